Background: an optimization exercise with open tools, aiming at small area and a short achievable clock period. Do not read the settings as production practice. At most, simulation tests tie the RTL to the original design; equivalence was not proved. Runs are listed by start time; runs that overlapped did not see each other's results, and the first one shown may already differ from the original design. Not every run is shown, and edits may drop behaviour that the tests do not exercise. Function not checked in runs 2 to 7, 10, 14, 15, 18, 19, 21, 29 to 31, 34 and 35: the RTL went through the layout flow alone. Power is estimated from default activity; no workload was simulated.

<file path="flow/config.mk">
export PLATFORM = sky130hd
export DESIGN_NAME = apb_adv_timer_top
export DESIGN_NICKNAME = apb_adv_timer_top
export VERILOG_FILES = /design/flow/design.v
export SDC_FILE = /design/flow/constraint.sdc
export NUM_CORES = 4
export LEC_CHECK = 0
export CAP_MARGIN = 20
export CORE_MARGIN = 2
export CORE_UTILIZATION = 40
export SLEW_MARGIN = 20
</file>
<file path="flow/constraint.sdc">
create_clock -name core_clock -period 7.0 [get_ports {clk_i}]
set_input_delay 1.4000 -clock core_clock [delete_from_list [all_inputs] [get_ports {clk_i}]]
set_output_delay 1.4000 -clock core_clock [all_outputs]
set_load 0.01 [all_outputs]
</file>
<file path="flow/design.v">
`default_nettype none
package timer_pkg;
   typedef logic [15:0] cnt_t;    
   typedef logic [7:0]  presc_t;  
   typedef logic [7:0]  addr_t;
   typedef logic [31:0] data_t;
   typedef enum logic [2:0] {
      OP_SET     = 3'd0,  
      OP_TOGGLE  = 3'd1,  
      OP_CLEAR   = 3'd2,  
      OP_SET_CLR = 3'd3,  
      OP_CLR_SET = 3'd4   
   } comp_op_e;
   typedef struct packed {
      presc_t   presc;
      logic     sawtooth;   
      cnt_t     cnt_start;
      cnt_t     cnt_end;
      cnt_t     comp0;
      comp_op_e op0;
      cnt_t     comp1;
      comp_op_e op1;
   } timer_cfg_t;
   typedef struct packed {
      logic start;
      logic stop;
      logic rst;
      logic update;
   } timer_cmd_t;
   localparam int CNT_W = 16;
   localparam int CFG_W = 79;
   localparam int CMD_W = 4;
   localparam addr_t TIMER_STRIDE = 8'h20;
   localparam addr_t REG_CMD      = 8'h00;
   localparam addr_t REG_CFG      = 8'h04;  
   localparam addr_t REG_TH       = 8'h08;  
   localparam addr_t REG_CH0      = 8'h0C;  
   localparam addr_t REG_CH1      = 8'h10;
   localparam addr_t REG_COUNTER  = 8'h14;  
   localparam addr_t REG_EVENT    = 8'h80;  
   localparam int CMD_START_BIT  = 0;
   localparam int CMD_STOP_BIT   = 1;
   localparam int CMD_RST_BIT    = 2;
   localparam int CMD_UPDATE_BIT = 3;
endpackage
`default_nettype wire
`timescale 1ns/1ps
`default_nettype none
module timer_counter (
   input  logic                  clk_i,
   input  logic                  reset_i,
   input  logic                  enable_i,
   input  logic                  rst_cnt_i,
   input  timer_pkg::timer_cfg_t cfg_i,
   output timer_pkg::cnt_t       count_o,
   output logic                  step_o,
   output logic                  end_o
);
   timer_pkg::presc_t presc_q;
   timer_pkg::cnt_t   count_q;
   timer_pkg::cnt_t   cnt_inc;
   timer_pkg::cnt_t   cnt_dec;
   logic              dir_down_q;  
   logic              tick;
   logic              cfg_ok;
   logic              in_range;
   assign tick    = enable_i && (presc_q >= cfg_i.presc);
   assign cnt_inc = count_q + 16'd1;
   assign cnt_dec = count_q - 16'd1;
   always_ff @(posedge clk_i) begin
      if (reset_i) begin
         presc_q    <= '0;
         count_q    <= '0;
         dir_down_q <= 1'b0;
         step_o     <= 1'b0;
         end_o      <= 1'b0;
      end else if (rst_cnt_i) begin
         presc_q    <= '0;
         count_q    <= cfg_i.cnt_start;
         dir_down_q <= 1'b0;
         step_o     <= 1'b0;
         end_o      <= 1'b0;
      end else begin
         step_o <= tick;  
         end_o  <= 1'b0;
         if (enable_i) begin
            presc_q <= tick ? '0 : presc_q + 8'd1;
         end
         if (tick) begin
            if (cfg_i.sawtooth) begin
               dir_down_q <= 1'b0;
               if (count_q == cfg_i.cnt_end) begin
                  count_q <= cfg_i.cnt_start;  
                  end_o   <= 1'b1;
               end else begin
                  count_q <= cnt_inc;
               end
            end else if (!dir_down_q) begin
               if (count_q == cfg_i.cnt_end) begin
                  count_q <= cfg_i.cnt_start;
                  end_o   <= 1'b1;
               end else begin
                  count_q    <= cnt_inc;
                  dir_down_q <= (cnt_inc == cfg_i.cnt_end);  
               end
            end else begin
               count_q <= cnt_dec;
               if (cnt_dec == cfg_i.cnt_start) begin
                  dir_down_q <= 1'b0;
                  end_o      <= 1'b1;  
               end
            end
         end
      end
   end
   assign count_o = count_q;
   assign cfg_ok   = (cfg_i.cnt_start <= cfg_i.cnt_end);
   assign in_range = (count_q >= cfg_i.cnt_start) && (count_q <= cfg_i.cnt_end);
endmodule
`default_nettype wire
`timescale 1ns/1ps
`default_nettype none
module timer_compare (
   input  logic                clk_i,
   input  logic                reset_i,
   input  logic                step_i,
   input  logic                end_i,
   input  timer_pkg::cnt_t     count_i,
   input  timer_pkg::cnt_t     comp_i,
   input  timer_pkg::comp_op_e op_i,
   output logic                pwm_o
);
   logic match;
   logic end_act;
   assign match   = step_i && (count_i == comp_i);
   assign end_act = end_i &&
                    ((op_i == timer_pkg::OP_SET_CLR) || (op_i == timer_pkg::OP_CLR_SET));
   always_ff @(posedge clk_i) begin
      if (reset_i) begin
         pwm_o <= 1'b0;
      end else if (end_act) begin
         pwm_o <= (op_i == timer_pkg::OP_CLR_SET);  
      end else if (match) begin
         case (op_i)
            timer_pkg::OP_SET:     pwm_o <= 1'b1;
            timer_pkg::OP_TOGGLE:  pwm_o <= ~pwm_o;
            timer_pkg::OP_CLEAR:   pwm_o <= 1'b0;
            timer_pkg::OP_SET_CLR: pwm_o <= 1'b1;
            timer_pkg::OP_CLR_SET: pwm_o <= 1'b0;
            default:               pwm_o <= pwm_o;  
         endcase
      end
   end
endmodule
`default_nettype wire
`timescale 1ns/1ps
`default_nettype none
module adv_timer (
   input  logic                  clk_i,
   input  logic                  reset_i,
   input  timer_pkg::timer_cfg_t cfg_i,    
   input  timer_pkg::timer_cmd_t cmd_i,
   output timer_pkg::cnt_t       count_o,
   output logic                  end_o,
   output logic [1:0]            pwm_o
);
   timer_pkg::timer_cfg_t act_cfg_q;
   logic                  run_q;
   logic                  cnt_step;
   logic                  cnt_end_p;
   always_ff @(posedge clk_i) begin
      if (reset_i) begin
         act_cfg_q <= '0;
         run_q     <= 1'b0;
      end else begin
         if (cmd_i.update) begin
            act_cfg_q <= cfg_i;  
         end
         if (cmd_i.stop) begin
            run_q <= 1'b0;  
         end else if (cmd_i.start) begin
            run_q <= 1'b1;
         end
      end
   end
   timer_counter u_cnt (
      .clk_i     (clk_i),
      .reset_i   (reset_i),
      .enable_i  (run_q),
      .rst_cnt_i (cmd_i.rst),
      .cfg_i     (act_cfg_q),
      .count_o   (count_o),
      .step_o    (cnt_step),
      .end_o     (cnt_end_p)
   );
   timer_compare u_cmp0 (
      .clk_i   (clk_i),
      .reset_i (reset_i),
      .step_i  (cnt_step),
      .end_i   (cnt_end_p),
      .count_i (count_o),
      .comp_i  (act_cfg_q.comp0),
      .op_i    (act_cfg_q.op0),
      .pwm_o   (pwm_o[0])
   );
   timer_compare u_cmp1 (
      .clk_i   (clk_i),
      .reset_i (reset_i),
      .step_i  (cnt_step),
      .end_i   (cnt_end_p),
      .count_i (count_o),
      .comp_i  (act_cfg_q.comp1),
      .op_i    (act_cfg_q.op1),
      .pwm_o   (pwm_o[1])
   );
   assign end_o = cnt_end_p;
endmodule
`default_nettype wire
`timescale 1ns/1ps
`default_nettype none
module apb_timer_regs #(
   parameter int NUM_TIMERS = 4  
) (
   input  logic                  clk_i,
   input  logic                  reset_i,
   input  logic                  psel_i,
   input  logic                  penable_i,
   input  logic                  pwrite_i,
   input  timer_pkg::addr_t      paddr_i,
   input  timer_pkg::data_t      pwdata_i,
   output timer_pkg::data_t      prdata_o,
   output logic                  pslverr_o,
   output logic [NUM_TIMERS*timer_pkg::CFG_W-1:0] cfg_o,    
   output logic [NUM_TIMERS*timer_pkg::CMD_W-1:0] cmd_o,
   input  logic [NUM_TIMERS*timer_pkg::CNT_W-1:0]       count_i,
   input  logic [NUM_TIMERS-1:0] end_i,
   output logic [NUM_TIMERS-1:0] events_o
);
   localparam int CFG_W = timer_pkg::CFG_W;
   localparam int CMD_W = timer_pkg::CMD_W;
   localparam int CNT_W = timer_pkg::CNT_W;
   logic [NUM_TIMERS-1:0] events_q;
   logic [NUM_TIMERS-1:0] ev_clr;
   logic [2:0]            tmr_idx;
   timer_pkg::addr_t      off;
   logic                  access;
   logic                  wr_en;
   logic                  rd_en;
   logic                  in_timer;
   logic                  is_event;
   logic                  off_ok;
   logic                  addr_ok;
   timer_pkg::timer_cfg_t sel_cfg;
   timer_pkg::cnt_t       sel_cnt;
   timer_pkg::data_t      rdata;
   assign tmr_idx  = paddr_i[7:5];
   assign off      = timer_pkg::addr_t'(paddr_i[4:0]);
   assign in_timer = paddr_i < timer_pkg::addr_t'(NUM_TIMERS * timer_pkg::TIMER_STRIDE);
   assign is_event = (paddr_i == timer_pkg::REG_EVENT);
   assign off_ok   = (off == timer_pkg::REG_CMD) || (off == timer_pkg::REG_CFG) ||
                     (off == timer_pkg::REG_TH)  || (off == timer_pkg::REG_CH0) ||
                     (off == timer_pkg::REG_CH1) || (off == timer_pkg::REG_COUNTER);
   assign addr_ok  = (in_timer && off_ok) || is_event;
   assign access    = psel_i && penable_i;
   assign wr_en     = access && pwrite_i && addr_ok;
   assign rd_en     = access && !pwrite_i;
   assign pslverr_o = access && !addr_ok;
   assign ev_clr = (wr_en && is_event) ? pwdata_i[NUM_TIMERS-1:0] : '0;
   for (genvar i = 0; i < NUM_TIMERS; i++) begin : gen_reg
      timer_pkg::timer_cfg_t shadow_q;
      timer_pkg::timer_cmd_t cmd_q;
      always_ff @(posedge clk_i) begin
         if (reset_i) begin
            shadow_q <= '0;
            cmd_q    <= '0;
         end else begin
            cmd_q <= '0;  
            if (wr_en && in_timer && (tmr_idx == 3'(i))) begin
               case (off)
                  timer_pkg::REG_CMD: begin
                     cmd_q.start  <= pwdata_i[timer_pkg::CMD_START_BIT];
                     cmd_q.stop   <= pwdata_i[timer_pkg::CMD_STOP_BIT];
                     cmd_q.rst    <= pwdata_i[timer_pkg::CMD_RST_BIT];
                     cmd_q.update <= pwdata_i[timer_pkg::CMD_UPDATE_BIT];
                  end
                  timer_pkg::REG_CFG: begin
                     shadow_q.presc    <= pwdata_i[7:0];
                     shadow_q.sawtooth <= pwdata_i[8];
                  end
                  timer_pkg::REG_TH: begin
                     shadow_q.cnt_start <= pwdata_i[15:0];
                     shadow_q.cnt_end   <= pwdata_i[31:16];
                  end
                  timer_pkg::REG_CH0: begin
                     shadow_q.comp0 <= pwdata_i[15:0];
                     shadow_q.op0   <= timer_pkg::comp_op_e'(pwdata_i[18:16]);
                  end
                  timer_pkg::REG_CH1: begin
                     shadow_q.comp1 <= pwdata_i[15:0];
                     shadow_q.op1   <= timer_pkg::comp_op_e'(pwdata_i[18:16]);
                  end
                  default: ;  
               endcase
            end
         end
      end
      assign cfg_o[i*CFG_W +: CFG_W] = shadow_q;
      assign cmd_o[i*CMD_W +: CMD_W] = cmd_q;
   end
   always_ff @(posedge clk_i) begin
      if (reset_i) begin
         events_q <= '0;
      end else begin
         events_q <= (events_q & ~ev_clr) | end_i;  
      end
   end
   always_comb begin
      sel_cfg = cfg_o[0 +: CFG_W];
      sel_cnt = count_i[0 +: CNT_W];
      for (int i = 0; i < NUM_TIMERS; i++) begin
         if (tmr_idx == 3'(i)) begin
            sel_cfg = cfg_o[i*CFG_W +: CFG_W];
            sel_cnt = count_i[i*CNT_W +: CNT_W];
         end
      end
   end
   always_comb begin
      rdata = '0;
      if (is_event) begin
         rdata = timer_pkg::data_t'(events_q);
      end else if (in_timer) begin
         case (off)
            timer_pkg::REG_CFG:     rdata = {23'b0, sel_cfg.sawtooth, sel_cfg.presc};
            timer_pkg::REG_TH:      rdata = {sel_cfg.cnt_end, sel_cfg.cnt_start};
            timer_pkg::REG_CH0:     rdata = {13'b0, sel_cfg.op0, sel_cfg.comp0};
            timer_pkg::REG_CH1:     rdata = {13'b0, sel_cfg.op1, sel_cfg.comp1};
            timer_pkg::REG_COUNTER: rdata = {16'b0, sel_cnt};
            default:                rdata = '0;  
         endcase
      end
   end
   assign prdata_o = rd_en ? rdata : '0;
   assign events_o = events_q;
endmodule
`default_nettype wire
`timescale 1ns/1ps
`default_nettype none
module apb_adv_timer_top #(
   parameter int NUM_TIMERS = 4
) (
   input  logic                    clk_i,
   input  logic                    reset_i,
   input  logic                    psel_i,
   input  logic                    penable_i,
   input  logic                    pwrite_i,
   input  timer_pkg::addr_t        paddr_i,
   input  timer_pkg::data_t        pwdata_i,
   output timer_pkg::data_t        prdata_o,
   output logic                    pslverr_o,
   output logic [2*NUM_TIMERS-1:0] pwm_o,     
   output logic [NUM_TIMERS-1:0]   events_o
);
   logic [NUM_TIMERS*timer_pkg::CFG_W-1:0] tmr_cfg;
   logic [NUM_TIMERS*timer_pkg::CMD_W-1:0] tmr_cmd;
   logic [NUM_TIMERS*timer_pkg::CNT_W-1:0] tmr_count;
   logic [NUM_TIMERS-1:0] tmr_end;
   apb_timer_regs #(
      .NUM_TIMERS (NUM_TIMERS)
   ) u_regs (
      .clk_i     (clk_i),
      .reset_i   (reset_i),
      .psel_i    (psel_i),
      .penable_i (penable_i),
      .pwrite_i  (pwrite_i),
      .paddr_i   (paddr_i),
      .pwdata_i  (pwdata_i),
      .prdata_o  (prdata_o),
      .pslverr_o (pslverr_o),
      .cfg_o     (tmr_cfg),
      .cmd_o     (tmr_cmd),
      .count_i   (tmr_count),
      .end_i     (tmr_end),
      .events_o  (events_o)
   );
   for (genvar i = 0; i < NUM_TIMERS; i++) begin : gen_timer
      adv_timer u_tim (
         .clk_i   (clk_i),
         .reset_i (reset_i),
         .cfg_i   (tmr_cfg[i*timer_pkg::CFG_W +: timer_pkg::CFG_W]),
         .cmd_i   (tmr_cmd[i*timer_pkg::CMD_W +: timer_pkg::CMD_W]),
         .count_o (tmr_count[i*timer_pkg::CNT_W +: timer_pkg::CNT_W]),
         .end_o   (tmr_end[i]),
         .pwm_o   (pwm_o[2*i +: 2])
      );
   end
endmodule
`default_nettype wire
</file>
<file path="flow/run.sh">
#!/bin/bash
# synth_recipe.tcl (not shown) runs the flow's synth.tcl, then flattens the netlist and writes it again
# the make line also repeats each setting of config.mk as NAME=value (left out here)
make -C /OpenROAD-flow-scripts/flow DESIGN_CONFIG=/design/flow/config.mk WORK_HOME=/design/flow/orfs CLKGATE_MAP_FILE= SYNTH_SCRIPT=/design/flow/synth_recipe.tcl finish
</file>
==> impl_metrics.yaml, run 1 <==
placement:
  place_congestion: 1.042
  hpwl_mm: 124.2
  portBuffers: 89
  pre_cts_slack_ns: 0.4913
sta:
  worst_slack_ns: 0.3392
  rsz0062_at_grt: "no"
  clock_skew_ns: 0.02474
  drv_slew: 0
  fmax_mhz: 150.1
  worst_slew_pin_slew_ns: 1.144
  finalHoldViolations: 0
  timing.slew.headroom_pct: 23.67
  setup_viol: 0
  period_share_pct: 95.15
  setup_tns_ns: 0
  period_minus_slack_ns: 6.661
synthesis:
  synth-edff-count: 0
  synth.yosys.seq_area_share_pct: 38.42
  synth_fa_ha_area_share_pct: 1.368
  ys_dominant_reg_cell: "dfxtp_1"
  yosys.area_share.simple_pct: 21.50
  synth-seq-cells: 772
  synthArstFlopShare_pct: 0
  syn_avg_cell_area_sq_um: 7.960
  yosysWarnings: 4
  muxShareOfSynthArea_pct: 10.38
  synth_comb_area_leader: "simple AND/OR/NAND/NOR gates"
  syn_nets: 5143
  syn_area_sq_um: 40230
  synth_compound_area_share_pct: 15.45
  synth_cell_types: 90
  synth_xor_area_share_pct: 8.133
  syn_inst: 5054
outcome:
  status: "finished clean"
final_layout:
  nNetsFinal: 5057
  area_growth_pct: 12.26
  final_common_cell: "nand2_1"
  mostFrequentLayoutCells: "nand2_1, dfxtp_1, nor2_1"
  n_antenna_cell: 0
  drive_gt1_share_pct: 7.170
worst_setup_path:
  r2r_setup_slack_ns: 3.10
  critPathRequiredTime_ns: 5.60
  worstSetupStartpointType: "primary input"
  critPathKind: "in2out"
  path_cells: "clkdlybuf4s50_1 > nor3_1 > and2_1 > nand2_1 > buf_4 > or4_1 > a211oi_1 > clkdlybuf4s50_1"
  cp-end-kind: "output pin"
  cp_top_family: "simple AND/OR/NAND/NOR gates"
  worst_path_most_repeated_cell: "clkdlybuf4s50_1"
  cp_slowest_cell: "or4_1"
  reg2reg_from: "gen_timer[2].u_tim.u_cnt.count_q[1]"
  path_buf_inv: 3
  cp-startpoint: "paddr_i[4]"
  cp_data_arrival_time_ns: 5.26
  crit_fanout: 13
  critPathMaxStageDelay_ns: 0.79
power_and_ir_drop:
  ir_drop_mv: 0.1938
  p_leak_nw: 15.48
  power.density_nw_per_um2: 210.1
floorplanning:
  start_util_pct: 40.29
  core-area_sq_um: 99860
  chipWidth_microns: 321.1
  dieHeight_microns: 321.1
  num_rows: 116
  dieArea_sq_um: 103100
  ios: 90
detailed_routing:
  routed_wl_mm: 170.5
  num_vias: 38030
  ant_nets: 0
  vias_per_cell: 6.005
  first_pass_iters: 6
  drtIter0Drc: 5165
  route.detailed.drc: 0
  routedWlPerCell_microns: 26.92
cts:
  cts_resized: 0
  cts_root_buf: "clkbuf_16"
  clock-sinks: 772
  ctsHtreeMaxLevel: 3
  cts_buffers: 86
  cts_hold_buf: 0
  clock_latency_ns: 0.69
  cts_tree: "built"
  clockBufferDepth: 3
  path_clk_slew_ns: 0.06
  post_cts_buffers: 0
job:
  timing.max_cap.violations: 0
global_route:
  antenna_found_initial: 10
  track_usage_pct: 32.11
  grt_pass1_vias: 34060
  grt_overflow_total: 0
  grt_pass1_wl_mm: 243.8
  grt_max_degree: 167
hold_path:
  hold_class: "reg2reg"
  worstHoldStart: "u_regs.gen_reg[0].cmd_q[2]"
## kinds of logic (layout without fill, tap and decap cells)
| group | count (synthesis) | after routing |
|---|---|---|
| fa+ha+maj | 44 | 44 |
| flops | 772 | 772 |
| xor+xnor | 372 | 372 |
| buf+inv | 476 | 457 |
| mux | 415 | 415 |
| compound gates | 1016 | 1016 |
| simple gates | 1959 | 1959 |
## report_power, final
part | switching [mW] | internal (mW)
sequential | 0.00166 | 4.39
clock | 1.99 | 2.74
combinational | 0.279 | 0.0826
## cells in the mapped netlist, types with 32 or more instances
master    count  area, sq um
a211oi_1     59        442.9
a21oi_1     463         2317
a31oi_1      41        256.5
buf_1        64        240.2
buf_2        45        225.2
clkbuf_1    278         1044
dfxtp_1     772        15450
ha_1         44        550.5
inv_1        73        274.0
mux2i_1     407         4074
nand2_1     827         3104
nand2b_1     32        200.2
nand3_1     106        530.5
nand4_1      72        450.4
nor2_1      608         2282
nor2b_1      38        237.7
nor3_1       89        445.4
nor4_1       46        287.8
o21ai_0     185        925.9
xnor2_1     235         2058
xor2_1      136         1191
## registers in the layout, summed over array words and instances (netlist names)
signal / count
gen_timer.u_tim.act_cfg_q: 316
u_regs.gen.shadow_q: 316
gen_timer.u_tim.u_cnt.step_o: 4
gen_timer.u_tim.u_cnt.count_q: 64
u_regs.events_q: 4
gen_timer.u_tim.u_cmp1.pwm_o: 4
gen_timer.u_tim.u_cmp0.pwm_o: 4
gen_timer.u_tim.run_q: 4
u_regs.gen.cmd_q: 16
gen_timer.u_tim.u_cnt.dir_down_q: 4
gen_timer.u_tim.u_cnt.presc_q: 32
gen_timer.u_tim.u_cnt.end_o: 4
## per-layer routing
metal	up-vias	track usage [%]	wire length, microns
li1	17350	-	-
met1	18300	45.20	72970
met2	1985	47.35	72150
met3	389	6.555	17310
met4	14	13.76	7981
met5	-	0	103
## through the flow
stage          utilization [%]  area, sq um  hold slack (ns)  total power [mW]  cells
2_1_floorplan                -        40230           0.3732             4.672   5054
3_3_place_gp             42.30        42240           0.3781             4.840   6178
3_5_place_dp             42.30        42240           0.3786             4.839   6178
4_1_cts                  45.22        45160           0.3762             9.531   6333
5_1_grt                  45.22        45160           0.4049             9.745   6333
6_report                 45.22        45160           0.3768             9.488   6333
## final cells by class
type	count	area, sq um
Clock buffer	112	2402
Clock inverter	43	519.2
Fill cell	9956	54700
Inverter	73	274.0
Multi-Input combinational cell	3806	22890
Sequential cell	772	15470
Tap cell	1298	1624
Timing Repair Buffer	229	1977
## final timing paths
check	to	depth (start not counted)
max	prdata_o[20]	8
min	gen_timer[0].u_tim.run_q	1
max reg2reg	gen_timer[2].u_tim.u_cnt.end_o	9
min reg2reg	gen_timer[0].u_tim.run_q	1
==> run 2, diff against run 1 <==
==> flow/design.v (replaced) <==
`default_nettype none
package timer_pkg;
   typedef logic [15:0] cnt_t;    
   typedef logic [7:0]  presc_t;  
   typedef logic [7:0]  addr_t;
   typedef logic [31:0] data_t;
   typedef enum logic [2:0] {
      OP_SET     = 3'd0,  
      OP_TOGGLE  = 3'd1,  
      OP_CLEAR   = 3'd2,  
      OP_SET_CLR = 3'd3,  
      OP_CLR_SET = 3'd4   
   } comp_op_e;
   typedef struct packed {
      presc_t   presc;
      logic     sawtooth;   
      cnt_t     cnt_start;
      cnt_t     cnt_end;
      cnt_t     comp0;
      comp_op_e op0;
      cnt_t     comp1;
      comp_op_e op1;
   } timer_cfg_t;
   typedef struct packed {
      logic start;
      logic stop;
      logic rst;
      logic update;
   } timer_cmd_t;
   localparam int CNT_W = 16;
   localparam int CFG_W = 79;
   localparam int CMD_W = 4;
   localparam addr_t TIMER_STRIDE = 8'h20;
   localparam addr_t REG_CMD      = 8'h00;
   localparam addr_t REG_CFG      = 8'h04;  
   localparam addr_t REG_TH       = 8'h08;  
   localparam addr_t REG_CH0      = 8'h0C;  
   localparam addr_t REG_CH1      = 8'h10;
   localparam addr_t REG_COUNTER  = 8'h14;  
   localparam addr_t REG_EVENT    = 8'h80;  
   localparam int CMD_START_BIT  = 0;
   localparam int CMD_STOP_BIT   = 1;
   localparam int CMD_RST_BIT    = 2;
   localparam int CMD_UPDATE_BIT = 3;
endpackage
`default_nettype wire
`timescale 1ns/1ps
`default_nettype none
module timer_compare (
   input  logic        clk_i,
   input  logic        reset_i,
   input  logic        step_i,
   input  logic        end_i,
   input  logic [15:0] count_i,
   input  logic [15:0] comp_i,
   input  logic [2:0]  op_i,
   output logic        pwm_o
);
   logic match;
   logic end_act;
   logic pwm_q;
   assign match   = step_i && (count_i == comp_i);
   assign end_act = end_i && ((op_i == 3'd3) || (op_i == 3'd4));
   always_ff @(posedge clk_i) begin
      if (reset_i) begin
         pwm_q <= 1'b0;
      end else if (end_act) begin
         pwm_q <= (op_i == 3'd4);  
      end else if (match) begin
         case (op_i)
            3'd0:    pwm_q <= 1'b1;
            3'd1:    pwm_q <= ~pwm_q;
            3'd2:    pwm_q <= 1'b0;
            3'd3:    pwm_q <= 1'b1;
            3'd4:    pwm_q <= 1'b0;
            default: pwm_q <= pwm_q;  
         endcase
      end
   end
   assign pwm_o = pwm_q;
endmodule
`default_nettype wire
`timescale 1ns/1ps
`default_nettype none
module adv_timer (
   input  logic        clk_i,
   input  logic        reset_i,
   input  logic        rst_dly_i,   
   input  logic [7:0]  presc_i,
   input  logic        saw_i,
   input  logic [15:0] start_i,
   input  logic [15:0] end_i,
   input  logic [15:0] comp0_i,
   input  logic [2:0]  op0_i,
   input  logic [15:0] comp1_i,
   input  logic [2:0]  op1_i,
   input  logic [3:0]  cmd_i,       
   output logic [15:0] count_nxt_o,
   output logic        end_o,
   output logic [1:0]  pwm_o
);
   logic cmd_start, cmd_stop, cmd_rst, cmd_update;
   assign {cmd_update, cmd_rst, cmd_stop, cmd_start} = cmd_i;
   logic [7:0]  a_presc;
   logic        a_saw;
   logic [15:0] a_start, a_end, a_comp0, a_comp1;
   logic [2:0]  a_op0, a_op1;
   logic        a_load;
   assign a_load = cmd_update || rst_dly_i;
   always_ff @(posedge clk_i) begin
      if (a_load) begin
         a_presc <= presc_i;
         a_saw   <= saw_i;
         a_start <= start_i;
         a_end   <= end_i;
         a_comp0 <= comp0_i;
         a_op0   <= op0_i;
         a_comp1 <= comp1_i;
         a_op1   <= op1_i;
      end
   end
   logic [7:0] a_presc_nxt;
   assign a_presc_nxt = a_load ? presc_i : a_presc;
   logic run_q, run_nxt;
   assign run_nxt = !reset_i && !cmd_stop && (cmd_start || run_q);
   always_ff @(posedge clk_i) run_q <= run_nxt;
   logic [7:0]  presc_q, presc_nxt;
   logic        tick_q;
   logic [15:0] count_q;
   logic        dir_q, step_q, end_q;
   assign presc_nxt = (reset_i || cmd_rst) ? 8'd0 :
                      !run_q               ? presc_q :
                      tick_q               ? 8'd0 : presc_q + 8'd1;
   always_ff @(posedge clk_i) begin
      presc_q <= presc_nxt;
      tick_q  <= run_nxt && (presc_nxt >= a_presc_nxt);
   end
   logic [15:0] cnt_inc, cnt_dec;
   logic        at_end, inc_at_end, dec_at_start;
   logic        dir_nxt, end_nxt, step_nxt;
   assign cnt_inc      = count_q + 16'd1;
   assign cnt_dec      = count_q - 16'd1;
   assign at_end       = (count_q == a_end);
   assign inc_at_end   = (cnt_inc == a_end);
   assign dec_at_start = (cnt_dec == a_start);
   always_comb begin
      count_nxt_o = count_q;
      dir_nxt     = dir_q;
      end_nxt     = 1'b0;
      step_nxt    = tick_q;
      if (reset_i) begin
         count_nxt_o = '0;
         dir_nxt     = 1'b0;
         step_nxt    = 1'b0;
      end else if (cmd_rst) begin
         count_nxt_o = a_start;
         dir_nxt     = 1'b0;
         step_nxt    = 1'b0;
      end else if (tick_q) begin
         if (a_saw) begin
            dir_nxt = 1'b0;
            if (at_end) begin
               count_nxt_o = a_start;
               end_nxt     = 1'b1;
            end else begin
               count_nxt_o = cnt_inc;
            end
         end else if (!dir_q) begin
            if (at_end) begin
               count_nxt_o = a_start;
               end_nxt     = 1'b1;
            end else begin
               count_nxt_o = cnt_inc;
               dir_nxt     = inc_at_end;
            end
         end else begin
            count_nxt_o = cnt_dec;
            if (dec_at_start) begin
               dir_nxt = 1'b0;
               end_nxt = 1'b1;
            end
         end
      end
   end
   always_ff @(posedge clk_i) begin
      count_q <= count_nxt_o;
      dir_q   <= dir_nxt;
      step_q  <= step_nxt;
      end_q   <= end_nxt;
   end
   assign end_o = end_q;
   timer_compare u_cmp0 (
      .clk_i   (clk_i),
      .reset_i (reset_i),
      .step_i  (step_q),
      .end_i   (end_q),
      .count_i (count_q),
      .comp_i  (a_comp0),
      .op_i    (a_op0),
      .pwm_o   (pwm_o[0])
   );
   timer_compare u_cmp1 (
      .clk_i   (clk_i),
      .reset_i (reset_i),
      .step_i  (step_q),
      .end_i   (end_q),
      .count_i (count_q),
      .comp_i  (a_comp1),
      .op_i    (a_op1),
      .pwm_o   (pwm_o[1])
   );
endmodule
`default_nettype wire
`timescale 1ns/1ps
`default_nettype none
module apb_timer_regs #(
   parameter int NUM_TIMERS = 4
) (
   input  logic                      clk_i,
   input  logic                      reset_i,
   input  logic                      psel_i,
   input  logic                      penable_i,
   input  logic                      pwrite_i,
   input  timer_pkg::addr_t          paddr_i,
   input  timer_pkg::data_t          pwdata_i,
   output timer_pkg::data_t          prdata_o,
   output logic                      pslverr_o,
   output logic [NUM_TIMERS*8-1:0]   presc_o,
   output logic [NUM_TIMERS-1:0]     saw_o,
   output logic [NUM_TIMERS*16-1:0]  start_o,
   output logic [NUM_TIMERS*16-1:0]  end_o,
   output logic [NUM_TIMERS*16-1:0]  comp0_o,
   output logic [NUM_TIMERS*3-1:0]   op0_o,
   output logic [NUM_TIMERS*16-1:0]  comp1_o,
   output logic [NUM_TIMERS*3-1:0]   op1_o,
   output logic [NUM_TIMERS*4-1:0]   cmd_o,
   input  logic [NUM_TIMERS*16-1:0]  count_nxt_i,  
   input  logic [NUM_TIMERS-1:0]     end_i,
   output logic [NUM_TIMERS-1:0]     events_o
);
   logic [NUM_TIMERS-1:0] d_tmr;
   logic [5:0]            d_reg;    
   logic                  d_ev;
   logic                  d_ok;
   always_comb begin
      for (int i = 0; i < NUM_TIMERS; i++)
         d_tmr[i] = !paddr_i[7] && (paddr_i[6:5] == 2'(i));
      for (int r = 0; r < 6; r++)
         d_reg[r] = (paddr_i[4:0] == 5'(4 * r));
      d_ev = (paddr_i == timer_pkg::REG_EVENT);
      d_ok = (!paddr_i[7] && (|d_reg)) || d_ev;
   end
   logic [NUM_TIMERS-1:0] ws_tmr_q;
   logic [4:0]            ws_reg_q;
   logic                  ws_ev_q;
   logic                  err_q;
   logic                  setup_wr;
   assign setup_wr = psel_i && !penable_i && pwrite_i;
   always_ff @(posedge clk_i) begin
      ws_tmr_q <= d_tmr & {NUM_TIMERS{setup_wr}};
      ws_reg_q <= d_reg[4:0];
      ws_ev_q  <= d_ev && setup_wr;
      err_q    <= !d_ok;
   end
   assign pslverr_o = err_q;
   timer_pkg::data_t wd;
   assign wd = pwdata_i & {32{!reset_i}};
   logic [NUM_TIMERS-1:0] events_q;
   logic [NUM_TIMERS-1:0] ev_clr;
   assign ev_clr = (penable_i && ws_ev_q) ? pwdata_i[NUM_TIMERS-1:0] : '0;
   for (genvar i = 0; i < NUM_TIMERS; i++) begin : gen_reg
      logic wr;
      assign wr = penable_i && ws_tmr_q[i];
      always_ff @(posedge clk_i) begin
         if (reset_i || (wr && ws_reg_q[1])) begin
            presc_o[8*i +: 8] <= wd[7:0];
            saw_o[i]          <= wd[8];
         end
         if (reset_i || (wr && ws_reg_q[2])) begin
            start_o[16*i +: 16] <= wd[15:0];
            end_o[16*i +: 16]   <= wd[31:16];
         end
         if (reset_i || (wr && ws_reg_q[3])) begin
            comp0_o[16*i +: 16] <= wd[15:0];
            op0_o[3*i +: 3]     <= wd[18:16];
         end
         if (reset_i || (wr && ws_reg_q[4])) begin
            comp1_o[16*i +: 16] <= wd[15:0];
            op1_o[3*i +: 3]     <= wd[18:16];
         end
         if (reset_i || !(wr && ws_reg_q[0])) begin
            cmd_o[4*i +: 4] <= 4'b0;  
         end else begin
            cmd_o[4*i +: 4] <= pwdata_i[3:0];
         end
      end
   end
   always_ff @(posedge clk_i) begin
      if (reset_i) begin
         events_q <= '0;
      end else begin
         events_q <= (events_q & ~ev_clr) | end_i;  
      end
   end
   assign events_o = events_q;
   timer_pkg::data_t rdata;
   timer_pkg::data_t rdata_q;
   always_comb begin
      rdata = '0;
      for (int i = 0; i < NUM_TIMERS; i++) begin
         if (d_tmr[i] && d_reg[1]) rdata = rdata | {23'b0, saw_o[i], presc_o[8*i +: 8]};
         if (d_tmr[i] && d_reg[2]) rdata = rdata | {end_o[16*i +: 16], start_o[16*i +: 16]};
         if (d_tmr[i] && d_reg[3]) rdata = rdata | {13'b0, op0_o[3*i +: 3], comp0_o[16*i +: 16]};
         if (d_tmr[i] && d_reg[4]) rdata = rdata | {13'b0, op1_o[3*i +: 3], comp1_o[16*i +: 16]};
         if (d_tmr[i] && d_reg[5]) rdata = rdata | {16'b0, count_nxt_i[16*i +: 16]};
      end
      if (d_ev) rdata = rdata | 32'(events_q | end_i);
   end
   always_ff @(posedge clk_i) begin
      rdata_q <= rdata;
   end
   assign prdata_o = rdata_q;
endmodule
`default_nettype wire
`timescale 1ns/1ps
`default_nettype none
module apb_adv_timer_top #(
   parameter int NUM_TIMERS = 4
) (
   input  logic                    clk_i,
   input  logic                    reset_i,
   input  logic                    psel_i,
   input  logic                    penable_i,
   input  logic                    pwrite_i,
   input  timer_pkg::addr_t        paddr_i,
   input  timer_pkg::data_t        pwdata_i,
   output timer_pkg::data_t        prdata_o,
   output logic                    pslverr_o,
   output logic [2*NUM_TIMERS-1:0] pwm_o,     
   output logic [NUM_TIMERS-1:0]   events_o
);
   logic [NUM_TIMERS*8-1:0]  presc;
   logic [NUM_TIMERS-1:0]    saw;
   logic [NUM_TIMERS*16-1:0] cstart, cend, comp0, comp1, count_nxt;
   logic [NUM_TIMERS*3-1:0]  op0, op1;
   logic [NUM_TIMERS*4-1:0]  cmd;
   logic [NUM_TIMERS-1:0]    tmr_end;
   logic                     rst_dly_q;
   always_ff @(posedge clk_i) rst_dly_q <= reset_i;
   apb_timer_regs #(
      .NUM_TIMERS (NUM_TIMERS)
   ) u_regs (
      .clk_i       (clk_i),
      .reset_i     (reset_i),
      .psel_i      (psel_i),
      .penable_i   (penable_i),
      .pwrite_i    (pwrite_i),
      .paddr_i     (paddr_i),
      .pwdata_i    (pwdata_i),
      .prdata_o    (prdata_o),
      .pslverr_o   (pslverr_o),
      .presc_o     (presc),
      .saw_o       (saw),
      .start_o     (cstart),
      .end_o       (cend),
      .comp0_o     (comp0),
      .op0_o       (op0),
      .comp1_o     (comp1),
      .op1_o       (op1),
      .cmd_o       (cmd),
      .count_nxt_i (count_nxt),
      .end_i       (tmr_end),
      .events_o    (events_o)
   );
   for (genvar i = 0; i < NUM_TIMERS; i++) begin : gen_timer
      adv_timer u_tim (
         .clk_i       (clk_i),
         .reset_i     (reset_i),
         .rst_dly_i   (rst_dly_q),
         .presc_i     (presc[8*i +: 8]),
         .saw_i       (saw[i]),
         .start_i     (cstart[16*i +: 16]),
         .end_i       (cend[16*i +: 16]),
         .comp0_i     (comp0[16*i +: 16]),
         .op0_i       (op0[3*i +: 3]),
         .comp1_i     (comp1[16*i +: 16]),
         .op1_i       (op1[3*i +: 3]),
         .cmd_i       (cmd[4*i +: 4]),
         .count_nxt_o (count_nxt[16*i +: 16]),
         .end_o       (tmr_end[i]),
         .pwm_o       (pwm_o[2*i +: 2])
      );
   end
endmodule
`default_nettype wire
--- a/flow/config.mk
+++ b/flow/config.mk
@@ -5,7 +5,9 @@
 export SDC_FILE = /design/flow/constraint.sdc
 export NUM_CORES = 4
 export LEC_CHECK = 0
+export ABC_CLOCK_PERIOD_IN_PS = 2500
 export CAP_MARGIN = 20
 export CORE_MARGIN = 2
 export CORE_UTILIZATION = 40
+export SETUP_SLACK_MARGIN = 4.4
 export SLEW_MARGIN = 20
==> run 2 against run 1 <==
Against the previous run: register-to-register slack improved by 0.94 ns; clock-buffer cell count stayed put; combinational power grew to 3.0 times the previous value; clock skew rose by 0.0030 ns; critical endpoint is now u_regs.rdata_q[15]; sequential power rose by 37%; clock power grew 2%; wire length rose by 1.1%; synthesized cell count down 33%; flip-flop and latch count grew 48; fmax grew 120%; global-route usage rose by 1.6 points; non-clock buffer count increased by 210.
==> impl_metrics.yaml, run 2 <==
power_and_ir_drop:
  power.density_nw_per_um2: 241.2
  p_leak_nw: 17.73
  ir_drop_mv: 0.1726
  combPwrFrac_pct: 9.2
  p_sw_share_pct: 25.92
  p_int_mw: 8.861
  clkPwrFrac_pct: 40.3
  seq_power_share_pct: 50.4
  p_sw_mw: 3.101
worst_setup_path:
  cp_data_arrival_time_ns: 3.59
  worstSetupStartpointType: "primary input"
  cp.depth: 12
  r2r_end: "u_regs.rdata_q[0]"
  path_buf_inv: 5
  r2r_setup_slack_ns: 4.04
  critPathKind: "in2reg"
  crit_fanout: 15
  cp_top_family: "compound AO/OA/AOI/OAI gates"
  path_cells: "buf_8 > buf_12 > nor3b_4 > buf_6 > buf_4 > buf_6 > a22oi_2 > a21oi_2 > a311oi_2 > nand4_1 > a211o_1 > a211o_1"
  reg2reg_from: "gen_timer[3].u_tim.a_end[6]"
  r2r_cells: 9
  cp-end-kind: "register"
  critPathMaxStageDelay_ns: 0.36
  cp_slowest_cell: "a211o_1"
  critPathRequiredTime_ns: 7.56
floorplanning:
  chipWidth_microns: 315.6
  core-area_sq_um: 96420
  num_rows: 114
  start_util_pct: 40.29
  dieHeight_microns: 315.6
  dieArea_sq_um: 99630
  ios: 90
cts:
  path_clk_slew_ns: 0.07
  cts_buffers: 86
  clockBufferDepth: 3
  ctsHtreeMaxLevel: 3
  cts_root_buf: "clkbuf_16"
  clock_latency_ns: 0.68
  clock-sinks: 820
  cts_tree: "built"
sta:
  timing.slew.headroom_pct: 16.29
  setup_tns_ns: 0
  period_share_pct: 43.25
  drv_slew: 0
  rsz0062_at_grt: "yes"
  clock_skew_ns: 0.02775
  finalHoldViolations: 0
  worst_slew_pin_slew_ns: 1.250
  setup_viol: 0
  period_minus_slack_ns: 3.027
  fmax_mhz: 330.3
detailed_routing:
  route.detailed.drc: 0
  first_pass_iters: 8
  vias_per_cell: 6.339
  drtIter0Drc: 5101
  num_vias: 32240
  ant_nets: 0
  routedWlPerCell_microns: 33.91
  routed_wl_mm: 172.5
synthesis:
  yosysTopAreaCellShare_pct: 46.38
  synth-edff-count: 600
  netlist_top_cells_count: "edfxtp_1, nor2_1, nand2_1"
  synth_cell_types: 93
  synth_top_area_cell: "edfxtp_1"
  yosysMostFrequentCell: "edfxtp_1"
  yosysWarnings: 4
  synth.yosys.seq_area_share_pct: 57.72
  synthArstFlopShare_pct: 0
  ys_dominant_reg_cell: "edfxtp_1"
  syn_inst: 3403
  syn_area_sq_um: 38850
  syn_avg_cell_area_sq_um: 11.42
  syn_nets: 3492
  ys_top_cells_by_area: "edfxtp_1, dfxtp_1, xnor2_1"
  synth-seq-cells: 820
hold_path:
  worstHoldStart: "u_regs.cmd_o[13]"
  hold_depth: 1
  hold_class: "reg2reg"
  whs_endpoint: "gen_timer[3].u_tim.run_q"
final_layout:
  final_common_cell: "edfxtp_1"
  drive_gt1_share_pct: 27.98
  mostFrequentLayoutCells: "edfxtp_1, buf_4, xnor2_1"
  nNetsFinal: 3821
  area_growth_pct: 27.65
  utilization_pct: 51.43
  fill_cells: 8387
global_route:
  track_usage_pct: 33.74
  grt_overflow_total: 0
  antenna_found_initial: 15
  grt_pass1_wl_mm: 234.1
  grt_max_degree: 72
  grt_pass1_vias: 29350
placement:
  portBuffers: 89
  place_congestion: 1.028
  hpwl_mm: 122.1
job:
  timing.max_cap.violations: 0
outcome:
  status: "finished clean"
==> run 2: cell count changes in the layout (fill, tap and decap cells not counted), sizes merged, moves of 330 or more <==
cell    before  now
edfxtp       0  600
nor2       614  238
a21oi      463  133
nand2      828  237
dfxtp      772  220
mux2i      407   65
==> run 2: cells by family (layout without fill, tap and decap cells) <==
kind of cell | count (synthesis) | in the layout | synth area share [%]
flip-flops | 820 | 820 | 57.72
other | 0 | 4 | 0
buffers and inverters | 306 | 706 | 3.166
AO/OA/AOI/OAI | 707 | 707 | 12.55
XOR/XNOR | 379 | 379 | 8.615
adder cells (fa/ha/maj) | 44 | 44 | 1.417
multiplexers | 94 | 94 | 2.747
AND/OR/NAND/NOR | 1053 | 1056 | 13.79
==> run 2: worst register-to-register path, stage by stage, from the launching register on <==
cell and delay, ns:
edfxtp_1 0.57, xor2_2 0.25, nor4_4 0.33, nand4_1 0.15
buf_6 0.18, or4_1 0.42, o31ai_2 0.15, a2111oi_2 0.14
a311o_1 0.40, a211o_1 0.25
==> run 2: through the flow <==
step	hold slack [ns]	setup slack, ns	power (mW)	area [sq um]	cells
finish	0.4057	3.973	11.96	49590	5086
global route	0.4349	3.965	12.23	49580	5082
CTS	0.4020	3.988	11.86	47730	4972
detailed placement	0.3915	1.789	6.976	41470	4638
global placement	0.3915	1.993	6.970	41470	4638
floorplan	0.3815	3.845	6.437	39620	3403
==> run 2: power by group through the flow <==
stage / Clock [mW] / Sequential, mW / Combinational [mW]
finish: 4.82 / 6.03 / 1.10
global route: 5.03 / 6.03 / 1.16
CTS: 4.83 / 6.01 / 1.02
detailed placement: 0 / 6.12 / 0.859
global placement: 0 / 6.12 / 0.851
floorplan: 0 / 5.84 / 0.593
==> run 2: what timing repair did <==
action / in CTS / in global routing
endpoints found under the setup margin: 502 / 85
gates resized for setup: 711 / 203
setup buffers: 163 / 106
hold buffers: 0 / 0
pin swaps: 117 / 142
cloned: 9 / 4
==> run 2: area by class of cell <==
cell class / instances / area [sq um] / share of cell area, %
multi-input cells: 2280 / 17800 / 35.89
clock buffers: 112 / 2352 / 4.743
inverters: 103 / 457.9 / 0.9234
well taps: 1276 / 1597 / 3.219
diodes: 4 / 10.01 / 0.02018
repair buffers: 439 / 4105 / 8.278
flip-flops and latches: 820 / 22670 / 45.71
clock inverters: 50 / 586.8 / 1.183
repair inverters: 2 / 13.76 / 0.02775
==> run 2: routing by layer <==
metal  share of wire [%]  GRT usage, %  vias up  wire, microns
li1                    -             -    13470              -
met1                  39         46.10    15930          66460
met2                  43         50.18     2368          74180
met3                  12         7.320      464          20170
met4                 6.7         18.12       10          11570
met5               0.035             0        -             60
==> run 2: how the worst max path moves through the flow <==
stage	start	to	slack [ns]
finish	paddr_i[7]	u_regs.rdata_q[15]	3.97
global route	paddr_i[5]	u_regs.rdata_q[0]	3.97
CTS	paddr_i[5]	u_regs.rdata_q[0]	3.99
detailed placement	paddr_i[7]	u_regs.rdata_q[4]	1.79
global placement	paddr_i[7]	u_regs.rdata_q[4]	1.99
floorplan	reset_i	gen_timer[1].u_tim.tick_q	3.85
==> run 3, diff against run 2 <==
--- a/flow/config.mk
+++ b/flow/config.mk
@@ -5,9 +5,7 @@
 export SDC_FILE = /design/flow/constraint.sdc
 export NUM_CORES = 4
 export LEC_CHECK = 0
-export ABC_CLOCK_PERIOD_IN_PS = 2500
 export CAP_MARGIN = 20
 export CORE_MARGIN = 2
 export CORE_UTILIZATION = 40
-export SETUP_SLACK_MARGIN = 4.4
 export SLEW_MARGIN = 20
==> run 3 against run 2 <==
Against the previous run: highest routed layer unchanged; final area down 11%; global-route usage down 1.7 points; critical path depth down 4; critical path type is now reg2reg.
==> impl_metrics.yaml, run 3 <==
power_and_ir_drop:
  combPwrFrac_pct: 7.5
  p_total_mw: 11.56
  p_sw_mw: 2.955
  power.density_nw_per_um2: 262.1
  p_leak_nw: 15.35
  p_int_mw: 8.608
  seq_power_share_pct: 52.0
  p_sw_share_pct: 25.55
  clkPwrFrac_pct: 40.5
  ir_drop_mv: 0.2002
placement:
  placed_area_sq_um: 41270
  place_inst: 4660
  pre_cts_slack_ns: 2.092
  hpwl_mm: 121.0
  place_congestion: 1.018
  portBuffers: 89
worst_setup_path:
  critPathRequiredTime_ns: 7.57
  cp-end-kind: "register"
  cp_data_arrival_time_ns: 5.00
  worstSetupStartpointType: "register"
  r2r_cells: 8
  critPathKind: "reg2reg"
  crit_fanout: 14
final_layout:
  final_common_cell: "edfxtp_1"
  drive_gt1_share_pct: 8.665
  nNetsFinal: 3561
  utilization_pct: 45.75
  mostFrequentLayoutCells: "edfxtp_1, nor2_1, nand2_1"
  finalNonFillerCells: 4819
  n_antenna_cell: 0
  design_area_sq_um: 44110
  area_growth_pct: 13.55
cts:
  cts_tree: "built"
  cts_resized: 0
  clockBufferDepth: 3
  clock_latency_ns: 0.68
  cts_root_buf: "clkbuf_16"
  ctsHtreeMaxLevel: 3
  cts_hold_buf: 0
  post_cts_buffers: 0
  cts_buffers: 86
  path_clk_slew_ns: 0.07
  clock-sinks: 820
synthesis:
  yosysTopAreaCellShare_pct: 46.38
  yosysWarnings: 4
  ys_top_cells_by_area: "edfxtp_1, dfxtp_1, xnor2_1"
  synth.yosys.seq_area_share_pct: 57.72
  syn_area_sq_um: 38850
  ys_dominant_reg_cell: "edfxtp_1"
  synth_cell_types: 93
  syn_avg_cell_area_sq_um: 11.42
  syn_inst: 3403
  synth_top_area_cell: "edfxtp_1"
  yosysMostFrequentCell: "edfxtp_1"
  synth-edff-count: 600
  syn_nets: 3492
  netlist_top_cells_count: "edfxtp_1, nor2_1, nand2_1"
  synth-seq-cells: 820
  synthArstFlopShare_pct: 0
floorplanning:
  ios: 90
  core-area_sq_um: 96420
  dieHeight_microns: 315.6
  chipWidth_microns: 315.6
  start_util_pct: 40.29
  num_rows: 114
  dieArea_sq_um: 99630
global_route:
  grt_pass1_wl_mm: 220.9
  grt_util_met2_pct: 49.78
  antenna_found_initial: 11
  met3_usage_pct: 4.709
  met1_usage_pct: 43.92
  grt-busiest-layer: "met2"
  track_usage_pct: 32.03
  grt_max_degree: 72
  grt_overflow_total: 0
  grt_pass1_vias: 27740
sta:
  worst_slack_ns: 2.573
  hold_ws_ns: 0.4030
  rsz0062_at_grt: "no"
  period_share_pct: 63.24
  worst_slew_pin_slew_ns: 1.205
  drv_slew: 0
  fmax_mhz: 225.9
  timing.slew.headroom_pct: 18.83
  setup_viol: 0
  period_minus_slack_ns: 4.427
  clock_skew_ns: 0.04139
  finalHoldViolations: 0
  setup_tns_ns: 0
detailed_routing:
  routedWlPerCell_microns: 33.52
  vias_per_cell: 6.227
  drtIter0Drc: 4667
  num_vias: 30010
  first_pass_iters: 7
  routed_wl_mm: 161.5
  ant_nets: 0
  route.detailed.drc: 0
hold_path:
  hold_class: "reg2reg"
  hold_depth: 1
outcome:
  status: "finished clean"
job:
  timing.max_cap.violations: 0
-- run 3: cell counts after synthesis --
Identical to the previous run, type by type.
-- run 3: layer usage --
metal	wire length, microns	vias to the layer above
li1	-	12920
met1	65670	15000
met2	72670	1766
met3	13750	322
met4	9400	4
met5	23	-
-- run 3: cell type report --
type                    count  area, sq um
fillers                  8957        52310
flip-flops and latches    820        22420
multi-input cells        2277        15270
clock buffers             109         2311
well taps                1276         1597
repair buffers            184         1592
clock inverters            50        533.0
inverters                 103        386.6
-- run 3: final timing paths --
check	startpoint	slack, ns	to
worst min register to register	u_regs.cmd_o[5]	0.40	gen_timer[1].u_tim.run_q
worst min-delay path	u_regs.cmd_o[5]	0.40	gen_timer[1].u_tim.run_q
worst max register to register	gen_timer[1].u_tim.count_q[4]	2.57	u_regs.rdata_q[10]
worst max-delay path	gen_timer[1].u_tim.count_q[4]	2.57	u_regs.rdata_q[10]
-- run 3: kinds of logic after synthesis --
family,Yosys count,synth area share [%]
AOI/OAI and AO/OA,707,12.55
xor gates and xnor gates,379,8.615
buffers and inverters,306,3.166
muxes,94,2.747
adders and majority gates,44,1.417
and+or+nand+nor,1053,13.79
DFF,820,57.72
-- run 3: power groups by stage --
stage          Combinational (mW)  Sequential [mW]  Clock (mW)
2_1_floorplan               0.566             5.84           0
4_1_cts                     0.854             6.01        4.73
5_1_grt                     0.925             6.02        4.91
3_3_place_gp                0.847             6.10           0
6_report                    0.866             6.01        4.69
3_5_place_dp                0.848             6.10           0
-- run 3: critical path, stage by stage, from the launching register on --
cell	delay, ns
dfxtp_1	0.89
xor2_1	0.26
or4_1	0.58
nor2_1	0.62
nand2_1	0.49
mux2i_1	0.21
o21ai_0	0.94
a211oi_1	0.19
o311ai_0	0.16
==> run 4, diff against run 3 <==
--- a/flow/design.v
+++ b/flow/design.v
@@ -124,68 +124,65 @@
    logic run_q, run_nxt;
    assign run_nxt = !reset_i && !cmd_stop && (cmd_start || run_q);
    always_ff @(posedge clk_i) run_q <= run_nxt;
-   logic [7:0]  presc_q, presc_nxt;
+   logic [7:0]  presc_q, presc_inc;
    logic        tick_q;
    logic [15:0] count_q;
    logic        dir_q, step_q, end_q;
-   assign presc_nxt = (reset_i || cmd_rst) ? 8'd0 :
-                      !run_q               ? presc_q :
-                      tick_q               ? 8'd0 : presc_q + 8'd1;
+   logic        ge_hold, ge_inc, ge_zero, tick_nxt;
+   assign presc_inc = presc_q + 8'd1;
+   assign ge_hold   = (presc_q >= a_presc_nxt);
+   assign ge_inc    = (presc_inc >= a_presc_nxt);
+   assign ge_zero   = (a_presc_nxt == 8'd0);
+   always_comb begin
+      if (rst_dly_i || cmd_rst || (run_q && tick_q)) tick_nxt = ge_zero;
+      else if (run_q)                                tick_nxt = ge_inc;
+      else                                           tick_nxt = ge_hold;
+      tick_nxt = tick_nxt && run_nxt;
+   end
    always_ff @(posedge clk_i) begin
-      presc_q <= presc_nxt;
-      tick_q  <= run_nxt && (presc_nxt >= a_presc_nxt);
+      if (rst_dly_i || cmd_rst || (run_q && tick_q)) presc_q <= 8'd0;
+      else if (run_q)                                presc_q <= presc_inc;
+      tick_q <= tick_nxt;
+   end
+   function automatic logic eq_inc(input logic [15:0] a, input logic [15:0] b);
+      logic [15:0] x;
+      logic        r;
+      x = a ^ b;
+      r = x[0];
+      for (int i = 1; i < 16; i++) r = r && (x[i] == (x[i-1] && a[i-1]));
+      eq_inc = r;
+   endfunction
+   logic        down;
+   logic [15:0] pm_mask, cnt_pm, cnt_base;
+   logic        at_end, inc_at_end, dec_at_start, wrap;
+   logic        dir_nxt, end_nxt;
+   assign down = dir_q && !a_saw;
+   always_comb begin
+      pm_mask[0] = 1'b1;
+      for (int i = 1; i < 16; i++) pm_mask[i] = pm_mask[i-1] && (count_q[i-1] ^ down);
    end
-   logic [15:0] cnt_inc, cnt_dec;
-   logic        at_end, inc_at_end, dec_at_start;
-   logic        dir_nxt, end_nxt, step_nxt;
-   assign cnt_inc      = count_q + 16'd1;
-   assign cnt_dec      = count_q - 16'd1;
+   assign cnt_pm       = count_q ^ pm_mask;           
    assign at_end       = (count_q == a_end);
-   assign inc_at_end   = (cnt_inc == a_end);
-   assign dec_at_start = (cnt_dec == a_start);
+   assign inc_at_end   = eq_inc(count_q, a_end);
+   assign dec_at_start = eq_inc(a_start, count_q);    
+   assign wrap         = !down && at_end;
+   assign cnt_base    = tick_q ? cnt_pm : count_q;
+   assign count_nxt_o = rst_dly_i ? 16'd0 :
+                        (cmd_rst || (tick_q && wrap)) ? a_start : cnt_base;
    always_comb begin
-      count_nxt_o = count_q;
-      dir_nxt     = dir_q;
-      end_nxt     = 1'b0;
-      step_nxt    = tick_q;
-      if (reset_i) begin
-         count_nxt_o = '0;
-         dir_nxt     = 1'b0;
-         step_nxt    = 1'b0;
-      end else if (cmd_rst) begin
-         count_nxt_o = a_start;
-         dir_nxt     = 1'b0;
-         step_nxt    = 1'b0;
-      end else if (tick_q) begin
-         if (a_saw) begin
-            dir_nxt = 1'b0;
-            if (at_end) begin
-               count_nxt_o = a_start;
-               end_nxt     = 1'b1;
-            end else begin
-               count_nxt_o = cnt_inc;
-            end
-         end else if (!dir_q) begin
-            if (at_end) begin
-               count_nxt_o = a_start;
-               end_nxt     = 1'b1;
-            end else begin
-               count_nxt_o = cnt_inc;
-               dir_nxt     = inc_at_end;
-            end
-         end else begin
-            count_nxt_o = cnt_dec;
-            if (dec_at_start) begin
-               dir_nxt = 1'b0;
-               end_nxt = 1'b1;
-            end
-         end
+      dir_nxt = dir_q;
+      if (rst_dly_i || cmd_rst) dir_nxt = 1'b0;
+      else if (tick_q) begin
+         if (a_saw)       dir_nxt = 1'b0;
+         else if (!dir_q) dir_nxt = !at_end && inc_at_end;
+         else             dir_nxt = !dec_at_start;
       end
    end
+   assign end_nxt = !reset_i && !cmd_rst && tick_q && (down ? dec_at_start : at_end);
    always_ff @(posedge clk_i) begin
       count_q <= count_nxt_o;
       dir_q   <= dir_nxt;
-      step_q  <= step_nxt;
+      step_q  <= !reset_i && !cmd_rst && tick_q;
       end_q   <= end_nxt;
    end
    assign end_o = end_q;
--- a/flow/config.mk
+++ b/flow/config.mk
@@ -7,5 +7,6 @@
 export LEC_CHECK = 0
 export CAP_MARGIN = 20
 export CORE_MARGIN = 2
-export CORE_UTILIZATION = 40
+export CORE_UTILIZATION = 60
+export SETUP_SLACK_MARGIN = 4.4
 export SLEW_MARGIN = 20
==> run 4 against run 3 <==
Against the previous run: still clean on timing, DRC and antenna; final cell count is 14% lower; global-route usage is 12 points higher; first-iteration DRC count is 8.2% lower; final area is 2.6% higher; synthesized area is 2.9% lower; core utilization is 27 points higher; critical endpoint is now u_regs.rdata_q[12]; largest power group unchanged; highest routed layer unchanged.
==> impl_metrics.yaml, run 4 <==
final_layout:
  area_growth_pct: 20.01
  mostFrequentLayoutCells: "edfxtp_1, xnor2_1, ha_1"
  fill_cells: 3985
  drive_gt1_share_pct: 22.18
  nNetsFinal: 3448
  final_common_cell: "edfxtp_1"
cts:
  path_clk_slew_ns: 0.06
  clockBufferDepth: 3
  cts_tree: "built"
  clock_latency_ns: 0.66
  ctsHtreeMaxLevel: 3
  clock-sinks: 820
  cts_buffers: 85
  cts_root_buf: "clkbuf_16"
global_route:
  grt_overflow_total: 0
  antenna_found_initial: 7
  grt_pass1_wl_mm: 195.2
  track_usage_pct: 43.66
  grt_max_degree: 72
  grt_pass1_vias: 27080
power_and_ir_drop:
  ir_drop_mv: 0.2282
  p_leak_nw: 16.66
  power.density_nw_per_um2: 258.2
worst_setup_path:
  worstSetupStartpointType: "primary input"
  critPathKind: "in2reg"
  critPathRequiredTime_ns: 7.51
  cp_data_arrival_time_ns: 3.39
  cp-end-kind: "register"
  crit_fanout: 7
detailed_routing:
  num_vias: 27840
  ant_nets: 0
  drtIter0Drc: 4282
  vias_per_cell: 6.742
  first_pass_iters: 9
  routedWlPerCell_microns: 34.45
  route.detailed.drc: 0
  routed_wl_mm: 142.2
sta:
  worst_slew_pin_slew_ns: 1.227
  fmax_mhz: 347.8
  worst_slack_ns: 4.125
  period_share_pct: 41.07
  drv_slew: 0
  period_minus_slack_ns: 2.875
  rsz0062_at_grt: "yes"
  setup_tns_ns: 0
  clock_skew_ns: 0.02639
  timing.slew.headroom_pct: 17.81
  setup_viol: 0
  finalHoldViolations: 0
placement:
  portBuffers: 89
  hpwl_mm: 102.7
  pre_cts_slack_ns: 2.298
  place_congestion: 1.039
floorplanning:
  num_rows: 91
  dieHeight_microns: 254.7
  ios: 90
  dieArea_sq_um: 64870
  start_util_pct: 60.88
  core-area_sq_um: 61940
  chipWidth_microns: 254.7
synthesis:
  synth-edff-count: 600
  ys_top_cells_by_area: "edfxtp_1, dfxtp_1, ha_1"
  syn_inst: 3000
  yosysMostFrequentCell: "edfxtp_1"
  synth.yosys.seq_area_share_pct: 59.46
  yosysTopAreaCellShare_pct: 47.78
  ys_dominant_reg_cell: "edfxtp_1"
  netlist_top_cells_count: "edfxtp_1, xnor2_1, dfxtp_1"
  yosysWarnings: 4
  syn_avg_cell_area_sq_um: 12.57
  syn_nets: 3233
  synth_top_area_cell: "edfxtp_1"
  synth-seq-cells: 820
  synth_cell_types: 93
  synthArstFlopShare_pct: 0
  syn_area_sq_um: 37710
hold_path:
  hold_class: "reg2reg"
outcome:
  status: "finished clean"
job:
  timing.max_cap.violations: 0
[run 4: cell count changes after synthesis, moves of 54 or more]
cell / before / now
clkbuf_1: 135 / 81
nor2_1: 237 / 181
o21ai_0: 142 / 61
inv_1: 101 / 181
a21oi_1: 133 / 55
ha_1: 44 / 188
nand2_1: 236 / 111
[run 4: worst paths after layout]
path | start | end | slack [ns] | depth (start not counted)
setup reg to reg | gen_timer[0].u_tim.a_end[12] | u_regs.rdata_q[8] | 4.19 | 10
hold reg to reg | u_regs.cmd_o[5] | gen_timer[1].u_tim.run_q | 0.44 | 1
hold / removal | u_regs.cmd_o[5] | gen_timer[1].u_tim.run_q | 0.44 | 1
setup / recovery | paddr_i[4] | u_regs.rdata_q[12] | 4.12 | 9
[run 4: worst max-delay path, stage by stage]
cell	delay, ns
buf_8	0.11
or3b_4	0.29
buf_6	0.12
nor4_4	0.05
buf_12	0.15
buf_4	0.14
a222oi_1	0.50
o311ai_1	0.20
or4_1	0.41
[run 4: logic make-up after synthesis]
kind of cell	after synthesis	share of synthesized area, %
flip-flops	820	59.46
AND/OR/NAND/NOR	779	10.94
AO/OA/AOI/OAI	434	8.583
XOR/XNOR	376	8.733
buffers and inverters	322	3.474
adder cells (fa/ha/maj)	188	6.238
multiplexers	81	2.575
[run 4: layer usage]
layer / track usage [%] / up-vias / wire (microns)
li1: - / 11610 / -
met1: 54.36 / 13540 / 49250
met2: 66.67 / 2116 / 62820
met3: 8.522 / 571 / 15580
met4: 35.42 / 2 / 14570
met5: 0 / - / 13
[run 4: area by class of cell]
| class | instances | area (sq um) | share of cell area [%] |
|---|---|---|---|
| inverter | 181 | 694.4 | 1.534 |
| sequential | 820 | 22570 | 49.86 |
| clock inverter | 48 | 571.8 | 1.263 |
| antenna | 5 | 12.51 | 0.02765 |
| tap | 837 | 1047 | 2.314 |
| clock buffer | 111 | 2449 | 5.410 |
| multi-input combinational | 1858 | 15330 | 33.88 |
| timing repair buffer | 269 | 2584 | 5.709 |
[run 4: repair_timing]
action	CTS	global route
setup endpoints to repair	554	230
pin swaps	68	62
hold buffers	0	0
setup buffers	85	45
gates resized for setup	507	129
cloned	4	1
[run 4: through the flow]
stage          std cells  utilization (%)  hold slack, ns  instance area, sq um  total power [mW]
3_5_place_dp        3830            64.03          0.4299                 39660             6.782
6_report            4129            73.07          0.4370                 45260             11.69
5_1_grt             4124            73.05          0.4687                 45250             11.91
2_1_floorplan       3000                -          0.3961                 38100             6.316
3_3_place_gp        3830            64.00          0.4337                 39640             6.738
4_1_cts             4078            71.78          0.4392                 44460             11.60
[run 4: power breakdown]
group | internal (mW) | total, mW | switching [mW]
clock | 2.86 | 4.87 | 2.00
combinational | 0.350 | 0.857 | 0.507
sequential | 5.61 | 5.96 | 0.353
total | 8.82 | 11.7 | 2.86
==> run 5, diff against run 4 <==
--- a/flow/config.mk
+++ b/flow/config.mk
@@ -7,6 +7,6 @@
 export LEC_CHECK = 0
 export CAP_MARGIN = 20
 export CORE_MARGIN = 2
-export CORE_UTILIZATION = 60
+export CORE_UTILIZATION = 40
 export SETUP_SLACK_MARGIN = 4.4
 export SLEW_MARGIN = 20
==> run 5 against run 4 <==
Against the previous run: highest routed layer unchanged; combinational power barely moved; via count fell by 2.8%; setup slack got worse by 0.11 ns; flip-flop and latch count did not move; critical path type unchanged.
==> impl_metrics.yaml, run 5 <==
power_and_ir_drop:
  p_sw_share_pct: 24.20
  ir_drop_mv: 0.2062
  clkPwrFrac_pct: 41.6
  p_leak_nw: 16.86
  combPwrFrac_pct: 7.3
  power.density_nw_per_um2: 252.8
  p_sw_mw: 2.828
  p_int_mw: 8.861
  seq_power_share_pct: 51.0
sta:
  worst_slack_ns: 4.015
  clock_skew_ns: 0.02948
  timing.slew.headroom_pct: 22.51
  setup_tns_ns: 0
  finalHoldViolations: 0
  fmax_mhz: 335.1
  worst_slew_pin_slew_ns: 1.157
  rsz0062_at_grt: "yes"
  setup_viol: 0
  period_minus_slack_ns: 2.985
  period_share_pct: 42.64
  drv_slew: 0
cts:
  clockBufferDepth: 3
  cts_buffers: 89
  cts_root_buf: "clkbuf_16"
  clock-sinks: 820
  path_clk_slew_ns: 0.06
  ctsHtreeMaxLevel: 3
  cts_tree: "built"
  clock_latency_ns: 0.66
synthesis:
  syn_nets: 3233
  ys_top_cells_by_area: "edfxtp_1, dfxtp_1, ha_1"
  yosysTopAreaCellShare_pct: 47.78
  syn_area_sq_um: 37710
  syn_avg_cell_area_sq_um: 12.57
  synth.yosys.seq_area_share_pct: 59.46
  synth_top_area_cell: "edfxtp_1"
  synth-edff-count: 600
  ys_dominant_reg_cell: "edfxtp_1"
  synth-seq-cells: 820
  netlist_top_cells_count: "edfxtp_1, xnor2_1, dfxtp_1"
  synth_cell_types: 93
  yosysWarnings: 4
  synthArstFlopShare_pct: 0
  syn_inst: 3000
  yosysMostFrequentCell: "edfxtp_1"
global_route:
  track_usage_pct: 29.67
  grt_util_met2_pct: 47.96
  grt-busiest-layer: "met2"
  grt_pass1_wl_mm: 201.7
  met1_usage_pct: 39.45
  met3_usage_pct: 3.732
  grt_max_degree: 72
  antenna_found_initial: 5
  grt_overflow_total: 0
  grt_pass1_vias: 26190
detailed_routing:
  num_vias: 27040
  first_pass_iters: 8
  routed_wl_mm: 147.3
  drtIter0Drc: 3579
  route.detailed.drc: 0
  routedWlPerCell_microns: 32.23
  vias_per_cell: 5.919
  ant_nets: 0
final_layout:
  mostFrequentLayoutCells: "edfxtp_1, xnor2_1, ha_1"
  final-seq-area_sq_um: 22580
  utilization_pct: 49.55
  nNetsFinal: 3474
  area_growth_pct: 22.63
  fill_cells: 8211
  drive_gt1_share_pct: 22.12
  multi_input_comb_area_sq_um: 15550
  final_common_cell: "edfxtp_1"
floorplanning:
  num_rows: 112
  chipWidth_microns: 311.0
  dieArea_sq_um: 96750
  start_util_pct: 40.41
  dieHeight_microns: 311.0
  ios: 90
  core-area_sq_um: 93330
worst_setup_path:
  cp-end-kind: "register"
  critPathKind: "in2reg"
  critPathRequiredTime_ns: 7.47
  cp_data_arrival_time_ns: 3.45
  crit_fanout: 8
  worstSetupStartpointType: "primary input"
hold_path:
  hold_class: "reg2reg"
placement:
  hpwl_mm: 109.0
  pre_cts_slack_ns: 2.180
  portBuffers: 89
  place_congestion: 0.9332
job:
  timing.max_cap.violations: 0
outcome:
  status: "finished clean"
[run 5: cell count changes in the layout (fill, tap and decap cells not counted), moves of 8 or more]
cell	before	now
mux2i_2	1	9
a31o_4	4	16
buf_4	125	140
dfxtp_2	68	54
a31o_2	15	7
mux2i_1	45	37
clkbuf_8	17	2
clkbuf_1	7	15
[run 5: path summary, 6_finish.rpt]
| kind | slack [ns] | from | to | cells past startpoint |
|---|---|---|---|---|
| max | 4.02 | paddr_i[6] | u_regs.rdata_q[17] | 9 |
| min | 0.42 | u_regs.cmd_o[1] | gen_timer[0].u_tim.run_q | 1 |
| max reg2reg | 4.20 | gen_timer[0].u_tim.a_saw | u_regs.rdata_q[12] | 8 |
| min reg2reg | 0.42 | u_regs.cmd_o[1] | gen_timer[0].u_tim.run_q | 1 |
[run 5: timing repair]
action,4_1_cts,5_1_grt
resized for setup,533,134
endpoints found under the hold margin,0,0
hold buffers,0,0
gates cloned,10,3
endpoints found under the setup margin,322,222
pin swaps,55,70
setup buffers,103,34
[run 5: cells by family after synthesis]
logic type,share of synthesized area (%)
buffers and inverters,3.474
and+or+nand+nor,10.94
xor gates and xnor gates,8.733
DFF,59.46
AOI/OAI and AO/OA,8.583
adders and majority gates,6.238
muxes,2.575
[run 5: worst max-delay path, cell delays in order]
cell and delay (ns):
buf_16 0.12, buf_12 0.12, or3b_4 0.27, nor3_4 0.06
buf_4 0.14, buf_6 0.12, buf_4 0.13, a222oi_1 0.93
nand3_1 0.15
[run 5: metal layers]
| metal | vias to the layer above | routed length (microns) |
|---|---|---|
| li1 | 11680 | - |
| met3 | 283 | 11290 |
| met2 | 1439 | 68220 |
| met5 | - | 12 |
| met1 | 13650 | 58960 |
| met4 | 2 | 8782 |
[run 5: through the flow]
stage / power, mW / hold WS (ns) / instance area, sq um / cells
2_1_floorplan: 6.316 / 0.3961 / 38100 / 3000
3_3_place_gp: 6.790 / 0.4253 / 40210 / 4254
3_5_place_dp: 6.807 / 0.4266 / 40220 / 4254
4_1_cts: 11.70 / 0.4332 / 45420 / 4531
5_1_grt: 12.01 / 0.4327 / 46240 / 4568
6_report: 11.69 / 0.4248 / 46240 / 4569
[run 5: power by group through the flow]
stage | clock, mW | combinational (mW) | sequential [mW]
2_1_floorplan | 0 | 0.498 | 5.82
3_3_place_gp | 0 | 0.725 | 6.06
3_5_place_dp | 0 | 0.741 | 6.07
4_1_cts | 4.92 | 0.816 | 5.96
5_1_grt | 5.11 | 0.921 | 5.97
6_report | 4.87 | 0.854 | 5.97
[run 5: area by class of cell]
class | count | share of cell area, %
diodes | 1 | 0.005411
repair buffers | 287 | 6.131
well taps | 1254 | 3.393
flip-flops and latches | 820 | 48.82
multi-input cells | 1862 | 33.63
clock buffers | 108 | 5.106
inverters | 181 | 1.502
clock inverters | 56 | 1.420
==> run 6, diff against run 5 <==
--- a/flow/config.mk
+++ b/flow/config.mk
@@ -7,6 +7,7 @@
 export LEC_CHECK = 0
 export CAP_MARGIN = 20
 export CORE_MARGIN = 2
-export CORE_UTILIZATION = 40
+export CORE_UTILIZATION = 60
+export CTS_BUF_LIST = sky130_fd_sc_hd__clkbuf_8
 export SETUP_SLACK_MARGIN = 4.4
 export SLEW_MARGIN = 20
==> run 6 against run 5 <==
Against the previous run: final area down 2.9%; final cell count down 7.7%; die area down 33%; critical endpoint is now u_regs.rdata_q[9]; synthesized area unchanged; sequential share of layout area up 1.5 points; critical path type is now reg2reg; power down 5.8%; synthesized cell count unchanged; via count up 4.4%; clock-buffer cell count up 44.
==> impl_metrics.yaml, run 6 <==
sta:
  setup_tns_ns: 0
  setup_viol: 0
  fmax_mhz: 357.9
  finalHoldViolations: 0
  clock_skew_ns: 0.05249
  hold_ws_ns: 0.4541
  period_share_pct: 39.92
  drv_slew: 0
  worst_slack_ns: 4.206
  period_minus_slack_ns: 2.794
  worst_slew_pin_slew_ns: 1.235
  rsz0062_at_grt: "yes"
  timing.slew.headroom_pct: 17.29
global_route:
  antenna_found_initial: 7
  grt_max_degree: 72
  track_usage_pct: 43.74
  grt_overflow_total: 0
  grt_pass1_wl_mm: 195.1
  grt_pass1_vias: 27600
final_layout:
  area_growth_pct: 19.06
  nNetsFinal: 3494
  drive_gt1_share_pct: 23.09
  final_common_cell: "edfxtp_1"
  fill_cells: 4042
  multi_input_comb_area_sq_um: 15210
  finalNonFillerCells: 4219
  design_area_sq_um: 44900
  mostFrequentLayoutCells: "edfxtp_1, xnor2_1, inv_1"
  final-seq-area_sq_um: 22610
  utilization_pct: 72.49
worst_setup_path:
  r2r_cells: 10
  critPathMaxStageDelay_ns: 0.52
  worstSetupStartpointType: "register"
  path_buf_inv: 3
  critPathKind: "reg2reg"
  cp_slowest_cell: "or4_4"
  path_cells: "inv_2 > ha_4 > nand4_1 > or4_4 > o41a_1 > buf_6 > buf_8 > mux2i_4 > o221ai_2 > a211o_1"
  cp-startpoint: "gen_timer[0].u_tim.a_end[14]"
  cp-end-kind: "register"
  crit_fanout: 5
  critPathRequiredTime_ns: 7.69
  cp_data_arrival_time_ns: 3.48
  reg2reg_from: "gen_timer[0].u_tim.a_end[14]"
  cp_top_family: "compound AO/OA/AOI/OAI gates"
  r2r_setup_slack_ns: 4.21
  r2r_end: "u_regs.rdata_q[9]"
detailed_routing:
  drtIter0Drc: 4174
  route.detailed.drc: 0
  ant_nets: 0
  first_pass_iters: 8
  vias_per_cell: 6.693
  routed_wl_mm: 142.1
  num_vias: 28240
  routedWlPerCell_microns: 33.68
floorplanning:
  core-area_sq_um: 61940
  chipWidth_microns: 254.7
  start_util_pct: 60.88
  num_rows: 91
  dieHeight_microns: 254.7
  ios: 90
  dieArea_sq_um: 64870
cts:
  clock-sinks: 820
  path_clk_slew_ns: 0.06
  cts_tree: "built"
  cts_root_buf: "clkbuf_8"
  clock_latency_ns: 0.82
  clockBufferDepth: 3
  ctsHtreeMaxLevel: 4
  cts_buffers: 135
power_and_ir_drop:
  power.density_nw_per_um2: 245.4
  ir_drop_mv: 0.2198
  p_total_mw: 11.02
  p_leak_nw: 16.73
placement:
  place_congestion: 1.039
  placed_area_sq_um: 39660
  portBuffers: 89
  hpwl_mm: 102.7
  pre_cts_slack_ns: 2.298
  place_inst: 3830
synthesis:
  synth.yosys.seq_area_share_pct: 59.46
  syn_nets: 3233
  synth_cell_types: 93
  syn_avg_cell_area_sq_um: 12.57
  syn_inst: 3000
  synth-edff-count: 600
  syn_area_sq_um: 37710
  ys_dominant_reg_cell: "edfxtp_1"
  yosysMostFrequentCell: "edfxtp_1"
  yosysTopAreaCellShare_pct: 47.78
  yosysWarnings: 4
  netlist_top_cells_count: "edfxtp_1, xnor2_1, dfxtp_1"
  synthArstFlopShare_pct: 0
  ys_top_cells_by_area: "edfxtp_1, dfxtp_1, ha_1"
  synth-seq-cells: 820
  synth_top_area_cell: "edfxtp_1"
outcome:
  status: "finished clean"
hold_path:
  hold_depth: 0
  whs_endpoint: "gen_timer[2].u_tim.a_start[13]"
  worstHoldStart: "u_regs.start_o[45]"
  hold_class: "reg2reg"
job:
  timing.max_cap.violations: 0
-- run 6: cell counts after synthesis --
No cell type changed its count.
-- run 6: kinds of logic after synthesis --
group,synth area share (%)
buffers and inverters,3.474
AND/OR/NAND/NOR,10.94
AO/OA/AOI/OAI,8.583
flip-flops,59.46
XOR/XNOR,8.733
multiplexers,2.575
adder cells (fa/ha/maj),6.238
-- run 6: how the worst max path moves through the flow --
stage,slack [ns],endpoint,cells past startpoint
after global placement,1.63,u_regs.rdata_q[18],8
after floorplan,3.87,u_regs.rdata_q[15],8
after global routing,4.15,u_regs.rdata_q[3],10
after detailed placement,2.30,u_regs.rdata_q[3],9
final,4.21,u_regs.rdata_q[9],10
after CTS,4.25,prdata_o[17],1
-- run 6: final cells by class --
| class | count | area share [%] |
|---|---|---|
| well taps | 837 | 2.332 |
| diodes | 8 | 0.04459 |
| inverters | 181 | 1.538 |
| clock inverters | 98 | 1.365 |
| flip-flops and latches | 820 | 50.36 |
| repair buffers | 265 | 5.824 |
| clock buffers | 152 | 4.659 |
| multi-input cells | 1858 | 33.87 |
-- run 6: routing by layer --
layer / vias to the layer above / part of all wire [%] / global-route usage (%)
li1: 11710 / - / -
met1: 13680 / 35 / 53.26
met2: 2270 / 44 / 66.59
met3: 575 / 11 / 9.543
met4: 2 / 10 / 37.23
met5: - / 0.0091 / 0
-- run 6: worst reg2reg max path: stages (launching register included) --
cell and delay, ns:
edfxtp_1 0.37, inv_2 0.07, ha_4 0.27, nand4_1 0.09, or4_4 0.52, o41a_1 0.46, buf_6 0.16, buf_8 0.14
mux2i_4 0.24, o221ai_2 0.12, a211o_1 0.28
-- run 6: what timing repair did --
| action | 4_1_cts | 5_1_grt |
|---|---|---|
| hold buffers | 0 | 0 |
| gates cloned | 3 | 2 |
| setup buffers | 79 | 47 |
| endpoints found under the setup margin | 446 | 112 |
| pin swaps | 36 | 44 |
| resized for setup | 547 | 102 |
-- run 6: power by group --
part | total, mW | internal (mW) | switching [mW]
combinational | 0.847 | 0.344 | 0.503
sequential | 5.96 | 5.61 | 0.352
clock | 4.21 | 2.20 | 2.01
==> run 7, diff against run 6 <==
--- a/flow/design.v
+++ b/flow/design.v
@@ -128,44 +128,36 @@
    logic        tick_q;
    logic [15:0] count_q;
    logic        dir_q, step_q, end_q;
-   logic        ge_hold, ge_inc, ge_zero, tick_nxt;
+   logic [7:0]  presc_nxt;
+   logic        tick_nxt;
    assign presc_inc = presc_q + 8'd1;
-   assign ge_hold   = (presc_q >= a_presc_nxt);
-   assign ge_inc    = (presc_inc >= a_presc_nxt);
-   assign ge_zero   = (a_presc_nxt == 8'd0);
-   always_comb begin
-      if (rst_dly_i || cmd_rst || (run_q && tick_q)) tick_nxt = ge_zero;
-      else if (run_q)                                tick_nxt = ge_inc;
-      else                                           tick_nxt = ge_hold;
-      tick_nxt = tick_nxt && run_nxt;
-   end
+   assign presc_nxt = (rst_dly_i || cmd_rst || (run_q && tick_q)) ? 8'd0 :
+                      run_q ? presc_inc : presc_q;
+   assign tick_nxt  = run_nxt && (presc_nxt >= a_presc_nxt);
    always_ff @(posedge clk_i) begin
-      if (rst_dly_i || cmd_rst || (run_q && tick_q)) presc_q <= 8'd0;
-      else if (run_q)                                presc_q <= presc_inc;
-      tick_q <= tick_nxt;
-   end
-   function automatic logic eq_inc(input logic [15:0] a, input logic [15:0] b);
-      logic [15:0] x;
-      logic        r;
-      x = a ^ b;
-      r = x[0];
-      for (int i = 1; i < 16; i++) r = r && (x[i] == (x[i-1] && a[i-1]));
-      eq_inc = r;
-   endfunction
+      presc_q <= presc_nxt;
+      tick_q  <= tick_nxt;
+   end
    logic        down;
-   logic [15:0] pm_mask, cnt_pm, cnt_base;
-   logic        at_end, inc_at_end, dec_at_start, wrap;
+   logic [15:0] dstep, pm_mask, cnt_pm, cnt_base, tgt, x;
+   logic        at_tgt, pm_at_tgt, at_end, inc_at_end, dec_at_start, wrap;
    logic        dir_nxt, end_nxt;
-   assign down = dir_q && !a_saw;
+   assign down  = dir_q && !a_saw;
+   assign dstep = count_q ^ {16{down}};    
+   assign tgt   = down ? a_start : a_end;
+   assign x     = count_q ^ tgt;
    always_comb begin
       pm_mask[0] = 1'b1;
-      for (int i = 1; i < 16; i++) pm_mask[i] = pm_mask[i-1] && (count_q[i-1] ^ down);
-   end
-   assign cnt_pm       = count_q ^ pm_mask;           
-   assign at_end       = (count_q == a_end);
-   assign inc_at_end   = eq_inc(count_q, a_end);
-   assign dec_at_start = eq_inc(a_start, count_q);    
-   assign wrap         = !down && at_end;
+      for (int i = 1; i < 16; i++) pm_mask[i] = pm_mask[i-1] && dstep[i-1];
+      pm_at_tgt = x[0];
+      for (int i = 1; i < 16; i++) pm_at_tgt = pm_at_tgt && (x[i] == (x[i-1] && dstep[i-1]));
+   end
+   assign at_tgt       = (x == 16'd0);
+   assign cnt_pm       = count_q ^ pm_mask;    
+   assign at_end       = at_tgt;               
+   assign inc_at_end   = pm_at_tgt;
+   assign dec_at_start = pm_at_tgt;            
+   assign wrap         = !down && at_tgt;
    assign cnt_base    = tick_q ? cnt_pm : count_q;
    assign count_nxt_o = rst_dly_i ? 16'd0 :
                         (cmd_rst || (tick_q && wrap)) ? a_start : cnt_base;
@@ -265,6 +257,9 @@
    logic [NUM_TIMERS-1:0] events_q;
    logic [NUM_TIMERS-1:0] ev_clr;
    assign ev_clr = (penable_i && ws_ev_q) ? pwdata_i[NUM_TIMERS-1:0] : '0;
+   logic [NUM_TIMERS-1:0] cmd_sel_q;
+   logic [3:0]            cmd_dat_q;
+   always_ff @(posedge clk_i) cmd_dat_q <= pwdata_i[3:0];
    for (genvar i = 0; i < NUM_TIMERS; i++) begin : gen_reg
       logic wr;
       assign wr = penable_i && ws_tmr_q[i];
@@ -285,12 +280,9 @@
             comp1_o[16*i +: 16] <= wd[15:0];
             op1_o[3*i +: 3]     <= wd[18:16];
          end
-         if (reset_i || !(wr && ws_reg_q[0])) begin
-            cmd_o[4*i +: 4] <= 4'b0;  
-         end else begin
-            cmd_o[4*i +: 4] <= pwdata_i[3:0];
-         end
+         cmd_sel_q[i] <= !reset_i && wr && ws_reg_q[0];  
       end
+      assign cmd_o[4*i +: 4] = cmd_sel_q[i] ? cmd_dat_q : 4'b0;
    end
    always_ff @(posedge clk_i) begin
       if (reset_i) begin
==> run 7 against run 6 <==
Against the previous run: still clean on timing, DRC and antenna; global-route usage is 0.30 points higher; synthesized cell count is 4.8% lower; sequential share of layout area is 0.22 points lower; core utilization is 3.1 points higher; wire length is 1.3% lower; power is 1.6% lower; final cell count is 3.9% lower; combinational power is 11% lower; clock skew is 0.013 ns lower; final area is 0.51% lower; sequential power hardly changed.
==> impl_metrics.yaml, run 7 <==
synthesis:
  ys_dominant_reg_cell: "edfxtp_1"
  yosysWarnings: 4
  syn_inst: 2856
  synthArstFlopShare_pct: 0
  synth-edff-count: 600
  syn_nets: 2937
  syn_area_sq_um: 35960
  yosysTopAreaCellShare_pct: 50.11
  synth_top_area_cell: "edfxtp_1"
  ys_top_cells_by_area: "edfxtp_1, dfxtp_1, xnor2_1"
  synth_cell_types: 85
  yosysMostFrequentCell: "edfxtp_1"
  netlist_top_cells_count: "edfxtp_1, xnor2_1, dfxtp_1, nor2_1, mux2i_1"
  synth.yosys.seq_area_share_pct: 61.91
  synth-seq-cells: 812
  syn_avg_cell_area_sq_um: 12.59
global_route:
  grt_pass1_wl_mm: 191.1
  antenna_found_initial: 10
  grt_max_degree: 72
  grt_overflow_total: 0
  track_usage_pct: 44.04
  grt_pass1_vias: 26730
final_layout:
  nNetsFinal: 3247
  area_growth_pct: 24.23
  mostFrequentLayoutCells: "edfxtp_1, xnor2_1, nor2_1"
  drive_gt1_share_pct: 26.77
  final_common_cell: "edfxtp_1"
cts:
  cts_tree: "built"
  clockBufferDepth: 3
  ctsHtreeMaxLevel: 4
  clock-sinks: 812
  cts_root_buf: "clkbuf_8"
  cts_hold_buf: 0
  clock_latency_ns: 0.81
  path_clk_slew_ns: 0.06
  cts_buffers: 132
detailed_routing:
  num_vias: 27720
  routedWlPerCell_microns: 34.57
  routed_wl_mm: 140.2
  first_pass_iters: 7
  drtIter0Drc: 4237
  ant_nets: 0
  route.detailed.drc: 0
  vias_per_cell: 6.836
outcome:
  status: "finished clean"
sta:
  rsz0062_at_grt: "yes"
  drv_slew: 0
  worst_slew_pin_slew_ns: 1.259
  hold_ws_ns: 0.4411
  period_minus_slack_ns: 3.529
  setup_tns_ns: 0
  setup_viol: 0
  finalHoldViolations: 0
  fmax_mhz: 283.4
  period_share_pct: 50.41
  clock_skew_ns: 0.03899
  timing.slew.headroom_pct: 15.72
worst_setup_path:
  r2r_setup_slack_ns: 3.47
  cp-startpoint: "gen_timer[2].u_tim.a_saw"
  r2r_cells: 14
  crit_fanout: 8
  r2r_end: "u_regs.rdata_q[5]"
  worstSetupStartpointType: "register"
  critPathKind: "reg2reg"
  endpoint: "u_regs.rdata_q[5]"
  reg2reg_from: "gen_timer[2].u_tim.a_saw"
  critPathRequiredTime_ns: 7.66
  cp-end-kind: "register"
  cp_data_arrival_time_ns: 4.19
hold_path:
  hold_class: "reg2reg"
power_and_ir_drop:
  ir_drop_mv: 0.2262
  p_leak_nw: 15.93
  combPwrFrac_pct: 7.0
  p_int_mw: 7.991
  p_sw_share_pct: 26.25
  seq_power_share_pct: 55.1
  p_sw_mw: 2.844
  clkPwrFrac_pct: 38.0
  power.density_nw_per_um2: 242.6
floorplanning:
  ios: 90
  dieHeight_microns: 248.8
  dieArea_sq_um: 61900
  chipWidth_microns: 248.8
  core-area_sq_um: 59130
  start_util_pct: 60.81
  num_rows: 89
placement:
  place_congestion: 1.034
  portBuffers: 89
  hpwl_mm: 95.01
job:
  timing.max_cap.violations: 0
[run 7: changes by cell type after synthesis, moves of 22 or more]
cell,delta
inv_1,-115
a211oi_1,-36
nand4_1,-43
a21oi_1,+32
nor2_1,+31
mux2i_1,+115
ha_1,-152
buf_2,-22
nand2b_1,+30
clkbuf_1,+36
o22ai_1,+41
o21ai_0,+32
[run 7: worst min path at each step]
stage | startpoint | end | slack [ns] | cells after the start
detailed placement | u_regs.comp0_o[5] | gen_timer[0].u_tim.a_comp0[5] | 0.44 | 0
global route | u_regs.end_o[20] | gen_timer[1].u_tim.a_end[4] | 0.45 | 0
finish | u_regs.comp1_o[8] | gen_timer[0].u_tim.a_comp1[8] | 0.44 | 0
floorplan | u_regs.comp1_o[49] | gen_timer[3].u_tim.a_comp1[1] | 0.42 | 0
global placement | u_regs.comp1_o[12] | gen_timer[0].u_tim.a_comp1[12] | 0.43 | 0
CTS | u_regs.comp1_o[8] | gen_timer[0].u_tim.a_comp1[8] | 0.44 | 0
[run 7: logic make-up after synthesis]
group,count (synthesis),synth area share [%]
adders and majority gates,36,1.253
xor gates and xnor gates,351,8.588
buffers and inverters,233,2.801
DFF,812,61.91
and+or+nand+nor,766,11.07
AOI/OAI and AO/OA,470,8.912
muxes,188,5.463
[run 7: power groups by stage]
| stage | Combinational [mW] | Clock (mW) | Sequential (mW) |
|---|---|---|---|
| after floorplan | 0.412 | 0 | 5.78 |
| after global placement | 0.587 | 0 | 6.00 |
| after detailed placement | 0.612 | 0 | 6.01 |
| after CTS | 0.694 | 4.10 | 5.93 |
| after global routing | 0.788 | 4.32 | 5.96 |
| final | 0.755 | 4.11 | 5.97 |
[run 7: through the flow]
step	instances	setup slack [ns]	utilization [%]	total power, mW	cell area [sq um]
after detailed placement	3591	2.095	63.88	6.625	37770
after floorplan	2856	3.873	-	6.191	36590
after global placement	3591	2.255	63.88	6.591	37770
after global routing	4051	3.386	75.53	11.07	44660
final	4055	3.471	75.55	10.84	44670
after CTS	3994	3.660	73.72	10.72	43590
[run 7: layout make-up]
| type | instances | area [sq um] |
|---|---|---|
| diodes | 6 | 15.01 |
| clock buffers | 143 | 1968 |
| clock inverters | 101 | 666.9 |
| fillers | 3398 | 14460 |
| inverters | 67 | 271.5 |
| multi-input cells | 1818 | 14940 |
| flip-flops and latches | 812 | 22400 |
| well taps | 773 | 967.2 |
| repair buffers | 335 | 3437 |
[run 7: worst max-delay path, stage by stage (launching register included)]
cell and delay, ns:
edfxtp_1 0.45, nor2b_4 0.20, buf_6 0.15, buf_16 0.14
mux2i_4 0.25, xnor2_2 0.12, nor4_2 0.27, nand2_1 0.17
o31ai_4 0.31, buf_12 0.15, buf_12 0.15, buf_12 0.14
mux2i_4 0.37, o22ai_1 0.14, or3_1 0.38
[run 7: routing by layer]
| layer | track usage (%) | up-vias | part of all wire [%] |
|---|---|---|---|
| met4 | 34.74 | 2 | 9.6 |
| met1 | 56.01 | 13420 | 34 |
| met3 | 11.87 | 623 | 14 |
| li1 | - | 11270 | - |
| met2 | 64.16 | 2403 | 43 |
| met5 | 0 | - | 0.0078 |
[run 7: repair_timing]
| action | in CTS | in global routing |
|---|---|---|
| pin swaps | 55 | 41 |
| setup buffers | 141 | 53 |
| cloned | 18 | 2 |
| resized for setup | 594 | 158 |
| setup endpoints to repair | 354 | 232 |
==> run 8, diff against run 7 <==
--- a/flow/design.v
+++ b/flow/design.v
@@ -112,13 +112,13 @@
          a_presc <= presc_i;
          a_saw   <= saw_i;
          a_start <= start_i;
-         a_end   <= end_i;
          a_comp0 <= comp0_i;
          a_op0   <= op0_i;
          a_comp1 <= comp1_i;
          a_op1   <= op1_i;
       end
    end
+   always_ff @(posedge clk_i) a_end <= a_end_nxt;
    logic [7:0] a_presc_nxt;
    assign a_presc_nxt = a_load ? presc_i : a_presc;
    logic run_q, run_nxt;
@@ -138,13 +138,16 @@
       presc_q <= presc_nxt;
       tick_q  <= tick_nxt;
    end
-   logic        down;
+   logic        a_saw_nxt;
+   logic [15:0] a_end_nxt;
+   logic        at_end_q, down_q;
+   assign a_saw_nxt = a_load ? saw_i : a_saw;
+   assign a_end_nxt = a_load ? end_i : a_end;
    logic [15:0] dstep, pm_mask, cnt_pm, cnt_base, tgt, x;
-   logic        at_tgt, pm_at_tgt, at_end, inc_at_end, dec_at_start, wrap;
+   logic        pm_at_tgt, wrap;
    logic        dir_nxt, end_nxt;
-   assign down  = dir_q && !a_saw;
-   assign dstep = count_q ^ {16{down}};    
-   assign tgt   = down ? a_start : a_end;
+   assign dstep = count_q ^ {16{down_q}};    
+   assign tgt   = down_q ? a_start : a_end;
    assign x     = count_q ^ tgt;
    always_comb begin
       pm_mask[0] = 1'b1;
@@ -152,12 +155,8 @@
       pm_at_tgt = x[0];
       for (int i = 1; i < 16; i++) pm_at_tgt = pm_at_tgt && (x[i] == (x[i-1] && dstep[i-1]));
    end
-   assign at_tgt       = (x == 16'd0);
-   assign cnt_pm       = count_q ^ pm_mask;    
-   assign at_end       = at_tgt;               
-   assign inc_at_end   = pm_at_tgt;
-   assign dec_at_start = pm_at_tgt;            
-   assign wrap         = !down && at_tgt;
+   assign cnt_pm = count_q ^ pm_mask;    
+   assign wrap   = !down_q && at_end_q;
    assign cnt_base    = tick_q ? cnt_pm : count_q;
    assign count_nxt_o = rst_dly_i ? 16'd0 :
                         (cmd_rst || (tick_q && wrap)) ? a_start : cnt_base;
@@ -166,16 +165,18 @@
       if (rst_dly_i || cmd_rst) dir_nxt = 1'b0;
       else if (tick_q) begin
          if (a_saw)       dir_nxt = 1'b0;
-         else if (!dir_q) dir_nxt = !at_end && inc_at_end;
-         else             dir_nxt = !dec_at_start;
+         else if (!dir_q) dir_nxt = !at_end_q && pm_at_tgt;
+         else             dir_nxt = !pm_at_tgt;
       end
    end
-   assign end_nxt = !reset_i && !cmd_rst && tick_q && (down ? dec_at_start : at_end);
+   assign end_nxt = !reset_i && !cmd_rst && tick_q && (down_q ? pm_at_tgt : at_end_q);
    always_ff @(posedge clk_i) begin
-      count_q <= count_nxt_o;
-      dir_q   <= dir_nxt;
-      step_q  <= !reset_i && !cmd_rst && tick_q;
-      end_q   <= end_nxt;
+      count_q  <= count_nxt_o;
+      dir_q    <= dir_nxt;
+      down_q   <= dir_nxt && !a_saw_nxt;
+      at_end_q <= (count_nxt_o == a_end_nxt);
+      step_q   <= !reset_i && !cmd_rst && tick_q;
+      end_q    <= end_nxt;
    end
    assign end_o = end_q;
    timer_compare u_cmp0 (
==> run 8 against run 7 <==
Against the previous run: clock skew grew 0.0073 ns; clock power grew 9.0%; via count grew 3.3%; register-to-register slack gained 0.66 ns; combinational power grew 15%; wire length grew 2.1%; power grew 4.5%; first-iteration DRC count grew 8.4%; flip-flop and latch count grew 8; final cell count grew 3.9%; die area grew 2.5%; global-route usage grew 0.50 points; critical endpoint is now gen_timer[0].u_tim.at_end_q; largest cell class unchanged.
==> impl_metrics.yaml, run 8 <==
worst_setup_path:
  critPathRequiredTime_ns: 7.70
  r2r_setup_slack_ns: 4.13
  r2r_cells: 8
  r2r_end: "gen_timer[0].u_tim.at_end_q"
  reg2reg_from: "gen_timer[0].u_tim.count_q[7]"
  critPathKind: "reg2reg"
  cp_data_arrival_time_ns: 3.57
  worstSetupStartpointType: "register"
  crit_fanout: 10
  cp-end-kind: "register"
job:
  timing.max_cap.violations: 0
power_and_ir_drop:
  p_total_mw: 11.32
  combPwrFrac_pct: 7.7
  p_int_mw: 8.422
  clkPwrFrac_pct: 39.6
  ir_drop_mv: 0.2268
  p_sw_mw: 2.896
  power.density_nw_per_um2: 251.0
  p_leak_nw: 16.36
  seq_power_share_pct: 52.7
  p_sw_share_pct: 25.59
hold_path:
  hold_class: "reg2reg"
  whs_endpoint: "gen_timer[1].u_tim.a_start[15]"
  hold_depth: 0
  worstHoldStart: "u_regs.start_o[31]"
sta:
  period_minus_slack_ns: 2.870
  period_share_pct: 41.01
  rsz0062_at_grt: "yes"
  hold_ws_ns: 0.4511
  finalHoldViolations: 0
  setup_tns_ns: 0
  drv_slew: 0
  setup_viol: 0
  worst_slack_ns: 4.130
  fmax_mhz: 348.4
  timing.slew.headroom_pct: 12.17
  clock_skew_ns: 0.04625
  worst_slew_pin_slew_ns: 1.311
detailed_routing:
  route.detailed.drc: 0
  highest_layer: "met5"
  routedWlPerCell_microns: 33.97
  m1WireLength_mm: 49.95
  ant_nets: 0
  drtIter0Drc: 4594
  wl_met3_mm: 18.96
  first_pass_iters: 9
  wl_met2_mm: 62.54
  num_vias: 28640
  vias_per_cell: 6.797
  routed_wl_mm: 143.2
final_layout:
  drive_gt1_share_pct: 26.03
  nNetsFinal: 3405
  mostFrequentLayoutCells: "edfxtp_1, xnor2_1, dfxtp_1"
  fill_cells: 3665
  area_growth_pct: 22.28
  final_common_cell: "edfxtp_1"
cts:
  path_clk_slew_ns: 0.06
  cts_hold_buf: 0
  clockBufferDepth: 3
  cts_tree: "built"
  clock-sinks: 820
  cts_root_buf: "clkbuf_8"
  ctsHtreeMaxLevel: 4
  cts_buffers: 133
  clock_latency_ns: 0.82
global_route:
  grt_overflow_total: 0
  grt_max_degree: 55
  grt_pass1_vias: 27240
  antenna_found_initial: 8
  grt_pass1_wl_mm: 196.7
  track_usage_pct: 44.55
floorplanning:
  core-area_sq_um: 60580
  chipWidth_microns: 251.9
  ios: 90
  dieHeight_microns: 251.9
  dieArea_sq_um: 63470
  num_rows: 90
  start_util_pct: 60.88
placement:
  portBuffers: 89
  pre_cts_slack_ns: 2.418
  hpwl_mm: 101.0
  place_congestion: 0.9901
synthesis:
  synth.yosys.seq_area_share_pct: 58.94
  netlist_top_cells_count: "edfxtp_1, dfxtp_1, xnor2_1"
  synth-edff-count: 532
  ys_dominant_reg_cell: "edfxtp_1"
  syn_area_sq_um: 36880
  yosysWarnings: 4
  syn_inst: 3027
  ys_top_cells_by_area: "edfxtp_1, dfxtp_1, xnor2_1"
  syn_avg_cell_area_sq_um: 12.19
  syn_nets: 3108
  yosysMostFrequentCell: "edfxtp_1"
  yosysTopAreaCellShare_pct: 43.31
  synth_top_area_cell: "edfxtp_1"
  synth_cell_types: 88
  synth-seq-cells: 820
  synthArstFlopShare_pct: 0
outcome:
  status: "finished clean"
[run 8: changes by cell type after synthesis, sizes merged, moves of 26 or more]
cell	before	now
a211oi	19	69
nor2b	60	88
dfxtp	212	288
inv	66	92
nor2	212	167
mux2	16	77
edfxtp	600	532
mux2i	167	99
[run 8: repair_timing]
item,in CTS,in global routing
gates resized for setup,527,136
setup buffers,114,65
endpoints found under the setup margin,152,176
pin swaps,71,64
cloned,15,3
[run 8: worst max-delay path, stage by stage, from the launching register on]
cell      delay (ns)
dfxtp_1         0.74
nand2_1         0.22
o22ai_4         0.27
nand3_1         0.15
xor2_1          0.20
a211oi_4        0.57
xnor2_1         0.19
nand2_1         0.10
nor4b_2         0.32
[run 8: per-stage QoR]
stage / cell area [sq um] / utilization, % / cells
2_1_floorplan: 37440 / - / 3027
3_3_place_gp: 38650 / 63.80 / 3771
3_5_place_dp: 38720 / 63.91 / 3774
4_1_cts: 44020 / 72.66 / 4144
5_1_grt: 45100 / 74.45 / 4214
6_report: 45100 / 74.45 / 4214
[run 8: metal layers]
layer / vias to the layer above / track usage, %
met5: - / 0
met4: 6 / 30.48
met3: 538 / 11.20
met2: 2324 / 66.62
met1: 13880 / 57.37
li1: 11900 / -
[run 8: worst max path at each step]
stage                                        from                          end  slack, ns
finish              gen_timer[0].u_tim.count_q[7]  gen_timer[0].u_tim.at_end_q       4.13
global route        gen_timer[0].u_tim.count_q[7]  gen_timer[0].u_tim.at_end_q       4.09
floorplan                              paddr_i[6]            u_regs.rdata_q[5]       4.12
detailed placement                     paddr_i[5]           u_regs.rdata_q[12]       2.42
CTS                     gen_timer[2].u_tim.down_q  gen_timer[2].u_tim.at_end_q       4.21
global placement                       paddr_i[5]            u_regs.rdata_q[4]       2.09
[run 8: kinds of logic after synthesis]
logic type	after synthesis	synth area share, %
adder cells (fa/ha/maj)	36	1.221
buffers and inverters	267	2.985
flip-flops	820	58.94
multiplexers	178	5.160
XOR/XNOR	385	9.142
AND/OR/NAND/NOR	786	11.71
AO/OA/AOI/OAI	555	10.84
[run 8: layout make-up]
type / count / area, sq um / share of cell area [%]
well taps: 782 / 978.4 / 2.169
inverters: 92 / 359.1 / 0.7962
repair buffers: 336 / 3558 / 7.890
flip-flops and latches: 820 / 21900 / 48.56
diodes: 2 / 5.005 / 0.01110
clock buffers: 145 / 1996 / 4.425
clock inverters: 96 / 838.3 / 1.859
multi-input cells: 1941 / 15460 / 34.29
[run 8: power groups by stage]
stage	clock network, mW	logic [mW]	registers [mW]
floorplan	0	0.536	5.79
detailed placement	0	0.742	6.05
global route	4.67	0.921	5.97
CTS	4.45	0.809	5.94
global placement	0	0.714	6.03
finish	4.48	0.872	5.97
==> run 9, diff against run 8 <==
--- a/flow/config.mk
+++ b/flow/config.mk
@@ -8,6 +8,5 @@
 export CAP_MARGIN = 20
 export CORE_MARGIN = 2
 export CORE_UTILIZATION = 60
-export CTS_BUF_LIST = sky130_fd_sc_hd__clkbuf_8
 export SETUP_SLACK_MARGIN = 4.4
 export SLEW_MARGIN = 20
==> run 9 against run 8 <==
Against the previous run: sequential power is essentially flat; clock power grew 0.9%; synthesized cell count is the same; flip-flop and latch count is the same; clock-buffer cell count shrank 33; wire length shrank 0.98%; non-clock buffer count shrank 17; combinational power shrank 2%; critical path type unchanged.
==> impl_metrics.yaml, run 9 <==
power_and_ir_drop:
  power.density_nw_per_um2: 253.6
  combPwrFrac_pct: 7.6
  clkPwrFrac_pct: 39.9
  p_int_mw: 8.490
  p_sw_share_pct: 25.19
  p_sw_mw: 2.858
  seq_power_share_pct: 52.6
  p_total_mw: 11.35
  p_leak_nw: 16.05
  ir_drop_mv: 0.2610
global_route:
  antenna_found_initial: 11
  grt_pass1_vias: 26690
  grt_overflow_total: 0
  track_usage_pct: 43.97
  grt_max_degree: 55
  grt_pass1_wl_mm: 194.5
sta:
  setup_tns_ns: 0
  fmax_mhz: 350.0
  period_share_pct: 40.82
  worst_slew_pin_slew_ns: 1.329
  rsz0062_at_grt: "yes"
  finalHoldViolations: 0
  timing.slew.headroom_pct: 10.99
  setup_viol: 0
  drv_slew: 0
  period_minus_slack_ns: 2.857
  clock_skew_ns: 0.03160
hold_path:
  hold_class: "reg2reg"
worst_setup_path:
  cp-end-kind: "register"
  critPathKind: "reg2reg"
  cp_data_arrival_time_ns: 3.41
  worstSetupStartpointType: "register"
  critPathRequiredTime_ns: 7.55
  crit_fanout: 10
final_layout:
  nNetsFinal: 3337
  mostFrequentLayoutCells: "edfxtp_1, xnor2_1, dfxtp_1"
  area_growth_pct: 21.30
  finalNonFillerCells: 4114
  final_common_cell: "edfxtp_1"
  design_area_sq_um: 44740
  drive_gt1_share_pct: 23.75
synthesis:
  syn_avg_cell_area_sq_um: 12.19
  synth_top_area_cell: "edfxtp_1"
  synth.yosys.seq_area_share_pct: 58.94
  synth_cell_types: 88
  syn_area_sq_um: 36880
  synthArstFlopShare_pct: 0
  syn_inst: 3027
  syn_nets: 3108
  synth-edff-count: 532
  netlist_top_cells_count: "edfxtp_1, dfxtp_1, xnor2_1"
  yosysTopAreaCellShare_pct: 43.31
  yosysMostFrequentCell: "edfxtp_1"
  ys_dominant_reg_cell: "edfxtp_1"
  ys_top_cells_by_area: "edfxtp_1, dfxtp_1, xnor2_1"
  yosysWarnings: 4
  synth-seq-cells: 820
detailed_routing:
  vias_per_cell: 6.876
  routed_wl_mm: 141.8
  first_pass_iters: 8
  ant_nets: 0
  num_vias: 28290
  drtIter0Drc: 4478
  route.detailed.drc: 0
  routedWlPerCell_microns: 34.46
floorplanning:
  start_util_pct: 60.88
  dieArea_sq_um: 63470
  core-area_sq_um: 60580
  dieHeight_microns: 251.9
  num_rows: 90
  chipWidth_microns: 251.9
  ios: 90
cts:
  cts_tree: "built"
  path_clk_slew_ns: 0.07
  clock-sinks: 820
  clock_latency_ns: 0.66
  cts_buffers: 83
  cts_root_buf: "clkbuf_16"
  ctsHtreeMaxLevel: 3
  clockBufferDepth: 3
placement:
  portBuffers: 89
  hpwl_mm: 101.0
  place_inst: 3774
  placed_area_sq_um: 38720
  place_congestion: 0.9901
job:
  timing.max_cap.violations: 0
outcome:
  status: "finished clean"
## run 9: changes by cell type in the layout (fill, tap and decap cells not counted), sizes merged, moves of 4 or more
cell / change
clkinv: -10
buf: -26
clkbuf: -29
clkdlybuf4s15: +4
inv: -31
bufinv: -9
diode: +4
## run 9: per-layer routing
layer  track usage, %  vias to the layer above  share of wire [%]
met5                0                        -              0.025
met4            29.54                        6                8.3
met3            9.522                      473                 13
met2            66.49                     2184                 44
met1            57.25                    13850                 35
li1                 -                    11770                  -
## run 9: layout make-up
cell class | count | area [sq um]
timing repair buffer | 319 | 3284
clock inverter | 43 | 461.7
clock buffer | 112 | 2297
multi-input combinational | 1940 | 15470
sequential | 820 | 21870
inverter | 92 | 366.6
fill | 3639 | 15840
antenna | 6 | 15.01
tap | 782 | 978.4
## run 9: through the flow
stage	util, %	setup slack, ns	hold slack (ns)
3_5_place_dp	63.91	2.418	0.4460
6_report	73.85	4.143	0.4598
4_1_cts	72.43	4.107	0.4563
5_1_grt	73.82	4.096	0.4560
3_3_place_gp	63.80	2.091	0.4480
2_1_floorplan	-	4.124	0.4204
## run 9: critical path: stages (launching register included)
cell and delay, ns:
dfxtp_2 0.41, nand2b_1 0.25, o32a_1 0.47, or3_1 0.42, a311oi_4 0.40, xnor2_1 0.17, and4b_1 0.20, nand4b_1 0.11
nor4b_2 0.32
## run 9: power groups by stage
| stage | Clock [mW] | Sequential (mW) | Combinational, mW |
|---|---|---|---|
| 2_1_floorplan | 0 | 5.79 | 0.536 |
| 3_3_place_gp | 0 | 6.03 | 0.714 |
| 5_1_grt | 4.70 | 5.97 | 0.906 |
| 6_report | 4.52 | 5.97 | 0.857 |
| 3_5_place_dp | 0 | 6.05 | 0.742 |
| 4_1_cts | 4.52 | 5.94 | 0.807 |
## run 9: path summary, 6_finish.rpt
check                                 from                       endpoint  slack [ns]  cells after the start
max          gen_timer[0].u_tim.count_q[1]    gen_timer[0].u_tim.at_end_q        4.14                      8
min                     u_regs.comp1_o[19]  gen_timer[1].u_tim.a_comp1[3]        0.46                      0
max reg2reg  gen_timer[0].u_tim.count_q[1]    gen_timer[0].u_tim.at_end_q        4.14                      8
min reg2reg             u_regs.comp1_o[19]  gen_timer[1].u_tim.a_comp1[3]        0.46                      0
## run 9: cells by family after synthesis
logic type      synth area share, %
simple gates                  11.71
compound gates                10.84
xor+xnor                      9.142
flops                         58.94
mux                           5.160
fa+ha+maj                     1.221
buf+inv                       2.985
## run 9: timing repair
action / in CTS / in global routing
hold buffers: 0 / 0
setup buffers: 116 / 46
setup endpoints to repair: 464 / 120
cloned: 14 / 3
gates resized for setup: 490 / 115
pin swaps: 79 / 71
==> run 10, diff against run 9 <==
--- a/flow/design.v
+++ b/flow/design.v
@@ -112,13 +112,13 @@
          a_presc <= presc_i;
          a_saw   <= saw_i;
          a_start <= start_i;
+         a_end   <= end_i;
          a_comp0 <= comp0_i;
          a_op0   <= op0_i;
          a_comp1 <= comp1_i;
          a_op1   <= op1_i;
       end
    end
-   always_ff @(posedge clk_i) a_end <= a_end_nxt;
    logic [7:0] a_presc_nxt;
    assign a_presc_nxt = a_load ? presc_i : a_presc;
    logic run_q, run_nxt;
@@ -138,25 +138,28 @@
       presc_q <= presc_nxt;
       tick_q  <= tick_nxt;
    end
-   logic        a_saw_nxt;
-   logic [15:0] a_end_nxt;
-   logic        at_end_q, down_q;
-   assign a_saw_nxt = a_load ? saw_i : a_saw;
-   assign a_end_nxt = a_load ? end_i : a_end;
-   logic [15:0] dstep, pm_mask, cnt_pm, cnt_base, tgt, x;
-   logic        pm_at_tgt, wrap;
+   function automatic logic eq_inc(input logic [15:0] a, input logic [15:0] b);
+      logic [15:0] x;
+      logic        r;
+      x = a ^ b;
+      r = x[0];
+      for (int i = 1; i < 16; i++) r = r && (x[i] == (x[i-1] && a[i-1]));
+      eq_inc = r;
+   endfunction
+   logic        down;
+   logic [15:0] pm_mask, cnt_pm, cnt_base;
+   logic        at_end, inc_at_end, dec_at_start, wrap;
    logic        dir_nxt, end_nxt;
-   assign dstep = count_q ^ {16{down_q}};    
-   assign tgt   = down_q ? a_start : a_end;
-   assign x     = count_q ^ tgt;
+   assign down = dir_q && !a_saw;
    always_comb begin
       pm_mask[0] = 1'b1;
-      for (int i = 1; i < 16; i++) pm_mask[i] = pm_mask[i-1] && dstep[i-1];
-      pm_at_tgt = x[0];
-      for (int i = 1; i < 16; i++) pm_at_tgt = pm_at_tgt && (x[i] == (x[i-1] && dstep[i-1]));
+      for (int i = 1; i < 16; i++) pm_mask[i] = pm_mask[i-1] && (count_q[i-1] ^ down);
    end
-   assign cnt_pm = count_q ^ pm_mask;    
-   assign wrap   = !down_q && at_end_q;
+   assign cnt_pm       = count_q ^ pm_mask;           
+   assign at_end       = (count_q == a_end);
+   assign inc_at_end   = eq_inc(count_q, a_end);
+   assign dec_at_start = eq_inc(a_start, count_q);    
+   assign wrap         = !down && at_end;
    assign cnt_base    = tick_q ? cnt_pm : count_q;
    assign count_nxt_o = rst_dly_i ? 16'd0 :
                         (cmd_rst || (tick_q && wrap)) ? a_start : cnt_base;
@@ -165,18 +168,16 @@
       if (rst_dly_i || cmd_rst) dir_nxt = 1'b0;
       else if (tick_q) begin
          if (a_saw)       dir_nxt = 1'b0;
-         else if (!dir_q) dir_nxt = !at_end_q && pm_at_tgt;
-         else             dir_nxt = !pm_at_tgt;
+         else if (!dir_q) dir_nxt = !at_end && inc_at_end;
+         else             dir_nxt = !dec_at_start;
       end
    end
-   assign end_nxt = !reset_i && !cmd_rst && tick_q && (down_q ? pm_at_tgt : at_end_q);
+   assign end_nxt = !reset_i && !cmd_rst && tick_q && (down ? dec_at_start : at_end);
    always_ff @(posedge clk_i) begin
-      count_q  <= count_nxt_o;
-      dir_q    <= dir_nxt;
-      down_q   <= dir_nxt && !a_saw_nxt;
-      at_end_q <= (count_nxt_o == a_end_nxt);
-      step_q   <= !reset_i && !cmd_rst && tick_q;
-      end_q    <= end_nxt;
+      count_q <= count_nxt_o;
+      dir_q   <= dir_nxt;
+      step_q  <= !reset_i && !cmd_rst && tick_q;
+      end_q   <= end_nxt;
    end
    assign end_o = end_q;
    timer_compare u_cmp0 (
==> run 10 against run 9 <==
Against the previous run: still clean on timing, DRC and antenna; wire length up 0.98%; via count down 2.9%; register-to-register slack worse by 0.03 ns; clock power up 0.9%; critical path depth up 2; fmax down 4.0%; critical endpoint is now u_regs.rdata_q[8]; largest power group unchanged; highest routed layer unchanged.
==> impl_metrics.yaml, run 10 <==
synthesis:
  synthArstFlopShare_pct: 0
  synth_top_area_cell: "edfxtp_1"
  synth-seq-cells: 812
  synth-edff-count: 600
  yosysMostFrequentCell: "edfxtp_1"
  syn_area_sq_um: 36660
  syn_inst: 2896
  yosysTopAreaCellShare_pct: 49.15
  yosysWarnings: 4
  netlist_top_cells_count: "edfxtp_1, xnor2_1, dfxtp_1"
  syn_avg_cell_area_sq_um: 12.66
  synth.yosys.seq_area_share_pct: 60.73
  ys_dominant_reg_cell: "edfxtp_1"
  synth_cell_types: 94
  ys_top_cells_by_area: "edfxtp_1, dfxtp_1, xnor2_1"
  syn_nets: 3097
floorplanning:
  start_util_pct: 60.73
  core-area_sq_um: 60360
  dieArea_sq_um: 63080
  num_rows: 90
  ios: 90
  dieHeight_microns: 251.2
  chipWidth_microns: 251.2
placement:
  hpwl_mm: 101.0
  place_congestion: 1.036
  portBuffers: 89
final_layout:
  nNetsFinal: 3351
  final_common_cell: "edfxtp_1"
  area_growth_pct: 21.83
  n_antenna_cell: 0
  fill_cells: 3813
  mostFrequentLayoutCells: "edfxtp_1, xnor2_1, inv_1"
  drive_gt1_share_pct: 24.39
detailed_routing:
  routed_wl_mm: 143.2
  drtIter0Drc: 4421
  ant_nets: 0
  route.detailed.drc: 0
  vias_per_cell: 6.862
  first_pass_iters: 7
  routedWlPerCell_microns: 35.78
  num_vias: 27460
hold_path:
  hold_class: "reg2reg"
  whs_endpoint: "gen_timer[0].u_tim.a_start[11]"
  worstHoldStart: "u_regs.start_o[11]"
  hold_depth: 0
worst_setup_path:
  critPathRequiredTime_ns: 7.58
  cp_data_arrival_time_ns: 3.55
  r2r_end: "u_regs.rdata_q[10]"
  worstSetupStartpointType: "primary input"
  reg2reg_from: "gen_timer[2].u_tim.a_end[2]"
  path_cells: "buf_8 > buf_4 > buf_4 > or3_2 > nor2_1 > a22oi_1 > nand3_1 > nor3_2 > o31ai_1 > or4_1"
  critPathKind: "in2reg"
  worst_path_most_repeated_cell: "buf_4"
  r2r_setup_slack_ns: 4.11
  cp_slowest_cell: "nor2_1"
  crit_fanout: 5
  critPathMaxStageDelay_ns: 0.69
  cp_top_family: "simple AND/OR/NAND/NOR gates"
  path_buf_inv: 3
  r2r_cells: 13
  cp-end-kind: "register"
sta:
  drv_slew: 0
  fmax_mhz: 335.8
  setup_tns_ns: 0
  setup_viol: 0
  period_share_pct: 42.54
  period_minus_slack_ns: 2.978
  finalHoldViolations: 0
  rsz0062_at_grt: "yes"
  worst_slew_pin_slew_ns: 1.110
  timing.slew.headroom_pct: 25.63
  clock_skew_ns: 0.02060
cts:
  cts_buffers: 81
  clockBufferDepth: 3
  ctsHtreeMaxLevel: 3
  cts_tree: "built"
  clock_latency_ns: 0.65
  cts_root_buf: "clkbuf_16"
  cts_hold_buf: 0
  clock-sinks: 812
  path_clk_slew_ns: 0.06
power_and_ir_drop:
  p_int_mw: 8.517
  clkPwrFrac_pct: 40.3
  power.density_nw_per_um2: 253.4
  combPwrFrac_pct: 7.3
  p_sw_mw: 2.798
  p_sw_share_pct: 24.73
  seq_power_share_pct: 52.4
  p_total_mw: 11.32
  ir_drop_mv: 0.2273
  p_leak_nw: 16.46
global_route:
  grt_pass1_wl_mm: 195.4
  grt_max_degree: 72
  grt_overflow_total: 0
  grt_pass1_vias: 26380
  antenna_found_initial: 9
  track_usage_pct: 44.88
job:
  timing.max_cap.violations: 0
outcome:
  status: "finished clean"
run 10: cell types whose count changed in the layout (fill, tap and decap cells not counted), moves of 21 or more:
cell	delta
nand2b_1	-21
o21ai_0	-34
nand4_1	+25
edfxtp_1	+68
inv_1	+84
nor2b_1	-43
dfxtp_1	-106
mux2i_1	-33
ha_1	+112
a211oi_2	-23
mux2_2	-62
a22oi_1	-39
run 10: worst register-to-register path, cell delays in order, from the launching register on:
cell	delay, ns
edfxtp_1	0.39
inv_2	0.19
ha_4	0.24
nand3_2	0.08
nor4_4	0.05
buf_4	0.18
a32oi_4	0.32
buf_6	0.15
buf_6	0.10
buf_16	0.13
buf_8	0.15
a2111oi_2	0.07
buf_4	0.19
or4b_1	0.51
run 10: routing by layer:
metal	up-vias	GRT usage [%]	routed length, microns	part of all wire [%]
met1	13370	57.32	49460	35
li1	11300	-	-	-
met3	541	11.22	19000	13
met2	2231	66.44	60790	42
met4	6	33.81	13840	9.7
met5	-	0	72	0.050
run 10: power by group through the flow:
stage               combinational (mW)  sequential (mW)  clock, mW
global route                     0.866             5.93       4.74
detailed placement               0.684             6.01          0
finish                           0.821             5.93       4.56
CTS                              0.764             5.90       4.55
global placement                 0.663             6.00          0
floorplan                        0.463             5.77          0
run 10: cell type report:
| class | count | area [sq um] | share of cell area (%) |
|---|---|---|---|
| Sequential cell | 812 | 22450 | 50.28 |
| Multi-Input combinational cell | 1766 | 14710 | 32.95 |
| Timing Repair Buffer | 305 | 3000 | 6.719 |
| Clock buffer | 107 | 2276 | 5.096 |
| Tap cell | 782 | 978.4 | 2.191 |
| Inverter | 184 | 709.4 | 1.589 |
| Clock inverter | 45 | 525.5 | 1.177 |
run 10: per-stage QoR:
stage | setup slack (ns) | util [%] | hold slack (ns) | instance area [sq um] | cells
2_1_floorplan | 3.884 | - | 0.4176 | 37130 | 2896
3_3_place_gp | 2.023 | 63.81 | 0.4321 | 38520 | 3665
3_5_place_dp | 1.897 | 63.83 | 0.4376 | 38520 | 3665
4_1_cts | 4.148 | 72.23 | 0.4559 | 43600 | 3934
5_1_grt | 4.068 | 73.99 | 0.4615 | 44660 | 4001
6_report | 4.022 | 73.99 | 0.4638 | 44660 | 4001
run 10: repair_timing:
action                                  4_1_cts  5_1_grt
endpoints found under the setup margin      492      108
resized for setup                           545      139
pin swaps                                    54       58
cloned                                       19        2
setup buffers                                98       65
run 10: worst max-delay path by stage:
stage | from | to | slack (ns) | depth (start not counted)
3_3_place_gp | paddr_i[5] | u_regs.rdata_q[8] | 2.02 | 8
4_1_cts | gen_timer[3].u_tim.a_saw | u_regs.rdata_q[15] | 4.15 | 7
2_1_floorplan | paddr_i[7] | u_regs.rdata_q[8] | 3.88 | 10
5_1_grt | gen_timer[2].u_tim.a_saw | u_regs.rdata_q[10] | 4.07 | 7
3_5_place_dp | paddr_i[5] | u_regs.rdata_q[4] | 1.90 | 11
6_report | paddr_i[3] | u_regs.rdata_q[8] | 4.02 | 10
run 10: cells by family (layout without fill, tap and decap cells):
| group | Yosys count | in the layout | share of synthesized area (%) |
|---|---|---|---|
| AND/OR/NAND/NOR | 718 | 720 | 10.27 |
| multiplexers | 88 | 88 | 2.577 |
| AO/OA/AOI/OAI | 439 | 445 | 8.858 |
| flip-flops | 812 | 812 | 60.73 |
| buffers and inverters | 326 | 641 | 3.710 |
| adder cells (fa/ha/maj) | 156 | 156 | 5.325 |
| XOR/XNOR | 357 | 357 | 8.530 |
==> run 11, diff against run 10 <==
==> flow/design.v: back to that of run 8 <==
--- a/flow/config.mk
+++ b/flow/config.mk
@@ -8,5 +8,7 @@
 export CAP_MARGIN = 20
 export CORE_MARGIN = 2
 export CORE_UTILIZATION = 60
+export CTS_CLUSTER_DIAMETER = 100
+export CTS_CLUSTER_SIZE = 30
 export SETUP_SLACK_MARGIN = 4.4
 export SLEW_MARGIN = 20
==> run 11 against run 10 <==
Against the previous run: wire length shrank 2.3%; register-to-register slack is essentially flat; first-iteration DRC count grew 2.1%; setup slack gained 0.097 ns; critical path type is now reg2reg; largest power group unchanged.
==> impl_metrics.yaml, run 11 <==
synthesis:
  syn_avg_cell_area_sq_um: 12.19
  synth_top_area_cell: "edfxtp_1"
  synth_xor_area_share_pct: 9.142
  yosysTopAreaCellShare_pct: 43.31
  synth_fa_ha_area_share_pct: 1.221
  syn_inst: 3027
  ys_top_cells_by_area: "edfxtp_1, dfxtp_1, xnor2_1"
  muxShareOfSynthArea_pct: 5.160
  ys_dominant_reg_cell: "edfxtp_1"
  synth_cell_types: 88
  synth_comb_area_leader: "simple AND/OR/NAND/NOR gates"
  syn_nets: 3108
  synth-edff-count: 532
  synthArstFlopShare_pct: 0
  yosysMostFrequentCell: "edfxtp_1"
  yosysWarnings: 4
  syn_area_sq_um: 36880
  synth-seq-cells: 820
  netlist_top_cells_count: "edfxtp_1, dfxtp_1, xnor2_1"
  synth.yosys.seq_area_share_pct: 58.94
  yosys.area_share.simple_pct: 11.71
  synth_compound_area_share_pct: 10.84
sta:
  hold_ws_ns: 0.4724
  drv_slew: 0
  setup_viol: 0
  worst_slew_pin_slew_ns: 1.318
  timing.slew.headroom_pct: 11.72
  rsz0062_at_grt: "yes"
  setup_tns_ns: 0
  clock_skew_ns: 0.02453
  period_minus_slack_ns: 2.881
  finalHoldViolations: 0
  period_share_pct: 41.16
  fmax_mhz: 347.1
detailed_routing:
  routed_wl_mm: 139.8
  drtIter0Drc: 4514
  first_pass_iters: 6
  ant_nets: 0
  routedWlPerCell_microns: 34.74
  vias_per_cell: 6.953
  num_vias: 27980
  route.detailed.drc: 0
final_layout:
  mostFrequentLayoutCells: "edfxtp_1, xnor2_1, dfxtp_1"
  multi_input_comb_area_sq_um: 15710
  final-seq-area_sq_um: 21890
  drive_gt1_share_pct: 22.77
  nNetsFinal: 3296
  final_common_cell: "edfxtp_1"
  utilization_pct: 71.73
  area_growth_pct: 17.83
  design_area_sq_um: 43460
  fill_cells: 3885
power_and_ir_drop:
  p_leak_nw: 15.29
  power.density_nw_per_um2: 217.2
  ir_drop_mv: 0.1859
floorplanning:
  dieHeight_microns: 251.9
  core-area_sq_um: 60580
  ios: 90
  num_rows: 90
  chipWidth_microns: 251.9
  dieArea_sq_um: 63470
  start_util_pct: 60.88
cts:
  clockBufferDepth: 3
  clock-sinks: 820
  clock_latency_ns: 0.61
  cts_buffers: 36
  cts_root_buf: "clkbuf_16"
  ctsHtreeMaxLevel: 2
  cts_tree: "built"
  path_clk_slew_ns: 0.11
  cts_hold_buf: 0
global_route:
  grt_max_degree: 55
  grt_overflow_total: 0
  grt_pass1_wl_mm: 189.8
  grt_pass1_vias: 25890
  track_usage_pct: 42.83
  antenna_found_initial: 10
placement:
  hpwl_mm: 101.0
  place_congestion: 0.9901
  portBuffers: 89
  placed_area_sq_um: 38720
worst_setup_path:
  worstSetupStartpointType: "register"
  crit_fanout: 13
  critPathKind: "reg2reg"
  critPathRequiredTime_ns: 7.52
  cp-end-kind: "register"
  cp_data_arrival_time_ns: 3.40
hold_path:
  hold_class: "reg2reg"
outcome:
  status: "finished clean"
job:
  timing.max_cap.violations: 0
==> run 11: cell types whose count changed in the layout (fill, tap and decap cells not counted), sizes merged, moves of 55 or more <==
cell,change
inv,-90
dfxtp,+76
clkbuf,-55
mux2,+66
ha,-120
edfxtp,-68
==> run 11: cell type report <==
cell class | instances | area share [%]
flip-flops and latches | 820 | 50.38
multi-input cells | 1944 | 36.14
repair buffers | 321 | 7.779
clock buffers | 54 | 2.323
well taps | 782 | 2.251
inverters | 92 | 0.8263
clock inverters | 10 | 0.2937
diodes | 1 | 0.005758
==> run 11: where the power goes <==
group,switching (mW),internal (mW)
Sequential,0.409,5.55
Combinational,0.491,0.388
Clock,1.55,1.06
Total,2.45,6.99
==> run 11: metrics by stage <==
stage               instances  total power, mW  setup WS (ns)
floorplan                3027            6.324          4.124
global placement         3771            6.748          2.091
detailed placement       3774            6.788          2.418
CTS                      3974            9.334          4.134
global route             4023            9.641          4.068
finish                   4024            9.437          4.119
==> run 11: cell families after synthesis <==
| group | after synthesis |
|---|---|
| buffers and inverters | 267 |
| adders and majority gates | 36 |
| DFF | 820 |
| AOI/OAI and AO/OA | 555 |
| xor gates and xnor gates | 385 |
| and+or+nand+nor | 786 |
| muxes | 178 |
==> run 11: path summary, 6_finish.rpt <==
check	start	to	slack (ns)	depth (start not counted)
max	gen_timer[0].u_tim.down_q	gen_timer[0].u_tim.at_end_q	4.12	10
min reg2reg	u_regs.comp0_o[17]	gen_timer[1].u_tim.a_comp0[1]	0.47	0
min	u_regs.comp0_o[17]	gen_timer[1].u_tim.a_comp0[1]	0.47	0
max reg2reg	gen_timer[0].u_tim.down_q	gen_timer[0].u_tim.at_end_q	4.12	10
==> run 11: metal layers <==
metal | vias to the layer above | wire length, microns | global-route usage, %
met3 | 436 | 17290 | 7.438
met4 | 12 | 10870 | 27.24
met2 | 2229 | 61200 | 64.78
met5 | - | 89 | 0
met1 | 13700 | 50360 | 57.65
li1 | 11600 | - | -
==> run 11: timing repair <==
| action | in CTS | in global routing |
|---|---|---|
| pin swaps | 76 | 74 |
| endpoints found under the setup margin | 465 | 187 |
| setup buffers | 123 | 40 |
| gates resized for setup | 475 | 146 |
| cloned | 13 | 9 |
==> run 11: critical path: stages, from the launching register on <==
cell	delay, ns
dfxtp_4	0.41
buf_12	0.15
or4b_4	0.48
o22ai_4	0.16
buf_4	0.14
o2111ai_1	0.18
mux2i_1	0.35
a32oi_2	0.20
and4b_1	0.27
nand4b_1	0.11
nor4b_2	0.32
==> run 12, diff against run 11 <==
--- a/flow/config.mk
+++ b/flow/config.mk
@@ -8,7 +8,5 @@
 export CAP_MARGIN = 20
 export CORE_MARGIN = 2
 export CORE_UTILIZATION = 60
-export CTS_CLUSTER_DIAMETER = 100
-export CTS_CLUSTER_SIZE = 30
-export SETUP_SLACK_MARGIN = 4.4
+export SETUP_SLACK_MARGIN = 4.0
 export SLEW_MARGIN = 20
==> run 12 against run 11 <==
Against the previous run: final area down 1.4%; synthesized area unchanged; hold slack got worse by 0.021 ns; fmax shrank 6.3%; clock skew is 0.0075 ns lower; still clean on timing, DRC and antenna; global-route usage is 0.12 points higher; setup slack got worse by 0.19 ns; first-iteration DRC count decreased by 1.0%.
==> impl_metrics.yaml, run 12 <==
detailed_routing:
  routed_wl_mm: 138.0
  drtIter0Drc: 4467
  first_pass_iters: 8
  num_vias: 27630
  vias_per_cell: 6.904
  ant_nets: 0
  route.detailed.drc: 0
  routedWlPerCell_microns: 34.49
hold_path:
  hold_class: "reg2reg"
final_layout:
  finalNonFillerCells: 4002
  drive_gt1_share_pct: 15.91
  area_growth_pct: 16.16
  final_common_cell: "edfxtp_1"
  multi_input_comb_area_sq_um: 14870
  utilization_pct: 70.72
  nNetsFinal: 3232
  fill_cells: 4085
  final-seq-area_sq_um: 21790
  mostFrequentLayoutCells: "edfxtp_1, dfxtp_1, xnor2_1"
global_route:
  antenna_found_initial: 5
  grt_max_degree: 55
  grt_overflow_total: 0
  grt_pass1_vias: 26020
  grt_pass1_wl_mm: 190.4
  track_usage_pct: 42.96
cts:
  ctsHtreeMaxLevel: 3
  clockBufferDepth: 3
  cts_root_buf: "clkbuf_16"
  clock_latency_ns: 0.64
  path_clk_slew_ns: 0.06
  cts_buffers: 82
  cts_tree: "built"
  cts_hold_buf: 0
  clock-sinks: 820
worst_setup_path:
  r2r_setup_slack_ns: 3.92
  crit_fanout: 10
  worstSetupStartpointType: "register"
  cp_data_arrival_time_ns: 3.61
  critPathKind: "reg2reg"
  cp-end-kind: "register"
  critPathRequiredTime_ns: 7.53
placement:
  portBuffers: 89
  place_inst: 3783
  place_congestion: 1.037
  hpwl_mm: 100.6
floorplanning:
  dieHeight_microns: 251.9
  chipWidth_microns: 251.9
  core-area_sq_um: 60580
  dieArea_sq_um: 63470
  ios: 90
  num_rows: 90
  start_util_pct: 60.88
power_and_ir_drop:
  p_leak_nw: 15.03
  p_total_mw: 11.15
  power.density_nw_per_um2: 260.2
  ir_drop_mv: 0.1901
sta:
  clock_skew_ns: 0.01707
  period_share_pct: 43.93
  setup_tns_ns: 0
  finalHoldViolations: 0
  timing.slew.headroom_pct: 19.42
  setup_viol: 0
  drv_slew: 0
  worst_slew_pin_slew_ns: 1.206
  fmax_mhz: 325.2
  rsz0062_at_grt: "yes"
  period_minus_slack_ns: 3.075
synthesis:
  synth_top_area_cell: "edfxtp_1"
  yosysTopAreaCellShare_pct: 43.31
  synth_comb_area_leader: "simple AND/OR/NAND/NOR gates"
  ys_top_cells_by_area: "edfxtp_1, dfxtp_1, xnor2_1"
  muxShareOfSynthArea_pct: 5.160
  synth_fa_ha_area_share_pct: 1.221
  synth_xor_area_share_pct: 9.142
  yosysWarnings: 4
  syn_nets: 3108
  ys_dominant_reg_cell: "edfxtp_1"
  synth.yosys.seq_area_share_pct: 58.94
  syn_area_sq_um: 36880
  netlist_top_cells_count: "edfxtp_1, dfxtp_1, xnor2_1"
  synthArstFlopShare_pct: 0
  synth-edff-count: 532
  syn_inst: 3027
  yosys.area_share.simple_pct: 11.71
  syn_avg_cell_area_sq_um: 12.19
  synth-seq-cells: 820
  yosysMostFrequentCell: "edfxtp_1"
  synth_compound_area_share_pct: 10.84
  synth_cell_types: 88
job:
  timing.max_cap.violations: 0
outcome:
  status: "finished clean"
[run 12: changes by cell type in the layout (fill, tap and decap cells not counted), moves of 16 or more]
cell and change:
buf_4 -77, dfxtp_1 +49, clkbuf_16 +48, clkdlybuf4s50_1 +35, dfxtp_2 -33, buf_2 -23, clkinv_2 +16, dfxtp_4 -16
[run 12: cell families after synthesis]
family / Yosys count
simple gates: 786
fa+ha+maj: 36
xor+xnor: 385
flops: 820
buf+inv: 267
mux: 178
compound gates: 555
[run 12: worst paths after layout]
path                                           startpoint                             end  cells past startpoint
worst max-delay path            gen_timer[0].u_tim.tick_q     gen_timer[0].u_tim.at_end_q                      7
worst min register to register         u_regs.start_o[47]  gen_timer[2].u_tim.a_start[15]                      0
worst max register to register  gen_timer[0].u_tim.tick_q     gen_timer[0].u_tim.at_end_q                      7
worst min-delay path                   u_regs.start_o[47]  gen_timer[2].u_tim.a_start[15]                      0
[run 12: worst max-delay path, cell delays in order, from the launching register on]
cell and delay [ns]:
dfxtp_1 0.60, nand2b_1 0.24, o32ai_4 0.47, xnor2_1 0.17
a211oi_4 0.42, xor2_1 0.12, or4_1 0.65, nor4b_1 0.31
[run 12: timing repair]
item / CTS / global route
setup buffers: 40 / 17
cloned: 4 / 5
pin swaps: 23 / 25
gates resized for setup: 153 / 88
setup endpoints to repair: 138 / 28
[run 12: power breakdown]
group	leakage [nW]	internal, mW	switching, mW
clock	1.30	2.52	1.88
sequential	7.54	5.56	0.392
combinational	6.20	0.337	0.465
[run 12: layer usage]
layer | part of all wire [%] | vias up | global-route usage (%)
met5 | 0.025 | - | 0
met4 | 7.4 | 4 | 26.75
met3 | 12 | 426 | 8.357
met2 | 45 | 2128 | 65.57
met1 | 36 | 13560 | 56.90
li1 | - | 11510 | -
[run 12: area by class of cell]
class	count	area share, %
Sequential cell	820	50.86
Tap cell	782	2.284
Timing Repair Buffer	214	5.142
Clock inverter	41	0.8323
Multi-Input combinational cell	1941	34.71
Inverter	92	0.8118
Antenna cell	2	0.01168
Clock buffer	110	5.347
[run 12: through the flow]
stage | cell area [sq um] | setup slack, ns | hold slack (ns)
floorplan | 37000 | 3.952 | 0.4204
global placement | 38560 | 2.363 | 0.4365
detailed placement | 38580 | 2.492 | 0.4380
CTS | 42220 | 3.802 | 0.4512
global route | 42840 | 3.858 | 0.4537
finish | 42850 | 3.925 | 0.4514
==> run 13, diff against run 12 <==
--- a/flow/config.mk
+++ b/flow/config.mk
@@ -8,5 +8,7 @@
 export CAP_MARGIN = 20
 export CORE_MARGIN = 2
 export CORE_UTILIZATION = 60
-export SETUP_SLACK_MARGIN = 4.0
+export CTS_CLUSTER_DIAMETER = 100
+export CTS_CLUSTER_SIZE = 25
+export SETUP_SLACK_MARGIN = 4.7
 export SLEW_MARGIN = 20
==> run 13 against run 12 <==
Against the previous run: still clean; clock skew increased by 0.0071 ns; final cell count increased by 3.2%; global-route usage increased by 1.3 points; clock power decreased by 39%; first-iteration DRC count increased by 5.1%; sequential share of layout area decreased by 2.6 points; fmax increased by 8.0%; sequential power about the same; combinational power increased by 19%; synthesized cell count unchanged; critical endpoint is now gen_timer[2].u_tim.at_end_q; largest cell class unchanged; largest power group unchanged.
==> impl_metrics.yaml, run 13 <==
floorplanning:
  ios: 90
  num_rows: 90
  core-area_sq_um: 60580
  chipWidth_microns: 251.9
  dieArea_sq_um: 63470
  start_util_pct: 60.88
  dieHeight_microns: 251.9
detailed_routing:
  route.detailed.drc: 0
  routedWlPerCell_microns: 34.65
  routed_wl_mm: 143.1
  ant_nets: 0
  first_pass_iters: 6
  drtIter0Drc: 4696
  vias_per_cell: 6.917
  num_vias: 28560
global_route:
  grt_pass1_wl_mm: 195.9
  track_usage_pct: 44.22
  grt_max_degree: 50
  grt_overflow_total: 0
  grt_pass1_vias: 26810
  antenna_found_initial: 9
synthesis:
  syn_nets: 3108
  netlist_top_cells_count: "edfxtp_1, dfxtp_1, xnor2_1"
  synth.yosys.seq_area_share_pct: 58.94
  ys_top_cells_by_area: "edfxtp_1, dfxtp_1, xnor2_1"
  synth-seq-cells: 820
  yosysMostFrequentCell: "edfxtp_1"
  syn_area_sq_um: 36880
  syn_inst: 3027
  synth_cell_types: 88
  ys_dominant_reg_cell: "edfxtp_1"
  synth_top_area_cell: "edfxtp_1"
  synthArstFlopShare_pct: 0
  yosysTopAreaCellShare_pct: 43.31
  syn_avg_cell_area_sq_um: 12.19
  yosysWarnings: 4
  synth-edff-count: 532
power_and_ir_drop:
  p_sw_share_pct: 25.93
  ir_drop_mv: 0.2203
  clkPwrFrac_pct: 27.9
  combPwrFrac_pct: 10.0
  seq_power_share_pct: 62.1
  p_int_mw: 7.084
  power.density_nw_per_um2: 210.1
  p_sw_mw: 2.479
  p_total_mw: 9.563
  p_leak_nw: 16.20
sta:
  clock_skew_ns: 0.02421
  worst_slack_ns: 4.153
  hold_ws_ns: 0.4700
  setup_viol: 0
  finalHoldViolations: 0
  timing.slew.headroom_pct: 39.65
  worst_slew_pin_slew_ns: 0.9011
  fmax_mhz: 351.3
  rsz0062_at_grt: "yes"
  period_minus_slack_ns: 2.847
  drv_slew: 0
  setup_tns_ns: 0
  period_share_pct: 40.67
worst_setup_path:
  crit_fanout: 6
  critPathRequiredTime_ns: 7.57
  path_cells: "buf_12 > or3b_4 > o32ai_4 > buf_4 > buf_6 > nand3_2 > xor2_4 > o211ai_2 > nand4b_1 > or4_4 > nor3_2"
  critPathKind: "reg2reg"
  worstSetupStartpointType: "register"
  cp-end-kind: "register"
  cp_data_arrival_time_ns: 3.42
  critPathMaxStageDelay_ns: 0.55
  r2r_cells: 11
  cp_slowest_cell: "or4_4"
cts:
  cts_buffers: 39
  clock-sinks: 820
  cts_root_buf: "clkbuf_16"
  cts_tree: "built"
  clock_latency_ns: 0.63
  cts_hold_buf: 0
  path_clk_slew_ns: 0.11
  ctsHtreeMaxLevel: 2
  clockBufferDepth: 3
hold_path:
  hold_depth: 0
  hold_class: "reg2reg"
placement:
  place_congestion: 1.014
  pre_cts_slack_ns: 2.386
  hpwl_mm: 100.1
  place_inst: 3759
  portBuffers: 89
final_layout:
  nNetsFinal: 3392
  area_growth_pct: 23.39
  drive_gt1_share_pct: 28.40
  final_common_cell: "edfxtp_1"
  fill_cells: 3808
  mostFrequentLayoutCells: "edfxtp_1, xnor2_1, buf_4"
  finalNonFillerCells: 4129
job:
  timing.max_cap.violations: 0
outcome:
  status: "finished clean"
run 13: logic make-up (layout without fill, tap and decap cells):
logic type | count (synthesis) | after routing | synth area share [%]
buffers and inverters | 267 | 576 | 2.985
DFF | 820 | 820 | 58.94
muxes | 178 | 178 | 5.160
and+or+nand+nor | 786 | 787 | 11.71
other | 0 | 5 | 0
adders and majority gates | 36 | 36 | 1.221
AOI/OAI and AO/OA | 555 | 560 | 10.84
xor gates and xnor gates | 385 | 385 | 9.142
run 13: cell type report:
| class | instances | area [sq um] | share of cell area, % |
|---|---|---|---|
| multi-input combinational | 1946 | 16430 | 36.10 |
| antenna | 5 | 12.51 | 0.02749 |
| tap | 782 | 978.4 | 2.150 |
| clock inverter | 7 | 67.56 | 0.1485 |
| timing repair inverter | 1 | 7.507 | 0.01649 |
| timing repair buffer | 411 | 4598 | 10.10 |
| clock buffer | 65 | 1105 | 2.427 |
| sequential | 820 | 21950 | 48.22 |
| inverter | 92 | 364.1 | 0.8000 |
run 13: power by group through the flow:
stage                     sequential, mW  combinational (mW)  clock [mW]
final                               5.94               0.955        2.67
after global routing                5.95                1.00        2.82
after CTS                           5.92               0.876        2.66
after detailed placement            6.03               0.756           0
after global placement              6.02               0.727           0
after floorplan                     5.79               0.544           0
run 13: worst paths after layout:
check / start / endpoint / slack, ns
max reg2reg: gen_timer[2].u_tim.down_q / gen_timer[2].u_tim.at_end_q / 4.15
min reg2reg: u_regs.comp1_o[22] / gen_timer[1].u_tim.a_comp1[6] / 0.47
max: gen_timer[2].u_tim.down_q / gen_timer[2].u_tim.at_end_q / 4.15
min: u_regs.comp1_o[22] / gen_timer[1].u_tim.a_comp1[6] / 0.47
run 13: repair_timing:
item                                    4_1_cts  5_1_grt
gates resized for setup                     698      152
endpoints found under the setup margin      931      563
setup buffers                               196       74
cloned                                       21        2
pin swaps                                   153       99
run 13: worst max-delay path, delay by kind of cell, from the launching register on:
| kind | cells | cell delay [ns] |
|---|---|---|
| AO/OA/AOI/OAI | 2 | 0.47 |
| AND/OR/NAND/NOR | 5 | 1.30 |
| XOR/XNOR | 1 | 0.20 |
| flip-flops | 1 | 0.40 |
| buffers and inverters | 3 | 0.40 |
run 13: layer usage:
| metal | routed length (microns) | GRT usage, % | part of all wire, % | vias up |
|---|---|---|---|---|
| met4 | 11760 | 27.95 | 8.2 | 2 |
| met5 | 16 | 0 | 0.011 | - |
| met3 | 19380 | 9.987 | 14 | 475 |
| met1 | 50540 | 58.99 | 35 | 13960 |
| li1 | - | - | - | 11830 |
| met2 | 61370 | 65.77 | 43 | 2301 |
run 13: through the flow:
step / instance area (sq um) / util, %
4_1_cts: 44120 / 72.83
3_5_place_dp: 38910 / 64.23
3_3_place_gp: 38870 / 64.17
5_1_grt: 45500 / 75.11
2_1_floorplan: 37890 / -
6_report: 45510 / 75.12
==> run 14, diff against run 13 <==
--- a/flow/design.v
+++ b/flow/design.v
@@ -86,6 +86,7 @@
    input  logic        clk_i,
    input  logic        reset_i,
    input  logic        rst_dly_i,   
+   input  logic        rst_dly2_i,  
    input  logic [7:0]  presc_i,
    input  logic        saw_i,
    input  logic [15:0] start_i,
@@ -106,7 +107,7 @@
    logic [15:0] a_start, a_end, a_comp0, a_comp1;
    logic [2:0]  a_op0, a_op1;
    logic        a_load;
-   assign a_load = cmd_update || rst_dly_i;
+   assign a_load = cmd_update || rst_dly2_i;
    always_ff @(posedge clk_i) begin
       if (a_load) begin
          a_presc <= presc_i;
@@ -208,6 +209,7 @@
 ) (
    input  logic                      clk_i,
    input  logic                      reset_i,
+   input  logic                      rst_dly_i,   
    input  logic                      psel_i,
    input  logic                      penable_i,
    input  logic                      pwrite_i,
@@ -254,30 +256,30 @@
    end
    assign pslverr_o = err_q;
    timer_pkg::data_t wd;
-   assign wd = pwdata_i & {32{!reset_i}};
+   assign wd = pwdata_i & {32{!rst_dly_i}};
    logic [NUM_TIMERS-1:0] events_q;
    logic [NUM_TIMERS-1:0] ev_clr;
-   assign ev_clr = (penable_i && ws_ev_q) ? pwdata_i[NUM_TIMERS-1:0] : '0;
+   assign ev_clr = ws_ev_q ? pwdata_i[NUM_TIMERS-1:0] : '0;
    logic [NUM_TIMERS-1:0] cmd_sel_q;
    logic [3:0]            cmd_dat_q;
    always_ff @(posedge clk_i) cmd_dat_q <= pwdata_i[3:0];
    for (genvar i = 0; i < NUM_TIMERS; i++) begin : gen_reg
       logic wr;
-      assign wr = penable_i && ws_tmr_q[i];
+      assign wr = ws_tmr_q[i];
       always_ff @(posedge clk_i) begin
-         if (reset_i || (wr && ws_reg_q[1])) begin
+         if (rst_dly_i || (wr && ws_reg_q[1])) begin
             presc_o[8*i +: 8] <= wd[7:0];
             saw_o[i]          <= wd[8];
          end
-         if (reset_i || (wr && ws_reg_q[2])) begin
+         if (rst_dly_i || (wr && ws_reg_q[2])) begin
             start_o[16*i +: 16] <= wd[15:0];
             end_o[16*i +: 16]   <= wd[31:16];
          end
-         if (reset_i || (wr && ws_reg_q[3])) begin
+         if (rst_dly_i || (wr && ws_reg_q[3])) begin
             comp0_o[16*i +: 16] <= wd[15:0];
             op0_o[3*i +: 3]     <= wd[18:16];
          end
-         if (reset_i || (wr && ws_reg_q[4])) begin
+         if (rst_dly_i || (wr && ws_reg_q[4])) begin
             comp1_o[16*i +: 16] <= wd[15:0];
             op1_o[3*i +: 3]     <= wd[18:16];
          end
@@ -307,7 +309,7 @@
       if (d_ev) rdata = rdata | 32'(events_q | end_i);
    end
    always_ff @(posedge clk_i) begin
-      rdata_q <= rdata;
+      rdata_q <= rst_dly_i ? '0 : rdata;
    end
    assign prdata_o = rdata_q;
 endmodule
@@ -335,13 +337,17 @@
    logic [NUM_TIMERS*3-1:0]  op0, op1;
    logic [NUM_TIMERS*4-1:0]  cmd;
    logic [NUM_TIMERS-1:0]    tmr_end;
-   logic                     rst_dly_q;
-   always_ff @(posedge clk_i) rst_dly_q <= reset_i;
+   logic                     rst_dly_q, rst_dly2_q;
+   always_ff @(posedge clk_i) begin
+      rst_dly_q  <= reset_i;
+      rst_dly2_q <= rst_dly_q;
+   end
    apb_timer_regs #(
       .NUM_TIMERS (NUM_TIMERS)
    ) u_regs (
       .clk_i       (clk_i),
       .reset_i     (reset_i),
+      .rst_dly_i   (rst_dly_q),
       .psel_i      (psel_i),
       .penable_i   (penable_i),
       .pwrite_i    (pwrite_i),
@@ -367,6 +373,7 @@
          .clk_i       (clk_i),
          .reset_i     (reset_i),
          .rst_dly_i   (rst_dly_q),
+         .rst_dly2_i  (rst_dly2_q),
          .presc_i     (presc[8*i +: 8]),
          .saw_i       (saw[i]),
          .start_i     (cstart[16*i +: 16]),
--- a/flow/config.mk
+++ b/flow/config.mk
@@ -10,5 +10,5 @@
 export CORE_UTILIZATION = 60
 export CTS_CLUSTER_DIAMETER = 100
 export CTS_CLUSTER_SIZE = 25
-export SETUP_SLACK_MARGIN = 4.7
+export SETUP_SLACK_MARGIN = 4.4
 export SLEW_MARGIN = 20
==> run 14 against run 13 <==
Against the previous run: still clean; clock power about the same; die area increased by 2.1%; fmax decreased by 9.0%; combinational power decreased by 17%; power decreased by 4.4%; global-route usage decreased by 0.25 points; sequential share of layout area increased by 0.11 points; wire length increased by 1.0%; largest power group unchanged.
==> impl_metrics.yaml, run 14 <==
global_route:
  grt_pass1_wl_mm: 198.2
  antenna_found_initial: 7
  grt_pass1_vias: 27320
  grt_overflow_total: 0
  grt_max_degree: 55
  track_usage_pct: 43.97
placement:
  place_inst: 3952
  portBuffers: 89
  placed_area_sq_um: 39660
  place_congestion: 1.022
  hpwl_mm: 100.6
  pre_cts_slack_ns: 2.458
final_layout:
  finalNonFillerCells: 4257
  final_common_cell: "edfxtp_1"
  utilization_pct: 73.28
  final-seq-area_sq_um: 21940
  area_growth_pct: 20.44
  drive_gt1_share_pct: 25.88
  nNetsFinal: 3470
  n_antenna_cell: 0
  fill_cells: 4098
  mostFrequentLayoutCells: "edfxtp_1, xnor2_1, dfxtp_1"
  multi_input_comb_area_sq_um: 16900
  design_area_sq_um: 45390
synthesis:
  muxShareOfSynthArea_pct: 5.312
  synth_compound_area_share_pct: 11.77
  syn_inst: 3156
  yosysWarnings: 4
  syn_nets: 3237
  synth-edff-count: 532
  synth_top_area_cell: "edfxtp_1"
  synth-seq-cells: 821
  syn_avg_cell_area_sq_um: 11.94
  synth_comb_area_leader: "simple AND/OR/NAND/NOR gates"
  yosysMostFrequentCell: "edfxtp_1"
  synth_cell_types: 95
  yosysTopAreaCellShare_pct: 42.39
  synth_xor_area_share_pct: 8.576
  ys_top_cells_by_area: "edfxtp_1, dfxtp_1, xnor2_1"
  ys_dominant_reg_cell: "edfxtp_1"
  netlist_top_cells_count: "edfxtp_1, dfxtp_1, xnor2_1"
  synth_fa_ha_area_share_pct: 1.195
  yosys.area_share.simple_pct: 12.31
  synth.yosys.seq_area_share_pct: 57.74
  synthArstFlopShare_pct: 0
  syn_area_sq_um: 37680
worst_setup_path:
  r2r_setup_slack_ns: 3.87
  crit_fanout: 6
  worstSetupStartpointType: "register"
  critPathRequiredTime_ns: 7.50
  cp_top_family: "simple AND/OR/NAND/NOR gates"
  critPathKind: "reg2reg"
  r2r_end: "gen_timer[3].u_tim.at_end_q"
  critPathMaxStageDelay_ns: 0.49
  endpoint: "gen_timer[3].u_tim.at_end_q"
  r2r_cells: 9
  cp.depth: 9
  path_buf_inv: 1
  reg2reg_from: "gen_timer[3].u_tim.down_q"
  cp_data_arrival_time_ns: 3.63
  path_cells: "buf_12 > or4b_4 > a2111oi_4 > o21ai_2 > nand3_2 > or4b_4 > a311oi_4 > nand4_1 > nor4b_2"
  cp_slowest_cell: "or4b_4"
  worst_path_most_repeated_cell: "or4b_4"
  cp-startpoint: "gen_timer[3].u_tim.down_q"
  cp-end-kind: "register"
power_and_ir_drop:
  combPwrFrac_pct: 8.6
  p_sw_mw: 2.282
  p_leak_nw: 16.01
  power.density_nw_per_um2: 201.5
  p_sw_share_pct: 24.95
  seq_power_share_pct: 62.2
  ir_drop_mv: 0.1881
  clkPwrFrac_pct: 29.2
  p_int_mw: 6.864
floorplanning:
  chipWidth_microns: 254.6
  start_util_pct: 60.84
  dieArea_sq_um: 64830
  dieHeight_microns: 254.6
  num_rows: 91
  ios: 90
  core-area_sq_um: 61940
hold_path:
  worstHoldStart: "u_regs.comp0_o[47]"
  hold_class: "reg2reg"
outcome:
  status: "finished clean"
sta:
  worst_slew_pin_slew_ns: 1.295
  clock_skew_ns: 0.04365
  finalHoldViolations: 0
  drv_slew: 0
  setup_tns_ns: 0
  setup_viol: 0
  fmax_mhz: 319.8
  worst_slack_ns: 3.873
  period_minus_slack_ns: 3.127
  timing.slew.headroom_pct: 13.29
  rsz0062_at_grt: "yes"
  period_share_pct: 44.67
job:
  timing.max_cap.violations: 0
cts:
  cts_buffers: 39
  cts_hold_buf: 0
  ctsHtreeMaxLevel: 2
  path_clk_slew_ns: 0.11
  clock-sinks: 821
  clock_latency_ns: 0.64
  cts_tree: "built"
  cts_root_buf: "clkbuf_16"
  clockBufferDepth: 3
detailed_routing:
  routedWlPerCell_microns: 33.95
  num_vias: 29440
  drtIter0Drc: 4667
  ant_nets: 0
  first_pass_iters: 8
  route.detailed.drc: 0
  vias_per_cell: 6.916
  routed_wl_mm: 144.5
run 14: layout make-up:
cell class                 instances  area share, %
tap                              837          2.307
clock buffer                      66          2.451
clock inverter                     6         0.1296
timing repair buffer             363          8.615
multi-input combinational       2059          37.24
sequential                       821          48.33
inverter                         105         0.9262
run 14: worst min-delay path by stage:
stage	endpoint	depth (start not counted)
6_report	gen_timer[2].u_tim.a_comp0[15]	0
2_1_floorplan	rst_dly2_q	0
5_1_grt	gen_timer[2].u_tim.a_comp0[15]	0
4_1_cts	gen_timer[2].u_tim.a_comp0[15]	0
3_5_place_dp	gen_timer[2].u_tim.a_comp0[1]	0
3_3_place_gp	gen_timer[2].u_tim.a_presc[3]	2
run 14: power by group through the flow:
stage	Combinational [mW]	Clock, mW	Sequential [mW]
floorplan	0.448	0	5.62
global placement	0.613	0	5.78
detailed placement	0.635	0	5.79
CTS	0.736	2.66	5.67
global route	0.827	2.82	5.69
finish	0.790	2.67	5.69
run 14: timing repair:
action	CTS	global route
cloned	22	3
endpoints found under the setup margin	385	70
gates resized for setup	519	210
pin swaps	94	118
setup buffers	150	58
run 14: worst register-to-register path: cells and delay by family (launching register included):
family | cells | cell delay, ns
AND/OR/NAND/NOR | 5 | 1.67
flip-flops | 1 | 0.41
buffers and inverters | 1 | 0.14
AO/OA/AOI/OAI | 3 | 0.80
run 14: metrics by stage:
| stage | power, mW | hold WS, ns |
|---|---|---|
| after floorplan | 6.073 | 0.3672 |
| after global placement | 6.390 | 0.4527 |
| after detailed placement | 6.421 | 0.4459 |
| after CTS | 9.062 | 0.4602 |
| after global routing | 9.337 | 0.4706 |
| final | 9.147 | 0.4506 |
run 14: logic make-up after synthesis:
family / count (synthesis)
compound gates: 625
flops: 821
buf+inv: 282
simple gates: 841
xor+xnor: 369
fa+ha+maj: 36
mux: 182
run 14: routing by layer:
layer / track usage [%] / up-vias / share of wire, % / wire [microns]
li1: - / 12230 / - / -
met1: 59.65 / 14410 / 36 / 52020
met2: 64.34 / 2305 / 43 / 61620
met3: 9.757 / 493 / 13 / 19410
met4: 27.94 / 4 / 7.9 / 11460
met5: 0 / - / 0.017 / 24
==> run 15, diff against run 14 <==
--- a/flow/design.v
+++ b/flow/design.v
@@ -86,7 +86,6 @@
    input  logic        clk_i,
    input  logic        reset_i,
    input  logic        rst_dly_i,   
-   input  logic        rst_dly2_i,  
    input  logic [7:0]  presc_i,
    input  logic        saw_i,
    input  logic [15:0] start_i,
@@ -107,19 +106,19 @@
    logic [15:0] a_start, a_end, a_comp0, a_comp1;
    logic [2:0]  a_op0, a_op1;
    logic        a_load;
-   assign a_load = cmd_update || rst_dly2_i;
+   assign a_load = cmd_update || rst_dly_i;
    always_ff @(posedge clk_i) begin
       if (a_load) begin
          a_presc <= presc_i;
          a_saw   <= saw_i;
          a_start <= start_i;
+         a_end   <= end_i;
          a_comp0 <= comp0_i;
          a_op0   <= op0_i;
          a_comp1 <= comp1_i;
          a_op1   <= op1_i;
       end
    end
-   always_ff @(posedge clk_i) a_end <= a_end_nxt;
    logic [7:0] a_presc_nxt;
    assign a_presc_nxt = a_load ? presc_i : a_presc;
    logic run_q, run_nxt;
@@ -139,16 +138,13 @@
       presc_q <= presc_nxt;
       tick_q  <= tick_nxt;
    end
-   logic        a_saw_nxt;
-   logic [15:0] a_end_nxt;
-   logic        at_end_q, down_q;
+   logic        down, a_saw_nxt;
    assign a_saw_nxt = a_load ? saw_i : a_saw;
-   assign a_end_nxt = a_load ? end_i : a_end;
    logic [15:0] dstep, pm_mask, cnt_pm, cnt_base, tgt, x;
-   logic        pm_at_tgt, wrap;
+   logic        at_tgt, pm_at_tgt, at_end, inc_at_end, dec_at_start, wrap;
    logic        dir_nxt, end_nxt;
-   assign dstep = count_q ^ {16{down_q}};    
-   assign tgt   = down_q ? a_start : a_end;
+   assign dstep = count_q ^ {16{down}};    
+   assign tgt   = down ? a_start : a_end;
    assign x     = count_q ^ tgt;
    always_comb begin
       pm_mask[0] = 1'b1;
@@ -156,8 +152,12 @@
       pm_at_tgt = x[0];
       for (int i = 1; i < 16; i++) pm_at_tgt = pm_at_tgt && (x[i] == (x[i-1] && dstep[i-1]));
    end
-   assign cnt_pm = count_q ^ pm_mask;    
-   assign wrap   = !down_q && at_end_q;
+   assign at_tgt       = (x == 16'd0);
+   assign cnt_pm       = count_q ^ pm_mask;    
+   assign at_end       = at_tgt;               
+   assign inc_at_end   = pm_at_tgt;
+   assign dec_at_start = pm_at_tgt;            
+   assign wrap         = !down && at_tgt;
    assign cnt_base    = tick_q ? cnt_pm : count_q;
    assign count_nxt_o = rst_dly_i ? 16'd0 :
                         (cmd_rst || (tick_q && wrap)) ? a_start : cnt_base;
@@ -166,18 +166,17 @@
       if (rst_dly_i || cmd_rst) dir_nxt = 1'b0;
       else if (tick_q) begin
          if (a_saw)       dir_nxt = 1'b0;
-         else if (!dir_q) dir_nxt = !at_end_q && pm_at_tgt;
-         else             dir_nxt = !pm_at_tgt;
+         else if (!dir_q) dir_nxt = !at_end && inc_at_end;
+         else             dir_nxt = !dec_at_start;
       end
    end
-   assign end_nxt = !reset_i && !cmd_rst && tick_q && (down_q ? pm_at_tgt : at_end_q);
+   assign end_nxt = !reset_i && !cmd_rst && tick_q && (down ? dec_at_start : at_end);
    always_ff @(posedge clk_i) begin
-      count_q  <= count_nxt_o;
-      dir_q    <= dir_nxt;
-      down_q   <= dir_nxt && !a_saw_nxt;
-      at_end_q <= (count_nxt_o == a_end_nxt);
-      step_q   <= !reset_i && !cmd_rst && tick_q;
-      end_q    <= end_nxt;
+      count_q <= count_nxt_o;
+      dir_q   <= dir_nxt;
+      down    <= dir_nxt && !a_saw_nxt;  
+      step_q  <= !reset_i && !cmd_rst && tick_q;
+      end_q   <= end_nxt;
    end
    assign end_o = end_q;
    timer_compare u_cmp0 (
@@ -209,7 +208,6 @@
 ) (
    input  logic                      clk_i,
    input  logic                      reset_i,
-   input  logic                      rst_dly_i,   
    input  logic                      psel_i,
    input  logic                      penable_i,
    input  logic                      pwrite_i,
@@ -256,30 +254,30 @@
    end
    assign pslverr_o = err_q;
    timer_pkg::data_t wd;
-   assign wd = pwdata_i & {32{!rst_dly_i}};
+   assign wd = pwdata_i & {32{!reset_i}};
    logic [NUM_TIMERS-1:0] events_q;
    logic [NUM_TIMERS-1:0] ev_clr;
-   assign ev_clr = ws_ev_q ? pwdata_i[NUM_TIMERS-1:0] : '0;
+   assign ev_clr = (penable_i && ws_ev_q) ? pwdata_i[NUM_TIMERS-1:0] : '0;
    logic [NUM_TIMERS-1:0] cmd_sel_q;
    logic [3:0]            cmd_dat_q;
    always_ff @(posedge clk_i) cmd_dat_q <= pwdata_i[3:0];
    for (genvar i = 0; i < NUM_TIMERS; i++) begin : gen_reg
       logic wr;
-      assign wr = ws_tmr_q[i];
+      assign wr = penable_i && ws_tmr_q[i];
       always_ff @(posedge clk_i) begin
-         if (rst_dly_i || (wr && ws_reg_q[1])) begin
+         if (reset_i || (wr && ws_reg_q[1])) begin
             presc_o[8*i +: 8] <= wd[7:0];
             saw_o[i]          <= wd[8];
          end
-         if (rst_dly_i || (wr && ws_reg_q[2])) begin
+         if (reset_i || (wr && ws_reg_q[2])) begin
             start_o[16*i +: 16] <= wd[15:0];
             end_o[16*i +: 16]   <= wd[31:16];
          end
-         if (rst_dly_i || (wr && ws_reg_q[3])) begin
+         if (reset_i || (wr && ws_reg_q[3])) begin
             comp0_o[16*i +: 16] <= wd[15:0];
             op0_o[3*i +: 3]     <= wd[18:16];
          end
-         if (rst_dly_i || (wr && ws_reg_q[4])) begin
+         if (reset_i || (wr && ws_reg_q[4])) begin
             comp1_o[16*i +: 16] <= wd[15:0];
             op1_o[3*i +: 3]     <= wd[18:16];
          end
@@ -309,7 +307,7 @@
       if (d_ev) rdata = rdata | 32'(events_q | end_i);
    end
    always_ff @(posedge clk_i) begin
-      rdata_q <= rst_dly_i ? '0 : rdata;
+      rdata_q <= rdata;
    end
    assign prdata_o = rdata_q;
 endmodule
@@ -337,17 +335,13 @@
    logic [NUM_TIMERS*3-1:0]  op0, op1;
    logic [NUM_TIMERS*4-1:0]  cmd;
    logic [NUM_TIMERS-1:0]    tmr_end;
-   logic                     rst_dly_q, rst_dly2_q;
-   always_ff @(posedge clk_i) begin
-      rst_dly_q  <= reset_i;
-      rst_dly2_q <= rst_dly_q;
-   end
+   logic                     rst_dly_q;
+   always_ff @(posedge clk_i) rst_dly_q <= reset_i;
    apb_timer_regs #(
       .NUM_TIMERS (NUM_TIMERS)
    ) u_regs (
       .clk_i       (clk_i),
       .reset_i     (reset_i),
-      .rst_dly_i   (rst_dly_q),
       .psel_i      (psel_i),
       .penable_i   (penable_i),
       .pwrite_i    (pwrite_i),
@@ -373,7 +367,6 @@
          .clk_i       (clk_i),
          .reset_i     (reset_i),
          .rst_dly_i   (rst_dly_q),
-         .rst_dly2_i  (rst_dly2_q),
          .presc_i     (presc[8*i +: 8]),
          .saw_i       (saw[i]),
          .start_i     (cstart[16*i +: 16]),
==> run 15 against run 14 <==
Against the previous run: still clean; synthesized cell count is 6.4% lower; fmax is 3.3% lower; core utilization up 0.97 points; wire length is 2.5% lower; clock power about the same; global-route usage decreased by 0.91 points; register-to-register slack worse by 0.03 ns; final cell count shrank 5.5%; critical path depth unchanged; non-clock buffer count rose by 16; via count shrank 5.2%; critical endpoint is now u_regs.rdata_q[1].
==> impl_metrics.yaml, run 15 <==
global_route:
  grt_pass1_wl_mm: 189.8
  track_usage_pct: 43.06
  grt_overflow_total: 0
  antenna_found_initial: 5
  grt_max_degree: 71
  grt_pass1_vias: 25980
final_layout:
  design_area_sq_um: 44900
  final_common_cell: "edfxtp_1"
  area_growth_pct: 22.15
  finalNonFillerCells: 4021
  n_antenna_cell: 0
  nNetsFinal: 3289
  drive_gt1_share_pct: 26.71
  mostFrequentLayoutCells: "edfxtp_1, xnor2_1, buf_4"
placement:
  place_inst: 3698
  portBuffers: 89
  placed_area_sq_um: 38390
  hpwl_mm: 96.28
  place_congestion: 0.9917
worst_setup_path:
  cp-end-kind: "register"
  crit_fanout: 17
  worstSetupStartpointType: "primary input"
  critPathKind: "in2reg"
  critPathRequiredTime_ns: 7.51
  cp_data_arrival_time_ns: 3.74
cts:
  clock-sinks: 816
  cts_hold_buf: 0
  path_clk_slew_ns: 0.11
  cts_buffers: 39
  clockBufferDepth: 3
  cts_tree: "built"
  cts_root_buf: "clkbuf_16"
  ctsHtreeMaxLevel: 2
  clock_latency_ns: 0.64
sta:
  period_share_pct: 46.18
  period_minus_slack_ns: 3.233
  drv_slew: 0
  rsz0062_at_grt: "yes"
  setup_tns_ns: 0
  setup_viol: 0
  finalHoldViolations: 0
  fmax_mhz: 309.3
  worst_slew_pin_slew_ns: 1.085
  clock_skew_ns: 0.02925
  timing.slew.headroom_pct: 27.66
synthesis:
  synth_comb_area_leader: "simple AND/OR/NAND/NOR gates"
  synth_top_area_cell: "edfxtp_1"
  synth_fa_ha_area_share_pct: 1.225
  muxShareOfSynthArea_pct: 5.531
  syn_nets: 3035
  yosysMostFrequentCell: "edfxtp_1"
  synthArstFlopShare_pct: 0
  synth_cell_types: 99
  synth-edff-count: 596
  netlist_top_cells_count: "edfxtp_1, xnor2_1, dfxtp_1"
  ys_dominant_reg_cell: "edfxtp_1"
  synth_xor_area_share_pct: 8.163
  synth.yosys.seq_area_share_pct: 60.67
  syn_inst: 2954
  yosys.area_share.simple_pct: 11.09
  syn_area_sq_um: 36760
  yosysTopAreaCellShare_pct: 48.69
  synth_compound_area_share_pct: 10.23
  yosysWarnings: 4
  syn_avg_cell_area_sq_um: 12.44
  synth-seq-cells: 816
  ys_top_cells_by_area: "edfxtp_1, dfxtp_1, xnor2_1"
detailed_routing:
  ant_nets: 0
  vias_per_cell: 6.942
  drtIter0Drc: 4546
  route.detailed.drc: 0
  routed_wl_mm: 141.0
  first_pass_iters: 5
  num_vias: 27920
  routedWlPerCell_microns: 35.06
power_and_ir_drop:
  p_total_mw: 9.491
  p_leak_nw: 15.75
  ir_drop_mv: 0.2157
  power.density_nw_per_um2: 211.4
floorplanning:
  dieArea_sq_um: 63260
  dieHeight_microns: 251.5
  core-area_sq_um: 60470
  chipWidth_microns: 251.5
  ios: 90
  num_rows: 90
  start_util_pct: 60.79
job:
  timing.max_cap.violations: 0
hold_path:
  hold_class: "reg2reg"
outcome:
  status: "finished clean"
-- run 15: area by class of cell --
type / instances / area (sq um)
clock buffer: 66 / 1077
clock inverter: 6 / 90.09
fill: 3697 / 15570
inverter: 90 / 347.8
multi-input combinational: 1882 / 16000
sequential: 816 / 22410
tap: 782 / 978.4
timing repair buffer: 379 / 3993
-- run 15: where the power goes --
group | internal [mW] | switching, mW
clock | 1.09 | 1.58
sequential | 5.58 | 0.391
combinational | 0.362 | 0.485
total | 7.04 | 2.46
-- run 15: through the flow --
stage	worst slack, ns	hold WS, ns	utilization, %
after floorplan	3.628	0.4204	-
after global placement	1.861	0.4294	63.49
after detailed placement	1.849	0.4364	63.49
after CTS	3.897	0.4564	71.02
after global routing	3.743	0.4683	74.25
final	3.767	0.4580	74.25
-- run 15: kinds of logic after synthesis --
logic type | count (synthesis)
buffers and inverters | 263
adder cells (fa/ha/maj) | 36
XOR/XNOR | 341
multiplexers | 194
flip-flops | 816
AND/OR/NAND/NOR | 772
AO/OA/AOI/OAI | 532
-- run 15: final timing paths --
kind,start,end,slack [ns],cells after the start
max,paddr_i[6],u_regs.rdata_q[1],3.77,9
min,u_regs.start_o[15],gen_timer[0].u_tim.a_start[15],0.46,0
max reg2reg,gen_timer[0].u_tim.down,u_regs.rdata_q[0],3.84,11
min reg2reg,u_regs.start_o[15],gen_timer[0].u_tim.a_start[15],0.46,0
-- run 15: repair_timing --
action                     in CTS  in global routing
cloned                         19                  5
pin swaps                      84                 99
setup endpoints to repair     675                172
gates resized for setup       596                284
setup buffers                 154                 73
-- run 15: worst max-delay path, stage by stage --
cell and delay [ns]:
buf_12 0.14, buf_12 0.13, nand3b_1 0.17, nor2_4 0.05, a222oi_1 0.55, nand4_1 0.35, a31o_2 0.31, a21o_1 0.15
or4_1 0.47
-- run 15: metal layers --
layer | vias to the layer above | wire length [microns] | global-route usage, %
met2 | 2279 | 62100 | 66.17
met1 | 13680 | 50100 | 58.30
met4 | 4 | 11860 | 26.82
met3 | 493 | 16890 | 6.149
met5 | - | 23 | 0
li1 | 11460 | - | -
==> run 16, diff against run 15 <==
==> flow/design.v: back to that of run 8 <==
==> run 16 against run 15 <==
Against the previous run: power is 0.91% higher; hold slack hardly changed; final area is 3.2% lower; largest power group unchanged; critical path depth stayed put; still clean on timing, DRC and antenna; register-to-register slack better by 0.32 ns.
==> impl_metrics.yaml, run 16 <==
cts:
  clock-sinks: 820
  path_clk_slew_ns: 0.10
  cts_hold_buf: 0
  cts_tree: "built"
  cts_root_buf: "clkbuf_16"
  ctsHtreeMaxLevel: 2
  clockBufferDepth: 3
  clock_latency_ns: 0.62
  cts_buffers: 40
final_layout:
  area_growth_pct: 17.85
  finalNonFillerCells: 4034
  utilization_pct: 71.75
  multi_input_comb_area_sq_um: 15600
  mostFrequentLayoutCells: "edfxtp_1, xnor2_1, dfxtp_1"
  final-seq-area_sq_um: 21880
  drive_gt1_share_pct: 22.40
  fill_cells: 3934
  final_common_cell: "edfxtp_1"
  nNetsFinal: 3301
synthesis:
  synth_top_area_cell: "edfxtp_1"
  synth_cell_types: 88
  ys_dominant_reg_cell: "edfxtp_1"
  ys_top_cells_by_area: "edfxtp_1, dfxtp_1, xnor2_1"
  syn_avg_cell_area_sq_um: 12.19
  syn_nets: 3108
  yosysWarnings: 4
  yosysMostFrequentCell: "edfxtp_1"
  syn_area_sq_um: 36880
  synth.yosys.seq_area_share_pct: 58.94
  netlist_top_cells_count: "edfxtp_1, dfxtp_1, xnor2_1"
  synth-seq-cells: 820
  syn_inst: 3027
  synthArstFlopShare_pct: 0
  synth-edff-count: 532
  yosysTopAreaCellShare_pct: 43.31
detailed_routing:
  routed_wl_mm: 139.5
  num_vias: 27860
  route.detailed.drc: 0
  routedWlPerCell_microns: 34.59
  vias_per_cell: 6.905
  drtIter0Drc: 4614
  first_pass_iters: 7
  ant_nets: 0
placement:
  pre_cts_slack_ns: 2.418
  place_inst: 3774
  hpwl_mm: 101.0
  portBuffers: 89
  place_congestion: 0.9901
worst_setup_path:
  worstSetupStartpointType: "register"
  cp_data_arrival_time_ns: 3.36
  critPathKind: "reg2reg"
  r2r_setup_slack_ns: 4.16
  critPathRequiredTime_ns: 7.51
  crit_fanout: 26
  cp-end-kind: "register"
floorplanning:
  num_rows: 90
  ios: 90
  dieHeight_microns: 251.9
  chipWidth_microns: 251.9
  core-area_sq_um: 60580
  start_util_pct: 60.88
  dieArea_sq_um: 63470
sta:
  setup_viol: 0
  setup_tns_ns: 0
  finalHoldViolations: 0
  period_minus_slack_ns: 2.841
  worst_slack_ns: 4.159
  worst_slew_pin_slew_ns: 1.309
  fmax_mhz: 351.9
  clock_skew_ns: 0.02647
  drv_slew: 0
  timing.slew.headroom_pct: 12.35
  rsz0062_at_grt: "yes"
  period_share_pct: 40.59
outcome:
  status: "finished clean"
hold_path:
  hold_class: "reg2reg"
global_route:
  grt_max_degree: 55
  grt_overflow_total: 0
  grt_pass1_wl_mm: 190.3
  antenna_found_initial: 10
  track_usage_pct: 43.04
  grt_pass1_vias: 25870
power_and_ir_drop:
  power.density_nw_per_um2: 220.3
  p_total_mw: 9.577
  p_leak_nw: 15.32
  ir_drop_mv: 0.1984
job:
  timing.max_cap.violations: 0
## run 16: cell types whose count changed after synthesis, moves of 31 or more
cell / change
mux2i_1: -62
dfxtp_1: +68
edfxtp_1: -64
a211oi_1: +40
nand3_1: +31
mux2_2: +50
## run 16: worst paths after layout
check / from / endpoint / depth (start not counted)
max: gen_timer[0].u_tim.down_q / gen_timer[0].u_tim.at_end_q / 9
min: u_regs.comp0_o[17] / gen_timer[1].u_tim.a_comp0[1] / 0
max reg2reg: gen_timer[0].u_tim.down_q / gen_timer[0].u_tim.at_end_q / 9
min reg2reg: u_regs.comp0_o[17] / gen_timer[1].u_tim.a_comp0[1] / 0
## run 16: timing repair
item,CTS,global route
cloned,14,4
gates resized for setup,463,140
setup endpoints to repair,465,173
setup buffers,118,50
pin swaps,83,78
## run 16: stage by stage
stage | instance area [sq um] | hold WS, ns
2_1_floorplan | 37440 | 0.4204
6_report | 43470 | 0.4578
3_3_place_gp | 38650 | 0.4480
5_1_grt | 43460 | 0.4783
4_1_cts | 42470 | 0.4638
3_5_place_dp | 38720 | 0.4460
## run 16: area by class of cell
cell class / instances / area share (%)
clock buffers: 66 / 2.625
multi-input cells: 1942 / 35.88
well taps: 782 / 2.251
flip-flops and latches: 820 / 50.34
inverters: 92 / 0.8405
clock inverters: 6 / 0.1986
repair buffers: 324 / 7.850
diodes: 2 / 0.01151
## run 16: kinds of logic after synthesis
family | Yosys count | synth area share, %
DFF | 820 | 58.94
buffers and inverters | 267 | 2.985
xor gates and xnor gates | 385 | 9.142
muxes | 178 | 5.160
adders and majority gates | 36 | 1.221
and+or+nand+nor | 786 | 11.71
AOI/OAI and AO/OA | 555 | 10.84
## run 16: report_power, final
part           switching [mW]  internal (mW)
logic                   0.488          0.388
clock network            1.56           1.19
registers               0.408           5.55
## run 16: metal layers
layer  GRT usage, %  vias up  share of wire (%)
met1          57.83    13700                 36
met3          8.191      429                 13
met5              0        -              0.034
met4          25.73        8                7.7
met2          65.42     2083                 44
li1               -    11630                  -
## run 16: critical path, stage by stage, from the launching register on
cell	delay (ns)
dfxtp_2	0.39
buf_12	0.20
nand2b_2	0.13
o32a_1	0.41
or3_1	0.42
a311oi_4	0.39
xnor2_1	0.18
and4b_1	0.20
nand4b_1	0.11
nor4b_2	0.32
==> run 17, diff against run 16 <==
--- a/flow/config.mk
+++ b/flow/config.mk
@@ -7,7 +7,7 @@
 export LEC_CHECK = 0
 export CAP_MARGIN = 20
 export CORE_MARGIN = 2
-export CORE_UTILIZATION = 60
+export CORE_UTILIZATION = 66
 export CTS_CLUSTER_DIAMETER = 100
 export CTS_CLUSTER_SIZE = 25
 export SETUP_SLACK_MARGIN = 4.4
==> run 17 against run 16 <==
Against the previous run: global-route usage is 5.2 points higher; via count is 4.2% higher; core utilization up 7.4 points; setup slack got worse by 0.063 ns; die area fell by 9.0%; clock-buffer cell count rose by 1; combinational power increased by 0.7%; power fell by 0.83%; non-clock buffer count increased by 13; clock skew up 0.0099 ns; critical endpoint is now gen_timer[2].u_tim.at_end_q; largest cell class unchanged; highest routed layer unchanged.
==> impl_metrics.yaml, run 17 <==
outcome:
  status: "finished clean"
final_layout:
  drive_gt1_share_pct: 23.61
  mostFrequentLayoutCells: "edfxtp_1, xnor2_1, dfxtp_1"
  multi_input_comb_area_sq_um: 15860
  nNetsFinal: 3316
  finalNonFillerCells: 4019
  final-seq-area_sq_um: 21900
  fill_cells: 3081
  design_area_sq_um: 43720
  utilization_pct: 79.20
  area_growth_pct: 18.52
  final_common_cell: "edfxtp_1"
power_and_ir_drop:
  power.density_nw_per_um2: 217.3
  ir_drop_mv: 0.2511
  p_leak_nw: 15.44
  p_total_mw: 9.498
detailed_routing:
  num_vias: 29030
  routedWlPerCell_microns: 35.62
  drtIter0Drc: 5175
  routed_wl_mm: 143.2
  vias_per_cell: 7.223
  first_pass_iters: 7
  route.detailed.drc: 0
  ant_nets: 0
sta:
  setup_viol: 0
  drv_slew: 0
  period_share_pct: 41.49
  setup_tns_ns: 0
  clock_skew_ns: 0.03636
  finalHoldViolations: 0
  rsz0062_at_grt: "yes"
  period_minus_slack_ns: 2.904
  timing.slew.headroom_pct: 14.97
  worst_slack_ns: 4.096
  worst_slew_pin_slew_ns: 1.270
  hold_ws_ns: 0.4766
  fmax_mhz: 344.3
placement:
  portBuffers: 89
  place_congestion: 1.028
  hpwl_mm: 98.36
  place_inst: 3736
  placed_area_sq_um: 38610
  pre_cts_slack_ns: 2.635
floorplanning:
  ios: 90
  start_util_pct: 66.82
  chipWidth_microns: 240.4
  dieArea_sq_um: 57790
  core-area_sq_um: 55200
  num_rows: 86
  dieHeight_microns: 240.4
global_route:
  grt_max_degree: 55
  antenna_found_initial: 5
  grt_pass1_wl_mm: 193.9
  grt_overflow_total: 0
  track_usage_pct: 48.23
  grt_pass1_vias: 27300
cts:
  cts_buffers: 39
  clock_latency_ns: 0.63
  ctsHtreeMaxLevel: 2
  clock-sinks: 820
  cts_hold_buf: 0
  cts_root_buf: "clkbuf_16"
  path_clk_slew_ns: 0.10
  cts_tree: "built"
  clockBufferDepth: 3
synthesis:
  synth-seq-cells: 820
  synth_xor_area_share_pct: 9.142
  muxShareOfSynthArea_pct: 5.160
  yosysMostFrequentCell: "edfxtp_1"
  yosys.area_share.simple_pct: 11.71
  syn_inst: 3027
  ys_top_cells_by_area: "edfxtp_1, dfxtp_1, xnor2_1"
  yosysWarnings: 4
  synthArstFlopShare_pct: 0
  ys_dominant_reg_cell: "edfxtp_1"
  synth_fa_ha_area_share_pct: 1.221
  netlist_top_cells_count: "edfxtp_1, dfxtp_1, xnor2_1"
  syn_avg_cell_area_sq_um: 12.19
  synth_top_area_cell: "edfxtp_1"
  synth-edff-count: 532
  synth_compound_area_share_pct: 10.84
  synth_cell_types: 88
  yosysTopAreaCellShare_pct: 43.31
  synth.yosys.seq_area_share_pct: 58.94
  syn_nets: 3108
  synth_comb_area_leader: "simple AND/OR/NAND/NOR gates"
  syn_area_sq_um: 36880
worst_setup_path:
  critPathKind: "reg2reg"
  cp-end-kind: "register"
  crit_fanout: 10
  worstSetupStartpointType: "register"
  critPathRequiredTime_ns: 7.54
  cp_data_arrival_time_ns: 3.44
hold_path:
  hold_class: "reg2reg"
job:
  timing.max_cap.violations: 0
## run 17: cell count changes in the layout (fill, tap and decap cells not counted), sizes merged, moves of 3 or more
| cell | previous run | this run |
|---|---|---|
| a31o | 17 | 20 |
| buf | 249 | 273 |
| bufbuf | 12 | 7 |
| clkdlybuf4s15 | 21 | 16 |
| diode | 2 | 5 |
## run 17: cell families (layout without fill, tap and decap cells)
kind of cell | count (synthesis) | in the layout
xor+xnor | 385 | 385
mux | 178 | 178
buf+inv | 267 | 501
fa+ha+maj | 36 | 36
other cells | 0 | 5
compound gates | 555 | 559
simple gates | 786 | 787
flops | 820 | 820
## run 17: path summary, 6_finish.rpt
path | start | to | slack [ns] | depth (start not counted)
min reg2reg | u_regs.comp1_o[19] | gen_timer[1].u_tim.a_comp1[3] | 0.48 | 0
max reg2reg | gen_timer[2].u_tim.count_q[10] | gen_timer[2].u_tim.at_end_q | 4.10 | 8
max | gen_timer[2].u_tim.count_q[10] | gen_timer[2].u_tim.at_end_q | 4.10 | 8
min | u_regs.comp1_o[19] | gen_timer[1].u_tim.a_comp1[3] | 0.48 | 0
## run 17: routing by layer
| layer | routed length [microns] | up-vias | GRT usage [%] |
|---|---|---|---|
| met5 | 39 | - | 0 |
| met4 | 13260 | 6 | 33.99 |
| met3 | 21140 | 706 | 12.39 |
| met2 | 61310 | 2726 | 72.04 |
| met1 | 47410 | 13940 | 61.68 |
| li1 | - | 11650 | - |
## run 17: power breakdown
part | leakage, nW | internal, mW | total, mW | switching [mW]
Clock | 0.554 | 1.10 | 2.65 | 1.55
Sequential | 7.57 | 5.55 | 5.96 | 0.415
Combinational | 7.31 | 0.376 | 0.882 | 0.507
Total | 15.4 | 7.03 | 9.50 | 2.47
## run 17: final cells by class
type	instances	share of cell area, %
Inverter	92	0.8243
Antenna cell	5	0.02862
Clock buffer	67	2.521
Tap cell	748	2.141
Timing Repair Buffer	337	7.988
Clock inverter	5	0.1317
Sequential cell	820	50.09
Multi-Input combinational cell	1945	36.27
## run 17: timing repair
item / 4_1_cts / 5_1_grt
pin swaps: 94 / 91
gates cloned: 16 / 7
resized for setup: 498 / 165
endpoints found under the setup margin: 432 / 328
setup buffers: 136 / 47
## run 17: critical path, cell delays in order, from the launching register on
cell and delay (ns):
dfxtp_1 0.49, or3_1 0.47, o32ai_1 0.48, nand3_4 0.12
xor2_2 0.18, o211ai_2 0.26, nand4b_1 0.25, or4_4 0.47
nor3_2 0.11
==> run 18, diff against run 17 <==
--- a/flow/design.v
+++ b/flow/design.v
@@ -112,13 +112,13 @@
          a_presc <= presc_i;
          a_saw   <= saw_i;
          a_start <= start_i;
+         a_end   <= end_i;
          a_comp0 <= comp0_i;
          a_op0   <= op0_i;
          a_comp1 <= comp1_i;
          a_op1   <= op1_i;
       end
    end
-   always_ff @(posedge clk_i) a_end <= a_end_nxt;
    logic [7:0] a_presc_nxt;
    assign a_presc_nxt = a_load ? presc_i : a_presc;
    logic run_q, run_nxt;
@@ -139,10 +139,9 @@
       tick_q  <= tick_nxt;
    end
    logic        a_saw_nxt;
-   logic [15:0] a_end_nxt;
-   logic        at_end_q, down_q;
+   logic        at_end, down_q;
    assign a_saw_nxt = a_load ? saw_i : a_saw;
-   assign a_end_nxt = a_load ? end_i : a_end;
+   assign at_end    = (count_q == a_end);
    logic [15:0] dstep, pm_mask, cnt_pm, cnt_base, tgt, x;
    logic        pm_at_tgt, wrap;
    logic        dir_nxt, end_nxt;
@@ -156,7 +155,7 @@
       for (int i = 1; i < 16; i++) pm_at_tgt = pm_at_tgt && (x[i] == (x[i-1] && dstep[i-1]));
    end
    assign cnt_pm = count_q ^ pm_mask;    
-   assign wrap   = !down_q && at_end_q;
+   assign wrap   = !down_q && at_end;
    assign cnt_base    = tick_q ? cnt_pm : count_q;
    assign count_nxt_o = rst_dly_i ? 16'd0 :
                         (cmd_rst || (tick_q && wrap)) ? a_start : cnt_base;
@@ -165,16 +164,15 @@
       if (rst_dly_i || cmd_rst) dir_nxt = 1'b0;
       else if (tick_q) begin
          if (a_saw)       dir_nxt = 1'b0;
-         else if (!dir_q) dir_nxt = !at_end_q && pm_at_tgt;
+         else if (!dir_q) dir_nxt = !at_end && pm_at_tgt;
          else             dir_nxt = !pm_at_tgt;
       end
    end
-   assign end_nxt = !reset_i && !cmd_rst && tick_q && (down_q ? pm_at_tgt : at_end_q);
+   assign end_nxt = !reset_i && !cmd_rst && tick_q && (down_q ? pm_at_tgt : at_end);
    always_ff @(posedge clk_i) begin
       count_q  <= count_nxt_o;
       dir_q    <= dir_nxt;
       down_q   <= dir_nxt && !a_saw_nxt;
-      at_end_q <= (count_nxt_o == a_end_nxt);
       step_q   <= !reset_i && !cmd_rst && tick_q;
       end_q    <= end_nxt;
    end
--- a/flow/config.mk
+++ b/flow/config.mk
@@ -7,7 +7,7 @@
 export LEC_CHECK = 0
 export CAP_MARGIN = 20
 export CORE_MARGIN = 2
-export CORE_UTILIZATION = 66
+export CORE_UTILIZATION = 60
 export CTS_CLUSTER_DIAMETER = 100
 export CTS_CLUSTER_SIZE = 25
 export SETUP_SLACK_MARGIN = 4.4
==> run 18 against run 17 <==
Against the previous run: critical endpoint is now u_regs.rdata_q[11]; power about the same; combinational power shrank 7.8%; final cell count is 0.75% higher.
==> impl_metrics.yaml, run 18 <==
power_and_ir_drop:
  p_int_mw: 7.059
  ir_drop_mv: 0.2170
  p_total_mw: 9.494
  power.density_nw_per_um2: 214.7
  combPwrFrac_pct: 8.6
  p_sw_share_pct: 25.65
  clkPwrFrac_pct: 28.6
  p_sw_mw: 2.435
  seq_power_share_pct: 62.9
  p_leak_nw: 15.43
synthesis:
  synth.yosys.seq_area_share_pct: 60.21
  synth_cell_types: 95
  yosysTopAreaCellShare_pct: 48.32
  synth-edff-count: 596
  syn_inst: 2983
  syn_nets: 3064
  synth_top_area_cell: "edfxtp_1"
  ys_top_cells_by_area: "edfxtp_1, dfxtp_1, xnor2_1"
  yosysMostFrequentCell: "edfxtp_1"
  synth-seq-cells: 816
  syn_avg_cell_area_sq_um: 12.42
  yosysWarnings: 4
  ys_dominant_reg_cell: "edfxtp_1"
  syn_area_sq_um: 37040
  netlist_top_cells_count: "edfxtp_1, xnor2_1, dfxtp_1"
  synthArstFlopShare_pct: 0
detailed_routing:
  routed_wl_mm: 141.3
  first_pass_iters: 8
  num_vias: 27810
  vias_per_cell: 6.869
  route.detailed.drc: 0
  routedWlPerCell_microns: 34.89
  ant_nets: 0
  drtIter0Drc: 4570
outcome:
  status: "finished clean"
final_layout:
  fill_cells: 4044
  nNetsFinal: 3307
  design_area_sq_um: 44220
  final_common_cell: "edfxtp_1"
  area_growth_pct: 19.38
  drive_gt1_share_pct: 25.14
  mostFrequentLayoutCells: "edfxtp_1, xnor2_1, buf_4"
global_route:
  grt_pass1_wl_mm: 190.3
  antenna_found_initial: 6
  track_usage_pct: 43.18
  grt_overflow_total: 0
  grt_pass1_vias: 26010
  grt_max_degree: 71
cts:
  cts_root_buf: "clkbuf_16"
  clock_latency_ns: 0.62
  cts_tree: "built"
  path_clk_slew_ns: 0.10
  ctsHtreeMaxLevel: 2
  clock-sinks: 816
  cts_buffers: 40
  clockBufferDepth: 3
sta:
  drv_slew: 0
  clock_skew_ns: 0.03501
  setup_tns_ns: 0
  worst_slack_ns: 4.076
  setup_viol: 0
  period_share_pct: 41.77
  hold_ws_ns: 0.4722
  period_minus_slack_ns: 2.924
  worst_slew_pin_slew_ns: 1.265
  finalHoldViolations: 0
  rsz0062_at_grt: "yes"
  fmax_mhz: 342.0
  timing.slew.headroom_pct: 15.29
floorplanning:
  dieHeight_microns: 252.5
  chipWidth_microns: 252.5
  core-area_sq_um: 61370
  dieArea_sq_um: 63740
  num_rows: 91
  ios: 90
  start_util_pct: 60.36
job:
  timing.max_cap.violations: 0
hold_path:
  hold_depth: 0
  hold_class: "reg2reg"
placement:
  placed_area_sq_um: 38690
  hpwl_mm: 97.68
  place_congestion: 0.9937
  pre_cts_slack_ns: 2.027
  portBuffers: 89
worst_setup_path:
  cp_data_arrival_time_ns: 3.41
  worstSetupStartpointType: "primary input"
  r2r_cells: 10
  crit_fanout: 7
  critPathRequiredTime_ns: 7.49
  critPathKind: "in2reg"
  cp-end-kind: "register"
[run 18: final timing paths]
path / from / endpoint / slack [ns]
hold / removal: u_regs.end_o[23] / gen_timer[1].u_tim.a_end[7] / 0.47
setup reg to reg: gen_timer[0].u_tim.a_end[11] / u_regs.rdata_q[11] / 4.16
setup / recovery: paddr_i[2] / u_regs.rdata_q[11] / 4.08
hold reg to reg: u_regs.end_o[23] / gen_timer[1].u_tim.a_end[7] / 0.47
[run 18: kinds of logic after synthesis]
| group | Yosys count | synth area share [%] |
|---|---|---|
| XOR/XNOR | 374 | 8.843 |
| AO/OA/AOI/OAI | 543 | 10.26 |
| multiplexers | 146 | 4.347 |
| AND/OR/NAND/NOR | 794 | 11.72 |
| flip-flops | 816 | 60.21 |
| buffers and inverters | 269 | 3.273 |
| adder cells (fa/ha/maj) | 41 | 1.351 |
[run 18: critical path: stages]
cell and delay (ns):
buf_8 0.09, or4_4 0.12, or2_4 0.24, nor2_4 0.07
buf_6 0.12, buf_6 0.11, a22o_1 0.20, a221oi_2 0.23
and3_4 0.23, o31ai_2 0.05, or4_1 0.53
[run 18: repair_timing]
action,4_1_cts,5_1_grt
gates cloned,16,7
setup buffers,122,93
hold buffers,0,0
gates resized for setup,566,203
pin swaps,83,89
setup endpoints to repair,377,57
[run 18: per-layer routing]
metal / GRT usage (%) / part of all wire, %
met5: 0 / 0.018
met3: 7.446 / 12
met1: 57.59 / 36
met2: 64.84 / 43
met4: 29.96 / 8.9
[run 18: layout make-up]
class | instances | area, sq um | share of cell area [%]
Antenna cell | 1 | 2.502 | 0.005659
Clock buffer | 66 | 1120 | 2.532
Clock inverter | 8 | 117.6 | 0.2660
Inverter | 93 | 401.6 | 0.9083
Multi-Input combinational cell | 1904 | 15350 | 34.72
Sequential cell | 816 | 22520 | 50.93
Tap cell | 790 | 988.4 | 2.235
Timing Repair Buffer | 371 | 3719 | 8.409
[run 18: through the flow]
stage                     std cells  util, %
after floorplan                2983        -
after global placement         3736    63.01
after detailed placement       3736    63.05
after CTS                      3948    69.32
after global routing           4048    72.05
final                          4049    72.05
[run 18: power groups by stage]
stage / clock [mW] / combinational (mW) / sequential [mW]
after floorplan: 0 / 0.436 / 5.82
after global placement: 0 / 0.630 / 6.05
after detailed placement: 0 / 0.654 / 6.06
after CTS: 2.70 / 0.734 / 5.95
after global routing: 2.86 / 0.853 / 5.97
final: 2.71 / 0.813 / 5.97
==> run 19, diff against run 18 <==
--- a/flow/design.v
+++ b/flow/design.v
@@ -130,9 +130,8 @@
    logic        dir_q, step_q, end_q;
    logic [7:0]  presc_nxt;
    logic        tick_nxt;
-   assign presc_inc = presc_q + 8'd1;
-   assign presc_nxt = (rst_dly_i || cmd_rst || (run_q && tick_q)) ? 8'd0 :
-                      run_q ? presc_inc : presc_q;
+   assign presc_inc = presc_q + {7'd0, run_q};
+   assign presc_nxt = (rst_dly_i || cmd_rst || (run_q && tick_q)) ? 8'd0 : presc_inc;
    assign tick_nxt  = run_nxt && (presc_nxt >= a_presc_nxt);
    always_ff @(posedge clk_i) begin
       presc_q <= presc_nxt;
@@ -149,14 +148,14 @@
    assign tgt   = down_q ? a_start : a_end;
    assign x     = count_q ^ tgt;
    always_comb begin
-      pm_mask[0] = 1'b1;
+      pm_mask[0] = tick_q;   
       for (int i = 1; i < 16; i++) pm_mask[i] = pm_mask[i-1] && dstep[i-1];
       pm_at_tgt = x[0];
       for (int i = 1; i < 16; i++) pm_at_tgt = pm_at_tgt && (x[i] == (x[i-1] && dstep[i-1]));
    end
    assign cnt_pm = count_q ^ pm_mask;    
    assign wrap   = !down_q && at_end;
-   assign cnt_base    = tick_q ? cnt_pm : count_q;
+   assign cnt_base    = cnt_pm;
    assign count_nxt_o = rst_dly_i ? 16'd0 :
                         (cmd_rst || (tick_q && wrap)) ? a_start : cnt_base;
    always_comb begin
==> run 19 against run 18 <==
Against the previous run: via count decreased by 0.58%; synthesized area is 0.67% lower; global-route usage fell by 1.2 points; fmax down 6.3%; synthesized cell count fell by 0.34%; critical path type is now reg2reg; register-to-register slack got worse by 0.28 ns; clock power hardly changed; largest power group unchanged.
==> impl_metrics.yaml, run 19 <==
detailed_routing:
  routed_wl_mm: 138.0
  drtIter0Drc: 4194
  num_vias: 27650
  first_pass_iters: 7
  vias_per_cell: 6.865
  route.detailed.drc: 0
  ant_nets: 0
  routedWlPerCell_microns: 34.27
worst_setup_path:
  cp-startpoint: "gen_timer[3].u_tim.a_end[2]"
  critPathRequiredTime_ns: 7.48
  path_buf_inv: 2
  crit_fanout: 6
  cp_data_arrival_time_ns: 3.60
  critPathMaxStageDelay_ns: 0.51
  cp-end-kind: "register"
  path_cells: "xnor2_2 > nand4_1 > nor4_4 > buf_6 > a32o_2 > buf_12 > mux2i_4 > o22ai_1 > or4b_1"
  critPathKind: "reg2reg"
  worstSetupStartpointType: "register"
  reg2reg_from: "gen_timer[3].u_tim.a_end[2]"
  cp_slowest_cell: "or4b_1"
  cp_top_family: "simple AND/OR/NAND/NOR gates"
cts:
  clock-sinks: 816
  clockBufferDepth: 3
  cts_buffers: 41
  cts_tree: "built"
  cts_root_buf: "clkbuf_16"
  ctsHtreeMaxLevel: 2
  path_clk_slew_ns: 0.11
  clock_latency_ns: 0.63
synthesis:
  ys_top_cells_by_area: "edfxtp_1, dfxtp_1, xnor2_1"
  netlist_top_cells_count: "edfxtp_1, xnor2_1, dfxtp_1"
  syn_area_sq_um: 36800
  synth_top_area_cell: "edfxtp_1"
  ys_dominant_reg_cell: "edfxtp_1"
  synth_cell_types: 94
  syn_avg_cell_area_sq_um: 12.38
  synthArstFlopShare_pct: 0
  syn_inst: 2973
  yosysWarnings: 4
  synth.yosys.seq_area_share_pct: 60.61
  yosysTopAreaCellShare_pct: 48.64
  synth-edff-count: 596
  syn_nets: 3058
  synth-seq-cells: 816
  yosysMostFrequentCell: "edfxtp_1"
outcome:
  status: "finished clean"
global_route:
  grt_max_degree: 71
  track_usage_pct: 42.01
  grt_pass1_wl_mm: 185.2
  grt_overflow_total: 0
  antenna_found_initial: 3
  grt_pass1_vias: 25520
final_layout:
  fill_cells: 3832
  final-seq-area_sq_um: 22490
  n_antenna_cell: 0
  nNetsFinal: 3299
  final_common_cell: "edfxtp_1"
  drive_gt1_share_pct: 24.95
  mostFrequentLayoutCells: "edfxtp_1, xnor2_1, buf_4"
  design_area_sq_um: 44100
  finalNonFillerCells: 4028
  multi_input_comb_area_sq_um: 15250
  area_growth_pct: 19.84
floorplanning:
  dieArea_sq_um: 63320
  num_rows: 90
  ios: 90
  core-area_sq_um: 60470
  chipWidth_microns: 251.6
  start_util_pct: 60.85
  dieHeight_microns: 251.6
power_and_ir_drop:
  seq_power_share_pct: 63.3
  ir_drop_mv: 0.2435
  p_sw_share_pct: 25.36
  power.density_nw_per_um2: 214.0
  p_int_mw: 7.043
  combPwrFrac_pct: 8.0
  p_sw_mw: 2.393
  clkPwrFrac_pct: 28.7
  p_leak_nw: 15.56
sta:
  fmax_mhz: 320.5
  period_share_pct: 44.57
  rsz0062_at_grt: "yes"
  timing.slew.headroom_pct: 23.45
  worst_slew_pin_slew_ns: 1.143
  setup_viol: 0
  clock_skew_ns: 0.03870
  finalHoldViolations: 0
  setup_tns_ns: 0
  period_minus_slack_ns: 3.120
  drv_slew: 0
hold_path:
  hold_class: "reg2reg"
  worstHoldStart: "u_regs.end_o[31]"
placement:
  portBuffers: 89
  hpwl_mm: 95.09
  place_congestion: 1.010
  place_inst: 3723
  placed_area_sq_um: 38390
job:
  timing.max_cap.violations: 0
-- run 19: cell types whose count changed in the layout (fill, tap and decap cells not counted), moves of 13 or more --
cell     change
xor2_1      -21
buf_4       -28
nand3_1     +13
buf_6       +20
xnor2_1     +17
o21ai_0     +27
and3_1      +17
mux2i_1     -25
-- run 19: final cells by class --
cell class	instances	area share, %
Sequential cell	816	51.01
Multi-Input combinational cell	1903	34.58
Timing Repair Buffer	362	8.538
Clock buffer	65	2.554
Tap cell	782	2.219
Inverter	90	0.8370
Clock inverter	10	0.2667
-- run 19: worst paths after layout --
check | to | slack [ns] | depth (start not counted)
max | u_regs.rdata_q[5] | 3.88 | 9
min | gen_timer[1].u_tim.a_end[15] | 0.46 | 0
max reg2reg | u_regs.rdata_q[5] | 3.88 | 9
min reg2reg | gen_timer[1].u_tim.a_end[15] | 0.46 | 0
-- run 19: power by group through the flow --
stage                     Clock [mW]  Sequential, mW  Combinational [mW]
after floorplan                    0            5.82               0.426
after detailed placement           0            6.05               0.628
after CTS                       2.71            5.94               0.676
final                           2.71            5.97               0.758
after global routing            2.87            5.98               0.800
after global placement             0            6.04               0.606
-- run 19: timing repair --
action                                  in CTS  in global routing
endpoints found under the setup margin     216                188
resized for setup                          551                252
hold buffers                                 0                  0
setup buffers                              133                 75
gates cloned                                15                  7
pin swaps                                   93                 98
-- run 19: cell families (layout without fill, tap and decap cells) --
logic type	Yosys count	count (layout)	share of synthesized area, %
DFF	816	816	60.61
adders and majority gates	40	40	1.360
AOI/OAI and AO/OA	569	573	10.69
xor gates and xnor gates	373	373	8.879
buffers and inverters	261	527	3.258
muxes	119	119	3.356
and+or+nand+nor	795	798	11.85
-- run 19: worst register-to-register path, stage by stage (launching register included) --
cell and delay [ns]:
edfxtp_1 0.50, xnor2_2 0.36, nand4_1 0.20, nor4_4 0.32, buf_6 0.18, a32o_2 0.33
buf_12 0.18, mux2i_4 0.30, o22ai_1 0.11, or4b_1 0.51
-- run 19: routing by layer --
layer	global-route usage, %	wire [microns]	vias to the layer above
li1	-	-	11560
met1	56.07	49330	13560
met2	63.02	60250	2106
met3	8.387	17220	431
met4	27.50	11230	2
met5	0	13	-
-- run 19: metrics by stage --
step	setup slack (ns)	util [%]	hold WS (ns)	power [mW]
floorplan	3.851	-	0.4204	6.248
global placement	1.971	63.48	0.4328	6.650
detailed placement	1.946	63.49	0.4363	6.683
CTS	4.058	70.11	0.4591	9.327
global route	3.871	72.92	0.4660	9.643
finish	3.880	72.92	0.4631	9.436
==> run 20, diff against run 19 <==
==> flow/design.v: back to that of run 8 <==
--- a/flow/config.mk
+++ b/flow/config.mk
@@ -5,10 +5,10 @@
 export SDC_FILE = /design/flow/constraint.sdc
 export NUM_CORES = 4
 export LEC_CHECK = 0
-export CAP_MARGIN = 20
+export CAP_MARGIN = 0
 export CORE_MARGIN = 2
 export CORE_UTILIZATION = 60
 export CTS_CLUSTER_DIAMETER = 100
 export CTS_CLUSTER_SIZE = 25
 export SETUP_SLACK_MARGIN = 4.4
-export SLEW_MARGIN = 20
+export SLEW_MARGIN = 0
==> run 20 against run 19 <==
Against the previous run: largest cell class unchanged; flip-flop and latch count increased by 4; clock power about the same; critical endpoint is now gen_timer[2].u_tim.at_end_q; global-route usage increased by 1.1 points; clock-buffer cell count unchanged; power increased by 1.0%; core utilization decreased by 0.66 points; critical path depth increased by 3; wire length increased by 1.3%; combinational power increased by 17%.
==> impl_metrics.yaml, run 20 <==
outcome:
  status: "finished clean"
detailed_routing:
  routed_wl_mm: 139.8
  num_vias: 27880
  wl_met3_mm: 17.36
  wl_met2_mm: 61.37
  drtIter0Drc: 4502
  vias_per_cell: 6.871
  highest_layer: "met5"
  routedWlPerCell_microns: 34.46
  route.detailed.drc: 0
  ant_nets: 0
  m1WireLength_mm: 50.31
  first_pass_iters: 7
global_route:
  grt_pass1_wl_mm: 191.1
  grt_max_degree: 55
  antenna_found_initial: 12
  grt_pass1_vias: 26110
  track_usage_pct: 43.14
  grt_overflow_total: 0
sta:
  timing.slew.headroom_pct: 13.44
  period_share_pct: 41.16
  rsz0062_at_grt: "yes"
  drv_slew: 0
  finalHoldViolations: 0
  period_minus_slack_ns: 2.882
  fmax_mhz: 347.0
  clock_skew_ns: 0.01679
  setup_tns_ns: 0
  worst_slew_pin_slew_ns: 1.293
  setup_viol: 0
final_layout:
  mostFrequentLayoutCells: "edfxtp_1, xnor2_1, dfxtp_1"
  utilization_pct: 72.26
  final_common_cell: "edfxtp_1"
  area_growth_pct: 18.69
  nNetsFinal: 3326
  drive_gt1_share_pct: 23.55
worst_setup_path:
  worstSetupStartpointType: "register"
  crit_fanout: 5
  path_cells: "buf_12 > or3b_4 > o32ai_4 > buf_12 > buf_8 > buf_4 > nand2_1 > xor2_1 > a211oi_2 > xnor2_1 > nand4_1 > nor3_2"
  r2r_setup_slack_ns: 4.12
  cp-startpoint: "gen_timer[2].u_tim.down_q"
  path_buf_inv: 4
  worst_path_most_repeated_cell: "buf_12"
  cp-end-kind: "register"
  cp_slowest_cell: "a211oi_2"
  critPathKind: "reg2reg"
  critPathMaxStageDelay_ns: 0.57
  reg2reg_from: "gen_timer[2].u_tim.down_q"
  critPathRequiredTime_ns: 7.54
  cp_data_arrival_time_ns: 3.43
  cp_top_family: "compound AO/OA/AOI/OAI gates"
synthesis:
  syn_inst: 3027
  yosysMostFrequentCell: "edfxtp_1"
  syn_nets: 3108
  synth_top_area_cell: "edfxtp_1"
  ys_dominant_reg_cell: "edfxtp_1"
  synth-edff-count: 532
  synth.yosys.seq_area_share_pct: 58.94
  yosysWarnings: 4
  yosysTopAreaCellShare_pct: 43.31
  ys_top_cells_by_area: "edfxtp_1, dfxtp_1, xnor2_1"
  synth_cell_types: 88
  synth-seq-cells: 820
  syn_avg_cell_area_sq_um: 12.19
  synthArstFlopShare_pct: 0
  netlist_top_cells_count: "edfxtp_1, dfxtp_1, xnor2_1"
  syn_area_sq_um: 36880
power_and_ir_drop:
  p_leak_nw: 15.50
  ir_drop_mv: 0.3244
  power.density_nw_per_um2: 217.8
cts:
  clock-sinks: 820
  cts_hold_buf: 0
  cts_tree: "built"
  ctsHtreeMaxLevel: 2
  path_clk_slew_ns: 0.10
  clock_latency_ns: 0.61
  clockBufferDepth: 3
  cts_buffers: 40
  cts_root_buf: "clkbuf_16"
floorplanning:
  start_util_pct: 60.88
  num_rows: 90
  ios: 90
  core-area_sq_um: 60580
  chipWidth_microns: 251.9
  dieArea_sq_um: 63470
  dieHeight_microns: 251.9
hold_path:
  worstHoldStart: "u_regs.comp1_o[0]"
  hold_class: "reg2reg"
placement:
  place_congestion: 0.9901
  hpwl_mm: 101.2
  portBuffers: 89
job:
  timing.max_cap.violations: 0
==> run 20: cell types whose count changed in the layout (fill, tap and decap cells not counted), sizes merged, moves of 28 or more <==
| cell | change |
|---|---|
| a22oi | +28 |
| dfxtp | +68 |
| edfxtp | -64 |
| mux2 | +62 |
| nor2 | -34 |
| o21ai | -49 |
| xor2 | +31 |
==> run 20: kinds of logic after synthesis <==
family | Yosys count | share of synthesized area [%]
DFF | 820 | 58.94
and+or+nand+nor | 786 | 11.71
AOI/OAI and AO/OA | 555 | 10.84
adders and majority gates | 36 | 1.221
buffers and inverters | 267 | 2.985
xor gates and xnor gates | 385 | 9.142
muxes | 178 | 5.160
==> run 20: power by group <==
part	switching (mW)	internal, mW	total [mW]
sequential	0.408	5.55	5.96
combinational	0.488	0.396	0.884
clock	1.56	1.14	2.69
==> run 20: path summary, 6_finish.rpt <==
path,endpoint,cells after the start
setup / recovery,gen_timer[2].u_tim.at_end_q,12
hold / removal,gen_timer[0].u_tim.a_comp1[0],0
setup reg to reg,gen_timer[2].u_tim.at_end_q,12
hold reg to reg,gen_timer[0].u_tim.a_comp1[0],0
==> run 20: area by class of cell <==
| type | count | area (sq um) |
|---|---|---|
| Clock inverter | 6 | 67.56 |
| Sequential cell | 820 | 21890 |
| Tap cell | 782 | 978.4 |
| Fill cell | 3948 | 16800 |
| Multi-Input combinational cell | 1941 | 15640 |
| Clock buffer | 65 | 1126 |
| Antenna cell | 2 | 5.005 |
| Timing Repair Buffer | 350 | 3720 |
| Inverter | 92 | 351.6 |
==> run 20: per-stage QoR <==
stage	total power [mW]	worst slack (ns)	hold slack (ns)	area [sq um]	std cells
3_5_place_dp	6.787	2.428	0.4452	38660	3771
4_1_cts	9.425	4.132	0.4704	42720	3994
5_1_grt	9.724	4.088	0.4761	43770	4056
3_3_place_gp	6.748	2.091	0.4480	38650	3771
6_report	9.533	4.119	0.4666	43780	4058
2_1_floorplan	6.324	4.124	0.4204	37440	3027
==> run 20: what timing repair did <==
action                     in CTS  in global routing
setup buffers                 135                 58
setup endpoints to repair     470                 59
pin swaps                      76                 77
cloned                         17                  4
gates resized for setup       481                159
==> run 20: per-layer routing <==
layer / global-route usage [%] / vias to the layer above
met5: 0 / -
met4: 26.54 / 10
met3: 8.357 / 414
met2: 65.34 / 2101
met1: 57.77 / 13690
li1: - / 11670
==> run 21, diff against run 20 <==
--- a/flow/design.v
+++ b/flow/design.v
@@ -130,9 +130,8 @@
    logic        dir_q, step_q, end_q;
    logic [7:0]  presc_nxt;
    logic        tick_nxt;
-   assign presc_inc = presc_q + 8'd1;
-   assign presc_nxt = (rst_dly_i || cmd_rst || (run_q && tick_q)) ? 8'd0 :
-                      run_q ? presc_inc : presc_q;
+   assign presc_inc = presc_q + {7'd0, run_q};
+   assign presc_nxt = (rst_dly_i || cmd_rst || (run_q && tick_q)) ? 8'd0 : presc_inc;
    assign tick_nxt  = run_nxt && (presc_nxt >= a_presc_nxt);
    always_ff @(posedge clk_i) begin
       presc_q <= presc_nxt;
@@ -150,14 +149,14 @@
    assign tgt   = down_q ? a_start : a_end;
    assign x     = count_q ^ tgt;
    always_comb begin
-      pm_mask[0] = 1'b1;
+      pm_mask[0] = tick_q;   
       for (int i = 1; i < 16; i++) pm_mask[i] = pm_mask[i-1] && dstep[i-1];
       pm_at_tgt = x[0];
       for (int i = 1; i < 16; i++) pm_at_tgt = pm_at_tgt && (x[i] == (x[i-1] && dstep[i-1]));
    end
    assign cnt_pm = count_q ^ pm_mask;    
    assign wrap   = !down_q && at_end_q;
-   assign cnt_base    = tick_q ? cnt_pm : count_q;
+   assign cnt_base    = cnt_pm;
    assign count_nxt_o = rst_dly_i ? 16'd0 :
                         (cmd_rst || (tick_q && wrap)) ? a_start : cnt_base;
    always_comb begin
--- a/flow/config.mk
+++ b/flow/config.mk
@@ -5,10 +5,10 @@
 export SDC_FILE = /design/flow/constraint.sdc
 export NUM_CORES = 4
 export LEC_CHECK = 0
-export CAP_MARGIN = 0
+export CAP_MARGIN = 20
 export CORE_MARGIN = 2
 export CORE_UTILIZATION = 60
 export CTS_CLUSTER_DIAMETER = 100
 export CTS_CLUSTER_SIZE = 25
 export SETUP_SLACK_MARGIN = 4.4
-export SLEW_MARGIN = 0
+export SLEW_MARGIN = 20
==> run 21 against run 20 <==
Against the previous run: clock skew up 0.0088 ns; clock power hardly changed; final cell count is 0.17% higher; combinational power is 1% higher; via count up 0.93%; synthesized cell count shrank 0.69%; critical path depth down 2; clock-buffer cell count is 3 higher; register-to-register slack got worse by 0.27 ns; flip-flop and latch count stayed put; critical path type unchanged; largest power group unchanged.
==> impl_metrics.yaml, run 21 <==
sta:
  fmax_mhz: 317.2
  setup_tns_ns: 0
  drv_slew: 0
  clock_skew_ns: 0.02558
  period_share_pct: 45.04
  worst_slew_pin_slew_ns: 1.206
  finalHoldViolations: 0
  period_minus_slack_ns: 3.153
  timing.slew.headroom_pct: 19.21
  setup_viol: 0
  rsz0062_at_grt: "yes"
final_layout:
  multi_input_comb_area_sq_um: 15860
  area_growth_pct: 19.47
  final-seq-area_sq_um: 21920
  final_common_cell: "edfxtp_1"
  mostFrequentLayoutCells: "edfxtp_1, xnor2_1, dfxtp_1"
  drive_gt1_share_pct: 24.83
  finalNonFillerCells: 4065
  design_area_sq_um: 43940
  nNetsFinal: 3333
  fill_cells: 3969
worst_setup_path:
  critPathRequiredTime_ns: 7.52
  path_cells: "buf_12 > nand3b_1 > and2_1 > buf_4 > nor2_1 > a211oi_2 > xnor2_1 > nand4b_1 > or4_4 > nor4_4"
  cp_slowest_cell: "or4_4"
  crit_fanout: 28
  cp_data_arrival_time_ns: 3.67
  critPathKind: "reg2reg"
  path_buf_inv: 2
  worstSetupStartpointType: "register"
  cp_top_family: "simple AND/OR/NAND/NOR gates"
  critPathMaxStageDelay_ns: 0.62
  cp-end-kind: "register"
synthesis:
  ys_top_cells_by_area: "edfxtp_1, dfxtp_1, xnor2_1"
  synth-seq-cells: 820
  ys_dominant_reg_cell: "edfxtp_1"
  synth_cell_types: 81
  yosysWarnings: 4
  synthArstFlopShare_pct: 0
  synth_top_area_cell: "edfxtp_1"
  yosysTopAreaCellShare_pct: 43.43
  yosysMostFrequentCell: "edfxtp_1"
  netlist_top_cells_count: "edfxtp_1, dfxtp_1, xnor2_1"
  syn_area_sq_um: 36780
  syn_avg_cell_area_sq_um: 12.24
  synth.yosys.seq_area_share_pct: 59.11
  syn_inst: 3006
  syn_nets: 3091
  synth-edff-count: 532
detailed_routing:
  vias_per_cell: 6.923
  ant_nets: 0
  routed_wl_mm: 142.2
  route.detailed.drc: 0
  first_pass_iters: 6
  drtIter0Drc: 4567
  num_vias: 28140
  routedWlPerCell_microns: 34.98
floorplanning:
  dieHeight_microns: 251.6
  chipWidth_microns: 251.6
  dieArea_sq_um: 63300
  start_util_pct: 60.82
  ios: 90
  core-area_sq_um: 60470
  num_rows: 90
global_route:
  grt_max_degree: 55
  antenna_found_initial: 16
  grt_pass1_vias: 26260
  track_usage_pct: 43.91
  grt_overflow_total: 0
  grt_pass1_wl_mm: 193.8
cts:
  ctsHtreeMaxLevel: 2
  cts_root_buf: "clkbuf_16"
  clock-sinks: 820
  cts_buffers: 39
  clockBufferDepth: 3
  path_clk_slew_ns: 0.10
  cts_tree: "built"
  clock_latency_ns: 0.61
power_and_ir_drop:
  power.density_nw_per_um2: 217.2
  ir_drop_mv: 0.1713
  p_leak_nw: 15.48
  p_total_mw: 9.542
placement:
  hpwl_mm: 99.15
  place_congestion: 1.011
  portBuffers: 89
  place_inst: 3762
  placed_area_sq_um: 38690
outcome:
  status: "finished clean"
hold_path:
  hold_class: "reg2reg"
job:
  timing.max_cap.violations: 0
## run 21: changes by cell type after synthesis, sizes merged, moves of 8 or more
cell	previous run	this run
nor2	167	193
nand4	69	57
o22ai	32	24
xor2	130	98
and3	14	26
a221oi	25	37
nand2	123	97
nor3	48	32
nand3	74	61
buf	73	56
xnor2	255	284
## run 21: cell type report
type,count,area share [%]
clock inverter,3,0.1424
sequential,820,49.89
multi-input combinational,1933,36.10
inverter,98,0.8571
antenna,5,0.02847
clock buffer,68,2.588
tap,782,2.227
timing repair buffer,356,8.167
## run 21: power by group
| part | switching (mW) | total, mW | internal (mW) |
|---|---|---|---|
| logic | 0.510 | 0.895 | 0.384 |
| registers | 0.399 | 5.94 | 5.54 |
| clock network | 1.54 | 2.71 | 1.17 |
## run 21: layer usage
layer / global-route usage (%) / wire length (microns) / vias to the layer above
met4: 27.99 / 11690 / 14
met5: 0 / 136 / -
li1: - / - / 11640
met1: 57.85 / 51250 / 13790
met3: 10.81 / 18360 / 504
met2: 65.36 / 60750 / 2197
## run 21: through the flow
step	hold slack (ns)	util, %	worst slack, ns
finish	0.4500	72.67	3.848
global route	0.4748	72.64	3.796
CTS	0.4556	70.74	3.922
detailed placement	0.4374	63.98	2.414
global placement	0.4443	63.88	2.480
floorplan	0.4207	-	3.959
## run 21: final timing paths
check                                                      to                      start  slack, ns  cells past startpoint
worst max-delay path              gen_timer[2].u_tim.at_end_q  gen_timer[2].u_tim.down_q       3.85                     10
worst min-delay path            gen_timer[0].u_tim.a_comp0[7]          u_regs.comp0_o[7]       0.45                      0
worst max register to register    gen_timer[2].u_tim.at_end_q  gen_timer[2].u_tim.down_q       3.85                     10
worst min register to register  gen_timer[0].u_tim.a_comp0[7]          u_regs.comp0_o[7]       0.45                      0
## run 21: logic make-up (layout without fill, tap and decap cells)
group	Yosys count	in the layout	synth area share [%]
AO/OA/AOI/OAI	559	562	10.95
XOR/XNOR	382	382	9.096
other	0	5	0
buffers and inverters	262	525	2.888
multiplexers	171	171	5.014
flip-flops	820	820	59.11
adder cells (fa/ha/maj)	40	40	1.361
AND/OR/NAND/NOR	772	778	11.58
## run 21: worst reg2reg max path: cells and delay by family, from the launching register on
family / cells / cell delay [ns]
simple gates: 6 / 1.57
buf+inv: 2 / 0.55
flops: 1 / 0.43
compound gates: 1 / 0.34
xor+xnor: 1 / 0.17
## run 21: repair_timing
item                                    4_1_cts  5_1_grt
endpoints found under the hold margin         0        0
endpoints found under the setup margin      478      114
setup buffers                               148       56
hold buffers                                  0        0
resized for setup                           490      182
pin swaps                                    89       76
cloned                                       20        3
==> run 22, diff against run 21 <==
--- a/flow/design.v
+++ b/flow/design.v
@@ -130,8 +130,9 @@
    logic        dir_q, step_q, end_q;
    logic [7:0]  presc_nxt;
    logic        tick_nxt;
-   assign presc_inc = presc_q + {7'd0, run_q};
-   assign presc_nxt = (rst_dly_i || cmd_rst || (run_q && tick_q)) ? 8'd0 : presc_inc;
+   assign presc_inc = presc_q + 8'd1;
+   assign presc_nxt = (rst_dly_i || cmd_rst || (run_q && tick_q)) ? 8'd0 :
+                      run_q ? presc_inc : presc_q;
    assign tick_nxt  = run_nxt && (presc_nxt >= a_presc_nxt);
    always_ff @(posedge clk_i) begin
       presc_q <= presc_nxt;
@@ -149,14 +150,14 @@
    assign tgt   = down_q ? a_start : a_end;
    assign x     = count_q ^ tgt;
    always_comb begin
-      pm_mask[0] = tick_q;   
+      pm_mask[0] = 1'b1;
       for (int i = 1; i < 16; i++) pm_mask[i] = pm_mask[i-1] && dstep[i-1];
       pm_at_tgt = x[0];
       for (int i = 1; i < 16; i++) pm_at_tgt = pm_at_tgt && (x[i] == (x[i-1] && dstep[i-1]));
    end
    assign cnt_pm = count_q ^ pm_mask;    
    assign wrap   = !down_q && at_end_q;
-   assign cnt_base    = cnt_pm;
+   assign cnt_base    = tick_q ? cnt_pm : count_q;
    assign count_nxt_o = rst_dly_i ? 16'd0 :
                         (cmd_rst || (tick_q && wrap)) ? a_start : cnt_base;
    always_comb begin
--- a/flow/config.mk
+++ b/flow/config.mk
@@ -10,5 +10,6 @@
 export CORE_UTILIZATION = 60
 export CTS_CLUSTER_DIAMETER = 100
 export CTS_CLUSTER_SIZE = 25
+export PLACE_DENSITY = 0.72
 export SETUP_SLACK_MARGIN = 4.4
 export SLEW_MARGIN = 20
==> run 22 against run 21 <==
Against the previous run: core utilization increased by 0.27 points; final cell count rose by 0.76%; global-route usage increased by 0.18 points; synthesized cell count grew 0.70%; setup slack improved by 0.21 ns; clock skew about the same; critical path depth is the same; final area is 0.55% higher; hold slack better by 0.016 ns; sequential share of layout area shrank 0.29 points.
==> impl_metrics.yaml, run 22 <==
outcome:
  status: "finished clean"
synthesis:
  synth_cell_types: 88
  ys_top_cells_by_area: "edfxtp_1, dfxtp_1, xnor2_1"
  netlist_top_cells_count: "edfxtp_1, dfxtp_1, xnor2_1"
  yosysMostFrequentCell: "edfxtp_1"
  ys_dominant_reg_cell: "edfxtp_1"
  syn_area_sq_um: 36880
  syn_inst: 3027
  yosysTopAreaCellShare_pct: 43.31
  synth-edff-count: 532
  yosysWarnings: 4
  syn_nets: 3108
  synth_top_area_cell: "edfxtp_1"
  syn_avg_cell_area_sq_um: 12.19
  synthArstFlopShare_pct: 0
  synth.yosys.seq_area_share_pct: 58.94
  synth-seq-cells: 820
final_layout:
  mostFrequentLayoutCells: "edfxtp_1, xnor2_1, buf_4"
  area_growth_pct: 19.79
  nNetsFinal: 3362
  final-seq-area_sq_um: 21910
  fill_cells: 3909
  drive_gt1_share_pct: 25.10
  multi_input_comb_area_sq_um: 15960
  final_common_cell: "edfxtp_1"
placement:
  place_congestion: 1.018
  hpwl_mm: 100.8
  portBuffers: 89
cts:
  cts_tree: "built"
  clockBufferDepth: 3
  path_clk_slew_ns: 0.11
  clock_latency_ns: 0.62
  clock-sinks: 820
  cts_buffers: 39
  ctsHtreeMaxLevel: 2
  cts_root_buf: "clkbuf_16"
hold_path:
  hold_class: "reg2reg"
detailed_routing:
  route.detailed.drc: 0
  num_vias: 28200
  routedWlPerCell_microns: 34.67
  vias_per_cell: 6.886
  first_pass_iters: 6
  routed_wl_mm: 142.0
  ant_nets: 0
  drtIter0Drc: 4222
sta:
  setup_tns_ns: 0
  timing.slew.headroom_pct: 28.66
  hold_ws_ns: 0.4662
  period_minus_slack_ns: 2.942
  fmax_mhz: 339.9
  finalHoldViolations: 0
  period_share_pct: 42.03
  setup_viol: 0
  clock_skew_ns: 0.02557
  rsz0062_at_grt: "yes"
  worst_slew_pin_slew_ns: 1.065
  drv_slew: 0
floorplanning:
  num_rows: 90
  core-area_sq_um: 60580
  start_util_pct: 60.88
  chipWidth_microns: 251.9
  dieArea_sq_um: 63470
  ios: 90
  dieHeight_microns: 251.9
global_route:
  track_usage_pct: 44.09
  grt_overflow_total: 0
  grt_max_degree: 55
  grt_pass1_vias: 26840
  grt_pass1_wl_mm: 195.6
  antenna_found_initial: 5
power_and_ir_drop:
  ir_drop_mv: 0.2896
  power.density_nw_per_um2: 215.4
  p_leak_nw: 15.73
  p_total_mw: 9.518
worst_setup_path:
  critPathKind: "reg2reg"
  critPathRequiredTime_ns: 7.51
  crit_fanout: 8
  cp-end-kind: "register"
  worstSetupStartpointType: "register"
  cp_data_arrival_time_ns: 3.46
job:
  timing.max_cap.violations: 0
-- run 22: cell count changes in the layout (fill, tap and decap cells not counted), sizes merged, moves of 12 or more --
| cell | change |
|---|---|
| xor2 | +32 |
| xnor2 | -29 |
| buf | +28 |
| nor2 | -28 |
| nand2 | +26 |
| nor3 | +16 |
| nand3 | +13 |
| a221oi | -12 |
| and3 | -12 |
| nand4 | +12 |
-- run 22: critical path, cell delays in order, from the launching register on --
cell	delay, ns
dfxtp_4	0.42
buf_12	0.14
or4b_4	0.49
mux2i_4	0.26
buf_4	0.17
nand3_1	0.08
xor2_1	0.17
a211oi_2	0.44
xor2_1	0.14
nor3_1	0.23
nor4bb_2	0.27
-- run 22: final cells by class --
cell class                      instances  share of cell area, %
Sequential cell                       820                  49.60
Clock inverter                          6                 0.1473
Clock buffer                           65                  2.478
Timing Repair Buffer                  382                  8.637
Inverter                               92                 0.7957
Antenna cell                            3                0.01699
Tap cell                              782                  2.214
Multi-Input combinational cell       1946                  36.11
-- run 22: metal layers --
metal | up-vias | wire, microns | global-route usage [%]
met5 | - | 0 | 0
met4 | 0 | 11100 | 27.13
met3 | 468 | 17850 | 8.769
met2 | 2223 | 61740 | 66.25
met1 | 13780 | 51340 | 59.35
li1 | 11740 | - | -
-- run 22: worst paths after layout --
path	slack (ns)	end	startpoint	cells past startpoint
max	4.06	gen_timer[3].u_tim.at_end_q	gen_timer[3].u_tim.down_q	10
min	0.47	gen_timer[1].u_tim.a_comp0[3]	u_regs.comp0_o[19]	0
max reg2reg	4.06	gen_timer[3].u_tim.at_end_q	gen_timer[3].u_tim.down_q	10
min reg2reg	0.47	gen_timer[1].u_tim.a_comp0[3]	u_regs.comp0_o[19]	0
-- run 22: cell families (layout without fill, tap and decap cells) --
logic type	count (synthesis)	count (layout)	share of synthesized area [%]
AOI/OAI and AO/OA	555	558	10.84
DFF	820	820	58.94
adders and majority gates	36	36	1.221
xor gates and xnor gates	385	385	9.142
buffers and inverters	267	545	2.985
other	0	3	0
and+or+nand+nor	786	789	11.71
muxes	178	178	5.160
-- run 22: power by group --
group          internal [mW]  switching (mW)  total, mW
clock network           1.10            1.57       2.67
logic                  0.399           0.507      0.906
registers               5.54           0.395       5.94
total                   7.04            2.47       9.52
-- run 22: what timing repair did --
| action | CTS | global route |
|---|---|---|
| hold buffers | 0 | 0 |
| setup buffers | 186 | 47 |
| pin swaps | 107 | 86 |
| gates resized for setup | 535 | 171 |
| endpoints found under the setup margin | 592 | 225 |
| gates cloned | 17 | 0 |
-- run 22: per-stage QoR --
stage	utilization (%)	std cells	worst slack, ns	cell area [sq um]
after floorplan	-	3027	4.124	37440
after global placement	63.78	3768	1.934	38640
after detailed placement	63.92	3772	2.145	38720
after CTS	71.26	4046	4.160	43170
after global routing	72.92	4093	4.039	44180
final	72.93	4096	4.058	44180
==> run 23, diff against run 22 <==
--- a/flow/config.mk
+++ b/flow/config.mk
@@ -10,6 +10,6 @@
 export CORE_UTILIZATION = 60
 export CTS_CLUSTER_DIAMETER = 100
 export CTS_CLUSTER_SIZE = 25
-export PLACE_DENSITY = 0.72
+export GPL_ROUTABILITY_DRIVEN = 0
 export SETUP_SLACK_MARGIN = 4.4
 export SLEW_MARGIN = 20
==> run 23 against run 22 <==
Against the previous run: fmax shrank 2.8%; hold slack gained 0.0018 ns; register-to-register slack gained 0.10 ns; clock-buffer cell count grew 1; non-clock buffer count shrank 36; die area is the same; critical path depth is the same; via count grew 0.11%; synthesized area is the same; power shrank 1.1%; wire length shrank 4.5%; largest power group unchanged.
==> impl_metrics.yaml, run 23 <==
outcome:
  status: "finished clean"
final_layout:
  final_common_cell: "edfxtp_1"
  n_antenna_cell: 0
  drive_gt1_share_pct: 24.26
  area_growth_pct: 18.82
  nNetsFinal: 3321
  finalNonFillerCells: 4051
  utilization_pct: 72.34
  mostFrequentLayoutCells: "edfxtp_1, xnor2_1, dfxtp_1"
  design_area_sq_um: 43830
synthesis:
  synth-seq-cells: 820
  yosysMostFrequentCell: "edfxtp_1"
  synth_cell_types: 88
  synthArstFlopShare_pct: 0
  syn_nets: 3108
  syn_inst: 3027
  synth-edff-count: 532
  netlist_top_cells_count: "edfxtp_1, dfxtp_1, xnor2_1"
  ys_top_cells_by_area: "edfxtp_1, dfxtp_1, xnor2_1"
  synth.yosys.seq_area_share_pct: 58.94
  syn_area_sq_um: 36880
  yosysWarnings: 4
  yosysTopAreaCellShare_pct: 43.31
  synth_top_area_cell: "edfxtp_1"
  syn_avg_cell_area_sq_um: 12.19
  ys_dominant_reg_cell: "edfxtp_1"
sta:
  drv_slew: 0
  worst_slew_pin_slew_ns: 1.361
  period_minus_slack_ns: 3.028
  period_share_pct: 43.26
  fmax_mhz: 330.2
  hold_ws_ns: 0.4680
  setup_tns_ns: 0
  clock_skew_ns: 0.03253
  timing.slew.headroom_pct: 8.838
  setup_viol: 0
  rsz0062_at_grt: "yes"
  finalHoldViolations: 0
worst_setup_path:
  crit_fanout: 6
  cp-startpoint: "paddr_i[3]"
  path_cells: "buf_8 > nor4b_4 > buf_4 > nand2b_4 > nor2_4 > buf_12 > a222oi_1 > nand4_1 > a221o_1 > a211o_1"
  critPathMaxStageDelay_ns: 0.43
  cp_top_family: "compound AO/OA/AOI/OAI gates"
  critPathKind: "in2reg"
  r2r_end: "gen_timer[0].u_tim.at_end_q"
  cp-end-kind: "register"
  r2r_cells: 9
  endpoint: "u_regs.rdata_q[12]"
  cp.depth: 10
  path_buf_inv: 3
  r2r_setup_slack_ns: 4.16
  reg2reg_from: "gen_timer[0].u_tim.down_q"
  critPathRequiredTime_ns: 7.52
  worstSetupStartpointType: "primary input"
  cp_data_arrival_time_ns: 3.54
  cp_slowest_cell: "nand4_1"
global_route:
  track_usage_pct: 41.79
  grt_pass1_vias: 26290
  grt_overflow_total: 0
  grt_max_degree: 55
  grt_pass1_wl_mm: 187.0
  antenna_found_initial: 3
job:
  timing.max_cap.violations: 0
detailed_routing:
  route.detailed.drc: 0
  ant_nets: 0
  vias_per_cell: 6.970
  drtIter0Drc: 4881
  num_vias: 28230
  routed_wl_mm: 135.7
  routedWlPerCell_microns: 33.49
  first_pass_iters: 20
power_and_ir_drop:
  ir_drop_mv: 0.2020
  power.density_nw_per_um2: 214.9
  p_leak_nw: 15.47
cts:
  clockBufferDepth: 3
  cts_buffers: 38
  cts_tree: "built"
  cts_hold_buf: 0
  clock-sinks: 820
  clock_latency_ns: 0.64
  cts_root_buf: "clkbuf_16"
  ctsHtreeMaxLevel: 2
  path_clk_slew_ns: 0.10
placement:
  hpwl_mm: 94.95
  place_inst: 3773
  placed_area_sq_um: 38670
  portBuffers: 89
floorplanning:
  num_rows: 90
  chipWidth_microns: 251.9
  ios: 90
  core-area_sq_um: 60580
  dieHeight_microns: 251.9
  start_util_pct: 60.88
  dieArea_sq_um: 63470
hold_path:
  hold_depth: 0
  hold_class: "reg2reg"
## run 23: worst min-delay path by stage
stage / from / to / slack, ns
2_1_floorplan: u_regs.comp1_o[22] / gen_timer[1].u_tim.a_comp1[6] / 0.42
3_3_place_gp: u_regs.comp0_o[31] / gen_timer[1].u_tim.a_comp0[15] / 0.44
3_5_place_dp: u_regs.comp1_o[3] / gen_timer[0].u_tim.a_comp1[3] / 0.44
4_1_cts: u_regs.comp1_o[3] / gen_timer[0].u_tim.a_comp1[3] / 0.46
5_1_grt: u_regs.comp0_o[11] / gen_timer[0].u_tim.a_comp0[11] / 0.48
6_report: u_regs.comp1_o[21] / gen_timer[1].u_tim.a_comp1[5] / 0.47
## run 23: cell families after synthesis
logic type / share of synthesized area, %
muxes: 5.160
AOI/OAI and AO/OA: 10.84
adders and majority gates: 1.221
buffers and inverters: 2.985
and+or+nand+nor: 11.71
xor gates and xnor gates: 9.142
DFF: 58.94
## run 23: layout make-up
| cell class | count | area (sq um) |
|---|---|---|
| Sequential cell | 820 | 21910 |
| Fill cell | 4083 | 16760 |
| Multi-Input combinational cell | 1942 | 15810 |
| Timing Repair Buffer | 346 | 3657 |
| Clock buffer | 66 | 1066 |
| Tap cell | 782 | 978.4 |
| Inverter | 92 | 357.8 |
| Clock inverter | 3 | 41.29 |
## run 23: report_power, final
part	internal [mW]	leakage, nW	switching [mW]
Combinational	0.385	7.38	0.484
Clock	1.06	0.528	1.55
Sequential	5.54	7.57	0.396
## run 23: routing by layer
| metal | part of all wire (%) | vias up | track usage (%) |
|---|---|---|---|
| met2 | 42 | 2245 | 60.72 |
| met5 | 0.0088 | - | 0 |
| li1 | - | 11640 | - |
| met4 | 9.0 | 2 | 28.15 |
| met1 | 36 | 13760 | 56.06 |
| met3 | 13 | 583 | 9.801 |
## run 23: per-stage QoR
| stage | worst slack, ns | total power [mW] |
|---|---|---|
| after floorplan | 4.124 | 6.324 |
| after CTS | 4.162 | 9.317 |
| after global routing | 3.970 | 9.622 |
| final | 3.972 | 9.417 |
| after global placement | 2.152 | 6.735 |
| after detailed placement | 2.521 | 6.764 |
## run 23: what timing repair did
action | in CTS | in global routing
pin swaps | 116 | 84
resized for setup | 539 | 141
endpoints found under the setup margin | 442 | 70
setup buffers | 132 | 54
gates cloned | 19 | 4
==> run 24, diff against run 23 <==
--- a/flow/config.mk
+++ b/flow/config.mk
@@ -10,6 +10,6 @@
 export CORE_UTILIZATION = 60
 export CTS_CLUSTER_DIAMETER = 100
 export CTS_CLUSTER_SIZE = 25
-export GPL_ROUTABILITY_DRIVEN = 0
 export SETUP_SLACK_MARGIN = 4.4
 export SLEW_MARGIN = 20
+export TNS_END_PERCENT = 5
==> run 24 against run 23 <==
Against the previous run: critical path depth decreased by 1; critical path type is now reg2reg; global-route usage rose by 1.6 points; still clean on timing, DRC and antenna; combinational power is 3.7% lower; non-clock buffer count decreased by 35.
==> impl_metrics.yaml, run 24 <==
worst_setup_path:
  reg2reg_from: "gen_timer[1].u_tim.down_q"
  worstSetupStartpointType: "register"
  critPathKind: "reg2reg"
  critPathMaxStageDelay_ns: 0.51
  worst_path_most_repeated_cell: "nand2_1"
  cp_slowest_cell: "a21boi_1"
  critPathRequiredTime_ns: 7.44
  cp_data_arrival_time_ns: 3.53
  cp-startpoint: "gen_timer[1].u_tim.down_q"
  path_buf_inv: 1
  crit_fanout: 12
  cp-end-kind: "register"
  cp_top_family: "simple AND/OR/NAND/NOR gates"
  path_cells: "bufbuf_16 > nand2b_1 > o22ai_1 > xnor2_1 > nor4_1 > nand2_1 > nor4_2 > nand2_1 > a21boi_1"
sta:
  drv_slew: 0
  timing.slew.headroom_pct: 24.98
  setup_tns_ns: 0
  fmax_mhz: 323.0
  period_minus_slack_ns: 3.096
  worst_slew_pin_slew_ns: 1.123
  finalHoldViolations: 0
  worst_slack_ns: 3.904
  setup_viol: 0
  period_share_pct: 44.23
  clock_skew_ns: 0.03255
  rsz0062_at_grt: "yes"
global_route:
  grt_pass1_vias: 25960
  track_usage_pct: 43.34
  grt_max_degree: 55
  grt_overflow_total: 0
  grt_pass1_wl_mm: 191.7
  antenna_found_initial: 8
synthesis:
  syn_inst: 3027
  synth-seq-cells: 820
  yosysMostFrequentCell: "edfxtp_1"
  synth_compound_area_share_pct: 10.84
  synthArstFlopShare_pct: 0
  syn_avg_cell_area_sq_um: 12.19
  yosysWarnings: 4
  muxShareOfSynthArea_pct: 5.160
  synth-edff-count: 532
  syn_nets: 3108
  yosys.area_share.simple_pct: 11.71
  synth_cell_types: 88
  synth_comb_area_leader: "simple AND/OR/NAND/NOR gates"
  ys_dominant_reg_cell: "edfxtp_1"
  netlist_top_cells_count: "edfxtp_1, dfxtp_1, xnor2_1"
  synth_xor_area_share_pct: 9.142
  syn_area_sq_um: 36880
  synth_fa_ha_area_share_pct: 1.221
  yosysTopAreaCellShare_pct: 43.31
  synth.yosys.seq_area_share_pct: 58.94
  synth_top_area_cell: "edfxtp_1"
  ys_top_cells_by_area: "edfxtp_1, dfxtp_1, xnor2_1"
cts:
  cts_root_buf: "clkbuf_16"
  cts_tree: "built"
  path_clk_slew_ns: 0.10
  clockBufferDepth: 3
  cts_buffers: 39
  ctsHtreeMaxLevel: 2
  clock_latency_ns: 0.62
  cts_hold_buf: 0
  clock-sinks: 820
hold_path:
  hold_class: "reg2reg"
  worstHoldStart: "u_regs.comp0_o[5]"
power_and_ir_drop:
  ir_drop_mv: 0.2146
  p_sw_share_pct: 25.53
  clkPwrFrac_pct: 28.1
  seq_power_share_pct: 63.1
  p_leak_nw: 15.16
  combPwrFrac_pct: 8.9
  p_int_mw: 7.025
  power.density_nw_per_um2: 220.2
  p_sw_mw: 2.408
outcome:
  status: "finished clean"
placement:
  portBuffers: 89
  place_congestion: 1.022
  hpwl_mm: 102.4
  pre_cts_slack_ns: 2.563
final_layout:
  drive_gt1_share_pct: 19.28
  mostFrequentLayoutCells: "edfxtp_1, xnor2_1, dfxtp_1"
  fill_cells: 4089
  final_common_cell: "edfxtp_1"
  nNetsFinal: 3287
  area_growth_pct: 16.15
floorplanning:
  dieHeight_microns: 251.9
  num_rows: 90
  dieArea_sq_um: 63470
  ios: 90
  chipWidth_microns: 251.9
  start_util_pct: 60.88
  core-area_sq_um: 60580
detailed_routing:
  ant_nets: 0
  drtIter0Drc: 4230
  first_pass_iters: 8
  num_vias: 27870
  route.detailed.drc: 0
  vias_per_cell: 6.931
  routed_wl_mm: 140.4
  routedWlPerCell_microns: 34.91
job:
  timing.max_cap.violations: 0
run 24: what timing repair did:
item                                    4_1_cts  5_1_grt
setup buffers                               103       52
endpoints found under the setup margin      542      360
pin swaps                                    72       30
resized for setup                           332       82
gates cloned                                 10        5
run 24: worst reg2reg max path, stage by stage, from the launching register on:
cell,delay (ns)
dfxtp_4,0.39
bufbuf_16,0.30
nand2b_1,0.19
o22ai_1,0.27
xnor2_1,0.12
nor4_1,0.48
nand2_1,0.15
nor4_2,0.40
nand2_1,0.11
a21boi_1,0.51
run 24: per-stage QoR:
stage	instances	total power, mW	hold slack, ns	instance area, sq um	util [%]
5_1_grt	4018	9.627	0.4826	42830	70.70
2_1_floorplan	3027	6.321	0.4204	37370	-
3_3_place_gp	3775	6.747	0.4480	38620	63.74
6_report	4021	9.433	0.4654	42840	70.72
4_1_cts	3961	9.356	0.4709	41970	69.28
3_5_place_dp	3777	6.786	0.4485	38680	63.84
run 24: logic make-up after synthesis:
logic type | count (synthesis)
compound gates | 555
fa+ha+maj | 36
xor+xnor | 385
mux | 178
simple gates | 786
buf+inv | 267
flops | 820
run 24: layer usage:
layer | part of all wire [%] | vias up | wire (microns) | track usage (%)
li1 | - | 11590 | - | -
met1 | 36 | 13780 | 49830 | 57.04
met2 | 44 | 2083 | 62370 | 66.49
met3 | 13 | 410 | 17730 | 9.471
met4 | 7.4 | 6 | 10390 | 25.49
met5 | 0.030 | - | 42 | 0
run 24: power groups by stage:
stage / Clock [mW] / Sequential [mW] / Combinational [mW]
floorplan: 0 / 5.79 / 0.533
global placement: 0 / 6.03 / 0.713
detailed placement: 0 / 6.05 / 0.741
CTS: 2.63 / 5.93 / 0.798
global route: 2.79 / 5.95 / 0.884
finish: 2.65 / 5.95 / 0.837
run 24: final cells by class:
type                            instances  area [sq um]  share of cell area (%)
Multi-Input combinational cell       1942         15340                   35.81
Tap cell                              782         978.4                   2.284
Sequential cell                       820         21850                   51.00
Timing Repair Buffer                  311          3159                   7.374
Antenna cell                            3         7.507                 0.01752
Clock inverter                          6         41.29                 0.09638
Inverter                               92         351.6                  0.8207
Clock buffer                           65          1116                   2.605
run 24: final timing paths:
check                                  endpoint  slack [ns]  cells after the start
hold / removal    gen_timer[0].u_tim.a_comp0[5]        0.47                      0
hold reg to reg   gen_timer[0].u_tim.a_comp0[5]        0.47                      0
setup reg to reg       gen_timer[1].u_tim.end_q        3.90                      9
setup / recovery       gen_timer[1].u_tim.end_q        3.90                      9
==> run 25, diff against run 24 <==
--- a/flow/config.mk
+++ b/flow/config.mk
@@ -8,8 +8,7 @@
 export CAP_MARGIN = 20
 export CORE_MARGIN = 2
 export CORE_UTILIZATION = 60
-export CTS_CLUSTER_DIAMETER = 100
-export CTS_CLUSTER_SIZE = 25
+export CTS_CLUSTER_DIAMETER = 80
+export CTS_CLUSTER_SIZE = 20
 export SETUP_SLACK_MARGIN = 4.4
 export SLEW_MARGIN = 20
-export TNS_END_PERCENT = 5
==> run 25 against run 24 <==
Against the previous run: synthesized area stayed put; wire length stayed put; setup slack better by 0.19 ns; synthesized cell count stayed put; highest routed layer unchanged; clock power is 13% higher; power is 4.1% higher; hold slack worse by 0.011 ns; clock-buffer cell count is 14 higher; largest cell class unchanged; non-clock buffer count is 22 higher; first-iteration DRC count is 0.78% higher; global-route usage is 0.30 points lower; critical endpoint is now gen_timer[2].u_tim.at_end_q; largest power group unchanged; combinational power is 4.9% higher.
==> impl_metrics.yaml, run 25 <==
final_layout:
  drive_gt1_share_pct: 23.12
  nNetsFinal: 3320
  mostFrequentLayoutCells: "edfxtp_1, xnor2_1, dfxtp_1"
  area_growth_pct: 18.85
  utilization_pct: 72.36
  final_common_cell: "edfxtp_1"
synthesis:
  synthArstFlopShare_pct: 0
  ys_dominant_reg_cell: "edfxtp_1"
  syn_avg_cell_area_sq_um: 12.19
  ys_top_cells_by_area: "edfxtp_1, dfxtp_1, xnor2_1"
  yosysTopAreaCellShare_pct: 43.31
  syn_nets: 3108
  synth-seq-cells: 820
  synth_cell_types: 88
  synth_top_area_cell: "edfxtp_1"
  netlist_top_cells_count: "edfxtp_1, dfxtp_1, xnor2_1"
  syn_inst: 3027
  synth-edff-count: 532
  syn_area_sq_um: 36880
  synth.yosys.seq_area_share_pct: 58.94
  yosysMostFrequentCell: "edfxtp_1"
  yosysWarnings: 4
detailed_routing:
  drtIter0Drc: 4263
  routedWlPerCell_microns: 34.55
  route.detailed.drc: 0
  first_pass_iters: 8
  num_vias: 28060
  vias_per_cell: 6.905
  ant_nets: 0
  routed_wl_mm: 140.4
power_and_ir_drop:
  p_int_mw: 7.320
  p_sw_mw: 2.503
  p_sw_share_pct: 25.48
  seq_power_share_pct: 60.6
  clkPwrFrac_pct: 30.4
  power.density_nw_per_um2: 224.1
  ir_drop_mv: 0.2073
  p_leak_nw: 15.52
  combPwrFrac_pct: 8.9
worst_setup_path:
  worstSetupStartpointType: "register"
  cp-end-kind: "register"
  critPathKind: "reg2reg"
  critPathMaxStageDelay_ns: 0.60
  r2r_cells: 8
  path_cells: "xnor2_1 > or3_1 > a311oi_4 > xnor2_1 > nand4_1 > nand4b_1 > or4_4 > nor3_2"
  reg2reg_from: "gen_timer[2].u_tim.count_q[0]"
  r2r_setup_slack_ns: 4.09
  cp_slowest_cell: "dfxtp_1"
  critPathRequiredTime_ns: 7.55
  worst_path_most_repeated_cell: "xnor2_1"
  r2r_end: "gen_timer[2].u_tim.at_end_q"
  crit_fanout: 10
  cp_data_arrival_time_ns: 3.45
sta:
  period_minus_slack_ns: 2.908
  clock_skew_ns: 0.01646
  period_share_pct: 41.54
  worst_slew_pin_slew_ns: 1.027
  hold_ws_ns: 0.4540
  setup_tns_ns: 0
  setup_viol: 0
  timing.slew.headroom_pct: 31.23
  drv_slew: 0
  fmax_mhz: 343.9
  finalHoldViolations: 0
  rsz0062_at_grt: "yes"
cts:
  cts_buffers: 49
  clock_latency_ns: 0.62
  cts_hold_buf: 0
  cts_root_buf: "clkbuf_16"
  clock-sinks: 820
  ctsHtreeMaxLevel: 2
  path_clk_slew_ns: 0.08
  cts_tree: "built"
  clockBufferDepth: 3
hold_path:
  hold_class: "reg2reg"
  whs_endpoint: "gen_timer[1].u_tim.a_comp1[3]"
  worstHoldStart: "u_regs.comp1_o[19]"
  hold_depth: 0
placement:
  portBuffers: 89
  place_congestion: 0.9901
  hpwl_mm: 101.0
floorplanning:
  core-area_sq_um: 60580
  ios: 90
  dieHeight_microns: 251.9
  start_util_pct: 60.88
  dieArea_sq_um: 63470
  chipWidth_microns: 251.9
  num_rows: 90
global_route:
  track_usage_pct: 43.04
  grt_overflow_total: 0
  grt_max_degree: 55
  antenna_found_initial: 7
  grt_pass1_wl_mm: 190.7
  grt_pass1_vias: 26040
job:
  timing.max_cap.violations: 0
outcome:
  status: "finished clean"
## run 25: cell count changes in the layout (fill, tap and decap cells not counted), sizes merged, moves of 2 or more
cell,previous run,this run
buf,219,263
dlygate4sd2,42,1
clkbuf,71,87
clkdlybuf4s15,0,14
bufbuf,6,12
clkdlybuf4s50,38,35
inv,93,96
a31o,16,18
## run 25: critical path, delay by kind of cell, from the launching register on
family,cells,cell delay (ns)
XOR/XNOR,2,0.42
flip-flops,1,0.60
AO/OA/AOI/OAI,1,0.50
AND/OR/NAND/NOR,5,1.31
## run 25: per-layer routing
metal	vias up	track usage, %	wire length [microns]
met2	2170	64.95	61040
met3	448	8.687	18370
met4	6	26.54	11080
li1	11690	-	-
met1	13740	57.59	49740
met5	-	0	132
## run 25: power by group through the flow
stage	registers (mW)	logic, mW	clock network (mW)
2_1_floorplan	5.79	0.536	0
3_3_place_gp	6.03	0.714	0
3_5_place_dp	6.05	0.742	0
4_1_cts	5.93	0.809	2.99
5_1_grt	5.96	0.926	3.15
6_report	5.96	0.878	2.99
## run 25: final cells by class
cell class | count | area, sq um
Sequential cell | 820 | 21880
Fill cell | 3810 | 16750
Multi-Input combinational cell | 1943 | 15670
Timing Repair Buffer | 333 | 3476
Clock buffer | 79 | 1350
Tap cell | 782 | 978.4
Inverter | 92 | 362.8
Clock inverter | 12 | 117.6
Antenna cell | 2 | 5.005
## run 25: through the flow
| stage | cells | power, mW | instance area [sq um] | worst slack (ns) |
|---|---|---|---|---|
| after detailed placement | 3774 | 6.788 | 38720 | 2.418 |
| after CTS | 4002 | 9.724 | 42710 | 4.091 |
| final | 4063 | 9.823 | 43840 | 4.092 |
| after global placement | 3771 | 6.748 | 38650 | 2.091 |
| after floorplan | 3027 | 6.324 | 37440 | 4.124 |
| after global routing | 4061 | 10.03 | 43830 | 4.074 |
## run 25: worst max-delay path by stage
| stage | start | end | slack [ns] | cells past startpoint |
|---|---|---|---|---|
| floorplan | paddr_i[6] | u_regs.rdata_q[5] | 4.12 | 8 |
| CTS | gen_timer[0].u_tim.count_q[2] | gen_timer[0].u_tim.at_end_q | 4.09 | 8 |
| global route | gen_timer[2].u_tim.a_start[1] | gen_timer[2].u_tim.down_q | 4.07 | 9 |
| finish | gen_timer[2].u_tim.count_q[0] | gen_timer[2].u_tim.at_end_q | 4.09 | 8 |
| detailed placement | paddr_i[5] | u_regs.rdata_q[12] | 2.42 | 8 |
| global placement | paddr_i[5] | u_regs.rdata_q[4] | 2.09 | 5 |
## run 25: cells by family (layout without fill, tap and decap cells)
group / after synthesis / count (layout) / share of synthesized area (%)
AO/OA/AOI/OAI: 555 / 557 / 10.84
multiplexers: 178 / 178 / 5.160
flip-flops: 820 / 820 / 58.94
adder cells (fa/ha/maj): 36 / 36 / 1.221
buffers and inverters: 267 / 516 / 2.985
other: 0 / 2 / 0
AND/OR/NAND/NOR: 786 / 787 / 11.71
XOR/XNOR: 385 / 385 / 9.142
## run 25: repair_timing
item / in CTS / in global routing
cloned: 14 / 6
setup buffers: 123 / 53
gates resized for setup: 478 / 146
pin swaps: 74 / 83
setup endpoints to repair: 465 / 198
==> run 26, diff against run 25 <==
--- a/flow/config.mk
+++ b/flow/config.mk
@@ -8,7 +8,7 @@
 export CAP_MARGIN = 20
 export CORE_MARGIN = 2
 export CORE_UTILIZATION = 60
-export CTS_CLUSTER_DIAMETER = 80
-export CTS_CLUSTER_SIZE = 20
-export SETUP_SLACK_MARGIN = 4.4
+export CTS_CLUSTER_DIAMETER = 100
+export CTS_CLUSTER_SIZE = 25
+export SETUP_SLACK_MARGIN = 4.5
 export SLEW_MARGIN = 20
==> run 26 against run 25 <==
Against the previous run: setup slack gained 0.096 ns; synthesized cell count unchanged; register-to-register slack better by 0.096 ns; first-iteration DRC count increased by 7.8%; final area grew 2.1%; flip-flop and latch count stayed put; highest routed layer unchanged.
==> impl_metrics.yaml, run 26 <==
sta:
  setup_viol: 0
  clock_skew_ns: 0.03098
  setup_tns_ns: 0
  worst_slew_pin_slew_ns: 0.9466
  period_share_pct: 40.16
  fmax_mhz: 355.7
  finalHoldViolations: 0
  drv_slew: 0
  rsz0062_at_grt: "yes"
  timing.slew.headroom_pct: 36.89
  period_minus_slack_ns: 2.811
cts:
  clockBufferDepth: 3
  cts_hold_buf: 0
  path_clk_slew_ns: 0.10
  clock-sinks: 820
  cts_tree: "built"
  cts_buffers: 39
  ctsHtreeMaxLevel: 2
  cts_root_buf: "clkbuf_16"
  clock_latency_ns: 0.63
power_and_ir_drop:
  p_leak_nw: 15.93
  power.density_nw_per_um2: 212.4
  p_sw_share_pct: 25.82
  clkPwrFrac_pct: 27.8
  ir_drop_mv: 0.2045
  p_total_mw: 9.505
  p_int_mw: 7.050
  p_sw_mw: 2.455
  combPwrFrac_pct: 9.6
  seq_power_share_pct: 62.6
floorplanning:
  dieArea_sq_um: 63470
  core-area_sq_um: 60580
  ios: 90
  chipWidth_microns: 251.9
  start_util_pct: 60.88
  dieHeight_microns: 251.9
  num_rows: 90
synthesis:
  yosysMostFrequentCell: "edfxtp_1"
  synth-seq-cells: 820
  synth-edff-count: 532
  syn_area_sq_um: 36880
  syn_nets: 3108
  yosysTopAreaCellShare_pct: 43.31
  synth.yosys.seq_area_share_pct: 58.94
  ys_dominant_reg_cell: "edfxtp_1"
  yosysWarnings: 4
  synth_cell_types: 88
  synthArstFlopShare_pct: 0
  syn_avg_cell_area_sq_um: 12.19
  syn_inst: 3027
  synth_top_area_cell: "edfxtp_1"
  netlist_top_cells_count: "edfxtp_1, dfxtp_1, xnor2_1"
  ys_top_cells_by_area: "edfxtp_1, dfxtp_1, xnor2_1"
worst_setup_path:
  critPathRequiredTime_ns: 7.53
  path_cells: "buf_12 > nand3b_1 > buf_4 > o32ai_4 > nand4_1 > xnor2_2 > a211oi_2 > xor2_1 > or4_4 > nor4b_4"
  r2r_setup_slack_ns: 4.19
  critPathKind: "reg2reg"
  critPathMaxStageDelay_ns: 0.46
  worstSetupStartpointType: "register"
  cp_data_arrival_time_ns: 3.34
  cp-end-kind: "register"
  crit_fanout: 13
  cp_slowest_cell: "or4_4"
global_route:
  grt_max_degree: 55
  grt_overflow_total: 0
  track_usage_pct: 43.83
  grt_pass1_wl_mm: 194.0
  antenna_found_initial: 5
  grt_pass1_vias: 26770
detailed_routing:
  routedWlPerCell_microns: 34.76
  vias_per_cell: 6.909
  route.detailed.drc: 0
  first_pass_iters: 15
  ant_nets: 0
  num_vias: 28300
  drtIter0Drc: 4594
  routed_wl_mm: 142.4
hold_path:
  hold_class: "reg2reg"
placement:
  portBuffers: 89
  placed_area_sq_um: 38700
  place_congestion: 1.019
  place_inst: 3767
  hpwl_mm: 99.20
job:
  timing.max_cap.violations: 0
final_layout:
  final_common_cell: "edfxtp_1"
  drive_gt1_share_pct: 26.64
  finalNonFillerCells: 4096
  mostFrequentLayoutCells: "edfxtp_1, xnor2_1, buf_4"
  n_antenna_cell: 0
  utilization_pct: 73.87
  design_area_sq_um: 44750
  area_growth_pct: 21.34
  nNetsFinal: 3364
outcome:
  status: "finished clean"
-- run 26: cell counts after synthesis --
No cell type changed its count.
-- run 26: repair_timing --
action,in CTS,in global routing
gates resized for setup,624,185
setup endpoints to repair,721,258
gates cloned,21,5
setup buffers,176,55
pin swaps,124,114
-- run 26: area by class of cell --
cell class / count / area (sq um)
Sequential cell: 820 / 21920
Multi-Input combinational cell: 1948 / 16240
Fill cell: 3879 / 15830
Timing Repair Buffer: 382 / 4101
Clock buffer: 65 / 1095
Tap cell: 782 / 978.4
Inverter: 92 / 351.6
Clock inverter: 7 / 66.31
-- run 26: power groups by stage --
stage | registers, mW | logic [mW] | clock network [mW]
floorplan | 5.79 | 0.536 | 0
global placement | 6.03 | 0.711 | 0
detailed placement | 6.04 | 0.739 | 0
CTS | 5.92 | 0.840 | 2.63
global route | 5.95 | 0.958 | 2.79
finish | 5.95 | 0.909 | 2.64
-- run 26: cells by family after synthesis --
family / share of synthesized area, %
AOI/OAI and AO/OA: 10.84
xor gates and xnor gates: 9.142
adders and majority gates: 1.221
buffers and inverters: 2.985
DFF: 58.94
muxes: 5.160
and+or+nand+nor: 11.71
-- run 26: worst paths after layout --
kind,cells after the start,from,endpoint
worst max-delay path,10,gen_timer[0].u_tim.down_q,gen_timer[0].u_tim.at_end_q
worst min-delay path,0,u_regs.comp1_o[19],gen_timer[1].u_tim.a_comp1[3]
worst max register to register,10,gen_timer[0].u_tim.down_q,gen_timer[0].u_tim.at_end_q
worst min register to register,0,u_regs.comp1_o[19],gen_timer[1].u_tim.a_comp1[3]
-- run 26: metrics by stage --
| stage | hold slack [ns] | worst slack (ns) |
|---|---|---|
| 3_5_place_dp | 0.4453 | 2.360 |
| 4_1_cts | 0.4492 | 4.213 |
| 6_report | 0.4433 | 4.189 |
| 2_1_floorplan | 0.4204 | 4.124 |
| 3_3_place_gp | 0.4474 | 1.905 |
| 5_1_grt | 0.4741 | 4.110 |
-- run 26: critical path: cells and delay by family, from the launching register on --
| kind | cells | cell delay [ns] |
|---|---|---|
| compound gates | 2 | 0.45 |
| xor+xnor | 2 | 0.29 |
| buf+inv | 2 | 0.35 |
| simple gates | 4 | 1.24 |
| flops | 1 | 0.38 |
-- run 26: per-layer routing --
| metal | GRT usage (%) | vias to the layer above | share of wire, % |
|---|---|---|---|
| met5 | 0 | - | 0.028 |
| met4 | 31.04 | 6 | 8.7 |
| met3 | 9.099 | 492 | 13 |
| met2 | 64.34 | 2213 | 42 |
| met1 | 58.42 | 13830 | 36 |
| li1 | - | 11760 | - |
==> run 27, diff against run 26 <==
--- a/flow/config.mk
+++ b/flow/config.mk
@@ -8,7 +8,8 @@
 export CAP_MARGIN = 20
 export CORE_MARGIN = 2
 export CORE_UTILIZATION = 60
+export CTS_BUF_LIST = sky130_fd_sc_hd__clkbuf_8 sky130_fd_sc_hd__clkbuf_16
 export CTS_CLUSTER_DIAMETER = 100
 export CTS_CLUSTER_SIZE = 25
-export SETUP_SLACK_MARGIN = 4.5
+export SETUP_SLACK_MARGIN = 4.4
 export SLEW_MARGIN = 20
==> run 27 against run 26 <==
Against the previous run: still clean; wire length is 2.0% lower; first-iteration DRC count is 4.6% higher; hold slack better by 0.015 ns; flip-flop and latch count stayed put; combinational power is 4.8% lower; clock-buffer cell count is 23 lower; largest cell class unchanged; largest power group unchanged.
==> impl_metrics.yaml, run 27 <==
synthesis:
  yosysTopAreaCellShare_pct: 43.31
  synth-seq-cells: 820
  synth_cell_types: 88
  syn_area_sq_um: 36880
  yosysMostFrequentCell: "edfxtp_1"
  syn_nets: 3108
  syn_avg_cell_area_sq_um: 12.19
  netlist_top_cells_count: "edfxtp_1, dfxtp_1, xnor2_1"
  synth-edff-count: 532
  ys_top_cells_by_area: "edfxtp_1, dfxtp_1, xnor2_1"
  ys_dominant_reg_cell: "edfxtp_1"
  synth_top_area_cell: "edfxtp_1"
  syn_inst: 3027
  yosysWarnings: 4
  synth.yosys.seq_area_share_pct: 58.94
  synthArstFlopShare_pct: 0
worst_setup_path:
  critPathRequiredTime_ns: 7.53
  r2r_setup_slack_ns: 4.14
  cp_data_arrival_time_ns: 3.39
  reg2reg_from: "gen_timer[2].u_tim.down_q"
  crit_fanout: 6
  cp-end-kind: "register"
  worstSetupStartpointType: "register"
  r2r_cells: 11
  r2r_end: "gen_timer[2].u_tim.at_end_q"
  critPathKind: "reg2reg"
global_route:
  grt_pass1_wl_mm: 189.8
  grt_overflow_total: 0
  track_usage_pct: 42.90
  antenna_found_initial: 8
  grt_pass1_vias: 25840
  grt_max_degree: 55
detailed_routing:
  ant_nets: 0
  routedWlPerCell_microns: 34.72
  vias_per_cell: 6.916
  routed_wl_mm: 139.6
  route.detailed.drc: 0
  drtIter0Drc: 4807
  first_pass_iters: 8
  num_vias: 27800
final_layout:
  area_growth_pct: 17.39
  final_common_cell: "edfxtp_1"
  drive_gt1_share_pct: 21.72
  nNetsFinal: 3287
  mostFrequentLayoutCells: "edfxtp_1, xnor2_1, dfxtp_1"
cts:
  cts_buffers: 40
  cts_root_buf: "clkbuf_16"
  path_clk_slew_ns: 0.10
  cts_hold_buf: 0
  cts_tree: "built"
  clock-sinks: 820
  clock_latency_ns: 0.62
  clockBufferDepth: 3
  ctsHtreeMaxLevel: 2
sta:
  setup_tns_ns: 0
  drv_slew: 0
  timing.slew.headroom_pct: 12.63
  setup_viol: 0
  finalHoldViolations: 0
  fmax_mhz: 350.2
  period_share_pct: 40.79
  period_minus_slack_ns: 2.855
  clock_skew_ns: 0.03562
  rsz0062_at_grt: "yes"
  worst_slew_pin_slew_ns: 1.305
outcome:
  status: "finished clean"
job:
  timing.max_cap.violations: 0
floorplanning:
  core-area_sq_um: 60580
  dieHeight_microns: 251.9
  chipWidth_microns: 251.9
  dieArea_sq_um: 63470
  num_rows: 90
  ios: 90
  start_util_pct: 60.88
placement:
  portBuffers: 89
  hpwl_mm: 101.0
  place_congestion: 0.9901
hold_path:
  whs_endpoint: "gen_timer[1].u_tim.a_comp0[1]"
  hold_class: "reg2reg"
  hold_depth: 0
  worstHoldStart: "u_regs.comp0_o[17]"
power_and_ir_drop:
  p_leak_nw: 15.33
  ir_drop_mv: 0.1961
  power.density_nw_per_um2: 220.2
  p_total_mw: 9.535
-- run 27: cell counts after synthesis --
Identical to the previous run, type by type.
-- run 27: cells by family after synthesis --
group,share of synthesized area (%)
and+or+nand+nor,11.71
muxes,5.160
adders and majority gates,1.221
xor gates and xnor gates,9.142
buffers and inverters,2.985
AOI/OAI and AO/OA,10.84
DFF,58.94
-- run 27: worst max-delay path, cell delays in order, from the launching register on --
cell and delay (ns):
dfxtp_4 0.37, buf_12 0.10, buf_4 0.17, or4b_1 0.50, o22ai_4 0.20, buf_4 0.17, o2111ai_1 0.18, xor2_1 0.20
a21oi_2 0.36, xnor2_1 0.20, nand4_1 0.14, nor3_2 0.18
-- run 27: worst max-delay path by stage --
stage                                         start                     endpoint  slack [ns]  cells past startpoint
final                     gen_timer[2].u_tim.down_q  gen_timer[2].u_tim.at_end_q        4.14                     11
after global placement                   paddr_i[5]            u_regs.rdata_q[4]        2.09                      5
after floorplan                          paddr_i[6]            u_regs.rdata_q[5]        4.12                      8
after detailed placement                 paddr_i[5]           u_regs.rdata_q[12]        2.42                      8
after CTS                 gen_timer[0].u_tim.down_q  gen_timer[0].u_tim.at_end_q        4.13                      9
after global routing      gen_timer[0].u_tim.down_q  gen_timer[0].u_tim.at_end_q        4.12                      9
-- run 27: metrics by stage --
stage	setup WS (ns)	hold WS [ns]	utilization [%]	instance area [sq um]	cells
after detailed placement	2.418	0.4460	63.91	38720	3774
final	4.145	0.4588	71.47	43300	4019
after CTS	4.134	0.4639	69.86	42320	3969
after global routing	4.119	0.4787	71.46	43290	4018
after global placement	2.091	0.4480	63.80	38650	3771
after floorplan	4.124	0.4204	-	37440	3027
-- run 27: final cells by class --
class                   instances  area, sq um
clock inverters                30        176.4
well taps                     782        978.4
fillers                      3936        17290
inverters                      92        357.8
flip-flops and latches        820        21880
multi-input cells            1942        15550
repair buffers                310         3299
diodes                          1        2.502
clock buffers                  42         1051
-- run 27: repair_timing --
action                     in CTS  in global routing
setup buffers                 111                 42
setup endpoints to repair     465                165
pin swaps                      76                 73
gates resized for setup       458                127
gates cloned                   12                  7
-- run 27: power by group --
part	internal [mW]	switching, mW
Clock	1.15	1.56
Sequential	5.55	0.407
Combinational	0.379	0.485
-- run 27: routing by layer --
layer / up-vias / share of wire [%] / track usage (%)
met1: 13650 / 36 / 57.58
met2: 2114 / 44 / 65.34
met5: - / 0.024 / 0
met3: 428 / 12 / 8.274
li1: 11600 / - / -
met4: 6 / 7.5 / 25.27
==> run 28, diff against run 27 <==
--- a/flow/config.mk
+++ b/flow/config.mk
@@ -5,10 +5,10 @@
 export SDC_FILE = /design/flow/constraint.sdc
 export NUM_CORES = 4
 export LEC_CHECK = 0
+export ABC_AREA = 1
 export CAP_MARGIN = 20
 export CORE_MARGIN = 2
 export CORE_UTILIZATION = 60
-export CTS_BUF_LIST = sky130_fd_sc_hd__clkbuf_8 sky130_fd_sc_hd__clkbuf_16
 export CTS_CLUSTER_DIAMETER = 100
 export CTS_CLUSTER_SIZE = 25
 export SETUP_SLACK_MARGIN = 4.4
==> run 28 against run 27 <==
Against the previous run: global-route usage up 0.61 points; fmax up 1.4%; setup slack better by 0.040 ns; sequential share of layout area down 1.6 points; critical path depth up 6; via count up 24%; final cell count up 40%; die area up 5.5%; first-iteration DRC count up 14%; hold slack worse by 0.0085 ns; critical path type unchanged; critical endpoint is now gen_timer[1].u_tim.tick_q.
==> impl_metrics.yaml, run 28 <==
cts:
  clock-sinks: 820
  cts_root_buf: "clkbuf_16"
  cts_hold_buf: 0
  path_clk_slew_ns: 0.11
  ctsHtreeMaxLevel: 2
  clockBufferDepth: 3
  cts_tree: "built"
  cts_buffers: 39
  clock_latency_ns: 0.64
sta:
  setup_viol: 0
  period_minus_slack_ns: 2.816
  clock_skew_ns: 0.04074
  setup_tns_ns: 0
  worst_slew_pin_slew_ns: 1.230
  rsz0062_at_grt: "yes"
  drv_slew: 0
  finalHoldViolations: 0
  fmax_mhz: 355.2
  period_share_pct: 40.22
  timing.slew.headroom_pct: 17.88
synthesis:
  synth.yosys.seq_area_share_pct: 55.81
  ys_dominant_reg_cell: "edfxtp_1"
  synth_cell_types: 55
  synthArstFlopShare_pct: 0
  syn_avg_cell_area_sq_um: 8.614
  synth-seq-cells: 820
  syn_area_sq_um: 38950
  yosysWarnings: 4
  ys_top_cells_by_area: "edfxtp_1, dfxtp_1, nand2_1"
  synth-edff-count: 532
  yosysMostFrequentCell: "nand2_1"
  yosysTopAreaCellShare_pct: 41.01
  syn_inst: 4522
  syn_nets: 4603
  netlist_top_cells_count: "nand2_1, inv_1, edfxtp_1"
  synth_top_area_cell: "edfxtp_1"
detailed_routing:
  route.detailed.drc: 0
  ant_nets: 0
  drtIter0Drc: 5488
  first_pass_iters: 8
  routed_wl_mm: 149.1
  num_vias: 34460
  routedWlPerCell_microns: 26.58
  vias_per_cell: 6.145
final_layout:
  final_common_cell: "nand2_1"
  mostFrequentLayoutCells: "nand2_1, inv_1, edfxtp_1"
  drive_gt1_share_pct: 13.11
  final-seq-area_sq_um: 21860
  fill_cells: 5075
  multi_input_comb_area_sq_um: 15170
  nNetsFinal: 4794
  finalNonFillerCells: 5607
  area_growth_pct: 14.65
worst_setup_path:
  crit_fanout: 7
  worstSetupStartpointType: "register"
  r2r_end: "gen_timer[1].u_tim.tick_q"
  critPathMaxStageDelay_ns: 0.38
  cp_slowest_cell: "dfxtp_4"
  cp_data_arrival_time_ns: 3.34
  path_buf_inv: 5
  cp-end-kind: "register"
  critPathRequiredTime_ns: 7.52
  critPathKind: "reg2reg"
  cp_top_family: "compound AO/OA/AOI/OAI gates"
  worst_path_most_repeated_cell: "o21ai_1"
  r2r_cells: 17
  r2r_setup_slack_ns: 4.18
  path_cells: "buf_16 > nor2_4 > clkinvlp_4 > a21oi_4 > inv_2 > nor3_4 > inv_1 > ha_1 > o21ai_1 > nand2_1 > a21o_1 > a21oi_2 > o21ai_1 > a21oi_1 > nor2_1 > o21ai_1 > inv_1"
  reg2reg_from: "rst_dly_q"
power_and_ir_drop:
  power.density_nw_per_um2: 210.3
  ir_drop_mv: 0.2166
  p_leak_nw: 19.36
floorplanning:
  dieArea_sq_um: 66970
  ios: 90
  core-area_sq_um: 64350
  chipWidth_microns: 258.8
  dieHeight_microns: 258.8
  num_rows: 93
  start_util_pct: 60.53
global_route:
  track_usage_pct: 43.51
  grt_pass1_vias: 30910
  grt_pass1_wl_mm: 208.1
  grt_overflow_total: 0
  grt_max_degree: 60
  antenna_found_initial: 13
hold_path:
  worstHoldStart: "gen_timer[1].u_tim.presc_q[7]"
  whs_endpoint: "gen_timer[1].u_tim.presc_q[7]"
  hold_class: "reg2reg"
  hold_depth: 1
placement:
  hpwl_mm: 108.2
  place_inst: 5378
  portBuffers: 89
  place_congestion: 1.014
outcome:
  status: "finished clean"
job:
  timing.max_cap.violations: 0
[run 28: cell families (layout without fill, tap and decap cells)]
family                     Yosys count  in the layout  share of synthesized area [%]
adders and majority gates           36             36                          1.156
DFF                                820            820                          55.81
and+or+nand+nor                   2276           2283                          24.52
xor gates and xnor gates            90             90                          2.120
buffers and inverters              765            980                          8.191
muxes                                8              8                         0.2313
AOI/OAI and AO/OA                  527            527                          7.969
other                                0              8                              0
[run 28: cell type report]
class	count	share of cell area, %
antenna	8	0.04483
clock buffer	67	2.468
clock inverter	5	0.1373
inverter	635	5.685
multi-input combinational	2944	33.96
sequential	820	48.96
tap	855	2.395
timing repair buffer	270	6.295
timing repair inverter	3	0.05323
[run 28: how the worst max path moves through the flow]
stage | from | to | slack (ns) | depth (start not counted)
floorplan | rst_dly_q | gen_timer[3].u_tim.tick_q | 4.13 | 18
global placement | paddr_i[1] | u_regs.rdata_q[6] | 2.71 | 10
detailed placement | paddr_i[1] | u_regs.rdata_q[6] | 2.64 | 10
CTS | u_regs.cmd_dat_q[2] | gen_timer[1].u_tim.tick_q | 4.14 | 18
global route | rst_dly_q | gen_timer[1].u_tim.tick_q | 4.07 | 17
finish | rst_dly_q | gen_timer[1].u_tim.tick_q | 4.18 | 17
[run 28: per-layer routing]
metal	global-route usage, %	vias up	routed length, microns
li1	-	15290	-
met1	59.53	16050	54410
met2	62.64	2604	61970
met3	11.83	502	21990
met4	24.87	8	10640
met5	0	-	55
[run 28: timing repair]
action / 4_1_cts / 5_1_grt
endpoints found under the setup margin: 641 / 198
cloned: 16 / 8
resized for setup: 413 / 163
setup buffers: 84 / 41
pin swaps: 47 / 44
[run 28: per-stage QoR]
stage	total power [mW]	utilization, %	hold slack, ns	area (sq um)	setup WS [ns]
after CTS	9.296	67.97	0.4525	43740	4.141
after global routing	9.618	69.37	0.4771	44640	4.071
after global placement	6.663	63.23	0.4337	40690	2.710
after detailed placement	6.681	63.26	0.4395	40710	2.641
final	9.391	69.40	0.4502	44660	4.184
after floorplan	6.237	-	0.4203	39270	4.132
[run 28: power by group]
group | internal (mW) | switching (mW) | total [mW]
registers | 5.52 | 0.307 | 5.83
logic | 0.266 | 0.598 | 0.864
clock network | 1.11 | 1.59 | 2.70
==> run 29, diff against run 28 <==
--- a/flow/design.v
+++ b/flow/design.v
@@ -155,11 +155,20 @@
       pm_at_tgt = x[0];
       for (int i = 1; i < 16; i++) pm_at_tgt = pm_at_tgt && (x[i] == (x[i-1] && dstep[i-1]));
    end
-   assign cnt_pm = count_q ^ pm_mask;    
+   logic [15:0] stepm, y;
+   logic        ls, at_end_nxt;
+   assign stepm  = pm_mask & {16{tick_q}};    
+   assign cnt_pm = count_q ^ stepm;           
    assign wrap   = !down_q && at_end_q;
-   assign cnt_base    = tick_q ? cnt_pm : count_q;
-   assign count_nxt_o = rst_dly_i ? 16'd0 :
-                        (cmd_rst || (tick_q && wrap)) ? a_start : cnt_base;
+   assign ls     = cmd_rst || (tick_q && wrap);
+   assign cnt_base    = cnt_pm;
+   assign count_nxt_o = rst_dly_i ? 16'd0 : ls ? a_start : cnt_base;
+   assign y = count_q ^ a_end_nxt;
+   always_comb begin
+      if (rst_dly_i) at_end_nxt = (a_end_nxt == 16'd0);
+      else if (ls)   at_end_nxt = (a_start == a_end_nxt);
+      else           at_end_nxt = (y == stepm);
+   end
    always_comb begin
       dir_nxt = dir_q;
       if (rst_dly_i || cmd_rst) dir_nxt = 1'b0;
@@ -174,7 +183,7 @@
       count_q  <= count_nxt_o;
       dir_q    <= dir_nxt;
       down_q   <= dir_nxt && !a_saw_nxt;
-      at_end_q <= (count_nxt_o == a_end_nxt);
+      at_end_q <= at_end_nxt;
       step_q   <= !reset_i && !cmd_rst && tick_q;
       end_q    <= end_nxt;
    end
==> run 29 against run 28 <==
Against the previous run: still clean on timing, DRC and antenna; critical path depth down 6; sequential power about the same; clock-buffer cell count down 3; flip-flop and latch count unchanged; wire length up 4.5%; largest cell class unchanged; highest routed layer unchanged.
==> impl_metrics.yaml, run 29 <==
outcome:
  status: "finished clean"
placement:
  place_congestion: 1.018
  hpwl_mm: 112.1
  portBuffers: 89
global_route:
  grt_pass1_vias: 30450
  track_usage_pct: 45.21
  grt_max_degree: 70
  antenna_found_initial: 6
  grt_overflow_total: 0
  grt_pass1_wl_mm: 213.5
power_and_ir_drop:
  clkPwrFrac_pct: 28.9
  p_int_mw: 7.100
  power.density_nw_per_um2: 208.5
  p_sw_mw: 2.653
  seq_power_share_pct: 60.0
  p_leak_nw: 19.62
  combPwrFrac_pct: 11.2
  p_sw_share_pct: 27.20
  ir_drop_mv: 0.2150
sta:
  hold_ws_ns: 0.4582
  rsz0062_at_grt: "yes"
  setup_viol: 0
  setup_tns_ns: 0
  worst_slew_pin_slew_ns: 1.148
  finalHoldViolations: 0
  fmax_mhz: 351.5
  timing.slew.headroom_pct: 23.35
  clock_skew_ns: 0.02636
  drv_slew: 0
  period_share_pct: 40.64
  period_minus_slack_ns: 2.845
hold_path:
  hold_class: "reg2reg"
  worstHoldStart: "u_regs.comp1_o[46]"
synthesis:
  synth_cell_types: 68
  syn_area_sq_um: 38880
  synth-edff-count: 532
  netlist_top_cells_count: "nand2_1, inv_1, edfxtp_1"
  yosysMostFrequentCell: "nand2_1"
  ys_dominant_reg_cell: "edfxtp_1"
  yosysTopAreaCellShare_pct: 41.08
  syn_inst: 4067
  yosysWarnings: 4
  synth-seq-cells: 820
  ys_top_cells_by_area: "edfxtp_1, dfxtp_1, nand2_1"
  synth_top_area_cell: "edfxtp_1"
  synth.yosys.seq_area_share_pct: 55.91
  synthArstFlopShare_pct: 0
  syn_avg_cell_area_sq_um: 9.561
  syn_nets: 4148
detailed_routing:
  routed_wl_mm: 155.8
  first_pass_iters: 7
  ant_nets: 0
  drtIter0Drc: 5985
  route.detailed.drc: 0
  vias_per_cell: 6.342
  routedWlPerCell_microns: 29.61
  num_vias: 33380
floorplanning:
  ios: 90
  dieArea_sq_um: 66860
  start_util_pct: 60.54
  dieHeight_microns: 258.6
  core-area_sq_um: 64230
  chipWidth_microns: 258.6
  num_rows: 93
worst_setup_path:
  cp_data_arrival_time_ns: 3.42
  critPathMaxStageDelay_ns: 0.71
  cp-end-kind: "register"
  cp_slowest_cell: "a2111oi_1"
  critPathRequiredTime_ns: 7.57
  worstSetupStartpointType: "register"
  reg2reg_from: "rst_dly_q"
  worst_path_most_repeated_cell: "nand2_1"
  crit_fanout: 7
  cp-startpoint: "rst_dly_q"
  critPathKind: "reg2reg"
  path_cells: "inv_16 > buf_16 > nand2_8 > buf_4 > o21ai_0 > xor2_1 > a2111oi_1 > nand4_1 > nand2_1 > nand2_1 > nand2_1"
final_layout:
  final_common_cell: "nand2_1"
  mostFrequentLayoutCells: "nand2_1, inv_1, edfxtp_1"
  nNetsFinal: 4454
  drive_gt1_share_pct: 20.03
  area_growth_pct: 20.31
cts:
  clock-sinks: 820
  cts_buffers: 40
  cts_tree: "built"
  clockBufferDepth: 3
  cts_hold_buf: 0
  clock_latency_ns: 0.63
  cts_root_buf: "clkbuf_16"
  path_clk_slew_ns: 0.10
  ctsHtreeMaxLevel: 2
job:
  timing.max_cap.violations: 0
==> run 29: per-stage QoR <==
| step | worst slack, ns | util, % | cells | total power, mW | cell area, sq um |
|---|---|---|---|---|---|
| after floorplan | 4.235 | - | 4067 | 6.318 | 39550 |
| after global placement | 2.946 | 63.67 | 4905 | 6.796 | 40900 |
| after detailed placement | 2.816 | 63.71 | 4906 | 6.810 | 40920 |
| after CTS | 4.195 | 70.12 | 5168 | 9.582 | 45040 |
| after global routing | 4.007 | 72.82 | 5259 | 9.952 | 46770 |
| final | 4.155 | 72.83 | 5263 | 9.753 | 46780 |
==> run 29: routing by layer <==
layer | routed length, microns | global-route usage [%]
met2 | 65470 | 65.94
met3 | 24030 | 13.20
met4 | 10480 | 24.41
met1 | 55850 | 61.10
met5 | 13 | 0
==> run 29: final timing paths <==
kind	slack, ns	to	cells past startpoint
worst min register to register	0.46	gen_timer[2].u_tim.a_comp1[14]	0
worst max register to register	4.16	gen_timer[0].u_tim.at_end_q	11
worst max-delay path	4.16	gen_timer[0].u_tim.at_end_q	11
worst min-delay path	0.46	gen_timer[2].u_tim.a_comp1[14]	0
==> run 29: cell type report <==
class	instances	area, sq um
Antenna cell	4	10.01
Clock buffer	64	1122
Clock inverter	9	131.4
Fill cell	4734	17450
Inverter	621	2575
Multi-Input combinational cell	2500	16280
Sequential cell	820	21850
Tap cell	855	1070
Timing Repair Buffer	384	3691
Timing Repair inverter	6	45.04
==> run 29: logic make-up after synthesis <==
| logic type | share of synthesized area [%] |
|---|---|
| simple gates | 16.18 |
| flops | 55.91 |
| buf+inv | 7.677 |
| compound gates | 11.09 |
| xor+xnor | 7.896 |
| fa+ha+maj | 1.158 |
| mux | 0.08687 |
==> run 29: what timing repair did <==
| action | in CTS | in global routing |
|---|---|---|
| setup buffers | 166 | 83 |
| resized for setup | 516 | 308 |
| endpoints found under the setup margin | 534 | 267 |
| gates cloned | 23 | 8 |
| pin swaps | 86 | 134 |
==> run 29: critical path: cells and delay by family (launching register included) <==
kind | cells | cell delay, ns
AO/OA/AOI/OAI | 2 | 1.12
XOR/XNOR | 1 | 0.30
buffers and inverters | 3 | 0.46
flip-flops | 1 | 0.42
AND/OR/NAND/NOR | 5 | 0.50
==> run 29: power by group through the flow <==
| stage | registers [mW] | logic (mW) | clock network [mW] |
|---|---|---|---|
| floorplan | 5.74 | 0.573 | 0 |
| global placement | 5.93 | 0.862 | 0 |
| detailed placement | 5.94 | 0.873 | 0 |
| CTS | 5.82 | 0.978 | 2.78 |
| global route | 5.85 | 1.15 | 2.94 |
| finish | 5.85 | 1.09 | 2.81 |
==> run 30, diff against run 29 <==
--- a/flow/config.mk
+++ b/flow/config.mk
@@ -5,7 +5,6 @@
 export SDC_FILE = /design/flow/constraint.sdc
 export NUM_CORES = 4
 export LEC_CHECK = 0
-export ABC_AREA = 1
 export CAP_MARGIN = 20
 export CORE_MARGIN = 2
 export CORE_UTILIZATION = 60
==> run 30 against run 29 <==
Against the previous run: non-clock buffer count is 40 lower; core utilization is 0.38 points lower; clock power hardly changed; still clean; combinational power hardly changed; sequential share of layout area is 1.4 points higher; fmax is 0.39% higher; clock skew is 0.00096 ns lower; synthesized area is 2.1% lower; clock-buffer cell count is 2 higher; synthesized cell count is 20% lower; via count is 11% lower; largest cell class unchanged.
==> impl_metrics.yaml, run 30 <==
outcome:
  status: "finished clean"
worst_setup_path:
  cp_data_arrival_time_ns: 3.33
  worst_path_most_repeated_cell: "buf_6"
  worstSetupStartpointType: "primary input"
  crit_fanout: 4
  critPathRequiredTime_ns: 7.50
  reg2reg_from: "rst_dly_q"
  cp-startpoint: "paddr_i[4]"
  cp_slowest_cell: "a211oi_2"
  critPathMaxStageDelay_ns: 0.33
  path_cells: "buf_8 > nor3_4 > nand3b_1 > buf_6 > buf_6 > buf_6 > nor2_4 > buf_6 > buf_6 > a222oi_1 > nand4_1 > a211oi_2 > nand3_1"
  critPathKind: "in2reg"
  cp-end-kind: "register"
final_layout:
  final_common_cell: "edfxtp_1"
  mostFrequentLayoutCells: "edfxtp_1, xnor2_1, dfxtp_1"
  design_area_sq_um: 45540
  nNetsFinal: 3537
  utilization_pct: 72.46
  finalNonFillerCells: 4339
  area_growth_pct: 19.65
  drive_gt1_share_pct: 22.43
detailed_routing:
  route.detailed.drc: 0
  routed_wl_mm: 150.5
  ant_nets: 0
  routedWlPerCell_microns: 34.68
  first_pass_iters: 6
  num_vias: 29790
  drtIter0Drc: 5027
  vias_per_cell: 6.866
sta:
  fmax_mhz: 352.9
  worst_slew_pin_slew_ns: 0.9920
  rsz0062_at_grt: "yes"
  period_share_pct: 40.48
  timing.slew.headroom_pct: 33.17
  period_minus_slack_ns: 2.834
  setup_tns_ns: 0
  hold_ws_ns: 0.4794
  clock_skew_ns: 0.02540
  worst_slack_ns: 4.166
  drv_slew: 0
  finalHoldViolations: 0
  setup_viol: 0
synthesis:
  syn_inst: 3240
  synth_compound_area_share_pct: 10.34
  synth_cell_types: 85
  synth-edff-count: 532
  synthArstFlopShare_pct: 0
  synth_comb_area_leader: "simple AND/OR/NAND/NOR gates"
  netlist_top_cells_count: "edfxtp_1, xnor2_1, dfxtp_1"
  muxShareOfSynthArea_pct: 4.783
  synth_xor_area_share_pct: 10.73
  yosys.area_share.simple_pct: 12.34
  synth.yosys.seq_area_share_pct: 57.12
  syn_nets: 3321
  synth-seq-cells: 820
  yosysMostFrequentCell: "edfxtp_1"
  synth_fa_ha_area_share_pct: 1.183
  synth_top_area_cell: "edfxtp_1"
  yosysWarnings: 4
  ys_dominant_reg_cell: "edfxtp_1"
  yosysTopAreaCellShare_pct: 41.97
  syn_area_sq_um: 38060
  ys_top_cells_by_area: "edfxtp_1, dfxtp_1, xnor2_1"
  syn_avg_cell_area_sq_um: 11.75
placement:
  hpwl_mm: 106.3
  place_inst: 4034
  placed_area_sq_um: 39780
  portBuffers: 89
  place_congestion: 1.019
  pre_cts_slack_ns: 2.453
global_route:
  grt_pass1_vias: 27510
  grt_overflow_total: 0
  track_usage_pct: 43.81
  grt_pass1_wl_mm: 202.2
  grt_max_degree: 63
  antenna_found_initial: 6
cts:
  ctsHtreeMaxLevel: 2
  cts_root_buf: "clkbuf_16"
  clockBufferDepth: 3
  clock_latency_ns: 0.63
  clock-sinks: 820
  cts_tree: "built"
  cts_buffers: 40
  path_clk_slew_ns: 0.10
floorplanning:
  dieHeight_microns: 255.9
  chipWidth_microns: 255.9
  dieArea_sq_um: 65460
  ios: 90
  core-area_sq_um: 62850
  num_rows: 92
  start_util_pct: 60.56
job:
  timing.max_cap.violations: 0
power_and_ir_drop:
  p_total_mw: 9.892
  ir_drop_mv: 0.2233
  p_leak_nw: 16.31
  power.density_nw_per_um2: 217.2
hold_path:
  worstHoldStart: "u_regs.comp0_o[31]"
  hold_class: "reg2reg"
==> run 30: worst paths after layout <==
check | endpoint | slack [ns] | cells past startpoint
setup / recovery | u_regs.rdata_q[7] | 4.17 | 13
hold / removal | gen_timer[1].u_tim.a_comp0[15] | 0.48 | 0
setup reg to reg | gen_timer[3].u_tim.at_end_q | 4.17 | 12
hold reg to reg | gen_timer[1].u_tim.a_comp0[15] | 0.48 | 0
==> run 30: area by class of cell <==
cell class,instances,area [sq um]
Sequential cell,820,21900
Fill cell,4266,17310
Multi-Input combinational cell,2099,17050
Timing Repair Buffer,344,3691
Clock buffer,66,1141
Tap cell,846,1059
Inverter,151,575.6
Clock inverter,7,103.9
Antenna cell,6,15.01
==> run 30: kinds of logic (layout without fill, tap and decap cells) <==
| family | after synthesis | in the layout |
|---|---|---|
| xor+xnor | 463 | 463 |
| mux | 177 | 177 |
| compound gates | 551 | 554 |
| simple gates | 867 | 869 |
| other cells | 0 | 6 |
| buf+inv | 326 | 568 |
| fa+ha+maj | 36 | 36 |
| flops | 820 | 820 |
==> run 30: routing by layer <==
| layer | up-vias | routed length (microns) | GRT usage (%) |
|---|---|---|---|
| met5 | - | 65 | 0 |
| met2 | 2449 | 64070 | 64.33 |
| met3 | 455 | 20880 | 10.60 |
| met4 | 4 | 10680 | 25.86 |
| met1 | 14590 | 54800 | 59.49 |
| li1 | 12290 | - | - |
==> run 30: critical path, delay by kind of cell <==
kind | cells | cell delay, ns
compound gates | 2 | 0.61
buf+inv | 6 | 0.69
simple gates | 5 | 0.62
==> run 30: repair_timing <==
| item | 4_1_cts | 5_1_grt |
|---|---|---|
| endpoints found under the setup margin | 668 | 151 |
| hold buffers | 0 | 0 |
| resized for setup | 485 | 269 |
| gates cloned | 14 | 13 |
| pin swaps | 67 | 120 |
| setup buffers | 108 | 91 |
==> run 30: report_power, final <==
part | switching [mW] | internal, mW
clock network | 1.59 | 1.19
registers | 0.463 | 5.55
logic | 0.625 | 0.477
total | 2.68 | 7.21
==> run 31, diff against run 30 <==
==> flow/design.v: back to that of run 14 <==
--- a/flow/config.mk
+++ b/flow/config.mk
@@ -8,6 +8,7 @@
 export CAP_MARGIN = 20
 export CORE_MARGIN = 2
 export CORE_UTILIZATION = 60
+export CTS_BUF_LIST = sky130_fd_sc_hd__clkbuf_8 sky130_fd_sc_hd__clkbuf_16
 export CTS_CLUSTER_DIAMETER = 100
 export CTS_CLUSTER_SIZE = 25
 export SETUP_SLACK_MARGIN = 4.4
==> run 31 against run 30 <==
Against the previous run: sequential power down 5.3%; via count down 1.2%; synthesized area down 0.99%; critical endpoint is now gen_timer[3].u_tim.at_end_q.
==> impl_metrics.yaml, run 31 <==
outcome:
  status: "finished clean"
worst_setup_path:
  critPathRequiredTime_ns: 7.50
  reg2reg_from: "gen_timer[3].u_tim.down_q"
  cp-end-kind: "register"
  critPathMaxStageDelay_ns: 0.49
  worst_path_most_repeated_cell: "or4b_4"
  path_buf_inv: 1
  cp_data_arrival_time_ns: 3.65
  crit_fanout: 6
  path_cells: "buf_12 > or4b_4 > a2111oi_4 > o21ai_2 > nand3_2 > or4b_4 > a311oi_4 > nand4_1 > nor4b_2"
  r2r_setup_slack_ns: 3.85
  r2r_end: "gen_timer[3].u_tim.at_end_q"
  r2r_cells: 9
  critPathKind: "reg2reg"
  cp_slowest_cell: "or4b_4"
  worstSetupStartpointType: "register"
  cp_top_family: "simple AND/OR/NAND/NOR gates"
cts:
  path_clk_slew_ns: 0.11
  cts_tree: "built"
  clock_latency_ns: 0.64
  cts_hold_buf: 0
  ctsHtreeMaxLevel: 2
  clock-sinks: 821
  cts_buffers: 39
  cts_root_buf: "clkbuf_16"
  clockBufferDepth: 3
sta:
  period_share_pct: 44.99
  clock_skew_ns: 0.05061
  fmax_mhz: 317.5
  timing.slew.headroom_pct: 13.15
  finalHoldViolations: 0
  period_minus_slack_ns: 3.149
  worst_slew_pin_slew_ns: 1.297
  rsz0062_at_grt: "yes"
  drv_slew: 0
  setup_viol: 0
  setup_tns_ns: 0
placement:
  placed_area_sq_um: 39660
  portBuffers: 89
  place_congestion: 1.022
  hpwl_mm: 100.6
job:
  timing.max_cap.violations: 0
detailed_routing:
  route.detailed.drc: 0
  m1WireLength_mm: 51.64
  highest_layer: "met4"
  vias_per_cell: 6.910
  wl_met3_mm: 20.22
  routedWlPerCell_microns: 34.00
  drtIter0Drc: 4547
  num_vias: 29440
  first_pass_iters: 6
  ant_nets: 0
  routed_wl_mm: 144.8
  wl_met2_mm: 61.16
final_layout:
  drive_gt1_share_pct: 25.88
  mostFrequentLayoutCells: "edfxtp_1, xnor2_1, dfxtp_1"
  nNetsFinal: 3470
  area_growth_pct: 20.47
  design_area_sq_um: 45400
  final_common_cell: "edfxtp_1"
  fill_cells: 4101
hold_path:
  whs_endpoint: "gen_timer[2].u_tim.a_comp0[15]"
  hold_depth: 0
  worstHoldStart: "u_regs.comp0_o[47]"
  hold_class: "reg2reg"
synthesis:
  synth.yosys.seq_area_share_pct: 57.74
  synth-edff-count: 532
  syn_inst: 3156
  syn_nets: 3237
  netlist_top_cells_count: "edfxtp_1, dfxtp_1, xnor2_1"
  ys_dominant_reg_cell: "edfxtp_1"
  yosysTopAreaCellShare_pct: 42.39
  ys_top_cells_by_area: "edfxtp_1, dfxtp_1, xnor2_1"
  yosysMostFrequentCell: "edfxtp_1"
  synth_top_area_cell: "edfxtp_1"
  syn_area_sq_um: 37680
  synth-seq-cells: 821
  synthArstFlopShare_pct: 0
  syn_avg_cell_area_sq_um: 11.94
  synth_cell_types: 95
  yosysWarnings: 4
power_and_ir_drop:
  power.density_nw_per_um2: 200.6
  p_leak_nw: 16.11
  ir_drop_mv: 0.1875
floorplanning:
  start_util_pct: 60.84
  dieHeight_microns: 254.6
  chipWidth_microns: 254.6
  num_rows: 91
  dieArea_sq_um: 64830
  core-area_sq_um: 61940
  ios: 90
global_route:
  grt_pass1_vias: 27340
  track_usage_pct: 43.98
  grt_overflow_total: 0
  grt_max_degree: 55
  antenna_found_initial: 7
  grt_pass1_wl_mm: 198.3
run 31: cell types whose count changed after synthesis, moves of 11 or more:
cell	change
xnor2_1	-73
a31oi_1	+20
nor2_1	-19
nor4_1	-15
inv_1	-49
a31o_2	-15
mux2i_1	-56
mux2_2	+56
nand4_1	-16
a211oi_1	-11
xor2_1	-19
a22o_1	-12
a21oi_1	+34
run 31: cell type report:
type | count | area (sq um) | share of cell area (%)
sequential | 821 | 21940 | 48.32
multi-input combinational | 2059 | 16910 | 37.25
timing repair buffer | 363 | 3910 | 8.613
tap | 837 | 1047 | 2.307
clock buffer | 41 | 1015 | 2.235
inverter | 105 | 420.4 | 0.9260
clock inverter | 31 | 152.6 | 0.3362
antenna | 3 | 7.507 | 0.01654
run 31: metal layers:
layer,vias to the layer above,track usage (%)
li1,12240,-
met1,14350,59.68
met2,2342,64.34
met3,504,9.757
met4,0,27.94
met5,-,0
run 31: where the power goes:
part,internal (mW),leakage [nW],switching (mW)
Clock,1.07,0.662,1.55
Combinational,0.332,7.60,0.458
Sequential,5.42,7.85,0.269
Total,6.82,16.1,2.28
run 31: repair_timing:
action / in CTS / in global routing
cloned: 22 / 3
setup buffers: 151 / 57
endpoints found under the setup margin: 385 / 70
resized for setup: 518 / 212
pin swaps: 93 / 117
endpoints found under the hold margin: 0 / 0
run 31: worst max-delay path by stage:
| stage | to | from | cells after the start |
|---|---|---|---|
| finish | gen_timer[3].u_tim.at_end_q | gen_timer[3].u_tim.down_q | 9 |
| global route | gen_timer[3].u_tim.at_end_q | gen_timer[3].u_tim.down_q | 9 |
| CTS | gen_timer[3].u_tim.at_end_q | gen_timer[3].u_tim.down_q | 9 |
| detailed placement | u_regs.rdata_q[5] | paddr_i[7] | 7 |
| global placement | u_regs.rdata_q[5] | paddr_i[7] | 7 |
| floorplan | u_regs.rdata_q[14] | paddr_i[2] | 8 |
run 31: metrics by stage:
| step | hold slack (ns) | utilization, % | cells | setup slack, ns | total power, mW |
|---|---|---|---|---|---|
| 2_1_floorplan | 0.3672 | - | 3156 | 4.078 | 6.073 |
| 3_3_place_gp | 0.4527 | 64.01 | 3952 | 2.475 | 6.390 |
| 3_5_place_dp | 0.4459 | 64.03 | 3952 | 2.458 | 6.421 |
| 4_1_cts | 0.4602 | 71.04 | 4197 | 3.961 | 9.025 |
| 5_1_grt | 0.4706 | 73.28 | 4257 | 3.810 | 9.300 |
| 6_report | 0.4442 | 73.30 | 4260 | 3.851 | 9.106 |
run 31: logic make-up after synthesis:
| family | Yosys count | synth area share [%] |
|---|---|---|
| flops | 821 | 57.74 |
| compound gates | 625 | 11.77 |
| fa+ha+maj | 36 | 1.195 |
| buf+inv | 282 | 3.094 |
| simple gates | 841 | 12.31 |
| mux | 182 | 5.312 |
| xor+xnor | 369 | 8.576 |
==> run 32, diff against run 31 <==
==> flow/design.v: back to that of run 8 <==
--- a/flow/config.mk
+++ b/flow/config.mk
@@ -7,8 +7,7 @@
 export LEC_CHECK = 0
 export CAP_MARGIN = 20
 export CORE_MARGIN = 2
-export CORE_UTILIZATION = 60
-export CTS_BUF_LIST = sky130_fd_sc_hd__clkbuf_8 sky130_fd_sc_hd__clkbuf_16
+export CORE_UTILIZATION = 55
 export CTS_CLUSTER_DIAMETER = 100
 export CTS_CLUSTER_SIZE = 25
 export SETUP_SLACK_MARGIN = 4.4
==> run 32 against run 31 <==
Against the previous run: flip-flop and latch count shrank 1; synthesized cell count shrank 4.1%; via count shrank 4.9%; global-route usage shrank 3.8 points; final cell count shrank 1.7%; hold slack gained 0.032 ns.
==> impl_metrics.yaml, run 32 <==
synthesis:
  yosysMostFrequentCell: "edfxtp_1"
  syn_inst: 3027
  syn_nets: 3108
  synth-edff-count: 532
  synth_cell_types: 88
  synth-seq-cells: 820
  synthArstFlopShare_pct: 0
  syn_area_sq_um: 36880
  ys_dominant_reg_cell: "edfxtp_1"
  synth_top_area_cell: "edfxtp_1"
  yosysWarnings: 4
  ys_top_cells_by_area: "edfxtp_1, dfxtp_1, xnor2_1"
  syn_avg_cell_area_sq_um: 12.19
  netlist_top_cells_count: "edfxtp_1, dfxtp_1, xnor2_1"
  yosysTopAreaCellShare_pct: 43.31
  synth.yosys.seq_area_share_pct: 58.94
final_layout:
  finalNonFillerCells: 4186
  mostFrequentLayoutCells: "edfxtp_1, xnor2_1, buf_4"
  nNetsFinal: 3369
  final_common_cell: "edfxtp_1"
  drive_gt1_share_pct: 25.35
  utilization_pct: 67.20
  area_growth_pct: 20.42
  design_area_sq_um: 44420
worst_setup_path:
  r2r_end: "gen_timer[0].u_tim.at_end_q"
  crit_fanout: 11
  r2r_setup_slack_ns: 4.09
  cp-startpoint: "gen_timer[0].u_tim.down_q"
  cp_data_arrival_time_ns: 3.43
  reg2reg_from: "gen_timer[0].u_tim.down_q"
  critPathKind: "reg2reg"
  r2r_cells: 9
  critPathRequiredTime_ns: 7.52
  cp-end-kind: "register"
  worstSetupStartpointType: "register"
detailed_routing:
  vias_per_cell: 6.690
  routedWlPerCell_microns: 34.57
  drtIter0Drc: 4330
  route.detailed.drc: 0
  ant_nets: 0
  num_vias: 28000
  routed_wl_mm: 144.7
  first_pass_iters: 5
cts:
  cts_hold_buf: 0
  cts_root_buf: "clkbuf_16"
  path_clk_slew_ns: 0.10
  clock_latency_ns: 0.62
  ctsHtreeMaxLevel: 2
  cts_buffers: 39
  cts_tree: "built"
  clockBufferDepth: 3
  clock-sinks: 820
sta:
  finalHoldViolations: 0
  period_minus_slack_ns: 2.912
  setup_viol: 0
  fmax_mhz: 343.4
  hold_ws_ns: 0.4766
  clock_skew_ns: 0.02533
  timing.slew.headroom_pct: 32.51
  worst_slew_pin_slew_ns: 1.008
  rsz0062_at_grt: "yes"
  setup_tns_ns: 0
  drv_slew: 0
  period_share_pct: 41.60
global_route:
  grt_max_degree: 55
  antenna_found_initial: 5
  grt_overflow_total: 0
  grt_pass1_wl_mm: 195.1
  grt_pass1_vias: 25920
  track_usage_pct: 40.19
job:
  timing.max_cap.violations: 0
floorplanning:
  core-area_sq_um: 66100
  ios: 90
  chipWidth_microns: 263.0
  dieHeight_microns: 263.0
  num_rows: 94
  start_util_pct: 55.80
  dieArea_sq_um: 69150
outcome:
  status: "finished clean"
hold_path:
  worstHoldStart: "u_regs.comp0_o[27]"
  hold_depth: 0
  hold_class: "reg2reg"
  whs_endpoint: "gen_timer[1].u_tim.a_comp0[11]"
placement:
  hpwl_mm: 102.6
  place_congestion: 0.9840
  place_inst: 3860
  portBuffers: 89
  placed_area_sq_um: 38840
power_and_ir_drop:
  ir_drop_mv: 0.1907
  p_leak_nw: 15.84
  power.density_nw_per_um2: 214.3
[run 32: cells by family after synthesis]
kind of cell	Yosys count	share of synthesized area (%)
fa+ha+maj	36	1.221
mux	178	5.160
buf+inv	267	2.985
simple gates	786	11.71
xor+xnor	385	9.142
flops	820	58.94
compound gates	555	10.84
[run 32: how the worst max path moves through the flow]
| stage | cells after the start | slack, ns | to |
|---|---|---|---|
| after floorplan | 8 | 4.12 | u_regs.rdata_q[5] |
| after global placement | 5 | 2.03 | u_regs.rdata_q[4] |
| after detailed placement | 8 | 2.44 | u_regs.rdata_q[12] |
| after CTS | 10 | 4.15 | gen_timer[3].u_tim.at_end_q |
| after global routing | 11 | 4.06 | gen_timer[2].u_tim.at_end_q |
| final | 9 | 4.09 | gen_timer[0].u_tim.at_end_q |
[run 32: routing by layer]
metal  global-route usage (%)  routed length [microns]
met4                    25.42                    10950
met5                        0                       37
met2                    59.82                    62670
met3                    7.609                    17470
met1                    54.41                    53580
[run 32: cell type report]
type / count / area [sq um]
tap: 864 / 1081
timing repair buffer: 390 / 3990
multi-input combinational: 1945 / 15890
antenna: 4 / 10.01
inverter: 92 / 355.3
clock buffer: 66 / 1129
sequential: 820 / 21900
clock inverter: 5 / 55.05
fill: 4781 / 21680
[run 32: report_power, final]
| group | internal, mW | total, mW | switching [mW] |
|---|---|---|---|
| clock | 1.13 | 2.68 | 1.55 |
| combinational | 0.389 | 0.887 | 0.498 |
| sequential | 5.54 | 5.95 | 0.404 |
| total | 7.06 | 9.52 | 2.46 |
[run 32: what timing repair did]
item | in CTS | in global routing
endpoints found under the hold margin | 0 | 0
gates resized for setup | 514 | 190
gates cloned | 20 | 4
setup endpoints to repair | 411 | 138
setup buffers | 139 | 88
pin swaps | 103 | 116
[run 32: worst max-delay path: stages, from the launching register on]
cell,delay [ns]
dfxtp_4,0.41
buf_12,0.14
or4b_1,0.49
o22ai_4,0.20
nand4_1,0.21
xnor2_2,0.21
a211oi_2,0.24
xor2_1,0.13
or4_4,0.47
nor4b_4,0.29
[run 32: stage by stage]
stage / setup WS, ns / power [mW]
after floorplan: 4.124 / 6.324
after global placement: 2.035 / 6.758
after detailed placement: 2.437 / 6.795
after CTS: 4.154 / 9.439
after global routing: 4.055 / 9.738
final: 4.088 / 9.518
==> run 33, diff against run 32 <==
--- a/flow/config.mk
+++ b/flow/config.mk
@@ -5,10 +5,11 @@
 export SDC_FILE = /design/flow/constraint.sdc
 export NUM_CORES = 4
 export LEC_CHECK = 0
+export ABC_AREA = 1
 export CAP_MARGIN = 20
 export CORE_MARGIN = 2
-export CORE_UTILIZATION = 55
+export CORE_UTILIZATION = 60
 export CTS_CLUSTER_DIAMETER = 100
 export CTS_CLUSTER_SIZE = 25
-export SETUP_SLACK_MARGIN = 4.4
+export SETUP_SLACK_MARGIN = 4.5
 export SLEW_MARGIN = 20
==> run 33 against run 32 <==
Against the previous run: critical endpoint is now gen_timer[3].u_tim.tick_q; largest cell class unchanged; still clean; final cell count is 35% higher; non-clock buffer count is 78 lower; clock power hardly changed; first-iteration DRC count is 37% higher.
==> impl_metrics.yaml, run 33 <==
cts:
  cts_buffers: 39
  clock-sinks: 820
  clockBufferDepth: 3
  cts_root_buf: "clkbuf_16"
  cts_hold_buf: 0
  cts_tree: "built"
  ctsHtreeMaxLevel: 2
  clock_latency_ns: 0.64
  path_clk_slew_ns: 0.11
detailed_routing:
  drtIter0Drc: 5937
  vias_per_cell: 6.166
  first_pass_iters: 8
  routed_wl_mm: 154.1
  ant_nets: 0
  num_vias: 34850
  route.detailed.drc: 0
  routedWlPerCell_microns: 27.26
synthesis:
  netlist_top_cells_count: "nand2_1, inv_1, edfxtp_1"
  ys_top_cells_by_area: "edfxtp_1, dfxtp_1, nand2_1"
  synth.yosys.seq_area_share_pct: 55.81
  synth_top_area_cell: "edfxtp_1"
  synth_compound_area_share_pct: 7.969
  synthArstFlopShare_pct: 0
  synth-edff-count: 532
  syn_inst: 4522
  muxShareOfSynthArea_pct: 0.2313
  synth_xor_area_share_pct: 2.120
  syn_area_sq_um: 38950
  syn_avg_cell_area_sq_um: 8.614
  yosysMostFrequentCell: "nand2_1"
  synth-seq-cells: 820
  syn_nets: 4603
  yosys.area_share.simple_pct: 24.52
  synth_cell_types: 55
  synth_comb_area_leader: "simple AND/OR/NAND/NOR gates"
  synth_fa_ha_area_share_pct: 1.156
  yosysWarnings: 4
  ys_dominant_reg_cell: "edfxtp_1"
  yosysTopAreaCellShare_pct: 41.01
power_and_ir_drop:
  p_leak_nw: 19.93
  ir_drop_mv: 0.2397
  power.density_nw_per_um2: 205.6
  p_total_mw: 9.440
floorplanning:
  chipWidth_microns: 258.8
  num_rows: 93
  dieArea_sq_um: 66970
  dieHeight_microns: 258.8
  start_util_pct: 60.53
  ios: 90
  core-area_sq_um: 64350
sta:
  hold_ws_ns: 0.4574
  finalHoldViolations: 0
  drv_slew: 0
  period_share_pct: 38.50
  setup_tns_ns: 0
  worst_slew_pin_slew_ns: 1.192
  fmax_mhz: 371.1
  rsz0062_at_grt: "yes"
  clock_skew_ns: 0.04153
  setup_viol: 0
  timing.slew.headroom_pct: 20.45
  period_minus_slack_ns: 2.695
placement:
  placed_area_sq_um: 40730
  portBuffers: 89
  place_inst: 5368
  place_congestion: 1.040
  hpwl_mm: 111.5
worst_setup_path:
  cp-startpoint: "u_regs.cmd_dat_q[2]"
  worstSetupStartpointType: "register"
  critPathKind: "reg2reg"
  reg2reg_from: "u_regs.cmd_dat_q[2]"
  cp_data_arrival_time_ns: 3.21
  crit_fanout: 4
  critPathRequiredTime_ns: 7.51
  cp-end-kind: "register"
final_layout:
  nNetsFinal: 4843
  fill_cells: 4976
  final_common_cell: "nand2_1"
  design_area_sq_um: 45900
  drive_gt1_share_pct: 15.84
  mostFrequentLayoutCells: "nand2_1, inv_1, edfxtp_1"
  area_growth_pct: 17.85
  finalNonFillerCells: 5652
hold_path:
  hold_class: "reg2reg"
  worstHoldStart: "u_regs.op1_o[11]"
outcome:
  status: "finished clean"
global_route:
  track_usage_pct: 44.48
  grt_pass1_vias: 30540
  grt_pass1_wl_mm: 211.3
  grt_overflow_total: 0
  grt_max_degree: 45
  antenna_found_initial: 10
job:
  timing.max_cap.violations: 0
## run 33: cell type report
type	instances	area, sq um	share of cell area [%]
clock buffers	66	1109	2.415
repair buffers	312	3495	7.613
multi-input cells	2948	15610	34.00
repair inverters	6	71.32	0.1554
flip-flops and latches	820	21890	47.69
inverters	635	2590	5.642
clock inverters	6	61.31	0.1336
diodes	4	10.01	0.02181
well taps	855	1070	2.330
## run 33: metrics by stage
stage               utilization (%)  setup slack [ns]
CTS                           68.89             4.284
global placement              63.23             2.773
detailed placement            63.29             2.704
floorplan                         -             4.195
finish                        71.34             4.305
global route                  71.32             4.181
## run 33: cells by family after synthesis
group	Yosys count
and+or+nand+nor	2276
xor gates and xnor gates	90
DFF	820
AOI/OAI and AO/OA	527
adders and majority gates	36
buffers and inverters	765
muxes	8
## run 33: power by group
part / switching (mW) / internal [mW] / total, mW / leakage, nW
logic: 0.620 / 0.276 / 0.896 / 11.8
clock network: 1.59 / 1.11 / 2.70 / 0.560
registers: 0.321 / 5.52 / 5.84 / 7.56
total: 2.53 / 6.91 / 9.44 / 19.9
## run 33: final timing paths
path                                                     to  slack [ns]  depth (start not counted)
worst max-delay path              gen_timer[3].u_tim.tick_q        4.31                         19
worst max register to register    gen_timer[3].u_tim.tick_q        4.31                         19
worst min register to register  gen_timer[3].u_tim.a_op1[2]        0.46                          0
worst min-delay path            gen_timer[3].u_tim.a_op1[2]        0.46                          0
## run 33: per-layer routing
layer | up-vias | track usage [%] | routed length (microns)
li1 | 15400 | - | -
met1 | 16210 | 62.47 | 56130
met2 | 2739 | 63.99 | 63430
met3 | 492 | 10.97 | 24390
met4 | 8 | 23.41 | 10100
met5 | - | 0 | 51
## run 33: repair_timing
action	4_1_cts	5_1_grt
endpoints found under the setup margin	772	358
pin swaps	55	86
gates resized for setup	536	227
gates cloned	20	12
setup buffers	113	63
## run 33: worst max-delay path, cell delays in order (launching register included)
cell and delay (ns):
dfxtp_4 0.39, buf_12 0.14, nand2_8 0.10, inv_4 0.05
nor2_4 0.24, inv_2 0.08, a21oi_4 0.16, inv_2 0.08
nor3_2 0.12, inv_1 0.07, ha_1 0.26, o21ai_1 0.13
nand2_1 0.06, a21o_1 0.16, a21oi_2 0.11, o21ai_1 0.06
a21oi_1 0.14, nor2_1 0.06, o21ai_1 0.12, inv_1 0.04
==> run 34, diff against run 33 <==
--- a/flow/design.v
+++ b/flow/design.v
@@ -130,10 +130,14 @@
    logic        dir_q, step_q, end_q;
    logic [7:0]  presc_nxt;
    logic        tick_nxt;
+   logic        presc_clr, ge_hold, ge_inc, ge_zero;
+   assign presc_clr = rst_dly_i || cmd_rst || (run_q && tick_q);
    assign presc_inc = presc_q + 8'd1;
-   assign presc_nxt = (rst_dly_i || cmd_rst || (run_q && tick_q)) ? 8'd0 :
-                      run_q ? presc_inc : presc_q;
-   assign tick_nxt  = run_nxt && (presc_nxt >= a_presc_nxt);
+   assign presc_nxt = presc_clr ? 8'd0 : run_q ? presc_inc : presc_q;
+   assign ge_hold   = (presc_q >= a_presc_nxt);
+   assign ge_inc    = (presc_inc >= a_presc_nxt);
+   assign ge_zero   = (a_presc_nxt == 8'd0);
+   assign tick_nxt  = run_nxt && (presc_clr ? ge_zero : run_q ? ge_inc : ge_hold);
    always_ff @(posedge clk_i) begin
       presc_q <= presc_nxt;
       tick_q  <= tick_nxt;
--- a/flow/config.mk
+++ b/flow/config.mk
@@ -11,5 +11,5 @@
 export CORE_UTILIZATION = 60
 export CTS_CLUSTER_DIAMETER = 100
 export CTS_CLUSTER_SIZE = 25
-export SETUP_SLACK_MARGIN = 4.5
+export SETUP_SLACK_MARGIN = 4.4
 export SLEW_MARGIN = 20
==> run 34 against run 33 <==
Against the previous run: still clean on timing, DRC and antenna; non-clock buffer count grew 20; synthesized cell count shrank 11%; global-route usage shrank 4.1 points; sequential share of layout area grew 0.50 points; die area shrank 2.3%; combinational power shrank 1%; hold slack lost 0.0061 ns; largest power group unchanged; highest routed layer is now met4.
==> impl_metrics.yaml, run 34 <==
outcome:
  status: "finished clean"
synthesis:
  syn_avg_cell_area_sq_um: 9.412
  synth-seq-cells: 820
  syn_area_sq_um: 38040
  ys_dominant_reg_cell: "edfxtp_1"
  synthArstFlopShare_pct: 0
  synth_compound_area_share_pct: 9.686
  yosysMostFrequentCell: "nand2_1"
  yosysWarnings: 4
  syn_nets: 4155
  yosys.area_share.simple_pct: 18.12
  netlist_top_cells_count: "nand2_1, edfxtp_1, inv_1"
  synth.yosys.seq_area_share_pct: 57.15
  synth_cell_types: 66
  syn_inst: 4042
  synth-edff-count: 532
  muxShareOfSynthArea_pct: 0.05920
  synth_xor_area_share_pct: 5.391
  yosysTopAreaCellShare_pct: 41.99
  synth_comb_area_leader: "simple AND/OR/NAND/NOR gates"
  ys_top_cells_by_area: "edfxtp_1, dfxtp_1, nand2_1"
  synth_fa_ha_area_share_pct: 2.236
  synth_top_area_cell: "edfxtp_1"
detailed_routing:
  ant_nets: 0
  num_vias: 31200
  vias_per_cell: 6.031
  route.detailed.drc: 0
  routed_wl_mm: 135.7
  drtIter0Drc: 4277
  routedWlPerCell_microns: 26.23
  first_pass_iters: 6
sta:
  fmax_mhz: 363.6
  worst_slew_pin_slew_ns: 1.166
  finalHoldViolations: 0
  period_share_pct: 39.29
  period_minus_slack_ns: 2.750
  rsz0062_at_grt: "yes"
  drv_slew: 0
  setup_tns_ns: 0
  setup_viol: 0
  clock_skew_ns: 0.03258
  timing.slew.headroom_pct: 22.16
job:
  timing.max_cap.violations: 0
cts:
  cts_buffers: 38
  cts_tree: "built"
  ctsHtreeMaxLevel: 2
  cts_hold_buf: 0
  clock-sinks: 820
  clockBufferDepth: 3
  cts_root_buf: "clkbuf_16"
  clock_latency_ns: 0.63
  path_clk_slew_ns: 0.11
global_route:
  grt_pass1_vias: 28530
  grt_max_degree: 51
  grt_pass1_wl_mm: 191.2
  antenna_found_initial: 3
  grt_overflow_total: 0
  track_usage_pct: 40.38
worst_setup_path:
  critPathKind: "reg2reg"
  cp_data_arrival_time_ns: 3.30
  worst_path_most_repeated_cell: "nand2_1"
  path_cells: "nand2_1 > nand2_4 > clkinvlp_4 > buf_4 > nand2_1 > nand4_1 > nand2_1 > nand3_1 > nor2_2 > nand2_1 > nor2_1 > nand2_1 > nor2_2 > nand3_1 > nor2_2 > nand3_2 > nor2_1 > nand3_1 > nor2_1"
  cp_slowest_cell: "dfxtp_1"
  cp.depth: 19
  critPathRequiredTime_ns: 7.55
  path_buf_inv: 2
  critPathMaxStageDelay_ns: 0.49
  crit_fanout: 4
  worstSetupStartpointType: "register"
  cp_top_family: "simple AND/OR/NAND/NOR gates"
  r2r_cells: 19
  cp-end-kind: "register"
power_and_ir_drop:
  p_leak_nw: 19.31
  combPwrFrac_pct: 9.6
  p_sw_mw: 2.388
  seq_power_share_pct: 62.3
  power.density_nw_per_um2: 204.3
  ir_drop_mv: 0.1544
  p_sw_share_pct: 25.80
  p_int_mw: 6.869
  clkPwrFrac_pct: 28.2
placement:
  place_congestion: 0.9887
  portBuffers: 89
  placed_area_sq_um: 39980
  hpwl_mm: 94.44
floorplanning:
  dieHeight_microns: 255.8
  ios: 90
  core-area_sq_um: 62850
  chipWidth_microns: 255.8
  dieArea_sq_um: 65430
  num_rows: 92
  start_util_pct: 60.53
final_layout:
  final_common_cell: "nand2_1"
  mostFrequentLayoutCells: "nand2_1, edfxtp_1, inv_1"
  drive_gt1_share_pct: 18.19
  design_area_sq_um: 45320
  fill_cells: 4719
  utilization_pct: 72.11
  area_growth_pct: 19.13
  nNetsFinal: 4410
hold_path:
  hold_class: "reg2reg"
  hold_depth: 0
==> run 34: cell types whose count changed in the layout (fill, tap and decap cells not counted), sizes merged, moves of 12 or more <==
cell,before,now
nand2,1408,953
nand3,413,197
xor2,61,162
inv,621,561
o21ai,210,255
xnor2,29,67
ha,36,68
a21oi,150,131
buf,261,278
nor4,4,20
a221oi,37,52
nor2,344,332
o211ai,6,18
==> run 34: final cells by class <==
cell class	count	area [sq um]	area share, %
Sequential cell	820	21840	48.20
Multi-Input combinational cell	2530	15650	34.53
Timing Repair Buffer	332	3276	7.227
Inverter	568	2340	5.162
Clock buffer	67	1081	2.385
Tap cell	846	1059	2.336
Timing Repair inverter	7	56.30	0.1242
Clock inverter	2	13.76	0.03037
Antenna cell	1	2.502	0.005521
==> run 34: timing repair <==
action                                  in CTS  in global routing
cloned                                      22                  2
endpoints found under the setup margin     547                158
pin swaps                                   89                104
gates resized for setup                    498                227
setup buffers                              132                 74
==> run 34: per-stage QoR <==
stage               instances  power [mW]  hold slack, ns  setup slack [ns]
floorplan                4042       6.207          0.4219             3.703
global placement         4872       6.585          0.4280             2.495
detailed placement       4873       6.602          0.4340             2.464
CTS                      5096       9.143          0.4510             4.181
global route             5172       9.483          0.4638             4.093
finish                   5173       9.257          0.4513             4.250
==> run 34: cells by family after synthesis <==
family	Yosys count
buffers and inverters	701
muxes	2
adders and majority gates	68
xor gates and xnor gates	229
and+or+nand+nor	1613
AOI/OAI and AO/OA	609
DFF	820
==> run 34: power groups by stage <==
stage | Combinational, mW | Sequential, mW | Clock [mW]
final | 0.884 | 5.77 | 2.61
after global routing | 0.947 | 5.79 | 2.75
after CTS | 0.795 | 5.75 | 2.60
after detailed placement | 0.735 | 5.87 | 0
after global placement | 0.723 | 5.86 | 0
after floorplan | 0.468 | 5.74 | 0
==> run 34: metal layers <==
layer | vias up | share of wire [%] | GRT usage, %
met5 | - | 0 | 0
met4 | 0 | 6.9 | 21.88
met3 | 388 | 13 | 9.249
met2 | 2047 | 43 | 59.19
met1 | 14780 | 38 | 56.06
li1 | 13990 | - | -
==> run 34: worst paths after layout <==
path	startpoint	to	slack, ns
max reg2reg	u_regs.cmd_sel_q[2]	gen_timer[2].u_tim.at_end_q	4.25
min	u_regs.comp0_o[17]	gen_timer[1].u_tim.a_comp0[1]	0.45
min reg2reg	u_regs.comp0_o[17]	gen_timer[1].u_tim.a_comp0[1]	0.45
max	u_regs.cmd_sel_q[2]	gen_timer[2].u_tim.at_end_q	4.25
==> run 35, diff against run 34 <==
--- a/flow/config.mk
+++ b/flow/config.mk
@@ -11,5 +11,5 @@
 export CORE_UTILIZATION = 60
 export CTS_CLUSTER_DIAMETER = 100
 export CTS_CLUSTER_SIZE = 25
-export SETUP_SLACK_MARGIN = 4.4
+export SETUP_SLACK_MARGIN = 4.5
 export SLEW_MARGIN = 20
==> run 35 against run 34 <==
Against the previous run: still clean on timing, DRC and antenna; synthesized cell count did not move; clock-buffer cell count down 3; non-clock buffer count grew 57; first-iteration DRC count rose by 14%; final cell count increased by 1.1%; synthesized area unchanged; global-route usage is 1.6 points higher; wire length grew 5.0%; core utilization grew 2.9 points; register-to-register slack about the same; clock power about the same; critical path type unchanged; critical endpoint is now u_regs.rdata_q[15]; largest power group unchanged.
==> impl_metrics.yaml, run 35 <==
outcome:
  status: "finished clean"
sta:
  rsz0062_at_grt: "yes"
  clock_skew_ns: 0.03384
  drv_slew: 0
  setup_viol: 0
  period_minus_slack_ns: 2.755
  timing.slew.headroom_pct: 23.35
  worst_slew_pin_slew_ns: 1.145
  period_share_pct: 39.36
  fmax_mhz: 362.9
  setup_tns_ns: 0
  finalHoldViolations: 0
placement:
  portBuffers: 89
  place_congestion: 1.004
  hpwl_mm: 97.30
global_route:
  antenna_found_initial: 3
  met3_usage_pct: 11.24
  grt-busiest-layer: "met2"
  met1_usage_pct: 57.92
  grt_util_met2_pct: 59.79
  grt_pass1_wl_mm: 197.6
  grt_pass1_vias: 29160
  grt_overflow_total: 0
  grt_max_degree: 42
  track_usage_pct: 41.95
power_and_ir_drop:
  p_total_mw: 9.371
  seq_power_share_pct: 61.8
  power.density_nw_per_um2: 198.7
  p_sw_share_pct: 26.41
  p_leak_nw: 20.13
  p_sw_mw: 2.475
  clkPwrFrac_pct: 27.9
  combPwrFrac_pct: 10.3
  ir_drop_mv: 0.1655
  p_int_mw: 6.896
hold_path:
  hold_class: "reg2reg"
synthesis:
  syn_nets: 4155
  yosysWarnings: 4
  synth_top_area_cell: "edfxtp_1"
  synth-seq-cells: 820
  ys_top_cells_by_area: "edfxtp_1, dfxtp_1, nand2_1"
  ys_dominant_reg_cell: "edfxtp_1"
  syn_inst: 4042
  syn_area_sq_um: 38040
  synth-edff-count: 532
  syn_avg_cell_area_sq_um: 9.412
  yosysMostFrequentCell: "nand2_1"
  synth_cell_types: 66
  netlist_top_cells_count: "nand2_1, edfxtp_1, inv_1"
  synthArstFlopShare_pct: 0
  yosysTopAreaCellShare_pct: 41.99
  synth.yosys.seq_area_share_pct: 57.15
cts:
  cts_tree: "built"
  ctsHtreeMaxLevel: 2
  cts_buffers: 38
  clockBufferDepth: 3
  path_clk_slew_ns: 0.11
  clock_latency_ns: 0.63
  clock-sinks: 820
  cts_hold_buf: 0
  cts_root_buf: "clkbuf_16"
floorplanning:
  dieHeight_microns: 255.8
  num_rows: 92
  core-area_sq_um: 62850
  start_util_pct: 60.53
  ios: 90
  chipWidth_microns: 255.8
  dieArea_sq_um: 65430
worst_setup_path:
  critPathRequiredTime_ns: 7.50
  worstSetupStartpointType: "register"
  crit_fanout: 4
  cp_data_arrival_time_ns: 3.26
  critPathKind: "reg2reg"
  cp-end-kind: "register"
detailed_routing:
  first_pass_iters: 5
  routedWlPerCell_microns: 27.26
  ant_nets: 0
  num_vias: 32090
  route.detailed.drc: 0
  routed_wl_mm: 142.5
  vias_per_cell: 6.136
  drtIter0Drc: 4892
job:
  timing.max_cap.violations: 0
final_layout:
  n_antenna_cell: 0
  drive_gt1_share_pct: 23.13
  mostFrequentLayoutCells: "nand2_1, edfxtp_1, inv_1"
  nNetsFinal: 4468
  final_common_cell: "nand2_1"
  area_growth_pct: 23.95
[run 35: cell counts after synthesis]
Identical to the previous run, type by type.
[run 35: critical path, cell delays in order (launching register included)]
cell and delay [ns]:
dfxtp_4 0.38, buf_12 0.13, buf_16 0.12, buf_6 0.11, nand2_4 0.06, nand2_4 0.05
nor2_4 0.17, nand4_4 0.16, nor3_4 0.21, nand4_1 0.19, nor2_2 0.20, nand4_1 0.17
inv_2 0.11, nand2_2 0.05, nand2_2 0.08, nand3_4 0.12, nand3_2 0.10, nand2_2 0.06
nor2_2 0.10, nand2_1 0.06
[run 35: final timing paths]
| path | start | end | depth (start not counted) | slack (ns) |
|---|---|---|---|---|
| setup / recovery | gen_timer[0].u_tim.down_q | u_regs.rdata_q[15] | 19 | 4.24 |
| hold / removal | u_regs.comp1_o[19] | gen_timer[1].u_tim.a_comp1[3] | 0 | 0.46 |
| setup reg to reg | gen_timer[0].u_tim.down_q | u_regs.rdata_q[15] | 19 | 4.24 |
| hold reg to reg | u_regs.comp1_o[19] | gen_timer[1].u_tim.a_comp1[3] | 0 | 0.46 |
[run 35: cell type report]
cell class                 count  area [sq um]
timing repair buffer         389          4136
multi-input combinational   2532         16590
clock inverter                 4         37.54
timing repair inverter         6         48.80
fill                        4435         15700
tap                          846          1059
sequential                   820         21860
clock buffer                  64          1059
inverter                     568          2367
[run 35: power by group through the flow]
stage	Sequential [mW]	Clock [mW]	Combinational (mW)
floorplan	5.74	0	0.473
global placement	5.89	0	0.732
detailed placement	5.89	0	0.742
CTS	5.78	2.61	0.849
global route	5.81	2.76	1.02
finish	5.79	2.62	0.961
[run 35: cell families (layout without fill, tap and decap cells)]
kind of cell    count (synthesis)  after routing  synth area share (%)
simple gates                 1613           1624                 18.12
xor+xnor                      229            229                 5.391
flops                         820            820                 57.15
fa+ha+maj                      68             68                 2.236
buf+inv                       701           1031                 7.361
compound gates                609            609                 9.686
mux                             2              2               0.05920
[run 35: per-layer routing]
layer  vias to the layer above  part of all wire, %
met5                         -                0.044
li1                      14110                    -
met2                      2369                   41
met1                     15130                   37
met4                         4                  7.4
met3                       481                   14
[run 35: what timing repair did]
| action | in CTS | in global routing |
|---|---|---|
| gates resized for setup | 703 | 317 |
| pin swaps | 129 | 182 |
| setup endpoints to repair | 572 | 426 |
| setup buffers | 157 | 102 |
| hold endpoints to repair | 0 | 0 |
| gates cloned | 24 | 5 |
[run 35: per-stage QoR]
stage / setup WS, ns / cell area (sq um) / hold WS, ns / std cells / utilization [%]
2_1_floorplan: 3.732 / 38770 / 0.4219 / 4042 / -
5_1_grt: 4.070 / 47150 / 0.4681 / 5229 / 75.03
6_report: 4.245 / 47150 / 0.4575 / 5229 / 75.03
4_1_cts: 4.241 / 44780 / 0.4577 / 5122 / 71.25
3_5_place_dp: 2.560 / 40090 / 0.4405 / 4873 / 63.79
3_3_place_gp: 2.701 / 40090 / 0.4330 / 4873 / 63.79

## separate check: timing with driven ports
The results above use ideal ports. As a check the final layouts listed here were re-extracted and re-timed, cells and wires unchanged.
Step 1 (the two cells are an assumption about what drives the block):
set clk [get_ports {clk_i}]
set_driving_cell -lib_cell sky130_fd_sc_hd__clkbuf_16 $clk
set_driving_cell -lib_cell sky130_fd_sc_hd__buf_2 [delete_from_list [all_inputs] $clk]
Step 2 times the ports against the registers' clock, not the clock port: input delays grow and output delays shrink by t, the midpoint of the rising clock arrivals with the driver on.
Slacks: ideal ports / drivers / drivers and shift; pairs: ideal ports / drivers.
run	t, ns	setup slack, ns	worst setup path after step 2	latest minus earliest clock arrival (ns)	slew at the worst register clock pin (ns)
run 1	0.738	0.339 / 0.311 / 0.311	input to output	0.027 / 0.027	0.07 / 0.07
run 2	0.734	3.973 / 3.943 / 3.209	input to register	0.030 / 0.031	0.08 / 0.08
run 3	0.734	2.573 / 2.573 / 1.976	input to register	0.042 / 0.042	0.07 / 0.07
run 4	0.716	4.125 / 4.127 / 3.411	input to register	0.030 / 0.030	0.08 / 0.08
run 5	0.713	4.015 / 4.019 / 3.306	input to register	0.032 / 0.032	0.07 / 0.07
run 6	0.863	4.206 / 4.206 / 3.383	input to register	0.058 / 0.058	0.08 / 0.08
run 7	0.863	3.471 / 3.471 / 2.886	input to register	0.039 / 0.039	0.07 / 0.07
run 8	0.864	4.130 / 4.130 / 3.443	input to register	0.047 / 0.046	0.07 / 0.07
run 9	0.709	4.143 / 4.143 / 3.509	input to register	0.032 / 0.032	0.07 / 0.07
run 10	0.707	4.022 / 4.044 / 3.337	input to register	0.021 / 0.022	0.07 / 0.07
run 11	0.663	4.119 / 4.119 / 3.611	input to register	0.026 / 0.026	0.12 / 0.12
run 12	0.694	3.925 / 3.925 / 3.322	input to register	0.019 / 0.018	0.07 / 0.07
run 13	0.684	4.153 / 4.153 / 3.502	input to register	0.024 / 0.025	0.11 / 0.11
run 14	0.684	3.873 / 3.873 / 3.466	input to register	0.044 / 0.045	0.11 / 0.11
run 15	0.695	3.767 / 3.786 / 3.092	input to register	0.031 / 0.031	0.11 / 0.11
run 16	0.669	4.159 / 4.159 / 3.582	input to register	0.027 / 0.027	0.11 / 0.11
run 17	0.684	4.096 / 4.096 / 3.624	input to register	0.038 / 0.039	0.11 / 0.11
run 18	0.676	4.076 / 4.088 / 3.411	input to register	0.040 / 0.041	0.11 / 0.11
run 19	0.676	3.880 / 3.880 / 3.321	input to register	0.039 / 0.039	0.11 / 0.11
run 20	0.667	4.118 / 4.118 / 3.487	input to register	0.018 / 0.018	0.11 / 0.11
run 21	0.665	3.848 / 3.848 / 3.589	input to register	0.030 / 0.029	0.11 / 0.11
run 22	0.674	4.058 / 4.058 / 3.554	input to register	0.026 / 0.026	0.11 / 0.11
run 23	0.690	3.972 / 4.000 / 3.310	input to register	0.034 / 0.034	0.11 / 0.11
run 24	0.667	3.904 / 3.904 / 3.543	input to register	0.035 / 0.036	0.11 / 0.11
run 25	0.684	4.092 / 4.092 / 3.505	input to register	0.017 / 0.017	0.09 / 0.09
run 26	0.677	4.189 / 4.189 / 3.540	input to register	0.034 / 0.035	0.11 / 0.11
run 27	0.670	4.145 / 4.145 / 3.524	input to register	0.035 / 0.036	0.11 / 0.11
run 28	0.683	4.184 / 4.184 / 3.598	input to register	0.041 / 0.041	0.11 / 0.11
run 29	0.685	4.155 / 4.155 / 3.700	input to register	0.026 / 0.027	0.11 / 0.11
run 30	0.685	4.166 / 4.172 / 3.491	input to register	0.025 / 0.025	0.11 / 0.11
run 31	0.682	3.851 / 3.851 / 3.451	input to register	0.052 / 0.051	0.11 / 0.11
run 32	0.677	4.088 / 4.088 / 3.551	input to register	0.027 / 0.027	0.11 / 0.11
run 33	0.688	4.305 / 4.305 / 3.809	input to register	0.043 / 0.043	0.12 / 0.12
run 34	0.679	4.250 / 4.250 / 3.687	input to register	0.037 / 0.037	0.11 / 0.11
run 35	0.681	4.245 / 4.245 / 3.597	input to register	0.039 / 0.039	0.11 / 0.11
After both steps setup and hold are still met in every run listed. For run 6, which loses most, drivers alone change the setup slack by 0.000 ns; drivers and shift together by -0.823 ns.
